What follows belongs to an exercise in optimizing a design on an open flow for small area, a short achievable clock period and few clock cycles per item; a production flow would make more cautious choices. Where RTL was checked, it was by simulation tests only, not by an equivalence proof against the original. Order is by start time. A run may have started before the one above it ended, and the first run may already hold edits. Some runs may be left out. An edit can pass the tests and still lose a function that they never use. For runs 4, 5, 7 to 11, 13 to 15, 17 to 24, 32 and 33, only the layout was checked, not whether the RTL still works. Power is estimated from default activity; no workload was simulated.

**flow/config.mk**
```make
export PLATFORM = sky130hd
export DESIGN_NAME = float_to_rgbe_encode
export DESIGN_NICKNAME = float_to_rgbe_encode
export VERILOG_FILES = /design/flow/design.v
export SDC_FILE = /design/flow/constraint.sdc
export NUM_CORES = 4
export LEC_CHECK = 0
export CAP_MARGIN = 20
export CORE_MARGIN = 2
export CORE_UTILIZATION = 40
export SLEW_MARGIN = 20
```
**flow/constraint.sdc**
```tcl
create_clock -name core_clock -period 6.3 [get_ports {clock}]
set_input_delay 1.2600 -clock core_clock [delete_from_list [all_inputs] [get_ports {clock}]]
set_output_delay 1.2600 -clock core_clock [all_outputs]
set_load 0.01 [all_outputs]
```
**flow/design.v**
```verilog
`default_nettype none
package frgbe_pkg;
   localparam logic [62:0] BlackThreshold = 63'h3E112E0BE826D695;
   localparam logic [10:0] OverflowExp = 11'd1150;
   localparam logic [7:0] ExpAdd = 8'd130;
endpackage
`default_nettype wire
`default_nettype none
module frgbe_max
(
   input  wire logic [63:0] in_bits,
   output logic [10:0]      out_exp,
   output logic             out_below,
   output logic             out_inf
);
   logic ones, frac_nz;
   always_comb begin
      ones = &in_bits[62:52];
      frac_nz = |in_bits[51:0];
      out_exp = (in_bits[63] || ones) ? 11'd0 : in_bits[62:52];
      out_inf = !in_bits[63] && ones && !frac_nz;
      out_below = in_bits[63] || (ones && frac_nz) ||
                  (in_bits[62:0] < frgbe_pkg::BlackThreshold);
   end
endmodule
`default_nettype wire
`default_nettype none
module frgbe_scale
(
   input  wire logic [10:0] big_exp,
   input  wire logic [10:0] comp_exp,
   input  wire logic [6:0]  comp_frac,
   output logic [7:0]       out_byte
);
   logic [10:0] d;
   always_comb begin
      d = big_exp - comp_exp;
      if (d[10:3] != '0) out_byte = 8'h00;
      else out_byte = {1'b1, comp_frac} >> d[2:0];
   end
endmodule
`default_nettype wire
`default_nettype none
module float_to_rgbe_encode
(
   input  wire logic         clock,
   input  wire logic         reset,
   input  wire logic         req_tvalid,
   output logic              req_tready,
   input  wire logic [191:0] req_tdata,   
   output logic              rsp_tvalid,
   input  wire logic         rsp_tready,
   output logic [31:0]       rsp_tdata    
);
   logic adv, v_ff;
   logic [31:0] w_ff, w_in;
   logic [10:0] e0, e1, e2, big;
   logic b0, b1, b2, i0, i1, i2, black, over;
   logic [7:0] m0, m1, m2;
   frgbe_max u_c0 (.in_bits(req_tdata[63:0]),    .out_exp(e0), .out_below(b0), .out_inf(i0));
   frgbe_max u_c1 (.in_bits(req_tdata[127:64]),  .out_exp(e1), .out_below(b1), .out_inf(i1));
   frgbe_max u_c2 (.in_bits(req_tdata[191:128]), .out_exp(e2), .out_below(b2), .out_inf(i2));
   always_comb begin
      big = e0;
      if (e1 > big) big = e1;
      if (e2 > big) big = e2;
      black = b0 && b1 && b2;
      over = i0 || i1 || i2 || (big >= frgbe_pkg::OverflowExp);
   end
   frgbe_scale u_m0 (.big_exp(big), .comp_exp(e0), .comp_frac(req_tdata[51:45]),   .out_byte(m0));
   frgbe_scale u_m1 (.big_exp(big), .comp_exp(e1), .comp_frac(req_tdata[115:109]), .out_byte(m1));
   frgbe_scale u_m2 (.big_exp(big), .comp_exp(e2), .comp_frac(req_tdata[179:173]), .out_byte(m2));
   always_comb begin
      if (black) w_in = '0;
      else if (over) w_in = '1;
      else w_in = {big[7:0] + frgbe_pkg::ExpAdd, m2, m1, m0};
   end
   assign adv = !v_ff || rsp_tready;
   assign req_tready = adv;
   always_ff @(posedge clock) begin
      if (reset) v_ff <= 1'b0;
      else if (adv) v_ff <= req_tvalid;
      if (adv) w_ff <= w_in;
   end
   assign rsp_tvalid = v_ff;
   assign rsp_tdata = w_ff;
endmodule
`default_nettype wire
```
**flow/run.sh**
```bash
#!/bin/bash
# synth_recipe.tcl (not shown) runs the flow's synth.tcl, then flattens the netlist and writes it again
# the make line also repeats each setting of config.mk as NAME=value (left out here)
make -C /OpenROAD-flow-scripts/flow DESIGN_CONFIG=/design/flow/config.mk WORK_HOME=/design/flow/orfs CLKGATE_MAP_FILE= SYNTH_SCRIPT=/design/flow/synth_recipe.tcl finish
```
==> metrics.md, run 1 <==
| Metric | Value |
|---|---|
| Synthesized area per cell | 7.64 um2 |
| Clock Skew | 8.18 ps |
| CP max stage cell | or4b_4 |
| Row cnt | 43 |
| Worst-skew pair later-pin latency | 280 ps |
| Final setup viols | 24 |
| IO Port Bufs | 229 |
| Max clock buf depth | 2 |
| Core Box Area | 0.0138 mm2 |
| Syn Nets | 988 |
| Post-Layout Cell Count | 1,374 |
| Initial antenna violation count | 0 |
| Num CTS Buffers | 5 |
| Power, Total | 2360 uW |
| Synth Register Bits | 33 |
| Post-route DRC | 0 |
| Pin count of the biggest net entering global routing | 35 |
| Die Y | 123 um |
| Remaining global-route overflow | 0 |
| Max Fanout on Critical Path | 8 |
| Post-synth top area cell | edfxtp_1 |
| Run status | failed layout checks |
| Endpoints failing hold | 0 |
| Routed Antenna Nets | 0 |
| Post-synthesis cell type count | 72 |
| CTS root buffer | clkbuf_16 |
| Slew @ Worst Pin | 729 ps |
| Vias | 8,133 |
| Blocking Checks | negative setup slack |
| Detailed placement HPWL | 21,600 um |
| Buf/Inv on CP | 5 |
| Vias in the first global route | 8,039 |
| Pre-CTS setup slack | -2190 ps |
| Unrepaired setup endpoints after global routing | yes |
| Tmin final | 7650 ps |
| Clk pwr share | 0.099 |
| Post-Route Setup TNS | -26,360 ps |
| P_int | 1370 uW |
| Sequential share of power | 0.127 |
| Final Max Slew Viols | 0 |
| Number of fill cells | 957 |
| CP endpoint kind | register |
| Worst R2R Path Depth | 2 |
| CTS tree | done |
| Critical path depth | 32 |
| Gr usage total | 0.342 |
| # nets final | 1,444 |
| Placer's final routability congestion estimate | 1.01 |
| Footprint of the multi-input gates | 0.00511 mm2 |
| Worst setup path class | in2reg |
| Cell Area, Synth | 0.00562 mm2 |
| Number of max-cap violations | 0 |
| I/O pin count | 230 |
| Leak | 0.00453 uW |
| Fraction of registers with async set/reset | 0 |
| Initial drt markers | 642 |
| R2R Setup Slk | 5200 ps |
| FF-to-FF Start | v_ff |
| Wire per inst | 19.8 um |
| Switching pwr | 983 uW |
| Post-synthesis sequential area ratio | 0.174 |
| Largest stage delay, worst path | 610 ps |
| CP Launch Type | primary input |
| Reg clk slew, reported paths | 60 ps |
| Initial core utilization | 0.407 |
| Combinational Power Share | 0.774 |
| Post-synth EDFFs | 32 |
| Hold-critical path depth | 2 |
| Min-delay src | v_ff |
| Die ar. | 0.0150 mm2 |
| Peak supply drop | 223 uV |
| Slew HR | 0.510 |
| Global-route wire length before repair | 40,500 um |
| CP top delay family | compound AO/OA/AOI/OAI gates |
| Critical Path RT | 6350 ps |
| Sequential Area | 981 um2 |
| H-Tree Depth | 2 |
| Via/cell ratio | 5.92 |
| Post-placement cell count | 1,337 |
| Arr. time, crit path | 7700 ps |
| PwrDens | 217 mW/mm2 |
| Hold WC Path Type | reg2reg |
| Cell mode on critical path | ha_4 |
| Die width | 123 um |
| Setup ws final | -1350 ps |
| # clock sinks | 33 |
| Ys flop type | edfxtp_1 |
| Mapped Cells | 736 |
| Crit. Startpoint | req_tdata[124] |
| Top cells by area, synth | edfxtp_1 (17%), ha_1 (12%), a21oi_1 (6.7%) |
| Fraction of layout cells with a size suffix above 1 | 0.332 |
| DR pass1 iterations | 5 |
| Routed WL | 27,200 um |
| Layout area overhead | 92.7% |
| Yosys warnings | 3 |
| Top-area cell type share of the netlist area | 0.171 |
| Fmax | 131 MHz |
| Switching share of total power | 0.417 |
| Core Util, Final | 0.784 |
| Final worst path period share | 1.21 |
-- layout make-up --
class | count | area share
multi-input combinational | 634 | 0.472
clock buffer | 5 | 0.0115
timing repair buffer | 470 | 0.387
inverter | 48 | 0.0166
sequential | 33 | 0.0905
clock inverter | 3 | 0.00162
tap | 180 | 0.0208
antenna | 1 | 0.000231
-- synthesized netlist by cell type, types with 11 or more instances --
library cell / number
nand4_1: 18
inv_1: 47
o31ai_1: 13
mux2i_1: 18
o21ai_0: 30
nand3_1: 22
edfxtp_1: 32
nor2_1: 46
and3_1: 11
xnor2_1: 12
nand2_1: 72
a21oi_1: 75
ha_1: 53
o21a_1: 16
clkbuf_1: 20
nor4_1: 38
nor3_1: 21
-- stage by stage --
stage	cell area, um2	hold slack, ps
floorplan	5890	1330
global placement	9970	827
detailed placement	9970	854
CTS	10600	860
global route	10800	911
finish	10800	855
-- repair_timing --
item	4_1_cts	5_1_grt
endpoints found under the setup margin	32	31
cloned	3	1
setup buffers	19	7
hold buffers	0	0
endpoints found under the hold margin	0	0
pin swaps	45	24
resized for setup	129	43
-- routing by layer --
metal,routed length (um),GRT usage,vias to the layer above
met5,0,0,-
met4,881,0.107,0
met3,1880,0.0418,74
met2,13600,0.616,391
met1,10900,0.422,3861
li1,-,-,3807
-- power groups by stage --
stage / clock [uW] / sequential [uW] / combinational (uW)
floorplan: 0 / 321 / 775
global placement: 0 / 302 / 1530
detailed placement: 0 / 303 / 1580
CTS: 229 / 298 / 1690
global route: 240 / 302 / 1950
finish: 232 / 300 / 1820
-- sequential cells by signal, summed over array words and instances, names as in the netlist --
signal and count:
v_ff 1, w_ff 32
-- cells in the final DEF, fill, tap and decap left out, types with 9 or more instances in the layout --
cell,instances
nand3_1,18
buf_4,227
edfxtp_1,32
clkdlybuf4s50_1,205
dlygate4sd2_1,14
inv_1,40
or4_1,9
nor2_1,40
nand2_2,12
o21ai_0,26
o21a_1,16
nor4_1,36
nand4_1,18
and3_1,9
mux2i_1,15
buf_6,11
ha_1,38
nand2_1,56
ha_4,15
a21oi_1,60
xor2_1,10
nor3_1,18
xnor2_1,11
a21oi_2,14
-- worst paths after layout --
| check | end |
|---|---|
| worst min-delay path | w_ff[17] |
| worst max-delay path | w_ff[20] |
| worst min register to register | w_ff[17] |
| worst max register to register | w_ff[0] |
-- worst register-to-register path, delay by kind of cell, from the launching register on --
| family | cells | cell delay, ps |
|---|---|---|
| buf+inv | 1 | 380 |
| flops | 1 | 310 |
| simple gates | 1 | 60 |
-- cell families (layout without fill, tap and decap cells) --
logic type,Yosys count,count (layout),share of synthesized area
buf+inv,70,526,0.0469
compound gates,231,232,0.272
mux,27,27,0.0621
fa+ha+maj,56,56,0.129
flops,33,33,0.174
simple gates,297,297,0.282
xor+xnor,22,22,0.0343
other cells,0,1,0
Testbench counts, summed over its fixed seeds: cycles 9,608, items 9,600.
==> run 2, diff against run 1 <==
==> flow/design.v (replaced) <==
`default_nettype none
package frgbe_pkg;
   localparam logic [62:0] BlackThreshold = 63'h3E112E0BE826D695;
   localparam logic [10:0] OverflowExp = 11'd1150;
   function automatic logic [7:0] exp_byte(input logic [7:0] e);
      logic [7:0] r;
      logic c;
      r[0] = e[0];
      r[1] = !e[1];
      c = e[1];
      for (int k = 2; k < 7; k++) begin
         r[k] = e[k] ^ c;
         c = c & e[k];
      end
      r[7] = !(e[7] ^ c);
      exp_byte = r;
   endfunction
endpackage
`default_nettype wire
`default_nettype none
module frgbe_max
(
   input  wire logic [63:0] in_bits,
   output logic [10:0]      out_exp,
   output logic [7:0]       out_sig,
   output logic [7:0]       out_eb,
   output logic             out_valid,
   output logic             out_below,
   output logic             out_inf,
   output logic             out_over
);
   logic ones, frac_nz;
   always_comb begin
      ones = &in_bits[62:52];
      frac_nz = |in_bits[51:0];
      out_exp = in_bits[62:52];
      out_valid = !in_bits[63] && !ones;
      out_sig = {1'b1, in_bits[51:45]};
      out_eb = frgbe_pkg::exp_byte(in_bits[59:52]);
      out_inf = !in_bits[63] && ones && !frac_nz;
      out_over = out_valid && (in_bits[62:52] >= frgbe_pkg::OverflowExp);
      out_below = in_bits[63] || (ones && frac_nz) ||
                  (in_bits[62:0] < frgbe_pkg::BlackThreshold);
   end
endmodule
`default_nettype wire
`default_nettype none
module frgbe_scale
(
   input  wire logic [10:0] e0, e1, e2,
   input  wire logic [7:0]  s0, s1, s2,
   input  wire logic [7:0]  eb0, eb1, eb2,
   input  wire logic        v0, v1, v2,
   input  wire logic        black,
   input  wire logic        over,
   output logic [31:0]      out_word
);
   logic [11:0] d01, d02, d12;
   logic sel0, sel1, sel2;
   logic [2:0] n01, n02, n12;
   logic z0, z1, z2;
   logic [7:0] m0, m1, m2, eb;
   function automatic logic ge8(input logic [11:0] d);
      ge8 = !d[11] && (d[10:3] != 8'd0);
   endfunction
   function automatic logic le8n(input logic [11:0] d);
      le8n = d[11] && ((d[10:3] != 8'hFF) || (d[2:0] == 3'd0));
   endfunction
   always_comb begin
      d01 = {1'b0, e0} - {1'b0, e1};
      d02 = {1'b0, e0} - {1'b0, e2};
      d12 = {1'b0, e1} - {1'b0, e2};
      n01 = 3'd0 - d01[2:0];
      n02 = 3'd0 - d02[2:0];
      n12 = 3'd0 - d12[2:0];
      sel0 = v0 && (!d01[11] || !v1) && (!d02[11] || !v2);
      sel1 = !sel0 && v1 && (!d12[11] || !v2);
      sel2 = !sel0 && !sel1;
      z0 = !v0 || (sel1 && le8n(d01)) || (sel2 && le8n(d02));
      m0 = sel1 ? s0 >> n01 : (sel2 ? s0 >> n02 : s0);
      z1 = !v1 || (sel0 && ge8(d01)) || (sel2 && le8n(d12));
      m1 = sel0 ? s1 >> d01[2:0] : (sel2 ? s1 >> n12 : s1);
      z2 = !v2 || (sel0 && ge8(d02)) || (sel1 && ge8(d12));
      m2 = sel0 ? s2 >> d02[2:0] : (sel1 ? s2 >> d12[2:0] : s2);
      eb = sel0 ? eb0 : (sel1 ? eb1 : eb2);
      if (black) out_word = '0;
      else if (over) out_word = '1;
      else out_word = {eb, z2 ? 8'd0 : m2, z1 ? 8'd0 : m1, z0 ? 8'd0 : m0};
   end
endmodule
`default_nettype wire
`default_nettype none
module float_to_rgbe_encode
(
   input  wire logic         clock,
   input  wire logic         reset,
   input  wire logic         req_tvalid,
   output logic              req_tready,
   input  wire logic [191:0] req_tdata,   
   output logic              rsp_tvalid,
   input  wire logic         rsp_tready,
   output logic [31:0]       rsp_tdata    
);
   logic adv, v_ff;
   logic [31:0] w_ff, w_in;
   logic [10:0] e0, e1, e2;
   logic [7:0] s0, s1, s2, eb0, eb1, eb2;
   logic v0, v1, v2, b0, b1, b2, i0, i1, i2, o0, o1, o2;
   frgbe_max u_c0 (.in_bits(req_tdata[63:0]), .out_exp(e0), .out_sig(s0), .out_eb(eb0),
                   .out_valid(v0), .out_below(b0), .out_inf(i0), .out_over(o0));
   frgbe_max u_c1 (.in_bits(req_tdata[127:64]), .out_exp(e1), .out_sig(s1), .out_eb(eb1),
                   .out_valid(v1), .out_below(b1), .out_inf(i1), .out_over(o1));
   frgbe_max u_c2 (.in_bits(req_tdata[191:128]), .out_exp(e2), .out_sig(s2), .out_eb(eb2),
                   .out_valid(v2), .out_below(b2), .out_inf(i2), .out_over(o2));
   frgbe_scale u_scale (.e0(e0), .e1(e1), .e2(e2), .s0(s0), .s1(s1), .s2(s2),
                        .eb0(eb0), .eb1(eb1), .eb2(eb2), .v0(v0), .v1(v1), .v2(v2),
                        .black(b0 && b1 && b2), .over(i0 || i1 || i2 || o0 || o1 || o2),
                        .out_word(w_in));
   assign adv = !v_ff || rsp_tready;
   assign req_tready = adv;
   always_ff @(posedge clock) begin
      if (reset) v_ff <= 1'b0;
      else if (adv) v_ff <= req_tvalid;
      if (adv) w_ff <= w_in;
   end
   assign rsp_tvalid = v_ff;
   assign rsp_tdata = w_ff;
endmodule
`default_nettype wire
==> run 2 against run 1 <==
- the run now finishes clean
- clock skew fell by 5.2 ps
- routed wire length down 3.9%
- critical path depth down 20
- sequential power down 4%
- global-route usage is 4.4 points lower
- setup slack improved by 2600 ps
- area after synthesis up 15%
- first-iteration DRC count rose by 14%
- sequential share of layout area rose by 1.7 points
- critical path type unchanged
- critical endpoint is now w_ff[10]
==> metrics.md, run 2 <==
| Metric | Value |
|---|---|
| Run status | no timing/DRC/antenna violations |
| Wire per inst | 21.0 um (+6.1%) |
| Number of max-cap violations | 0 (unchanged) |
| Most common cell in the netlist | nand2_1 |
| Compound-Gate Fraction of Synth Area | 0.304 (+0.0319) |
| CP Launch Type | primary input |
| Final Max Slew Viols | 0 (unchanged) |
| Fmax | 197 MHz (+51%) |
| Hold WC Path Type | reg2reg |
| Most frequent cells in the layout | clkdlybuf4s50_1 (229), nand2_1 (67), ha_1 (57), nor2_1 (51) |
| PwrDens | 163 mW/mm2 (-25%) |
| R2R Setup Slk | 5200 ps (about the same) |
| Detailed placement HPWL | 21,700 um (+0.37%) |
| Num CTS Buffers | 5 (unchanged) |
| Post-CTS Setup Bufs | 0 (-19) |
| Number of fill cells | 1,492 (+56%) |
| Post-synth EDFFs | 32 (unchanged) |
| Row cnt | 46 (+7.0%) |
| IO Port Bufs | 229 (unchanged) |
| CP endpoint kind | register |
| Arr. time, crit path | 5080 ps (-2620 ps) |
| Largest family of logic cells by synthesized area | compound AO/OA/AOI/OAI gates |
| Cell Area, Synth | 0.00647 mm2 (+15%) |
| Die ar. | 0.0172 mm2 (+15%) |
| CTS tree | done |
| Post-synthesis mux area share | 0.0823 (+0.0202) |
| Vias in the first global route | 7,537 (-6.2%) |
| Fraction of registers with async set/reset | 0 (unchanged) |
| Vias | 7,778 (-4.4%) |
| Met1 Use GR | 0.384 (-0.0380) |
| I/O pin count | 230 (unchanged) |
| Leak | 0.00345 uW (-24%) |
| FF-to-FF Start | v_ff |
| Die width | 131 um (+7.1%) |
| Tmin final | 5080 ps (-2570 ps) |
| Endpoints failing hold | 0 (unchanged) |
| Top Usage Layer GRT | met2 |
| Global-route wire length before repair | 41,200 um (+1.9%) |
| Ys flop type | edfxtp_1 |
| Max Fanout on Critical Path | 18 (+10) |
| Critical Path RT | 6310 ps (-40 ps) |
| Fraction of layout cells with a size suffix above 1 | 0.0525 (-0.279) |
| Slew HR | 0.386 (-0.124) |
| Synthesized area per cell | 7.84 um2 (+2.6%) |
| Adder-cell area share of the yosys netlist | 0.119 (-0.00917) |
| Post_cts resized | 0 (-100%) |
| GRT met3 Usage | 0.0640 (+0.0222) |
| N_diodes | 0 (-1) |
| Max clock buf depth | 2 (unchanged) |
| Initial antenna violation count | 0 (unchanged) |
| # clock sinks | 33 (unchanged) |
| Gr usage total | 0.298 (-0.0436) |
| Die Y | 131 um (+7.1%) |
| Mapped Cells | 826 (+12%) |
| Hold-fix buffers, CTS | 0 (unchanged) |
| Slew @ Worst Pin | 898 ps (+170 ps) |
| Power, Total | 1490 uW (-37%) |
| Hold-critical path depth | 3 (+1) |
| Top-area cell type share of the netlist area | 0.148 (-0.0225) |
| Post-synthesis simple-gate area fraction | 0.256 (-0.0256) |
| Max reg flops | 32 (unchanged) |
| Met2 usage | 0.498 (-0.119) |
| # nets final | 1,283 (-11%) |
| Pin count of the biggest net entering global routing | 35 (unchanged) |
| Worst setup path class | in2reg |
| Reg clk slew, reported paths | 50 ps (about the same) |
| Min-delay src | v_ff |
| H-Tree Depth | 2 (unchanged) |
| Synth Register Bits | 33 (unchanged) |
| Post-synthesis cell type count | 78 (+8.3%) |
| Peak supply drop | 159 uV (-29%) |
| Remaining global-route overflow | 0 (unchanged) |
| Top reg by flops | w_ff |
| Post-synth top area cell | edfxtp_1 |
| Commonest non-fill, non-tap cell in the layout | clkdlybuf4s50_1 |
| Biggest regs | w_ff x32, v_ff x1 |
| CTS root buffer | clkbuf_16 |
| Clock Skew | 3.01 ps (-5.17 ps) |
| XOR/XNOR Fraction of Synth Area | 0.0311 (-0.00315) |
| Routed Antenna Nets | 0 (unchanged) |
| Unrepaired setup endpoints after global routing | no |
| Post-Route Setup TNS | 0 ps (+26,360 ps) |
| Final worst path period share | 0.806 (-0.408) |
| Syn Nets | 1,082 (+9.5%) |
| Core Box Area | 0.0158 mm2 (+14%) |
| Post-route DRC | 0 (unchanged) |
| RR Endpoint | w_ff[29] |
| Yosys warnings | 3 (unchanged) |
| Worst R2R Path Depth | 2 (unchanged) |
| Top cells by area, synth | edfxtp_1 (15%), ha_1 (11%), nand2_1 (3.9%) |
| Initial drt markers | 729 (+14%) |
| Post-synthesis sequential area ratio | 0.151 (-0.0229) |
| Final setup viols | 0 (-100%) |
| DR pass1 iterations | 5 (unchanged) |
| Worst-skew pair later-pin latency | 270 ps (about the same) |
| Via/cell ratio | 6.25 (+5.6%) |
| Synth cell count leaders | nand2_1 (67), ha_1 (57), nor2_1 (51), a21oi_1 (45), inv_1 (45) |
| Routed WL | 26,200 um (-3.9%) |
| Placer's final routability congestion estimate | 0.971 (-4.0%) |
| Layout area overhead | 41.0% |
| Initial core utilization | 0.409 (+0.00234) |
| Worst hold path endpoint | v_ff |
==> run 2: cell count changes after synthesis, moves of 9 or more <==
cell / change
clkbuf_1: +19
o221ai_1: +10
o21a_1: -10
a31oi_1: +11
o21ai_0: +11
nand4_1: +16
o2111ai_1: +9
a21oi_1: -30
==> run 2: cell families (layout without fill, tap and decap cells) <==
| family | after synthesis | in the layout |
|---|---|---|
| mux | 37 | 37 |
| compound gates | 268 | 268 |
| simple gates | 314 | 314 |
| fa+ha+maj | 60 | 60 |
| flops | 33 | 33 |
| xor+xnor | 23 | 23 |
| buf+inv | 91 | 293 |
==> run 2: cell type report <==
| class | instances | area, um2 | share of cell area |
|---|---|---|---|
| clock buffer | 5 | 125 | 0.0137 |
| clock inverter | 3 | 65.1 | 0.00712 |
| inverter | 46 | 173 | 0.0189 |
| multi-input combinational | 702 | 5150 | 0.564 |
| sequential | 33 | 981 | 0.107 |
| tap | 216 | 270 | 0.0296 |
| timing repair buffer | 239 | 2370 | 0.259 |
==> run 2: per-stage QoR <==
stage	util	area (um2)	hold slack, ps	setup WS, ps	std cells
after global routing	0.577	9130	921	965	1244
after detailed placement	0.565	8940	845	1050	1236
after floorplan	-	6470	1330	2280	826
after global placement	0.565	8940	835	1140	1236
after CTS	0.577	9130	859	1310	1244
final	0.577	9130	851	1220	1244
==> run 2: worst max path at each step <==
stage | cells after the start | slack [ps] | startpoint | end
final | 12 | 1220 | req_tdata[181] | w_ff[10]
after global routing | 12 | 970 | req_tdata[52] | w_ff[6]
after CTS | 13 | 1310 | req_tdata[52] | w_ff[5]
after detailed placement | 13 | 1050 | req_tdata[52] | w_ff[5]
after global placement | 13 | 1140 | req_tdata[181] | w_ff[10]
after floorplan | 12 | 2280 | req_tdata[52] | w_ff[1]
==> run 2: power breakdown <==
| group | leakage [uW] | internal (uW) | switching [uW] |
|---|---|---|---|
| clock | 0.0000938 | 226 | 87.1 |
| combinational | 0.00302 | 408 | 484 |
| sequential | 0.000335 | 279 | 8.52 |
==> run 2: critical path: stages <==
cell             delay (ps)
clkdlybuf4s50_1         680
inv_1                   170
ha_1                    300
nor2b_1                 170
o31a_1                  310
o31ai_1                 400
a31oi_1                 260
nand2_1                 140
buf_4                   200
nand2_1                 460
o32ai_1                 620
o41ai_1                 110
==> run 2: metal layers <==
layer,up-vias,part of all wire
met5,-,0
met4,0,0.029
met3,45,0.084
met2,354,0.46
met1,3643,0.43
li1,3736,-
Testbench counts for the RTL of run 2, summed over its fixed seeds: cycles 9,608, items 9,600.
==> run 3, diff against run 2 <==
==> flow/flow/run.sh (new file) <==
#!/bin/bash
# Standard layout, except that the port buffers are the smallest buffer cell
# instead of the delay buffer buffer_ports picks by default. Each tool's full
# output lands in the ORFS logs under orfs/logs; make's own output in make.log.
set -euo pipefail
export BUFFER_PORTS_ARGS="-buffer_cell sky130_fd_sc_hd__buf_1"
bash standard.sh > make.log 2>&1
==> flow/standard.sh (new file) <==
#!/bin/bash
# synth_recipe.tcl (not shown) runs the flow's synth.tcl, then flattens the netlist and writes it again
# the make line also repeats each setting of config.mk as NAME=value (left out here)
make -C /OpenROAD-flow-scripts/flow DESIGN_CONFIG=/design/flow/config.mk WORK_HOME=/design/flow/orfs CLKGATE_MAP_FILE= SYNTH_SCRIPT=/design/flow/synth_recipe.tcl "${@:-finish}"
removed: flow/run.sh
==> run 3 against run 2 <==
- critical path depth did not move
- worst hold slack got worse by 11 ps
- sequential power barely moved
- combinational power fell by 14%
- final area fell by 16%
- clock power fell by 27%
- global-route usage fell by 2.7 points
- sequential cell count did not move
- critical path type unchanged
- critical endpoint unchanged
==> metrics.md, run 3 <==
| Metric | Value |
|---|---|
| Post_cts resized | 0 (unchanged) |
| Initial antenna violation count | 0 (unchanged) |
| Syn Nets | 1,082 (unchanged) |
| Slew HR | 0.309 (-0.0764) |
| Switching share of total power | 0.443 (+0.0548) |
| Final setup viols | 0 (unchanged) |
| Remaining global-route overflow | 0 (unchanged) |
| Max reg flops | 32 (unchanged) |
| Global-route wire length before repair | 38,000 um (-7.8%) |
| Hold WC Path Type | reg2reg |
| Synthesized area per cell | 7.84 um2 (unchanged) |
| Sequential share of power | 0.224 (+0.031) |
| Routed Antenna Nets | 0 (unchanged) |
| Die ar. | 0.0172 mm2 (unchanged) |
| Run status | no timing/DRC/antenna violations |
| Biggest regs | w_ff x32, v_ff x1 |
| Post-synth EDFFs | 32 (unchanged) |
| Die width | 131 um (unchanged) |
| CTS tree | done |
| Via/cell ratio | 6.25 (about the same) |
| Vias | 7,767 (-0.14%) |
| Post-route DRC | 0 (unchanged) |
| Commonest non-fill, non-tap cell in the layout | buf_1 |
| Fraction of registers with async set/reset | 0 (unchanged) |
| H-Tree Depth | 2 (unchanged) |
| Most common cell in the netlist | nand2_1 |
| Tmin final | 4940 ps (-132 ps) |
| Post-CTS Setup Bufs | 0 (unchanged) |
| Met2 usage | 0.453 (-0.0444) |
| N_diodes | 0 (unchanged) |
| R2R Setup Slk | 5210 ps (about the same) |
| Synth Register Bits | 33 (unchanged) |
| Number of fill cells | 1,605 (+7.6%) |
| I/O pin count | 230 (unchanged) |
| Ys flop type | edfxtp_1 |
| Arr. time, crit path | 4940 ps (-140 ps) |
| Most frequent cells in the layout | buf_1 (229), nand2_1 (67), ha_1 (57), nor2_1 (51) |
| IO Port Bufs | 229 (unchanged) |
| DR pass1 iterations | 7 (+2) |
| Endpoints failing hold | 0 (unchanged) |
| Max Fanout on Critical Path | 18 (unchanged) |
| Core Box Area | 0.0158 mm2 (unchanged) |
| Combinational Power Share | 0.599 (about the same) |
| Sequential Area | 981 um2 (unchanged) |
| CP endpoint kind | register |
| Post-synth top area cell | edfxtp_1 |
| Hold-fix buffers, CTS | 0 (unchanged) |
| Peak supply drop | 120 uV (-25%) |
| Critical Path RT | 6300 ps (about the same) |
| PwrDens | 168 mW/mm2 (+2.8%) |
| Slew @ Worst Pin | 1040 ps (+138 ps) |
| Top reg by flops | w_ff |
| Top Usage Layer GRT | met2 |
| Footprint of the multi-input gates | 0.00515 mm2 (unchanged) |
| Clk pwr share | 0.177 (-0.033) |
| Cell Area, Synth | 0.00647 mm2 (unchanged) |
| Vias in the first global route | 7,096 (-5.9%) |
| Number of max-cap violations | 0 (unchanged) |
| Post-Route Setup TNS | 0 ps (unchanged) |
| Post-synthesis cell type count | 78 (unchanged) |
| Die Y | 131 um (unchanged) |
| CP Launch Type | primary input |
| Leak | 0.00279 uW (-19%) |
| Synth cell count leaders | nand2_1 (67), ha_1 (57), nor2_1 (51), a21oi_1 (45), inv_1 (45) |
| Gr usage total | 0.272 (-0.0267) |
| Final Max Slew Viols | 0 (unchanged) |
| Switching pwr | 569 uW (-1.8%) |
| Top cells by area, synth | edfxtp_1 (15%), ha_1 (11%), nand2_1 (3.9%) |
| CTS root buffer | clkbuf_16 |
| Top-area cell type share of the netlist area | 0.148 (unchanged) |
| # nets final | 1,282 (-0.078%) |
| Pin count of the biggest net entering global routing | 35 (unchanged) |
| Core Util, Final | 0.483 (-0.0940) |
| Num CTS Buffers | 5 (unchanged) |
| Fraction of layout cells with a size suffix above 1 | 0.0516 (-0.000923) |
| Worst-skew pair later-pin latency | 270 ps (about the same) |
| Detailed placement HPWL | 20,400 um (-6.0%) |
| GRT met3 Usage | 0.0204 (-0.0436) |
| # clock sinks | 33 (unchanged) |
| Fmax | 202 MHz (+2.7%) |
| Layout area overhead | 18.1% |
| Met1 Use GR | 0.378 (-0.00602) |
| Reg clk slew, reported paths | 50 ps (about the same) |
| Final worst path period share | 0.785 (-0.0210) |
| Wire per inst | 19.8 um (-5.7%) |
| Unrepaired setup endpoints after global routing | no |
| Max clock buf depth | 2 (unchanged) |
| Worst setup path class | in2reg |
| P_int | 715 uW (-22%) |
| Routed WL | 24,600 um (-5.8%) |
| Mapped Cells | 826 (unchanged) |
| Placer's final routability congestion estimate | 1.02 (+5.1%) |
| Yosys warnings | 3 (unchanged) |
| Initial drt markers | 714 (-2.1%) |
| Row cnt | 46 (unchanged) |
| Clock Skew | 1.90 ps (-1.10 ps) |
| Post-synthesis sequential area ratio | 0.151 (unchanged) |
| Initial core utilization | 0.409 (unchanged) |
run 3: kinds of logic (layout without fill, tap and decap cells):
| group | count (synthesis) | count (layout) | share of synthesized area |
|---|---|---|---|
| compound gates | 268 | 268 | 0.304 |
| xor+xnor | 23 | 23 | 0.0311 |
| fa+ha+maj | 60 | 60 | 0.119 |
| buf+inv | 91 | 292 | 0.0556 |
| flops | 33 | 33 | 0.151 |
| mux | 37 | 37 | 0.0823 |
| simple gates | 314 | 314 | 0.256 |
run 3: worst max-delay path, cell delays in order:
cell and delay (ps):
buf_1 300, inv_1 200, ha_1 310, nand2b_1 120, a21oi_1 90, o311ai_0 630
nand3_1 250, nand2_1 450, nand2_1 560, a311oi_1 430, buf_4 220, o41ai_1 100
run 3: through the flow:
stage                     setup WS [ps]  total power (uW)  instances  instance area (um2)  hold WS (ps)
after CTS                          1500              1280       1243                 7640           853
after global routing               1030              1370       1243                 7640           882
after global placement             1180              1050       1235                 7500           837
final                              1360              1280       1243                 7640           840
after detailed placement           1200              1040       1235                 7500           841
after floorplan                    2280               801        826                 6470          1330
run 3: cell type report:
class | count | share of cell area
clock buffer | 5 | 0.0164
tap | 216 | 0.0354
clock inverter | 3 | 0.00229
inverter | 46 | 0.0226
sequential | 33 | 0.128
multi-input combinational | 702 | 0.674
timing repair buffer | 238 | 0.121
run 3: power groups by stage:
stage	Sequential (uW)	Combinational [uW]	Clock (uW)
floorplan	309	492	0
global placement	294	755	0
detailed placement	293	751	0
CTS	289	754	233
global route	292	836	241
finish	288	769	227
run 3: metal layers:
layer | routed length, um | vias to the layer above
met4 | 583 | 0
met5 | 0 | -
met2 | 11300 | 429
met1 | 10700 | 3573
met3 | 2080 | 38
li1 | - | 3727
run 3: final timing paths:
path | cells past startpoint | start | endpoint
min reg2reg | 3 | v_ff | v_ff
max | 12 | req_tdata[117] | w_ff[10]
min | 3 | v_ff | v_ff
max reg2reg | 2 | v_ff | w_ff[15]
==> run 4, diff against run 3 <==
--- a/flow/design.v
+++ b/flow/design.v
@@ -22,8 +22,6 @@
 (
    input  wire logic [63:0] in_bits,
    output logic [10:0]      out_exp,
-   output logic [7:0]       out_sig,
-   output logic [7:0]       out_eb,
    output logic             out_valid,
    output logic             out_below,
    output logic             out_inf,
@@ -35,8 +33,6 @@
       frac_nz = |in_bits[51:0];
       out_exp = in_bits[62:52];
       out_valid = !in_bits[63] && !ones;
-      out_sig = {1'b1, in_bits[51:45]};
-      out_eb = frgbe_pkg::exp_byte(in_bits[59:52]);
       out_inf = !in_bits[63] && ones && !frac_nz;
       out_over = out_valid && (in_bits[62:52] >= frgbe_pkg::OverflowExp);
       out_below = in_bits[63] || (ones && frac_nz) ||
@@ -48,8 +44,7 @@
 module frgbe_scale
 (
    input  wire logic [10:0] e0, e1, e2,
-   input  wire logic [7:0]  s0, s1, s2,
-   input  wire logic [7:0]  eb0, eb1, eb2,
+   input  wire logic [6:0]  f0, f1, f2,
    input  wire logic        v0, v1, v2,
    input  wire logic        black,
    input  wire logic        over,
@@ -77,12 +72,13 @@
       sel1 = !sel0 && v1 && (!d12[11] || !v2);
       sel2 = !sel0 && !sel1;
       z0 = !v0 || (sel1 && le8n(d01)) || (sel2 && le8n(d02));
-      m0 = sel1 ? s0 >> n01 : (sel2 ? s0 >> n02 : s0);
+      m0 = sel1 ? {1'b1, f0} >> n01 : (sel2 ? {1'b1, f0} >> n02 : {1'b1, f0});
       z1 = !v1 || (sel0 && ge8(d01)) || (sel2 && le8n(d12));
-      m1 = sel0 ? s1 >> d01[2:0] : (sel2 ? s1 >> n12 : s1);
+      m1 = sel0 ? {1'b1, f1} >> d01[2:0] : (sel2 ? {1'b1, f1} >> n12 : {1'b1, f1});
       z2 = !v2 || (sel0 && ge8(d02)) || (sel1 && ge8(d12));
-      m2 = sel0 ? s2 >> d02[2:0] : (sel1 ? s2 >> d12[2:0] : s2);
-      eb = sel0 ? eb0 : (sel1 ? eb1 : eb2);
+      m2 = sel0 ? {1'b1, f2} >> d02[2:0] : (sel1 ? {1'b1, f2} >> d12[2:0] : {1'b1, f2});
+      eb = sel0 ? frgbe_pkg::exp_byte(e0[7:0]) :
+           (sel1 ? frgbe_pkg::exp_byte(e1[7:0]) : frgbe_pkg::exp_byte(e2[7:0]));
       if (black) out_word = '0;
       else if (over) out_word = '1;
       else out_word = {eb, z2 ? 8'd0 : m2, z1 ? 8'd0 : m1, z0 ? 8'd0 : m0};
@@ -101,29 +97,47 @@
    input  wire logic         rsp_tready,
    output logic [31:0]       rsp_tdata    
 );
-   logic adv, v_ff;
+   logic adv, v1_ff, v2_ff;
    logic [31:0] w_ff, w_in;
-   logic [10:0] e0, e1, e2;
-   logic [7:0] s0, s1, s2, eb0, eb1, eb2;
+   logic [10:0] e0, e1, e2, e0_ff, e1_ff, e2_ff;
+   logic [6:0] f0_ff, f1_ff, f2_ff;
    logic v0, v1, v2, b0, b1, b2, i0, i1, i2, o0, o1, o2;
-   frgbe_max u_c0 (.in_bits(req_tdata[63:0]), .out_exp(e0), .out_sig(s0), .out_eb(eb0),
-                   .out_valid(v0), .out_below(b0), .out_inf(i0), .out_over(o0));
-   frgbe_max u_c1 (.in_bits(req_tdata[127:64]), .out_exp(e1), .out_sig(s1), .out_eb(eb1),
-                   .out_valid(v1), .out_below(b1), .out_inf(i1), .out_over(o1));
-   frgbe_max u_c2 (.in_bits(req_tdata[191:128]), .out_exp(e2), .out_sig(s2), .out_eb(eb2),
-                   .out_valid(v2), .out_below(b2), .out_inf(i2), .out_over(o2));
-   frgbe_scale u_scale (.e0(e0), .e1(e1), .e2(e2), .s0(s0), .s1(s1), .s2(s2),
-                        .eb0(eb0), .eb1(eb1), .eb2(eb2), .v0(v0), .v1(v1), .v2(v2),
-                        .black(b0 && b1 && b2), .over(i0 || i1 || i2 || o0 || o1 || o2),
+   logic ok0_ff, ok1_ff, ok2_ff, black_ff, over_ff;
+   frgbe_max u_c0 (.in_bits(req_tdata[63:0]), .out_exp(e0), .out_valid(v0),
+                   .out_below(b0), .out_inf(i0), .out_over(o0));
+   frgbe_max u_c1 (.in_bits(req_tdata[127:64]), .out_exp(e1), .out_valid(v1),
+                   .out_below(b1), .out_inf(i1), .out_over(o1));
+   frgbe_max u_c2 (.in_bits(req_tdata[191:128]), .out_exp(e2), .out_valid(v2),
+                   .out_below(b2), .out_inf(i2), .out_over(o2));
+   frgbe_scale u_scale (.e0(e0_ff), .e1(e1_ff), .e2(e2_ff), .f0(f0_ff), .f1(f1_ff), .f2(f2_ff),
+                        .v0(ok0_ff), .v1(ok1_ff), .v2(ok2_ff), .black(black_ff), .over(over_ff),
                         .out_word(w_in));
-   assign adv = !v_ff || rsp_tready;
+   assign adv = !v2_ff || rsp_tready;
    assign req_tready = adv;
    always_ff @(posedge clock) begin
-      if (reset) v_ff <= 1'b0;
-      else if (adv) v_ff <= req_tvalid;
-      if (adv) w_ff <= w_in;
+      if (reset) begin
+         v1_ff <= 1'b0;
+         v2_ff <= 1'b0;
+      end else if (adv) begin
+         v1_ff <= req_tvalid;
+         v2_ff <= v1_ff;
+      end
+      if (adv) begin
+         e0_ff <= e0;
+         e1_ff <= e1;
+         e2_ff <= e2;
+         f0_ff <= req_tdata[51:45];
+         f1_ff <= req_tdata[115:109];
+         f2_ff <= req_tdata[179:173];
+         ok0_ff <= v0;
+         ok1_ff <= v1;
+         ok2_ff <= v2;
+         black_ff <= b0 && b1 && b2;
+         over_ff <= i0 || i1 || i2 || o0 || o1 || o2;
+         w_ff <= w_in;
+      end
    end
-   assign rsp_tvalid = v_ff;
+   assign rsp_tvalid = v2_ff;
    assign rsp_tdata = w_ff;
 endmodule
 `default_nettype wire
==> run 4 against run 3 <==
- total power rose by 77%
- combinational power rose by 15%
- non-clock buffer count fell by 6
- maximum frequency rose by 21%
- via count rose by 3.0%
- clock skew rose by 11 ps
- largest power group unchanged
- largest cell class unchanged
- global-route usage fell by 2.4 points
- final area rose by 22%
- setup slack improved by 850 ps
- sequential power rose to 2.9 times the previous value
==> metrics.md, run 4 <==
| Metric | Value |
|---|---|
| Run status | no timing/DRC/antenna violations |
| Peak supply drop | 140 uV (+17%) |
| Initial antenna violation count | 0 (unchanged) |
| FF-to-FF Start | e1_ff[1] |
| Synth cell count leaders | edfxtp_1 (91), a21oi_1 (63), ha_1 (54), nor2_1 (53) |
| Worst setup path class | reg2reg |
| I/O pin count | 230 (unchanged) |
| Post_cts resized | 0 (unchanged) |
| Final setup viols | 0 (unchanged) |
| Min-delay src | v1_ff |
| Synthesized area per cell | 9.34 um2 (+19%) |
| # nets final | 1,315 (+2.6%) |
| Hold-fix buffers, CTS | 0 (unchanged) |
| Initial drt markers | 679 (-4.9%) |
| Reg clk slew, reported paths | 70 ps (+20 ps) |
| # clock sinks | 93 (+180%) |
| H-Tree Depth | 3 (+1) |
| Post-synth EDFFs | 91 (+180%) |
| Post-Route Setup TNS | 0 ps (unchanged) |
| Largest stage delay, worst path | 810 ps (+180 ps) |
| Die ar. | 0.0211 mm2 (+22%) |
| Placed Area | 0.00906 mm2 (+21%) |
| Fraction of registers with async set/reset | 0 (unchanged) |
| Die Y | 145 um (+11%) |
| Post-synth top area cell | edfxtp_1 |
| Crit. Startpoint | e1_ff[1] |
| Layout area overhead | 17.5% |
| Setup ws final | 2210 ps (+852 ps) |
| Max reg flops | 32 (unchanged) |
| Fmax | 244 MHz (+21%) |
| Vias in the first global route | 7,495 (+5.6%) |
| Routed WL | 26,400 um (+7.3%) |
| Top-area cell type share of the netlist area | 0.343 (+0.195) |
| IO Port Bufs | 229 (unchanged) |
| Num CTS Buffers | 9 (+4) |
| Top cells by area, synth | edfxtp_1 (34%), ha_1 (8.5%), a21oi_1 (4.0%) |
| Pre-CTS setup slack | 2300 ps (+1110 ps) |
| N_diodes | 0 (unchanged) |
| Post-CTS Setup Bufs | 0 (unchanged) |
| CTS root buffer | clkbuf_16 |
| Post-synthesis cell type count | 81 (+3.8%) |
| Number of max-cap violations | 0 (unchanged) |
| Final hold slack | 455 ps (-385 ps) |
| Ys flop type | edfxtp_1 |
| Leak | 0.00339 uW (+21%) |
| Synth Register Bits | 93 (+180%) |
| Commonest non-fill, non-tap cell in the layout | buf_1 |
| Number of fill cells | 1,939 (+21%) |
| Gr usage total | 0.247 (-0.0241) |
| CTS tree | done |
| Die width | 145 um (+11%) |
| Row cnt | 51 (+11%) |
| Vias | 8,000 (+3.0%) |
| Critical Path RT | 6370 ps (+70 ps) |
| Slew @ Worst Pin | 947 ps (-88.7 ps) |
| Buf/Inv on CP | 2 (-1) |
| CP cell instances | inv_1, ha_1, nand2b_1, a211oi_2, o41a_1, o21ai_2, a221o_1, buf_4, nand2_2, a311oi_1, o41ai_1 |
| Pin count of the biggest net entering global routing | 58 (+66%) |
| Post-route DRC | 0 (unchanged) |
| CP endpoint kind | register |
| Syn Nets | 1,106 (+2.2%) |
| Post-synthesis sequential area ratio | 0.348 (+0.197) |
| DR pass1 iterations | 8 (+1) |
| Arr. time, crit path | 4160 ps (-780 ps) |
| Routed Antenna Nets | 0 (unchanged) |
| PwrDens | 243 mW/mm2 (+45%) |
| Most common cell in the netlist | edfxtp_1 |
| Detailed placement HPWL | 21,300 um (+4.7%) |
| Worst-skew pair later-pin latency | 370 ps (+100 ps) |
| Endpoints failing hold | 0 (unchanged) |
| Unrepaired setup endpoints after global routing | no |
| CP Launch Type | register |
| Cell Area, Synth | 0.00797 mm2 (+23%) |
| Via/cell ratio | 6.01 (-3.9%) |
| Clock Skew | 12.5 ps (+10.6 ps) |
| Initial core utilization | 0.408 (-0.00117) |
| Tmin final | 4090 ps (-852 ps) |
| Slew HR | 0.366 (+0.0570) |
| Wire per inst | 19.8 um (+0.11%) |
| Hold WC Path Type | reg2reg |
| Fin area | 0.00936 mm2 (+22%) |
| Mapped Cells | 853 (+3.3%) |
| Global-route wire length before repair | 41,200 um (+8.3%) |
| Placer's final routability congestion estimate | 0.926 (-9.2%) |
| Max Fanout on Critical Path | 23 (+5) |
| Final Max Slew Viols | 0 (unchanged) |
| Final worst path period share | 0.650 (-0.135) |
| Yosys warnings | 3 (unchanged) |
| Top reg by flops | w_ff |
| Fraction of layout cells with a size suffix above 1 | 0.0553 (+0.00369) |
| Remaining global-route overflow | 0 (unchanged) |
| Max clock buf depth | 2 (unchanged) |
| CP max stage cell | a221o_1 |
| Core Box Area | 0.0195 mm2 (+23%) |
| Most frequent cells in the layout | buf_1 (229), edfxtp_1 (91), a21oi_1 (63), ha_1 (54), nor2_1 (53) |
| CP top delay family | compound AO/OA/AOI/OAI gates |
==> run 4: cell types whose count changed after synthesis, sizes merged, moves of 12 or more <==
cell    previous run  this run
o31ai             21         9
nand4             34        20
a21oi             45        63
edfxtp            32        91
clkbuf            40        22
nand2             67        49
nor3              29        44
==> run 4: cells by family (layout without fill, tap and decap cells) <==
group                      Yosys count  in the layout  synth area share
xor gates and xnor gates            18             18            0.0198
buffers and inverters               83            297            0.0405
AOI/OAI and AO/OA                  263            263             0.233
DFF                                 93             93             0.348
adders and majority gates           57             57            0.0924
muxes                               41             41            0.0666
and+or+nand+nor                    298            298             0.199
==> run 4: through the flow <==
| step | cells | power, uW | utilization |
|---|---|---|---|
| final | 1332 | 2270 | 0.479 |
| after global routing | 1332 | 2400 | 0.479 |
| after CTS | 1332 | 2270 | 0.479 |
| after detailed placement | 1316 | 1700 | 0.464 |
| after global placement | 1316 | 1700 | 0.464 |
| after floorplan | 853 | 1440 | - |
==> run 4: worst paths after layout <==
check             to  slack [ps]  cells past startpoint
min            v2_ff         460                      2
max          w_ff[2]        2210                     11
min reg2reg    v2_ff         460                      2
max reg2reg  w_ff[2]        2210                     11
==> run 4: tightest hold or removal path, delay by kind of cell (launching register included) <==
kind	cells	cell delay, ps
AOI/OAI and AO/OA	1	50
DFF	1	310
buffers and inverters	1	50
==> run 4: area by class of cell <==
type,count,area [um2],share of cell area
inverter,49,184,0.0197
timing repair buffer,232,882,0.0943
multi-input combinational,677,4890,0.522
clock inverter,6,71.3,0.00762
clock buffer,10,229,0.0245
tap,265,332,0.0354
sequential,93,2770,0.296
==> run 4: power by group <==
group          switching, uW  internal [uW]
logic                    527            355
registers               57.2            764
clock network            258            312
total                    843           1430
==> run 4: layer usage <==
metal  global-route usage  part of all wire  vias up
met5                    0                 0        -
met4               0.0814             0.021        0
met3               0.0362             0.075       33
met2                0.415              0.48      396
met1                0.329              0.42     3738
li1                     -                 -     3833
==> run 5, diff against run 4 <==
--- a/flow/config.mk
+++ b/flow/config.mk
@@ -8,4 +8,5 @@
 export CAP_MARGIN = 20
 export CORE_MARGIN = 2
 export CORE_UTILIZATION = 40
+export SETUP_SLACK_MARGIN = 3.0
 export SLEW_MARGIN = 20
==> run 5 against run 4 <==
- final area increased by 4.7%
- still clean
- critical path type unchanged
- critical path depth shrank 1
- largest cell class unchanged
- largest power group unchanged
- via count increased by 2.3%
==> metrics.md, run 5 <==
| Metric | Value |
|---|---|
| Yosys warnings | 3 (unchanged) |
| Wire per inst | 20.6 um (+3.6%) |
| Critical Path RT | 6470 ps (+100 ps) |
| Final setup viols | 0 (unchanged) |
| Number of fill cells | 1,890 (-2.5%) |
| Mapped Cells | 853 (unchanged) |
| R2R Setup Slk | 3040 ps (+830 ps) |
| Synth cell count leaders | edfxtp_1 (91), a21oi_1 (63), ha_1 (54), nor2_1 (53) |
| Initial antenna violation count | 3 (+3) |
| Post-Route Setup TNS | 0 ps (unchanged) |
| Final Max Slew Viols | 0 (unchanged) |
| Worst hold path endpoint | v2_ff |
| Clk pwr share | 0.233 (-0.018) |
| Vias | 8,186 (+2.3%) |
| Cell mode on critical path | ha_1 |
| Hold-critical path depth | 2 (unchanged) |
| Fraction of layout cells with a size suffix above 1 | 0.107 (+0.0521) |
| Unrepaired setup endpoints after global routing | yes |
| Most common cell in the netlist | edfxtp_1 |
| Number of max-cap violations | 0 (unchanged) |
| Switching share of total power | 0.385 (+0.0142) |
| Clock Skew | 8.54 ps (-3.93 ps) |
| H-Tree Depth | 3 (unchanged) |
| Tmin final | 3260 ps (-831 ps) |
| Top cells by area, synth | edfxtp_1 (34%), ha_1 (8.5%), a21oi_1 (4.0%) |
| Top-area cell type share of the netlist area | 0.343 (unchanged) |
| Commonest non-fill, non-tap cell in the layout | buf_1 |
| Worst setup path class | reg2reg |
| # clock sinks | 93 (unchanged) |
| Row cnt | 51 (unchanged) |
| Slew HR | 0.311 (-0.0552) |
| Cell Area, Synth | 0.00797 mm2 (unchanged) |
| Top reg by flops | w_ff |
| Post-synthesis sequential area ratio | 0.348 (unchanged) |
| CP endpoint kind | register |
| Fmax | 307 MHz (+25%) |
| Switching pwr | 903 uW (+7.1%) |
| Worst R2R Path Depth | 10 (-1) |
| Ys flop type | edfxtp_1 |
| Fraction of registers with async set/reset | 0 (unchanged) |
| RR Endpoint | w_ff[2] |
| Layout area overhead | 23.1% |
| CP max stage cell | fa_2 |
| Placer's final routability congestion estimate | 0.932 (+0.58%) |
| Post-synth EDFFs | 91 (unchanged) |
| Post-route DRC | 0 (unchanged) |
| Arr. time, crit path | 3430 ps (-730 ps) |
| Leak | 0.00353 uW (+4.1%) |
| Post-Layout Cell Count | 1,357 (+1.9%) |
| Die ar. | 0.0211 mm2 (unchanged) |
| Core Box Area | 0.0195 mm2 (unchanged) |
| Post-placement cell count | 1,317 (+0.076%) |
| Routed WL | 27,900 um (+5.6%) |
| CP cell instances | buf_4, ha_2, fa_2, ha_1, ha_1, nor4_2, nand4_1, nor4_4, o22ai_4, o41ai_2 |
| DR pass1 iterations | 5 (-3) |
| Run status | no timing/DRC/antenna violations |
| CTS tree | done |
| Endpoints failing hold | 0 (unchanged) |
| Min-delay src | v1_ff |
| Slew @ Worst Pin | 1030 ps (+86.1 ps) |
| Die width | 145 um (unchanged) |
| FF-to-FF Start | e1_ff[0] |
| Routed Antenna Nets | 0 (unchanged) |
| Hold WC Path Type | reg2reg |
| Final worst path period share | 0.518 (-0.132) |
| Gr usage total | 0.251 (+0.00373) |
| Global-route wire length before repair | 41,900 um (+1.8%) |
| Hold-fix buffers, CTS | 0 (unchanged) |
| CTS root buffer | clkbuf_16 |
| Syn Nets | 1,106 (unchanged) |
| CP Launch Type | register |
| P_int | 1440 uW (+0.86%) |
| Initial drt markers | 648 (-4.6%) |
| Remaining global-route overflow | 0 (unchanged) |
| Detailed placement HPWL | 21,500 um (+0.66%) |
| Vias in the first global route | 7,748 (+3.4%) |
| Post-synthesis cell type count | 81 (unchanged) |
| Combinational Power Share | 0.417 (+0.029) |
| Synth Register Bits | 93 (unchanged) |
| PwrDens | 239 mW/mm2 (-1.5%) |
| Max clock buf depth | 2 (unchanged) |
| Largest stage delay, worst path | 520 ps (-290 ps) |
| Initial core utilization | 0.408 (unchanged) |
| Synthesized area per cell | 9.34 um2 (unchanged) |
| IO Port Bufs | 229 (unchanged) |
| Pin count of the biggest net entering global routing | 50 (-14%) |
| Sequential share of power | 0.350 (-0.011) |
| Max Fanout on Critical Path | 8 (-65%) |
| Die Y | 145 um (unchanged) |
| Via/cell ratio | 6.03 (+0.44%) |
| Most frequent cells in the layout | buf_1 (229), edfxtp_1 (91), a21oi_1 (62), nor2_1 (52), nand2_1 (48) |
| Post-synth top area cell | edfxtp_1 |
| Num CTS Buffers | 9 (unchanged) |
| Worst-skew pair later-pin latency | 350 ps (-20 ps) |
| Max reg flops | 32 (unchanged) |
| I/O pin count | 230 (unchanged) |
| Peak supply drop | 155 uV (+11%) |
| # nets final | 1,337 (+1.7%) |
| Reg clk slew, reported paths | 70 ps (about the same) |
==> run 5: how the worst max path moves through the flow <==
stage / start / endpoint / slack, ps
final: e1_ff[0] / w_ff[2] / 3040
after global routing: e1_ff[0] / w_ff[2] / 2890
after CTS: e0_ff[1] / w_ff[2] / 2920
after detailed placement: e2_ff[0] / w_ff[2] / 2690
after global placement: e1_ff[1] / w_ff[10] / 2680
after floorplan: req_tdata[151] / black_ff / 3010
==> run 5: cell type report <==
type	instances	area [um2]	share of cell area
antenna	3	7.51	0.000766
multi-input combinational	680	5170	0.528
inverter	49	184	0.0188
timing repair buffer	251	1040	0.107
tap	265	332	0.0338
clock buffer	9	225	0.0230
clock inverter	7	63.8	0.00651
sequential	93	2770	0.283
==> run 5: stage by stage <==
| stage | hold slack, ps | area (um2) | setup slack [ps] | total power, uW | utilization |
|---|---|---|---|---|---|
| 5_1_grt | 504 | 9800 | 2890 | 2470 | 0.502 |
| 3_5_place_dp | 453 | 9060 | 2690 | 1710 | 0.464 |
| 6_report | 456 | 9800 | 3040 | 2350 | 0.502 |
| 2_1_floorplan | 419 | 7980 | 3010 | 1440 | - |
| 3_3_place_gp | 439 | 9060 | 2680 | 1700 | 0.464 |
| 4_1_cts | 463 | 9480 | 2920 | 2280 | 0.486 |
==> run 5: repair_timing <==
action	4_1_cts	5_1_grt
resized for setup	12	37
endpoints found under the setup margin	32	26
cloned	1	2
setup buffers	6	12
pin swaps	5	15
==> run 5: power by group through the flow <==
stage | Sequential, uW | Combinational [uW] | Clock, uW
finish | 821 | 979 | 546
global route | 830 | 1070 | 575
CTS | 820 | 901 | 554
detailed placement | 834 | 873 | 0
global placement | 832 | 872 | 0
floorplan | 830 | 609 | 0
==> run 5: cells by family after synthesis <==
kind of cell               after synthesis  share of synthesized area
xor gates and xnor gates                18                     0.0198
buffers and inverters                   83                     0.0405
adders and majority gates               57                     0.0924
AOI/OAI and AO/OA                      263                      0.233
and+or+nand+nor                        298                      0.199
muxes                                   41                     0.0666
DFF                                     93                      0.348
==> run 5: layer usage <==
layer / routed length, um / GRT usage / up-vias
li1: - / - / 3890
met5: 0 / 0 / -
met1: 11800 / 0.334 / 3861
met3: 2170 / 0.0409 / 46
met2: 13200 / 0.417 / 389
met4: 774 / 0.0838 / 0
==> run 5: worst max-delay path: cells and delay by family, from the launching register on <==
| kind | cells | cell delay [ps] |
|---|---|---|
| AOI/OAI and AO/OA | 2 | 510 |
| adders and majority gates | 4 | 1260 |
| buffers and inverters | 1 | 160 |
| DFF | 1 | 400 |
| and+or+nand+nor | 3 | 750 |
==> run 6, diff against run 5 <==
==> flow/design.v: back to that of run 2 <==
--- a/flow/config.mk
+++ b/flow/config.mk
@@ -8,5 +8,5 @@
 export CAP_MARGIN = 20
 export CORE_MARGIN = 2
 export CORE_UTILIZATION = 40
-export SETUP_SLACK_MARGIN = 3.0
+export SETUP_SLACK_MARGIN = 2.0
 export SLEW_MARGIN = 20
==> run 6 against run 5 <==
- sequential share of layout area is 16 points lower
- total power decreased by 44%
- non-clock buffer count fell by 9
- combinational power fell by 18%
- routed wire length down 11%
- critical path depth up 3
- utilization is 0.84 points lower
- maximum frequency shrank 24%
- sequential power fell by 65%
- sequential cell count decreased by 60
- clock power decreased by 58%
- critical path type is now in2reg
- largest power group unchanged
- highest routed layer unchanged
==> metrics.md, run 6 <==
| Metric | Value |
|---|---|
| Slew @ Worst Pin | 796 ps (-237 ps) |
| DR pass1 iterations | 5 (unchanged) |
| Ys flop type | edfxtp_1 |
| Endpoints failing hold | 0 (unchanged) |
| Post-synth EDFFs | 32 (-65%) |
| Most frequent cells in the layout | buf_1 (225), nand2_1 (64), ha_1 (56), nor2_1 (50), inv_1 (45) |
| Worst setup path class | in2reg |
| Routed WL | 25,000 um (-11%) |
| Peak supply drop | 120 uV (-22%) |
| Post-synthesis sequential area ratio | 0.151 (-0.197) |
| Pin count of the biggest net entering global routing | 35 (-30%) |
| Vias | 7,830 (-4.3%) |
| Row cnt | 46 (-9.8%) |
| Top layer in use | met4 |
| Layout area overhead | 20.7% |
| Final Max Slew Viols | 0 (unchanged) |
| Post-route DRC | 0 (unchanged) |
| Max Fanout on Critical Path | 7 (-1) |
| Synthesized area per cell | 7.84 um2 (-16%) |
| Biggest regs | w_ff x32, v_ff x1 |
| Met1 WL | 11,000 um (-6.1%) |
| Syn Nets | 1,082 (-2.2%) |
| Fin area | 0.00781 mm2 (-20%) |
| Routed Antenna Nets | 0 (unchanged) |
| Tmin final | 4270 ps (+1010 ps) |
| Worst-skew pair later-pin latency | 270 ps (-80 ps) |
| Hold WC Path Type | reg2reg |
| CP endpoint kind | register |
| Max reg flops | 32 (unchanged) |
| I/O pin count | 230 (unchanged) |
| Synth cell count leaders | nand2_1 (67), ha_1 (57), nor2_1 (51), a21oi_1 (45), inv_1 (45) |
| Final worst path period share | 0.678 (+0.161) |
| Post-synthesis cell type count | 78 (-3.7%) |
| N_diodes | 0 (-3) |
| Synth Register Bits | 33 (-65%) |
| DR WL met2 | 11,400 um (-13%) |
| Via/cell ratio | 6.28 (+4.1%) |
| Initial drt markers | 756 (+17%) |
| Met3 wire length | 1880 um (-13%) |
| Fmax | 234 MHz (-24%) |
| Fraction of registers with async set/reset | 0 (unchanged) |
| Unrepaired setup endpoints after global routing | no |
| Global-route wire length before repair | 38,100 um (-9.1%) |
| Arr. time, crit path | 4360 ps (+930 ps) |
| Placed Area | 0.00750 mm2 (-17%) |
| Top cells by area, synth | edfxtp_1 (15%), ha_1 (11%), nand2_1 (3.9%) |
| H-Tree Depth | 2 (-1) |
| CP cell instances | buf_1, inv_1, ha_1, fa_1, nor2b_1, o2111ai_1, a31oi_1, a21o_1, a21oi_1, xnor2_1, o41a_1, buf_4, o31ai_1 |
| Die width | 131 um (-9.6%) |
| # nets final | 1,286 (-3.8%) |
| Run status | no timing/DRC/antenna violations |
| IO Port Bufs | 229 (unchanged) |
| CTS tree | done |
| Cell Area, Synth | 0.00647 mm2 (-19%) |
| Initial core utilization | 0.409 (+0.00117) |
| CP Launch Type | primary input |
| Most common cell in the netlist | nand2_1 |
| Wire per inst | 20.0 um (-2.6%) |
| Detailed placement HPWL | 20,400 um (-5.1%) |
| Clock Skew | 1.50 ps (-7.04 ps) |
| Initial antenna violation count | 0 (-3) |
| Fraction of layout cells with a size suffix above 1 | 0.0795 (-0.0279) |
| Remaining global-route overflow | 0 (unchanged) |
| Placer's final routability congestion estimate | 1.02 (+9.5%) |
| Slew HR | 0.469 (+0.158) |
| Die ar. | 0.0172 mm2 (-18%) |
| PwrDens | 169 mW/mm2 (-30%) |
| Top-area cell type share of the netlist area | 0.148 (-0.195) |
| Post-synth top area cell | edfxtp_1 |
| CP max stage cell | o41a_1 |
| Hold-fix buffers, CTS | 0 (unchanged) |
| Vias in the first global route | 7,102 (-8.3%) |
| Post-Route Setup TNS | 0 ps (unchanged) |
| Worst R2R Path Depth | 2 (-8) |
| R2R Setup Slk | 5200 ps (+2160 ps) |
| Largest stage delay, worst path | 540 ps (+20 ps) |
| Reg clk slew, reported paths | 50 ps (-20 ps) |
| Num CTS Buffers | 5 (-4) |
| Commonest non-fill, non-tap cell in the layout | buf_1 |
| Mapped Cells | 826 (-3.2%) |
| Number of max-cap violations | 0 (unchanged) |
| Gr usage total | 0.272 (+0.0208) |
| CTS root buffer | clkbuf_16 |
| Max clock buf depth | 2 (unchanged) |
| Core Box Area | 0.0158 mm2 (-19%) |
| Top reg by flops | w_ff |
| Yosys warnings | 3 (unchanged) |
| Hold-critical path depth | 3 (+1) |
| Die Y | 131 um (-9.6%) |
| Leak | 0.00285 uW (-19%) |
| Final setup viols | 0 (unchanged) |
| Critical Path RT | 6390 ps (-80 ps) |
| # clock sinks | 33 (-65%) |
| Final hold slack | 838 ps (+382 ps) |
==> run 6: changes by cell type in the layout (fill, tap and decap cells not counted), sizes merged, moves of 9 or more <==
cell	previous run	this run
nand2	49	67
o31ai	9	21
nand4	20	34
nor3	44	29
inv	54	45
buf	251	240
a21oi	63	45
nand2b	18	9
edfxtp	91	32
==> run 6: where the power goes <==
part | switching, uW | internal [uW] | leakage (uW)
logic | 493 | 308 | 0.00245
clock network | 83.3 | 144 | 0.0000696
registers | 8.86 | 279 | 0.000335
total | 586 | 732 | 0.00285
==> run 6: layout make-up <==
class                   count  area (um2)
repair buffers            242         962
multi-input cells         702        5280
flip-flops and latches     33         981
well taps                 216         270
fillers                  1597        8020
clock inverters             3        17.5
inverters                  46         174
clock buffers               5         125
==> run 6: worst paths after layout <==
path | from | endpoint
setup / recovery | req_tdata[116] | w_ff[18]
hold / removal | v_ff | v_ff
setup reg to reg | v_ff | w_ff[15]
hold reg to reg | v_ff | v_ff
==> run 6: cells by family after synthesis <==
kind of cell,count (synthesis),share of synthesized area
AO/OA/AOI/OAI,268,0.304
flip-flops,33,0.151
buffers and inverters,91,0.0556
XOR/XNOR,23,0.0311
multiplexers,37,0.0823
adder cells (fa/ha/maj),60,0.119
AND/OR/NAND/NOR,314,0.256
==> run 6: what timing repair did <==
action                                  in CTS  in global routing
pin swaps                                    0                  4
endpoints found under the setup margin      31                 32
setup buffers                                0                  4
gates resized for setup                     14                 22
==> run 6: critical path: cells and delay by family <==
kind            cells  cell delay [ps]
simple gates        1              180
xor+xnor            1              160
fa+ha+maj           2              660
buf+inv             3              580
compound gates      6             1520
==> run 6: metrics by stage <==
step           worst slack, ps  cells   util  total power, uW
4_1_cts                   1960   1243  0.486             1280
3_5_place_dp              1200   1235  0.474             1040
3_3_place_gp              1180   1235  0.474             1050
6_report                  2030   1247  0.494             1320
2_1_floorplan             2280    826      -              801
5_1_grt                   1990   1247  0.494             1400
==> run 6: metal layers <==
| metal | up-vias | GRT usage |
|---|---|---|
| li1 | 3739 | - |
| met1 | 3631 | 0.377 |
| met2 | 421 | 0.455 |
| met3 | 39 | 0.0224 |
| met4 | 0 | 0.0749 |
| met5 | - | 0 |
Testbench counts for the RTL of run 6, summed over its fixed seeds: cycles 9,608, items 9,600.
==> run 7, diff against run 6 <==
==> flow/design.v (replaced) <==
`default_nettype none
package frgbe_pkg;
   localparam logic [62:0] BlackThreshold = 63'h3E112E0BE826D695;
   localparam logic [10:0] OverflowExp = 11'd1150;
   function automatic logic [7:0] exp_byte(input logic [7:0] e);
      logic [7:0] r;
      logic c;
      r[0] = e[0];
      r[1] = !e[1];
      c = e[1];
      for (int k = 2; k < 7; k++) begin
         r[k] = e[k] ^ c;
         c = c & e[k];
      end
      r[7] = !(e[7] ^ c);
      exp_byte = r;
   endfunction
   function automatic logic [11:0] sub11(input logic [10:0] a, input logic [10:0] b);
      logic [10:0] g, p, gg, pp;
      logic [11:0] c;
      logic [11:0] r;
      g = a & ~b;
      p = ~(a ^ b);
      gg = g;
      pp = p;
      gg[0] = g[0] | p[0];
      for (int l = 0; l < 4; l++) begin
         for (int i = 0; i < 11; i++) begin
            if (((i >> l) & 1) == 1) begin
               gg[i] = gg[i] | (pp[i] & gg[((i >> l) << l) - 1]);
               pp[i] = pp[i] & pp[((i >> l) << l) - 1];
            end
         end
      end
      c[0] = 1'b1;
      for (int i = 0; i < 11; i++) c[i + 1] = gg[i];
      for (int i = 0; i < 11; i++) r[i] = p[i] ^ c[i];
      r[11] = !c[11];
      sub11 = r;
   endfunction
endpackage
`default_nettype wire
`default_nettype none
module frgbe_max
(
   input  wire logic [63:0] in_bits,
   output logic [10:0]      out_exp,
   output logic             out_valid,
   output logic             out_below,
   output logic             out_inf,
   output logic             out_over
);
   logic ones, frac_nz;
   always_comb begin
      ones = &in_bits[62:52];
      frac_nz = |in_bits[51:0];
      out_exp = in_bits[62:52];
      out_valid = !in_bits[63] && !ones;
      out_inf = !in_bits[63] && ones && !frac_nz;
      out_over = out_valid && (in_bits[62:52] >= frgbe_pkg::OverflowExp);
      out_below = in_bits[63] || (ones && frac_nz) ||
                  (in_bits[62:0] < frgbe_pkg::BlackThreshold);
   end
endmodule
`default_nettype wire
`default_nettype none
module frgbe_scale
(
   input  wire logic [10:0] e0, e1, e2,
   input  wire logic [6:0]  f0, f1, f2,
   input  wire logic        v0, v1, v2,
   input  wire logic        black,
   input  wire logic        over,
   output logic [31:0]      out_word
);
   logic [11:0] d01, d02, d12;
   logic sel0, sel1, sel2;
   logic [2:0] n01, n02, n12, sh0, sh1, sh2;
   logic z0, z1, z2;
   logic [7:0] m0, m1, m2, eb;
   function automatic logic ge8(input logic [11:0] d);
      ge8 = !d[11] && (d[10:3] != 8'd0);
   endfunction
   function automatic logic le8n(input logic [11:0] d);
      le8n = d[11] && ((d[10:3] != 8'hFF) || (d[2:0] == 3'd0));
   endfunction
   always_comb begin
      d01 = frgbe_pkg::sub11(e0, e1);
      d02 = frgbe_pkg::sub11(e0, e2);
      d12 = frgbe_pkg::sub11(e1, e2);
      n01 = 3'd0 - d01[2:0];
      n02 = 3'd0 - d02[2:0];
      n12 = 3'd0 - d12[2:0];
      sel0 = v0 && (!d01[11] || !v1) && (!d02[11] || !v2);
      sel1 = !sel0 && v1 && (!d12[11] || !v2);
      sel2 = !sel0 && !sel1;
      z0 = !v0 || (sel1 && le8n(d01)) || (sel2 && le8n(d02));
      sh0 = sel1 ? n01 : (sel2 ? n02 : 3'd0);
      z1 = !v1 || (sel0 && ge8(d01)) || (sel2 && le8n(d12));
      sh1 = sel0 ? d01[2:0] : (sel2 ? n12 : 3'd0);
      z2 = !v2 || (sel0 && ge8(d02)) || (sel1 && ge8(d12));
      sh2 = sel0 ? d02[2:0] : (sel1 ? d12[2:0] : 3'd0);
      m0 = {1'b1, f0} >> sh0;
      m1 = {1'b1, f1} >> sh1;
      m2 = {1'b1, f2} >> sh2;
      eb = frgbe_pkg::exp_byte(sel0 ? e0[7:0] : (sel1 ? e1[7:0] : e2[7:0]));
      if (black) out_word = '0;
      else if (over) out_word = '1;
      else out_word = {eb, z2 ? 8'd0 : m2, z1 ? 8'd0 : m1, z0 ? 8'd0 : m0};
   end
endmodule
`default_nettype wire
`default_nettype none
module float_to_rgbe_encode
(
   input  wire logic         clock,
   input  wire logic         reset,
   input  wire logic         req_tvalid,
   output logic              req_tready,
   input  wire logic [191:0] req_tdata,   
   output logic              rsp_tvalid,
   input  wire logic         rsp_tready,
   output logic [31:0]       rsp_tdata    
);
   logic adv, v1_ff, v2_ff;
   logic [31:0] w_ff, w_in;
   logic [10:0] e0, e1, e2, e0_ff, e1_ff, e2_ff;
   logic [6:0] f0_ff, f1_ff, f2_ff;
   logic v0, v1, v2, b0, b1, b2, i0, i1, i2, o0, o1, o2;
   logic ok0_ff, ok1_ff, ok2_ff, black_ff, over_ff;
   frgbe_max u_c0 (.in_bits(req_tdata[63:0]), .out_exp(e0), .out_valid(v0),
                   .out_below(b0), .out_inf(i0), .out_over(o0));
   frgbe_max u_c1 (.in_bits(req_tdata[127:64]), .out_exp(e1), .out_valid(v1),
                   .out_below(b1), .out_inf(i1), .out_over(o1));
   frgbe_max u_c2 (.in_bits(req_tdata[191:128]), .out_exp(e2), .out_valid(v2),
                   .out_below(b2), .out_inf(i2), .out_over(o2));
   frgbe_scale u_scale (.e0(e0_ff), .e1(e1_ff), .e2(e2_ff), .f0(f0_ff), .f1(f1_ff), .f2(f2_ff),
                        .v0(ok0_ff), .v1(ok1_ff), .v2(ok2_ff), .black(black_ff), .over(over_ff),
                        .out_word(w_in));
   assign adv = !v2_ff || rsp_tready;
   assign req_tready = adv;
   always_ff @(posedge clock) begin
      if (reset) begin
         v1_ff <= 1'b0;
         v2_ff <= 1'b0;
      end else if (adv) begin
         v1_ff <= req_tvalid;
         v2_ff <= v1_ff;
      end
      if (adv) begin
         e0_ff <= e0;
         e1_ff <= e1;
         e2_ff <= e2;
         f0_ff <= req_tdata[51:45];
         f1_ff <= req_tdata[115:109];
         f2_ff <= req_tdata[179:173];
         ok0_ff <= v0;
         ok1_ff <= v1;
         ok2_ff <= v2;
         black_ff <= b0 && b1 && b2;
         over_ff <= i0 || i1 || i2 || o0 || o1 || o2;
         w_ff <= w_in;
      end
   end
   assign rsp_tvalid = v2_ff;
   assign rsp_tdata = w_ff;
endmodule
`default_nettype wire
--- a/flow/config.mk
+++ b/flow/config.mk
@@ -7,6 +7,6 @@
 export LEC_CHECK = 0
 export CAP_MARGIN = 20
 export CORE_MARGIN = 2
-export CORE_UTILIZATION = 40
-export SETUP_SLACK_MARGIN = 2.0
+export CORE_UTILIZATION = 60
+export SETUP_SLACK_MARGIN = 3.4
 export SLEW_MARGIN = 20
==> run 7 against run 6 <==
- combinational power grew 26%
- routed wire length is 16% higher
- die area is 25% lower
- synthesized cell count is 9.2% lower
- area after synthesis increased by 11%
- register-to-register slack worse by 3100 ps
- final area is 22% higher
- setup slack improved by 27 ps
- worst hold slack lost 370 ps
- non-clock buffer count rose by 56
- sequential power rose to 2.9 times the previous value
- critical endpoint is now w_ff[9]
- largest cell class unchanged
==> metrics.md, run 7 <==
| Metric | Value |
|---|---|
| PwrDens | 254 mW/mm2 (+50%) |
| Vias | 8,304 (+6.1%) |
| Max reg flops | 32 (unchanged) |
| Peak supply drop | 159 uV (+32%) |
| H-Tree Depth | 3 (+1) |
| Gr usage total | 0.426 (+0.154) |
| Synth cell count leaders | edfxtp_1 (91), nor2_1 (70), nand2_1 (61), a21oi_1 (53), inv_1 (46) |
| Routed WL | 29,000 um (+16%) |
| Switching share of total power | 0.370 (-0.0745) |
| CP endpoint kind | register |
| Syn Nets | 999 (-7.7%) |
| Remaining global-route overflow | 0 (unchanged) |
| Leak | 0.00358 uW (+25%) |
| Initial drt markers | 1,168 (+54%) |
| Worst-skew pair later-pin latency | 350 ps (+80 ps) |
| Routed Antenna Nets | 0 (unchanged) |
| Synth Register Bits | 93 (+180%) |
| Via/cell ratio | 6.94 (+11%) |
| Switching pwr | 896 uW (+53%) |
| Post-synthesis simple-gate area fraction | 0.204 (-0.0520) |
| Clock Skew | 6.58 ps (+5.07 ps) |
| Ys flop type | edfxtp_1 |
| Max clock buf depth | 2 (unchanged) |
| Commonest non-fill, non-tap cell in the layout | buf_1 |
| R2R Setup Slk | 2050 ps (-3150 ps) |
| Hold WC Path Type | reg2reg |
| Worst R2R Path Depth | 16 (+14) |
| # clock sinks | 93 (+180%) |
| Layout area overhead | 33.0% |
| Top reg by flops | w_ff |
| RR Endpoint | w_ff[9] |
| Final Max Slew Viols | 0 (unchanged) |
| Fmax | 236 MHz (+0.65%) |
| Fraction of registers with async set/reset | 0 (unchanged) |
| Final worst path period share | 0.674 (-0.00436) |
| Largest family of logic cells by synthesized area | compound AO/OA/AOI/OAI gates |
| Crit. Startpoint | e0_ff[0] |
| Worst setup path class | reg2reg |
| FF-to-FF Start | e0_ff[0] |
| Vias in the first global route | 8,088 (+14%) |
| Core Box Area | 0.0116 mm2 (-27%) |
| Die width | 113 um (-14%) |
| Cell Area, Synth | 0.00718 mm2 (+11%) |
| Core Util, Final | 0.826 (+0.332) |
| Tmin final | 4250 ps (-27.5 ps) |
| IO Port Bufs | 229 (unchanged) |
| Die Y | 113 um (-14%) |
| Most common cell in the netlist | edfxtp_1 |
| Slew HR | 0.223 (-0.246) |
| Sequential share of power | 0.341 (+0.122) |
| Fraction of layout cells with a size suffix above 1 | 0.186 (+0.106) |
| Critical Path RT | 6380 ps (about the same) |
| Post-synthesis mux area share | 0.0321 (-0.0503) |
| Final setup viols | 0 (unchanged) |
| DR pass1 iterations | 6 (+1) |
| Synthesized area per cell | 9.57 um2 (+22%) |
| Number of max-cap violations | 0 (unchanged) |
| Unrepaired setup endpoints after global routing | yes |
| Initial antenna violation count | 1 (+1) |
| Post-synthesis cell type count | 76 (-2.6%) |
| Clk pwr share | 0.243 (+0.070) |
| Post-synth EDFFs | 91 (+180%) |
| Reg clk slew, reported paths | 70 ps (+20 ps) |
| Endpoints failing hold | 0 (unchanged) |
| Row cnt | 39 (-15%) |
| Slew @ Worst Pin | 1170 ps (+370 ps) |
| Max Fanout on Critical Path | 13 (+6) |
| Initial core utilization | 0.621 (+0.212) |
| Adder-cell area share of the yosys netlist | 0.105 (-0.0145) |
| Combinational Power Share | 0.416 (-0.192) |
| Wire per inst | 24.3 um (+21%) |
| Pin count of the biggest net entering global routing | 54 (+54%) |
| Number of fill cells | 651 (-59%) |
| Arr. time, crit path | 4330 ps (-30 ps) |
| Worst Setup EP | w_ff[9] |
| Post-synthesis sequential area ratio | 0.386 (+0.235) |
| Global-route wire length before repair | 41,700 um (+9.4%) |
| Min-delay src | v1_ff |
| Detailed placement HPWL | 19,600 um (-3.9%) |
| Post-route DRC | 0 (unchanged) |
| P_int | 1530 uW (+110%) |
| Post-Route Setup TNS | 0 ps (unchanged) |
| CP Launch Type | register |
| CTS root buffer | clkbuf_16 |
| Die ar. | 0.0129 mm2 (-25%) |
| Run status | no timing/DRC/antenna violations |
| CTS tree | done |
| Num CTS Buffers | 9 (+4) |
| Top-area cell type share of the netlist area | 0.381 (+0.232) |
| # nets final | 1,294 (+0.62%) |
| Yosys warnings | 3 (unchanged) |
| I/O pin count | 230 (unchanged) |
| Most frequent cells in the layout | buf_1 (227), edfxtp_1 (91), buf_4 (62), nor2_1 (60), nand2_1 (59) |
| Placer's final routability congestion estimate | 1.05 (+2.5%) |
| Post-synth top area cell | edfxtp_1 |
| Compound-Gate Fraction of Synth Area | 0.215 (-0.0891) |
| Mapped Cells | 750 (-9.2%) |
| Top cells by area, synth | edfxtp_1 (38%), ha_1 (7.1%), a21oi_1 (3.7%) |
| XOR/XNOR Fraction of Synth Area | 0.0183 (-0.0128) |
==> run 7: cell types whose count changed after synthesis, sizes merged, moves of 14 or more <==
| cell | change |
|---|---|
| o31ai | -17 |
| ha | -16 |
| nor2 | +19 |
| edfxtp | +59 |
| nand4 | -14 |
| clkbuf | -34 |
| a21oi | +15 |
==> run 7: how the worst min path moves through the flow <==
stage / cells after the start / end
6_report: 2 / v2_ff
5_1_grt: 2 / v2_ff
4_1_cts: 2 / v2_ff
3_5_place_dp: 2 / v2_ff
3_3_place_gp: 2 / v2_ff
2_1_floorplan: 2 / v2_ff
==> run 7: through the flow <==
| stage | hold WS (ps) | std cells | power [uW] | worst slack, ps | cell area [um2] |
|---|---|---|---|---|---|
| after CTS | 466 | 1179 | 2270 | 2400 | 9270 |
| after global routing | 502 | 1194 | 2510 | 2010 | 9540 |
| after detailed placement | 455 | 1107 | 1560 | 2080 | 8220 |
| final | 467 | 1196 | 2420 | 2050 | 9550 |
| after global placement | 432 | 1107 | 1530 | 2240 | 8220 |
| after floorplan | 419 | 750 | 1330 | 2480 | 7290 |
==> run 7: what timing repair did <==
action                     4_1_cts  5_1_grt
cloned                           3        0
hold buffers                     0        0
setup endpoints to repair       34       34
pin swaps                       34       22
setup buffers                   53       14
resized for setup               70       38
==> run 7: logic make-up after synthesis <==
logic type	count (synthesis)
AOI/OAI and AO/OA	219
DFF	93
and+or+nand+nor	284
muxes	22
adders and majority gates	53
xor gates and xnor gates	15
buffers and inverters	64
==> run 7: power by group through the flow <==
stage	clock network, uW	logic, uW	registers [uW]
after floorplan	0	501	831
after global placement	0	705	826
final	588	1010	826
after detailed placement	0	727	830
after CTS	587	866	818
after global routing	609	1070	831
==> run 7: area by class of cell <==
cell class | count | area [um2] | share of cell area
timing repair buffer | 298 | 1430 | 0.150
tap | 143 | 179 | 0.0187
antenna | 3 | 7.51 | 0.000786
clock buffer | 11 | 233 | 0.0244
multi-input combinational | 596 | 4670 | 0.489
inverter | 47 | 176 | 0.0185
sequential | 93 | 2770 | 0.290
clock inverter | 5 | 83.8 | 0.00878
==> run 7: per-layer routing <==
layer,up-vias,GRT usage,share of wire
met5,-,0,0
met4,0,0.301,0.077
met3,195,0.107,0.11
met2,766,0.699,0.47
met1,3824,0.490,0.34
li1,3519,-,-
==> run 7: worst max-delay path: stages (launching register included) <==
cell,delay [ps]
edfxtp_1,390
inv_2,50
buf_4,140
ha_4,160
inv_2,50
fa_2,210
a21o_1,190
nand4_1,200
buf_4,200
a211oi_4,320
o31ai_1,130
buf_4,220
o211ai_1,450
nand2_1,340
or3_1,450
a41oi_1,340
o31ai_2,130
==> run 8, diff against run 7 <==
--- a/flow/config.mk
+++ b/flow/config.mk
@@ -7,6 +7,6 @@
 export LEC_CHECK = 0
 export CAP_MARGIN = 20
 export CORE_MARGIN = 2
-export CORE_UTILIZATION = 60
+export CORE_UTILIZATION = 40
 export SETUP_SLACK_MARGIN = 3.4
 export SLEW_MARGIN = 20
==> run 8 against run 7 <==
- final area increased by 0.43%
- clock skew rose by 4.3 ps
- synthesized cell count unchanged
- worst hold slack worse by 6.4 ps
- maximum frequency grew 5.5%
- sequential share of layout area shrank 0.13 points
- critical path depth increased by 1
- total power fell by 4.9%
- global-route usage fell by 16 points
- non-clock buffer count rose by 3
- critical endpoint is now w_ff[19]
==> metrics.md, run 8 <==
| Metric | Value |
|---|---|
| Clk pwr share | 0.237 (-0.006) |
| Post-synthesis cell type count | 76 (unchanged) |
| Wire per inst | 19.9 um (-18%) |
| I/O pin count | 230 (unchanged) |
| CTS tree | done |
| Row cnt | 48 (+23%) |
| Switching share of total power | 0.367 (-0.00254) |
| Met3 wire length | 1910 um (-42%) |
| Die ar. | 0.0190 mm2 (+48%) |
| Routed WL | 25,400 um (-13%) |
| Post-route DRC | 0 (unchanged) |
| Combinational Power Share | 0.411 (-0.005) |
| Layout area overhead | 33.6% |
| R2R Setup Slk | 2270 ps (+220 ps) |
| Initial antenna violation count | 0 (-1) |
| Fraction of registers with async set/reset | 0 (unchanged) |
| Post-placement cell count | 1,190 (+7.5%) |
| Ys flop type | edfxtp_1 |
| Vias in the first global route | 7,030 (-13%) |
| Die width | 138 um (+22%) |
| Run status | no timing/DRC/antenna violations |
| Top-area cell type share of the netlist area | 0.381 (unchanged) |
| Tmin final | 4030 ps (-220 ps) |
| # clock sinks | 93 (unchanged) |
| CTS root buffer | clkbuf_16 |
| Max reg flops | 32 (unchanged) |
| Number of max-cap violations | 0 (unchanged) |
| IO Port Bufs | 229 (unchanged) |
| Fraction of layout cells with a size suffix above 1 | 0.182 (-0.00338) |
| Clock Skew | 10.9 ps (+4.29 ps) |
| Cell Area, Synth | 0.00718 mm2 (unchanged) |
| Met1 WL | 10,000 um (+2.4%) |
| Post-synthesis sequential area ratio | 0.386 (unchanged) |
| Endpoints failing hold | 0 (unchanged) |
| Max clock buf depth | 2 (unchanged) |
| Hold WC Path Type | reg2reg |
| Hold-fix buffers, CTS | 0 (unchanged) |
| Remaining global-route overflow | 0 (unchanged) |
| Synth Register Bits | 93 (unchanged) |
| Yosys warnings | 3 (unchanged) |
| Core Box Area | 0.0174 mm2 (+51%) |
| Worst setup path class | reg2reg |
| Post-Layout Cell Count | 1,278 (+6.9%) |
| Unrepaired setup endpoints after global routing | yes |
| Post-synth top area cell | edfxtp_1 |
| Post-synthesis simple-gate area fraction | 0.204 (unchanged) |
| Largest family of logic cells by synthesized area | compound AO/OA/AOI/OAI gates |
| Slew @ Worst Pin | 882 ps (-284 ps) |
| CP endpoint kind | register |
| Adder-cell area share of the yosys netlist | 0.105 (unchanged) |
| Routed Antenna Nets | 0 (unchanged) |
| Slew HR | 0.407 (+0.184) |
| Critical Path RT | 6490 ps (+110 ps) |
| Top reg by flops | w_ff |
| Synthesized area per cell | 9.57 um2 (unchanged) |
| Via/cell ratio | 5.80 (-17%) |
| CP Launch Type | register |
| Die Y | 138 um (+22%) |
| Switching pwr | 847 uW (-5.5%) |
| Global-route wire length before repair | 37,600 um (-9.8%) |
| Leak | 0.00359 uW (+0.15%) |
| Post-synth EDFFs | 91 (unchanged) |
| Commonest non-fill, non-tap cell in the layout | buf_1 |
| Worst-skew pair later-pin latency | 360 ps (about the same) |
| Initial core utilization | 0.412 (-0.209) |
| Number of fill cells | 1,645 (+150%) |
| H-Tree Depth | 3 (unchanged) |
| Pre-CTS setup slack | 2130 ps (+52.1 ps) |
| Top cells by area, synth | edfxtp_1 (38%), ha_1 (7.1%), a21oi_1 (3.7%) |
| Synth cell count leaders | edfxtp_1 (91), nor2_1 (70), nand2_1 (61), a21oi_1 (53), inv_1 (46) |
| Peak supply drop | 143 uV (-10%) |
| XOR/XNOR Fraction of Synth Area | 0.0183 (unchanged) |
| DR WL met2 | 12,500 um (-9.0%) |
| Num CTS Buffers | 9 (unchanged) |
| Sequential share of power | 0.352 (+0.011) |
| # nets final | 1,297 (+0.23%) |
| Setup ws final | 2270 ps (+220 ps) |
| N_diodes | 0 (-3) |
| Arr. time, crit path | 4210 ps (-120 ps) |
| DR pass1 iterations | 6 (unchanged) |
| PwrDens | 240 mW/mm2 (-5.3%) |
| Initial drt markers | 510 (-56%) |
| Most frequent cells in the layout | buf_1 (227), edfxtp_1 (91), buf_4 (69), nor2_1 (65), nand2_1 (60) |
| Post-Route Setup TNS | 0 ps (unchanged) |
| Vias | 7,407 (-11%) |
| Fmax | 248 MHz (+5.5%) |
| Max Fanout on Critical Path | 7 (-6) |
| Pin count of the biggest net entering global routing | 48 (-11%) |
| P_int | 1460 uW (-4.5%) |
| Final worst path period share | 0.639 (-0.0348) |
| Final setup viols | 0 (unchanged) |
| Syn Nets | 999 (unchanged) |
| Top layer in use | met4 |
| Mapped Cells | 750 (unchanged) |
| Placer's final routability congestion estimate | 0.923 (-12%) |
| Post-synthesis mux area share | 0.0321 (unchanged) |
| Final Max Slew Viols | 0 (unchanged) |
| Gr usage total | 0.266 (-0.160) |
| Compound-Gate Fraction of Synth Area | 0.215 (unchanged) |
| Reg clk slew, reported paths | 70 ps (about the same) |
| Most common cell in the netlist | edfxtp_1 |
| Detailed placement HPWL | 18,800 um (-4.0%) |
-- run 8: cell counts after synthesis --
No cell type changed its count.
-- run 8: power by group through the flow --
stage	Sequential [uW]	Clock, uW	Combinational (uW)
after floorplan	831	0	501
after global placement	825	0	726
after detailed placement	823	0	726
after CTS	811	552	854
after global routing	821	578	1030
final	812	545	947
-- run 8: cells by family after synthesis --
kind of cell / after synthesis
AO/OA/AOI/OAI: 219
XOR/XNOR: 15
adder cells (fa/ha/maj): 53
buffers and inverters: 64
flip-flops: 93
multiplexers: 22
AND/OR/NAND/NOR: 284
-- run 8: path summary, 6_finish.rpt --
kind                 start       end  depth (start not counted)
hold reg to reg      v1_ff     v2_ff                          2
hold / removal       v1_ff     v2_ff                          2
setup / recovery  e1_ff[0]  w_ff[19]                         17
setup reg to reg  e1_ff[0]  w_ff[19]                         17
-- run 8: repair_timing --
action,4_1_cts,5_1_grt
pin swaps,34,21
setup buffers,50,19
cloned,3,0
endpoints found under the setup margin,34,35
resized for setup,61,34
-- run 8: critical path, stage by stage, from the launching register on --
cell	delay, ps
edfxtp_1	410
inv_2	100
ha_4	130
inv_2	30
fa_2	370
a211oi_4	260
o21ai_2	90
a21o_1	190
a21o_1	180
fa_1	480
buf_4	150
nor3_1	160
and4_1	240
buf_4	110
o2111ai_1	180
a31oi_4	390
nand2_2	130
o311ai_2	260
-- run 8: through the flow --
stage	instance area, um2	utilization	hold WS [ps]	total power [uW]
detailed placement	8330	0.478	441	1550
global route	9590	0.551	478	2430
global placement	8330	0.478	432	1550
CTS	9300	0.534	457	2220
finish	9590	0.551	460	2300
floorplan	7290	-	419	1330
-- run 8: final cells by class --
class / instances / area [um2] / share of cell area
sequential: 93 / 2770 / 0.289
clock buffer: 9 / 225 / 0.0235
timing repair buffer: 301 / 1430 / 0.149
clock inverter: 7 / 62.6 / 0.00652
inverter: 47 / 176 / 0.0184
tap: 225 / 282 / 0.0294
multi-input combinational: 596 / 4640 / 0.484
-- run 8: routing by layer --
layer,vias to the layer above,track usage
met5,-,0
met4,0,0.116
met3,58,0.0468
met2,342,0.447
met1,3479,0.337
li1,3528,-
==> run 9, diff against run 8 <==
--- a/flow/design.v
+++ b/flow/design.v
@@ -15,28 +15,33 @@
       r[7] = !(e[7] ^ c);
       exp_byte = r;
    endfunction
-   function automatic logic [11:0] sub11(input logic [10:0] a, input logic [10:0] b);
-      logic [10:0] g, p, gg, pp;
-      logic [11:0] c;
-      logic [11:0] r;
-      g = a & ~b;
-      p = ~(a ^ b);
-      gg = g;
-      pp = p;
-      gg[0] = g[0] | p[0];
-      for (int l = 0; l < 4; l++) begin
-         for (int i = 0; i < 11; i++) begin
-            if (((i >> l) & 1) == 1) begin
-               gg[i] = gg[i] | (pp[i] & gg[((i >> l) << l) - 1]);
-               pp[i] = pp[i] & pp[((i >> l) << l) - 1];
-            end
+   function automatic logic ge12(input logic [11:0] a, input logic [11:0] b);
+      logic [15:0] g, l;
+      g = '0;
+      l = '0;
+      for (int i = 0; i < 12; i++) begin
+         g[i] = a[i] & ~b[i];
+         l[i] = ~a[i] & b[i];
+      end
+      for (int w = 1; w < 16; w = w * 2) begin
+         for (int i = 0; i + w < 16; i = i + 2 * w) begin
+            g[i] = g[i + w] | (~l[i + w] & g[i]);
+            l[i] = l[i + w] | (~g[i + w] & l[i]);
          end
       end
-      c[0] = 1'b1;
-      for (int i = 0; i < 11; i++) c[i + 1] = gg[i];
-      for (int i = 0; i < 11; i++) r[i] = p[i] ^ c[i];
-      r[11] = !c[11];
-      sub11 = r;
+      ge12 = ~l[0];
+   endfunction
+   function automatic logic [11:0] plus8(input logic [10:0] e);
+      logic [11:0] r;
+      logic c;
+      r[2:0] = e[2:0];
+      c = 1'b1;
+      for (int k = 3; k < 11; k++) begin
+         r[k] = e[k] ^ c;
+         c = c & e[k];
+      end
+      r[11] = c;
+      plus8 = r;
    endfunction
 endpackage
 `default_nettype wire
@@ -73,33 +78,28 @@
    input  wire logic        over,
    output logic [31:0]      out_word
 );
-   logic [11:0] d01, d02, d12;
+   logic ge01, ge02, ge12;
    logic sel0, sel1, sel2;
-   logic [2:0] n01, n02, n12, sh0, sh1, sh2;
+   logic [11:0] p0, p1, p2;
+   logic [2:0] sh0, sh1, sh2;
    logic z0, z1, z2;
    logic [7:0] m0, m1, m2, eb;
-   function automatic logic ge8(input logic [11:0] d);
-      ge8 = !d[11] && (d[10:3] != 8'd0);
-   endfunction
-   function automatic logic le8n(input logic [11:0] d);
-      le8n = d[11] && ((d[10:3] != 8'hFF) || (d[2:0] == 3'd0));
-   endfunction
    always_comb begin
-      d01 = frgbe_pkg::sub11(e0, e1);
-      d02 = frgbe_pkg::sub11(e0, e2);
-      d12 = frgbe_pkg::sub11(e1, e2);
-      n01 = 3'd0 - d01[2:0];
-      n02 = 3'd0 - d02[2:0];
-      n12 = 3'd0 - d12[2:0];
-      sel0 = v0 && (!d01[11] || !v1) && (!d02[11] || !v2);
-      sel1 = !sel0 && v1 && (!d12[11] || !v2);
+      ge01 = frgbe_pkg::ge12({1'b0, e0}, {1'b0, e1});
+      ge02 = frgbe_pkg::ge12({1'b0, e0}, {1'b0, e2});
+      ge12 = frgbe_pkg::ge12({1'b0, e1}, {1'b0, e2});
+      p0 = frgbe_pkg::plus8(e0);
+      p1 = frgbe_pkg::plus8(e1);
+      p2 = frgbe_pkg::plus8(e2);
+      sel0 = v0 && (ge01 || !v1) && (ge02 || !v2);
+      sel1 = !sel0 && v1 && (ge12 || !v2);
       sel2 = !sel0 && !sel1;
-      z0 = !v0 || (sel1 && le8n(d01)) || (sel2 && le8n(d02));
-      sh0 = sel1 ? n01 : (sel2 ? n02 : 3'd0);
-      z1 = !v1 || (sel0 && ge8(d01)) || (sel2 && le8n(d12));
-      sh1 = sel0 ? d01[2:0] : (sel2 ? n12 : 3'd0);
-      z2 = !v2 || (sel0 && ge8(d02)) || (sel1 && ge8(d12));
-      sh2 = sel0 ? d02[2:0] : (sel1 ? d12[2:0] : 3'd0);
+      z0 = !v0 || (v1 && frgbe_pkg::ge12({1'b0, e1}, p0)) || (v2 && frgbe_pkg::ge12({1'b0, e2}, p0));
+      z1 = !v1 || (v0 && frgbe_pkg::ge12({1'b0, e0}, p1)) || (v2 && frgbe_pkg::ge12({1'b0, e2}, p1));
+      z2 = !v2 || (v0 && frgbe_pkg::ge12({1'b0, e0}, p2)) || (v1 && frgbe_pkg::ge12({1'b0, e1}, p2));
+      sh0 = sel1 ? e1[2:0] - e0[2:0] : (sel2 ? e2[2:0] - e0[2:0] : 3'd0);
+      sh1 = sel0 ? e0[2:0] - e1[2:0] : (sel2 ? e2[2:0] - e1[2:0] : 3'd0);
+      sh2 = sel0 ? e0[2:0] - e2[2:0] : (sel1 ? e1[2:0] - e2[2:0] : 3'd0);
       m0 = {1'b1, f0} >> sh0;
       m1 = {1'b1, f1} >> sh1;
       m2 = {1'b1, f2} >> sh2;
==> run 9 against run 8 <==
- sequential power rose by 1%
- largest power group unchanged
- non-clock buffer count rose by 40
- setup slack improved by 550 ps
- routed wire length rose by 24%
- still clean on timing, DRC and antenna
- count of clock-buffer cells in the layout did not move
- sequential share of layout area fell by 4.4 points
- maximum frequency rose by 16%
- utilization rose by 3.2 points
- worst hold slack got worse by 4.7 ps
- register-to-register slack improved by 550 ps
==> metrics.md, run 9 <==
| Metric | Value |
|---|---|
| CP endpoint kind | register |
| Synth Register Bits | 93 (unchanged) |
| Mapped Cells | 847 (+13%) |
| Tmin final | 3480 ps (-549 ps) |
| Die width | 145 um (+4.8%) |
| I/O pin count | 230 (unchanged) |
| Post-synth EDFFs | 91 (unchanged) |
| Post-Route Setup TNS | 0 ps (unchanged) |
| Max reg flops | 32 (unchanged) |
| Wire per inst | 21.7 um (+9.0%) |
| Unrepaired setup endpoints after global routing | yes |
| Num CTS Buffers | 9 (unchanged) |
| Pin count of the biggest net entering global routing | 51 (+6.3%) |
| Core Box Area | 0.0194 mm2 (+11%) |
| Top reg by flops | w_ff |
| Detailed placement HPWL | 22,300 um (+18%) |
| # clock sinks | 93 (unchanged) |
| Initial drt markers | 653 (+28%) |
| Remaining global-route overflow | 0 (unchanged) |
| PwrDens | 211 mW/mm2 (-12%) |
| Endpoints failing hold | 0 (unchanged) |
| Via/cell ratio | 5.97 (+3.0%) |
| # nets final | 1,425 (+9.9%) |
| Arr. time, crit path | 3680 ps (-530 ps) |
| Reg clk slew, reported paths | 70 ps (about the same) |
| Die ar. | 0.0209 mm2 (+9.8%) |
| Top cells by area, synth | edfxtp_1 (35%), ha_1 (7.9%), nor2_1 (3.4%) |
| Ys flop type | edfxtp_1 |
| CP max stage cell | edfxtp_1 |
| Clock Skew | 8.84 ps (-2.03 ps) |
| Vias in the first global route | 8,028 (+14%) |
| Layout area overhead | 43.1% |
| CP top delay family | compound AO/OA/AOI/OAI gates |
| Slew @ Worst Pin | 760 ps (-122 ps) |
| Critical Path RT | 6500 ps (about the same) |
| Synth cell count leaders | edfxtp_1 (91), nor2_1 (71), inv_1 (61), a21oi_1 (51), ha_1 (50) |
| Top-area cell type share of the netlist area | 0.346 (-0.0349) |
| Yosys warnings | 3 (unchanged) |
| Buf/Inv on CP | 5 (+1) |
| H-Tree Depth | 3 (unchanged) |
| CTS tree | done |
| Fraction of registers with async set/reset | 0 (unchanged) |
| Post-synthesis mux area share | 0.0364 (+0.00434) |
| Worst-skew pair later-pin latency | 360 ps (about the same) |
| Most common cell in the netlist | edfxtp_1 |
| Fin area | 0.0113 mm2 (+18%) |
| IO Port Bufs | 229 (unchanged) |
| Cell mode on critical path | buf_6 |
| CTS root buffer | clkbuf_16 |
| Number of max-cap violations | 0 (unchanged) |
| Largest family of logic cells by synthesized area | compound AO/OA/AOI/OAI gates |
| Fmax | 288 MHz (+16%) |
| Largest stage delay, worst path | 470 ps (about the same) |
| Routed WL | 31,400 um (+24%) |
| Fraction of layout cells with a size suffix above 1 | 0.265 (+0.0825) |
| Run status | no timing/DRC/antenna violations |
| Routed Antenna Nets | 0 (unchanged) |
| Post-synthesis cell type count | 86 (+13%) |
| Synthesized area per cell | 9.33 um2 (-2.5%) |
| Gr usage total | 0.285 (+0.0185) |
| Final hold slack | 455 ps (-4.70 ps) |
| CP cell instances | inv_2, buf_6, ha_4, nor3b_4, o31ai_2, a211oi_2, nor4_4, buf_4, o211ai_4, buf_6, buf_8, mux2i_4, nand2_2, a211o_1, a31oi_2 |
| Placer's final routability congestion estimate | 0.943 (+2.2%) |
| XOR/XNOR Fraction of Synth Area | 0.00776 (-0.0105) |
| Cell Area, Synth | 0.00791 mm2 (+10%) |
| Hold-fix buffers, CTS | 0 (unchanged) |
| Max clock buf depth | 2 (unchanged) |
| DR pass1 iterations | 5 (-1) |
| Power, Total | 2390 uW (+3.5%) |
| Vias | 8,646 (+17%) |
| Max Fanout on Critical Path | 5 (-2) |
| Post-synth top area cell | edfxtp_1 |
| Most frequent cells in the layout | buf_1 (227), edfxtp_1 (91), buf_4 (87), nor2_1 (60), inv_1 (54) |
| Global-route wire length before repair | 44,200 um (+18%) |
| Adder-cell area share of the yosys netlist | 0.121 (+0.0163) |
| Compound-Gate Fraction of Synth Area | 0.227 (+0.0126) |
| Post-synthesis simple-gate area fraction | 0.203 (-0.00145) |
| Die Y | 145 um (+4.8%) |
| Initial antenna violation count | 5 (+5) |
| Final Max Slew Viols | 0 (unchanged) |
| Leak | 0.00409 uW (+14%) |
| Core Util, Final | 0.583 (+0.0325) |
| Hold WC Path Type | reg2reg |
| Peak supply drop | 120 uV (-16%) |
| Worst setup path class | reg2reg |
| Post-synthesis sequential area ratio | 0.351 (-0.0354) |
| Syn Nets | 1,099 (+10%) |
| Final setup viols | 0 (unchanged) |
| Initial core utilization | 0.408 (-0.00478) |
| Row cnt | 51 (+6.3%) |
| Placed Area | 0.00931 mm2 (+12%) |
| Slew HR | 0.489 (+0.0820) |
| Final worst path period share | 0.552 (-0.0871) |
| Post-route DRC | 0 (unchanged) |
| CP Launch Type | register |
| Commonest non-fill, non-tap cell in the layout | buf_1 |
[run 9: cell count changes after synthesis, sizes merged, moves of 7 or more]
cell     previous run  this run
ha                 41        50
nand3              17        30
nor2b               4        18
o2111ai             4        11
maj3                0        21
clkbuf              6        13
o211ai              7        19
a21oi              60        51
nand2              62        42
nand2b             11        18
inv                46        65
o22ai               0         8
a21o               16         5
[run 9: path summary, 6_finish.rpt]
| kind | start | endpoint | slack (ps) | cells past startpoint |
|---|---|---|---|---|
| setup / recovery | e1_ff[1] | w_ff[19] | 2820 | 15 |
| hold / removal | v1_ff | v2_ff | 460 | 2 |
| setup reg to reg | e1_ff[1] | w_ff[19] | 2820 | 15 |
| hold reg to reg | v1_ff | v2_ff | 460 | 2 |
[run 9: final cells by class]
class	count	area, um2
clock inverters	7	73.8
flip-flops and latches	93	2770
well taps	265	332
multi-input cells	663	5800
diodes	5	12.5
clock buffers	9	225
fillers	1691	8090
inverters	65	249
repair buffers	341	1850
[run 9: cells by family after synthesis]
group,after synthesis
AND/OR/NAND/NOR,301
AO/OA/AOI/OAI,250
buffers and inverters,95
flip-flops,93
adder cells (fa/ha/maj),77
multiplexers,24
XOR/XNOR,7
[run 9: tightest hold or removal path: stages, from the launching register on]
cell and delay (ps):
dfxtp_1 320, inv_1 50, a21oi_1 50
[run 9: report_power, final]
| part | switching (uW) | internal [uW] |
|---|---|---|
| registers | 57.6 | 762 |
| logic | 550 | 443 |
| clock network | 262 | 311 |
| total | 870 | 1520 |
[run 9: what timing repair did]
action                                  4_1_cts  5_1_grt
endpoints found under the setup margin       34       33
setup buffers                                76       33
pin swaps                                    35       41
gates cloned                                  4        0
gates resized for setup                     119       53
endpoints found under the hold margin         0        0
[run 9: stage by stage]
stage | instances | worst slack, ps
6_report | 1448 | 2820
5_1_grt | 1448 | 2730
2_1_floorplan | 847 | 2800
3_3_place_gp | 1313 | 2160
3_5_place_dp | 1313 | 2010
4_1_cts | 1409 | 2830
[run 9: metal layers]
| metal | wire [um] | track usage |
|---|---|---|
| met1 | 12000 | 0.347 |
| met2 | 15400 | 0.480 |
| met3 | 2580 | 0.0599 |
| met4 | 1390 | 0.137 |
| met5 | 0 | 0 |
==> run 10, diff against run 9 <==
==> flow/design.v (replaced) <==
`default_nettype none
package frgbe_pkg;
   localparam logic [62:0] BlackThreshold = 63'h3E112E0BE826D695;
   localparam logic [10:0] OverflowExp = 11'd1150;
   localparam logic [10:0] ExpBase = 11'd984;
   function automatic logic [7:0] exp_byte(input logic [7:0] e);
      logic [7:0] r;
      logic [8:0] c;
      localparam logic [7:0] K = 8'd90;
      c[0] = 1'b0;
      for (int k = 0; k < 8; k++) begin
         if (K[k]) begin
            r[k] = ~(e[k] ^ c[k]);
            c[k + 1] = e[k] | c[k];
         end else begin
            r[k] = e[k] ^ c[k];
            c[k + 1] = e[k] & c[k];
         end
      end
      exp_byte = r;
   endfunction
endpackage
`default_nettype wire
`default_nettype none
module frgbe_max
(
   input  wire logic [63:0] in_bits,
   output logic [7:0]       out_exp,
   output logic             out_below,
   output logic             out_inf,
   output logic             out_over
);
   logic ones, frac_nz, valid;
   logic [10:0] off;
   always_comb begin
      ones = &in_bits[62:52];
      frac_nz = |in_bits[51:0];
      valid = !in_bits[63] && !ones;
      off = in_bits[62:52] - frgbe_pkg::ExpBase;
      out_exp = (valid && in_bits[62:52] > frgbe_pkg::ExpBase) ? off[7:0] : 8'd0;
      out_inf = !in_bits[63] && ones && !frac_nz;
      out_over = valid && (in_bits[62:52] >= frgbe_pkg::OverflowExp);
      out_below = in_bits[63] || (ones && frac_nz) ||
                  (in_bits[62:0] < frgbe_pkg::BlackThreshold);
   end
endmodule
`default_nettype wire
`default_nettype none
module frgbe_scale
(
   input  wire logic [7:0]  e0, e1, e2,
   input  wire logic [6:0]  f0, f1, f2,
   input  wire logic        black,
   input  wire logic        over,
   output logic [31:0]      out_word
);
   logic [8:0] d01, d02, d12;
   logic sel0, sel1, sel2;
   logic [2:0] n01, n02, n12, sh0, sh1, sh2;
   logic z0, z1, z2;
   logic [7:0] m0, m1, m2, eb;
   function automatic logic ge8(input logic [8:0] d);
      ge8 = !d[8] && (d[7:3] != 5'd0);
   endfunction
   function automatic logic le8n(input logic [8:0] d);
      le8n = d[8] && ((d[7:3] != 5'h1F) || (d[2:0] == 3'd0));
   endfunction
   always_comb begin
      d01 = {1'b0, e0} - {1'b0, e1};
      d02 = {1'b0, e0} - {1'b0, e2};
      d12 = {1'b0, e1} - {1'b0, e2};
      n01 = 3'd0 - d01[2:0];
      n02 = 3'd0 - d02[2:0];
      n12 = 3'd0 - d12[2:0];
      sel0 = !d01[8] && !d02[8];
      sel1 = !sel0 && !d12[8];
      sel2 = !sel0 && !sel1;
      z0 = (sel1 && le8n(d01)) || (sel2 && le8n(d02));
      sh0 = sel1 ? n01 : (sel2 ? n02 : 3'd0);
      z1 = (sel0 && ge8(d01)) || (sel2 && le8n(d12));
      sh1 = sel0 ? d01[2:0] : (sel2 ? n12 : 3'd0);
      z2 = (sel0 && ge8(d02)) || (sel1 && ge8(d12));
      sh2 = sel0 ? d02[2:0] : (sel1 ? d12[2:0] : 3'd0);
      m0 = {1'b1, f0} >> sh0;
      m1 = {1'b1, f1} >> sh1;
      m2 = {1'b1, f2} >> sh2;
      eb = frgbe_pkg::exp_byte(sel0 ? e0 : (sel1 ? e1 : e2));
      if (black) out_word = '0;
      else if (over) out_word = '1;
      else out_word = {eb, z2 ? 8'd0 : m2, z1 ? 8'd0 : m1, z0 ? 8'd0 : m0};
   end
endmodule
`default_nettype wire
`default_nettype none
module float_to_rgbe_encode
(
   input  wire logic         clock,
   input  wire logic         reset,
   input  wire logic         req_tvalid,
   output logic              req_tready,
   input  wire logic [191:0] req_tdata,   
   output logic              rsp_tvalid,
   input  wire logic         rsp_tready,
   output logic [31:0]       rsp_tdata    
);
   logic adv, v1_ff, v2_ff;
   logic [31:0] w_ff, w_in;
   logic [7:0] e0, e1, e2, e0_ff, e1_ff, e2_ff;
   logic [6:0] f0_ff, f1_ff, f2_ff;
   logic b0, b1, b2, i0, i1, i2, o0, o1, o2;
   logic black_ff, over_ff;
   frgbe_max u_c0 (.in_bits(req_tdata[63:0]), .out_exp(e0),
                   .out_below(b0), .out_inf(i0), .out_over(o0));
   frgbe_max u_c1 (.in_bits(req_tdata[127:64]), .out_exp(e1),
                   .out_below(b1), .out_inf(i1), .out_over(o1));
   frgbe_max u_c2 (.in_bits(req_tdata[191:128]), .out_exp(e2),
                   .out_below(b2), .out_inf(i2), .out_over(o2));
   frgbe_scale u_scale (.e0(e0_ff), .e1(e1_ff), .e2(e2_ff), .f0(f0_ff), .f1(f1_ff), .f2(f2_ff),
                        .black(black_ff), .over(over_ff), .out_word(w_in));
   assign adv = !v2_ff || rsp_tready;
   assign req_tready = adv;
   always_ff @(posedge clock) begin
      if (reset) begin
         v1_ff <= 1'b0;
         v2_ff <= 1'b0;
      end else if (adv) begin
         v1_ff <= req_tvalid;
         v2_ff <= v1_ff;
      end
      if (adv) begin
         e0_ff <= e0;
         e1_ff <= e1;
         e2_ff <= e2;
         f0_ff <= req_tdata[51:45];
         f1_ff <= req_tdata[115:109];
         f2_ff <= req_tdata[179:173];
         black_ff <= b0 && b1 && b2;
         over_ff <= i0 || i1 || i2 || o0 || o1 || o2;
         w_ff <= w_in;
      end
   end
   assign rsp_tvalid = v2_ff;
   assign rsp_tdata = w_ff;
endmodule
`default_nettype wire
==> run 10 against run 9 <==
- still clean
- first-iteration DRC count is 32% lower
- routed wire length is 26% lower
- combinational power is 52% higher
- final cell count is 13% lower
- die area is 14% lower
- maximum frequency is 1.2% lower
- register-to-register slack worse by 40 ps
- final area is 17% lower
- sequential share of layout area is 1.2 points higher
- largest power group unchanged
==> metrics.md, run 10 <==
| Metric | Value |
|---|---|
| Most common cell in the netlist | edfxtp_1 |
| Post-synthesis mux area share | 0.0273 (-0.00912) |
| Via/cell ratio | 5.80 (-2.9%) |
| Slew @ Worst Pin | 987 ps (+227 ps) |
| Detailed placement HPWL | 17,900 um (-20%) |
| # nets final | 1,280 (-10%) |
| Initial drt markers | 444 (-32%) |
| Worst-skew pair later-pin latency | 350 ps (about the same) |
| Buf/Inv on CP | 4 (-1) |
| Mapped Cells | 741 (-13%) |
| Initial antenna violation count | 0 (-5) |
| Final Max Slew Viols | 0 (unchanged) |
| Core Box Area | 0.0166 mm2 (-15%) |
| CTS tree | done |
| Layout area overhead | 38.5% |
| PwrDens | 296 mW/mm2 (+40%) |
| Num CTS Buffers | 9 (unchanged) |
| Top reg by flops | w_ff |
| Max clock buf depth | 2 (unchanged) |
| Final setup viols | 0 (unchanged) |
| Fraction of layout cells with a size suffix above 1 | 0.208 (-0.0566) |
| Post-Layout Cell Count | 1,262 (-13%) |
| CP max stage cell | edfxtp_1 |
| Unrepaired setup endpoints after global routing | yes |
| Post-Route Setup TNS | 0 ps (unchanged) |
| CTS root buffer | clkbuf_16 |
| Power, Total | 2780 uW (+16%) |
| Number of max-cap violations | 0 (unchanged) |
| IO Port Bufs | 229 (unchanged) |
| Slew HR | 0.342 (-0.146) |
| XOR/XNOR Fraction of Synth Area | 0.0323 (+0.0245) |
| Post-synth EDFFs | 79 (-13%) |
| Post-route DRC | 0 (unchanged) |
| Remaining global-route overflow | 0 (unchanged) |
| Largest stage delay, worst path | 500 ps (+30 ps) |
| Adder-cell area share of the yosys netlist | 0.0900 (-0.0313) |
| Wire per inst | 18.5 um (-15%) |
| Pin count of the biggest net entering global routing | 82 (+61%) |
| CP endpoint kind | register |
| Placer's final routability congestion estimate | 0.940 (-0.27%) |
| Post-placement cell count | 1,178 (-10%) |
| Critical Path RT | 6360 ps (-140 ps) |
| Core Util, Final | 0.567 (-0.0165) |
| Post-synth top area cell | edfxtp_1 |
| Largest family of logic cells by synthesized area | compound AO/OA/AOI/OAI gates |
| Commonest non-fill, non-tap cell in the layout | buf_1 |
| Synth Register Bits | 81 (-13%) |
| Tmin final | 3520 ps (+43.4 ps) |
| Post-synthesis sequential area ratio | 0.355 (+0.00471) |
| Worst setup path class | reg2reg |
| H-Tree Depth | 3 (unchanged) |
| # clock sinks | 81 (-13%) |
| Routed WL | 23,300 um (-26%) |
| Fraction of registers with async set/reset | 0 (unchanged) |
| R2R Setup Slk | 2780 ps (-40 ps) |
| Synth cell count leaders | edfxtp_1 (79), nor2_1 (64), a21oi_1 (50), o21ai_0 (50), nand2_1 (47) |
| Die Y | 134 um (-7.1%) |
| Leak | 0.00337 uW (-18%) |
| Cell Area, Synth | 0.00679 mm2 (-14%) |
| N_diodes | 0 (-5) |
| DR pass1 iterations | 5 (unchanged) |
| Initial core utilization | 0.409 (+0.00173) |
| Row cnt | 47 (-7.8%) |
| Reg clk slew, reported paths | 60 ps (about the same) |
| Routed Antenna Nets | 0 (unchanged) |
| Gr usage total | 0.252 (-0.0326) |
| Die ar. | 0.0180 mm2 (-14%) |
| Fin area | 0.00940 mm2 (-17%) |
| Placed Area | 0.00799 mm2 (-14%) |
| Hold-fix buffers, CTS | 0 (unchanged) |
| Fmax | 284 MHz (-1.2%) |
| Top-area cell type share of the netlist area | 0.350 (+0.00388) |
| CP top delay family | adder cells |
| Run status | no timing/DRC/antenna violations |
| Hold WC Path Type | reg2reg |
| Global-route wire length before repair | 35,600 um (-20%) |
| Max reg flops | 32 (unchanged) |
| Yosys warnings | 3 (unchanged) |
| I/O pin count | 230 (unchanged) |
| Most frequent cells in the layout | buf_1 (229), edfxtp_1 (79), nor2_1 (52), buf_4 (48), nand2_1 (44) |
| Synthesized area per cell | 9.16 um2 (-1.9%) |
| Compound-Gate Fraction of Synth Area | 0.236 (+0.00854) |
| Cell mode on critical path | ha_4 |
| Vias in the first global route | 6,969 (-13%) |
| Final worst path period share | 0.559 (+0.00689) |
| CP Launch Type | register |
| CP cell instances | ha_4, inv_1, fa_2, a21o_1, nand4_1, buf_4, a21oi_2, nor2_4, nand2_1, a21oi_1, a21oi_1, ha_4, ha_4, inv_4, ha_4, inv_2, ha_4, xor2_1, a21oi_1 |
| Die width | 134 um (-7.1%) |
| Top cells by area, synth | edfxtp_1 (35%), ha_1 (8.1%), a21oi_1 (3.7%) |
| Post-synthesis cell type count | 80 (-7.0%) |
| Max Fanout on Critical Path | 9 (+4) |
| Syn Nets | 984 (-10%) |
| Endpoints failing hold | 0 (unchanged) |
| Post-synthesis simple-gate area fraction | 0.224 (+0.0216) |
| Arr. time, crit path | 3580 ps (-100 ps) |
| Ys flop type | edfxtp_1 |
| Vias | 7,314 (-15%) |
| Clock Skew | 5.00 ps (-3.85 ps) |
| Peak supply drop | 168 uV (+40%) |
==> run 10: power by group <==
part | switching (uW) | leakage [uW] | total (uW) | internal, uW
Clock | 205 | 0.000139 | 511 | 306
Combinational | 829 | 0.00235 | 1510 | 684
Sequential | 47.8 | 0.000886 | 754 | 706
Total | 1080 | 0.00337 | 2780 | 1700
==> run 10: stage by stage <==
stage | worst slack [ps] | hold WS [ps]
finish | 2780 | 468
global route | 2700 | 505
CTS | 2940 | 466
detailed placement | 2450 | 458
global placement | 2560 | 439
floorplan | 2790 | 419
==> run 10: cell type report <==
type | count | area (um2)
well taps | 220 | 275
clock inverters | 5 | 56.3
clock buffers | 11 | 233
inverters | 41 | 159
multi-input cells | 609 | 4830
repair buffers | 295 | 1430
fillers | 1585 | 7190
flip-flops and latches | 81 | 2410
==> run 10: worst register-to-register path, delay by kind of cell, from the launching register on <==
| family | cells | cell delay [ps] |
|---|---|---|
| adder cells (fa/ha/maj) | 6 | 980 |
| AO/OA/AOI/OAI | 5 | 790 |
| AND/OR/NAND/NOR | 3 | 440 |
| XOR/XNOR | 1 | 140 |
| buffers and inverters | 4 | 370 |
| flip-flops | 1 | 500 |
==> run 10: path summary, 6_finish.rpt <==
| check | from | depth (start not counted) | end |
|---|---|---|---|
| worst min register to register | v1_ff | 2 | v2_ff |
| worst min-delay path | v1_ff | 2 | v2_ff |
| worst max-delay path | e2_ff[0] | 19 | w_ff[31] |
| worst max register to register | e2_ff[0] | 19 | w_ff[31] |
==> run 10: kinds of logic after synthesis <==
logic type | after synthesis
simple gates | 291
buf+inv | 54
fa+ha+maj | 47
compound gates | 229
xor+xnor | 25
flops | 81
mux | 14
==> run 10: repair_timing <==
| action | 4_1_cts | 5_1_grt |
|---|---|---|
| setup endpoints to repair | 31 | 33 |
| setup buffers | 45 | 20 |
| gates cloned | 3 | 0 |
| pin swaps | 36 | 45 |
| resized for setup | 72 | 71 |
==> run 10: routing by layer <==
metal  vias to the layer above  part of all wire  track usage
li1                       3519                 -            -
met1                      3417              0.41        0.313
met2                       328              0.49        0.432
met3                        50             0.073       0.0476
met4                         0             0.031        0.103
met5                         -                 0            0
==> run 11, diff against run 10 <==
--- a/flow/config.mk
+++ b/flow/config.mk
@@ -5,6 +5,7 @@
 export SDC_FILE = /design/flow/constraint.sdc
 export NUM_CORES = 4
 export LEC_CHECK = 0
+export ABC_AREA = 1
 export CAP_MARGIN = 20
 export CORE_MARGIN = 2
 export CORE_UTILIZATION = 40
==> run 11 against run 10 <==
- non-clock buffer count is 26 lower
- worst hold slack better by 8.5 ps
- count of clock-buffer cells in the layout is 2 lower
- area after synthesis is 10% higher
- global-route usage is 2.3 points lower
- first-iteration DRC count is 18% higher
- critical path depth is 2 higher
- critical path type unchanged
- critical endpoint unchanged
- largest cell class unchanged
==> metrics.md, run 11 <==
| Metric | Value |
|---|---|
| Cell Area, Synth | 0.00748 mm2 (+10%) |
| Max reg flops | 32 (unchanged) |
| CP Launch Type | register |
| Final setup viols | 0 (unchanged) |
| Arr. time, crit path | 3360 ps (-220 ps) |
| Slew HR | 0.384 (+0.0422) |
| Placed Area | 0.00866 mm2 (+8.3%) |
| Sequential share of power | 0.284 (+0.013) |
| Final hold slack | 476 ps (+8.45 ps) |
| Slew @ Worst Pin | 923 ps (-63.4 ps) |
| Vias | 8,035 (+9.9%) |
| H-Tree Depth | 3 (unchanged) |
| Final worst path period share | 0.515 (-0.0435) |
| Hold-fix buffers, CTS | 0 (unchanged) |
| Detailed placement HPWL | 18,500 um (+3.8%) |
| PwrDens | 272 mW/mm2 (-7.8%) |
| Max Fanout on Critical Path | 4 (-5) |
| Fraction of layout cells with a size suffix above 1 | 0.128 (-0.0800) |
| Post-synth top area cell | edfxtp_1 |
| Hold-critical path depth | 2 (unchanged) |
| Tmin final | 3250 ps (-274 ps) |
| Most frequent cells in the layout | nand2_1 (234), buf_1 (227), inv_1 (151), nand3_1 (124), nor2_1 (107) |
| Post-Route Setup TNS | 0 ps (unchanged) |
| Max clock buf depth | 2 (unchanged) |
| Fraction of registers with async set/reset | 0 (unchanged) |
| Ys flop type | edfxtp_1 |
| Remaining global-route overflow | 0 (unchanged) |
| Fmax | 308 MHz (+8.4%) |
| Vias in the first global route | 7,386 (+6.0%) |
| CTS tree | done |
| Initial core utilization | 0.412 (+0.00272) |
| Post-route DRC | 0 (unchanged) |
| Reg clk slew, reported paths | 70 ps (about the same) |
| Die width | 141 um (+4.8%) |
| CP cell instances | inv_2, ha_2, inv_2, fa_2, nand3_2, nand2_4, a21oi_4, nand2_4, o221ai_2, ha_2, inv_2, ha_4, ha_4, inv_2, ha_4, inv_2, ha_4, a21oi_2, o21ai_1, nand2_1, inv_1 |
| Post-synthesis sequential area ratio | 0.323 (-0.0328) |
| Synthesized area per cell | 7.10 um2 (-22%) |
| I/O pin count | 230 (unchanged) |
| Worst setup path class | reg2reg |
| Via/cell ratio | 5.14 (-11%) |
| Routed WL | 23,100 um (-0.80%) |
| Num CTS Buffers | 9 (unchanged) |
| Worst R2R Path Depth | 21 (+2) |
| Critical path depth | 21 (+2) |
| N_diodes | 0 (unchanged) |
| CP max stage cell | edfxtp_1 |
| Peak supply drop | 144 uV (-14%) |
| Hold WC Path Type | reg2reg |
| Initial drt markers | 522 (+18%) |
| Clk pwr share | 0.215 (+0.031) |
| Row cnt | 49 (+4.3%) |
| Leak | 0.00418 uW (+24%) |
| Most common cell in the netlist | nand2_1 |
| Cell mode on critical path | inv_2 |
| Initial antenna violation count | 0 (unchanged) |
| Combinational Power Share | 0.501 (-0.044) |
| Critical Path RT | 6420 ps (+60 ps) |
| Run status | no timing/DRC/antenna violations |
| Worst-skew pair later-pin latency | 350 ps (about the same) |
| Yosys warnings | 3 (unchanged) |
| Unrepaired setup endpoints after global routing | yes |
| Largest stage delay, worst path | 430 ps (-70 ps) |
| Routed Antenna Nets | 0 (unchanged) |
| Syn Nets | 1,296 (+32%) |
| Global-route wire length before repair | 36,500 um (+2.5%) |
| Number of max-cap violations | 0 (unchanged) |
| Commonest non-fill, non-tap cell in the layout | nand2_1 |
| Final Max Slew Viols | 0 (unchanged) |
| P_int | 1500 uW (-11%) |
| Top reg by flops | w_ff |
| Post-Layout Cell Count | 1,562 (+24%) |
| Top cells by area, synth | edfxtp_1 (32%), nand2_1 (12%), nand3_1 (8.6%) |
| Placer's final routability congestion estimate | 0.924 (-1.8%) |
| # nets final | 1,571 (+23%) |
| CTS root buffer | clkbuf_16 |
| Synth Register Bits | 81 (unchanged) |
| IO Port Bufs | 229 (unchanged) |
| Wire per inst | 14.8 um (-20%) |
| Post-synthesis cell type count | 56 (-30%) |
| Die ar. | 0.0198 mm2 (+9.8%) |
| Core Box Area | 0.0181 mm2 (+9.4%) |
| Post-placement cell count | 1,506 (+28%) |
| Die Y | 141 um (+4.8%) |
| DR pass1 iterations | 8 (+3) |
| Buf/Inv on CP | 6 (+2) |
| Synth cell count leaders | nand2_1 (239), inv_1 (163), nand3_1 (128), nor2_1 (108), edfxtp_1 (79) |
| Top-area cell type share of the netlist area | 0.317 (-0.0322) |
| CP endpoint kind | register |
| Pin count of the biggest net entering global routing | 71 (-13%) |
| Layout area overhead | 26.8% |
| Post-synth EDFFs | 79 (unchanged) |
| Endpoints failing hold | 0 (unchanged) |
| Gr usage total | 0.230 (-0.0229) |
| Mapped Cells | 1,053 (+42%) |
| Clock Skew | 14.6 ps (+9.61 ps) |
| # clock sinks | 81 (unchanged) |
| Fin area | 0.00948 mm2 (+0.89%) |
| Switching share of total power | 0.419 (+0.0294) |
| Switching pwr | 1080 uW (about the same) |
| CP top delay family | adder cells |
[run 11: cell types whose count changed after synthesis, moves of 11 or more]
cell,change
a21oi_1,+12
inv_1,+122
o21ai_0,-31
nand3b_1,+11
nor2_1,+44
a21o_1,-16
or4_1,-13
and2_1,-13
xor2_1,-13
nand2_2,+13
nand3_1,+104
nand2_1,+192
[run 11: path summary, 6_finish.rpt]
path,start,endpoint,slack (ps)
hold / removal,v1_ff,v2_ff,480
setup reg to reg,e1_ff[0],w_ff[31],3050
hold reg to reg,v1_ff,v2_ff,480
setup / recovery,e1_ff[0],w_ff[31],3050
[run 11: what timing repair did]
item                       4_1_cts  5_1_grt
pin swaps                       21       18
gates cloned                     0        1
setup buffers                   30        8
setup endpoints to repair        7       23
gates resized for setup         31       21
[run 11: logic make-up after synthesis]
group,after synthesis,share of synthesized area
buffers and inverters,178,0.0917
and+or+nand+nor,621,0.401
xor gates and xnor gates,4,0.00469
DFF,81,0.323
adders and majority gates,47,0.0817
AOI/OAI and AO/OA,122,0.0987
[run 11: cell type report]
class	instances	area, um2
sequential	81	2410
clock buffer	9	225
timing repair buffer	269	1190
clock inverter	7	83.8
inverter	172	668
tap	229	287
multi-input combinational	795	4620
fill	1846	8670
[run 11: worst min-delay path, stage by stage (launching register included)]
cell and delay, ps:
dfxtp_1 300, inv_1 70, a21oi_1 70
[run 11: per-stage QoR]
stage               total power (uW)   util  setup WS (ps)
finish                          2580  0.522           3050
global route                    2770  0.522           2880
CTS                             2520  0.513           3120
detailed placement              1850  0.477           2690
global placement                1850  0.477           2770
floorplan                       1530      -           2710
[run 11: layer usage]
layer  global-route usage  wire (um)
met5                    0          0
met4               0.0684        470
met3               0.0333       1180
met2                0.370      10800
met1                0.321      10700
[run 11: power groups by stage]
| stage | clock, uW | combinational, uW | sequential (uW) |
|---|---|---|---|
| after floorplan | 0 | 761 | 766 |
| after CTS | 563 | 1220 | 740 |
| after global placement | 0 | 1100 | 749 |
| final | 554 | 1290 | 734 |
| after detailed placement | 0 | 1100 | 750 |
| after global routing | 581 | 1450 | 743 |
==> run 12, diff against run 11 <==
--- a/flow/design.v
+++ b/flow/design.v
@@ -84,7 +84,8 @@
       m0 = {1'b1, f0} >> sh0;
       m1 = {1'b1, f1} >> sh1;
       m2 = {1'b1, f2} >> sh2;
-      eb = frgbe_pkg::exp_byte(sel0 ? e0 : (sel1 ? e1 : e2));
+      eb = sel0 ? frgbe_pkg::exp_byte(e0) :
+           (sel1 ? frgbe_pkg::exp_byte(e1) : frgbe_pkg::exp_byte(e2));
       if (black) out_word = '0;
       else if (over) out_word = '1;
       else out_word = {eb, z2 ? 8'd0 : m2, z1 ? 8'd0 : m1, z0 ? 8'd0 : m0};
--- a/flow/config.mk
+++ b/flow/config.mk
@@ -5,7 +5,6 @@
 export SDC_FILE = /design/flow/constraint.sdc
 export NUM_CORES = 4
 export LEC_CHECK = 0
-export ABC_AREA = 1
 export CAP_MARGIN = 20
 export CORE_MARGIN = 2
 export CORE_UTILIZATION = 40
==> run 12 against run 11 <==
- sequential share of layout area rose by 0.42 points
- routed wire length fell by 2.6%
- register-to-register slack got worse by 40 ps
- final area fell by 1.6%
- via count fell by 9.7%
- synthesized cell count fell by 28%
- first-iteration DRC count fell by 19%
- area after synthesis fell by 7.1%
- critical path type unchanged
- largest power group unchanged
==> metrics.md, run 12 <==
| Metric | Value |
|---|---|
| Max reg flops | 32 (unchanged) |
| Post-synthesis mux area share | 0.0490 (+0.0490) |
| Global-route wire length before repair | 34,400 um (-5.8%) |
| Final worst path period share | 0.521 (+0.00570) |
| Worst setup path class | reg2reg |
| Critical Path RT | 6370 ps (-50 ps) |
| Initial core utilization | 0.406 (-0.00603) |
| Placer's final routability congestion estimate | 0.930 (+0.70%) |
| Routed Antenna Nets | 0 (unchanged) |
| Ys flop type | edfxtp_1 |
| Commonest non-fill, non-tap cell in the layout | buf_1 |
| Core Box Area | 0.0171 mm2 (-5.7%) |
| FF-to-FF Start | e0_ff[0] |
| Detailed placement HPWL | 16,700 um (-9.9%) |
| Slew HR | 0.456 (+0.0715) |
| Synthesized area per cell | 9.17 um2 (+29%) |
| Final Max Slew Viols | 0 (unchanged) |
| Post-synth EDFFs | 79 (unchanged) |
| Peak supply drop | 154 uV (+7.0%) |
| I/O pin count | 230 (unchanged) |
| Slew @ Worst Pin | 816 ps (-107 ps) |
| Synth Register Bits | 81 (unchanged) |
| Post-synthesis cell type count | 69 (+23%) |
| # nets final | 1,289 (-18%) |
| Min-delay src | v1_ff |
| Post-synthesis simple-gate area fraction | 0.194 (-0.206) |
| Leak | 0.00341 uW (-18%) |
| Max clock buf depth | 2 (unchanged) |
| Tmin final | 3280 ps (+35.9 ps) |
| N_diodes | 0 (unchanged) |
| Die Y | 136 um (-3.5%) |
| DR pass1 iterations | 5 (-3) |
| R2R Setup Slk | 3020 ps (-40 ps) |
| Top-area cell type share of the netlist area | 0.341 (+0.0241) |
| RR Endpoint | w_ff[18] |
| Layout area overhead | 34.2% |
| Post-route DRC | 0 (unchanged) |
| IO Port Bufs | 229 (unchanged) |
| Largest family of logic cells by synthesized area | compound AO/OA/AOI/OAI gates |
| Initial drt markers | 422 (-19%) |
| XOR/XNOR Fraction of Synth Area | 0.0340 (+0.0293) |
| Final setup viols | 0 (unchanged) |
| CTS tree | done |
| Arr. time, crit path | 3350 ps (about the same) |
| Reg clk slew, reported paths | 60 ps (about the same) |
| Die ar. | 0.0184 mm2 (-6.9%) |
| Syn Nets | 1,011 (-22%) |
| Pin count of the biggest net entering global routing | 42 (-41%) |
| Via/cell ratio | 5.73 (+11%) |
| Fraction of registers with async set/reset | 0 (unchanged) |
| Vias | 7,252 (-9.7%) |
| Post-synth top area cell | edfxtp_1 |
| Compound-Gate Fraction of Synth Area | 0.226 (+0.127) |
| Row cnt | 48 (-2.0%) |
| Hold WC Path Type | reg2reg |
| Hold-critical path depth | 2 (unchanged) |
| Wire per inst | 17.8 um (+20%) |
| Adder-cell area share of the yosys netlist | 0.106 (+0.0242) |
| Worst hold path endpoint | v2_ff |
| Unrepaired setup endpoints after global routing | yes |
| # clock sinks | 81 (unchanged) |
| Num CTS Buffers | 9 (unchanged) |
| Run status | no timing/DRC/antenna violations |
| Fraction of layout cells with a size suffix above 1 | 0.170 (+0.0417) |
| Top reg by flops | w_ff |
| Gr usage total | 0.239 (+0.00930) |
| Synth cell count leaders | edfxtp_1 (79), nor2_1 (71), inv_1 (56), ha_1 (54), a21oi_1 (47) |
| Yosys warnings | 3 (unchanged) |
| Cell Area, Synth | 0.00695 mm2 (-7.1%) |
| Post-Route Setup TNS | 0 ps (unchanged) |
| Die width | 136 um (-3.5%) |
| Most common cell in the netlist | edfxtp_1 |
| Worst R2R Path Depth | 14 (-33%) |
| Clock Skew | 8.67 ps (-5.94 ps) |
| Endpoints failing hold | 0 (unchanged) |
| Worst-skew pair later-pin latency | 350 ps (about the same) |
| Number of max-cap violations | 0 (unchanged) |
| CP endpoint kind | register |
| Vias in the first global route | 6,841 (-7.4%) |
| CTS root buffer | clkbuf_16 |
| Most frequent cells in the layout | buf_1 (224), edfxtp_1 (79), nor2_1 (66), inv_1 (50), ha_1 (50) |
| Initial antenna violation count | 0 (unchanged) |
| Top cells by area, synth | edfxtp_1 (34%), ha_1 (9.7%), nor2_1 (3.8%) |
| CP Launch Type | register |
| Mapped Cells | 758 (-28%) |
| Remaining global-route overflow | 0 (unchanged) |
| Post-synthesis sequential area ratio | 0.347 (+0.0245) |
| Routed WL | 22,500 um (-2.6%) |
| PwrDens | 283 mW/mm2 (+4.0%) |
| Final hold slack | 448 ps (-28.4 ps) |
| Fmax | 305 MHz (-1.1%) |
| Max Fanout on Critical Path | 7 (+3) |
| H-Tree Depth | 3 (unchanged) |
run 12: cell count changes after synthesis, moves of 19 or more:
cell	before	now
nand3_1	128	17
nand2_1	239	35
o211ai_1	1	21
inv_1	163	56
o21ai_0	19	44
nor2_1	108	71
mux2i_1	0	19
run 12: metal layers:
layer | GRT usage | wire length [um]
met4 | 0.0903 | 523
met3 | 0.0415 | 1290
met1 | 0.307 | 9830
met5 | 0 | 0
met2 | 0.402 | 10900
run 12: worst max-delay path by stage:
stage | startpoint | endpoint | slack [ps]
floorplan | rsp_tready | req_tready | 3130
global placement | rsp_tready | req_tready | 2640
detailed placement | e1_ff[0] | w_ff[16] | 2570
CTS | e0_ff[0] | w_ff[18] | 3100
global route | e0_ff[0] | w_ff[18] | 2890
finish | e0_ff[0] | w_ff[18] | 3020
run 12: kinds of logic (layout without fill, tap and decap cells):
kind of cell               Yosys count  count (layout)
AOI/OAI and AO/OA                  229             232
adders and majority gates           57              57
muxes                               32              32
buffers and inverters               72             349
DFF                                 81              81
xor gates and xnor gates            27              27
and+or+nand+nor                    260             263
run 12: worst max-delay path, cell delays in order, from the launching register on:
cell	delay [ps]
edfxtp_1	430
inv_2	110
buf_4	120
ha_4	110
inv_1	50
fa_2	370
a21o_1	220
nand4_1	200
a21oi_4	140
o21ai_4	210
buf_12	160
mux2_4	340
mux2_4	320
o221ai_2	130
a211oi_1	90
run 12: repair_timing:
action | 4_1_cts | 5_1_grt
gates cloned | 5 | 1
setup buffers | 31 | 15
hold buffers | 0 | 0
resized for setup | 57 | 45
endpoints found under the setup margin | 34 | 34
pin swaps | 21 | 19
run 12: layout make-up:
| cell class | instances | area [um2] |
|---|---|---|
| Clock buffer | 9 | 225 |
| Tap cell | 225 | 282 |
| Timing Repair Buffer | 277 | 1310 |
| Sequential cell | 81 | 2410 |
| Clock inverter | 7 | 101 |
| Inverter | 56 | 210 |
| Fill cell | 1617 | 7790 |
| Multi-Input combinational cell | 611 | 4790 |
run 12: report_power, final:
part	switching, uW	total [uW]	internal [uW]
clock network	228	579	351
logic	732	1310	580
registers	49.4	752	703
total	1010	2640	1630
run 12: metrics by stage:
step	instances	util	cell area, um2	power, uW	worst slack, ps
final	1266	0.545	9330	2640	3020
after global routing	1266	0.545	9330	2790	2890
after CTS	1250	0.525	8990	2500	3100
after detailed placement	1198	0.476	8160	1760	2570
after global placement	1198	0.476	8160	1760	2640
after floorplan	758	-	7100	1490	3130
Testbench counts for the RTL of run 12, summed over its fixed seeds: cycles 9,616, items 9,600.
==> run 13, diff against run 12 <==
--- a/flow/design.v
+++ b/flow/design.v
@@ -56,7 +56,7 @@
 );
    logic [8:0] d01, d02, d12;
    logic sel0, sel1, sel2;
-   logic [2:0] n01, n02, n12, sh0, sh1, sh2;
+   logic [2:0] n01, n02, n12;
    logic z0, z1, z2;
    logic [7:0] m0, m1, m2, eb;
    function automatic logic ge8(input logic [8:0] d);
@@ -76,14 +76,11 @@
       sel1 = !sel0 && !d12[8];
       sel2 = !sel0 && !sel1;
       z0 = (sel1 && le8n(d01)) || (sel2 && le8n(d02));
-      sh0 = sel1 ? n01 : (sel2 ? n02 : 3'd0);
       z1 = (sel0 && ge8(d01)) || (sel2 && le8n(d12));
-      sh1 = sel0 ? d01[2:0] : (sel2 ? n12 : 3'd0);
       z2 = (sel0 && ge8(d02)) || (sel1 && ge8(d12));
-      sh2 = sel0 ? d02[2:0] : (sel1 ? d12[2:0] : 3'd0);
-      m0 = {1'b1, f0} >> sh0;
-      m1 = {1'b1, f1} >> sh1;
-      m2 = {1'b1, f2} >> sh2;
+      m0 = sel1 ? {1'b1, f0} >> n01 : (sel2 ? {1'b1, f0} >> n02 : {1'b1, f0});
+      m1 = sel0 ? {1'b1, f1} >> d01[2:0] : (sel2 ? {1'b1, f1} >> n12 : {1'b1, f1});
+      m2 = sel0 ? {1'b1, f2} >> d02[2:0] : (sel1 ? {1'b1, f2} >> d12[2:0] : {1'b1, f2});
       eb = sel0 ? frgbe_pkg::exp_byte(e0) :
            (sel1 ? frgbe_pkg::exp_byte(e1) : frgbe_pkg::exp_byte(e2));
       if (black) out_word = '0;
--- a/flow/config.mk
+++ b/flow/config.mk
@@ -5,8 +5,9 @@
 export SDC_FILE = /design/flow/constraint.sdc
 export NUM_CORES = 4
 export LEC_CHECK = 0
+export ABC_AREA = 1
 export CAP_MARGIN = 20
 export CORE_MARGIN = 2
 export CORE_UTILIZATION = 40
-export SETUP_SLACK_MARGIN = 3.4
+export SETUP_SLACK_MARGIN = 3.5
 export SLEW_MARGIN = 20
==> run 13 against run 12 <==
- setup slack better by 300 ps
- combinational power up 18%
- routed wire length up 28%
- worst hold slack better by 25 ps
- final area up 15%
- non-clock buffer count down 20
- final cell count up 51%
- largest cell class unchanged
- largest power group unchanged
==> metrics.md, run 13 <==
| Metric | Value |
|---|---|
| Worst R2R Path Depth | 14 (unchanged) |
| Final worst path period share | 0.474 (-0.0470) |
| DR WL met2 | 13,400 um (+23%) |
| Routed Antenna Nets | 0 (unchanged) |
| Synth Register Bits | 81 (unchanged) |
| Worst setup path class | in2out |
| Post-synth EDFFs | 79 (unchanged) |
| Remaining global-route overflow | 0 (unchanged) |
| Met3 wire length | 1840 um (+42%) |
| Initial core utilization | 0.403 (-0.00280) |
| H-Tree Depth | 3 (unchanged) |
| Yosys warnings | 3 (unchanged) |
| # nets final | 1,878 (+46%) |
| I/O pin count | 230 (unchanged) |
| Synthesized area per cell | 6.31 um2 (-31%) |
| Gr usage total | 0.250 (+0.0110) |
| Initial drt markers | 695 (+65%) |
| Core Box Area | 0.0216 mm2 (+26%) |
| Wire per inst | 15.1 um (-15%) |
| Vias | 9,682 (+34%) |
| Top-area cell type share of the netlist area | 0.272 (-0.0693) |
| FF-to-FF Start | e1_ff[0] |
| Pin count of the biggest net entering global routing | 49 (+17%) |
| Endpoints failing hold | 0 (unchanged) |
| Arr. time, crit path | 1730 ps (-1620 ps) |
| Max Fanout on Critical Path | 2 (-5) |
| Mapped Cells | 1,382 (+82%) |
| Power, Total | 2860 uW (+8.3%) |
| Most frequent cells in the layout | nand2_1 (399), buf_1 (227), inv_1 (180), nor2_1 (175), nand3_1 (131) |
| R2R Setup Slk | 3600 ps (+580 ps) |
| Worst Setup EP | req_tready |
| PwrDens | 268 mW/mm2 (-5.5%) |
| Via/cell ratio | 5.07 (-12%) |
| CTS root buffer | clkbuf_16 |
| Max reg flops | 32 (unchanged) |
| Most common cell in the netlist | nand2_1 |
| Number of fill cells | 2,307 (+43%) |
| Top reg by flops | w_ff |
| RR Endpoint | w_ff[27] |
| Post-synthesis sequential area ratio | 0.277 (-0.0704) |
| Final setup viols | 0 (unchanged) |
| Num CTS Buffers | 9 (unchanged) |
| Placer's final routability congestion estimate | 0.916 (-1.5%) |
| Worst-skew pair later-pin latency | 350 ps (about the same) |
| Post-Route Setup TNS | 0 ps (unchanged) |
| Fraction of layout cells with a size suffix above 1 | 0.0890 (-0.0811) |
| Vias in the first global route | 8,596 (+26%) |
| IO Port Bufs | 229 (unchanged) |
| Cell Area, Synth | 0.00872 mm2 (+25%) |
| Crit. Startpoint | rsp_tready |
| Hold WC Path Type | reg2reg |
| Die Y | 152 um (+12%) |
| CP Launch Type | primary input |
| Hold-fix buffers, CTS | 0 (unchanged) |
| Commonest non-fill, non-tap cell in the layout | nand2_1 |
| Layout area overhead | 22.6% |
| Row cnt | 54 (+13%) |
| Reg clk slew, reported paths | 60 ps (about the same) |
| Fmax | 335 MHz (+9.9%) |
| Post-synthesis cell type count | 51 (-26%) |
| Top cells by area, synth | edfxtp_1 (27%), nand2_1 (17%), inv_1 (8.5%) |
| Max clock buf depth | 2 (unchanged) |
| Peak supply drop | 122 uV (-21%) |
| Die ar. | 0.0230 mm2 (+25%) |
| Initial antenna violation count | 0 (unchanged) |
| Number of max-cap violations | 0 (unchanged) |
| Slew HR | 0.201 (-0.255) |
| Syn Nets | 1,635 (+62%) |
| Post-synth top area cell | edfxtp_1 |
| Die width | 152 um (+12%) |
| Final Max Slew Viols | 0 (unchanged) |
| Unrepaired setup endpoints after global routing | yes |
| Leak | 0.00495 uW (+45%) |
| Top layer in use | met4 |
| # clock sinks | 81 (unchanged) |
| Post-route DRC | 0 (unchanged) |
| Met1 WL | 12,900 um (+31%) |
| Fraction of registers with async set/reset | 0 (unchanged) |
| DR pass1 iterations | 5 (unchanged) |
| Slew @ Worst Pin | 1200 ps (+381 ps) |
| Synth cell count leaders | nand2_1 (402), inv_1 (198), nor2_1 (177), nand3_1 (134), edfxtp_1 (79) |
| Tmin final | 2990 ps (-296 ps) |
| Run status | no timing/DRC/antenna violations |
| N_diodes | 0 (unchanged) |
| CP endpoint kind | output pin |
| CTS tree | done |
| Clock Skew | 6.22 ps (-2.45 ps) |
| Ys flop type | edfxtp_1 |
| Routed WL | 28,900 um (+28%) |
| Global-route wire length before repair | 44,100 um (+28%) |
| Detailed placement HPWL | 23,200 um (+39%) |
| Critical Path RT | 5040 ps (-1330 ps) |
[run 13: kinds of logic after synthesis]
group	Yosys count	synth area share
compound gates	162	0.104
buf+inv	233	0.106
xor+xnor	9	0.00904
simple gates	840	0.420
fa+ha+maj	57	0.0844
flops	81	0.277
[run 13: layout make-up]
type                       count  area (um2)  share of cell area
clock buffer                   9         225              0.0211
clock inverter                 7        92.6             0.00867
inverter                     206         813              0.0761
multi-input combinational   1069        5660               0.530
sequential                    81        2410               0.226
tap                          280         350              0.0328
timing repair buffer         257        1130               0.105
timing repair inverter         1        5.00            0.000469
[run 13: power by group]
| group | internal (uW) | switching [uW] |
|---|---|---|
| Clock | 347 | 226 |
| Combinational | 567 | 987 |
| Sequential | 692 | 43.6 |
[run 13: timing repair]
action / CTS / global route
gates resized for setup: 29 / 58
setup buffers: 7 / 19
endpoints found under the setup margin: 30 / 41
gates cloned: 1 / 1
pin swaps: 5 / 21
[run 13: critical path, stage by stage]
cell and delay, ps:
buf_8 100, nor2_4 110, clkinvlp_4 130, buf_6 130
[run 13: how the worst min path moves through the flow]
stage          startpoint     to  slack (ps)  cells past startpoint
6_report            v1_ff  v2_ff         470                      2
5_1_grt             v1_ff  v2_ff         510                      2
4_1_cts             v1_ff  v2_ff         460                      2
3_5_place_dp        v1_ff  v2_ff         440                      2
3_3_place_gp        v1_ff  v1_ff         450                      2
2_1_floorplan       v1_ff  v2_ff         430                      2
[run 13: metal layers]
layer	vias up	global-route usage
li1	5024	-
met1	4284	0.335
met2	332	0.416
met3	42	0.0341
met4	0	0.0843
met5	-	0
[run 13: per-stage QoR]
stage / cell area, um2 / instances / utilization / setup slack [ps] / hold slack [ps]
6_report: 10700 / 1910 / 0.494 / 3310 / 472
5_1_grt: 10700 / 1910 / 0.494 / 3270 / 505
4_1_cts: 10300 / 1890 / 0.476 / 3270 / 464
3_5_place_dp: 9800 / 1866 / 0.453 / 2630 / 442
3_3_place_gp: 9800 / 1866 / 0.453 / 2630 / 454
2_1_floorplan: 8730 / 1382 / - / 2710 / 426
==> run 14, diff against run 13 <==
--- a/flow/design.v
+++ b/flow/design.v
@@ -18,6 +18,22 @@
          end
       end
       exp_byte = r;
+   endfunction
+   function automatic logic below_threshold(input logic [62:0] x);
+      logic [63:0] lt, gt;
+      lt = '0;
+      gt = '0;
+      for (int i = 0; i < 63; i++) begin
+         lt[i] = ~x[i] & BlackThreshold[i];
+         gt[i] = x[i] & ~BlackThreshold[i];
+      end
+      for (int w = 1; w < 64; w = w * 2) begin
+         for (int i = 0; i + w < 64; i = i + 2 * w) begin
+            lt[i] = lt[i + w] | (~gt[i + w] & lt[i]);
+            gt[i] = gt[i + w] | (~lt[i + w] & gt[i]);
+         end
+      end
+      below_threshold = lt[0];
    endfunction
 endpackage
 `default_nettype wire
@@ -41,7 +57,7 @@
       out_inf = !in_bits[63] && ones && !frac_nz;
       out_over = valid && (in_bits[62:52] >= frgbe_pkg::OverflowExp);
       out_below = in_bits[63] || (ones && frac_nz) ||
-                  (in_bits[62:0] < frgbe_pkg::BlackThreshold);
+                  frgbe_pkg::below_threshold(in_bits[62:0]);
    end
 endmodule
 `default_nettype wire
==> run 14 against run 13 <==
- critical endpoint unchanged
- largest cell class unchanged
- sequential cell count unchanged
- clock power shrank 6.8%
- global-route usage is 0.56 points lower
- still clean
- synthesized cell count is 2.9% lower
- count of clock-buffer cells in the layout stayed put
==> metrics.md, run 14 <==
| Metric | Value |
|---|---|
| Run status | no timing/DRC/antenna violations |
| Most frequent cells in the layout | nand2_1 (358), buf_1 (227), inv_1 (178), nor2_1 (178), nand3_1 (106) |
| Mapped Cells | 1,342 (-2.9%) |
| H-Tree Depth | 3 (unchanged) |
| Post-synth top area cell | edfxtp_1 |
| Vias | 9,467 (-2.2%) |
| Post-route DRC | 0 (unchanged) |
| CTS tree | done |
| Core Util, Final | 0.506 (+0.0118) |
| Arr. time, crit path | 1750 ps (+20 ps) |
| Clock Skew | 7.05 ps (+0.825 ps) |
| Commonest non-fill, non-tap cell in the layout | nand2_1 |
| Worst-skew pair later-pin latency | 360 ps (about the same) |
| I/O pin count | 230 (unchanged) |
| Synth Register Bits | 81 (unchanged) |
| CTS root buffer | clkbuf_16 |
| Synthesized area per cell | 6.34 um2 (+0.59%) |
| Yosys warnings | 3 (unchanged) |
| # clock sinks | 81 (unchanged) |
| Num CTS Buffers | 9 (unchanged) |
| Number of max-cap violations | 0 (unchanged) |
| Initial core utilization | 0.406 (+0.00313) |
| Die Y | 150 um (-1.1%) |
| Global-route wire length before repair | 42,900 um (-2.5%) |
| Hold-fix buffers, CTS | 0 (unchanged) |
| Synth cell count leaders | nand2_1 (367), inv_1 (191), nor2_1 (185), nand3_1 (123), edfxtp_1 (79) |
| Peak supply drop | 122 uV (+0.49%) |
| Remaining global-route overflow | 0 (unchanged) |
| Placer's final routability congestion estimate | 0.931 (+1.7%) |
| Clk pwr share | 0.187 (-0.013) |
| Gr usage total | 0.244 (-0.00563) |
| Switching pwr | 1280 uW (+1.5%) |
| Fmax | 333 MHz (-0.67%) |
| Post-Route Setup TNS | 0 ps (unchanged) |
| Combinational Power Share | 0.555 (+0.012) |
| Layout area overhead | 24.5% |
| Leak | 0.00488 uW (-1.5%) |
| CP max stage cell | clkinvlp_4 |
| Syn Nets | 1,589 (-2.8%) |
| Unrepaired setup endpoints after global routing | yes |
| Hold WC Path Type | reg2reg |
| # nets final | 1,835 (-2.3%) |
| Worst setup path class | in2out |
| P_int | 1580 uW (-1.6%) |
| Fraction of registers with async set/reset | 0 (unchanged) |
| Cell mode on critical path | buf_6 |
| Fraction of layout cells with a size suffix above 1 | 0.111 (+0.0222) |
| PwrDens | 269 mW/mm2 (+0.55%) |
| Cell Area, Synth | 0.00851 mm2 (-2.3%) |
| Largest stage delay, worst path | 140 ps (about the same) |
| CP cell instances | buf_6, nor2_4, clkinvlp_4, buf_6 |
| Sequential Area | 0.00241 mm2 (unchanged) |
| Endpoints failing hold | 0 (unchanged) |
| Final worst path period share | 0.477 (+0.00317) |
| Most common cell in the netlist | nand2_1 |
| CP endpoint kind | output pin |
| Top cells by area, synth | edfxtp_1 (28%), nand2_1 (16%), inv_1 (8.4%) |
| Max clock buf depth | 2 (unchanged) |
| Die width | 150 um (-1.1%) |
| Slew @ Worst Pin | 1330 ps (+133 ps) |
| Post-synthesis sequential area ratio | 0.283 (+0.00659) |
| Post-synthesis cell type count | 45 (-12%) |
| Wire per inst | 15.0 um (-1.1%) |
| Final setup viols | 0 (unchanged) |
| Critical Path RT | 5040 ps (about the same) |
| Routed Antenna Nets | 0 (unchanged) |
| Post-synth EDFFs | 79 (unchanged) |
| Post-placement cell count | 1,819 (-2.5%) |
| Final hold slack | 485 ps (+12.3 ps) |
| CP top delay family | buffers and inverters |
| Initial drt markers | 622 (-11%) |
| Vias in the first global route | 8,424 (-2.0%) |
| Reg clk slew, reported paths | 70 ps (about the same) |
| IO Port Bufs | 229 (unchanged) |
| Number of fill cells | 2,248 (-2.6%) |
| Via/cell ratio | 5.07 (about the same) |
| Top reg by flops | w_ff |
| Core Box Area | 0.0210 mm2 (-3.1%) |
| Detailed placement HPWL | 22,100 um (-4.9%) |
| Ys flop type | edfxtp_1 |
| Pin count of the biggest net entering global routing | 44 (-10%) |
| Tmin final | 3010 ps (+20.0 ps) |
| Top-area cell type share of the netlist area | 0.279 (+0.00648) |
| DR pass1 iterations | 7 (+2) |
| Slew HR | 0.114 (-0.0877) |
| Buf/Inv on CP | 3 (unchanged) |
| Routed WL | 27,900 um (-3.3%) |
| Max reg flops | 32 (unchanged) |
| Post-Layout Cell Count | 1,869 (-2.1%) |
| Die ar. | 0.0225 mm2 (-2.3%) |
| Footprint of the multi-input gates | 0.00561 mm2 (-0.75%) |
| Switching share of total power | 0.447 (+0.00767) |
| Initial antenna violation count | 1 (+1) |
| Final Max Slew Viols | 0 (unchanged) |
| Sequential share of power | 0.259 (+0.002) |
| CP Launch Type | primary input |
| Row cnt | 53 (-1.9%) |
| Max Fanout on Critical Path | 2 (unchanged) |
-- run 14: layout make-up --
cell class              count  area share
inverters                 199      0.0750
well taps                 275      0.0325
clock inverters             7     0.00649
flip-flops and latches     81       0.228
diodes                      1    0.000236
repair buffers            261       0.106
multi-input cells        1034       0.530
repair inverters            2    0.000944
clock buffers               9      0.0212
-- run 14: repair_timing --
| item | in CTS | in global routing |
|---|---|---|
| cloned | 3 | 0 |
| setup buffers | 14 | 16 |
| resized for setup | 58 | 67 |
| setup endpoints to repair | 35 | 34 |
| pin swaps | 12 | 36 |
-- run 14: kinds of logic after synthesis --
group           count (synthesis)  share of synthesized area
compound gates                193                      0.127
xor+xnor                        7                    0.00720
fa+ha+maj                      51                     0.0776
buf+inv                       228                      0.109
flops                          81                      0.283
simple gates                  782                      0.397
-- run 14: routing by layer --
| layer | routed length [um] | part of all wire | GRT usage |
|---|---|---|---|
| met5 | 0 | 0 | 0 |
| met4 | 529 | 0.019 | 0.0693 |
| met3 | 1820 | 0.065 | 0.0375 |
| met2 | 12900 | 0.46 | 0.399 |
| met1 | 12700 | 0.46 | 0.334 |
-- run 14: power by group through the flow --
stage	Clock, uW	Combinational [uW]	Sequential, uW
2_1_floorplan	0	922	761
3_3_place_gp	0	1290	748
3_5_place_dp	0	1280	748
4_1_cts	540	1410	737
5_1_grt	564	1760	747
6_report	533	1580	739
-- run 14: path summary, 6_finish.rpt --
check	startpoint	end	slack (ps)	cells after the start
hold / removal	v1_ff	v2_ff	480	2
setup / recovery	rsp_tready	req_tready	3290	4
hold reg to reg	v1_ff	v2_ff	480	2
setup reg to reg	e2_ff[0]	w_ff[11]	3450	13
-- run 14: worst reg2reg max path: cells and delay by family (launching register included) --
family	cells	cell delay [ps]
flops	1	500
compound gates	1	130
fa+ha+maj	4	1180
simple gates	5	690
buf+inv	3	180
-- run 14: stage by stage --
step	worst slack (ps)	power (uW)	cell area [um2]
finish	3290	2860	10600
global route	3260	3070	10600
CTS	3260	2690	10200
detailed placement	2500	2030	9570
global placement	2510	2040	9570
floorplan	2710	1680	8530
==> run 15, diff against run 14 <==
--- a/flow/design.v
+++ b/flow/design.v
@@ -72,7 +72,7 @@
 );
    logic [8:0] d01, d02, d12;
    logic sel0, sel1, sel2;
-   logic [2:0] n01, n02, n12;
+   logic [2:0] n01, n02, n12, sh0, sh1, sh2;
    logic z0, z1, z2;
    logic [7:0] m0, m1, m2, eb;
    function automatic logic ge8(input logic [8:0] d);
@@ -92,11 +92,14 @@
       sel1 = !sel0 && !d12[8];
       sel2 = !sel0 && !sel1;
       z0 = (sel1 && le8n(d01)) || (sel2 && le8n(d02));
+      sh0 = sel1 ? n01 : (sel2 ? n02 : 3'd0);
       z1 = (sel0 && ge8(d01)) || (sel2 && le8n(d12));
+      sh1 = sel0 ? d01[2:0] : (sel2 ? n12 : 3'd0);
       z2 = (sel0 && ge8(d02)) || (sel1 && ge8(d12));
-      m0 = sel1 ? {1'b1, f0} >> n01 : (sel2 ? {1'b1, f0} >> n02 : {1'b1, f0});
-      m1 = sel0 ? {1'b1, f1} >> d01[2:0] : (sel2 ? {1'b1, f1} >> n12 : {1'b1, f1});
-      m2 = sel0 ? {1'b1, f2} >> d02[2:0] : (sel1 ? {1'b1, f2} >> d12[2:0] : {1'b1, f2});
+      sh2 = sel0 ? d02[2:0] : (sel1 ? d12[2:0] : 3'd0);
+      m0 = {1'b1, f0} >> sh0;
+      m1 = {1'b1, f1} >> sh1;
+      m2 = {1'b1, f2} >> sh2;
       eb = sel0 ? frgbe_pkg::exp_byte(e0) :
            (sel1 ? frgbe_pkg::exp_byte(e1) : frgbe_pkg::exp_byte(e2));
       if (black) out_word = '0;
@@ -117,7 +120,7 @@
    input  wire logic         rsp_tready,
    output logic [31:0]       rsp_tdata    
 );
-   logic adv, v1_ff, v2_ff;
+   logic adv, v1_ff, idle2_ff;
    logic [31:0] w_ff, w_in;
    logic [7:0] e0, e1, e2, e0_ff, e1_ff, e2_ff;
    logic [6:0] f0_ff, f1_ff, f2_ff;
@@ -131,15 +134,15 @@
                    .out_below(b2), .out_inf(i2), .out_over(o2));
    frgbe_scale u_scale (.e0(e0_ff), .e1(e1_ff), .e2(e2_ff), .f0(f0_ff), .f1(f1_ff), .f2(f2_ff),
                         .black(black_ff), .over(over_ff), .out_word(w_in));
-   assign adv = !v2_ff || rsp_tready;
+   assign adv = idle2_ff || rsp_tready;
    assign req_tready = adv;
    always_ff @(posedge clock) begin
       if (reset) begin
          v1_ff <= 1'b0;
-         v2_ff <= 1'b0;
+         idle2_ff <= 1'b1;
       end else if (adv) begin
          v1_ff <= req_tvalid;
-         v2_ff <= v1_ff;
+         idle2_ff <= !v1_ff;
       end
       if (adv) begin
          e0_ff <= e0;
@@ -153,7 +156,7 @@
          w_ff <= w_in;
       end
    end
-   assign rsp_tvalid = v2_ff;
+   assign rsp_tvalid = !idle2_ff;
    assign rsp_tdata = w_ff;
 endmodule
 `default_nettype wire
==> run 15 against run 14 <==
- first-iteration DRC count decreased by 2.3%
- final cell count decreased by 16%
- global-route usage decreased by 2.6 points
- clock power decreased by 6.0%
- total power decreased by 12%
- highest routed layer unchanged
- combinational power decreased by 18%
- final area decreased by 9.5%
- synthesized cell count decreased by 20%
- sequential cell count unchanged
- count of clock-buffer cells in the layout increased by 2
- sequential share of layout area increased by 2.4 points
- still clean
==> metrics.md, run 15 <==
| Metric | Value |
|---|---|
| Leak | 0.00436 uW (-11%) |
| Yosys warnings | 3 (unchanged) |
| Worst setup path class | in2out |
| Switching pwr | 1060 uW (-17%) |
| Combinational Power Share | 0.514 (-0.041) |
| I/O pin count | 230 (unchanged) |
| Layout area overhead | 27.5% |
| Hold-fix buffers, CTS | 0 (unchanged) |
| Wire per inst | 14.3 um (-4.2%) |
| Row cnt | 50 (-5.7%) |
| Post-synthesis sequential area ratio | 0.320 (+0.0371) |
| # clock sinks | 81 (unchanged) |
| Max reg flops | 32 (unchanged) |
| Slew HR | 0.331 (+0.217) |
| Post-synthesis cell type count | 59 (+31%) |
| Commonest non-fill, non-tap cell in the layout | nand2_1 |
| Die ar. | 0.0199 mm2 (-11%) |
| Post-synth EDFFs | 79 (unchanged) |
| Core Util, Final | 0.516 (+0.0106) |
| Die Y | 141 um (-5.8%) |
| Global-route wire length before repair | 35,000 um (-18%) |
| Critical Path RT | 5040 ps (about the same) |
| Routed WL | 22,500 um (-20%) |
| Num CTS Buffers | 9 (unchanged) |
| Setup ws final | 3370 ps (+71.2 ps) |
| Run status | no timing/DRC/antenna violations |
| Most frequent cells in the layout | nand2_1 (238), buf_1 (227), inv_1 (169), nand3_1 (121), nor2_1 (98) |
| PwrDens | 261 mW/mm2 (-3.1%) |
| Endpoints failing hold | 0 (unchanged) |
| Critical path depth | 4 (unchanged) |
| CP Launch Type | primary input |
| Post-synth top area cell | edfxtp_1 |
| CP max stage cell | buf_6 |
| Fraction of registers with async set/reset | 0 (unchanged) |
| Slew @ Worst Pin | 1000 ps (-326 ps) |
| Final hold slack | 450 ps (-34.4 ps) |
| Syn Nets | 1,315 (-17%) |
| Top reg by flops | w_ff |
| Sequential share of power | 0.286 (+0.027) |
| Worst-skew pair later-pin latency | 350 ps (about the same) |
| Number of fill cells | 1,834 (-18%) |
| Remaining global-route overflow | 0 (unchanged) |
| CP top delay family | buffers and inverters |
| Final worst path period share | 0.466 (-0.0113) |
| CP endpoint kind | output pin |
| Gr usage total | 0.218 (-0.0261) |
| Routed Antenna Nets | 0 (unchanged) |
| # nets final | 1,576 (-14%) |
| H-Tree Depth | 3 (unchanged) |
| Pre-CTS setup slack | 3310 ps (+817 ps) |
| Power, Total | 2510 uW (-12%) |
| Unrepaired setup endpoints after global routing | yes |
| Fraction of layout cells with a size suffix above 1 | 0.124 (+0.0126) |
| Final Max Slew Viols | 0 (unchanged) |
| Initial antenna violation count | 0 (-1) |
| Worst R2R Path Depth | 18 (+5) |
| Placer's final routability congestion estimate | 0.911 (-2.2%) |
| Initial core utilization | 0.405 (-0.00107) |
| Cell mode on critical path | buf_6 |
| Final setup viols | 0 (unchanged) |
| Top cells by area, synth | edfxtp_1 (32%), nand2_1 (12%), inv_1 (8.9%) |
| Initial drt markers | 608 (-2.3%) |
| Footprint of the multi-input gates | 0.00473 mm2 (-16%) |
| Most common cell in the netlist | nand2_1 |
| Tmin final | 2930 ps (-71.2 ps) |
| Hold WC Path Type | reg2reg |
| CTS root buffer | clkbuf_16 |
| Vias in the first global route | 7,272 (-14%) |
| Arr. time, crit path | 1670 ps (-80 ps) |
| Vias | 8,148 (-14%) |
| Pin count of the biggest net entering global routing | 81 (+84%) |
| Clk pwr share | 0.200 (+0.013) |
| Number of max-cap violations | 0 (unchanged) |
| Cell Area, Synth | 0.00753 mm2 (-12%) |
| Ys flop type | edfxtp_1 |
| Top-area cell type share of the netlist area | 0.315 (+0.0364) |
| CP cell instances | buf_6, nor2_4, clkinvlp_4, buf_6 |
| Switching share of total power | 0.424 (-0.0224) |
| P_int | 1440 uW (-8.7%) |
| Core Box Area | 0.0186 mm2 (-11%) |
| IO Port Bufs | 229 (unchanged) |
| Buf/Inv on CP | 3 (unchanged) |
| Largest stage delay, worst path | 120 ps (-20 ps) |
| Clock Skew | 8.04 ps (+0.995 ps) |
| Hold-critical path depth | 1 (-1) |
| Max clock buf depth | 2 (unchanged) |
| DR pass1 iterations | 5 (-2) |
| Fmax | 341 MHz (+2.4%) |
| CTS tree | done |
| Die width | 141 um (-5.8%) |
| N_diodes | 0 (-1) |
| Reg clk slew, reported paths | 60 ps (about the same) |
| Synthesized area per cell | 7.05 um2 (+11%) |
| Post-Route Setup TNS | 0 ps (unchanged) |
| Detailed placement HPWL | 17,900 um (-19%) |
| Max Fanout on Critical Path | 2 (unchanged) |
| Post-route DRC | 0 (unchanged) |
| Sequential Area | 0.00241 mm2 (unchanged) |
| Via/cell ratio | 5.20 (+2.6%) |
| Synth cell count leaders | nand2_1 (247), inv_1 (179), nand3_1 (130), nor2_1 (100), edfxtp_1 (79) |
| Mapped Cells | 1,068 (-20%) |
| Peak supply drop | 157 uV (+29%) |
| Synth Register Bits | 81 (unchanged) |
-- run 15: cell families after synthesis --
group	synth area share
buffers and inverters	0.102
XOR/XNOR	0.00698
flip-flops	0.320
AO/OA/AOI/OAI	0.106
AND/OR/NAND/NOR	0.377
adder cells (fa/ha/maj)	0.0878
-- run 15: worst paths after layout --
kind                                   end  slack, ps        from
worst max-delay path            req_tready       3370  rsp_tready
worst min register to register    idle2_ff        450       v1_ff
worst max register to register     w_ff[0]       3530    e2_ff[0]
worst min-delay path              idle2_ff        450       v1_ff
-- run 15: timing repair --
item                       in CTS  in global routing
gates cloned                    0                  1
pin swaps                       3                 37
setup buffers                   5                 21
setup endpoints to repair      11                 31
gates resized for setup         6                 87
-- run 15: layout make-up --
cell class,count,area share
repair buffers,257,0.120
clock buffers,11,0.0253
clock inverters,5,0.00391
well taps,234,0.0305
multi-input cells,791,0.493
inverters,189,0.0764
flip-flops and latches,81,0.251
-- run 15: worst reg2reg max path, cell delays in order, from the launching register on --
cell	delay [ps]
edfxtp_1	460
buf_6	140
ha_4	130
inv_4	40
fa_2	380
nand2_4	100
nand2_4	70
nand3_4	90
nand2_8	80
nand2_8	100
buf_12	110
buf_4	130
nand3_2	80
nand2_4	120
clkinv_4	90
nand3_1	120
nand3_1	80
nand3_1	120
a21oi_2	60
-- run 15: power groups by stage --
stage          Sequential (uW)  Combinational [uW]  Clock, uW
2_1_floorplan              744                 736          0
3_3_place_gp               728                1050          0
3_5_place_dp               727                1040          0
6_report                   716                1290        501
5_1_grt                    723                1430        530
4_1_cts                    716                1070        511
-- run 15: metal layers --
metal  global-route usage  routed length (um)  vias up
li1                     -                   -     4127
met1                0.301                9900     3659
met2                0.358               10500      330
met3               0.0397                1660       32
met4               0.0495                 363        0
met5                    0                   0        -
-- run 15: metrics by stage --
| step | std cells | area (um2) |
|---|---|---|
| finish | 1568 | 9600 |
| global route | 1568 | 9600 |
| CTS | 1546 | 9010 |
| detailed placement | 1525 | 8660 |
| global placement | 1525 | 8660 |
| floorplan | 1068 | 7540 |
==> run 16, diff against run 15 <==
--- a/flow/design.v
+++ b/flow/design.v
@@ -18,22 +18,6 @@
          end
       end
       exp_byte = r;
-   endfunction
-   function automatic logic below_threshold(input logic [62:0] x);
-      logic [63:0] lt, gt;
-      lt = '0;
-      gt = '0;
-      for (int i = 0; i < 63; i++) begin
-         lt[i] = ~x[i] & BlackThreshold[i];
-         gt[i] = x[i] & ~BlackThreshold[i];
-      end
-      for (int w = 1; w < 64; w = w * 2) begin
-         for (int i = 0; i + w < 64; i = i + 2 * w) begin
-            lt[i] = lt[i + w] | (~gt[i + w] & lt[i]);
-            gt[i] = gt[i + w] | (~lt[i + w] & gt[i]);
-         end
-      end
-      below_threshold = lt[0];
    endfunction
 endpackage
 `default_nettype wire
@@ -57,7 +41,7 @@
       out_inf = !in_bits[63] && ones && !frac_nz;
       out_over = valid && (in_bits[62:52] >= frgbe_pkg::OverflowExp);
       out_below = in_bits[63] || (ones && frac_nz) ||
-                  frgbe_pkg::below_threshold(in_bits[62:0]);
+                  (in_bits[62:0] < frgbe_pkg::BlackThreshold);
    end
 endmodule
 `default_nettype wire
@@ -120,7 +104,7 @@
    input  wire logic         rsp_tready,
    output logic [31:0]       rsp_tdata    
 );
-   logic adv, v1_ff, idle2_ff;
+   logic adv, v1_ff, v2_ff;
    logic [31:0] w_ff, w_in;
    logic [7:0] e0, e1, e2, e0_ff, e1_ff, e2_ff;
    logic [6:0] f0_ff, f1_ff, f2_ff;
@@ -134,15 +118,15 @@
                    .out_below(b2), .out_inf(i2), .out_over(o2));
    frgbe_scale u_scale (.e0(e0_ff), .e1(e1_ff), .e2(e2_ff), .f0(f0_ff), .f1(f1_ff), .f2(f2_ff),
                         .black(black_ff), .over(over_ff), .out_word(w_in));
-   assign adv = idle2_ff || rsp_tready;
+   assign adv = !v2_ff || rsp_tready;
    assign req_tready = adv;
    always_ff @(posedge clock) begin
       if (reset) begin
          v1_ff <= 1'b0;
-         idle2_ff <= 1'b1;
+         v2_ff <= 1'b0;
       end else if (adv) begin
          v1_ff <= req_tvalid;
-         idle2_ff <= !v1_ff;
+         v2_ff <= v1_ff;
       end
       if (adv) begin
          e0_ff <= e0;
@@ -156,7 +140,7 @@
          w_ff <= w_in;
       end
    end
-   assign rsp_tvalid = !idle2_ff;
+   assign rsp_tvalid = v2_ff;
    assign rsp_tdata = w_ff;
 endmodule
 `default_nettype wire
--- a/flow/config.mk
+++ b/flow/config.mk
@@ -9,5 +9,5 @@
 export CAP_MARGIN = 20
 export CORE_MARGIN = 2
 export CORE_UTILIZATION = 40
-export SETUP_SLACK_MARGIN = 3.5
+export SETUP_SLACK_MARGIN = 3.4
 export SLEW_MARGIN = 20
==> run 16 against run 15 <==
- critical path depth unchanged
- first-iteration DRC count decreased by 6.7%
- area after synthesis increased by 3.5%
- setup slack got worse by 8.4 ps
- via count increased by 0.66%
- critical endpoint unchanged
- highest routed layer unchanged
==> metrics.md, run 16 <==
| Metric | Value |
|---|---|
| Run status | no timing/DRC/antenna violations |
| # nets final | 1,616 (+2.5%) |
| Row cnt | 51 (+2.0%) |
| Max clock buf depth | 2 (unchanged) |
| Clock Skew | 9.72 ps (+1.68 ps) |
| Max reg flops | 32 (unchanged) |
| Detailed placement HPWL | 18,000 um (+0.53%) |
| CTS tree | done |
| Yosys warnings | 3 (unchanged) |
| Syn Nets | 1,367 (+4.0%) |
| Post-synth EDFFs | 79 (unchanged) |
| Synthesized area per cell | 6.99 um2 (-0.82%) |
| Post-synthesis cell type count | 49 (-17%) |
| CP Launch Type | primary input |
| Arr. time, crit path | 1680 ps (about the same) |
| Setup ws final | 3360 ps (-8.43 ps) |
| Post-placement cell count | 1,602 (+5.0%) |
| Leak | 0.00435 uW (-0.29%) |
| Num CTS Buffers | 9 (unchanged) |
| CTS root buffer | clkbuf_16 |
| Cell Area, Synth | 0.00779 mm2 (+3.5%) |
| Vias in the first global route | 7,429 (+2.2%) |
| Worst R2R Path Depth | 17 (-1) |
| Post-Route Setup TNS | 0 ps (unchanged) |
| Vias | 8,202 (+0.66%) |
| Post-synthesis sequential area ratio | 0.310 (-0.0107) |
| Layout area overhead | 22.0% |
| Worst-skew pair later-pin latency | 350 ps (about the same) |
| Critical Path RT | 5040 ps (about the same) |
| Final setup viols | 0 (unchanged) |
| Reg clk slew, reported paths | 70 ps (about the same) |
| Gr usage total | 0.209 (-0.00941) |
| Sequential Area | 0.00241 mm2 (unchanged) |
| Slew HR | 0.315 (-0.0165) |
| Hold WC Path Type | reg2reg |
| Slew @ Worst Pin | 1030 ps (+24.7 ps) |
| Die width | 144 um (+1.7%) |
| Most frequent cells in the layout | nand2_1 (245), buf_1 (227), inv_1 (189), nand3_1 (126), nor2_1 (109) |
| N_diodes | 0 (unchanged) |
| Core Box Area | 0.0193 mm2 (+3.7%) |
| Fraction of layout cells with a size suffix above 1 | 0.0848 (-0.0389) |
| Remaining global-route overflow | 0 (unchanged) |
| Final Max Slew Viols | 0 (unchanged) |
| Final worst path period share | 0.467 (+0.00134) |
| # clock sinks | 81 (unchanged) |
| Endpoints failing hold | 0 (unchanged) |
| Hold-fix buffers, CTS | 0 (unchanged) |
| Commonest non-fill, non-tap cell in the layout | nand2_1 |
| Hold-critical path depth | 2 (+1) |
| Die ar. | 0.0206 mm2 (+3.4%) |
| Peak supply drop | 122 uV (-23%) |
| Global-route wire length before repair | 34,400 um (-1.8%) |
| Routed Antenna Nets | 0 (unchanged) |
| Synth Register Bits | 81 (unchanged) |
| Post-route DRC | 0 (unchanged) |
| Max Fanout on Critical Path | 2 (unchanged) |
| Die Y | 144 um (+1.7%) |
| Worst setup path class | in2out |
| Fmax | 340 MHz (-0.29%) |
| Final hold slack | 465 ps (+14.3 ps) |
| RR Endpoint | w_ff[11] |
| IO Port Bufs | 229 (unchanged) |
| Placer's final routability congestion estimate | 0.890 (-2.3%) |
| Post-synth top area cell | edfxtp_1 |
| Fraction of registers with async set/reset | 0 (unchanged) |
| Synth cell count leaders | nand2_1 (250), inv_1 (193), nand3_1 (126), nor2_1 (111), edfxtp_1 (79) |
| Footprint of the multi-input gates | 0.00464 mm2 (-1.9%) |
| DR pass1 iterations | 6 (+1) |
| FF-to-FF Start | e1_ff[0] |
| I/O pin count | 230 (unchanged) |
| Post-Layout Cell Count | 1,633 (+4.1%) |
| Ys flop type | edfxtp_1 |
| Worst hold path endpoint | v2_ff |
| Mapped Cells | 1,114 (+4.3%) |
| Initial antenna violation count | 0 (unchanged) |
| Top-area cell type share of the netlist area | 0.305 (-0.0105) |
| Wire per inst | 13.3 um (-6.8%) |
| H-Tree Depth | 3 (unchanged) |
| Number of fill cells | 2,022 (+10%) |
| Number of max-cap violations | 0 (unchanged) |
| Unrepaired setup endpoints after global routing | yes |
| Top cells by area, synth | edfxtp_1 (30%), nand2_1 (12%), inv_1 (9.3%) |
| Initial drt markers | 567 (-6.7%) |
| Initial core utilization | 0.404 (-0.00102) |
| Min-delay src | v1_ff |
| PwrDens | 259 mW/mm2 (-0.74%) |
| CP endpoint kind | output pin |
| Tmin final | 2940 ps (+8.43 ps) |
| Routed WL | 21,800 um (-3.0%) |
| R2R Setup Slk | 3560 ps (+30 ps) |
| Most common cell in the netlist | nand2_1 |
| Power, Total | 2460 uW (-1.7%) |
| Pin count of the biggest net entering global routing | 81 (unchanged) |
| Via/cell ratio | 5.02 (-3.3%) |
| Top reg by flops | w_ff |
| Pre-CTS setup slack | 3320 ps (+5.80 ps) |
==> run 16: repair_timing <==
| item | CTS | global route |
|---|---|---|
| pin swaps | 1 | 6 |
| gates resized for setup | 4 | 23 |
| setup buffers | 1 | 13 |
| setup endpoints to repair | 1 | 23 |
| cloned | 0 | 1 |
==> run 16: critical path: stages <==
cell	delay (ps)
buf_6	100
nor2_4	100
clkinvlp_4	100
buf_6	120
==> run 16: how the worst max path moves through the flow <==
stage | start | endpoint | slack, ps
after floorplan | rsp_tready | req_tready | 2710
after global placement | req_tdata[186] | e2_ff[7] | 3330
after detailed placement | req_tdata[186] | e2_ff[7] | 3320
after CTS | rsp_tready | req_tready | 3340
after global routing | rsp_tready | req_tready | 3320
final | rsp_tready | req_tready | 3360
==> run 16: metal layers <==
metal / wire, um / share of wire / global-route usage / vias up
li1: - / - / - / 4251
met1: 9640 / 0.44 / 0.271 / 3669
met2: 10700 / 0.49 / 0.361 / 250
met3: 1090 / 0.050 / 0.0350 / 32
met4: 386 / 0.018 / 0.0526 / 0
met5: 0 / 0 / 0 / -
==> run 16: cells by family (layout without fill, tap and decap cells) <==
kind of cell,Yosys count,count (layout),synth area share
adder cells (fa/ha/maj),57,57,0.0945
AND/OR/NAND/NOR,641,642,0.392
flip-flops,81,81,0.310
XOR/XNOR,7,7,0.00787
AO/OA/AOI/OAI,117,117,0.0914
buffers and inverters,211,464,0.105
==> run 16: cell type report <==
type,count,share of cell area
Multi-Input combinational cell,823,0.488
Sequential cell,81,0.254
Timing Repair Buffer,245,0.107
Inverter,203,0.0820
Tap cell,265,0.0349
Clock buffer,9,0.0237
Clock inverter,7,0.0107
==> run 16: stage by stage <==
step / area [um2] / util
finish: 9500 / 0.493
global placement: 8960 / 0.465
CTS: 9310 / 0.483
floorplan: 7800 / -
detailed placement: 8960 / 0.465
global route: 9500 / 0.493
==> run 16: report_power, final <==
part | switching (uW) | total, uW | leakage, uW | internal [uW]
Clock | 224 | 574 | 0.000153 | 350
Combinational | 748 | 1160 | 0.00331 | 408
Sequential | 41.0 | 733 | 0.000886 | 692
Testbench counts for the RTL of run 16, summed over its fixed seeds: cycles 9,616, items 9,600.
==> run 17, diff against run 16 <==
--- a/flow/design.v
+++ b/flow/design.v
@@ -18,6 +18,22 @@
          end
       end
       exp_byte = r;
+   endfunction
+   function automatic logic below_threshold(input logic [62:0] x);
+      logic [63:0] lt, gt;
+      lt = '0;
+      gt = '0;
+      for (int i = 0; i < 63; i++) begin
+         lt[i] = ~x[i] & BlackThreshold[i];
+         gt[i] = x[i] & ~BlackThreshold[i];
+      end
+      for (int w = 1; w < 64; w = w * 2) begin
+         for (int i = 0; i + w < 64; i = i + 2 * w) begin
+            lt[i] = lt[i + w] | (~gt[i + w] & lt[i]);
+            gt[i] = gt[i + w] | (~lt[i + w] & gt[i]);
+         end
+      end
+      below_threshold = lt[0];
    endfunction
 endpackage
 `default_nettype wire
@@ -41,7 +57,7 @@
       out_inf = !in_bits[63] && ones && !frac_nz;
       out_over = valid && (in_bits[62:52] >= frgbe_pkg::OverflowExp);
       out_below = in_bits[63] || (ones && frac_nz) ||
-                  (in_bits[62:0] < frgbe_pkg::BlackThreshold);
+                  frgbe_pkg::below_threshold(in_bits[62:0]);
    end
 endmodule
 `default_nettype wire
@@ -104,7 +120,7 @@
    input  wire logic         rsp_tready,
    output logic [31:0]       rsp_tdata    
 );
-   logic adv, v1_ff, v2_ff;
+   logic adv, v1_ff, idle2_ff;
    logic [31:0] w_ff, w_in;
    logic [7:0] e0, e1, e2, e0_ff, e1_ff, e2_ff;
    logic [6:0] f0_ff, f1_ff, f2_ff;
@@ -118,15 +134,15 @@
                    .out_below(b2), .out_inf(i2), .out_over(o2));
    frgbe_scale u_scale (.e0(e0_ff), .e1(e1_ff), .e2(e2_ff), .f0(f0_ff), .f1(f1_ff), .f2(f2_ff),
                         .black(black_ff), .over(over_ff), .out_word(w_in));
-   assign adv = !v2_ff || rsp_tready;
+   assign adv = idle2_ff || rsp_tready;
    assign req_tready = adv;
    always_ff @(posedge clock) begin
       if (reset) begin
          v1_ff <= 1'b0;
-         v2_ff <= 1'b0;
+         idle2_ff <= 1'b1;
       end else if (adv) begin
          v1_ff <= req_tvalid;
-         v2_ff <= v1_ff;
+         idle2_ff <= !v1_ff;
       end
       if (adv) begin
          e0_ff <= e0;
@@ -140,7 +156,7 @@
          w_ff <= w_in;
       end
    end
-   assign rsp_tvalid = v2_ff;
+   assign rsp_tvalid = !idle2_ff;
    assign rsp_tdata = w_ff;
 endmodule
 `default_nettype wire
--- a/flow/config.mk
+++ b/flow/config.mk
@@ -9,5 +9,7 @@
 export CAP_MARGIN = 20
 export CORE_MARGIN = 2
 export CORE_UTILIZATION = 40
-export SETUP_SLACK_MARGIN = 3.4
+export CTS_BUF_LIST = sky130_fd_sc_hd__clkbuf_4 sky130_fd_sc_hd__clkbuf_8
+export CTS_CLUSTER_SIZE = 30
+export SETUP_SLACK_MARGIN = 3.5
 export SLEW_MARGIN = 20
==> run 17 against run 16 <==
- sequential power decreased by 2%
- sequential share of layout area grew 0.48 points
- non-clock buffer count is 6 higher
- combinational power up 6%
- clock power decreased by 37%
- still clean on timing, DRC and antenna
- critical path type unchanged
- via count down 1.8%
- count of clock-buffer cells in the layout rose by 2
- largest power group unchanged
- critical path depth is the same
==> metrics.md, run 17 <==
| Metric | Value |
|---|---|
| Post-Route Setup TNS | 0 ps (unchanged) |
| Most frequent cells in the layout | nand2_1 (240), buf_1 (227), inv_1 (168), nand3_1 (121), nor2_1 (98) |
| Remaining global-route overflow | 0 (unchanged) |
| Global-route wire length before repair | 35,000 um (+1.7%) |
| Die ar. | 0.0199 mm2 (-3.2%) |
| Endpoints failing hold | 0 (unchanged) |
| CP Launch Type | primary input |
| H-Tree Depth | 3 (unchanged) |
| Row cnt | 50 (-2.0%) |
| Max reg flops | 32 (unchanged) |
| Num CTS Buffers | 9 (unchanged) |
| # clock sinks | 81 (unchanged) |
| Leak | 0.00425 uW (-2.1%) |
| # nets final | 1,571 (-2.8%) |
| IO Port Bufs | 229 (unchanged) |
| Via/cell ratio | 5.15 (+2.6%) |
| Post-synthesis sequential area ratio | 0.320 (+0.0107) |
| Final worst path period share | 0.466 (-0.00119) |
| Footprint of the multi-input gates | 0.00465 mm2 (+0.19%) |
| Post-synth top area cell | edfxtp_1 |
| Hold-fix buffers, CTS | 0 (unchanged) |
| Layout area overhead | 23.9% |
| Clock Skew | 12.8 ps (+3.09 ps) |
| Final Max Slew Viols | 0 (unchanged) |
| Vias in the first global route | 7,292 (-1.8%) |
| Die width | 141 um (-1.6%) |
| N_diodes | 0 (unchanged) |
| Ys flop type | edfxtp_1 |
| Worst-skew pair later-pin latency | 380 ps (+30 ps) |
| Hold WC Path Type | reg2reg |
| Placer's final routability congestion estimate | 0.911 (+2.4%) |
| DR pass1 iterations | 5 (-1) |
| CTS root buffer | clkbuf_8 |
| Worst setup path class | in2out |
| I/O pin count | 230 (unchanged) |
| Arr. time, crit path | 1680 ps (about the same) |
| Routed Antenna Nets | 0 (unchanged) |
| Initial drt markers | 591 (+4.2%) |
| Number of max-cap violations | 0 (unchanged) |
| CP endpoint kind | output pin |
| Post-route DRC | 0 (unchanged) |
| Post-synth EDFFs | 79 (unchanged) |
| Synth Register Bits | 81 (unchanged) |
| Initial core utilization | 0.405 (+0.00102) |
| Synth cell count leaders | nand2_1 (247), inv_1 (179), nand3_1 (130), nor2_1 (100), edfxtp_1 (79) |
| Mapped Cells | 1,068 (-4.1%) |
| Commonest non-fill, non-tap cell in the layout | nand2_1 |
| Post-synthesis cell type count | 59 (+20%) |
| Most common cell in the netlist | nand2_1 |
| PwrDens | 248 mW/mm2 (-4.3%) |
| Pin count of the biggest net entering global routing | 81 (unchanged) |
| Fraction of layout cells with a size suffix above 1 | 0.121 (+0.0363) |
| Synthesized area per cell | 7.05 um2 (+0.82%) |
| Fmax | 341 MHz (+0.26%) |
| Cell Area, Synth | 0.00753 mm2 (-3.3%) |
| Max clock buf depth | 2 (unchanged) |
| Top cells by area, synth | edfxtp_1 (32%), nand2_1 (12%), inv_1 (8.9%) |
| Yosys warnings | 3 (unchanged) |
| CTS tree | done |
| Gr usage total | 0.218 (+0.00925) |
| Peak supply drop | 130 uV (+6.7%) |
| Wire per inst | 14.2 um (+6.4%) |
| Slew HR | 0.314 (about the same) |
| Detailed placement HPWL | 17,900 um (-0.53%) |
| Run status | no timing/DRC/antenna violations |
| Unrepaired setup endpoints after global routing | yes |
| Die Y | 141 um (-1.6%) |
| Fraction of registers with async set/reset | 0 (unchanged) |
| Post-Layout Cell Count | 1,563 (-4.3%) |
| Max Fanout on Critical Path | 2 (unchanged) |
| Critical Path RT | 5040 ps (about the same) |
| Vias | 8,056 (-1.8%) |
| Final setup viols | 0 (unchanged) |
| Syn Nets | 1,315 (-3.8%) |
| Initial antenna violation count | 0 (unchanged) |
| Post-placement cell count | 1,525 (-4.8%) |
| Top-area cell type share of the netlist area | 0.315 (+0.0105) |
| Top reg by flops | w_ff |
| Slew @ Worst Pin | 1020 ps (-5.89 ps) |
| Routed WL | 22,200 um (+1.8%) |
| Sequential Area | 0.00241 mm2 (unchanged) |
| Number of fill cells | 1,875 (-7.3%) |
| Reg clk slew, reported paths | 90 ps (+20 ps) |
| Core Box Area | 0.0186 mm2 (-3.6%) |
| Tmin final | 2940 ps (-7.50 ps) |
-- run 17: area by class of cell --
class / count / area share
inverter: 189 / 0.0786
sequential: 81 / 0.259
clock buffer: 11 / 0.0156
multi-input combinational: 792 / 0.498
tap: 234 / 0.0314
clock inverter: 5 / 0.00402
timing repair buffer: 251 / 0.114
-- run 17: cells by family (layout without fill, tap and decap cells) --
family | Yosys count | after routing | share of synthesized area
AO/OA/AOI/OAI | 132 | 132 | 0.106
XOR/XNOR | 6 | 6 | 0.00698
adder cells (fa/ha/maj) | 51 | 51 | 0.0878
buffers and inverters | 197 | 456 | 0.102
flip-flops | 81 | 81 | 0.320
AND/OR/NAND/NOR | 601 | 603 | 0.377
-- run 17: report_power, final --
part	switching (uW)	leakage (uW)	internal, uW
registers	34.2	0.000897	680
logic	791	0.00327	444
clock network	203	0.0000898	160
-- run 17: stage by stage --
stage	util	area [um2]	total power [uW]	hold slack, ps	worst slack [ps]
after floorplan	-	7540	1480	425	2710
after global placement	0.466	8660	1770	450	3300
after detailed placement	0.466	8660	1770	449	3310
after CTS	0.480	8910	2160	461	3340
after global routing	0.502	9330	2490	508	3340
final	0.502	9330	2310	452	3360
-- run 17: path summary, 6_finish.rpt --
kind	start	to	slack, ps	depth (start not counted)
worst max-delay path	rsp_tready	req_tready	3360	4
worst min-delay path	v1_ff	idle2_ff	450	1
worst max register to register	e0_ff[0]	w_ff[0]	3510	15
worst min register to register	v1_ff	idle2_ff	450	1
-- run 17: worst max-delay path: stages --
cell and delay (ps):
buf_6 90, nor2_4 100, clkinvlp_4 100, buf_6 120
-- run 17: repair_timing --
| item | in CTS | in global routing |
|---|---|---|
| gates resized for setup | 6 | 73 |
| cloned | 0 | 2 |
| setup buffers | 5 | 15 |
| pin swaps | 3 | 34 |
| endpoints found under the setup margin | 12 | 30 |
-- run 17: layer usage --
layer | global-route usage | part of all wire | vias to the layer above | routed length, um
met2 | 0.356 | 0.46 | 282 | 10300
met1 | 0.300 | 0.46 | 3627 | 10100
met3 | 0.0357 | 0.058 | 29 | 1290
li1 | - | - | 4118 | -
met4 | 0.0589 | 0.019 | 0 | 432
met5 | 0 | 0 | - | 0
==> run 18, diff against run 17 <==
--- a/flow/config.mk
+++ b/flow/config.mk
@@ -8,8 +8,6 @@
 export ABC_AREA = 1
 export CAP_MARGIN = 20
 export CORE_MARGIN = 2
-export CORE_UTILIZATION = 40
-export CTS_BUF_LIST = sky130_fd_sc_hd__clkbuf_4 sky130_fd_sc_hd__clkbuf_8
-export CTS_CLUSTER_SIZE = 30
+export CORE_UTILIZATION = 50
 export SETUP_SLACK_MARGIN = 3.5
 export SLEW_MARGIN = 20
==> run 18 against run 17 <==
- count of clock-buffer cells in the layout rose by 1
- final area rose by 0.86%
- non-clock buffer count rose by 6
- area after synthesis did not move
- register-to-register slack improved by 60 ps
- sequential cell count did not move
- critical path depth did not move
- global-route usage rose by 5.8 points
- highest routed layer unchanged
- first-iteration DRC count fell by 11%
- clock skew fell by 3.4 ps
==> metrics.md, run 18 <==
| Metric | Value |
|---|---|
| Min-delay src | v1_ff |
| Worst-skew pair later-pin latency | 340 ps (-40 ps) |
| Vias in the first global route | 7,508 (+3.0%) |
| Via/cell ratio | 5.32 (+3.2%) |
| Mapped Cells | 1,068 (unchanged) |
| Placer's final routability congestion estimate | 0.932 (+2.3%) |
| Detailed placement HPWL | 18,200 um (+2.1%) |
| Reg clk slew, reported paths | 60 ps (-30 ps) |
| Row cnt | 44 (-12%) |
| Unrepaired setup endpoints after global routing | yes |
| DR pass1 iterations | 6 (+1) |
| Hold WC Path Type | reg2reg |
| Final setup viols | 0 (unchanged) |
| Ys flop type | edfxtp_1 |
| Post-synth top area cell | edfxtp_1 |
| Crit. Startpoint | rsp_tready |
| Yosys warnings | 3 (unchanged) |
| Remaining global-route overflow | 0 (unchanged) |
| Synthesized area per cell | 7.05 um2 (unchanged) |
| Syn Nets | 1,315 (unchanged) |
| Die Y | 127 um (-10%) |
| Top cells by area, synth | edfxtp_1 (32%), nand2_1 (12%), inv_1 (8.9%) |
| CP Launch Type | primary input |
| Most frequent cells in the layout | nand2_1 (239), buf_1 (227), inv_1 (169), nand3_1 (122), nor2_1 (98) |
| Final Max Slew Viols | 0 (unchanged) |
| Global-route wire length before repair | 35,400 um (+1.3%) |
| Final worst path period share | 0.485 (+0.0193) |
| Die width | 127 um (-10%) |
| I/O pin count | 230 (unchanged) |
| Leak | 0.00433 uW (+1.9%) |
| Post-synthesis cell type count | 59 (unchanged) |
| Routed Antenna Nets | 0 (unchanged) |
| Max reg flops | 32 (unchanged) |
| Arr. time, crit path | 1800 ps (+120 ps) |
| Fraction of layout cells with a size suffix above 1 | 0.118 (-0.00288) |
| H-Tree Depth | 3 (unchanged) |
| CP endpoint kind | output pin |
| Worst setup path class | in2out |
| Synth Register Bits | 81 (unchanged) |
| Slew HR | 0.414 (+0.0997) |
| Core Box Area | 0.0146 mm2 (-21%) |
| CP max stage cell | clkinvlp_4 |
| Fmax | 327 MHz (-4.0%) |
| Critical Path RT | 5040 ps (about the same) |
| CP cell instances | buf_6, nor2_4, clkinvlp_4, buf_6 |
| Top-area cell type share of the netlist area | 0.315 (unchanged) |
| CP top delay family | buffers and inverters |
| Commonest non-fill, non-tap cell in the layout | nand2_1 |
| Routed WL | 22,300 um (+0.71%) |
| FF-to-FF Start | e1_ff[0] |
| Buf/Inv on CP | 3 (unchanged) |
| Pin count of the biggest net entering global routing | 57 (-30%) |
| Synth cell count leaders | nand2_1 (247), inv_1 (179), nand3_1 (130), nor2_1 (100), edfxtp_1 (79) |
| Wire per inst | 14.7 um (+3.5%) |
| R2R Setup Slk | 3570 ps (+60 ps) |
| # nets final | 1,578 (+0.45%) |
| IO Port Bufs | 229 (unchanged) |
| Run status | no timing/DRC/antenna violations |
| Vias | 8,089 (+0.41%) |
| Die ar. | 0.0161 mm2 (-19%) |
| CTS root buffer | clkbuf_16 |
| Core Util, Final | 0.643 (+0.140) |
| Post-route DRC | 0 (unchanged) |
| Initial antenna violation count | 1 (+1) |
| Gr usage total | 0.276 (+0.0582) |
| Cell Area, Synth | 0.00753 mm2 (unchanged) |
| Endpoints failing hold | 0 (unchanged) |
| Fraction of registers with async set/reset | 0 (unchanged) |
| Post-synthesis sequential area ratio | 0.320 (unchanged) |
| Peak supply drop | 152 uV (+17%) |
| Post-Route Setup TNS | 0 ps (unchanged) |
| Top reg by flops | w_ff |
| Most common cell in the netlist | nand2_1 |
| Max clock buf depth | 2 (unchanged) |
| Initial drt markers | 528 (-11%) |
| Post-synth EDFFs | 79 (unchanged) |
| PwrDens | 261 mW/mm2 (+5.1%) |
| # clock sinks | 81 (unchanged) |
| Num CTS Buffers | 9 (unchanged) |
| Layout area overhead | 25.0% |
| Max Fanout on Critical Path | 2 (unchanged) |
| Number of max-cap violations | 0 (unchanged) |
| Initial core utilization | 0.514 (+0.109) |
| CTS tree | done |
| Slew @ Worst Pin | 874 ps (-149 ps) |
| Cell mode on critical path | buf_6 |
| Clock Skew | 9.43 ps (-3.38 ps) |
| Tmin final | 3060 ps (+122 ps) |
| Largest stage delay, worst path | 170 ps (+50 ps) |
## run 18: cell counts after synthesis
No cell type changed its count.
## run 18: report_power, final
group | switching [uW] | total, uW | internal (uW)
clock | 197 | 486 | 289
sequential | 32.8 | 714 | 681
combinational | 786 | 1250 | 466
## run 18: stage by stage
step / setup WS [ps] / power (uW) / std cells / hold WS (ps) / area (um2)
3_5_place_dp: 2780 / 1760 / 1475 / 441 / 8600
6_report: 3240 / 2450 / 1521 / 445 / 9410
2_1_floorplan: 2710 / 1480 / 1068 / 425 / 7540
4_1_cts: 3210 / 2310 / 1506 / 447 / 9060
3_3_place_gp: 2780 / 1760 / 1475 / 447 / 8600
5_1_grt: 3220 / 2630 / 1521 / 502 / 9410
## run 18: final timing paths
| path | endpoint | cells past startpoint |
|---|---|---|
| worst max-delay path | req_tready | 4 |
| worst min register to register | idle2_ff | 1 |
| worst max register to register | w_ff[2] | 18 |
| worst min-delay path | idle2_ff | 1 |
## run 18: final cells by class
cell class,instances,area [um2]
sequential,81,2410
antenna,1,2.50
timing repair buffer,257,1120
tap,184,230
clock inverter,4,27.5
clock buffer,12,256
multi-input combinational,792,4620
timing repair inverter,1,5.00
inverter,189,738
fill,1384,5240
## run 18: what timing repair did
item                                    CTS  global route
setup buffers                            14            12
pin swaps                                11            32
hold buffers                              0             0
gates resized for setup                  18            58
cloned                                    1             2
endpoints found under the setup margin   17            33
## run 18: routing by layer
metal  track usage  vias up  part of all wire
li1              -     4138                 -
met1         0.357     3620              0.43
met2         0.478      290              0.49
met3        0.0371       41             0.058
met4        0.0957        0             0.029
met5             0        -                 0
## run 18: logic make-up after synthesis
family | after synthesis | synth area share
flip-flops | 81 | 0.320
buffers and inverters | 197 | 0.102
AND/OR/NAND/NOR | 601 | 0.377
XOR/XNOR | 6 | 0.00698
adder cells (fa/ha/maj) | 51 | 0.0878
AO/OA/AOI/OAI | 132 | 0.106
==> run 19, diff against run 18 <==
--- a/flow/design.v
+++ b/flow/design.v
@@ -66,9 +66,9 @@
 (
    input  wire logic [7:0]  e0, e1, e2,
    input  wire logic [6:0]  f0, f1, f2,
-   input  wire logic        black,
-   input  wire logic        over,
-   output logic [31:0]      out_word
+   output logic [7:0]       out_eb,
+   output logic [7:0]       out_m0, out_m1, out_m2,
+   output logic             out_z0, out_z1, out_z2
 );
    logic [8:0] d01, d02, d12;
    logic sel0, sel1, sel2;
@@ -102,9 +102,13 @@
       m2 = {1'b1, f2} >> sh2;
       eb = sel0 ? frgbe_pkg::exp_byte(e0) :
            (sel1 ? frgbe_pkg::exp_byte(e1) : frgbe_pkg::exp_byte(e2));
-      if (black) out_word = '0;
-      else if (over) out_word = '1;
-      else out_word = {eb, z2 ? 8'd0 : m2, z1 ? 8'd0 : m1, z0 ? 8'd0 : m0};
+      out_eb = eb;
+      out_m0 = m0;
+      out_m1 = m1;
+      out_m2 = m2;
+      out_z0 = z0;
+      out_z1 = z1;
+      out_z2 = z2;
    end
 endmodule
 `default_nettype wire
@@ -121,7 +125,8 @@
    output logic [31:0]       rsp_tdata    
 );
    logic adv, v1_ff, idle2_ff;
-   logic [31:0] w_ff, w_in;
+   logic [7:0] eb_in, m0_in, m1_in, m2_in, eb_ff, m0_ff, m1_ff, m2_ff;
+   logic z0_in, z1_in, z2_in, z0_ff, z1_ff, z2_ff, black2_ff, over2_ff;
    logic [7:0] e0, e1, e2, e0_ff, e1_ff, e2_ff;
    logic [6:0] f0_ff, f1_ff, f2_ff;
    logic b0, b1, b2, i0, i1, i2, o0, o1, o2;
@@ -133,7 +138,8 @@
    frgbe_max u_c2 (.in_bits(req_tdata[191:128]), .out_exp(e2),
                    .out_below(b2), .out_inf(i2), .out_over(o2));
    frgbe_scale u_scale (.e0(e0_ff), .e1(e1_ff), .e2(e2_ff), .f0(f0_ff), .f1(f1_ff), .f2(f2_ff),
-                        .black(black_ff), .over(over_ff), .out_word(w_in));
+                        .out_eb(eb_in), .out_m0(m0_in), .out_m1(m1_in), .out_m2(m2_in),
+                        .out_z0(z0_in), .out_z1(z1_in), .out_z2(z2_in));
    assign adv = idle2_ff || rsp_tready;
    assign req_tready = adv;
    always_ff @(posedge clock) begin
@@ -153,10 +159,22 @@
          f2_ff <= req_tdata[179:173];
          black_ff <= b0 && b1 && b2;
          over_ff <= i0 || i1 || i2 || o0 || o1 || o2;
-         w_ff <= w_in;
+         eb_ff <= eb_in;
+         m0_ff <= m0_in;
+         m1_ff <= m1_in;
+         m2_ff <= m2_in;
+         z0_ff <= z0_in;
+         z1_ff <= z1_in;
+         z2_ff <= z2_in;
+         black2_ff <= black_ff;
+         over2_ff <= over_ff;
       end
    end
    assign rsp_tvalid = !idle2_ff;
-   assign rsp_tdata = w_ff;
+   always_comb begin
+      if (black2_ff) rsp_tdata = '0;
+      else if (over2_ff) rsp_tdata = '1;
+      else rsp_tdata = {eb_ff, z2_ff ? 8'd0 : m2_ff, z1_ff ? 8'd0 : m1_ff, z0_ff ? 8'd0 : m0_ff};
+   end
 endmodule
 `default_nettype wire
--- a/flow/config.mk
+++ b/flow/config.mk
@@ -5,9 +5,11 @@
 export SDC_FILE = /design/flow/constraint.sdc
 export NUM_CORES = 4
 export LEC_CHECK = 0
-export ABC_AREA = 1
+export ABC_AREA = 0
 export CAP_MARGIN = 20
 export CORE_MARGIN = 2
-export CORE_UTILIZATION = 50
-export SETUP_SLACK_MARGIN = 3.5
+export CORE_UTILIZATION = 40
+export CTS_BUF_LIST = sky130_fd_sc_hd__clkbuf_4 sky130_fd_sc_hd__clkbuf_8
+export CTS_CLUSTER_SIZE = 30
+export SETUP_SLACK_MARGIN = 3.4
 export SLEW_MARGIN = 20
==> run 19 against run 18 <==
- total power grew 4.7%
- via count shrank 16%
- final cell count is 17% lower
- still clean
- count of clock-buffer cells in the layout decreased by 3
- final area is 3.0% lower
- non-clock buffer count up 40
- die area increased by 12%
- area after synthesis fell by 10%
- sequential share of layout area grew 2.4 points
- worst hold slack worse by 28 ps
- global-route usage down 5.1 points
==> metrics.md, run 19 <==
| Metric | Value |
|---|---|
| Arr. time, crit path | 3350 ps (+1550 ps) |
| Worst-skew pair later-pin latency | 380 ps (+40 ps) |
| Routed WL | 21,100 um (-5.4%) |
| Initial drt markers | 539 (+2.1%) |
| Switching share of total power | 0.358 (-0.0567) |
| R2R Setup Slk | 3080 ps (-490 ps) |
| Top cells by area, synth | edfxtp_1 (37%), ha_1 (8.9%), nor2_1 (5.9%) |
| Post-synthesis cell type count | 64 (+8.5%) |
| Hold-fix buffers, CTS | 0 (unchanged) |
| Commonest non-fill, non-tap cell in the layout | buf_1 |
| Clock Skew | 9.34 ps (-0.0922 ps) |
| Leak | 0.00342 uW (-21%) |
| Slew @ Worst Pin | 1060 ps (+184 ps) |
| Power, Total | 2570 uW (+4.7%) |
| Wire per inst | 16.8 um (+15%) |
| Endpoints failing hold | 0 (unchanged) |
| Core Box Area | 0.0165 mm2 (+13%) |
| Buf/Inv on CP | 11 (+8) |
| Critical Path RT | 6430 ps (+1390 ps) |
| Post-synth top area cell | edfxtp_1 |
| Met2 usage | 0.389 (-0.0890) |
| Number of max-cap violations | 0 (unchanged) |
| Final Max Slew Viols | 0 (unchanged) |
| Top Usage Layer GRT | met2 |
| Hold-critical path depth | 0 (-1) |
| Most common cell in the netlist | nor2_1 |
| Detailed placement HPWL | 15,500 um (-15%) |
| Slew HR | 0.295 (-0.119) |
| Layout area overhead | 35.0% |
| Reg clk slew, reported paths | 80 ps (+20 ps) |
| Post-route DRC | 0 (unchanged) |
| Row cnt | 47 (+6.8%) |
| Fraction of registers with async set/reset | 0 (unchanged) |
| Yosys warnings | 3 (unchanged) |
| Hold WC Path Type | reg2reg |
| Final worst path period share | 0.512 (+0.0263) |
| IO Port Bufs | 229 (unchanged) |
| Max clock buf depth | 2 (unchanged) |
| Top-area cell type share of the netlist area | 0.373 (+0.0580) |
| RR Endpoint | z0_ff |
| Clk pwr share | 0.158 (-0.040) |
| Met1 Use GR | 0.295 (-0.0613) |
| Gr usage total | 0.225 (-0.0509) |
| FF-to-FF Start | e0_ff[0] |
| Num CTS Buffers | 9 (unchanged) |
| Unrepaired setup endpoints after global routing | yes |
| Min-delay src | black_ff |
| Peak supply drop | 132 uV (-14%) |
| Post-synthesis sequential area ratio | 0.379 (+0.0586) |
| Die width | 134 um (+5.8%) |
| Vias in the first global route | 6,465 (-14%) |
| CTS root buffer | clkbuf_8 |
| Synthesized area per cell | 9.14 um2 (+30%) |
| PwrDens | 281 mW/mm2 (+7.9%) |
| Remaining global-route overflow | 0 (unchanged) |
| Die Y | 134 um (+5.8%) |
| Pin count of the biggest net entering global routing | 86 (+51%) |
| Ys flop type | edfxtp_1 |
| Worst hold path endpoint | black2_ff |
| Syn Nets | 987 (-25%) |
| Worst setup path class | reg2reg |
| Post-synth EDFFs | 84 (+6.3%) |
| Max Fanout on Critical Path | 2 (unchanged) |
| P_int | 1650 uW (+15%) |
| Fmax | 310 MHz (-5.1%) |
| Mapped Cells | 740 (-31%) |
| Global-route wire length before repair | 31,900 um (-10%) |
| Cell Area, Synth | 0.00676 mm2 (-10%) |
| I/O pin count | 230 (unchanged) |
| Most frequent cells in the layout | buf_1 (227), nor2_1 (99), edfxtp_1 (84), a21oi_1 (57), ha_1 (44) |
| Placer's final routability congestion estimate | 0.900 (-3.4%) |
| Final hold slack | 417 ps (-28.0 ps) |
| DR pass1 iterations | 5 (-1) |
| # clock sinks | 86 (+6.2%) |
| Initial core utilization | 0.409 (-0.105) |
| Synth Register Bits | 86 (+6.2%) |
| N_diodes | 0 (-1) |
| Vias | 6,793 (-16%) |
| Cell mode on critical path | buf_6 |
| H-Tree Depth | 3 (unchanged) |
| CP endpoint kind | register |
| Sequential share of power | 0.332 (+0.041) |
| Core Util, Final | 0.552 (-0.0902) |
| CP max stage cell | edfxtp_1 |
| Fraction of layout cells with a size suffix above 1 | 0.170 (+0.0518) |
| Number of fill cells | 1,494 (+7.9%) |
| Die ar. | 0.0180 mm2 (+12%) |
| Final setup viols | 0 (unchanged) |
| Switching pwr | 918 uW (-9.6%) |
| # nets final | 1,278 (-19%) |
| CTS tree | done |
| GRT met3 Usage | 0.0333 (-0.00386) |
| Via/cell ratio | 5.41 (+1.8%) |
| Tmin final | 3220 ps (+166 ps) |
| Run status | no timing/DRC/antenna violations |
| CP cell instances | inv_2, ha_4, inv_2, fa_2, a21o_1, a221oi_2, buf_4, buf_6, buf_6, buf_6, buf_6, buf_6, buf_6, buf_6, buf_6, xnor2_4, nand4_1, a22o_1 |
| Routed Antenna Nets | 0 (unchanged) |
| CP top delay family | buffers and inverters |
| CP Launch Type | register |
| Combinational Power Share | 0.510 (about the same) |
| Worst R2R Path Depth | 18 (unchanged) |
| Largest stage delay, worst path | 400 ps (+230 ps) |
| Post-Route Setup TNS | 0 ps (unchanged) |
| Initial antenna violation count | 0 (-1) |
| Synth cell count leaders | nor2_1 (107), edfxtp_1 (84), a21oi_1 (65), inv_1 (49), ha_1 (48) |
## run 19: through the flow
step	setup WS (ps)	cell area, um2	instances
floorplan	2650	6890	740
global placement	2720	7940	1175
detailed placement	2650	7940	1175
CTS	3170	8690	1238
global route	3000	9130	1255
finish	3080	9130	1255
## run 19: worst register-to-register path: cells and delay by family, from the launching register on
kind	cells	cell delay, ps
buffers and inverters	11	1010
flip-flops	1	400
AO/OA/AOI/OAI	3	800
AND/OR/NAND/NOR	1	140
adder cells (fa/ha/maj)	2	500
XOR/XNOR	1	120
## run 19: routing by layer
metal / part of all wire / vias to the layer above
met3: 0.058 / 28
met5: 0 / -
met4: 0.018 / 0
met1: 0.42 / 3146
met2: 0.50 / 256
li1: - / 3363
## run 19: cell families (layout without fill, tap and decap cells)
| logic type | after synthesis | count (layout) | share of synthesized area |
|---|---|---|---|
| simple gates | 290 | 290 | 0.209 |
| buf+inv | 66 | 361 | 0.0398 |
| mux | 39 | 39 | 0.0651 |
| flops | 86 | 86 | 0.379 |
| compound gates | 182 | 182 | 0.175 |
| fa+ha+maj | 51 | 51 | 0.0977 |
| xor+xnor | 26 | 26 | 0.0337 |
## run 19: power by group through the flow
stage	Combinational [uW]	Sequential, uW	Clock (uW)
floorplan	704	843	0
finish	1310	851	407
global placement	913	874	0
global route	1420	864	440
detailed placement	916	876	0
CTS	1110	850	414
## run 19: area by class of cell
cell class / instances / area [um2] / area share
Multi-Input combinational cell: 588 / 4320 / 0.473
Sequential cell: 86 / 2560 / 0.281
Timing Repair Buffer: 297 / 1580 / 0.173
Tap cell: 220 / 275 / 0.0302
Inverter: 49 / 188 / 0.0206
Clock buffer: 9 / 124 / 0.0136
Clock inverter: 6 / 77.6 / 0.00850
## run 19: how the worst max path moves through the flow
stage | startpoint | cells after the start | to
after global placement | e1_ff[0] | 13 | m0_ff[3]
after global routing | e0_ff[0] | 13 | m2_ff[1]
after CTS | e0_ff[0] | 18 | z0_ff
final | e0_ff[0] | 18 | z0_ff
after detailed placement | e0_ff[0] | 13 | m0_ff[3]
after floorplan | rsp_tready | 2 | req_tready
## run 19: what timing repair did
item / 4_1_cts / 5_1_grt
gates cloned: 1 / 1
endpoints found under the setup margin: 59 / 35
pin swaps: 26 / 32
setup buffers: 47 / 16
resized for setup: 39 / 72
==> run 20, diff against run 19 <==
--- a/flow/config.mk
+++ b/flow/config.mk
@@ -5,7 +5,7 @@
 export SDC_FILE = /design/flow/constraint.sdc
 export NUM_CORES = 4
 export LEC_CHECK = 0
-export ABC_AREA = 0
+export ABC_AREA = 1
 export CAP_MARGIN = 20
 export CORE_MARGIN = 2
 export CORE_UTILIZATION = 40
==> run 20 against run 19 <==
- non-clock buffer count shrank 59
- still clean
- critical path depth is 14 lower
- setup slack gained 230 ps
- routed wire length grew 0.84%
- synthesized cell count grew 51%
- sequential share of layout area fell by 0.14 points
- worst hold slack improved by 47 ps
- die area increased by 14%
==> metrics.md, run 20 <==
| Metric | Value |
|---|---|
| Fmax | 334 MHz (+7.6%) |
| Die width | 143 um (+6.6%) |
| Leak | 0.00413 uW (+21%) |
| Number of max-cap violations | 0 (unchanged) |
| Post-synthesis simple-gate area fraction | 0.387 (+0.177) |
| Largest family of logic cells by synthesized area | simple AND/OR/NAND/NOR gates |
| Initial core utilization | 0.410 (+0.000733) |
| Row cnt | 50 (+6.4%) |
| Remaining global-route overflow | 0 (unchanged) |
| Post-Layout Cell Count | 1,623 (+29%) |
| Reg clk slew, reported paths | 80 ps (about the same) |
| Gr usage total | 0.208 (-0.0175) |
| Switching pwr | 940 uW (+2.4%) |
| Peak supply drop | 91.0 uV (-31%) |
| Run status | no timing/DRC/antenna violations |
| Vias | 7,940 (+17%) |
| Final setup viols | 0 (unchanged) |
| Max Fanout on Critical Path | 2 (unchanged) |
| Final Max Slew Viols | 0 (unchanged) |
| R2R Setup Slk | 3590 ps (+510 ps) |
| Top cells by area, synth | edfxtp_1 (33%), nand2_1 (15%), nor2_1 (8.2%) |
| Switching share of total power | 0.406 (+0.0482) |
| Hold WC Path Type | reg2reg |
| Tmin final | 3000 ps (-227 ps) |
| Slew HR | 0.371 (+0.0758) |
| Number of fill cells | 1,969 (+32%) |
| Slew @ Worst Pin | 939 ps (-119 ps) |
| Post-placement cell count | 1,596 (+36%) |
| Top Usage Layer GRT | met2 |
| Compound-Gate Fraction of Synth Area | 0.0924 (-0.0829) |
| Post-route DRC | 0 (unchanged) |
| Post-synthesis mux area share | 0 (-0.0651) |
| Final worst path period share | 0.476 (-0.0361) |
| Detailed placement HPWL | 17,500 um (+13%) |
| Fraction of registers with async set/reset | 0 (unchanged) |
| Ys flop type | edfxtp_1 |
| # clock sinks | 86 (unchanged) |
| Die Y | 143 um (+6.6%) |
| XOR/XNOR Fraction of Synth Area | 0.0170 (-0.0167) |
| Wire per inst | 13.1 um (-22%) |
| Most frequent cells in the layout | nand2_1 (300), buf_1 (227), nor2_1 (167), inv_1 (147), nand3_1 (115) |
| Synthesized area per cell | 6.93 um2 (-24%) |
| Endpoints failing hold | 0 (unchanged) |
| Routed WL | 21,300 um (+0.84%) |
| Num CTS Buffers | 9 (unchanged) |
| Synth cell count leaders | nand2_1 (300), nor2_1 (168), inv_1 (150), nand3_1 (115), edfxtp_1 (84) |
| Min-delay src | v1_ff |
| Met2 usage | 0.353 (-0.0361) |
| Crit. Startpoint | rsp_tready |
| Post-Route Setup TNS | 0 ps (unchanged) |
| Initial antenna violation count | 0 (unchanged) |
| Critical Path RT | 5040 ps (-1390 ps) |
| Post-synthesis cell type count | 49 (-23%) |
| Fraction of layout cells with a size suffix above 1 | 0.0638 (-0.106) |
| N_diodes | 0 (unchanged) |
| Combinational Power Share | 0.469 (-0.041) |
| DR pass1 iterations | 6 (+1) |
| Sequential share of power | 0.372 (+0.040) |
| GRT met3 Usage | 0.0255 (-0.00777) |
| Mapped Cells | 1,114 (+51%) |
| Top-area cell type share of the netlist area | 0.327 (-0.0463) |
| Post-synth top area cell | edfxtp_1 |
| Clock Skew | 8.35 ps (-0.988 ps) |
| Syn Nets | 1,361 (+38%) |
| Synth Register Bits | 86 (unchanged) |
| Via/cell ratio | 4.89 (-9.6%) |
| PwrDens | 253 mW/mm2 (-10%) |
| CTS tree | done |
| Post-synthesis sequential area ratio | 0.332 (-0.0470) |
| I/O pin count | 230 (unchanged) |
| Initial drt markers | 417 (-23%) |
| Post-synth EDFFs | 84 (unchanged) |
| Adder-cell area share of the yosys netlist | 0.0856 (-0.0121) |
| Layout area overhead | 18.9% |
| Met1 Use GR | 0.279 (-0.0165) |
| IO Port Bufs | 229 (unchanged) |
| Hold-fix buffers, CTS | 0 (unchanged) |
| Placer's final routability congestion estimate | 0.931 (+3.5%) |
| Worst setup path class | in2out |
| Vias in the first global route | 7,069 (+9.3%) |
| Commonest non-fill, non-tap cell in the layout | nand2_1 |
| Arr. time, crit path | 1740 ps (-1610 ps) |
| Yosys warnings | 3 (unchanged) |
| Unrepaired setup endpoints after global routing | yes |
| FF-to-FF Start | e0_ff[0] |
| CP endpoint kind | output pin |
| Max clock buf depth | 2 (unchanged) |
| # nets final | 1,606 (+26%) |
| Clk pwr share | 0.159 (about the same) |
| CTS root buffer | clkbuf_8 |
| Worst-skew pair later-pin latency | 370 ps (about the same) |
| Core Box Area | 0.0188 mm2 (+14%) |
| P_int | 1380 uW (-17%) |
| Pin count of the biggest net entering global routing | 46 (-47%) |
| Most common cell in the netlist | nand2_1 |
| Die ar. | 0.0204 mm2 (+14%) |
| CP Launch Type | primary input |
| Cell Area, Synth | 0.00772 mm2 (+14%) |
| Global-route wire length before repair | 33,700 um (+5.6%) |
| Routed Antenna Nets | 0 (unchanged) |
| H-Tree Depth | 3 (unchanged) |
==> run 20: power groups by stage <==
stage,combinational (uW),clock [uW],sequential [uW]
finish,1090,369,861
global route,1250,399,874
CTS,1070,379,862
detailed placement,1040,0,885
global placement,1040,0,888
floorplan,783,0,856
==> run 20: per-stage QoR <==
| stage | cell area (um2) | total power [uW] | worst slack [ps] | util | hold slack (ps) |
|---|---|---|---|---|---|
| after floorplan | 7730 | 1640 | 2660 | - | 400 |
| after global placement | 8870 | 1920 | 2540 | 0.471 | 448 |
| after detailed placement | 8870 | 1930 | 2520 | 0.471 | 460 |
| after CTS | 9140 | 2310 | 3300 | 0.485 | 460 |
| after global routing | 9170 | 2520 | 3300 | 0.487 | 480 |
| final | 9170 | 2320 | 3300 | 0.487 | 463 |
==> run 20: metal layers <==
metal / up-vias / routed length (um)
met5: - / 0
met4: 0 / 357
met3: 28 / 1060
met2: 250 / 10100
met1: 3493 / 9830
li1: 4169 / -
==> run 20: timing repair <==
action                     4_1_cts  5_1_grt
setup endpoints to repair       33       14
pin swaps                        1        2
cloned                           3        1
setup buffers                    6        2
resized for setup                6        3
==> run 20: area by class of cell <==
| type | count | area, um2 | share of cell area |
|---|---|---|---|
| repair buffers | 238 | 942 | 0.103 |
| flip-flops and latches | 86 | 2560 | 0.279 |
| inverters | 162 | 628 | 0.0685 |
| well taps | 260 | 325 | 0.0355 |
| multi-input cells | 859 | 4510 | 0.492 |
| clock inverters | 5 | 52.6 | 0.00573 |
| repair inverters | 3 | 17.5 | 0.00191 |
| clock buffers | 10 | 131 | 0.0143 |
==> run 20: cells by family (layout without fill, tap and decap cells) <==
group | Yosys count | in the layout
buffers and inverters | 170 | 418
XOR/XNOR | 15 | 15
AND/OR/NAND/NOR | 674 | 675
adder cells (fa/ha/maj) | 51 | 51
AO/OA/AOI/OAI | 118 | 118
flip-flops | 86 | 86
==> run 20: worst paths after layout <==
kind,to,depth (start not counted)
setup / recovery,req_tready,4
hold reg to reg,idle2_ff,1
hold / removal,idle2_ff,1
setup reg to reg,m2_ff[1],16
==> run 20: critical path, stage by stage <==
cell and delay (ps):
buf_6 100, nor2_4 100, clkinvlp_4 140, buf_6 140
==> run 21, diff against run 20 <==
==> flow/design.v: back to that of run 15 <==
--- a/flow/config.mk
+++ b/flow/config.mk
@@ -9,7 +9,8 @@
 export CAP_MARGIN = 20
 export CORE_MARGIN = 2
 export CORE_UTILIZATION = 40
-export CTS_BUF_LIST = sky130_fd_sc_hd__clkbuf_4 sky130_fd_sc_hd__clkbuf_8
+export CTS_BUF_LIST = sky130_fd_sc_hd__clkbuf_8
+export CTS_CLUSTER_DIAMETER = 100
 export CTS_CLUSTER_SIZE = 30
 export SETUP_SLACK_MARGIN = 3.4
 export SLEW_MARGIN = 20
==> run 21 against run 20 <==
- final cell count shrank 4.1%
- global-route usage is 1.4 points higher
- utilization rose by 0.28 points
- via count is 0.55% higher
- routed wire length increased by 4.1%
- count of clock-buffer cells in the layout is 1 lower
- first-iteration DRC count rose by 46%
- sequential power down 16%
- clock skew increased by 6.5 ps
- critical endpoint unchanged
- largest power group unchanged
==> metrics.md, run 21 <==
| Metric | Value |
|---|---|
| # nets final | 1,564 (-2.6%) |
| Pin count of the biggest net entering global routing | 81 (+76%) |
| Syn Nets | 1,315 (-3.4%) |
| Switching share of total power | 0.444 (+0.0384) |
| Run status | no timing/DRC/antenna violations |
| Critical path depth | 4 (unchanged) |
| Buf/Inv on CP | 3 (unchanged) |
| Worst Setup EP | req_tready |
| Largest family of logic cells by synthesized area | simple AND/OR/NAND/NOR gates |
| Compound-Gate Fraction of Synth Area | 0.106 (+0.0138) |
| Layout area overhead | 20.9% |
| Clk pwr share | 0.182 (+0.023) |
| Endpoints failing hold | 0 (unchanged) |
| Vias in the first global route | 7,325 (+3.6%) |
| Max reg flops | 32 |
| Final worst path period share | 0.470 (-0.00545) |
| Max clock buf depth | 2 (unchanged) |
| Synth Register Bits | 81 (-5.8%) |
| DR pass1 iterations | 5 (-1) |
| Post-synth EDFFs | 79 (-6.0%) |
| Top reg by flops | w_ff |
| FF-to-FF Start | e1_ff[0] |
| Most common cell in the netlist | nand2_1 |
| Gr usage total | 0.222 (+0.0138) |
| Cell Area, Synth | 0.00753 mm2 (-2.4%) |
| PwrDens | 251 mW/mm2 (-0.59%) |
| Post-synthesis sequential area ratio | 0.320 (-0.0116) |
| Synthesized area per cell | 7.05 um2 (+1.8%) |
| Adder-cell area share of the yosys netlist | 0.0878 (+0.00215) |
| Routed WL | 22,200 um (+4.1%) |
| Slew @ Worst Pin | 1000 ps (+62.3 ps) |
| Fraction of registers with async set/reset | 0 (unchanged) |
| H-Tree Depth | 3 (unchanged) |
| Vias | 7,984 (+0.55%) |
| Die ar. | 0.0199 mm2 (-2.4%) |
| Switching pwr | 1020 uW (+8.0%) |
| Final Max Slew Viols | 0 (unchanged) |
| CTS tree | done |
| Wire per inst | 14.3 um (+8.6%) |
| Initial drt markers | 608 (+46%) |
| Number of fill cells | 1,905 (-3.3%) |
| CP cell instances | buf_6, nor2_4, clkinvlp_4, buf_6 |
| CP Launch Type | primary input |
| I/O pin count | 230 (unchanged) |
| Fraction of layout cells with a size suffix above 1 | 0.0870 (+0.0232) |
| CP max stage cell | nor2_4 |
| R2R Setup Slk | 3520 ps (-70 ps) |
| Largest stage delay, worst path | 120 ps (-20 ps) |
| Ys flop type | edfxtp_1 |
| Reg clk slew, reported paths | 100 ps (+20 ps) |
| Critical Path RT | 5040 ps (about the same) |
| Number of max-cap violations | 0 (unchanged) |
| XOR/XNOR Fraction of Synth Area | 0.00698 (-0.0100) |
| Row cnt | 50 (unchanged) |
| Placer's final routability congestion estimate | 0.976 (+4.8%) |
| RR Endpoint | w_ff[11] |
| Slew HR | 0.332 (-0.0381) |
| Core Box Area | 0.0186 mm2 (-1.3%) |
| Commonest non-fill, non-tap cell in the layout | nand2_1 |
| Sequential share of power | 0.315 (-0.057) |
| Worst-skew pair later-pin latency | 380 ps (about the same) |
| Hold-fix buffers, CTS | 0 (unchanged) |
| Post-synthesis mux area share | 0 (unchanged) |
| Die width | 141 um (-1.2%) |
| CP endpoint kind | output pin |
| Max Fanout on Critical Path | 2 (unchanged) |
| Cell mode on critical path | buf_6 |
| Final hold slack | 466 ps (+2.45 ps) |
| Detailed placement HPWL | 18,400 um (+5.3%) |
| Post-Route Setup TNS | 0 ps (unchanged) |
| Clock Skew | 14.9 ps (+6.51 ps) |
| Crit. Startpoint | rsp_tready |
| Global-route wire length before repair | 35,500 um (+5.4%) |
| CTS root buffer | clkbuf_8 |
| Top-area cell type share of the netlist area | 0.315 (-0.0117) |
| Fmax | 338 MHz (+1.2%) |
| Peak supply drop | 113 uV (+24%) |
| P_int | 1270 uW (-7.7%) |
| Initial core utilization | 0.405 (-0.00465) |
| Die Y | 141 um (-1.2%) |
| Final setup viols | 0 (unchanged) |
| Mapped Cells | 1,068 (-4.1%) |
| Post-route DRC | 0 (unchanged) |
| Routed Antenna Nets | 0 (unchanged) |
| Hold WC Path Type | reg2reg |
| Post-synthesis simple-gate area fraction | 0.377 (-0.00974) |
| IO Port Bufs | 229 (unchanged) |
| Unrepaired setup endpoints after global routing | yes |
| Remaining global-route overflow | 0 (unchanged) |
| Leak | 0.00421 uW (+1.9%) |
| CP top delay family | buffers and inverters |
| Top cells by area, synth | edfxtp_1 (32%), nand2_1 (12%), inv_1 (8.9%) |
| Via/cell ratio | 5.13 (+4.9%) |
| Tmin final | 2960 ps (-34.3 ps) |
| Arr. time, crit path | 1700 ps (-40 ps) |
| Num CTS Buffers | 9 (unchanged) |
| Initial antenna violation count | 0 (unchanged) |
| Worst R2R Path Depth | 17 (+1) |
| Yosys warnings | 3 (unchanged) |
| Synth cell count leaders | nand2_1 (247), inv_1 (179), nand3_1 (130), nor2_1 (100), edfxtp_1 (79) |
| Most frequent cells in the layout | nand2_1 (242), buf_1 (227), inv_1 (174), nand3_1 (128), nor2_1 (99) |
| Combinational Power Share | 0.502 (+0.033) |
| N_diodes | 0 (unchanged) |
| Post-synthesis cell type count | 59 (+20%) |
| Worst setup path class | in2out |
| Post-synth top area cell | edfxtp_1 |
| # clock sinks | 81 (-5.8%) |
-- run 21: cell types whose count changed in the layout (fill, tap and decap cells not counted), moves of 5 or more --
cell / change
nor2_1: -68
nand2_1: -58
inv_1: +27
nor4_1: +23
nand3_1: +13
nand4_1: +8
o21ai_0: +8
buf_4: +7
xor2_1: -7
nor3_1: -6
edfxtp_1: -5
nand2_2: +5
nand2_4: +5
-- run 21: timing repair --
item / 4_1_cts / 5_1_grt
pin swaps: 0 / 5
hold endpoints to repair: 0 / 0
gates resized for setup: 0 / 30
setup buffers: 0 / 15
cloned: 0 / 1
setup endpoints to repair: 1 / 28
-- run 21: cell type report --
type	instances	area [um2]	area share
inverter	189	726	0.0797
tap	234	293	0.0322
clock buffer	9	124	0.0136
timing repair buffer	245	995	0.109
clock inverter	7	86.3	0.00948
sequential	81	2410	0.265
multi-input combinational	791	4470	0.491
-- run 21: cell families after synthesis --
| logic type | after synthesis |
|---|---|
| AND/OR/NAND/NOR | 601 |
| adder cells (fa/ha/maj) | 51 |
| AO/OA/AOI/OAI | 132 |
| buffers and inverters | 197 |
| XOR/XNOR | 6 |
| flip-flops | 81 |
-- run 21: through the flow --
| step | setup WS, ps | utilization | cell area (um2) | power [uW] | instances |
|---|---|---|---|---|---|
| floorplan | 2710 | - | 7540 | 1480 | 1068 |
| global route | 3310 | 0.490 | 9100 | 2460 | 1556 |
| detailed placement | 3300 | 0.466 | 8650 | 1780 | 1524 |
| CTS | 3340 | 0.477 | 8860 | 2200 | 1540 |
| finish | 3340 | 0.490 | 9100 | 2290 | 1556 |
| global placement | 3280 | 0.466 | 8650 | 1780 | 1524 |
-- run 21: how the worst min path moves through the flow --
| stage | cells after the start | start | end |
|---|---|---|---|
| after floorplan | 1 | v1_ff | idle2_ff |
| after global placement | 1 | v1_ff | idle2_ff |
| after detailed placement | 1 | v1_ff | idle2_ff |
| after CTS | 1 | v1_ff | idle2_ff |
| after global routing | 1 | v1_ff | idle2_ff |
| final | 1 | v1_ff | idle2_ff |
-- run 21: power by group through the flow --
stage | logic [uW] | clock network [uW] | registers (uW)
after floorplan | 736 | 0 | 744
after global placement | 1050 | 0 | 734
after detailed placement | 1050 | 0 | 734
after CTS | 1060 | 425 | 722
after global routing | 1280 | 445 | 729
final | 1150 | 417 | 721
-- run 21: layer usage --
| metal | track usage | vias up | share of wire | wire (um) |
|---|---|---|---|---|
| li1 | - | 4093 | - | - |
| met5 | 0 | - | 0 | 0 |
| met3 | 0.0435 | 37 | 0.065 | 1430 |
| met2 | 0.355 | 291 | 0.45 | 10000 |
| met1 | 0.307 | 3563 | 0.46 | 10300 |
| met4 | 0.0589 | 0 | 0.021 | 459 |
==> run 22, diff against run 21 <==
==> flow/flow/run.sh (replaced) <==
#!/bin/bash
# Standard layout, except that the port buffers are the smallest buffer cell
# instead of the delay buffer buffer_ports picks by default, and that the
# rsp_tready and req_tready pins are placed side by side (io.tcl), as the
# only path from an input port to an output port runs between them.
# Each tool's full output lands in the ORFS logs under orfs/logs; make's own
# output in make.log.
set -euo pipefail
export BUFFER_PORTS_ARGS="-buffer_cell sky130_fd_sc_hd__buf_1"
export IO_CONSTRAINTS="$PWD/flow/io.tcl"
bash standard.sh > make.log 2>&1
==> flow/flow/io.tcl (new file) <==
# keep the two ready pins next to each other
set_io_pin_constraint -group -order -pin_names {rsp_tready req_tready}
--- a/flow/config.mk
+++ b/flow/config.mk
@@ -9,8 +9,7 @@
 export CAP_MARGIN = 20
 export CORE_MARGIN = 2
 export CORE_UTILIZATION = 40
-export CTS_BUF_LIST = sky130_fd_sc_hd__clkbuf_8
-export CTS_CLUSTER_DIAMETER = 100
+export CTS_BUF_LIST = sky130_fd_sc_hd__clkbuf_4 sky130_fd_sc_hd__clkbuf_8
 export CTS_CLUSTER_SIZE = 30
 export SETUP_SLACK_MARGIN = 3.4
 export SLEW_MARGIN = 20
==> run 22 against run 21 <==
- count of clock-buffer cells in the layout stayed put
- worst hold slack got worse by 10 ps
- final area up 0.52%
==> metrics.md, run 22 <==
| Metric | Value |
|---|---|
| Run status | no timing/DRC/antenna violations |
| Reg clk slew, reported paths | 100 ps (about the same) |
| Synthesized area per cell | 7.05 um2 (unchanged) |
| Leak | 0.00422 uW (+0.20%) |
| Slew @ Worst Pin | 992 ps (-9.11 ps) |
| Die Y | 141 um (unchanged) |
| Max reg flops | 32 (unchanged) |
| Post-synth EDFFs | 79 (unchanged) |
| Fmax | 341 MHz (+0.94%) |
| CP max stage cell | buf_6 |
| Buf/Inv on CP | 3 (unchanged) |
| Top reg by flops | w_ff |
| Wire per inst | 14.3 um (+0.41%) |
| Most common cell in the netlist | nand2_1 |
| Post-synth top area cell | edfxtp_1 |
| Worst R2R Path Depth | 15 (-2) |
| Hold-critical path depth | 1 (unchanged) |
| CP endpoint kind | output pin |
| Via/cell ratio | 5.12 (-0.14%) |
| Hold-fix buffers, CTS | 0 (unchanged) |
| Initial drt markers | 589 (-3.1%) |
| Post-synthesis sequential area ratio | 0.320 (unchanged) |
| Critical Path RT | 5040 ps (about the same) |
| Mapped Cells | 1,068 (unchanged) |
| Remaining global-route overflow | 0 (unchanged) |
| CTS root buffer | clkbuf_8 |
| R2R Setup Slk | 3530 ps (about the same) |
| CP top delay family | buffers and inverters |
| Top cells by area, synth | edfxtp_1 (32%), nand2_1 (12%), inv_1 (8.9%) |
| Worst-skew pair later-pin latency | 390 ps (about the same) |
| Syn Nets | 1,315 (unchanged) |
| CTS tree | done |
| Routed Antenna Nets | 0 (unchanged) |
| Critical path depth | 4 (unchanged) |
| Core Box Area | 0.0186 mm2 (unchanged) |
| Number of max-cap violations | 0 (unchanged) |
| Pin count of the biggest net entering global routing | 81 (unchanged) |
| Slew HR | 0.339 (+0.00607) |
| Peak supply drop | 111 uV (-1.9%) |
| Largest stage delay, worst path | 120 ps (about the same) |
| Post-Route Setup TNS | 0 ps (unchanged) |
| Ys flop type | edfxtp_1 |
| Initial antenna violation count | 0 (unchanged) |
| Max Fanout on Critical Path | 2 (unchanged) |
| Die ar. | 0.0199 mm2 (unchanged) |
| Final Max Slew Viols | 0 (unchanged) |
| Clock Skew | 22.4 ps (+7.53 ps) |
| Synth cell count leaders | nand2_1 (247), inv_1 (179), nand3_1 (130), nor2_1 (100), edfxtp_1 (79) |
| Worst setup path class | in2out |
| Endpoints failing hold | 0 (unchanged) |
| CP Launch Type | primary input |
| Yosys warnings | 3 (unchanged) |
| Cell mode on critical path | buf_6 |
| Gr usage total | 0.222 (+0.000409) |
| Routed WL | 22,300 um (+0.67%) |
| PwrDens | 248 mW/mm2 (-1.2%) |
| CP cell instances | buf_6, nor2_4, clkinvlp_4, buf_6 |
| Row cnt | 50 (unchanged) |
| Initial core utilization | 0.405 (unchanged) |
| Layout area overhead | 21.5% |
| Placer's final routability congestion estimate | 0.967 (-0.97%) |
| Synth Register Bits | 81 (unchanged) |
| IO Port Bufs | 229 (unchanged) |
| H-Tree Depth | 3 (unchanged) |
| Fraction of registers with async set/reset | 0 (unchanged) |
| Hold WC Path Type | reg2reg |
| Vias | 7,993 (+0.11%) |
| Cell Area, Synth | 0.00753 mm2 (unchanged) |
| Commonest non-fill, non-tap cell in the layout | nand2_1 |
| Vias in the first global route | 7,226 (-1.4%) |
| Most frequent cells in the layout | nand2_1 (241), buf_1 (227), inv_1 (174), nand3_1 (129), nor2_1 (98) |
| # nets final | 1,568 (+0.26%) |
| Core Util, Final | 0.492 (+0.00256) |
| # clock sinks | 81 (unchanged) |
| Max clock buf depth | 2 (unchanged) |
| Unrepaired setup endpoints after global routing | yes |
| Post-route DRC | 0 (unchanged) |
| I/O pin count | 230 (unchanged) |
| Final setup viols | 0 (unchanged) |
| DR pass1 iterations | 7 (+2) |
| N_diodes | 0 (unchanged) |
| Tmin final | 2930 ps (-27.6 ps) |
| Detailed placement HPWL | 18,300 um (-0.96%) |
| Top-area cell type share of the netlist area | 0.315 (unchanged) |
| Post-synthesis cell type count | 59 (unchanged) |
| Arr. time, crit path | 1670 ps (-30 ps) |
| Die width | 141 um (unchanged) |
| Final worst path period share | 0.466 (-0.00438) |
| Num CTS Buffers | 9 (unchanged) |
| Fraction of layout cells with a size suffix above 1 | 0.0958 (+0.00879) |
| Global-route wire length before repair | 35,500 um (+0.18%) |
## run 22: cell counts after synthesis
Identical to the previous run, type by type.
## run 22: layer usage
layer  global-route usage  share of wire
met1                0.312           0.46
met2                0.351           0.45
met3               0.0360          0.066
met4               0.0684          0.025
met5                    0              0
## run 22: kinds of logic after synthesis
family	synth area share
AO/OA/AOI/OAI	0.106
AND/OR/NAND/NOR	0.377
adder cells (fa/ha/maj)	0.0878
buffers and inverters	0.102
flip-flops	0.320
XOR/XNOR	0.00698
## run 22: area by class of cell
| class | count | area (um2) |
|---|---|---|
| clock buffers | 9 | 124 |
| clock inverters | 7 | 62.6 |
| fillers | 1919 | 9430 |
| inverters | 189 | 727 |
| multi-input cells | 791 | 4490 |
| flip-flops and latches | 81 | 2410 |
| well taps | 234 | 293 |
| repair buffers | 249 | 1040 |
## run 22: final timing paths
check | start | end
hold / removal | v1_ff | idle2_ff
setup reg to reg | e1_ff[0] | w_ff[9]
setup / recovery | rsp_tready | req_tready
hold reg to reg | v1_ff | idle2_ff
## run 22: worst reg2reg max path: stages (launching register included)
cell	delay (ps)
edfxtp_1	450
inv_1	100
ha_1	170
inv_1	80
fa_2	370
nand3_1	100
nand2_2	120
nand2_2	100
nand2_4	110
o21ai_4	240
buf_4	160
nand3_1	100
nand3_2	120
nand3_1	80
nand3_1	120
a21oi_2	70
## run 22: power by group
| group | switching [uW] | internal [uW] |
|---|---|---|
| combinational | 763 | 415 |
| sequential | 33.3 | 680 |
| clock | 228 | 150 |
| total | 1020 | 1250 |
## run 22: timing repair
action	in CTS	in global routing
endpoints found under the setup margin	1	29
pin swaps	1	11
setup buffers	1	17
gates resized for setup	4	31
gates cloned	0	1
## run 22: through the flow
step	instance area [um2]	setup slack [ps]	cells	hold slack (ps)	total power [uW]
CTS	8870	3340	1542	464	2170
global route	9150	3330	1560	486	2450
floorplan	7540	2710	1068	425	1480
global placement	8660	3270	1525	445	1780
finish	9150	3370	1560	455	2270
detailed placement	8660	3270	1525	452	1780
==> run 23, diff against run 22 <==
==> flow/design.v: back to that of run 19 <==
--- a/flow/config.mk
+++ b/flow/config.mk
@@ -9,7 +9,8 @@
 export CAP_MARGIN = 20
 export CORE_MARGIN = 2
 export CORE_UTILIZATION = 40
-export CTS_BUF_LIST = sky130_fd_sc_hd__clkbuf_4 sky130_fd_sc_hd__clkbuf_8
+export CTS_BUF_LIST = sky130_fd_sc_hd__clkbuf_8
+export CTS_CLUSTER_DIAMETER = 100
 export CTS_CLUSTER_SIZE = 30
 export SETUP_SLACK_MARGIN = 3.4
 export SLEW_MARGIN = 20
==> run 23 against run 22 <==
- worst hold slack improved by 1.5 ps
- final area rose by 0.79%
- maximum frequency fell by 1.8%
- still clean
==> metrics.md, run 23 <==
| Metric | Value |
|---|---|
| H-Tree Depth | 3 (unchanged) |
| CTS tree | done |
| Number of max-cap violations | 0 (unchanged) |
| Mapped Cells | 1,114 (+4.3%) |
| Num CTS Buffers | 9 (unchanged) |
| Post-route DRC | 0 (unchanged) |
| Arr. time, crit path | 1730 ps (+60 ps) |
| Max Fanout on Critical Path | 2 (unchanged) |
| Vias | 7,810 (-2.3%) |
| Peak supply drop | 116 uV (+4.8%) |
| Top-area cell type share of the netlist area | 0.327 (+0.0117) |
| Hold WC Path Type | reg2reg |
| Cell Area, Synth | 0.00772 mm2 (+2.5%) |
| Post-Layout Cell Count | 1,625 (+4.2%) |
| Via/cell ratio | 4.81 (-6.2%) |
| CP endpoint kind | output pin |
| Number of fill cells | 1,970 (+2.7%) |
| Most common cell in the netlist | nand2_1 |
| Final worst path period share | 0.474 (+0.00860) |
| Detailed placement HPWL | 17,500 um (-4.0%) |
| I/O pin count | 230 (unchanged) |
| Row cnt | 50 (unchanged) |
| Post-synthesis sequential area ratio | 0.332 (+0.0116) |
| Tmin final | 2990 ps (+54.2 ps) |
| Slew @ Worst Pin | 840 ps (-152 ps) |
| CP cell instances | buf_6, nor2_4, clkinvlp_4, buf_6 |
| Top cells by area, synth | edfxtp_1 (33%), nand2_1 (15%), nor2_1 (8.2%) |
| # nets final | 1,607 (+2.5%) |
| Unrepaired setup endpoints after global routing | yes |
| Die ar. | 0.0204 mm2 (+2.4%) |
| Fraction of layout cells with a size suffix above 1 | 0.0645 (-0.0313) |
| IO Port Bufs | 229 (unchanged) |
| Initial antenna violation count | 0 (unchanged) |
| Fmax | 335 MHz (-1.8%) |
| Reg clk slew, reported paths | 90 ps (about the same) |
| DR pass1 iterations | 4 (-3) |
| Largest stage delay, worst path | 130 ps (about the same) |
| Core Box Area | 0.0188 mm2 (+1.3%) |
| Worst setup path class | in2out |
| CP Launch Type | primary input |
| Initial core utilization | 0.410 (+0.00465) |
| Placer's final routability congestion estimate | 0.947 (-2.1%) |
| Critical Path RT | 5040 ps (about the same) |
| Final Max Slew Viols | 0 (unchanged) |
| Commonest non-fill, non-tap cell in the layout | nand2_1 |
| Most frequent cells in the layout | nand2_1 (300), buf_1 (227), nor2_1 (167), inv_1 (148), nand3_1 (115) |
| Pin count of the biggest net entering global routing | 46 (-43%) |
| Post-synthesis cell type count | 49 (-17%) |
| Routed Antenna Nets | 0 (unchanged) |
| Die width | 143 um (+1.2%) |
| Remaining global-route overflow | 0 (unchanged) |
| # clock sinks | 86 (+6.2%) |
| Run status | no timing/DRC/antenna violations |
| Vias in the first global route | 7,148 (-1.1%) |
| Gr usage total | 0.210 (-0.0124) |
| Synth Register Bits | 86 (+6.2%) |
| Fraction of registers with async set/reset | 0 (unchanged) |
| Yosys warnings | 3 (unchanged) |
| Routed WL | 21,300 um (-4.8%) |
| Wire per inst | 13.1 um (-8.6%) |
| Worst-skew pair later-pin latency | 380 ps (about the same) |
| CP max stage cell | buf_6 |
| Ys flop type | edfxtp_1 |
| Slew HR | 0.437 (+0.0984) |
| Post-synth top area cell | edfxtp_1 |
| Leak | 0.00416 uW (-1.5%) |
| Synthesized area per cell | 6.93 um2 (-1.7%) |
| Cell mode on critical path | buf_6 |
| Max clock buf depth | 2 (unchanged) |
| Layout area overhead | 19.5% |
| Post-placement cell count | 1,596 (+4.7%) |
| Syn Nets | 1,361 (+3.5%) |
| Clock Skew | 13.6 ps (-8.77 ps) |
| Initial drt markers | 460 (-22%) |
| Synth cell count leaders | nand2_1 (300), nor2_1 (168), inv_1 (150), nand3_1 (115), edfxtp_1 (84) |
| Post-Route Setup TNS | 0 ps (unchanged) |
| Endpoints failing hold | 0 (unchanged) |
| Final setup viols | 0 (unchanged) |
| N_diodes | 0 (unchanged) |
| Post-synth EDFFs | 84 (+6.3%) |
| CTS root buffer | clkbuf_8 |
| Die Y | 143 um (+1.2%) |
| Global-route wire length before repair | 34,000 um (-4.4%) |
| PwrDens | 258 mW/mm2 (+3.9%) |
## run 23: cell count changes after synthesis, moves of 5 or more
cell and delta:
inv_1 -29, nor4_1 -23, nand2_1 +53, o21ai_0 -8, nand4_1 -8, xor2_1 +6, nor3_1 +6, nand3_1 -15
nor2_1 +68, edfxtp_1 +5
## run 23: metrics by stage
stage	utilization	hold WS, ps	cell area (um2)	worst slack (ps)	power [uW]
global placement	0.471	443	8870	2570	1920
detailed placement	0.471	439	8870	2540	1930
finish	0.490	457	9220	3310	2380
floorplan	-	400	7730	2660	1640
global route	0.490	491	9220	3310	2580
CTS	0.487	451	9180	3340	2370
## run 23: what timing repair did
item	CTS	global route
gates cloned	3	1
pin swaps	1	2
setup endpoints to repair	33	16
resized for setup	6	4
hold buffers	0	0
setup buffers	6	3
## run 23: logic make-up (layout without fill, tap and decap cells)
family                     Yosys count  in the layout  synth area share
AOI/OAI and AO/OA                  118            118            0.0924
and+or+nand+nor                    674            675             0.387
DFF                                 86             86             0.332
buffers and inverters              170            420            0.0863
xor gates and xnor gates            15             15            0.0170
adders and majority gates           51             51            0.0856
## run 23: path summary, 6_finish.rpt
path	from	depth (start not counted)	to	slack, ps
worst max-delay path	rsp_tready	4	req_tready	3310
worst min-delay path	v1_ff	1	idle2_ff	460
worst max register to register	e0_ff[0]	16	m2_ff[1]	3620
worst min register to register	v1_ff	1	idle2_ff	460
## run 23: worst max-delay path, delay by kind of cell
kind / cells / cell delay, ps
and+or+nand+nor: 1 / 120
buffers and inverters: 3 / 350
## run 23: layout make-up
cell class,count,area (um2),area share
multi-input cells,859,4520,0.490
repair inverters,3,17.5,0.00190
well taps,260,325,0.0353
clock buffers,9,124,0.0134
inverters,162,628,0.0681
clock inverters,7,97.6,0.0106
repair buffers,239,950,0.103
flip-flops and latches,86,2560,0.278
## run 23: per-layer routing
metal / track usage / share of wire
met1: 0.276 / 0.46
met2: 0.354 / 0.47
met3: 0.0319 / 0.053
met4: 0.0657 / 0.018
met5: 0 / 0
## run 23: where the power goes
part / switching, uW / total, uW / internal (uW)
Sequential: 52.4 / 863 / 811
Combinational: 699 / 1080 / 383
Clock: 207 / 432 / 225
==> run 24, diff against run 23 <==
--- a/flow/design.v
+++ b/flow/design.v
@@ -2,23 +2,8 @@
 package frgbe_pkg;
    localparam logic [62:0] BlackThreshold = 63'h3E112E0BE826D695;
    localparam logic [10:0] OverflowExp = 11'd1150;
-   localparam logic [10:0] ExpBase = 11'd984;
-   function automatic logic [7:0] exp_byte(input logic [7:0] e);
-      logic [7:0] r;
-      logic [8:0] c;
-      localparam logic [7:0] K = 8'd90;
-      c[0] = 1'b0;
-      for (int k = 0; k < 8; k++) begin
-         if (K[k]) begin
-            r[k] = ~(e[k] ^ c[k]);
-            c[k + 1] = e[k] | c[k];
-         end else begin
-            r[k] = e[k] ^ c[k];
-            c[k + 1] = e[k] & c[k];
-         end
-      end
-      exp_byte = r;
-   endfunction
+   localparam logic [10:0] ExpBase = 11'd894;
+   localparam logic [10:0] ExpFloor = 11'd896;
    function automatic logic below_threshold(input logic [62:0] x);
       logic [63:0] lt, gt;
       lt = '0;
@@ -53,7 +38,7 @@
       frac_nz = |in_bits[51:0];
       valid = !in_bits[63] && !ones;
       off = in_bits[62:52] - frgbe_pkg::ExpBase;
-      out_exp = (valid && in_bits[62:52] > frgbe_pkg::ExpBase) ? off[7:0] : 8'd0;
+      out_exp = (valid && in_bits[62:52] >= frgbe_pkg::ExpFloor) ? off[7:0] : 8'd0;
       out_inf = !in_bits[63] && ones && !frac_nz;
       out_over = valid && (in_bits[62:52] >= frgbe_pkg::OverflowExp);
       out_below = in_bits[63] || (ones && frac_nz) ||
@@ -100,8 +85,7 @@
       m0 = {1'b1, f0} >> sh0;
       m1 = {1'b1, f1} >> sh1;
       m2 = {1'b1, f2} >> sh2;
-      eb = sel0 ? frgbe_pkg::exp_byte(e0) :
-           (sel1 ? frgbe_pkg::exp_byte(e1) : frgbe_pkg::exp_byte(e2));
+      eb = sel0 ? e0 : (sel1 ? e1 : e2);
       out_eb = eb;
       out_m0 = m0;
       out_m1 = m1;
==> run 24 against run 23 <==
- total power is 4.8% lower
- critical endpoint unchanged
- die area is 3.3% lower
- clock power fell by 12%
- synthesized cell count decreased by 4.2%
- register-to-register slack got worse by 30 ps
- via count decreased by 3.4%
- utilization grew 0.22 points
- combinational power is 4% lower
- global-route usage down 0.76 points
- clock skew down 4.7 ps
- setup slack got worse by 6.2 ps
- count of clock-buffer cells in the layout unchanged
- largest power group unchanged
- still clean on timing, DRC and antenna
- highest routed layer unchanged
==> metrics.md, run 24 <==
| Metric | Value |
|---|---|
| H-Tree Depth | 3 (unchanged) |
| Wire per inst | 12.9 um (-1.1%) |
| Unrepaired setup endpoints after global routing | yes |
| Die Y | 141 um (-1.7%) |
| Max clock buf depth | 2 (unchanged) |
| Post-route DRC | 0 (unchanged) |
| Run status | no timing/DRC/antenna violations |
| Cell mode on critical path | buf_6 |
| Core Box Area | 0.0181 mm2 (-3.6%) |
| Post-Route Setup TNS | 0 ps (unchanged) |
| Post-synth top area cell | edfxtp_1 |
| Fraction of layout cells with a size suffix above 1 | 0.0653 (+0.000881) |
| Yosys warnings | 3 (unchanged) |
| Worst setup path class | in2out |
| R2R Setup Slk | 3590 ps (-30 ps) |
| Commonest non-fill, non-tap cell in the layout | nand2_1 |
| Vias in the first global route | 6,856 (-4.1%) |
| CTS root buffer | clkbuf_8 |
| Leak | 0.00395 uW (-5.0%) |
| Slew @ Worst Pin | 796 ps (-44.1 ps) |
| Layout area overhead | 19.7% |
| CP Launch Type | primary input |
| Post-synth EDFFs | 84 (unchanged) |
| Number of fill cells | 1,950 (-1.0%) |
| # clock sinks | 86 (unchanged) |
| Placer's final routability congestion estimate | 0.921 (-2.7%) |
| Routed Antenna Nets | 0 (unchanged) |
| Arr. time, crit path | 1730 ps (about the same) |
| Pin count of the biggest net entering global routing | 51 (+11%) |
| Cell Area, Synth | 0.00746 mm2 (-3.4%) |
| Ys flop type | edfxtp_1 |
| N_diodes | 0 (unchanged) |
| Final Max Slew Viols | 0 (unchanged) |
| DR pass1 iterations | 6 (+2) |
| CP endpoint kind | output pin |
| CTS tree | done |
| Clk pwr share | 0.168 (-0.014) |
| Initial core utilization | 0.411 (+0.00109) |
| Most frequent cells in the layout | nand2_1 (273), buf_1 (227), nor2_1 (173), inv_1 (135), nand3_1 (112) |
| Die ar. | 0.0198 mm2 (-3.3%) |
| Post-synthesis sequential area ratio | 0.344 (+0.0116) |
| Endpoints failing hold | 0 (unchanged) |
| Mapped Cells | 1,067 (-4.2%) |
| Clock Skew | 8.97 ps (-4.66 ps) |
| Largest stage delay, worst path | 140 ps (about the same) |
| Synthesized area per cell | 6.99 um2 (+0.88%) |
| Initial antenna violation count | 0 (unchanged) |
| Syn Nets | 1,301 (-4.4%) |
| Sequential Area | 0.00256 mm2 (unchanged) |
| P_int | 1360 uW (-4.5%) |
| Switching share of total power | 0.401 (-0.00212) |
| Num CTS Buffers | 9 (unchanged) |
| Detailed placement HPWL | 16,300 um (-7.2%) |
| Routed WL | 20,000 um (-6.0%) |
| Reg clk slew, reported paths | 80 ps (about the same) |
| IO Port Bufs | 229 (unchanged) |
| Final worst path period share | 0.475 (+0.000987) |
| Critical Path RT | 5040 ps (about the same) |
| Global-route wire length before repair | 32,400 um (-4.6%) |
| I/O pin count | 230 (unchanged) |
| Top cells by area, synth | edfxtp_1 (34%), nand2_1 (14%), nor2_1 (8.8%) |
| Vias | 7,542 (-3.4%) |
| Die width | 141 um (-1.7%) |
| Peak supply drop | 104 uV (-10%) |
| Sequential share of power | 0.371 (+0.008) |
| Final setup viols | 0 (unchanged) |
| Hold WC Path Type | reg2reg |
| Fraction of registers with async set/reset | 0 (unchanged) |
| Tmin final | 2990 ps (+6.22 ps) |
| Core Util, Final | 0.492 (+0.00217) |
| Via/cell ratio | 4.88 (+1.6%) |
| Worst-skew pair later-pin latency | 370 ps (about the same) |
| PwrDens | 254 mW/mm2 (-1.7%) |
| Synth Register Bits | 86 (unchanged) |
| CP max stage cell | nor2_4 |
| Slew HR | 0.466 (+0.0296) |
| Remaining global-route overflow | 0 (unchanged) |
| Switching pwr | 908 uW (-5.3%) |
| # nets final | 1,545 (-3.9%) |
| Post-synthesis cell type count | 46 (-6.1%) |
| Synth cell count leaders | nand2_1 (273), nor2_1 (174), inv_1 (136), nand3_1 (112), edfxtp_1 (84) |
| Gr usage total | 0.202 (-0.00759) |
| Max Fanout on Critical Path | 4 (+2) |
| Most common cell in the netlist | nand2_1 |
| Number of max-cap violations | 0 (unchanged) |
| Footprint of the multi-input gates | 0.00430 mm2 (-4.9%) |
| Top-area cell type share of the netlist area | 0.338 (+0.0114) |
| Combinational Power Share | 0.461 (+0.006) |
| CP cell instances | buf_6, nor2_4, clkinvlp_4, buf_6 |
| Row cnt | 49 (-2.0%) |
| Fmax | 334 MHz (-0.21%) |
| Initial drt markers | 411 (-11%) |
[run 24: changes by cell type after synthesis, moves of 5 or more]
| cell | previous run | this run |
|---|---|---|
| ha_1 | 48 | 35 |
| nand2_1 | 300 | 273 |
| inv_1 | 150 | 136 |
| nor2_1 | 168 | 174 |
| o221ai_1 | 3 | 8 |
| o21ai_0 | 19 | 14 |
| xnor2_1 | 6 | 11 |
[run 24: final cells by class]
| type | count | share of cell area |
|---|---|---|
| clock buffers | 9 | 0.0139 |
| clock inverters | 7 | 0.00743 |
| repair buffers | 240 | 0.113 |
| flip-flops and latches | 86 | 0.287 |
| well taps | 229 | 0.0321 |
| inverters | 146 | 0.0636 |
| multi-input cells | 826 | 0.481 |
| repair inverters | 2 | 0.00140 |
[run 24: cells by family after synthesis]
family	count (synthesis)	share of synthesized area
and+or+nand+nor	653	0.390
DFF	86	0.344
adders and majority gates	38	0.0668
xor gates and xnor gates	19	0.0223
buffers and inverters	155	0.0831
AOI/OAI and AO/OA	116	0.0945
[run 24: worst paths after layout]
| check | start | endpoint | cells past startpoint |
|---|---|---|---|
| worst max-delay path | rsp_tready | req_tready | 4 |
| worst min-delay path | over_ff | over2_ff | 0 |
| worst max register to register | e1_ff[0] | m0_ff[1] | 16 |
| worst min register to register | over_ff | over2_ff | 0 |
[run 24: timing repair]
item	in CTS	in global routing
setup buffers	5	5
cloned	2	0
endpoints found under the setup margin	33	21
gates resized for setup	2	9
pin swaps	0	2
hold buffers	0	0
[run 24: power groups by stage]
stage / sequential (uW) / clock [uW] / combinational [uW]
2_1_floorplan: 838 / 0 / 759
3_3_place_gp: 864 / 0 / 982
3_5_place_dp: 865 / 0 / 991
4_1_cts: 842 / 389 / 1020
5_1_grt: 852 / 413 / 1190
6_report: 840 / 381 / 1040
[run 24: per-layer routing]
| layer | track usage | vias up | share of wire |
|---|---|---|---|
| met1 | 0.269 | 3313 | 0.46 |
| met4 | 0.0400 | 0 | 0.0073 |
| met2 | 0.352 | 203 | 0.49 |
| li1 | - | 4014 | - |
| met3 | 0.0294 | 12 | 0.047 |
| met5 | 0 | - | 0 |
[run 24: per-stage QoR]
step / total power [uW] / cell area, um2 / cells / hold slack, ps / setup WS, ps
5_1_grt: 2460 / 8930 / 1545 / 468 / 3300
2_1_floorplan: 1600 / 7470 / 1067 / 400 / 2660
3_5_place_dp: 1860 / 8560 / 1517 / 413 / 2610
3_3_place_gp: 1850 / 8560 / 1517 / 412 / 2600
6_report: 2260 / 8930 / 1545 / 442 / 3310
4_1_cts: 2250 / 8830 / 1540 / 447 / 3250
[run 24: critical path, delay by kind of cell]
kind | cells | cell delay, ps
buffers and inverters | 3 | 330
AND/OR/NAND/NOR | 1 | 140
==> run 25, diff against run 24 <==
--- a/flow/design.v
+++ b/flow/design.v
@@ -51,9 +51,9 @@
 (
    input  wire logic [7:0]  e0, e1, e2,
    input  wire logic [6:0]  f0, f1, f2,
-   output logic [7:0]       out_eb,
-   output logic [7:0]       out_m0, out_m1, out_m2,
-   output logic             out_z0, out_z1, out_z2
+   input  wire logic        black,
+   input  wire logic        over,
+   output logic [31:0]      out_word
 );
    logic [8:0] d01, d02, d12;
    logic sel0, sel1, sel2;
@@ -86,13 +86,9 @@
       m1 = {1'b1, f1} >> sh1;
       m2 = {1'b1, f2} >> sh2;
       eb = sel0 ? e0 : (sel1 ? e1 : e2);
-      out_eb = eb;
-      out_m0 = m0;
-      out_m1 = m1;
-      out_m2 = m2;
-      out_z0 = z0;
-      out_z1 = z1;
-      out_z2 = z2;
+      if (black) out_word = '0;
+      else if (over) out_word = '1;
+      else out_word = {eb, z2 ? 8'd0 : m2, z1 ? 8'd0 : m1, z0 ? 8'd0 : m0};
    end
 endmodule
 `default_nettype wire
@@ -108,9 +104,8 @@
    input  wire logic         rsp_tready,
    output logic [31:0]       rsp_tdata    
 );
-   logic adv, v1_ff, idle2_ff;
-   logic [7:0] eb_in, m0_in, m1_in, m2_in, eb_ff, m0_ff, m1_ff, m2_ff;
-   logic z0_in, z1_in, z2_in, z0_ff, z1_ff, z2_ff, black2_ff, over2_ff;
+   logic adv, v1_ff, v2_ff;
+   logic [31:0] w_ff, w_in;
    logic [7:0] e0, e1, e2, e0_ff, e1_ff, e2_ff;
    logic [6:0] f0_ff, f1_ff, f2_ff;
    logic b0, b1, b2, i0, i1, i2, o0, o1, o2;
@@ -122,17 +117,16 @@
    frgbe_max u_c2 (.in_bits(req_tdata[191:128]), .out_exp(e2),
                    .out_below(b2), .out_inf(i2), .out_over(o2));
    frgbe_scale u_scale (.e0(e0_ff), .e1(e1_ff), .e2(e2_ff), .f0(f0_ff), .f1(f1_ff), .f2(f2_ff),
-                        .out_eb(eb_in), .out_m0(m0_in), .out_m1(m1_in), .out_m2(m2_in),
-                        .out_z0(z0_in), .out_z1(z1_in), .out_z2(z2_in));
-   assign adv = idle2_ff || rsp_tready;
-   assign req_tready = adv;
+                        .black(black_ff), .over(over_ff), .out_word(w_in));
+   assign adv = rsp_tready;
+   assign req_tready = rsp_tready;
    always_ff @(posedge clock) begin
       if (reset) begin
          v1_ff <= 1'b0;
-         idle2_ff <= 1'b1;
+         v2_ff <= 1'b0;
       end else if (adv) begin
          v1_ff <= req_tvalid;
-         idle2_ff <= !v1_ff;
+         v2_ff <= v1_ff;
       end
       if (adv) begin
          e0_ff <= e0;
@@ -143,22 +137,10 @@
          f2_ff <= req_tdata[179:173];
          black_ff <= b0 && b1 && b2;
          over_ff <= i0 || i1 || i2 || o0 || o1 || o2;
-         eb_ff <= eb_in;
-         m0_ff <= m0_in;
-         m1_ff <= m1_in;
-         m2_ff <= m2_in;
-         z0_ff <= z0_in;
-         z1_ff <= z1_in;
-         z2_ff <= z2_in;
-         black2_ff <= black_ff;
-         over2_ff <= over_ff;
+         w_ff <= w_in;
       end
    end
-   assign rsp_tvalid = !idle2_ff;
-   always_comb begin
-      if (black2_ff) rsp_tdata = '0;
-      else if (over2_ff) rsp_tdata = '1;
-      else rsp_tdata = {eb_ff, z2_ff ? 8'd0 : m2_ff, z1_ff ? 8'd0 : m1_ff, z0_ff ? 8'd0 : m0_ff};
-   end
+   assign rsp_tvalid = v2_ff;
+   assign rsp_tdata = w_ff;
 endmodule
 `default_nettype wire
--- a/flow/config.mk
+++ b/flow/config.mk
@@ -12,5 +12,5 @@
 export CTS_BUF_LIST = sky130_fd_sc_hd__clkbuf_8
 export CTS_CLUSTER_DIAMETER = 100
 export CTS_CLUSTER_SIZE = 30
-export SETUP_SLACK_MARGIN = 3.4
+export SETUP_SLACK_MARGIN = 3.5
 export SLEW_MARGIN = 20
==> run 25 against run 24 <==
- non-clock buffer count is 10 higher
- sequential share of layout area is 2.0 points lower
- routed wire length is 14% higher
- setup slack better by 240 ps
- final area is 1.2% higher
- utilization is 1.4 points higher
- total power is 10% lower
- area after synthesis is 3.1% lower
- count of clock-buffer cells in the layout stayed put
- clock power is 6.6% lower
- critical path depth is 2 lower
- via count is 2.6% higher
==> metrics.md, run 25 <==
| Metric | Value |
|---|---|
| Max Fanout on Critical Path | 4 (unchanged) |
| CTS tree | done |
| CP Launch Type | primary input |
| Post-synth EDFFs | 79 (-6.0%) |
| Die Y | 138 um (-1.5%) |
| Slew HR | 0.281 (-0.186) |
| Num CTS Buffers | 9 (unchanged) |
| Run status | no timing/DRC/antenna violations |
| CP top delay family | buffers and inverters |
| Post-synthesis sequential area ratio | 0.334 (-0.00989) |
| Most common cell in the netlist | nand2_1 |
| Placer's final routability congestion estimate | 0.922 (about the same) |
| Arr. time, crit path | 1490 ps (-240 ps) |
| Pin count of the biggest net entering global routing | 42 (-18%) |
| Via/cell ratio | 5.08 (+4.1%) |
| Met2 usage | 0.397 (+0.0444) |
| Post-synth top area cell | edfxtp_1 |
| Hold-fix buffers, CTS | 0 (unchanged) |
| CP endpoint kind | output pin |
| Post-route DRC | 0 (unchanged) |
| Initial drt markers | 471 (+15%) |
| Vias | 7,739 (+2.6%) |
| DR pass1 iterations | 8 (+2) |
| PwrDens | 225 mW/mm2 (-11%) |
| IO Port Bufs | 229 (unchanged) |
| Die width | 138 um (-1.5%) |
| H-Tree Depth | 3 (unchanged) |
| Fmax | 363 MHz (+8.8%) |
| Max clock buf depth | 2 (unchanged) |
| Row cnt | 49 (unchanged) |
| Remaining global-route overflow | 0 (unchanged) |
| Detailed placement HPWL | 18,400 um (+13%) |
| Global-route wire length before repair | 35,400 um (+9.4%) |
| Unrepaired setup endpoints after global routing | yes |
| Final Max Slew Viols | 0 (unchanged) |
| Buf/Inv on CP | 2 (-1) |
| Ys flop type | edfxtp_1 |
| # nets final | 1,522 (-1.5%) |
| Synth cell count leaders | nand2_1 (245), inv_1 (165), nand3_1 (128), nor2_1 (108), edfxtp_1 (79) |
| Clock Skew | 19.2 ps (+10.2 ps) |
| Leak | 0.00402 uW (+1.7%) |
| Worst R2R Path Depth | 15 (-1) |
| Critical path depth | 2 (-2) |
| Vias in the first global route | 7,174 (+4.6%) |
| Hold WC Path Type | reg2reg |
| Yosys warnings | 3 (unchanged) |
| Worst-skew pair later-pin latency | 380 ps (about the same) |
| Core Box Area | 0.0178 mm2 (-1.7%) |
| CP cell instances | clkbuf_16, buf_6 |
| Syn Nets | 1,267 (-2.6%) |
| Slew @ Worst Pin | 1080 ps (+282 ps) |
| Endpoints failing hold | 0 (unchanged) |
| Fraction of registers with async set/reset | 0 (unchanged) |
| Routed Antenna Nets | 0 (unchanged) |
| Critical Path RT | 5040 ps (about the same) |
| Synthesized area per cell | 7.00 um2 (+0.12%) |
| Top-area cell type share of the netlist area | 0.328 (-0.0101) |
| GRT met3 Usage | 0.0443 (+0.0149) |
| Final worst path period share | 0.437 (-0.0384) |
| Mapped Cells | 1,033 (-3.2%) |
| Max reg flops | 32 |
| Core Util, Final | 0.506 (+0.0143) |
| I/O pin count | 230 (unchanged) |
| Initial core utilization | 0.405 (-0.00577) |
| Commonest non-fill, non-tap cell in the layout | nand2_1 |
| Final setup viols | 0 (unchanged) |
| Post-Route Setup TNS | 0 ps (unchanged) |
| Synth Register Bits | 81 (-5.8%) |
| Initial antenna violation count | 1 (+1) |
| Top reg by flops | w_ff |
| Gr usage total | 0.231 (+0.0289) |
| Largest stage delay, worst path | 120 ps (-20 ps) |
| CP max stage cell | clkbuf_16 |
| Reg clk slew, reported paths | 90 ps (about the same) |
| Top Usage Layer GRT | met2 |
| Hold-critical path depth | 2 (+2) |
| Top cells by area, synth | edfxtp_1 (33%), nand2_1 (13%), nand3_1 (8.9%) |
| Worst setup path class | in2out |
| Number of max-cap violations | 0 (unchanged) |
| Cell Area, Synth | 0.00723 mm2 (-3.1%) |
| CTS root buffer | clkbuf_8 |
| Met1 Use GR | 0.295 (+0.0262) |
| Routed WL | 22,900 um (+14%) |
| Tmin final | 2750 ps (-242 ps) |
| Die ar. | 0.0192 mm2 (-3.0%) |
| Fraction of layout cells with a size suffix above 1 | 0.118 (+0.0522) |
| Most frequent cells in the layout | nand2_1 (241), buf_1 (227), inv_1 (155), nand3_1 (110), nor2_1 (107) |
| Layout area overhead | 25.0% |
| # clock sinks | 81 (-5.8%) |
| Post-synthesis cell type count | 51 (+11%) |
| Wire per inst | 15.0 um (+16%) |
| Peak supply drop | 126 uV (+20%) |
## run 25: final cells by class
| class | count | area [um2] |
|---|---|---|
| Timing Repair Buffer | 250 | 1110 |
| Antenna cell | 1 | 2.50 |
| Clock inverter | 7 | 55.1 |
| Clock buffer | 9 | 124 |
| Inverter | 173 | 666 |
| Multi-Input combinational cell | 773 | 4380 |
| Sequential cell | 81 | 2410 |
| Fill cell | 1827 | 8810 |
| Tap cell | 229 | 287 |
## run 25: cell families (layout without fill, tap and decap cells)
kind of cell,count (synthesis),in the layout,share of synthesized area
AO/OA/AOI/OAI,126,126,0.106
XOR/XNOR,4,4,0.00485
adder cells (fa/ha/maj),38,38,0.0689
buffers and inverters,182,439,0.0990
flip-flops,81,81,0.334
other,0,1,0
AND/OR/NAND/NOR,602,605,0.387
## run 25: path summary, 6_finish.rpt
kind / end / startpoint / slack [ps]
hold reg to reg: v2_ff / v1_ff / 470
setup reg to reg: w_ff[8] / e0_ff[6] / 3590
setup / recovery: req_tready / rsp_tready / 3550
hold / removal: v2_ff / v1_ff / 470
## run 25: power by group
group / switching (uW) / total [uW] / internal, uW
Combinational: 625 / 989 / 364
Clock: 209 / 356 / 147
Sequential: 25.7 / 686 / 660
## run 25: what timing repair did
item	CTS	global route
setup endpoints to repair	25	26
setup buffers	10	7
cloned	3	3
gates resized for setup	7	70
pin swaps	5	31
## run 25: per-stage QoR
step | total power (uW) | area, um2 | setup WS [ps] | cells | hold slack (ps)
floorplan | 1300 | 7230 | 3660 | 1033 | 430
global placement | 1530 | 8320 | 2690 | 1483 | 446
detailed placement | 1540 | 8320 | 2670 | 1483 | 461
CTS | 1940 | 8690 | 3500 | 1512 | 468
global route | 2190 | 9030 | 3450 | 1523 | 492
finish | 2030 | 9030 | 3550 | 1523 | 465
## run 25: metal layers
| layer | vias to the layer above | wire length (um) |
|---|---|---|
| met5 | - | 0 |
| met4 | 0 | 505 |
| met3 | 30 | 1550 |
| met2 | 259 | 11100 |
| met1 | 3463 | 9710 |
| li1 | 3987 | - |
Testbench counts for the RTL of run 25, summed over its fixed seeds: cycles 9,616, items 9,600.
==> run 26, diff against run 25 <==
--- a/flow/design.v
+++ b/flow/design.v
@@ -51,9 +51,9 @@
 (
    input  wire logic [7:0]  e0, e1, e2,
    input  wire logic [6:0]  f0, f1, f2,
-   input  wire logic        black,
-   input  wire logic        over,
-   output logic [31:0]      out_word
+   output logic [7:0]       out_eb,
+   output logic [7:0]       out_m0, out_m1, out_m2,
+   output logic             out_z0, out_z1, out_z2
 );
    logic [8:0] d01, d02, d12;
    logic sel0, sel1, sel2;
@@ -86,9 +86,13 @@
       m1 = {1'b1, f1} >> sh1;
       m2 = {1'b1, f2} >> sh2;
       eb = sel0 ? e0 : (sel1 ? e1 : e2);
-      if (black) out_word = '0;
-      else if (over) out_word = '1;
-      else out_word = {eb, z2 ? 8'd0 : m2, z1 ? 8'd0 : m1, z0 ? 8'd0 : m0};
+      out_eb = eb;
+      out_m0 = m0;
+      out_m1 = m1;
+      out_m2 = m2;
+      out_z0 = z0;
+      out_z1 = z1;
+      out_z2 = z2;
    end
 endmodule
 `default_nettype wire
@@ -105,7 +109,8 @@
    output logic [31:0]       rsp_tdata    
 );
    logic adv, v1_ff, v2_ff;
-   logic [31:0] w_ff, w_in;
+   logic [7:0] eb_in, m0_in, m1_in, m2_in, eb_ff, m0_ff, m1_ff, m2_ff;
+   logic z0_in, z1_in, z2_in, z0_ff, z1_ff, z2_ff, black2_ff, over2_ff;
    logic [7:0] e0, e1, e2, e0_ff, e1_ff, e2_ff;
    logic [6:0] f0_ff, f1_ff, f2_ff;
    logic b0, b1, b2, i0, i1, i2, o0, o1, o2;
@@ -117,7 +122,8 @@
    frgbe_max u_c2 (.in_bits(req_tdata[191:128]), .out_exp(e2),
                    .out_below(b2), .out_inf(i2), .out_over(o2));
    frgbe_scale u_scale (.e0(e0_ff), .e1(e1_ff), .e2(e2_ff), .f0(f0_ff), .f1(f1_ff), .f2(f2_ff),
-                        .black(black_ff), .over(over_ff), .out_word(w_in));
+                        .out_eb(eb_in), .out_m0(m0_in), .out_m1(m1_in), .out_m2(m2_in),
+                        .out_z0(z0_in), .out_z1(z1_in), .out_z2(z2_in));
    assign adv = rsp_tready;
    assign req_tready = rsp_tready;
    always_ff @(posedge clock) begin
@@ -137,10 +143,22 @@
          f2_ff <= req_tdata[179:173];
          black_ff <= b0 && b1 && b2;
          over_ff <= i0 || i1 || i2 || o0 || o1 || o2;
-         w_ff <= w_in;
+         eb_ff <= eb_in;
+         m0_ff <= m0_in;
+         m1_ff <= m1_in;
+         m2_ff <= m2_in;
+         z0_ff <= z0_in;
+         z1_ff <= z1_in;
+         z2_ff <= z2_in;
+         black2_ff <= black_ff;
+         over2_ff <= over_ff;
       end
    end
    assign rsp_tvalid = v2_ff;
-   assign rsp_tdata = w_ff;
+   always_comb begin
+      if (black2_ff) rsp_tdata = '0;
+      else if (over2_ff) rsp_tdata = '1;
+      else rsp_tdata = {eb_ff, z2_ff ? 8'd0 : m2_ff, z1_ff ? 8'd0 : m1_ff, z0_ff ? 8'd0 : m0_ff};
+   end
 endmodule
 `default_nettype wire
==> run 26 against run 25 <==
- largest power group unchanged
- sequential power up 15%
- sequential cell count up 5
- routed wire length down 7.9%
- critical endpoint unchanged
- worst hold slack better by 8.3 ps
- setup slack worse by 17 ps
- area after synthesis up 3.3%
==> metrics.md, run 26 <==
| Metric | Value |
|---|---|
| Unrepaired setup endpoints after global routing | yes |
| Worst-skew pair later-pin latency | 360 ps (-20 ps) |
| CTS tree | done |
| Commonest non-fill, non-tap cell in the layout | nand2_1 |
| Hold-fix buffers, CTS | 0 (unchanged) |
| Post-Route Setup TNS | 0 ps (unchanged) |
| Row cnt | 49 (unchanged) |
| Initial core utilization | 0.411 (+0.00612) |
| Synth Register Bits | 86 (+6.2%) |
| Vias | 7,640 (-1.3%) |
| Max clock buf depth | 2 (unchanged) |
| Post-synthesis sequential area ratio | 0.343 (+0.00960) |
| Final hold slack | 474 ps (+8.33 ps) |
| Fmax | 361 MHz (-0.62%) |
| Syn Nets | 1,298 (+2.4%) |
| Gr usage total | 0.211 (-0.0202) |
| Routed Antenna Nets | 0 (unchanged) |
| DR pass1 iterations | 5 (-3) |
| Wire per inst | 13.6 um (-9.2%) |
| I/O pin count | 230 (unchanged) |
| Cell Area, Synth | 0.00746 mm2 (+3.3%) |
| Clk pwr share | 0.202 (+0.027) |
| Initial antenna violation count | 0 (-1) |
| Max Fanout on Critical Path | 2 (-2) |
| Critical Path RT | 5040 ps (about the same) |
| Placer's final routability congestion estimate | 0.924 (+0.25%) |
| N_diodes | 0 (-1) |
| Core Box Area | 0.0181 mm2 (+1.7%) |
| Final setup viols | 0 (unchanged) |
| P_int | 1320 uW (+12%) |
| Most common cell in the netlist | nand2_1 |
| Remaining global-route overflow | 0 (unchanged) |
| CTS root buffer | clkbuf_8 |
| Run status | no timing/DRC/antenna violations |
| Mapped Cells | 1,064 (+3.0%) |
| Post-synth EDFFs | 84 (+6.3%) |
| Post-Layout Cell Count | 1,545 (+1.4%) |
| Via/cell ratio | 4.94 (-2.7%) |
| Fraction of registers with async set/reset | 0 (unchanged) |
| Global-route wire length before repair | 33,600 um (-5.2%) |
| CP Launch Type | primary input |
| Arr. time, crit path | 1510 ps (+20 ps) |
| Slew @ Worst Pin | 1050 ps (-27.3 ps) |
| Worst setup path class | in2out |
| Most frequent cells in the layout | nand2_1 (252), buf_1 (228), nor2_1 (170), inv_1 (142), nand3_1 (115) |
| Combinational Power Share | 0.425 (-0.062) |
| PwrDens | 235 mW/mm2 (+4.4%) |
| Synth cell count leaders | nand2_1 (255), nor2_1 (170), inv_1 (145), nand3_1 (115), edfxtp_1 (84) |
| Top cells by area, synth | edfxtp_1 (34%), nand2_1 (13%), nor2_1 (8.5%) |
| # nets final | 1,545 (+1.5%) |
| Tmin final | 2770 ps (+17.3 ps) |
| Fin area | 0.00902 mm2 (about the same) |
| Endpoints failing hold | 0 (unchanged) |
| Fraction of layout cells with a size suffix above 1 | 0.0760 (-0.0416) |
| Pin count of the biggest net entering global routing | 88 (+110%) |
| Hold WC Path Type | reg2reg |
| Yosys warnings | 3 (unchanged) |
| Leak | 0.00397 uW (-1.1%) |
| Routed WL | 21,100 um (-7.9%) |
| Switching pwr | 801 uW (-6.8%) |
| Synthesized area per cell | 7.01 um2 (+0.25%) |
| CP top delay family | buffers and inverters |
| Die width | 141 um (+1.6%) |
| Placed Area | 0.00855 mm2 (+2.7%) |
| Clock Skew | 9.24 ps (-9.92 ps) |
| Post-synthesis cell type count | 44 (-14%) |
| CP max stage cell | buf_1 |
| Post-placement cell count | 1,512 (+2.0%) |
| Num CTS Buffers | 9 (unchanged) |
| Slew HR | 0.300 (+0.0190) |
| Vias in the first global route | 7,142 (-0.45%) |
| Top-area cell type share of the netlist area | 0.338 (+0.00977) |
| Reg clk slew, reported paths | 80 ps (about the same) |
| Die Y | 141 um (+1.6%) |
| Number of max-cap violations | 0 (unchanged) |
| Post-synth top area cell | edfxtp_1 |
| CP endpoint kind | output pin |
| Largest stage delay, worst path | 150 ps (+30 ps) |
| H-Tree Depth | 3 (unchanged) |
| Detailed placement HPWL | 17,500 um (-4.8%) |
| Post-route DRC | 0 (unchanged) |
| Buf/Inv on CP | 2 (unchanged) |
| Final Max Slew Viols | 0 (unchanged) |
| Final worst path period share | 0.440 (+0.00274) |
| Initial drt markers | 469 (-0.42%) |
| Peak supply drop | 88.7 uV (-29%) |
| Switching share of total power | 0.378 (-0.0451) |
| Die ar. | 0.0198 mm2 (+3.2%) |
| Ys flop type | edfxtp_1 |
| # clock sinks | 86 (+6.2%) |
| Layout area overhead | 20.9% |
| IO Port Bufs | 229 (unchanged) |
| CP cell instances | clkbuf_4, buf_1 |
| Sequential share of power | 0.373 (+0.035) |
[run 26: path summary, 6_finish.rpt]
kind / slack [ps] / endpoint / startpoint / depth (start not counted)
setup / recovery: 3530 / req_tready / rsp_tready / 2
hold / removal: 470 / v1_ff / v1_ff / 2
setup reg to reg: 3660 / m0_ff[3] / e1_ff[0] / 14
hold reg to reg: 470 / v1_ff / v1_ff / 2
[run 26: metal layers]
metal  up-vias  share of wire  GRT usage  wire length (um)
met3        27          0.056     0.0377              1190
met1      3376           0.45      0.275              9460
met5         -              0          0                 0
li1       4009              -          -                 -
met4         0          0.017     0.0642               349
met2       228           0.48      0.359             10100
[run 26: kinds of logic after synthesis]
logic type      after synthesis  share of synthesized area
compound gates              118                     0.0939
simple gates                638                      0.386
xor+xnor                     18                     0.0211
fa+ha+maj                    38                     0.0667
flops                        86                      0.343
buf+inv                     166                     0.0890
[run 26: area by class of cell]
cell class | count | area [um2]
tap | 229 | 287
multi-input combinational | 812 | 4300
clock buffer | 9 | 124
clock inverter | 7 | 95.1
fill | 1914 | 9120
sequential | 86 | 2560
timing repair inverter | 1 | 7.51
timing repair buffer | 246 | 1040
inverter | 155 | 606
[run 26: power by group through the flow]
stage | Sequential (uW) | Combinational [uW] | Clock, uW
after floorplan | 787 | 615 | 0
after global placement | 808 | 824 | 0
after detailed placement | 808 | 826 | 0
after CTS | 789 | 846 | 437
after global routing | 797 | 1020 | 461
final | 789 | 901 | 428
[run 26: worst reg2reg max path: stages, from the launching register on]
cell	delay, ps
edfxtp_1	430
inv_1	100
ha_1	190
inv_1	80
fa_1	400
nand3_1	110
nand3_2	110
nand2_2	130
nand2_8	110
inv_8	130
nand2_8	100
o22ai_4	260
inv_2	90
nand3_1	100
nand2_1	50
[run 26: metrics by stage]
step	setup slack, ps	total power, uW	util
2_1_floorplan	3660	1400	-
3_3_place_gp	3450	1630	0.471
3_5_place_dp	3460	1630	0.471
4_1_cts	3520	2070	0.487
5_1_grt	3470	2280	0.497
6_report	3530	2120	0.497
[run 26: repair_timing]
action | CTS | global route
gates resized for setup | 3 | 17
pin swaps | 0 | 4
setup buffers | 5 | 11
cloned | 1 | 0
endpoints found under the setup margin | 33 | 26
Testbench counts for the RTL of run 26, summed over its fixed seeds: cycles 9,616, items 9,600.
==> run 27, diff against run 26 <==
--- a/flow/config.mk
+++ b/flow/config.mk
@@ -8,7 +8,7 @@
 export ABC_AREA = 1
 export CAP_MARGIN = 20
 export CORE_MARGIN = 2
-export CORE_UTILIZATION = 40
+export CORE_UTILIZATION = 50
 export CTS_BUF_LIST = sky130_fd_sc_hd__clkbuf_8
 export CTS_CLUSTER_DIAMETER = 100
 export CTS_CLUSTER_SIZE = 30
==> run 27 against run 26 <==
- still clean
- setup slack better by 4.2 ps
- critical path depth did not move
- register-to-register slack lost 40 ps
- via count fell by 1.5%
- area after synthesis is the same
- non-clock buffer count up 1
- maximum frequency up 0.15%
- utilization increased by 11 points
- final cell count shrank 2.8%
- clock skew grew 4.7 ps
- global-route usage rose by 4.2 points
- critical endpoint unchanged
- largest power group unchanged
==> metrics.md, run 27 <==
| Metric | Value |
|---|---|
| Leak | 0.00394 uW (-0.90%) |
| Reg clk slew, reported paths | 90 ps (about the same) |
| Global-route wire length before repair | 32,900 um (-2.0%) |
| Peak supply drop | 103 uV (+16%) |
| Fmax | 362 MHz (+0.15%) |
| Pin count of the biggest net entering global routing | 88 (unchanged) |
| Most frequent cells in the layout | nand2_1 (253), buf_1 (228), nor2_1 (170), inv_1 (144), nand3_1 (115) |
| Endpoints failing hold | 0 (unchanged) |
| Cell Area, Synth | 0.00746 mm2 (unchanged) |
| Ys flop type | edfxtp_1 |
| Remaining global-route overflow | 0 (unchanged) |
| Tmin final | 2770 ps (-4.19 ps) |
| CP Launch Type | primary input |
| Routed Antenna Nets | 0 (unchanged) |
| DR pass1 iterations | 5 (unchanged) |
| Placer's final routability congestion estimate | 0.948 (+2.6%) |
| Via/cell ratio | 5.01 (+1.3%) |
| Fraction of layout cells with a size suffix above 1 | 0.0736 (-0.00239) |
| CP top delay family | buffers and inverters |
| Critical Path RT | 5040 ps (about the same) |
| # clock sinks | 86 (unchanged) |
| Clock Skew | 14.0 ps (+4.73 ps) |
| Yosys warnings | 3 (unchanged) |
| CP endpoint kind | output pin |
| IO Port Bufs | 229 (unchanged) |
| Max Fanout on Critical Path | 2 (unchanged) |
| Slew HR | 0.308 (+0.00830) |
| Post-synth EDFFs | 84 (unchanged) |
| Run status | no timing/DRC/antenna violations |
| Synthesized area per cell | 7.01 um2 (unchanged) |
| # nets final | 1,547 (+0.13%) |
| Most common cell in the netlist | nand2_1 |
| CP max stage cell | buf_1 |
| Post-placement cell count | 1,467 (-3.0%) |
| Initial core utilization | 0.514 (+0.102) |
| Die Y | 126 um (-10%) |
| Top-area cell type share of the netlist area | 0.338 (unchanged) |
| Synth Register Bits | 86 (unchanged) |
| Mapped Cells | 1,064 (unchanged) |
| Initial drt markers | 413 (-12%) |
| Hold WC Path Type | reg2reg |
| Number of max-cap violations | 0 (unchanged) |
| Unrepaired setup endpoints after global routing | no |
| Max clock buf depth | 2 (unchanged) |
| PwrDens | 226 mW/mm2 (-3.5%) |
| Vias | 7,522 (-1.5%) |
| Num CTS Buffers | 9 (unchanged) |
| H-Tree Depth | 3 (unchanged) |
| Die width | 126 um (-10%) |
| Post-route DRC | 0 (unchanged) |
| I/O pin count | 230 (unchanged) |
| Row cnt | 44 (-10%) |
| Post-synthesis sequential area ratio | 0.343 (unchanged) |
| Number of fill cells | 1,458 (-24%) |
| Post-Route Setup TNS | 0 ps (unchanged) |
| Top cells by area, synth | edfxtp_1 (34%), nand2_1 (13%), nor2_1 (8.5%) |
| Post-Layout Cell Count | 1,502 (-2.8%) |
| Post-synthesis cell type count | 44 (unchanged) |
| Final Max Slew Viols | 0 (unchanged) |
| Routed WL | 19,800 um (-5.9%) |
| Fraction of registers with async set/reset | 0 (unchanged) |
| Gr usage total | 0.253 (+0.0424) |
| Arr. time, crit path | 1510 ps (about the same) |
| Initial antenna violation count | 0 (unchanged) |
| Syn Nets | 1,298 (unchanged) |
| N_diodes | 0 (unchanged) |
| Core Box Area | 0.0145 mm2 (-20%) |
| Slew @ Worst Pin | 1040 ps (-12.4 ps) |
| CTS root buffer | clkbuf_8 |
| Wire per inst | 13.2 um (-3.2%) |
| Final setup viols | 0 (unchanged) |
| Worst-skew pair later-pin latency | 370 ps (about the same) |
| Detailed placement HPWL | 16,500 um (-5.4%) |
| CP cell instances | clkbuf_4, buf_1 |
| CTS tree | done |
| Layout area overhead | 18.9% |
| Buf/Inv on CP | 2 (unchanged) |
| Die ar. | 0.0159 mm2 (-19%) |
| Largest stage delay, worst path | 140 ps (about the same) |
| Worst setup path class | in2out |
| Commonest non-fill, non-tap cell in the layout | nand2_1 |
| Post-synth top area cell | edfxtp_1 |
| Synth cell count leaders | nand2_1 (255), nor2_1 (170), inv_1 (145), nand3_1 (115), edfxtp_1 (84) |
| Final worst path period share | 0.439 (-0.000665) |
| Vias in the first global route | 7,101 (-0.57%) |
-- run 27: cell counts after synthesis --
Identical to the previous run, type by type.
-- run 27: kinds of logic (layout without fill, tap and decap cells) --
kind of cell / count (synthesis) / count (layout) / synth area share
xor gates and xnor gates: 18 / 18 / 0.0211
DFF: 86 / 86 / 0.343
AOI/OAI and AO/OA: 118 / 118 / 0.0939
and+or+nand+nor: 638 / 639 / 0.386
buffers and inverters: 166 / 419 / 0.0890
adders and majority gates: 38 / 38 / 0.0667
-- run 27: worst paths after layout --
path / startpoint / endpoint / slack (ps) / cells past startpoint
worst min-delay path: v1_ff / v2_ff / 470 / 2
worst min register to register: v1_ff / v2_ff / 470 / 2
worst max-delay path: rsp_tready / req_tready / 3530 / 2
worst max register to register: e0_ff[5] / m0_ff[2] / 3620 / 12
-- run 27: area by class of cell --
cell class	instances	area [um2]	share of cell area
well taps	184	230	0.0259
clock buffers	9	124	0.0140
repair buffers	247	1010	0.114
repair inverters	1	7.51	0.000846
multi-input cells	813	4290	0.484
inverters	155	603	0.0680
clock inverters	7	41.3	0.00465
flip-flops and latches	86	2560	0.289
-- run 27: repair_timing --
action                     4_1_cts  5_1_grt
setup endpoints to repair       32       24
resized for setup                2       13
cloned                           1        1
hold buffers                     0        0
setup buffers                    4       13
pin swaps                        0        5
-- run 27: metrics by stage --
stage               power (uW)   util  worst slack (ps)  area (um2)  hold slack [ps]
floorplan                 1400      -              3660        7460              400
global placement          1620  0.584              3510        8490              447
detailed placement        1630  0.584              3500        8490              456
CTS                       1970  0.598              3520        8700              464
global route              2170  0.610              3500        8870              479
finish                    2010  0.610              3530        8870              467
-- run 27: routing by layer --
layer  track usage  vias up  part of all wire
met5             0        -                 0
met4        0.0802        0             0.026
met3        0.0404       36             0.055
met2         0.434      235              0.47
met1         0.328     3237              0.45
li1              -     4014                 -
-- run 27: power breakdown --
part           internal (uW)  switching [uW]  leakage [uW]
Combinational            334             551       0.00301
Clock                    140             194     0.0000859
Sequential               753            37.8      0.000840
==> run 28, diff against run 27 <==
==> flow/design.v: back to that of run 25 <==
==> flow/flow/run.sh (replaced) <==
#!/bin/bash
# Standard layout with three changes:
# - the port buffers are the smallest buffer cell instead of the delay
#   buffer buffer_ports picks by default;
# - the rsp_tready and req_tready pins are placed side by side (io.tcl), as
#   the only path from an input port to an output port runs between them;
# - synthesis keeps the modules apart (SYNTH_HIERARCHICAL 1 in config.mk)
#   and maps the per-component classifier frgbe_max, which has slack, with
#   ORFS's area-oriented ABC script and the rest with the delay-oriented one.
#   It is the standard flow's own synthesis script (synth_recipe.tcl, which flattens and
#   renames as usual) with only ORFS's abc call split in two.
# Each tool's full output lands in the ORFS logs under orfs/logs; make's own
# output in make.log.
set -euo pipefail
export BUFFER_PORTS_ARGS="-buffer_cell sky130_fd_sc_hd__buf_1"
export IO_CONSTRAINTS="$PWD/flow/io.tcl"
work=$PWD
# ORFS synth.tcl with the abc call split by module
grep -c 'log_cmd abc {\*}$abc_args$' "$FLOW_HOME/scripts/synth.tcl" > abc_calls.txt
sed 's|^\(\s*\)log_cmd abc {\*}\$abc_args$|\1log_cmd abc {*}[lreplace $abc_args 1 1 $::env(SCRIPTS_DIR)/abc_speed.script] frgbe_max\n\1log_cmd abc {*}[lreplace $abc_args 1 1 $::env(SCRIPTS_DIR)/abc_area.script] float_to_rgbe_encode frgbe_scale|' \
  "$FLOW_HOME/scripts/synth.tcl" > "$work/synth_split.tcl"
sed "s|source \$::env(SCRIPTS_DIR)/synth.tcl|source $work/synth_split.tcl|" synth_recipe.tcl > "$work/synth_recipe_split.tcl"
sed "s|SYNTH_SCRIPT=[^ ]*|SYNTH_SCRIPT=$work/synth_recipe_split.tcl|" standard.sh > "$work/standard_split.sh"
bash "$work/standard_split.sh" > make.log 2>&1
--- a/flow/config.mk
+++ b/flow/config.mk
@@ -8,9 +8,10 @@
 export ABC_AREA = 1
 export CAP_MARGIN = 20
 export CORE_MARGIN = 2
-export CORE_UTILIZATION = 50
+export CORE_UTILIZATION = 40
 export CTS_BUF_LIST = sky130_fd_sc_hd__clkbuf_8
 export CTS_CLUSTER_DIAMETER = 100
 export CTS_CLUSTER_SIZE = 30
 export SETUP_SLACK_MARGIN = 3.5
 export SLEW_MARGIN = 20
+export SYNTH_HIERARCHICAL = 1
==> run 28 against run 27 <==
- utilization is 8.9 points lower
- area after synthesis is 7.1% lower
- setup slack worse by 180 ps
- maximum frequency is 6.0% lower
- die area is 16% higher
- combinational power is 15% higher
- global-route usage is 1.2 points lower
- worst hold slack better by 26 ps
- register-to-register slack worse by 120 ps
- largest power group unchanged
==> metrics.md, run 28 <==
| Metric | Value |
|---|---|
| Run status | no timing/DRC/antenna violations |
| Yosys warnings | 9 (+6) |
| IO Port Bufs | 229 (unchanged) |
| Post-Layout Cell Count | 1,384 (-7.9%) |
| Post-Route Setup TNS | 0 ps (unchanged) |
| Reg clk slew, reported paths | 90 ps (about the same) |
| Max Fanout on Critical Path | 3 (+1) |
| Core Box Area | 0.0171 mm2 (+18%) |
| Final worst path period share | 0.467 (+0.0282) |
| Synth Register Bits | 81 (-5.8%) |
| Final hold slack | 493 ps (+26.2 ps) |
| Max clock buf depth | 2 (unchanged) |
| Cell Area, Synth | 0.00693 mm2 (-7.1%) |
| Post-placement cell count | 1,332 (-9.2%) |
| Vias | 7,470 (-0.69%) |
| Fmax | 340 MHz (-6.0%) |
| Post-synthesis sequential area ratio | 0.348 (+0.00474) |
| Final setup viols | 0 (unchanged) |
| Hold-fix buffers, CTS | 0 (unchanged) |
| Top reg by flops | w_ff |
| Initial antenna violation count | 2 (+2) |
| DR WL met2 | 10,700 um (+14%) |
| CP Launch Type | primary input |
| Remaining global-route overflow | 0 (unchanged) |
| Met1 WL | 9280 um (+4.9%) |
| Mapped Cells | 889 (-16%) |
| Post-synth top area cell | edfxtp_1 |
| Slew HR | 0.301 (-0.00712) |
| Die ar. | 0.0184 mm2 (+16%) |
| Most common cell in the netlist | nand2_1 |
| I/O pin count | 230 (unchanged) |
| Ys flop type | edfxtp_1 |
| Vias in the first global route | 6,889 (-3.0%) |
| Gr usage total | 0.242 (-0.0115) |
| Met3 wire length | 1530 um (+39%) |
| Leak | 0.00362 uW (-7.9%) |
| DR pass1 iterations | 5 (unchanged) |
| Synthesized area per cell | 7.80 um2 (+11%) |
| Peak supply drop | 114 uV (+11%) |
| Wire per inst | 16.4 um (+24%) |
| Placer's final routability congestion estimate | 0.942 (-0.60%) |
| Fraction of layout cells with a size suffix above 1 | 0.162 (+0.0889) |
| Initial core utilization | 0.405 (-0.109) |
| Row cnt | 48 (+9.1%) |
| PwrDens | 241 mW/mm2 (+6.2%) |
| Routed Antenna Nets | 0 (unchanged) |
| Critical Path RT | 6450 ps (+1410 ps) |
| Post-route DRC | 0 (unchanged) |
| Pin count of the biggest net entering global routing | 84 (-4.5%) |
| Hold WC Path Type | reg2reg |
| Die width | 136 um (+7.5%) |
| Clock Skew | 14.1 ps (+0.102 ps) |
| CTS root buffer | clkbuf_8 |
| Endpoints failing hold | 0 (unchanged) |
| # nets final | 1,384 (-11%) |
| Num CTS Buffers | 9 (unchanged) |
| Post-synth EDFFs | 79 (-6.0%) |
| Pre-CTS setup slack | 2910 ps (-587 ps) |
| Initial drt markers | 479 (+16%) |
| H-Tree Depth | 3 (unchanged) |
| Number of max-cap violations | 0 (unchanged) |
| Top layer in use | met4 |
| Die Y | 136 um (+7.5%) |
| Layout area overhead | 28.9% |
| Most frequent cells in the layout | buf_1 (225), nand2_1 (162), nand3_1 (93), inv_1 (92), edfxtp_1 (79) |
| Syn Nets | 1,121 (-14%) |
| Fraction of registers with async set/reset | 0 (unchanged) |
| Synth cell count leaders | nand2_1 (172), nand3_1 (109), inv_1 (100), edfxtp_1 (79), nor2_1 (77) |
| Slew @ Worst Pin | 1050 ps (+10.7 ps) |
| Routed WL | 22,600 um (+14%) |
| Detailed placement HPWL | 18,000 um (+8.7%) |
| Top cells by area, synth | edfxtp_1 (34%), nand2_1 (9.3%), nand3_1 (7.9%) |
| CP endpoint kind | register |
| Top-area cell type share of the netlist area | 0.342 (+0.00433) |
| Setup ws final | 3360 ps (-178 ps) |
| Arr. time, crit path | 3090 ps (+1580 ps) |
| Global-route wire length before repair | 34,400 um (+4.3%) |
| Worst setup path class | in2reg |
| Final Max Slew Viols | 0 (unchanged) |
| Post-synthesis cell type count | 58 (+32%) |
| Max reg flops | 32 |
| CTS tree | done |
| Worst-skew pair later-pin latency | 390 ps (+20 ps) |
| # clock sinks | 81 (-5.8%) |
| Tmin final | 2940 ps (+178 ps) |
| Unrepaired setup endpoints after global routing | yes |
| Commonest non-fill, non-tap cell in the layout | buf_1 |
| Via/cell ratio | 5.40 (+7.8%) |
## run 28: cell types whose count changed in the layout (fill, tap and decap cells not counted), sizes merged, moves of 6 or more
| cell | change |
|---|---|
| or4 | +9 |
| o221ai | -7 |
| or3 | +6 |
| a21oi | -18 |
| nand4 | +7 |
| nand2 | -74 |
| nand3 | -10 |
| buf | +15 |
| nor4 | +28 |
| a21o | +6 |
| o31ai | +7 |
| or2 | -8 |
| nor2 | -88 |
| inv | -49 |
## run 28: cell families (layout without fill, tap and decap cells)
kind of cell	count (synthesis)	after routing	synth area share
buffers and inverters	121	387	0.0711
xor gates and xnor gates	21	21	0.0265
AOI/OAI and AO/OA	124	124	0.118
and+or+nand+nor	506	508	0.368
DFF	81	81	0.348
other	0	2	0
adders and majority gates	36	36	0.0682
## run 28: repair_timing
item	in CTS	in global routing
setup buffers	23	9
endpoints found under the setup margin	25	29
cloned	0	2
gates resized for setup	20	83
pin swaps	16	40
## run 28: worst paths after layout
check             slack (ps)            from        to  cells past startpoint
setup / recovery        3360  req_tdata[113]  black_ff                      7
hold / removal           490           v2_ff     v2_ff                      2
setup reg to reg        3500        e1_ff[0]   w_ff[8]                     15
hold reg to reg          490           v2_ff     v2_ff                      2
## run 28: metrics by stage
| stage | utilization | instance area, um2 | power [uW] |
|---|---|---|---|
| 2_1_floorplan | - | 6930 | 1300 |
| 3_5_place_dp | 0.468 | 8000 | 1540 |
| 5_1_grt | 0.522 | 8930 | 2290 |
| 4_1_cts | 0.495 | 8480 | 2010 |
| 6_report | 0.522 | 8930 | 2150 |
| 3_3_place_gp | 0.468 | 8000 | 1540 |
## run 28: final cells by class
type	instances	area (um2)
sequential	81	2410
antenna	2	5.00
tap	225	282
inverter	109	429
fill	1678	8190
clock buffer	9	124
timing repair buffer	262	1170
multi-input combinational	689	4410
clock inverter	7	95.1
## run 28: where the power goes
| part | switching (uW) | total, uW | internal [uW] |
|---|---|---|---|
| Sequential | 34.0 | 694 | 660 |
| Clock | 207 | 430 | 223 |
| Combinational | 641 | 1020 | 384 |
## run 28: layer usage
| layer | up-vias | track usage |
|---|---|---|
| met5 | - | 0 |
| met4 | 0 | 0.131 |
| met3 | 74 | 0.0483 |
| met2 | 331 | 0.400 |
| met1 | 3382 | 0.296 |
| li1 | 3683 | - |
## run 28: critical path, cell delays in order
cell	delay, ps
buf_1	90
or4_1	560
or3_4	360
nor4_4	130
nand3_1	150
a221o_1	380
and3_1	150
## run 28: modules after synthesis, one instance, submodules excluded
| module | times used | cells inside |
|---|---|---|
| frgbe_scale | 1 | 536 |
| float_to_rgbe_encode | 1 | 98 |
| frgbe_max | 3 | 85 |
Testbench counts for the RTL of run 28, summed over its fixed seeds: cycles 9,616, items 9,600.
==> run 29, diff against run 28 <==
==> flow/flow/run.sh (replaced) <==
#!/bin/bash
# Standard layout, except that the port buffers are the smallest buffer cell
# instead of the delay buffer buffer_ports picks by default, and that the
# rsp_tready and req_tready pins are placed side by side (io.tcl), as the
# only path from an input port to an output port runs between them.
# Each tool's full output lands in the ORFS logs under orfs/logs; make's own
# output in make.log.
set -euo pipefail
export BUFFER_PORTS_ARGS="-buffer_cell sky130_fd_sc_hd__buf_1"
export IO_CONSTRAINTS="$PWD/flow/io.tcl"
bash standard.sh > make.log 2>&1
--- a/flow/config.mk
+++ b/flow/config.mk
@@ -8,10 +8,9 @@
 export ABC_AREA = 1
 export CAP_MARGIN = 20
 export CORE_MARGIN = 2
-export CORE_UTILIZATION = 40
+export CORE_UTILIZATION = 50
 export CTS_BUF_LIST = sky130_fd_sc_hd__clkbuf_8
 export CTS_CLUSTER_DIAMETER = 100
 export CTS_CLUSTER_SIZE = 30
 export SETUP_SLACK_MARGIN = 3.5
 export SLEW_MARGIN = 20
-export SYNTH_HIERARCHICAL = 1
==> run 29 against run 28 <==
- count of clock-buffer cells in the layout is the same
- sequential cell count is the same
- setup slack gained 180 ps
- combinational power shrank 9.5%
- total power shrank 6.3%
- maximum frequency grew 6.5%
- still clean
- first-iteration DRC count grew 34%
- critical path depth shrank 5
- register-to-register slack gained 100 ps
==> metrics.md, run 29 <==
| Metric | Value |
|---|---|
| Wire per inst | 15.1 um (-7.7%) |
| Post-synthesis sequential area ratio | 0.334 (-0.0143) |
| DR pass1 iterations | 5 (unchanged) |
| # clock sinks | 81 (unchanged) |
| Final Max Slew Viols | 0 (unchanged) |
| Peak supply drop | 133 uV (+17%) |
| Pre-CTS setup slack | 3440 ps (+524 ps) |
| Initial antenna violation count | 1 (-1) |
| I/O pin count | 230 (unchanged) |
| Worst R2R Path Depth | 17 (+2) |
| Fmax | 362 MHz (+6.5%) |
| Number of max-cap violations | 0 (unchanged) |
| Global-route wire length before repair | 34,700 um (+0.88%) |
| Core Box Area | 0.0140 mm2 (-18%) |
| Die width | 124 um (-8.4%) |
| Reg clk slew, reported paths | 90 ps (about the same) |
| IO Port Bufs | 229 (unchanged) |
| Most common cell in the netlist | nand2_1 |
| Worst setup path class | in2out |
| Final worst path period share | 0.439 (-0.0286) |
| Largest family of logic cells by synthesized area | simple AND/OR/NAND/NOR gates |
| Top reg by flops | w_ff |
| Adder-cell area share of the yosys netlist | 0.0689 (+0.000651) |
| Most frequent cells in the layout | nand2_1 (243), buf_1 (228), inv_1 (161), nand3_1 (123), nor2_1 (106) |
| Worst hold path endpoint | v2_ff |
| Detailed placement HPWL | 18,300 um (+1.8%) |
| Endpoints failing hold | 0 (unchanged) |
| Fraction of registers with async set/reset | 0 (unchanged) |
| Post-synthesis mux area share | 0 (unchanged) |
| Slew HR | 0.327 (+0.0257) |
| # nets final | 1,517 (+9.6%) |
| Cell Area, Synth | 0.00723 mm2 (+4.3%) |
| Fin area | 0.00872 mm2 (-2.4%) |
| Remaining global-route overflow | 0 (unchanged) |
| Hold-critical path depth | 2 (unchanged) |
| CTS root buffer | clkbuf_8 |
| Critical Path RT | 5040 ps (-1410 ps) |
| Leak | 0.00396 uW (+9.2%) |
| Tmin final | 2760 ps (-180 ps) |
| Slew @ Worst Pin | 1010 ps (-38.5 ps) |
| Power, Total | 2010 uW (-6.3%) |
| Initial core utilization | 0.517 (+0.112) |
| Post-synth EDFFs | 79 (unchanged) |
| CP max stage cell | buf_1 |
| Commonest non-fill, non-tap cell in the layout | nand2_1 |
| Post-Route Setup TNS | 0 ps (unchanged) |
| Routed Antenna Nets | 0 (unchanged) |
| CP cell instances | clkbuf_4, buf_1 |
| R2R Setup Slk | 3600 ps (+100 ps) |
| Gr usage total | 0.276 (+0.0349) |
| Min-delay src | v1_ff |
| Post-synthesis simple-gate area fraction | 0.387 (+0.0193) |
| Yosys warnings | 3 (-6) |
| Layout area overhead | 20.6% |
| XOR/XNOR Fraction of Synth Area | 0.00485 (-0.0217) |
| Max reg flops | 32 (unchanged) |
| Synthesized area per cell | 7.00 um2 (-10%) |
| Placer's final routability congestion estimate | 0.977 (+3.7%) |
| Final setup viols | 0 (unchanged) |
| Routed WL | 22,200 um (-2.0%) |
| Core Util, Final | 0.623 (+0.101) |
| Worst-skew pair later-pin latency | 370 ps (-20 ps) |
| Unrepaired setup endpoints after global routing | yes |
| Vias in the first global route | 6,988 (+1.4%) |
| CP endpoint kind | output pin |
| Syn Nets | 1,267 (+13%) |
| Via/cell ratio | 5.37 (-0.44%) |
| Synth Register Bits | 81 (unchanged) |
| Synth cell count leaders | nand2_1 (245), inv_1 (165), nand3_1 (128), nor2_1 (108), edfxtp_1 (79) |
| Max clock buf depth | 2 (unchanged) |
| Fraction of layout cells with a size suffix above 1 | 0.0870 (-0.0755) |
| Largest stage delay, worst path | 140 ps (-420 ps) |
| PwrDens | 231 mW/mm2 (-4.0%) |
| Arr. time, crit path | 1500 ps (-1590 ps) |
| Compound-Gate Fraction of Synth Area | 0.106 (-0.0118) |
| FF-to-FF Start | e2_ff[0] |
| Initial drt markers | 644 (+34%) |
| Die ar. | 0.0154 mm2 (-16%) |
| RR Endpoint | w_ff[4] |
| Clock Skew | 15.5 ps (+1.41 ps) |
| Hold-fix buffers, CTS | 0 (unchanged) |
| Die Y | 124 um (-8.4%) |
| Pin count of the biggest net entering global routing | 83 (-1.2%) |
| Run status | no timing/DRC/antenna violations |
| Buf/Inv on CP | 2 (+1) |
| CP top delay family | buffers and inverters |
| Placed Area | 0.00826 mm2 (+3.3%) |
| Top cells by area, synth | edfxtp_1 (33%), nand2_1 (13%), nand3_1 (8.9%) |
| Num CTS Buffers | 9 (unchanged) |
| CP Launch Type | primary input |
| Top-area cell type share of the netlist area | 0.328 (-0.0141) |
| Mapped Cells | 1,033 (+16%) |
| Setup ws final | 3540 ps (+180 ps) |
| CTS tree | done |
| Hold WC Path Type | reg2reg |
| H-Tree Depth | 3 (unchanged) |
| Post-synth top area cell | edfxtp_1 |
| Post-synthesis cell type count | 51 (-12%) |
| Vias | 7,894 (+5.7%) |
| Ys flop type | edfxtp_1 |
| Post-route DRC | 0 (unchanged) |
| Row cnt | 43 (-10%) |
| Max Fanout on Critical Path | 2 (-1) |
[run 29: cell types whose count changed after synthesis, moves of 7 or more]
cell,before,now
a21oi_1,50,59
inv_1,100,165
nand2_1,172,245
nand3_1,109,128
nor2_1,77,108
nor4_1,27,20
o21ai_0,17,25
xnor2_1,11,1
xor2_1,10,3
[run 29: how the worst max path moves through the flow]
stage / startpoint / to / slack, ps / depth (start not counted)
floorplan: rsp_tready / req_tready / 3660 / 1
global placement: req_tdata[127] / black_ff / 3390 / 11
global route: e0_ff[0] / w_ff[5] / 3460 / 15
CTS: e0_ff[0] / w_ff[16] / 3490 / 17
detailed placement: req_tdata[49] / black_ff / 3440 / 10
finish: rsp_tready / req_tready / 3540 / 2
[run 29: worst register-to-register path, delay by kind of cell (launching register included)]
family	cells	cell delay, ps
DFF	1	450
adders and majority gates	2	420
and+or+nand+nor	9	840
buffers and inverters	4	520
AOI/OAI and AO/OA	2	180
[run 29: final cells by class]
class                           instances  area (um2)
Clock inverter                          7        78.8
Multi-Input combinational cell        771        4210
Sequential cell                        81        2410
Tap cell                              180         225
Timing Repair Buffer                  247        1010
Antenna cell                            1        2.50
Fill cell                            1346        5270
Inverter                              173         658
Clock buffer                            9         124
[run 29: cell families (layout without fill, tap and decap cells)]
kind of cell               Yosys count  after routing
xor gates and xnor gates             4              4
DFF                                 81             81
and+or+nand+nor                    602            603
AOI/OAI and AO/OA                  126            126
other                                0              1
adders and majority gates           38             38
buffers and inverters              182            436
[run 29: power by group]
group | internal, uW | switching, uW | leakage [uW]
registers | 661 | 31.7 | 0.000797
logic | 330 | 593 | 0.00306
clock network | 186 | 211 | 0.0000973
[run 29: repair_timing]
action / CTS / global route
endpoints found under the setup margin: 17 / 24
hold endpoints to repair: 0 / 0
resized for setup: 2 / 27
setup buffers: 1 / 16
pin swaps: 1 / 8
gates cloned: 0 / 1
[run 29: through the flow]
step | hold slack (ps) | std cells
finish | 462 | 1469
global route | 510 | 1469
CTS | 461 | 1451
detailed placement | 448 | 1434
global placement | 445 | 1434
floorplan | 430 | 1033
[run 29: per-layer routing]
metal | vias to the layer above | routed length, um | global-route usage
met1 | 3513 | 9520 | 0.376
met5 | - | 0 | 0
met4 | 0 | 620 | 0.0793
li1 | 3973 | - | -
met2 | 366 | 10400 | 0.466
met3 | 42 | 1640 | 0.0306
==> run 30, diff against run 29 <==
--- a/flow/config.mk
+++ b/flow/config.mk
@@ -8,7 +8,7 @@
 export ABC_AREA = 1
 export CAP_MARGIN = 20
 export CORE_MARGIN = 2
-export CORE_UTILIZATION = 50
+export CORE_UTILIZATION = 60
 export CTS_BUF_LIST = sky130_fd_sc_hd__clkbuf_8
 export CTS_CLUSTER_DIAMETER = 100
 export CTS_CLUSTER_SIZE = 30
==> run 30 against run 29 <==
- critical endpoint is now w_ff[10]
- worst hold slack better by 8.7 ps
- non-clock buffer count up 2
- global-route usage up 3.3 points
- synthesized cell count unchanged
- utilization up 12 points
- die area down 16%
- maximum frequency down 1.3%
- clock skew down 0.90 ps
- total power up 2.7%
==> metrics.md, run 30 <==
| Metric | Value |
|---|---|
| Die ar. | 0.0129 mm2 (-16%) |
| Mapped Cells | 1,033 (unchanged) |
| Detailed placement HPWL | 15,900 um (-13%) |
| Hold WC Path Type | reg2reg |
| Combinational Power Share | 0.460 (about the same) |
| DR pass1 iterations | 5 (unchanged) |
| N_diodes | 0 (-1) |
| Vias | 7,889 (-0.063%) |
| Routed Antenna Nets | 0 (unchanged) |
| Worst setup path class | reg2reg |
| # nets final | 1,520 (+0.20%) |
| Post-Route Setup TNS | 0 ps (unchanged) |
| CTS tree | done |
| Worst-skew pair later-pin latency | 380 ps (about the same) |
| CP top delay family | adder cells |
| Commonest non-fill, non-tap cell in the layout | nand2_1 |
| Run status | no timing/DRC/antenna violations |
| Routed WL | 20,400 um (-8.2%) |
| Ys flop type | edfxtp_1 |
| Row cnt | 40 (-7.0%) |
| Max reg flops | 32 (unchanged) |
| Yosys warnings | 3 (unchanged) |
| Most frequent cells in the layout | nand2_1 (239), buf_1 (227), inv_1 (157), nand3_1 (114), nor2_1 (107) |
| Num CTS Buffers | 9 (unchanged) |
| CP max stage cell | fa_2 |
| Initial drt markers | 504 (-22%) |
| Top reg by flops | w_ff |
| Syn Nets | 1,267 (unchanged) |
| Switching share of total power | 0.405 (-0.0105) |
| Layout area overhead | 22.6% |
| CP Launch Type | register |
| Die width | 114 um (-8.4%) |
| Wire per inst | 14.2 um (-6.2%) |
| Post-synthesis cell type count | 51 (unchanged) |
| Leak | 0.00401 uW (+1.4%) |
| Placed Area | 0.00821 mm2 (-0.59%) |
| IO Port Bufs | 229 (unchanged) |
| Initial core utilization | 0.609 (+0.0927) |
| PwrDens | 233 mW/mm2 (+1.0%) |
| Number of max-cap violations | 0 (unchanged) |
| Max Fanout on Critical Path | 4 (+2) |
| Max clock buf depth | 2 (unchanged) |
| Largest stage delay, worst path | 570 ps (+430 ps) |
| Slew HR | 0.301 (-0.0261) |
| Initial antenna violation count | 0 (-1) |
| Switching pwr | 836 uW (about the same) |
| Critical Path RT | 6520 ps (+1480 ps) |
| Synth Register Bits | 81 (unchanged) |
| Fin area | 0.00886 mm2 (+1.7%) |
| Fraction of registers with async set/reset | 0 (unchanged) |
| P_int | 1230 uW (+4.5%) |
| Top-area cell type share of the netlist area | 0.328 (unchanged) |
| Post-synth top area cell | edfxtp_1 |
| Global-route wire length before repair | 31,800 um (-8.1%) |
| Unrepaired setup endpoints after global routing | yes |
| Post-synthesis sequential area ratio | 0.334 (unchanged) |
| Clock Skew | 14.6 ps (-0.898 ps) |
| Die Y | 114 um (-8.4%) |
| Final hold slack | 470 ps (+8.71 ps) |
| Via/cell ratio | 5.49 (+2.1%) |
| Endpoints failing hold | 0 (unchanged) |
| Post-route DRC | 0 (unchanged) |
| Final Max Slew Viols | 0 (unchanged) |
| Top cells by area, synth | edfxtp_1 (33%), nand2_1 (13%), nand3_1 (8.9%) |
| Tmin final | 2800 ps (+35.2 ps) |
| Buf/Inv on CP | 4 (+2) |
| Gr usage total | 0.309 (+0.0327) |
| Most common cell in the netlist | nand2_1 |
| Cell Area, Synth | 0.00723 mm2 (unchanged) |
| Final worst path period share | 0.444 (+0.00559) |
| Peak supply drop | 130 uV (-2.9%) |
| CP cell instances | inv_1, ha_2, inv_2, fa_2, inv_2, ha_4, ha_4, nand3b_1, nor2_1, nand3_1, nand2_2, nand2_2, inv_4, nand3_2, a21oi_2 |
| Reg clk slew, reported paths | 90 ps (about the same) |
| I/O pin count | 230 (unchanged) |
| Arr. time, crit path | 3010 ps (+1510 ps) |
| Fmax | 357 MHz (-1.3%) |
| Placer's final routability congestion estimate | 0.931 (-4.7%) |
| H-Tree Depth | 3 (unchanged) |
| Final setup viols | 0 (unchanged) |
| Core Box Area | 0.0119 mm2 (-15%) |
| Clk pwr share | 0.204 (+0.007) |
| Synthesized area per cell | 7.00 um2 (unchanged) |
| Synth cell count leaders | nand2_1 (245), inv_1 (165), nand3_1 (128), nor2_1 (108), edfxtp_1 (79) |
| Pin count of the biggest net entering global routing | 42 (-49%) |
| Fraction of layout cells with a size suffix above 1 | 0.108 (+0.0215) |
| Sequential share of power | 0.336 (-0.008) |
| CP endpoint kind | register |
| Post-synth EDFFs | 79 (unchanged) |
| Slew @ Worst Pin | 1050 ps (+38.0 ps) |
| Vias in the first global route | 7,123 (+1.9%) |
| # clock sinks | 81 (unchanged) |
| CTS root buffer | clkbuf_8 |
| Remaining global-route overflow | 0 (unchanged) |
-- run 30: worst reg2reg max path, delay by kind of cell (launching register included) --
kind,cells,cell delay [ps]
fa+ha+maj,4,1030
simple gates,6,670
compound gates,1,160
flops,1,480
buf+inv,4,290
-- run 30: area by class of cell --
class | instances | area (um2)
well taps | 147 | 184
clock inverters | 7 | 93.8
multi-input cells | 772 | 4320
clock buffers | 9 | 124
fillers | 990 | 3000
inverters | 173 | 667
flip-flops and latches | 81 | 2410
repair buffers | 249 | 1060
-- run 30: through the flow --
step | instances | power (uW) | utilization | worst slack, ps
6_report | 1438 | 2070 | 0.747 | 3500
5_1_grt | 1438 | 2210 | 0.747 | 3360
4_1_cts | 1426 | 1960 | 0.721 | 3450
3_5_place_dp | 1400 | 1530 | 0.693 | 2720
3_3_place_gp | 1400 | 1510 | 0.693 | 2750
2_1_floorplan | 1033 | 1300 | - | 3660
-- run 30: logic make-up after synthesis --
| group | share of synthesized area |
|---|---|
| adder cells (fa/ha/maj) | 0.0689 |
| AND/OR/NAND/NOR | 0.387 |
| buffers and inverters | 0.0990 |
| flip-flops | 0.334 |
| AO/OA/AOI/OAI | 0.106 |
| XOR/XNOR | 0.00485 |
-- run 30: power by group through the flow --
stage | sequential, uW | combinational (uW) | clock [uW]
global route | 699 | 1070 | 443
CTS | 692 | 847 | 426
global placement | 703 | 806 | 0
finish | 695 | 951 | 421
detailed placement | 705 | 820 | 0
floorplan | 705 | 598 | 0
-- run 30: timing repair --
item / in CTS / in global routing
setup endpoints to repair: 25 / 25
gates cloned: 3 / 2
resized for setup: 6 / 60
hold endpoints to repair: 0 / 0
pin swaps: 3 / 19
setup buffers: 7 / 10
hold buffers: 0 / 0
-- run 30: final timing paths --
path,from,to,slack (ps),cells past startpoint
hold reg to reg,v1_ff,v2_ff,470,2
setup / recovery,e1_ff[0],w_ff[10],3500,15
setup reg to reg,e1_ff[0],w_ff[10],3500,15
hold / removal,v1_ff,v2_ff,470,2
-- run 30: layer usage --
layer  global-route usage  routed length (um)  up-vias
li1                     -                   -     3981
met1                0.381                8210     3503
met2                0.548                9850      339
met3               0.0553                1480       66
met4                0.107                 809        0
met5                    0                   0        -
==> run 31, diff against run 30 <==
--- a/flow/config.mk
+++ b/flow/config.mk
@@ -8,7 +8,7 @@
 export ABC_AREA = 1
 export CAP_MARGIN = 20
 export CORE_MARGIN = 2
-export CORE_UTILIZATION = 60
+export CORE_UTILIZATION = 45
 export CTS_BUF_LIST = sky130_fd_sc_hd__clkbuf_8
 export CTS_CLUSTER_DIAMETER = 100
 export CTS_CLUSTER_SIZE = 30
==> run 31 against run 30 <==
- still clean on timing, DRC and antenna
- critical path depth fell by 13
- first-iteration DRC count down 6.0%
- final area barely moved
- area after synthesis stayed put
- highest routed layer unchanged
==> metrics.md, run 31 <==
| Metric | Value |
|---|---|
| Reg clk slew, reported paths | 80 ps (about the same) |
| Yosys warnings | 3 (unchanged) |
| Wire per inst | 14.5 um (+2.4%) |
| Num CTS Buffers | 9 (unchanged) |
| Ys flop type | edfxtp_1 |
| CP top delay family | buffers and inverters |
| Post-synthesis mux area share | 0 (unchanged) |
| Buf/Inv on CP | 2 (-2) |
| CTS root buffer | clkbuf_8 |
| Post-Layout Cell Count | 1,505 (+4.7%) |
| Synth Register Bits | 81 (unchanged) |
| Critical Path RT | 5040 ps (-1480 ps) |
| Final setup viols | 0 (unchanged) |
| Row cnt | 46 (+15%) |
| PwrDens | 222 mW/mm2 (-4.9%) |
| IO Port Bufs | 229 (unchanged) |
| Post-synthesis cell type count | 51 (unchanged) |
| Arr. time, crit path | 1490 ps (-1520 ps) |
| R2R Setup Slk | 3570 ps (+70 ps) |
| Remaining global-route overflow | 0 (unchanged) |
| Worst R2R Path Depth | 15 (unchanged) |
| FF-to-FF Start | e1_ff[0] |
| Hold WC Path Type | reg2reg |
| Die width | 131 um (+15%) |
| Fmax | 364 MHz (+1.8%) |
| Min-delay src | v2_ff |
| Die Y | 131 um (+15%) |
| Core Box Area | 0.0158 mm2 (+33%) |
| Clock Skew | 14.5 ps (-0.0531 ps) |
| Worst-skew pair later-pin latency | 370 ps (about the same) |
| CP endpoint kind | output pin |
| Max reg flops | 32 (unchanged) |
| Post-synthesis sequential area ratio | 0.334 (unchanged) |
| Max Fanout on Critical Path | 4 (unchanged) |
| Synthesized area per cell | 7.00 um2 (unchanged) |
| Worst setup path class | in2out |
| Tmin final | 2750 ps (-48.9 ps) |
| Vias in the first global route | 7,011 (-1.6%) |
| Max clock buf depth | 2 (unchanged) |
| Initial drt markers | 474 (-6.0%) |
| Final worst path period share | 0.436 (-0.00777) |
| CP max stage cell | clkbuf_16 |
| Fraction of layout cells with a size suffix above 1 | 0.0978 (-0.0106) |
| Gr usage total | 0.253 (-0.0561) |
| Leak | 0.00397 uW (-1.1%) |
| Number of fill cells | 1,643 (+66%) |
| Pin count of the biggest net entering global routing | 42 (unchanged) |
| Adder-cell area share of the yosys netlist | 0.0689 (unchanged) |
| Placed Area | 0.00830 mm2 (+1.1%) |
| Core Util, Final | 0.562 (-0.185) |
| Initial core utilization | 0.458 (-0.151) |
| Slew @ Worst Pin | 1020 ps (-24.1 ps) |
| Unrepaired setup endpoints after global routing | yes |
| Post-synthesis simple-gate area fraction | 0.387 (unchanged) |
| Worst hold path endpoint | v2_ff |
| Commonest non-fill, non-tap cell in the layout | nand2_1 |
| Post-Route Setup TNS | 0 ps (unchanged) |
| XOR/XNOR Fraction of Synth Area | 0.00485 (unchanged) |
| Post-route DRC | 0 (unchanged) |
| Via/cell ratio | 5.08 (-7.3%) |
| Fin area | 0.00887 mm2 (about the same) |
| Pre-CTS setup slack | 2680 ps (-37.6 ps) |
| Cell Area, Synth | 0.00723 mm2 (unchanged) |
| Most common cell in the netlist | nand2_1 |
| Placer's final routability congestion estimate | 0.903 (-3.1%) |
| Routed Antenna Nets | 0 (unchanged) |
| # nets final | 1,517 (-0.20%) |
| DR pass1 iterations | 4 (-1) |
| Global-route wire length before repair | 33,800 um (+6.0%) |
| Largest family of logic cells by synthesized area | simple AND/OR/NAND/NOR gates |
| Setup ws final | 3550 ps (+48.9 ps) |
| Top-area cell type share of the netlist area | 0.328 (unchanged) |
| Syn Nets | 1,267 (unchanged) |
| Layout area overhead | 22.7% (about the same) |
| Initial antenna violation count | 1 (+1) |
| Run status | no timing/DRC/antenna violations |
| I/O pin count | 230 (unchanged) |
| Post-placement cell count | 1,469 (+4.9%) |
| Endpoints failing hold | 0 (unchanged) |
| Fraction of registers with async set/reset | 0 (unchanged) |
| Post-synth EDFFs | 79 (unchanged) |
| Final Max Slew Viols | 0 (unchanged) |
| CTS tree | done |
| H-Tree Depth | 3 (unchanged) |
| Top reg by flops | w_ff |
| Largest stage delay, worst path | 120 ps (-450 ps) |
| Routed WL | 21,800 um (+7.2%) |
| Compound-Gate Fraction of Synth Area | 0.106 (unchanged) |
| Vias | 7,652 (-3.0%) |
| Hold-critical path depth | 2 (unchanged) |
| Detailed placement HPWL | 17,500 um (+10%) |
| # clock sinks | 81 (unchanged) |
| RR Endpoint | w_ff[8] |
| Most frequent cells in the layout | nand2_1 (241), buf_1 (227), inv_1 (161), nand3_1 (122), nor2_1 (105) |
| Peak supply drop | 103 uV (-20%) |
| Number of max-cap violations | 0 (unchanged) |
| Mapped Cells | 1,033 (unchanged) |
| CP cell instances | clkbuf_16, buf_6 |
| Synth cell count leaders | nand2_1 (245), inv_1 (165), nand3_1 (128), nor2_1 (108), edfxtp_1 (79) |
| Die ar. | 0.0171 mm2 (+32%) |
| Hold-fix buffers, CTS | 0 (unchanged) |
| Post-synth top area cell | edfxtp_1 |
| CP Launch Type | primary input |
| Top cells by area, synth | edfxtp_1 (33%), nand2_1 (13%), nand3_1 (8.9%) |
| Slew HR | 0.317 (+0.0161) |
[run 31: changes by cell type in the layout (fill, tap and decap cells not counted), moves of 3 or more]
cell     previous run  this run
buf_4              15        10
ha_1               31        28
inv_1             157       161
nand3_1           114       122
nand3_2            19        10
[run 31: layout make-up]
cell class	count	area [um2]	share of cell area
diodes	1	2.50	0.000282
clock buffers	9	124	0.0140
clock inverters	7	40.0	0.00451
inverters	173	667	0.0752
multi-input cells	772	4300	0.484
flip-flops and latches	81	2410	0.272
well taps	216	270	0.0305
repair buffers	246	1060	0.119
[run 31: worst max path at each step]
stage                from    endpoint  slack, ps  depth (start not counted)
2_1_floorplan  rsp_tready  req_tready       3660                          1
3_3_place_gp   rsp_tready  req_tready       2700                          2
3_5_place_dp   rsp_tready  req_tready       2680                          2
4_1_cts        rsp_tready  req_tready       3430                          2
5_1_grt          e0_ff[0]     w_ff[0]       3470                         15
6_report       rsp_tready  req_tready       3550                          2
[run 31: per-layer routing]
| layer | share of wire | up-vias | track usage |
|---|---|---|---|
| met1 | 0.44 | 3391 | 0.334 |
| li1 | - | 3970 | - |
| met3 | 0.060 | 34 | 0.0395 |
| met5 | 0 | - | 0 |
| met4 | 0.021 | 0 | 0.0707 |
| met2 | 0.48 | 257 | 0.433 |
[run 31: where the power goes]
| part | total (uW) | switching [uW] | internal (uW) |
|---|---|---|---|
| clock | 334 | 194 | 139 |
| combinational | 941 | 597 | 344 |
| sequential | 692 | 31.6 | 660 |
[run 31: through the flow]
step           hold WS, ps  power (uW)
6_report               471        1970
5_1_grt                480        2130
4_1_cts                470        1890
3_5_place_dp           456        1540
3_3_place_gp           447        1530
2_1_floorplan          430        1300
[run 31: repair_timing]
item                                    4_1_cts  5_1_grt
pin swaps                                     3       14
resized for setup                             5       56
endpoints found under the setup margin       25       29
cloned                                        2        3
setup buffers                                 4       10
[run 31: logic make-up after synthesis]
family	Yosys count
DFF	81
xor gates and xnor gates	4
AOI/OAI and AO/OA	126
adders and majority gates	38
and+or+nand+nor	602
buffers and inverters	182
[run 31: worst register-to-register path, delay by kind of cell, from the launching register on]
family          cells  cell delay (ps)
flops               1              470
simple gates        6              680
compound gates      1              130
buf+inv             4              260
fa+ha+maj           4             1030
==> run 32, diff against run 31 <==
--- a/flow/design.v
+++ b/flow/design.v
@@ -5,20 +5,26 @@
    localparam logic [10:0] ExpBase = 11'd894;
    localparam logic [10:0] ExpFloor = 11'd896;
    function automatic logic below_threshold(input logic [62:0] x);
-      logic [63:0] lt, gt;
-      lt = '0;
-      gt = '0;
+      logic [63:0] g, p;
+      g = '0;
+      p = '1;
       for (int i = 0; i < 63; i++) begin
-         lt[i] = ~x[i] & BlackThreshold[i];
-         gt[i] = x[i] & ~BlackThreshold[i];
+         if (BlackThreshold[i]) begin
+            g[i] = 1'b0;
+            p[i] = x[i];
+         end else begin
+            g[i] = x[i];
+            p[i] = 1'b1;
+         end
       end
+      g[0] = g[0] | p[0];
       for (int w = 1; w < 64; w = w * 2) begin
          for (int i = 0; i + w < 64; i = i + 2 * w) begin
-            lt[i] = lt[i + w] | (~gt[i + w] & lt[i]);
-            gt[i] = gt[i + w] | (~lt[i + w] & gt[i]);
+            g[i] = g[i + w] | (p[i + w] & g[i]);
+            p[i] = p[i + w] & p[i];
          end
       end
-      below_threshold = lt[0];
+      below_threshold = ~g[0];
    endfunction
 endpackage
 `default_nettype wire
@@ -28,7 +34,6 @@
    input  wire logic [63:0] in_bits,
    output logic [7:0]       out_exp,
    output logic             out_below,
-   output logic             out_inf,
    output logic             out_over
 );
    logic ones, frac_nz, valid;
@@ -39,10 +44,9 @@
       valid = !in_bits[63] && !ones;
       off = in_bits[62:52] - frgbe_pkg::ExpBase;
       out_exp = (valid && in_bits[62:52] >= frgbe_pkg::ExpFloor) ? off[7:0] : 8'd0;
-      out_inf = !in_bits[63] && ones && !frac_nz;
-      out_over = valid && (in_bits[62:52] >= frgbe_pkg::OverflowExp);
-      out_below = in_bits[63] || (ones && frac_nz) ||
-                  frgbe_pkg::below_threshold(in_bits[62:0]);
+      out_over = !in_bits[63] && !(ones && frac_nz) &&
+                 (in_bits[62:52] >= frgbe_pkg::OverflowExp);
+      out_below = in_bits[63] || ones || frgbe_pkg::below_threshold(in_bits[62:0]);
    end
 endmodule
 `default_nettype wire
@@ -86,8 +90,8 @@
       m1 = {1'b1, f1} >> sh1;
       m2 = {1'b1, f2} >> sh2;
       eb = sel0 ? e0 : (sel1 ? e1 : e2);
-      if (black) out_word = '0;
-      else if (over) out_word = '1;
+      if (over) out_word = '1;
+      else if (black) out_word = '0;
       else out_word = {eb, z2 ? 8'd0 : m2, z1 ? 8'd0 : m1, z0 ? 8'd0 : m0};
    end
 endmodule
@@ -108,14 +112,14 @@
    logic [31:0] w_ff, w_in;
    logic [7:0] e0, e1, e2, e0_ff, e1_ff, e2_ff;
    logic [6:0] f0_ff, f1_ff, f2_ff;
-   logic b0, b1, b2, i0, i1, i2, o0, o1, o2;
+   logic b0, b1, b2, o0, o1, o2;
    logic black_ff, over_ff;
    frgbe_max u_c0 (.in_bits(req_tdata[63:0]), .out_exp(e0),
-                   .out_below(b0), .out_inf(i0), .out_over(o0));
+                   .out_below(b0), .out_over(o0));
    frgbe_max u_c1 (.in_bits(req_tdata[127:64]), .out_exp(e1),
-                   .out_below(b1), .out_inf(i1), .out_over(o1));
+                   .out_below(b1), .out_over(o1));
    frgbe_max u_c2 (.in_bits(req_tdata[191:128]), .out_exp(e2),
-                   .out_below(b2), .out_inf(i2), .out_over(o2));
+                   .out_below(b2), .out_over(o2));
    frgbe_scale u_scale (.e0(e0_ff), .e1(e1_ff), .e2(e2_ff), .f0(f0_ff), .f1(f1_ff), .f2(f2_ff),
                         .black(black_ff), .over(over_ff), .out_word(w_in));
    assign adv = rsp_tready;
@@ -136,7 +140,7 @@
          f1_ff <= req_tdata[115:109];
          f2_ff <= req_tdata[179:173];
          black_ff <= b0 && b1 && b2;
-         over_ff <= i0 || i1 || i2 || o0 || o1 || o2;
+         over_ff <= o0 || o1 || o2;
          w_ff <= w_in;
       end
    end
--- a/flow/config.mk
+++ b/flow/config.mk
@@ -8,7 +8,7 @@
 export ABC_AREA = 1
 export CAP_MARGIN = 20
 export CORE_MARGIN = 2
-export CORE_UTILIZATION = 45
+export CORE_UTILIZATION = 50
 export CTS_BUF_LIST = sky130_fd_sc_hd__clkbuf_8
 export CTS_CLUSTER_DIAMETER = 100
 export CTS_CLUSTER_SIZE = 30
==> run 32 against run 31 <==
- first-iteration DRC count is 1.5% higher
- clock power is 22% higher
- worst hold slack got worse by 6.0 ps
- critical endpoint unchanged
- area after synthesis is 1.9% lower
- register-to-register slack is essentially flat
- sequential share of layout area is 0.50 points higher
- synthesized cell count decreased by 3.3%
- global-route usage up 0.58 points
- highest routed layer unchanged
- die area is 11% lower
- largest cell class unchanged
- total power rose by 0.88%
==> metrics.md, run 32 <==
| Metric | Value |
|---|---|
| Critical Path RT | 5040 ps (about the same) |
| Endpoints failing hold | 0 (unchanged) |
| Initial antenna violation count | 0 (-1) |
| Layout area overhead | 22.7% (about the same) |
| Largest stage delay, worst path | 120 ps (about the same) |
| Fraction of registers with async set/reset | 0 (unchanged) |
| Pin count of the biggest net entering global routing | 42 (unchanged) |
| Peak supply drop | 180 uV (+74%) |
| CTS root buffer | clkbuf_8 |
| Hold-fix buffers, CTS | 0 (unchanged) |
| Row cnt | 43 (-6.5%) |
| Slew HR | 0.340 (+0.0238) |
| Final Max Slew Viols | 0 (unchanged) |
| Post-synth EDFFs | 79 (unchanged) |
| Global-route wire length before repair | 30,900 um (-8.5%) |
| Run status | no timing/DRC/antenna violations |
| Via/cell ratio | 5.15 (+1.3%) |
| Worst-skew pair later-pin latency | 360 ps (about the same) |
| Wire per inst | 13.8 um (-4.8%) |
| Routed WL | 19,800 um (-9.4%) |
| Max clock buf depth | 2 (unchanged) |
| Reg clk slew, reported paths | 80 ps (about the same) |
| Gr usage total | 0.259 (+0.00581) |
| CTS tree | done |
| Sequential share of power | 0.346 (-0.006) |
| Most frequent cells in the layout | nand2_1 (275), buf_1 (227), inv_1 (131), nand3_1 (126), nor2_1 (85) |
| I/O pin count | 230 (unchanged) |
| Hold-critical path depth | 2 (unchanged) |
| CP top delay family | buffers and inverters |
| N_diodes | 0 (-1) |
| Yosys warnings | 3 (unchanged) |
| CP endpoint kind | output pin |
| Synth Register Bits | 81 (unchanged) |
| Remaining global-route overflow | 0 (unchanged) |
| Num CTS Buffers | 9 (unchanged) |
| Max reg flops | 32 (unchanged) |
| Post-synthesis sequential area ratio | 0.340 (+0.00630) |
| Top reg by flops | w_ff |
| Switching pwr | 784 uW (-4.7%) |
| Setup ws final | 3550 ps (-1.76 ps) |
| Initial drt markers | 481 (+1.5%) |
| Die width | 123 um (-5.8%) |
| Vias | 7,373 (-3.6%) |
| FF-to-FF Start | e2_ff[0] |
| Buf/Inv on CP | 2 (unchanged) |
| Post-synth top area cell | edfxtp_1 |
| PwrDens | 228 mW/mm2 (+2.7%) |
| Ys flop type | edfxtp_1 |
| Syn Nets | 1,234 (-2.6%) |
| Clk pwr share | 0.205 (+0.035) |
| Die Y | 123 um (-5.8%) |
| # clock sinks | 81 (unchanged) |
| Worst R2R Path Depth | 14 (-1) |
| Number of max-cap violations | 0 (unchanged) |
| Arr. time, crit path | 1490 ps (about the same) |
| Die ar. | 0.0152 mm2 (-11%) |
| Leak | 0.00389 uW (-1.9%) |
| # nets final | 1,482 (-2.3%) |
| RR Endpoint | w_ff[6] |
| Post-synthesis cell type count | 50 (-2.0%) |
| Pre-CTS setup slack | 2680 ps (+0.640 ps) |
| Slew @ Worst Pin | 988 ps (-35.6 ps) |
| Most common cell in the netlist | nand2_1 |
| CP max stage cell | clkbuf_16 |
| Routed Antenna Nets | 0 (unchanged) |
| Min-delay src | v2_ff |
| P_int | 1200 uW (+4.9%) |
| Synthesized area per cell | 7.10 um2 (+1.5%) |
| Tmin final | 2750 ps (+1.76 ps) |
| Number of fill cells | 1,399 (-15%) |
| Commonest non-fill, non-tap cell in the layout | nand2_1 |
| Hold WC Path Type | reg2reg |
| Post-Route Setup TNS | 0 ps (unchanged) |
| Unrepaired setup endpoints after global routing | yes |
| CP cell instances | clkbuf_16, buf_6 |
| Max Fanout on Critical Path | 4 (unchanged) |
| H-Tree Depth | 3 (unchanged) |
| Top cells by area, synth | edfxtp_1 (33%), nand2_1 (15%), nand3_1 (9.6%) |
| Vias in the first global route | 6,585 (-6.1%) |
| Core Box Area | 0.0139 mm2 (-12%) |
| Post-route DRC | 0 (unchanged) |
| CP Launch Type | primary input |
| Mapped Cells | 999 (-3.3%) |
| Worst hold path endpoint | v2_ff |
| Switching share of total power | 0.395 (-0.0233) |
| Combinational Power Share | 0.449 (-0.029) |
| Clock Skew | 12.0 ps (-2.52 ps) |
| Worst setup path class | in2out |
| Final worst path period share | 0.437 (about the same) |
| DR pass1 iterations | 5 (+1) |
| Final setup viols | 0 (unchanged) |
| Synth cell count leaders | nand2_1 (284), nand3_1 (136), inv_1 (135), nor2_1 (90), edfxtp_1 (79) |
| Cell Area, Synth | 0.00709 mm2 (-1.9%) |
| Initial core utilization | 0.511 (+0.0527) |
| Fraction of layout cells with a size suffix above 1 | 0.105 (+0.00681) |
| Top-area cell type share of the netlist area | 0.334 (+0.00619) |
| Placer's final routability congestion estimate | 0.958 (+6.1%) |
| IO Port Bufs | 229 (unchanged) |
| Detailed placement HPWL | 15,800 um (-9.7%) |
| R2R Setup Slk | 3570 ps (about the same) |
| Fmax | 363 MHz (about the same) |
-- run 32: worst max-delay path by stage --
stage                          start    endpoint  depth (start not counted)
after floorplan           rsp_tready  req_tready                          1
after CTS                 rsp_tready  req_tready                          2
after global routing        e0_ff[0]    w_ff[16]                         17
after detailed placement  rsp_tready  req_tready                          2
final                     rsp_tready  req_tready                          2
after global placement    rsp_tready  req_tready                          2
-- run 32: metal layers --
metal,GRT usage,part of all wire,up-vias
met4,0.0668,0.015,0
met1,0.354,0.45,3277
li1,-,-,3859
met3,0.0443,0.052,26
met2,0.427,0.48,211
met5,0,0,-
-- run 32: area by class of cell --
| cell class | instances | area, um2 | share of cell area |
|---|---|---|---|
| inverters | 143 | 552 | 0.0634 |
| multi-input cells | 770 | 4280 | 0.492 |
| repair buffers | 242 | 1030 | 0.118 |
| clock inverters | 7 | 86.3 | 0.00992 |
| well taps | 180 | 225 | 0.0259 |
| clock buffers | 9 | 124 | 0.0142 |
| flip-flops and latches | 81 | 2410 | 0.277 |
-- run 32: power groups by stage --
stage / Clock [uW] / Combinational, uW / Sequential [uW]
after floorplan: 0 / 567 / 704
after CTS: 416 / 822 / 685
after global placement: 0 / 794 / 697
after detailed placement: 0 / 797 / 698
after global routing: 439 / 1000 / 692
final: 406 / 892 / 685
-- run 32: cell families (layout without fill, tap and decap cells) --
group | after synthesis | in the layout | share of synthesized area
compound gates | 80 | 80 | 0.0716
fa+ha+maj | 39 | 39 | 0.0720
flops | 81 | 81 | 0.340
simple gates | 639 | 640 | 0.419
buf+inv | 149 | 401 | 0.0834
xor+xnor | 11 | 11 | 0.0136
-- run 32: tightest hold or removal path: stages (launching register included) --
cell and delay, ps:
dfxtp_1 320, nand2_1 60, a21oi_1 50
-- run 32: repair_timing --
action	4_1_cts	5_1_grt
setup buffers	3	7
endpoints found under the setup margin	19	39
gates cloned	2	2
gates resized for setup	9	47
pin swaps	2	19
-- run 32: through the flow --
stage	utilization	instance area (um2)	hold WS [ps]	total power [uW]	std cells
CTS	0.608	8450	466	1920	1423
detailed placement	0.586	8130	456	1500	1402
global placement	0.586	8130	443	1490	1402
global route	0.627	8710	472	2130	1432
floorplan	-	7090	430	1270	999
finish	0.627	8710	465	1980	1432
==> run 33, diff against run 32 <==
--- a/flow/config.mk
+++ b/flow/config.mk
@@ -8,7 +8,7 @@
 export ABC_AREA = 1
 export CAP_MARGIN = 20
 export CORE_MARGIN = 2
-export CORE_UTILIZATION = 50
+export CORE_UTILIZATION = 55
 export CTS_BUF_LIST = sky130_fd_sc_hd__clkbuf_8
 export CTS_CLUSTER_DIAMETER = 100
 export CTS_CLUSTER_SIZE = 30
==> run 33 against run 32 <==
- critical path depth up 13
- largest power group unchanged
- non-clock buffer count up 5
- sequential power about the same
- global-route usage up 3.0 points
- maximum frequency down 0.91%
- sequential share of layout area down 0.13 points
- via count up 3.2%
- sequential cell count unchanged
- utilization up 6.6 points
- largest cell class unchanged
- setup slack worse by 25 ps
- clock power down 16%
==> metrics.md, run 33 <==
| Metric | Value |
|---|---|
| Pin count of the biggest net entering global routing | 42 (unchanged) |
| Core Util, Final | 0.693 (+0.0659) |
| Leak | 0.00390 uW (+0.26%) |
| Worst-skew pair later-pin latency | 360 ps (about the same) |
| CP Launch Type | register |
| Post-synth top area cell | edfxtp_1 |
| Mapped Cells | 999 (unchanged) |
| Core Box Area | 0.0126 mm2 (-9.1%) |
| Most common cell in the netlist | nand2_1 |
| CTS root buffer | clkbuf_8 |
| PwrDens | 223 mW/mm2 (-2.1%) |
| Clock Skew | 10.0 ps (-1.95 ps) |
| Die ar. | 0.0138 mm2 (-8.8%) |
| Placer's final routability congestion estimate | 0.980 (+2.3%) |
| Hold-fix buffers, CTS | 0 (unchanged) |
| Fraction of layout cells with a size suffix above 1 | 0.113 (+0.00824) |
| Die Y | 118 um (-4.5%) |
| Vias | 7,607 (+3.2%) |
| Max Fanout on Critical Path | 4 (unchanged) |
| Fmax | 360 MHz (-0.91%) |
| Slew @ Worst Pin | 972 ps (-16.0 ps) |
| Via/cell ratio | 5.32 (+3.3%) |
| Ys flop type | edfxtp_1 |
| CP endpoint kind | register |
| Initial core utilization | 0.562 (+0.0511) |
| Arr. time, crit path | 2980 ps (+1490 ps) |
| Most frequent cells in the layout | nand2_1 (274), buf_1 (227), inv_1 (128), nand3_1 (128), nor2_1 (86) |
| Initial antenna violation count | 0 (unchanged) |
| Initial drt markers | 587 (+22%) |
| Power, Total | 1950 uW (-1.7%) |
| Post-Route Setup TNS | 0 ps (unchanged) |
| Final Max Slew Viols | 0 (unchanged) |
| Critical Path RT | 6510 ps (+1470 ps) |
| Gr usage total | 0.289 (+0.0297) |
| Row cnt | 41 (-4.7%) |
| Cell Area, Synth | 0.00709 mm2 (unchanged) |
| Worst R2R Path Depth | 15 (+1) |
| Reg clk slew, reported paths | 80 ps (about the same) |
| H-Tree Depth | 3 (unchanged) |
| Top cells by area, synth | edfxtp_1 (33%), nand2_1 (15%), nand3_1 (9.6%) |
| Endpoints failing hold | 0 (unchanged) |
| Layout area overhead | 23.3% |
| Global-route wire length before repair | 32,500 um (+5.3%) |
| Max reg flops | 32 (unchanged) |
| Fraction of registers with async set/reset | 0 (unchanged) |
| Number of max-cap violations | 0 (unchanged) |
| Post-synthesis sequential area ratio | 0.340 (unchanged) |
| # clock sinks | 81 (unchanged) |
| Top reg by flops | w_ff |
| Post-synthesis cell type count | 50 (unchanged) |
| Synthesized area per cell | 7.10 um2 (unchanged) |
| Top-area cell type share of the netlist area | 0.334 (unchanged) |
| Remaining global-route overflow | 0 (unchanged) |
| Syn Nets | 1,234 (unchanged) |
| Routed Antenna Nets | 0 (unchanged) |
| Final setup viols | 0 (unchanged) |
| Run status | no timing/DRC/antenna violations |
| Final worst path period share | 0.441 (+0.00400) |
| Tmin final | 2780 ps (+25.2 ps) |
| R2R Setup Slk | 3520 ps (-50 ps) |
| DR pass1 iterations | 6 (+1) |
| Routed WL | 20,400 um (+3.4%) |
| Unrepaired setup endpoints after global routing | yes |
| Hold WC Path Type | reg2reg |
| Peak supply drop | 118 uV (-34%) |
| Max clock buf depth | 2 (unchanged) |
| I/O pin count | 230 (unchanged) |
| IO Port Bufs | 229 (unchanged) |
| # nets final | 1,488 (+0.40%) |
| Synth cell count leaders | nand2_1 (284), nand3_1 (136), inv_1 (135), nor2_1 (90), edfxtp_1 (79) |
| Vias in the first global route | 6,993 (+6.2%) |
| Post-synth EDFFs | 79 (unchanged) |
| Die width | 118 um (-4.5%) |
| Post-route DRC | 0 (unchanged) |
| Detailed placement HPWL | 15,900 um (+0.98%) |
| N_diodes | 0 (unchanged) |
| Hold-critical path depth | 2 (unchanged) |
| Yosys warnings | 3 (unchanged) |
| Synth Register Bits | 81 (unchanged) |
| Commonest non-fill, non-tap cell in the layout | nand2_1 |
| Num CTS Buffers | 9 (unchanged) |
| Wire per inst | 14.3 um (+3.6%) |
| Slew HR | 0.351 (+0.0107) |
| Worst setup path class | reg2reg |
| CTS tree | done |
run 33: cell families after synthesis:
logic type	after synthesis	share of synthesized area
buf+inv	149	0.0834
compound gates	80	0.0716
simple gates	639	0.419
xor+xnor	11	0.0136
fa+ha+maj	39	0.0720
flops	81	0.340
run 33: stage by stage:
stage                     hold slack (ps)  std cells  cell area, um2  worst slack (ps)
final                                 465       1430            8750              3520
after floorplan                       430        999            7090              3660
after detailed placement              454       1394            8120              2680
after CTS                             465       1414            8400              3490
after global placement                443       1394            8120              2720
after global routing                  482       1430            8750              3390
run 33: repair_timing:
| item | 4_1_cts | 5_1_grt |
|---|---|---|
| setup buffers | 1 | 14 |
| pin swaps | 1 | 31 |
| endpoints found under the setup margin | 17 | 40 |
| gates cloned | 3 | 2 |
| gates resized for setup | 7 | 56 |
run 33: where the power goes:
| group | total [uW] | leakage, uW | internal (uW) | switching [uW] |
|---|---|---|---|---|
| registers | 686 | 0.000779 | 659 | 27.8 |
| logic | 922 | 0.00303 | 333 | 589 |
| clock network | 342 | 0.0000911 | 162 | 180 |
| total | 1950 | 0.00390 | 1150 | 796 |
run 33: final cells by class:
cell class	count	area, um2
fillers	1147	3870
repair buffers	247	1070
flip-flops and latches	81	2410
clock buffers	11	151
multi-input cells	771	4320
inverters	143	549
clock inverters	5	30.0
well taps	172	215
run 33: final timing paths:
check / endpoint / startpoint
max reg2reg: w_ff[4] / e0_ff[0]
min reg2reg: v2_ff / v2_ff
max: w_ff[4] / e0_ff[0]
min: v2_ff / v2_ff
run 33: worst max-delay path, stage by stage (launching register included):
cell and delay (ps):
edfxtp_1 390, inv_2 130, ha_4 140, inv_2 40, fa_2 550, inv_1 70
ha_2 180, ha_2 180, nand3b_1 160, nor2_1 110, nand3_1 120, nand2_2 120
nand3_2 110, nor2_4 180, nand2_1 80, nand2_1 60
run 33: per-layer routing:
metal	GRT usage	up-vias	wire [um]
li1	-	3879	-
met1	0.379	3407	8710
met2	0.500	293	9980
met3	0.0528	28	1450
met4	0.0602	0	303
met5	0	-	0
==> run 34, diff against run 33 <==
==> flow/design.v: back to that of run 25 <==
==> run 34 against run 33 <==
- utilization decreased by 1.4 points
- register-to-register slack improved by 120 ps
- setup slack improved by 12 ps
- still clean on timing, DRC and antenna
- count of clock-buffer cells in the layout decreased by 2
- synthesized cell count increased by 3.4%
- worst hold slack improved by 7.1 ps
- critical path type is now in2out
==> metrics.md, run 34 <==
| Metric | Value |
|---|---|
| Run status | no timing/DRC/antenna violations |
| Leak | 0.00392 uW (+0.42%) |
| Post-synthesis sequential area ratio | 0.334 (-0.00630) |
| Routed WL | 21,000 um (+2.7%) |
| Fmax | 362 MHz (+0.44%) |
| Fraction of layout cells with a size suffix above 1 | 0.0811 (-0.0318) |
| Via/cell ratio | 5.33 (+0.20%) |
| Commonest non-fill, non-tap cell in the layout | nand2_1 |
| Power, Total | 1930 uW (-1.0%) |
| Gr usage total | 0.296 (+0.00690) |
| Peak supply drop | 105 uV (-11%) |
| Syn Nets | 1,267 (+2.7%) |
| Ys flop type | edfxtp_1 |
| Post-placement cell count | 1,427 (+2.4%) |
| Vias in the first global route | 7,015 (+0.31%) |
| Number of max-cap violations | 0 (unchanged) |
| Final Max Slew Viols | 0 (unchanged) |
| Top-area cell type share of the netlist area | 0.328 (-0.00619) |
| Placer's final routability congestion estimate | 1.01 (+3.5%) |
| CP Launch Type | primary input |
| Synth Register Bits | 81 (unchanged) |
| Endpoints failing hold | 0 (unchanged) |
| CP endpoint kind | output pin |
| DR pass1 iterations | 5 (-1) |
| Hold WC Path Type | reg2reg |
| Arr. time, crit path | 1500 ps (-1480 ps) |
| Reg clk slew, reported paths | 80 ps (about the same) |
| Largest stage delay, worst path | 140 ps (-410 ps) |
| Post-route DRC | 0 (unchanged) |
| Synth cell count leaders | nand2_1 (245), inv_1 (165), nand3_1 (128), nor2_1 (108), edfxtp_1 (79) |
| Layout area overhead | 19.6% |
| Cell Area, Synth | 0.00723 mm2 (+1.9%) |
| Vias | 7,750 (+1.9%) |
| CP max stage cell | buf_1 |
| Detailed placement HPWL | 17,300 um (+8.7%) |
| Core Box Area | 0.0127 mm2 (+0.81%) |
| Final setup viols | 0 (unchanged) |
| Unrepaired setup endpoints after global routing | no |
| Worst-skew pair later-pin latency | 360 ps (about the same) |
| Tmin final | 2760 ps (-12.2 ps) |
| Slew @ Worst Pin | 1010 ps (+36.8 ps) |
| Initial drt markers | 577 (-1.7%) |
| Number of fill cells | 1,156 (+0.78%) |
| Die ar. | 0.0141 mm2 (+1.8%) |
| Buf/Inv on CP | 2 (-1) |
| Max reg flops | 32 (unchanged) |
| Remaining global-route overflow | 0 (unchanged) |
| Post-Layout Cell Count | 1,454 (+1.7%) |
| Initial core utilization | 0.568 (+0.00599) |
| I/O pin count | 230 (unchanged) |
| Most common cell in the netlist | nand2_1 |
| Most frequent cells in the layout | nand2_1 (242), buf_1 (228), inv_1 (162), nand3_1 (123), nor2_1 (107) |
| Max clock buf depth | 2 (unchanged) |
| Die width | 119 um (+0.91%) |
| # clock sinks | 81 (unchanged) |
| CP cell instances | clkbuf_4, buf_1 |
| CTS tree | done |
| Global-route wire length before repair | 33,300 um (+2.2%) |
| Die Y | 119 um (+0.91%) |
| Wire per inst | 14.4 um (+1.0%) |
| Slew HR | 0.327 (-0.0238) |
| Initial antenna violation count | 0 (unchanged) |
| Fraction of registers with async set/reset | 0 (unchanged) |
| Worst setup path class | in2out |
| N_diodes | 0 (unchanged) |
| IO Port Bufs | 229 (unchanged) |
| Max Fanout on Critical Path | 2 (-2) |
| Num CTS Buffers | 9 (unchanged) |
| Routed Antenna Nets | 0 (unchanged) |
| Post-synth EDFFs | 79 (unchanged) |
| Row cnt | 41 (unchanged) |
| Mapped Cells | 1,033 (+3.4%) |
| Post-Route Setup TNS | 0 ps (unchanged) |
| Final worst path period share | 0.439 (-0.00194) |
| Top cells by area, synth | edfxtp_1 (33%), nand2_1 (13%), nand3_1 (8.9%) |
| # nets final | 1,511 (+1.5%) |
| Worst R2R Path Depth | 18 (+3) |
| Synthesized area per cell | 7.00 um2 (-1.5%) |
| Hold-critical path depth | 2 (unchanged) |
| Top reg by flops | w_ff |
| Pin count of the biggest net entering global routing | 83 (+98%) |
| Post-synth top area cell | edfxtp_1 |
| Clock Skew | 11.4 ps (+1.33 ps) |
| Post-synthesis cell type count | 51 (+2.0%) |
| PwrDens | 223 mW/mm2 (+0.17%) |
| H-Tree Depth | 3 (unchanged) |
| CP top delay family | buffers and inverters |
| Critical path depth | 2 (-13) |
| CTS root buffer | clkbuf_8 |
| Critical Path RT | 5040 ps (-1470 ps) |
| Yosys warnings | 3 (unchanged) |
==> run 34: per-stage QoR <==
stage | setup slack (ps) | util | cell area [um2] | hold WS (ps)
after floorplan | 3660 | - | 7230 | 430
after global placement | 3480 | 0.649 | 8260 | 445
after detailed placement | 3430 | 0.649 | 8260 | 458
after CTS | 3520 | 0.665 | 8460 | 467
after global routing | 3460 | 0.679 | 8640 | 479
final | 3540 | 0.679 | 8640 | 472
==> run 34: repair_timing <==
item	CTS	global route
pin swaps	2	10
resized for setup	1	31
hold buffers	0	0
gates cloned	0	1
setup endpoints to repair	14	28
setup buffers	3	7
==> run 34: kinds of logic after synthesis <==
family / Yosys count / share of synthesized area
XOR/XNOR: 4 / 0.00485
buffers and inverters: 182 / 0.0990
adder cells (fa/ha/maj): 38 / 0.0689
AND/OR/NAND/NOR: 602 / 0.387
AO/OA/AOI/OAI: 126 / 0.106
flip-flops: 81 / 0.334
==> run 34: final cells by class <==
cell class | instances | area, um2 | area share
clock buffer | 9 | 124 | 0.0143
clock inverter | 7 | 36.3 | 0.00420
inverter | 173 | 664 | 0.0769
multi-input combinational | 771 | 4210 | 0.487
sequential | 81 | 2410 | 0.279
tap | 172 | 215 | 0.0249
timing repair buffer | 241 | 978 | 0.113
==> run 34: final timing paths <==
path	startpoint	end	slack, ps
worst max register to register	e1_ff[0]	w_ff[3]	3640
worst min-delay path	v1_ff	v2_ff	470
worst min register to register	v1_ff	v2_ff	470
worst max-delay path	rsp_tready	req_tready	3540
==> run 34: power breakdown <==
part	switching, uW	total [uW]	leakage [uW]	internal [uW]
clock network	190	328	0.0000833	138
logic	592	915	0.00304	323
registers	25.7	686	0.000797	661
==> run 34: per-layer routing <==
metal | routed length, um | share of wire | up-vias | track usage
met4 | 583 | 0.028 | 0 | 0.113
met1 | 9070 | 0.43 | 3429 | 0.395
met5 | 0 | 0 | - | 0
li1 | - | - | 3956 | -
met3 | 1550 | 0.074 | 36 | 0.0502
met2 | 9800 | 0.47 | 329 | 0.479
Testbench counts for the RTL of run 34, summed over its fixed seeds: cycles 9,616, items 9,600.
==> run 35, diff against run 34 <==
--- a/flow/config.mk
+++ b/flow/config.mk
@@ -12,5 +12,5 @@
 export CTS_BUF_LIST = sky130_fd_sc_hd__clkbuf_8
 export CTS_CLUSTER_DIAMETER = 100
 export CTS_CLUSTER_SIZE = 30
-export SETUP_SLACK_MARGIN = 3.5
+export SETUP_SLACK_MARGIN = 3.58
 export SLEW_MARGIN = 20
==> run 35 against run 34 <==
- largest cell class unchanged
- non-clock buffer count up 9
- area after synthesis unchanged
- register-to-register slack worse by 60 ps
- total power up 5.2%
- clock skew up 0.50 ps
- utilization up 2.3 points
- final cell count up 0.69%
- critical endpoint unchanged
- synthesized cell count unchanged
==> metrics.md, run 35 <==
| Metric | Value |
|---|---|
| Hold WC Path Type | reg2reg |
| Mapped Cells | 1,033 (unchanged) |
| Fraction of registers with async set/reset | 0 (unchanged) |
| Endpoints failing hold | 0 (unchanged) |
| Hold-critical path depth | 2 (unchanged) |
| Die width | 119 um (unchanged) |
| Largest stage delay, worst path | 110 ps (-30 ps) |
| # clock sinks | 81 (unchanged) |
| Global-route wire length before repair | 33,400 um (+0.45%) |
| Remaining global-route overflow | 0 (unchanged) |
| Core Box Area | 0.0127 mm2 (unchanged) |
| Worst-skew pair later-pin latency | 360 ps (about the same) |
| Post-synth EDFFs | 79 (unchanged) |
| Slew HR | 0.253 (-0.0743) |
| Post-synth top area cell | edfxtp_1 |
| DR pass1 iterations | 5 (unchanged) |
| Max clock buf depth | 2 (unchanged) |
| Synth cell count leaders | nand2_1 (245), inv_1 (165), nand3_1 (128), nor2_1 (108), edfxtp_1 (79) |
| Critical path depth | 2 (unchanged) |
| # nets final | 1,521 (+0.66%) |
| Buf/Inv on CP | 2 (unchanged) |
| Fraction of layout cells with a size suffix above 1 | 0.115 (+0.0342) |
| Final setup viols | 0 (unchanged) |
| Synth Register Bits | 81 (unchanged) |
| Hold-fix buffers, CTS | 0 (unchanged) |
| Clock Skew | 11.9 ps (+0.502 ps) |
| Placer's final routability congestion estimate | 1.01 (unchanged) |
| Synthesized area per cell | 7.00 um2 (unchanged) |
| Worst R2R Path Depth | 14 (-4) |
| Peak supply drop | 107 uV (+2.6%) |
| Arr. time, crit path | 1470 ps (-30 ps) |
| Critical Path RT | 5040 ps (about the same) |
| Tmin final | 2730 ps (-37.7 ps) |
| Pin count of the biggest net entering global routing | 83 (unchanged) |
| IO Port Bufs | 229 (unchanged) |
| Setup ws final | 3570 ps (+37.7 ps) |
| Run status | no timing/DRC/antenna violations |
| H-Tree Depth | 3 (unchanged) |
| Reg clk slew, reported paths | 80 ps (about the same) |
| Top cells by area, synth | edfxtp_1 (33%), nand2_1 (13%), nand3_1 (8.9%) |
| Slew @ Worst Pin | 1120 ps (+110 ps) |
| Post-Route Setup TNS | 0 ps (unchanged) |
| Num CTS Buffers | 9 (unchanged) |
| Gr usage total | 0.297 (+0.00147) |
| Row cnt | 41 (unchanged) |
| Syn Nets | 1,267 (unchanged) |
| Vias in the first global route | 7,035 (+0.29%) |
| Power, Total | 2030 uW (+5.2%) |
| Commonest non-fill, non-tap cell in the layout | nand2_1 |
| Worst setup path class | in2out |
| Cell Area, Synth | 0.00723 mm2 (unchanged) |
| Max reg flops | 32 (unchanged) |
| Most frequent cells in the layout | nand2_1 (238), buf_1 (227), inv_1 (156), nand3_1 (111), nor2_1 (107) |
| CTS tree | done |
| Most common cell in the netlist | nand2_1 |
| Die Y | 119 um (unchanged) |
| CP max stage cell | buf_6 |
| Die ar. | 0.0141 mm2 (unchanged) |
| Post-synthesis sequential area ratio | 0.334 (unchanged) |
| Number of max-cap violations | 0 (unchanged) |
| Yosys warnings | 3 (unchanged) |
| Post-route DRC | 0 (unchanged) |
| Final Max Slew Viols | 0 (unchanged) |
| N_diodes | 0 (unchanged) |
| Vias | 7,986 (+3.0%) |
| Max Fanout on Critical Path | 2 (unchanged) |
| Routed WL | 21,900 um (+4.4%) |
| CP Launch Type | primary input |
| Top reg by flops | w_ff |
| CP endpoint kind | output pin |
| Initial antenna violation count | 0 (unchanged) |
| Layout area overhead | 23.6% |
| I/O pin count | 230 (unchanged) |
| R2R Setup Slk | 3580 ps (-60 ps) |
| Fmax | 367 MHz (+1.4%) |
| Leak | 0.00400 uW (+2.0%) |
| Unrepaired setup endpoints after global routing | yes |
| CP top delay family | buffers and inverters |
| Ys flop type | edfxtp_1 |
| Initial core utilization | 0.568 (unchanged) |
| CTS root buffer | clkbuf_8 |
| Via/cell ratio | 5.45 (+2.3%) |
| Pre-CTS setup slack | 3430 ps (unchanged) |
| Final hold slack | 469 ps (-3.02 ps) |
| Final worst path period share | 0.433 (-0.00599) |
| PwrDens | 227 mW/mm2 (+1.8%) |
| Wire per inst | 15.0 um (+3.7%) |
| Detailed placement HPWL | 17,300 um (unchanged) |
| Top-area cell type share of the netlist area | 0.328 (unchanged) |
| Post-synthesis cell type count | 51 (unchanged) |
| Routed Antenna Nets | 0 (unchanged) |
| CP cell instances | buf_8, buf_6 |
| Initial drt markers | 609 (+5.5%) |
[run 35: cell count changes in the layout (fill, tap and decap cells not counted), sizes merged]
cell    change
nand2       +1
buf        +10
clkbuf      -1
[run 35: metrics by stage]
stage | util | area (um2) | cells
2_1_floorplan | - | 7230 | 1033
3_3_place_gp | 0.649 | 8260 | 1427
3_5_place_dp | 0.649 | 8260 | 1427
4_1_cts | 0.668 | 8500 | 1447
5_1_grt | 0.702 | 8930 | 1464
6_report | 0.702 | 8930 | 1464
[run 35: final cells by class]
class	instances	area, um2
multi-input combinational	772	4410
clock inverter	7	36.3
clock buffer	9	124
tap	172	215
timing repair buffer	250	1060
inverter	173	672
fill	1102	3790
sequential	81	2410
[run 35: cells by family after synthesis]
group	after synthesis	share of synthesized area
AND/OR/NAND/NOR	602	0.387
buffers and inverters	182	0.0990
AO/OA/AOI/OAI	126	0.106
flip-flops	81	0.334
adder cells (fa/ha/maj)	38	0.0689
XOR/XNOR	4	0.00485
[run 35: final timing paths]
path,end,from
setup / recovery,req_tready,rsp_tready
setup reg to reg,w_ff[10],e2_ff[0]
hold reg to reg,v2_ff,v1_ff
hold / removal,v2_ff,v1_ff
[run 35: power by group]
part / leakage, uW / switching [uW] / internal (uW) / total [uW]
Clock: 0.0000833 / 192 / 138 / 330
Sequential: 0.000797 / 26.6 / 661 / 687
Combinational: 0.00312 / 646 / 367 / 1010
Total: 0.00400 / 864 / 1170 / 2030
[run 35: timing repair]
| action | 4_1_cts | 5_1_grt |
|---|---|---|
| endpoints found under the setup margin | 25 | 33 |
| setup buffers | 4 | 15 |
| gates resized for setup | 8 | 78 |
| pin swaps | 2 | 32 |
| gates cloned | 0 | 2 |
[run 35: metal layers]
layer	share of wire	GRT usage	vias to the layer above
li1	-	-	3980
met1	0.42	0.395	3568
met2	0.46	0.482	372
met3	0.080	0.0507	66
met4	0.041	0.116	0
met5	0	0	-
==> run 36, diff against run 35 <==
==> flow/flow/run.sh (replaced) <==
#!/bin/bash
# Standard layout with three changes:
# - the port buffers are the smallest buffer cell instead of the delay
#   buffer buffer_ports picks by default;
# - the rsp_tready and req_tready pins are placed side by side (io.tcl), as
#   the only path from an input port to an output port runs between them;
# - synthesis maps the logic with abc_map.script (ABC's &nf mapping once, then
#   ABC's buffering and sizing) in place of ORFS's ABC script. It is the standard flow's
#   own synthesis script (synth_recipe.tcl, which flattens and renames as
#   usual) with only the script of ORFS's abc call changed; registers are
#   mapped before that call and are the standard synthesis's.
# Each tool's full output lands in the ORFS logs under orfs/logs; make's own
# output in make.log.
set -euo pipefail
export BUFFER_PORTS_ARGS="-buffer_cell sky130_fd_sc_hd__buf_1"
export IO_CONSTRAINTS="$PWD/flow/io.tcl"
work=$PWD
# ORFS synth.tcl with the abc call's script replaced
grep -c 'log_cmd abc {\*}$abc_args$' "$FLOW_HOME/scripts/synth.tcl" > abc_calls.txt
sed "s|^\(\s*\)log_cmd abc {\*}\$abc_args\$|\1log_cmd abc {*}[lreplace \$abc_args 1 1 $work/flow/abc_map.script]|" \
  "$FLOW_HOME/scripts/synth.tcl" > "$work/synth_map.tcl"
sed "s|source \$::env(SCRIPTS_DIR)/synth.tcl|source $work/synth_map.tcl|" synth_recipe.tcl > "$work/synth_recipe_map.tcl"
sed "s|SYNTH_SCRIPT=[^ ]*|SYNTH_SCRIPT=$work/synth_recipe_map.tcl|" standard.sh > "$work/standard_map.sh"
bash "$work/standard_map.sh" > make.log 2>&1
==> flow/flow/abc_map.script (new file) <==
&get -n
&st
&dch
&nf
&put
topo
stime -c
buffer -c
upsize -c
dnsize -c
--- a/flow/config.mk
+++ b/flow/config.mk
@@ -12,5 +12,5 @@
 export CTS_BUF_LIST = sky130_fd_sc_hd__clkbuf_8
 export CTS_CLUSTER_DIAMETER = 100
 export CTS_CLUSTER_SIZE = 30
-export SETUP_SLACK_MARGIN = 3.58
+export SETUP_SLACK_MARGIN = 3.5
 export SLEW_MARGIN = 20
==> run 36 against run 35 <==
- still clean on timing, DRC and antenna
- clock skew up 7.6 ps
- non-clock buffer count up 41
- highest routed layer unchanged
- final area down 0.49%
- largest cell class unchanged
==> metrics.md, run 36 <==
| Metric | Value |
|---|---|
| DR WL met2 | 13,100 um (+29%) |
| Syn Nets | 939 (-26%) |
| Hold WC Path Type | reg2reg |
| Pin count of the biggest net entering global routing | 42 (-49%) |
| Initial drt markers | 1,148 (+89%) |
| # nets final | 1,228 (-19%) |
| Met3 wire length | 2950 um (+69%) |
| CP top delay family | compound AO/OA/AOI/OAI gates |
| Routed Antenna Nets | 0 (unchanged) |
| Die ar. | 0.0127 mm2 (-9.5%) |
| Sequential Area | 0.00241 mm2 (unchanged) |
| PwrDens | 259 mW/mm2 (+14%) |
| Wire per inst | 24.0 um (+61%) |
| Fin area | 0.00889 mm2 (-0.49%) |
| Post-Route Setup TNS | 0 ps (unchanged) |
| Largest stage delay, worst path | 670 ps (+560 ps) |
| Post-synthesis sequential area ratio | 0.370 (+0.0362) |
| Max clock buf depth | 2 (unchanged) |
| Post-Layout Cell Count | 1,142 (-22%) |
| Final hold slack | 507 ps (+37.9 ps) |
| Fraction of layout cells with a size suffix above 1 | 0.208 (+0.0929) |
| Number of max-cap violations | 0 (unchanged) |
| Run status | no timing/DRC/antenna violations |
| Vias in the first global route | 7,514 (+6.8%) |
| Post-route DRC | 0 (unchanged) |
| Top-area cell type share of the netlist area | 0.364 (+0.0356) |
| Top layer in use | met4 |
| Die width | 113 um (-4.9%) |
| Slew @ Worst Pin | 1030 ps (-94.1 ps) |
| Vias | 7,979 (-0.088%) |
| Setup ws final | 2960 ps (-611 ps) |
| Worst-skew pair later-pin latency | 390 ps (+30 ps) |
| Placed Area | 0.00748 mm2 (-9.5%) |
| Row cnt | 39 (-4.9%) |
| Hold-fix buffers, CTS | 0 (unchanged) |
| Routed WL | 27,400 um (+25%) |
| Pre-CTS setup slack | 2220 ps (-1210 ps) |
| Yosys warnings | 3 (unchanged) |
| Final worst path period share | 0.530 (+0.0970) |
| CTS root buffer | clkbuf_8 |
| Most frequent cells in the layout | buf_1 (227), edfxtp_1 (79), nor2_1 (56), a21oi_1 (55), buf_4 (47) |
| CP max stage cell | o221ai_1 |
| Global-route wire length before repair | 37,900 um (+14%) |
| Critical Path RT | 6390 ps (+1350 ps) |
| Fmax | 300 MHz (-18%) |
| # clock sinks | 81 (unchanged) |
| Post-synthesis cell type count | 78 (+53%) |
| CTS tree | done |
| Via/cell ratio | 6.99 (+28%) |
| Post-placement cell count | 1,061 (-26%) |
| Placer's final routability congestion estimate | 1.04 (+2.6%) |
| Max Fanout on Critical Path | 8 (+6) |
| Top reg by flops | w_ff |
| Slew HR | 0.316 (+0.0628) |
| H-Tree Depth | 3 (unchanged) |
| Core Box Area | 0.0115 mm2 (-9.5%) |
| Most common cell in the netlist | edfxtp_1 |
| Detailed placement HPWL | 17,400 um (+0.26%) |
| CP Launch Type | register |
| Final Max Slew Viols | 0 (unchanged) |
| Peak supply drop | 168 uV (+56%) |
| Commonest non-fill, non-tap cell in the layout | buf_1 |
| Worst setup path class | reg2reg |
| DR pass1 iterations | 18 (+13) |
| Synth Register Bits | 81 (unchanged) |
| Buf/Inv on CP | 3 (+1) |
| Mapped Cells | 705 (-32%) |
| Cell Area, Synth | 0.00652 mm2 (-9.8%) |
| Number of fill cells | 735 (-33%) |
| Die Y | 113 um (-4.9%) |
| Ys flop type | edfxtp_1 |
| Final setup viols | 0 (unchanged) |
| Remaining global-route overflow | 0 (unchanged) |
| Synth cell count leaders | edfxtp_1 (79), a21oi_1 (64), nor2_1 (63), nand2_1 (45), inv_1 (39) |
| Initial antenna violation count | 0 (unchanged) |
| Fraction of registers with async set/reset | 0 (unchanged) |
| Endpoints failing hold | 0 (unchanged) |
| IO Port Bufs | 229 (unchanged) |
| Leak | 0.00314 uW (-21%) |
| Num CTS Buffers | 9 (unchanged) |
| Post-synth EDFFs | 79 (unchanged) |
| Clock Skew | 19.5 ps (+7.59 ps) |
| Post-synth top area cell | edfxtp_1 |
| Reg clk slew, reported paths | 100 ps (+20 ps) |
| Footprint of the multi-input gates | 0.00452 mm2 (+2.4%) |
| CP endpoint kind | register |
| Synthesized area per cell | 9.25 um2 (+32%) |
| Initial core utilization | 0.566 (-0.00199) |
| Top cells by area, synth | edfxtp_1 (36%), ha_1 (6.7%), a21oi_1 (4.9%) |
| Tmin final | 3340 ps (+611 ps) |
| Layout area overhead | 36.3% |
| Arr. time, crit path | 3430 ps (+1960 ps) |
| CP cell instances | inv_2, ha_4, inv_2, fa_2, nand3_4, a21oi_4, o221ai_1, o31ai_4, buf_4, o21ai_2, o21ai_2, o211ai_1, a21oi_1 |
| N_diodes | 0 (unchanged) |
| I/O pin count | 230 (unchanged) |
| Met1 WL | 9340 um (+2.0%) |
| Max reg flops | 32 (unchanged) |
| Unrepaired setup endpoints after global routing | yes |
| Gr usage total | 0.380 (+0.0827) |
==> run 36: final cells by class <==
cell class                 count  share of cell area
clock buffer                   9              0.0139
clock inverter                 7             0.00591
inverter                      39              0.0165
multi-input combinational    572               0.508
sequential                    81               0.271
tap                          143              0.0201
timing repair buffer         291               0.164
==> run 36: layer usage <==
metal / up-vias / track usage
met4: 0 / 0.217
met5: - / 0
li1: 3372 / -
met1: 3675 / 0.451
met3: 217 / 0.0568
met2: 715 / 0.658
==> run 36: final timing paths <==
| path | start | end | slack, ps | cells past startpoint |
|---|---|---|---|---|
| setup / recovery | e0_ff[0] | w_ff[16] | 2960 | 13 |
| hold / removal | v2_ff | v2_ff | 510 | 2 |
| setup reg to reg | e0_ff[0] | w_ff[16] | 2960 | 13 |
| hold reg to reg | v2_ff | v2_ff | 510 | 2 |
==> run 36: tightest hold or removal path, stage by stage, from the launching register on <==
cell	delay, ps
dfxtp_1	340
mux2i_1	70
nor2_1	70
==> run 36: power by group <==
part | internal (uW) | switching, uW
clock | 147 | 224
sequential | 662 | 41.1
combinational | 505 | 722
==> run 36: what timing repair did <==
item / in CTS / in global routing
gates cloned: 7 / 0
endpoints found under the setup margin: 35 / 27
pin swaps: 31 / 24
resized for setup: 100 / 40
setup buffers: 42 / 15
==> run 36: cells by family after synthesis <==
kind of cell / after synthesis / synth area share
AOI/OAI and AO/OA: 213 / 0.234
xor gates and xnor gates: 29 / 0.0390
adders and majority gates: 38 / 0.0764
buffers and inverters: 56 / 0.0388
DFF: 81 / 0.370
muxes: 12 / 0.0184
and+or+nand+nor: 276 / 0.224
==> run 36: per-stage QoR <==
stage	power, uW	utilization
floorplan	1260	-
global placement	1460	0.649
detailed placement	1480	0.650
CTS	2070	0.744
global route	2360	0.772
finish	2300	0.772

[port drivers added, routing unchanged]
In the flow no input, the clock included, has a driving cell. The finished layouts below were timed again as built, in two steps. Step 1 sets driving cells, clkbuf_16 on the clock port and buf_2 on the other inputs (assumed; they add their load-dependent delay and slew). Step 2, shift: input delay + t, output delay - t, t = (earliest + latest rising clock arrival at the registers) / 2. This alone moves slack from input paths to output paths. Three values: ideal ports, drivers, drivers and shift; two values: the first two.
run	shift t [ns]	setup slack, ns	clock arrival spread, ns
run 1	0.308	-1.349 / -1.345 / -1.653	0.009 / 0.009
run 2	0.307	1.223 / 1.230 / 0.923	0.006 / 0.006
run 3	0.302	1.355 / 1.362 / 1.060	0.003 / 0.002
run 4	0.408	2.207 / 2.207 / 2.207	0.014 / 0.013
run 5	0.390	3.039 / 3.023 / 2.765	0.009 / 0.010
run 6	0.303	2.027 / 2.032 / 1.729	0.002 / 0.002
run 7	0.393	2.055 / 2.055 / 2.055	0.006 / 0.006
run 8	0.400	2.274 / 2.274 / 2.274	0.013 / 0.013
run 9	0.400	2.823 / 2.823 / 2.823	0.010 / 0.010
run 10	0.387	2.780 / 2.780 / 2.780	0.006 / 0.006
run 11	0.383	3.054 / 3.054 / 3.054	0.015 / 0.015
run 12	0.389	3.018 / 3.018 / 2.963	0.009 / 0.009
run 13	0.394	3.314 / 3.275 / 3.268	0.007 / 0.007
run 14	0.398	3.294 / 3.261 / 3.167	0.007 / 0.007
run 15	0.394	3.365 / 3.333 / 3.333	0.010 / 0.011
run 16	0.386	3.357 / 3.320 / 3.299	0.010 / 0.011
run 17	0.411	3.364 / 3.332 / 3.310	0.015 / 0.015
run 18	0.370	3.243 / 3.210 / 3.210	0.009 / 0.009
run 19	0.409	3.077 / 3.077 / 3.038	0.010 / 0.009
run 20	0.398	3.304 / 3.266 / 3.266	0.009 / 0.008
run 21	0.411	3.338 / 3.306 / 3.285	0.015 / 0.015
run 22	0.419	3.366 / 3.334 / 3.327	0.023 / 0.023
run 23	0.413	3.312 / 3.279 / 3.279	0.014 / 0.014
run 24	0.405	3.306 / 3.272 / 3.272	0.009 / 0.009
run 25	0.413	3.547 / 3.377 / 3.377	0.020 / 0.019
run 26	0.397	3.530 / 3.506 / 3.440	0.010 / 0.009
run 27	0.393	3.534 / 3.511 / 3.488	0.014 / 0.015
run 28	0.422	3.356 / 3.372 / 2.950	0.014 / 0.014
run 29	0.390	3.537 / 3.511 / 3.421	0.016 / 0.016
run 30	0.403	3.502 / 3.374 / 3.374	0.015 / 0.015
run 31	0.396	3.551 / 3.365 / 3.302	0.014 / 0.015
run 32	0.390	3.549 / 3.357 / 3.357	0.012 / 0.012
run 33	0.392	3.524 / 3.373 / 3.373	0.011 / 0.012
run 34	0.388	3.536 / 3.512 / 3.437	0.011 / 0.012
run 35	0.395	3.574 / 3.530 / 3.407	0.011 / 0.012
run 36	0.415	2.962 / 2.962 / 2.962	0.020 / 0.019
The setup slack of run 28, which loses most, moves by +0.016 ns with the drivers and by -0.406 ns with both steps.
